Source: an optimization exercise on an open RTL-to-GDS flow (aim: small area, a short achievable clock period and few clock cycles per item). Production flows keep margins and buffers that such runs may drop.
Where RTL was checked, it was by simulation tests only, not by an equivalence proof against the original.
Order is by start time. A run may have started before the one above it ended, and the first run may already hold edits.
Some runs may be left out. An edit can pass the tests and still lose a function that they never use.
No functional check of the RTL was part of runs 2 and 10.

==> run.sh <==
#!/bin/bash
# synth_recipe.tcl (not shown) runs the flow's synth.tcl, then flattens the netlist and writes it again
# the make line also repeats each setting of config.mk as NAME=value (left out here)
make -C /OpenROAD-flow-scripts/flow DESIGN_CONFIG=/design/flow/config.mk WORK_HOME=/design/flow/orfs CLKGATE_MAP_FILE= SYNTH_SCRIPT=/design/flow/synth_recipe.tcl finish
==> config.mk <==
export PLATFORM = sky130hd
export DESIGN_NAME = running_mean_variance_stats_top
export DESIGN_NICKNAME = running_mean_variance_stats_top
export VERILOG_FILES = /design/flow/design.v
export SDC_FILE = /design/flow/constraint.sdc
export NUM_CORES = 4
export LEC_CHECK = 0
export CAP_MARGIN = 20
export CORE_MARGIN = 2
export CORE_UTILIZATION = 40
export SLEW_MARGIN = 20
==> constraint.sdc <==
create_clock -name core_clock -period 9.5 [get_ports {clk}]
set_input_delay 1.9000 -clock core_clock [delete_from_list [all_inputs] [get_ports {clk}]]
set_output_delay 1.9000 -clock core_clock [all_outputs]
set_load 0.01 [all_outputs]
==> design.v <==
`default_nettype none
package rmvs_pkg;
  localparam int SAMPLE_BITS = 16;
  localparam int COUNT_BITS  = 16;
  localparam int TOTAL_BITS  = 32;
  localparam int SQ_BITS     = 48;
  localparam int MEAN_BITS   = 24;
  localparam int VAR_BITS    = 39;
  localparam int STD_BITS    = 24;
  localparam int EPOCH       = 13;
  localparam int PH_BITS     = 4;
  localparam int VSTEPS      = 4;
  localparam int VQ_BITS     = 40;
  localparam logic signed [SAMPLE_BITS-1:0] SAMPLE_MAX = 16'sh7fff;
  localparam logic signed [SAMPLE_BITS-1:0] SAMPLE_MIN = 16'sh8000;
  localparam logic [COUNT_BITS-1:0]         COUNT_FULL = 16'hffff;
endpackage
`default_nettype wire
`default_nettype none
module rmvs_mac (
  input  wire logic [17:0] ma,
  input  wire logic [16:0] mb,
  input  wire logic [36:0] base,
  output logic [36:0]      sum
);
  logic p0, p1, p2, p3, p4, p5, p6, p7, p8, p9, p10, p11;
  logic p12, p13, p14, p15, p16, p17, p18, p19, p20, p21, p22, p23;
  logic p24, p25, p26, p27, p28, p29, p30, p31, p32, p33, p34, p35;
  logic p36, p37, p38, p39, p40, p41, p42, p43, p44, p45, p46, p47;
  logic p48, p49, p50, p51, p52, p53, p54, p55, p56, p57, p58, p59;
  logic p60, p61, p62, p63, p64, p65, p66, p67, p68, p69, p70, p71;
  logic p72, p73, p74, p75, p76, p77, p78, p79, p80, p81, p82, p83;
  logic p84, p85, p86, p87, p88, p89, p90, p91, p92, p93, p94, p95;
  logic p96, p97, p98, p99, p100, p101, p102, p103, p104, p105, p106, p107;
  logic p108, p109, p110, p111, p112, p113, p114, p115, p116, p117, p118, p119;
  logic p120, p121, p122, p123, p124, p125, p126, p127, p128, p129, p130, p131;
  logic p132, p133, p134, p135, p136, p137, p138, p139, p140, p141, p142, p143;
  logic p144, p145, p146, p147, p148, p149, p150, p151, p152, p153, p154, p155;
  logic p156, p157, p158, p159, p160, p161, p162, p163, p164, p165, p166, p167;
  logic p168, p169, p170, p171, p172, p173, p174, p175, p176, p177, p178, p179;
  logic p180, p181, p182, p183, p184, p185, p186, p187, p188, p189, p190, p191;
  logic p192, p193, p194, p195, p196, p197, p198, p199, p200, p201, p202, p203;
  logic p204, p205, p206, p207, p208, p209, p210, p211, p212, p213, p214, p215;
  logic p216, p217, p218, p219, p220, p221, p222, p223, p224, p225, p226, p227;
  logic p228, p229, p230, p231, p232, p233, p234, p235, p236, p237, p238, p239;
  logic p240, p241, p242, p243, p244, p245, p246, p247, p248, p249, p250, p251;
  logic p252, p253, p254, p255, p256, p257, p258, p259, p260, p261, p262, p263;
  logic p264, p265, p266, p267, p268, p269, p270, p271, p272, p273, p274, p275;
  logic p276, p277, p278, p279, p280, p281, p282, p283, p284, p285, p286, p287;
  logic p288, p289, p290, p291, p292, p293, p294, p295, p296, p297, p298, p299;
  logic p300, p301, p302, p303, p304, p305, h0s, h0c, f1s, f1c, h2s, h2c;
  logic f3s, f3c, f4s, f4c, h5s, h5c, f6s, f6c, f7s, f7c, f8s, f8c;
  logic h9s, h9c, f10s, f10c, f11s, f11c, f12s, f12c, f13s, f13c, f14s, f14c;
  logic f15s, f15c, f16s, f16c, f17s, f17c, f18s, f18c, f19s, f19c, h20s, h20c;
  logic f21s, f21c, f22s, f22c, f23s, f23c, f24s, f24c, f25s, f25c, f26s, f26c;
  logic f27s, f27c, f28s, f28c, f29s, f29c, f30s, f30c, f31s, f31c, f32s, f32c;
  logic f33s, f33c, f34s, f34c, f35s, f35c, h36s, h36c, f37s, f37c, h38s, h38c;
  logic f39s, f39c, f40s, f40c, h41s, h41c, f42s, f42c, f43s, f43c, f44s, f44c;
  logic h45s, h45c, f46s, f46c, f47s, f47c, f48s, f48c, f49s, f49c, f50s, f50c;
  logic f51s, f51c, f52s, f52c, f53s, f53c, f54s, f54c, f55s, f55c, f56s, f56c;
  logic f57s, f57c, f58s, f58c, f59s, f59c, f60s, f60c, f61s, f61c, f62s, f62c;
  logic f63s, f63c, f64s, f64c, f65s, f65c, f66s, f66c, f67s, f67c, f68s, f68c;
  logic f69s, f69c, f70s, f70c, f71s, f71c, f72s, f72c, f73s, f73c, f74s, f74c;
  logic f75s, f75c, f76s, f76c, f77s, f77c, f78s, f78c, f79s, f79c, f80s, f80c;
  logic f81s, f81c, f82s, f82c, f83s, f83c, f84s, f84c, f85s, f85c, f86s, f86c;
  logic f87s, f87c, f88s, f88c, f89s, f89c, f90s, f90c, f91s, f91c, f92s, f92c;
  logic f93s, f93c, f94s, f94c, f95s, f95c, f96s, f96c, f97s, f97c, f98s, f98c;
  logic f99s, f99c, h100s, h100c, f101s, f101c, h102s, h102c, f103s, f103c, f104s, f104c;
  logic h105s, h105c, f106s, f106c, f107s, f107c, f108s, f108c, f109s, f109c, f110s, f110c;
  logic f111s, f111c, f112s, f112c, f113s, f113c, f114s, f114c, f115s, f115c, f116s, f116c;
  logic f117s, f117c, f118s, f118c, f119s, f119c, f120s, f120c, f121s, f121c, f122s, f122c;
  logic f123s, f123c, f124s, f124c, f125s, f125c, f126s, f126c, f127s, f127c, f128s, f128c;
  logic f129s, f129c, f130s, f130c, f131s, f131c, f132s, f132c, f133s, f133c, f134s, f134c;
  logic f135s, f135c, f136s, f136c, f137s, f137c, f138s, f138c, f139s, f139c, f140s, f140c;
  logic f141s, f141c, f142s, f142c, f143s, f143c, f144s, f144c, f145s, f145c, f146s, f146c;
  logic f147s, f147c, f148s, f148c, f149s, f149c, f150s, f150c, f151s, f151c, f152s, f152c;
  logic f153s, f153c, f154s, f154c, f155s, f155c, f156s, f156c, f157s, f157c, f158s, f158c;
  logic f159s, f159c, f160s, f160c, f161s, f161c, f162s, f162c, f163s, f163c, f164s, f164c;
  logic f165s, f165c, f166s, f166c, f167s, f167c, f168s, f168c, h169s, h169c, f170s, f170c;
  logic h171s, h171c, f172s, f172c, f173s, f173c, f174s, f174c, f175s, f175c, f176s, f176c;
  logic f177s, f177c, f178s, f178c, f179s, f179c, f180s, f180c, f181s, f181c, f182s, f182c;
  logic f183s, f183c, f184s, f184c, f185s, f185c, f186s, f186c, f187s, f187c, f188s, f188c;
  logic f189s, f189c, f190s, f190c, f191s, f191c, f192s, f192c, f193s, f193c, f194s, f194c;
  logic f195s, f195c, f196s, f196c, f197s, f197c, f198s, f198c, f199s, f199c, f200s, f200c;
  logic f201s, f201c, f202s, f202c, f203s, f203c, f204s, f204c, f205s, f205c, f206s, f206c;
  logic f207s, f207c, f208s, f208c, f209s, f209c, f210s, f210c, f211s, f211c, f212s, f212c;
  logic f213s, f213c, f214s, f214c, f215s, f215c, f216s, f216c, f217s, f217c, f218s, f218c;
  logic f219s, f219c, f220s, f220c, f221s, f221c, f222s, f222c, f223s, f223c, f224s, f224c;
  logic h225s, h225c, f226s, f226c, f227s, f227c, f228s, f228c, f229s, f229c, f230s, f230c;
  logic f231s, f231c, f232s, f232c, f233s, f233c, f234s, f234c, f235s, f235c, f236s, f236c;
  logic f237s, f237c, f238s, f238c, f239s, f239c, f240s, f240c, f241s, f241c, f242s, f242c;
  logic f243s, f243c, f244s, f244c, f245s, f245c, f246s, f246c, f247s, f247c, f248s, f248c;
  logic f249s, f249c, f250s, f250c, f251s, f251c, f252s, f252c, f253s, f253c, f254s, f254c;
  logic f255s, f255c, h256s, h256c, f257s, f257c, f258s, f258c, f259s, f259c, f260s, f260c;
  logic f261s, f261c, f262s, f262c, f263s, f263c, f264s, f264c, f265s, f265c, f266s, f266c;
  logic f267s, f267c, f268s, f268c, f269s, f269c, f270s, f270c, f271s, f271c, f272s, f272c;
  logic f273s, f273c, f274s, f274c, f275s, f275c, f276s, f276c, f277s, f277c, f278s, f278c;
  logic f279s, f279c, f280s, f280c, f281s, f281c, f282s, f282c, f283s, f283c, f284s, f284c;
  logic f285s, f285c, f286s, f286c, f287s, f287c, f288s, f288c, h289s, h289c, h290s, h290c;
  logic h291s, h291c;
  logic [36:0] ra, rb;
  assign p0 = ma[0] & mb[0];
  assign p1 = ma[0] & mb[1];
  assign p2 = ma[1] & mb[0];
  assign p3 = ma[0] & mb[2];
  assign p4 = ma[1] & mb[1];
  assign p5 = ma[2] & mb[0];
  assign p6 = ma[0] & mb[3];
  assign p7 = ma[1] & mb[2];
  assign p8 = ma[2] & mb[1];
  assign p9 = ma[3] & mb[0];
  assign p10 = ma[0] & mb[4];
  assign p11 = ma[1] & mb[3];
  assign p12 = ma[2] & mb[2];
  assign p13 = ma[3] & mb[1];
  assign p14 = ma[4] & mb[0];
  assign p15 = ma[0] & mb[5];
  assign p16 = ma[1] & mb[4];
  assign p17 = ma[2] & mb[3];
  assign p18 = ma[3] & mb[2];
  assign p19 = ma[4] & mb[1];
  assign p20 = ma[5] & mb[0];
  assign p21 = ma[0] & mb[6];
  assign p22 = ma[1] & mb[5];
  assign p23 = ma[2] & mb[4];
  assign p24 = ma[3] & mb[3];
  assign p25 = ma[4] & mb[2];
  assign p26 = ma[5] & mb[1];
  assign p27 = ma[6] & mb[0];
  assign p28 = ma[0] & mb[7];
  assign p29 = ma[1] & mb[6];
  assign p30 = ma[2] & mb[5];
  assign p31 = ma[3] & mb[4];
  assign p32 = ma[4] & mb[3];
  assign p33 = ma[5] & mb[2];
  assign p34 = ma[6] & mb[1];
  assign p35 = ma[7] & mb[0];
  assign p36 = ma[0] & mb[8];
  assign p37 = ma[1] & mb[7];
  assign p38 = ma[2] & mb[6];
  assign p39 = ma[3] & mb[5];
  assign p40 = ma[4] & mb[4];
  assign p41 = ma[5] & mb[3];
  assign p42 = ma[6] & mb[2];
  assign p43 = ma[7] & mb[1];
  assign p44 = ma[8] & mb[0];
  assign p45 = ma[0] & mb[9];
  assign p46 = ma[1] & mb[8];
  assign p47 = ma[2] & mb[7];
  assign p48 = ma[3] & mb[6];
  assign p49 = ma[4] & mb[5];
  assign p50 = ma[5] & mb[4];
  assign p51 = ma[6] & mb[3];
  assign p52 = ma[7] & mb[2];
  assign p53 = ma[8] & mb[1];
  assign p54 = ma[9] & mb[0];
  assign p55 = ma[0] & mb[10];
  assign p56 = ma[1] & mb[9];
  assign p57 = ma[2] & mb[8];
  assign p58 = ma[3] & mb[7];
  assign p59 = ma[4] & mb[6];
  assign p60 = ma[5] & mb[5];
  assign p61 = ma[6] & mb[4];
  assign p62 = ma[7] & mb[3];
  assign p63 = ma[8] & mb[2];
  assign p64 = ma[9] & mb[1];
  assign p65 = ma[10] & mb[0];
  assign p66 = ma[0] & mb[11];
  assign p67 = ma[1] & mb[10];
  assign p68 = ma[2] & mb[9];
  assign p69 = ma[3] & mb[8];
  assign p70 = ma[4] & mb[7];
  assign p71 = ma[5] & mb[6];
  assign p72 = ma[6] & mb[5];
  assign p73 = ma[7] & mb[4];
  assign p74 = ma[8] & mb[3];
  assign p75 = ma[9] & mb[2];
  assign p76 = ma[10] & mb[1];
  assign p77 = ma[11] & mb[0];
  assign p78 = ma[0] & mb[12];
  assign p79 = ma[1] & mb[11];
  assign p80 = ma[2] & mb[10];
  assign p81 = ma[3] & mb[9];
  assign p82 = ma[4] & mb[8];
  assign p83 = ma[5] & mb[7];
  assign p84 = ma[6] & mb[6];
  assign p85 = ma[7] & mb[5];
  assign p86 = ma[8] & mb[4];
  assign p87 = ma[9] & mb[3];
  assign p88 = ma[10] & mb[2];
  assign p89 = ma[11] & mb[1];
  assign p90 = ma[12] & mb[0];
  assign p91 = ma[0] & mb[13];
  assign p92 = ma[1] & mb[12];
  assign p93 = ma[2] & mb[11];
  assign p94 = ma[3] & mb[10];
  assign p95 = ma[4] & mb[9];
  assign p96 = ma[5] & mb[8];
  assign p97 = ma[6] & mb[7];
  assign p98 = ma[7] & mb[6];
  assign p99 = ma[8] & mb[5];
  assign p100 = ma[9] & mb[4];
  assign p101 = ma[10] & mb[3];
  assign p102 = ma[11] & mb[2];
  assign p103 = ma[12] & mb[1];
  assign p104 = ma[13] & mb[0];
  assign p105 = ma[0] & mb[14];
  assign p106 = ma[1] & mb[13];
  assign p107 = ma[2] & mb[12];
  assign p108 = ma[3] & mb[11];
  assign p109 = ma[4] & mb[10];
  assign p110 = ma[5] & mb[9];
  assign p111 = ma[6] & mb[8];
  assign p112 = ma[7] & mb[7];
  assign p113 = ma[8] & mb[6];
  assign p114 = ma[9] & mb[5];
  assign p115 = ma[10] & mb[4];
  assign p116 = ma[11] & mb[3];
  assign p117 = ma[12] & mb[2];
  assign p118 = ma[13] & mb[1];
  assign p119 = ma[14] & mb[0];
  assign p120 = ma[0] & mb[15];
  assign p121 = ma[1] & mb[14];
  assign p122 = ma[2] & mb[13];
  assign p123 = ma[3] & mb[12];
  assign p124 = ma[4] & mb[11];
  assign p125 = ma[5] & mb[10];
  assign p126 = ma[6] & mb[9];
  assign p127 = ma[7] & mb[8];
  assign p128 = ma[8] & mb[7];
  assign p129 = ma[9] & mb[6];
  assign p130 = ma[10] & mb[5];
  assign p131 = ma[11] & mb[4];
  assign p132 = ma[12] & mb[3];
  assign p133 = ma[13] & mb[2];
  assign p134 = ma[14] & mb[1];
  assign p135 = ma[15] & mb[0];
  assign p136 = ~(ma[0] & mb[16]);
  assign p137 = ma[1] & mb[15];
  assign p138 = ma[2] & mb[14];
  assign p139 = ma[3] & mb[13];
  assign p140 = ma[4] & mb[12];
  assign p141 = ma[5] & mb[11];
  assign p142 = ma[6] & mb[10];
  assign p143 = ma[7] & mb[9];
  assign p144 = ma[8] & mb[8];
  assign p145 = ma[9] & mb[7];
  assign p146 = ma[10] & mb[6];
  assign p147 = ma[11] & mb[5];
  assign p148 = ma[12] & mb[4];
  assign p149 = ma[13] & mb[3];
  assign p150 = ma[14] & mb[2];
  assign p151 = ma[15] & mb[1];
  assign p152 = ma[16] & mb[0];
  assign p153 = ~(ma[1] & mb[16]);
  assign p154 = ma[2] & mb[15];
  assign p155 = ma[3] & mb[14];
  assign p156 = ma[4] & mb[13];
  assign p157 = ma[5] & mb[12];
  assign p158 = ma[6] & mb[11];
  assign p159 = ma[7] & mb[10];
  assign p160 = ma[8] & mb[9];
  assign p161 = ma[9] & mb[8];
  assign p162 = ma[10] & mb[7];
  assign p163 = ma[11] & mb[6];
  assign p164 = ma[12] & mb[5];
  assign p165 = ma[13] & mb[4];
  assign p166 = ma[14] & mb[3];
  assign p167 = ma[15] & mb[2];
  assign p168 = ma[16] & mb[1];
  assign p169 = ~(ma[17] & mb[0]);
  assign p170 = ~(ma[2] & mb[16]);
  assign p171 = ma[3] & mb[15];
  assign p172 = ma[4] & mb[14];
  assign p173 = ma[5] & mb[13];
  assign p174 = ma[6] & mb[12];
  assign p175 = ma[7] & mb[11];
  assign p176 = ma[8] & mb[10];
  assign p177 = ma[9] & mb[9];
  assign p178 = ma[10] & mb[8];
  assign p179 = ma[11] & mb[7];
  assign p180 = ma[12] & mb[6];
  assign p181 = ma[13] & mb[5];
  assign p182 = ma[14] & mb[4];
  assign p183 = ma[15] & mb[3];
  assign p184 = ma[16] & mb[2];
  assign p185 = ~(ma[17] & mb[1]);
  assign p186 = ~(ma[3] & mb[16]);
  assign p187 = ma[4] & mb[15];
  assign p188 = ma[5] & mb[14];
  assign p189 = ma[6] & mb[13];
  assign p190 = ma[7] & mb[12];
  assign p191 = ma[8] & mb[11];
  assign p192 = ma[9] & mb[10];
  assign p193 = ma[10] & mb[9];
  assign p194 = ma[11] & mb[8];
  assign p195 = ma[12] & mb[7];
  assign p196 = ma[13] & mb[6];
  assign p197 = ma[14] & mb[5];
  assign p198 = ma[15] & mb[4];
  assign p199 = ma[16] & mb[3];
  assign p200 = ~(ma[17] & mb[2]);
  assign p201 = ~(ma[4] & mb[16]);
  assign p202 = ma[5] & mb[15];
  assign p203 = ma[6] & mb[14];
  assign p204 = ma[7] & mb[13];
  assign p205 = ma[8] & mb[12];
  assign p206 = ma[9] & mb[11];
  assign p207 = ma[10] & mb[10];
  assign p208 = ma[11] & mb[9];
  assign p209 = ma[12] & mb[8];
  assign p210 = ma[13] & mb[7];
  assign p211 = ma[14] & mb[6];
  assign p212 = ma[15] & mb[5];
  assign p213 = ma[16] & mb[4];
  assign p214 = ~(ma[17] & mb[3]);
  assign p215 = ~(ma[5] & mb[16]);
  assign p216 = ma[6] & mb[15];
  assign p217 = ma[7] & mb[14];
  assign p218 = ma[8] & mb[13];
  assign p219 = ma[9] & mb[12];
  assign p220 = ma[10] & mb[11];
  assign p221 = ma[11] & mb[10];
  assign p222 = ma[12] & mb[9];
  assign p223 = ma[13] & mb[8];
  assign p224 = ma[14] & mb[7];
  assign p225 = ma[15] & mb[6];
  assign p226 = ma[16] & mb[5];
  assign p227 = ~(ma[17] & mb[4]);
  assign p228 = ~(ma[6] & mb[16]);
  assign p229 = ma[7] & mb[15];
  assign p230 = ma[8] & mb[14];
  assign p231 = ma[9] & mb[13];
  assign p232 = ma[10] & mb[12];
  assign p233 = ma[11] & mb[11];
  assign p234 = ma[12] & mb[10];
  assign p235 = ma[13] & mb[9];
  assign p236 = ma[14] & mb[8];
  assign p237 = ma[15] & mb[7];
  assign p238 = ma[16] & mb[6];
  assign p239 = ~(ma[17] & mb[5]);
  assign p240 = ~(ma[7] & mb[16]);
  assign p241 = ma[8] & mb[15];
  assign p242 = ma[9] & mb[14];
  assign p243 = ma[10] & mb[13];
  assign p244 = ma[11] & mb[12];
  assign p245 = ma[12] & mb[11];
  assign p246 = ma[13] & mb[10];
  assign p247 = ma[14] & mb[9];
  assign p248 = ma[15] & mb[8];
  assign p249 = ma[16] & mb[7];
  assign p250 = ~(ma[17] & mb[6]);
  assign p251 = ~(ma[8] & mb[16]);
  assign p252 = ma[9] & mb[15];
  assign p253 = ma[10] & mb[14];
  assign p254 = ma[11] & mb[13];
  assign p255 = ma[12] & mb[12];
  assign p256 = ma[13] & mb[11];
  assign p257 = ma[14] & mb[10];
  assign p258 = ma[15] & mb[9];
  assign p259 = ma[16] & mb[8];
  assign p260 = ~(ma[17] & mb[7]);
  assign p261 = ~(ma[9] & mb[16]);
  assign p262 = ma[10] & mb[15];
  assign p263 = ma[11] & mb[14];
  assign p264 = ma[12] & mb[13];
  assign p265 = ma[13] & mb[12];
  assign p266 = ma[14] & mb[11];
  assign p267 = ma[15] & mb[10];
  assign p268 = ma[16] & mb[9];
  assign p269 = ~(ma[17] & mb[8]);
  assign p270 = ~(ma[10] & mb[16]);
  assign p271 = ma[11] & mb[15];
  assign p272 = ma[12] & mb[14];
  assign p273 = ma[13] & mb[13];
  assign p274 = ma[14] & mb[12];
  assign p275 = ma[15] & mb[11];
  assign p276 = ma[16] & mb[10];
  assign p277 = ~(ma[17] & mb[9]);
  assign p278 = ~(ma[11] & mb[16]);
  assign p279 = ma[12] & mb[15];
  assign p280 = ma[13] & mb[14];
  assign p281 = ma[14] & mb[13];
  assign p282 = ma[15] & mb[12];
  assign p283 = ma[16] & mb[11];
  assign p284 = ~(ma[17] & mb[10]);
  assign p285 = ~(ma[12] & mb[16]);
  assign p286 = ma[13] & mb[15];
  assign p287 = ma[14] & mb[14];
  assign p288 = ma[15] & mb[13];
  assign p289 = ma[16] & mb[12];
  assign p290 = ~(ma[17] & mb[11]);
  assign p291 = ~(ma[13] & mb[16]);
  assign p292 = ma[14] & mb[15];
  assign p293 = ma[15] & mb[14];
  assign p294 = ma[16] & mb[13];
  assign p295 = ~(ma[17] & mb[12]);
  assign p296 = ~(ma[14] & mb[16]);
  assign p297 = ma[15] & mb[15];
  assign p298 = ma[16] & mb[14];
  assign p299 = ~(ma[17] & mb[13]);
  assign p300 = ~(ma[15] & mb[16]);
  assign p301 = ma[16] & mb[15];
  assign p302 = ~(ma[17] & mb[14]);
  assign p303 = ~(ma[16] & mb[16]);
  assign p304 = ~(ma[17] & mb[15]);
  assign p305 = ma[17] & mb[16];
  assign h0s = p78 ^ p79;
  assign h0c = p78 & p79;
  assign f1s = p91 ^ p92 ^ p93;
  assign f1c = (p91 & p92) | (p91 & p93) | (p92 & p93);
  assign h2s = p94 ^ p95;
  assign h2c = p94 & p95;
  assign f3s = p105 ^ p106 ^ p107;
  assign f3c = (p105 & p106) | (p105 & p107) | (p106 & p107);
  assign f4s = p108 ^ p109 ^ p110;
  assign f4c = (p108 & p109) | (p108 & p110) | (p109 & p110);
  assign h5s = p111 ^ p112;
  assign h5c = p111 & p112;
  assign f6s = p120 ^ p121 ^ p122;
  assign f6c = (p120 & p121) | (p120 & p122) | (p121 & p122);
  assign f7s = p123 ^ p124 ^ p125;
  assign f7c = (p123 & p124) | (p123 & p125) | (p124 & p125);
  assign f8s = p126 ^ p127 ^ p128;
  assign f8c = (p126 & p127) | (p126 & p128) | (p127 & p128);
  assign h9s = p129 ^ p130;
  assign h9c = p129 & p130;
  assign f10s = p136 ^ p137 ^ p138;
  assign f10c = (p136 & p137) | (p136 & p138) | (p137 & p138);
  assign f11s = p139 ^ p140 ^ p141;
  assign f11c = (p139 & p140) | (p139 & p141) | (p140 & p141);
  assign f12s = p142 ^ p143 ^ p144;
  assign f12c = (p142 & p143) | (p142 & p144) | (p143 & p144);
  assign f13s = p145 ^ p146 ^ p147;
  assign f13c = (p145 & p146) | (p145 & p147) | (p146 & p147);
  assign f14s = p148 ^ p149 ^ p150;
  assign f14c = (p148 & p149) | (p148 & p150) | (p149 & p150);
  assign f15s = p153 ^ p154 ^ p155;
  assign f15c = (p153 & p154) | (p153 & p155) | (p154 & p155);
  assign f16s = p156 ^ p157 ^ p158;
  assign f16c = (p156 & p157) | (p156 & p158) | (p157 & p158);
  assign f17s = p159 ^ p160 ^ p161;
  assign f17c = (p159 & p160) | (p159 & p161) | (p160 & p161);
  assign f18s = p162 ^ p163 ^ p164;
  assign f18c = (p162 & p163) | (p162 & p164) | (p163 & p164);
  assign f19s = p165 ^ p166 ^ p167;
  assign f19c = (p165 & p166) | (p165 & p167) | (p166 & p167);
  assign h20s = p168 ^ p169;
  assign h20c = p168 & p169;
  assign f21s = p170 ^ p171 ^ p172;
  assign f21c = (p170 & p171) | (p170 & p172) | (p171 & p172);
  assign f22s = p173 ^ p174 ^ p175;
  assign f22c = (p173 & p174) | (p173 & p175) | (p174 & p175);
  assign f23s = p176 ^ p177 ^ p178;
  assign f23c = (p176 & p177) | (p176 & p178) | (p177 & p178);
  assign f24s = p179 ^ p180 ^ p181;
  assign f24c = (p179 & p180) | (p179 & p181) | (p180 & p181);
  assign f25s = p182 ^ p183 ^ p184;
  assign f25c = (p182 & p183) | (p182 & p184) | (p183 & p184);
  assign f26s = p186 ^ p187 ^ p188;
  assign f26c = (p186 & p187) | (p186 & p188) | (p187 & p188);
  assign f27s = p189 ^ p190 ^ p191;
  assign f27c = (p189 & p190) | (p189 & p191) | (p190 & p191);
  assign f28s = p192 ^ p193 ^ p194;
  assign f28c = (p192 & p193) | (p192 & p194) | (p193 & p194);
  assign f29s = p195 ^ p196 ^ p197;
  assign f29c = (p195 & p196) | (p195 & p197) | (p196 & p197);
  assign f30s = p201 ^ p202 ^ p203;
  assign f30c = (p201 & p202) | (p201 & p203) | (p202 & p203);
  assign f31s = p204 ^ p205 ^ p206;
  assign f31c = (p204 & p205) | (p204 & p206) | (p205 & p206);
  assign f32s = p207 ^ p208 ^ p209;
  assign f32c = (p207 & p208) | (p207 & p209) | (p208 & p209);
  assign f33s = p215 ^ p216 ^ p217;
  assign f33c = (p215 & p216) | (p215 & p217) | (p216 & p217);
  assign f34s = p218 ^ p219 ^ p220;
  assign f34c = (p218 & p219) | (p218 & p220) | (p219 & p220);
  assign f35s = p228 ^ p229 ^ p230;
  assign f35c = (p228 & p229) | (p228 & p230) | (p229 & p230);
  assign h36s = p36 ^ p37;
  assign h36c = p36 & p37;
  assign f37s = p45 ^ p46 ^ p47;
  assign f37c = (p45 & p46) | (p45 & p47) | (p46 & p47);
  assign h38s = p48 ^ p49;
  assign h38c = p48 & p49;
  assign f39s = p55 ^ p56 ^ p57;
  assign f39c = (p55 & p56) | (p55 & p57) | (p56 & p57);
  assign f40s = p58 ^ p59 ^ p60;
  assign f40c = (p58 & p59) | (p58 & p60) | (p59 & p60);
  assign h41s = p61 ^ p62;
  assign h41c = p61 & p62;
  assign f42s = p66 ^ p67 ^ p68;
  assign f42c = (p66 & p67) | (p66 & p68) | (p67 & p68);
  assign f43s = p69 ^ p70 ^ p71;
  assign f43c = (p69 & p70) | (p69 & p71) | (p70 & p71);
  assign f44s = p72 ^ p73 ^ p74;
  assign f44c = (p72 & p73) | (p72 & p74) | (p73 & p74);
  assign h45s = p75 ^ p76;
  assign h45c = p75 & p76;
  assign f46s = h0s ^ p80 ^ p81;
  assign f46c = (h0s & p80) | (h0s & p81) | (p80 & p81);
  assign f47s = p82 ^ p83 ^ p84;
  assign f47c = (p82 & p83) | (p82 & p84) | (p83 & p84);
  assign f48s = p85 ^ p86 ^ p87;
  assign f48c = (p85 & p86) | (p85 & p87) | (p86 & p87);
  assign f49s = p88 ^ p89 ^ p90;
  assign f49c = (p88 & p89) | (p88 & p90) | (p89 & p90);
  assign f50s = h0c ^ f1s ^ h2s;
  assign f50c = (h0c & f1s) | (h0c & h2s) | (f1s & h2s);
  assign f51s = p96 ^ p97 ^ p98;
  assign f51c = (p96 & p97) | (p96 & p98) | (p97 & p98);
  assign f52s = p99 ^ p100 ^ p101;
  assign f52c = (p99 & p100) | (p99 & p101) | (p100 & p101);
  assign f53s = p102 ^ p103 ^ p104;
  assign f53c = (p102 & p103) | (p102 & p104) | (p103 & p104);
  assign f54s = f1c ^ h2c ^ f3s;
  assign f54c = (f1c & h2c) | (f1c & f3s) | (h2c & f3s);
  assign f55s = f4s ^ h5s ^ p113;
  assign f55c = (f4s & h5s) | (f4s & p113) | (h5s & p113);
  assign f56s = p114 ^ p115 ^ p116;
  assign f56c = (p114 & p115) | (p114 & p116) | (p115 & p116);
  assign f57s = p117 ^ p118 ^ p119;
  assign f57c = (p117 & p118) | (p117 & p119) | (p118 & p119);
  assign f58s = f3c ^ f4c ^ h5c;
  assign f58c = (f3c & f4c) | (f3c & h5c) | (f4c & h5c);
  assign f59s = f6s ^ f7s ^ f8s;
  assign f59c = (f6s & f7s) | (f6s & f8s) | (f7s & f8s);
  assign f60s = h9s ^ p131 ^ p132;
  assign f60c = (h9s & p131) | (h9s & p132) | (p131 & p132);
  assign f61s = p133 ^ p134 ^ p135;
  assign f61c = (p133 & p134) | (p133 & p135) | (p134 & p135);
  assign f62s = f6c ^ f7c ^ f8c;
  assign f62c = (f6c & f7c) | (f6c & f8c) | (f7c & f8c);
  assign f63s = h9c ^ f10s ^ f11s;
  assign f63c = (h9c & f10s) | (h9c & f11s) | (f10s & f11s);
  assign f64s = f12s ^ f13s ^ f14s;
  assign f64c = (f12s & f13s) | (f12s & f14s) | (f13s & f14s);
  assign f65s = p151 ^ p152 ^ 1'b1;
  assign f65c = (p151 & p152) | (p151 & 1'b1) | (p152 & 1'b1);
  assign f66s = f10c ^ f11c ^ f12c;
  assign f66c = (f10c & f11c) | (f10c & f12c) | (f11c & f12c);
  assign f67s = f13c ^ f14c ^ f15s;
  assign f67c = (f13c & f14c) | (f13c & f15s) | (f14c & f15s);
  assign f68s = f16s ^ f17s ^ f18s;
  assign f68c = (f16s & f17s) | (f16s & f18s) | (f17s & f18s);
  assign f69s = f19s ^ h20s ^ 1'b1;
  assign f69c = (f19s & h20s) | (f19s & 1'b1) | (h20s & 1'b1);
  assign f70s = f15c ^ f16c ^ f17c;
  assign f70c = (f15c & f16c) | (f15c & f17c) | (f16c & f17c);
  assign f71s = f18c ^ f19c ^ h20c;
  assign f71c = (f18c & f19c) | (f18c & h20c) | (f19c & h20c);
  assign f72s = f21s ^ f22s ^ f23s;
  assign f72c = (f21s & f22s) | (f21s & f23s) | (f22s & f23s);
  assign f73s = f24s ^ f25s ^ p185;
  assign f73c = (f24s & f25s) | (f24s & p185) | (f25s & p185);
  assign f74s = f21c ^ f22c ^ f23c;
  assign f74c = (f21c & f22c) | (f21c & f23c) | (f22c & f23c);
  assign f75s = f24c ^ f25c ^ f26s;
  assign f75c = (f24c & f25c) | (f24c & f26s) | (f25c & f26s);
  assign f76s = f27s ^ f28s ^ f29s;
  assign f76c = (f27s & f28s) | (f27s & f29s) | (f28s & f29s);
  assign f77s = p198 ^ p199 ^ p200;
  assign f77c = (p198 & p199) | (p198 & p200) | (p199 & p200);
  assign f78s = f26c ^ f27c ^ f28c;
  assign f78c = (f26c & f27c) | (f26c & f28c) | (f27c & f28c);
  assign f79s = f29c ^ f30s ^ f31s;
  assign f79c = (f29c & f30s) | (f29c & f31s) | (f30s & f31s);
  assign f80s = f32s ^ p210 ^ p211;
  assign f80c = (f32s & p210) | (f32s & p211) | (p210 & p211);
  assign f81s = p212 ^ p213 ^ p214;
  assign f81c = (p212 & p213) | (p212 & p214) | (p213 & p214);
  assign f82s = f30c ^ f31c ^ f32c;
  assign f82c = (f30c & f31c) | (f30c & f32c) | (f31c & f32c);
  assign f83s = f33s ^ f34s ^ p221;
  assign f83c = (f33s & f34s) | (f33s & p221) | (f34s & p221);
  assign f84s = p222 ^ p223 ^ p224;
  assign f84c = (p222 & p223) | (p222 & p224) | (p223 & p224);
  assign f85s = p225 ^ p226 ^ p227;
  assign f85c = (p225 & p226) | (p225 & p227) | (p226 & p227);
  assign f86s = f33c ^ f34c ^ f35s;
  assign f86c = (f33c & f34c) | (f33c & f35s) | (f34c & f35s);
  assign f87s = p231 ^ p232 ^ p233;
  assign f87c = (p231 & p232) | (p231 & p233) | (p232 & p233);
  assign f88s = p234 ^ p235 ^ p236;
  assign f88c = (p234 & p235) | (p234 & p236) | (p235 & p236);
  assign f89s = p237 ^ p238 ^ p239;
  assign f89c = (p237 & p238) | (p237 & p239) | (p238 & p239);
  assign f90s = f35c ^ p240 ^ p241;
  assign f90c = (f35c & p240) | (f35c & p241) | (p240 & p241);
  assign f91s = p242 ^ p243 ^ p244;
  assign f91c = (p242 & p243) | (p242 & p244) | (p243 & p244);
  assign f92s = p245 ^ p246 ^ p247;
  assign f92c = (p245 & p246) | (p245 & p247) | (p246 & p247);
  assign f93s = p248 ^ p249 ^ p250;
  assign f93c = (p248 & p249) | (p248 & p250) | (p249 & p250);
  assign f94s = p251 ^ p252 ^ p253;
  assign f94c = (p251 & p252) | (p251 & p253) | (p252 & p253);
  assign f95s = p254 ^ p255 ^ p256;
  assign f95c = (p254 & p255) | (p254 & p256) | (p255 & p256);
  assign f96s = p257 ^ p258 ^ p259;
  assign f96c = (p257 & p258) | (p257 & p259) | (p258 & p259);
  assign f97s = p261 ^ p262 ^ p263;
  assign f97c = (p261 & p262) | (p261 & p263) | (p262 & p263);
  assign f98s = p264 ^ p265 ^ p266;
  assign f98c = (p264 & p265) | (p264 & p266) | (p265 & p266);
  assign f99s = p270 ^ p271 ^ p272;
  assign f99c = (p270 & p271) | (p270 & p272) | (p271 & p272);
  assign h100s = p15 ^ p16;
  assign h100c = p15 & p16;
  assign f101s = p21 ^ p22 ^ p23;
  assign f101c = (p21 & p22) | (p21 & p23) | (p22 & p23);
  assign h102s = p24 ^ p25;
  assign h102c = p24 & p25;
  assign f103s = p28 ^ p29 ^ p30;
  assign f103c = (p28 & p29) | (p28 & p30) | (p29 & p30);
  assign f104s = p31 ^ p32 ^ p33;
  assign f104c = (p31 & p32) | (p31 & p33) | (p32 & p33);
  assign h105s = p34 ^ p35;
  assign h105c = p34 & p35;
  assign f106s = h36s ^ p38 ^ p39;
  assign f106c = (h36s & p38) | (h36s & p39) | (p38 & p39);
  assign f107s = p40 ^ p41 ^ p42;
  assign f107c = (p40 & p41) | (p40 & p42) | (p41 & p42);
  assign f108s = p43 ^ p44 ^ base[8];
  assign f108c = (p43 & p44) | (p43 & base[8]) | (p44 & base[8]);
  assign f109s = h36c ^ f37s ^ h38s;
  assign f109c = (h36c & f37s) | (h36c & h38s) | (f37s & h38s);
  assign f110s = p50 ^ p51 ^ p52;
  assign f110c = (p50 & p51) | (p50 & p52) | (p51 & p52);
  assign f111s = p53 ^ p54 ^ base[9];
  assign f111c = (p53 & p54) | (p53 & base[9]) | (p54 & base[9]);
  assign f112s = f37c ^ h38c ^ f39s;
  assign f112c = (f37c & h38c) | (f37c & f39s) | (h38c & f39s);
  assign f113s = f40s ^ h41s ^ p63;
  assign f113c = (f40s & h41s) | (f40s & p63) | (h41s & p63);
  assign f114s = p64 ^ p65 ^ base[10];
  assign f114c = (p64 & p65) | (p64 & base[10]) | (p65 & base[10]);
  assign f115s = f39c ^ f40c ^ h41c;
  assign f115c = (f39c & f40c) | (f39c & h41c) | (f40c & h41c);
  assign f116s = f42s ^ f43s ^ f44s;
  assign f116c = (f42s & f43s) | (f42s & f44s) | (f43s & f44s);
  assign f117s = h45s ^ p77 ^ base[11];
  assign f117c = (h45s & p77) | (h45s & base[11]) | (p77 & base[11]);
  assign f118s = f42c ^ f43c ^ f44c;
  assign f118c = (f42c & f43c) | (f42c & f44c) | (f43c & f44c);
  assign f119s = h45c ^ f46s ^ f47s;
  assign f119c = (h45c & f46s) | (h45c & f47s) | (f46s & f47s);
  assign f120s = f48s ^ f49s ^ base[12];
  assign f120c = (f48s & f49s) | (f48s & base[12]) | (f49s & base[12]);
  assign f121s = f46c ^ f47c ^ f48c;
  assign f121c = (f46c & f47c) | (f46c & f48c) | (f47c & f48c);
  assign f122s = f49c ^ f50s ^ f51s;
  assign f122c = (f49c & f50s) | (f49c & f51s) | (f50s & f51s);
  assign f123s = f52s ^ f53s ^ base[13];
  assign f123c = (f52s & f53s) | (f52s & base[13]) | (f53s & base[13]);
  assign f124s = f50c ^ f51c ^ f52c;
  assign f124c = (f50c & f51c) | (f50c & f52c) | (f51c & f52c);
  assign f125s = f53c ^ f54s ^ f55s;
  assign f125c = (f53c & f54s) | (f53c & f55s) | (f54s & f55s);
  assign f126s = f56s ^ f57s ^ base[14];
  assign f126c = (f56s & f57s) | (f56s & base[14]) | (f57s & base[14]);
  assign f127s = f54c ^ f55c ^ f56c;
  assign f127c = (f54c & f55c) | (f54c & f56c) | (f55c & f56c);
  assign f128s = f57c ^ f58s ^ f59s;
  assign f128c = (f57c & f58s) | (f57c & f59s) | (f58s & f59s);
  assign f129s = f60s ^ f61s ^ base[15];
  assign f129c = (f60s & f61s) | (f60s & base[15]) | (f61s & base[15]);
  assign f130s = f58c ^ f59c ^ f60c;
  assign f130c = (f58c & f59c) | (f58c & f60c) | (f59c & f60c);
  assign f131s = f61c ^ f62s ^ f63s;
  assign f131c = (f61c & f62s) | (f61c & f63s) | (f62s & f63s);
  assign f132s = f64s ^ f65s ^ base[16];
  assign f132c = (f64s & f65s) | (f64s & base[16]) | (f65s & base[16]);
  assign f133s = f62c ^ f63c ^ f64c;
  assign f133c = (f62c & f63c) | (f62c & f64c) | (f63c & f64c);
  assign f134s = f65c ^ f66s ^ f67s;
  assign f134c = (f65c & f66s) | (f65c & f67s) | (f66s & f67s);
  assign f135s = f68s ^ f69s ^ base[17];
  assign f135c = (f68s & f69s) | (f68s & base[17]) | (f69s & base[17]);
  assign f136s = f66c ^ f67c ^ f68c;
  assign f136c = (f66c & f67c) | (f66c & f68c) | (f67c & f68c);
  assign f137s = f69c ^ f70s ^ f71s;
  assign f137c = (f69c & f70s) | (f69c & f71s) | (f70s & f71s);
  assign f138s = f72s ^ f73s ^ base[18];
  assign f138c = (f72s & f73s) | (f72s & base[18]) | (f73s & base[18]);
  assign f139s = f70c ^ f71c ^ f72c;
  assign f139c = (f70c & f71c) | (f70c & f72c) | (f71c & f72c);
  assign f140s = f73c ^ f74s ^ f75s;
  assign f140c = (f73c & f74s) | (f73c & f75s) | (f74s & f75s);
  assign f141s = f76s ^ f77s ^ base[19];
  assign f141c = (f76s & f77s) | (f76s & base[19]) | (f77s & base[19]);
  assign f142s = f74c ^ f75c ^ f76c;
  assign f142c = (f74c & f75c) | (f74c & f76c) | (f75c & f76c);
  assign f143s = f77c ^ f78s ^ f79s;
  assign f143c = (f77c & f78s) | (f77c & f79s) | (f78s & f79s);
  assign f144s = f80s ^ f81s ^ base[20];
  assign f144c = (f80s & f81s) | (f80s & base[20]) | (f81s & base[20]);
  assign f145s = f78c ^ f79c ^ f80c;
  assign f145c = (f78c & f79c) | (f78c & f80c) | (f79c & f80c);
  assign f146s = f81c ^ f82s ^ f83s;
  assign f146c = (f81c & f82s) | (f81c & f83s) | (f82s & f83s);
  assign f147s = f84s ^ f85s ^ base[21];
  assign f147c = (f84s & f85s) | (f84s & base[21]) | (f85s & base[21]);
  assign f148s = f82c ^ f83c ^ f84c;
  assign f148c = (f82c & f83c) | (f82c & f84c) | (f83c & f84c);
  assign f149s = f85c ^ f86s ^ f87s;
  assign f149c = (f85c & f86s) | (f85c & f87s) | (f86s & f87s);
  assign f150s = f88s ^ f89s ^ base[22];
  assign f150c = (f88s & f89s) | (f88s & base[22]) | (f89s & base[22]);
  assign f151s = f86c ^ f87c ^ f88c;
  assign f151c = (f86c & f87c) | (f86c & f88c) | (f87c & f88c);
  assign f152s = f89c ^ f90s ^ f91s;
  assign f152c = (f89c & f90s) | (f89c & f91s) | (f90s & f91s);
  assign f153s = f92s ^ f93s ^ base[23];
  assign f153c = (f92s & f93s) | (f92s & base[23]) | (f93s & base[23]);
  assign f154s = f90c ^ f91c ^ f92c;
  assign f154c = (f90c & f91c) | (f90c & f92c) | (f91c & f92c);
  assign f155s = f93c ^ f94s ^ f95s;
  assign f155c = (f93c & f94s) | (f93c & f95s) | (f94s & f95s);
  assign f156s = f96s ^ p260 ^ base[24];
  assign f156c = (f96s & p260) | (f96s & base[24]) | (p260 & base[24]);
  assign f157s = f94c ^ f95c ^ f96c;
  assign f157c = (f94c & f95c) | (f94c & f96c) | (f95c & f96c);
  assign f158s = f97s ^ f98s ^ p267;
  assign f158c = (f97s & f98s) | (f97s & p267) | (f98s & p267);
  assign f159s = p268 ^ p269 ^ base[25];
  assign f159c = (p268 & p269) | (p268 & base[25]) | (p269 & base[25]);
  assign f160s = f97c ^ f98c ^ f99s;
  assign f160c = (f97c & f98c) | (f97c & f99s) | (f98c & f99s);
  assign f161s = p273 ^ p274 ^ p275;
  assign f161c = (p273 & p274) | (p273 & p275) | (p274 & p275);
  assign f162s = p276 ^ p277 ^ base[26];
  assign f162c = (p276 & p277) | (p276 & base[26]) | (p277 & base[26]);
  assign f163s = f99c ^ p278 ^ p279;
  assign f163c = (f99c & p278) | (f99c & p279) | (p278 & p279);
  assign f164s = p280 ^ p281 ^ p282;
  assign f164c = (p280 & p281) | (p280 & p282) | (p281 & p282);
  assign f165s = p283 ^ p284 ^ base[27];
  assign f165c = (p283 & p284) | (p283 & base[27]) | (p284 & base[27]);
  assign f166s = p285 ^ p286 ^ p287;
  assign f166c = (p285 & p286) | (p285 & p287) | (p286 & p287);
  assign f167s = p288 ^ p289 ^ p290;
  assign f167c = (p288 & p289) | (p288 & p290) | (p289 & p290);
  assign f168s = p291 ^ p292 ^ p293;
  assign f168c = (p291 & p292) | (p291 & p293) | (p292 & p293);
  assign h169s = p6 ^ p7;
  assign h169c = p6 & p7;
  assign f170s = p10 ^ p11 ^ p12;
  assign f170c = (p10 & p11) | (p10 & p12) | (p11 & p12);
  assign h171s = p13 ^ p14;
  assign h171c = p13 & p14;
  assign f172s = h100s ^ p17 ^ p18;
  assign f172c = (h100s & p17) | (h100s & p18) | (p17 & p18);
  assign f173s = p19 ^ p20 ^ base[5];
  assign f173c = (p19 & p20) | (p19 & base[5]) | (p20 & base[5]);
  assign f174s = h100c ^ f101s ^ h102s;
  assign f174c = (h100c & f101s) | (h100c & h102s) | (f101s & h102s);
  assign f175s = p26 ^ p27 ^ base[6];
  assign f175c = (p26 & p27) | (p26 & base[6]) | (p27 & base[6]);
  assign f176s = f101c ^ h102c ^ f103s;
  assign f176c = (f101c & h102c) | (f101c & f103s) | (h102c & f103s);
  assign f177s = f104s ^ h105s ^ base[7];
  assign f177c = (f104s & h105s) | (f104s & base[7]) | (h105s & base[7]);
  assign f178s = f103c ^ f104c ^ h105c;
  assign f178c = (f103c & f104c) | (f103c & h105c) | (f104c & h105c);
  assign f179s = f106s ^ f107s ^ f108s;
  assign f179c = (f106s & f107s) | (f106s & f108s) | (f107s & f108s);
  assign f180s = f106c ^ f107c ^ f108c;
  assign f180c = (f106c & f107c) | (f106c & f108c) | (f107c & f108c);
  assign f181s = f109s ^ f110s ^ f111s;
  assign f181c = (f109s & f110s) | (f109s & f111s) | (f110s & f111s);
  assign f182s = f109c ^ f110c ^ f111c;
  assign f182c = (f109c & f110c) | (f109c & f111c) | (f110c & f111c);
  assign f183s = f112s ^ f113s ^ f114s;
  assign f183c = (f112s & f113s) | (f112s & f114s) | (f113s & f114s);
  assign f184s = f112c ^ f113c ^ f114c;
  assign f184c = (f112c & f113c) | (f112c & f114c) | (f113c & f114c);
  assign f185s = f115s ^ f116s ^ f117s;
  assign f185c = (f115s & f116s) | (f115s & f117s) | (f116s & f117s);
  assign f186s = f115c ^ f116c ^ f117c;
  assign f186c = (f115c & f116c) | (f115c & f117c) | (f116c & f117c);
  assign f187s = f118s ^ f119s ^ f120s;
  assign f187c = (f118s & f119s) | (f118s & f120s) | (f119s & f120s);
  assign f188s = f118c ^ f119c ^ f120c;
  assign f188c = (f118c & f119c) | (f118c & f120c) | (f119c & f120c);
  assign f189s = f121s ^ f122s ^ f123s;
  assign f189c = (f121s & f122s) | (f121s & f123s) | (f122s & f123s);
  assign f190s = f121c ^ f122c ^ f123c;
  assign f190c = (f121c & f122c) | (f121c & f123c) | (f122c & f123c);
  assign f191s = f124s ^ f125s ^ f126s;
  assign f191c = (f124s & f125s) | (f124s & f126s) | (f125s & f126s);
  assign f192s = f124c ^ f125c ^ f126c;
  assign f192c = (f124c & f125c) | (f124c & f126c) | (f125c & f126c);
  assign f193s = f127s ^ f128s ^ f129s;
  assign f193c = (f127s & f128s) | (f127s & f129s) | (f128s & f129s);
  assign f194s = f127c ^ f128c ^ f129c;
  assign f194c = (f127c & f128c) | (f127c & f129c) | (f128c & f129c);
  assign f195s = f130s ^ f131s ^ f132s;
  assign f195c = (f130s & f131s) | (f130s & f132s) | (f131s & f132s);
  assign f196s = f130c ^ f131c ^ f132c;
  assign f196c = (f130c & f131c) | (f130c & f132c) | (f131c & f132c);
  assign f197s = f133s ^ f134s ^ f135s;
  assign f197c = (f133s & f134s) | (f133s & f135s) | (f134s & f135s);
  assign f198s = f133c ^ f134c ^ f135c;
  assign f198c = (f133c & f134c) | (f133c & f135c) | (f134c & f135c);
  assign f199s = f136s ^ f137s ^ f138s;
  assign f199c = (f136s & f137s) | (f136s & f138s) | (f137s & f138s);
  assign f200s = f136c ^ f137c ^ f138c;
  assign f200c = (f136c & f137c) | (f136c & f138c) | (f137c & f138c);
  assign f201s = f139s ^ f140s ^ f141s;
  assign f201c = (f139s & f140s) | (f139s & f141s) | (f140s & f141s);
  assign f202s = f139c ^ f140c ^ f141c;
  assign f202c = (f139c & f140c) | (f139c & f141c) | (f140c & f141c);
  assign f203s = f142s ^ f143s ^ f144s;
  assign f203c = (f142s & f143s) | (f142s & f144s) | (f143s & f144s);
  assign f204s = f142c ^ f143c ^ f144c;
  assign f204c = (f142c & f143c) | (f142c & f144c) | (f143c & f144c);
  assign f205s = f145s ^ f146s ^ f147s;
  assign f205c = (f145s & f146s) | (f145s & f147s) | (f146s & f147s);
  assign f206s = f145c ^ f146c ^ f147c;
  assign f206c = (f145c & f146c) | (f145c & f147c) | (f146c & f147c);
  assign f207s = f148s ^ f149s ^ f150s;
  assign f207c = (f148s & f149s) | (f148s & f150s) | (f149s & f150s);
  assign f208s = f148c ^ f149c ^ f150c;
  assign f208c = (f148c & f149c) | (f148c & f150c) | (f149c & f150c);
  assign f209s = f151s ^ f152s ^ f153s;
  assign f209c = (f151s & f152s) | (f151s & f153s) | (f152s & f153s);
  assign f210s = f151c ^ f152c ^ f153c;
  assign f210c = (f151c & f152c) | (f151c & f153c) | (f152c & f153c);
  assign f211s = f154s ^ f155s ^ f156s;
  assign f211c = (f154s & f155s) | (f154s & f156s) | (f155s & f156s);
  assign f212s = f154c ^ f155c ^ f156c;
  assign f212c = (f154c & f155c) | (f154c & f156c) | (f155c & f156c);
  assign f213s = f157s ^ f158s ^ f159s;
  assign f213c = (f157s & f158s) | (f157s & f159s) | (f158s & f159s);
  assign f214s = f157c ^ f158c ^ f159c;
  assign f214c = (f157c & f158c) | (f157c & f159c) | (f158c & f159c);
  assign f215s = f160s ^ f161s ^ f162s;
  assign f215c = (f160s & f161s) | (f160s & f162s) | (f161s & f162s);
  assign f216s = f160c ^ f161c ^ f162c;
  assign f216c = (f160c & f161c) | (f160c & f162c) | (f161c & f162c);
  assign f217s = f163s ^ f164s ^ f165s;
  assign f217c = (f163s & f164s) | (f163s & f165s) | (f164s & f165s);
  assign f218s = f163c ^ f164c ^ f165c;
  assign f218c = (f163c & f164c) | (f163c & f165c) | (f164c & f165c);
  assign f219s = f166s ^ f167s ^ base[28];
  assign f219c = (f166s & f167s) | (f166s & base[28]) | (f167s & base[28]);
  assign f220s = f166c ^ f167c ^ f168s;
  assign f220c = (f166c & f167c) | (f166c & f168s) | (f167c & f168s);
  assign f221s = p294 ^ p295 ^ base[29];
  assign f221c = (p294 & p295) | (p294 & base[29]) | (p295 & base[29]);
  assign f222s = f168c ^ p296 ^ p297;
  assign f222c = (f168c & p296) | (f168c & p297) | (p296 & p297);
  assign f223s = p298 ^ p299 ^ base[30];
  assign f223c = (p298 & p299) | (p298 & base[30]) | (p299 & base[30]);
  assign f224s = p300 ^ p301 ^ p302;
  assign f224c = (p300 & p301) | (p300 & p302) | (p301 & p302);
  assign h225s = p3 ^ p4;
  assign h225c = p3 & p4;
  assign f226s = h169s ^ p8 ^ p9;
  assign f226c = (h169s & p8) | (h169s & p9) | (p8 & p9);
  assign f227s = h169c ^ f170s ^ h171s;
  assign f227c = (h169c & f170s) | (h169c & h171s) | (f170s & h171s);
  assign f228s = f170c ^ h171c ^ f172s;
  assign f228c = (f170c & h171c) | (f170c & f172s) | (h171c & f172s);
  assign f229s = f172c ^ f173c ^ f174s;
  assign f229c = (f172c & f173c) | (f172c & f174s) | (f173c & f174s);
  assign f230s = f174c ^ f175c ^ f176s;
  assign f230c = (f174c & f175c) | (f174c & f176s) | (f175c & f176s);
  assign f231s = f176c ^ f177c ^ f178s;
  assign f231c = (f176c & f177c) | (f176c & f178s) | (f177c & f178s);
  assign f232s = f178c ^ f179c ^ f180s;
  assign f232c = (f178c & f179c) | (f178c & f180s) | (f179c & f180s);
  assign f233s = f180c ^ f181c ^ f182s;
  assign f233c = (f180c & f181c) | (f180c & f182s) | (f181c & f182s);
  assign f234s = f182c ^ f183c ^ f184s;
  assign f234c = (f182c & f183c) | (f182c & f184s) | (f183c & f184s);
  assign f235s = f184c ^ f185c ^ f186s;
  assign f235c = (f184c & f185c) | (f184c & f186s) | (f185c & f186s);
  assign f236s = f186c ^ f187c ^ f188s;
  assign f236c = (f186c & f187c) | (f186c & f188s) | (f187c & f188s);
  assign f237s = f188c ^ f189c ^ f190s;
  assign f237c = (f188c & f189c) | (f188c & f190s) | (f189c & f190s);
  assign f238s = f190c ^ f191c ^ f192s;
  assign f238c = (f190c & f191c) | (f190c & f192s) | (f191c & f192s);
  assign f239s = f192c ^ f193c ^ f194s;
  assign f239c = (f192c & f193c) | (f192c & f194s) | (f193c & f194s);
  assign f240s = f194c ^ f195c ^ f196s;
  assign f240c = (f194c & f195c) | (f194c & f196s) | (f195c & f196s);
  assign f241s = f196c ^ f197c ^ f198s;
  assign f241c = (f196c & f197c) | (f196c & f198s) | (f197c & f198s);
  assign f242s = f198c ^ f199c ^ f200s;
  assign f242c = (f198c & f199c) | (f198c & f200s) | (f199c & f200s);
  assign f243s = f200c ^ f201c ^ f202s;
  assign f243c = (f200c & f201c) | (f200c & f202s) | (f201c & f202s);
  assign f244s = f202c ^ f203c ^ f204s;
  assign f244c = (f202c & f203c) | (f202c & f204s) | (f203c & f204s);
  assign f245s = f204c ^ f205c ^ f206s;
  assign f245c = (f204c & f205c) | (f204c & f206s) | (f205c & f206s);
  assign f246s = f206c ^ f207c ^ f208s;
  assign f246c = (f206c & f207c) | (f206c & f208s) | (f207c & f208s);
  assign f247s = f208c ^ f209c ^ f210s;
  assign f247c = (f208c & f209c) | (f208c & f210s) | (f209c & f210s);
  assign f248s = f210c ^ f211c ^ f212s;
  assign f248c = (f210c & f211c) | (f210c & f212s) | (f211c & f212s);
  assign f249s = f212c ^ f213c ^ f214s;
  assign f249c = (f212c & f213c) | (f212c & f214s) | (f213c & f214s);
  assign f250s = f214c ^ f215c ^ f216s;
  assign f250c = (f214c & f215c) | (f214c & f216s) | (f215c & f216s);
  assign f251s = f216c ^ f217c ^ f218s;
  assign f251c = (f216c & f217c) | (f216c & f218s) | (f217c & f218s);
  assign f252s = f218c ^ f219c ^ f220s;
  assign f252c = (f218c & f219c) | (f218c & f220s) | (f219c & f220s);
  assign f253s = f220c ^ f221c ^ f222s;
  assign f253c = (f220c & f221c) | (f220c & f222s) | (f221c & f222s);
  assign f254s = f222c ^ f223c ^ f224s;
  assign f254c = (f222c & f223c) | (f222c & f224s) | (f223c & f224s);
  assign f255s = f224c ^ p303 ^ p304;
  assign f255c = (f224c & p303) | (f224c & p304) | (p303 & p304);
  assign h256s = p1 ^ p2;
  assign h256c = p1 & p2;
  assign f257s = h225s ^ p5 ^ base[2];
  assign f257c = (h225s & p5) | (h225s & base[2]) | (p5 & base[2]);
  assign f258s = h225c ^ f226s ^ base[3];
  assign f258c = (h225c & f226s) | (h225c & base[3]) | (f226s & base[3]);
  assign f259s = f226c ^ f227s ^ base[4];
  assign f259c = (f226c & f227s) | (f226c & base[4]) | (f227s & base[4]);
  assign f260s = f227c ^ f228s ^ f173s;
  assign f260c = (f227c & f228s) | (f227c & f173s) | (f228s & f173s);
  assign f261s = f228c ^ f229s ^ f175s;
  assign f261c = (f228c & f229s) | (f228c & f175s) | (f229s & f175s);
  assign f262s = f229c ^ f230s ^ f177s;
  assign f262c = (f229c & f230s) | (f229c & f177s) | (f230s & f177s);
  assign f263s = f230c ^ f231s ^ f179s;
  assign f263c = (f230c & f231s) | (f230c & f179s) | (f231s & f179s);
  assign f264s = f231c ^ f232s ^ f181s;
  assign f264c = (f231c & f232s) | (f231c & f181s) | (f232s & f181s);
  assign f265s = f232c ^ f233s ^ f183s;
  assign f265c = (f232c & f233s) | (f232c & f183s) | (f233s & f183s);
  assign f266s = f233c ^ f234s ^ f185s;
  assign f266c = (f233c & f234s) | (f233c & f185s) | (f234s & f185s);
  assign f267s = f234c ^ f235s ^ f187s;
  assign f267c = (f234c & f235s) | (f234c & f187s) | (f235s & f187s);
  assign f268s = f235c ^ f236s ^ f189s;
  assign f268c = (f235c & f236s) | (f235c & f189s) | (f236s & f189s);
  assign f269s = f236c ^ f237s ^ f191s;
  assign f269c = (f236c & f237s) | (f236c & f191s) | (f237s & f191s);
  assign f270s = f237c ^ f238s ^ f193s;
  assign f270c = (f237c & f238s) | (f237c & f193s) | (f238s & f193s);
  assign f271s = f238c ^ f239s ^ f195s;
  assign f271c = (f238c & f239s) | (f238c & f195s) | (f239s & f195s);
  assign f272s = f239c ^ f240s ^ f197s;
  assign f272c = (f239c & f240s) | (f239c & f197s) | (f240s & f197s);
  assign f273s = f240c ^ f241s ^ f199s;
  assign f273c = (f240c & f241s) | (f240c & f199s) | (f241s & f199s);
  assign f274s = f241c ^ f242s ^ f201s;
  assign f274c = (f241c & f242s) | (f241c & f201s) | (f242s & f201s);
  assign f275s = f242c ^ f243s ^ f203s;
  assign f275c = (f242c & f243s) | (f242c & f203s) | (f243s & f203s);
  assign f276s = f243c ^ f244s ^ f205s;
  assign f276c = (f243c & f244s) | (f243c & f205s) | (f244s & f205s);
  assign f277s = f244c ^ f245s ^ f207s;
  assign f277c = (f244c & f245s) | (f244c & f207s) | (f245s & f207s);
  assign f278s = f245c ^ f246s ^ f209s;
  assign f278c = (f245c & f246s) | (f245c & f209s) | (f246s & f209s);
  assign f279s = f246c ^ f247s ^ f211s;
  assign f279c = (f246c & f247s) | (f246c & f211s) | (f247s & f211s);
  assign f280s = f247c ^ f248s ^ f213s;
  assign f280c = (f247c & f248s) | (f247c & f213s) | (f248s & f213s);
  assign f281s = f248c ^ f249s ^ f215s;
  assign f281c = (f248c & f249s) | (f248c & f215s) | (f249s & f215s);
  assign f282s = f249c ^ f250s ^ f217s;
  assign f282c = (f249c & f250s) | (f249c & f217s) | (f250s & f217s);
  assign f283s = f250c ^ f251s ^ f219s;
  assign f283c = (f250c & f251s) | (f250c & f219s) | (f251s & f219s);
  assign f284s = f251c ^ f252s ^ f221s;
  assign f284c = (f251c & f252s) | (f251c & f221s) | (f252s & f221s);
  assign f285s = f252c ^ f253s ^ f223s;
  assign f285c = (f252c & f253s) | (f252c & f223s) | (f253s & f223s);
  assign f286s = f253c ^ f254s ^ base[31];
  assign f286c = (f253c & f254s) | (f253c & base[31]) | (f254s & base[31]);
  assign f287s = f254c ^ f255s ^ base[32];
  assign f287c = (f254c & f255s) | (f254c & base[32]) | (f255s & base[32]);
  assign f288s = f255c ^ p305 ^ base[33];
  assign f288c = (f255c & p305) | (f255c & base[33]) | (p305 & base[33]);
  assign h289s = 1'b1 ^ base[34];
  assign h289c = 1'b1 & base[34];
  assign h290s = 1'b1 ^ base[35];
  assign h290c = 1'b1 & base[35];
  assign h291s = 1'b1 ^ base[36];
  assign h291c = 1'b1 & base[36];
  assign ra[0] = p0;
  assign rb[0] = base[0];
  assign ra[1] = h256s;
  assign rb[1] = base[1];
  assign ra[2] = h256c;
  assign rb[2] = f257s;
  assign ra[3] = f257c;
  assign rb[3] = f258s;
  assign ra[4] = f258c;
  assign rb[4] = f259s;
  assign ra[5] = f259c;
  assign rb[5] = f260s;
  assign ra[6] = f260c;
  assign rb[6] = f261s;
  assign ra[7] = f261c;
  assign rb[7] = f262s;
  assign ra[8] = f262c;
  assign rb[8] = f263s;
  assign ra[9] = f263c;
  assign rb[9] = f264s;
  assign ra[10] = f264c;
  assign rb[10] = f265s;
  assign ra[11] = f265c;
  assign rb[11] = f266s;
  assign ra[12] = f266c;
  assign rb[12] = f267s;
  assign ra[13] = f267c;
  assign rb[13] = f268s;
  assign ra[14] = f268c;
  assign rb[14] = f269s;
  assign ra[15] = f269c;
  assign rb[15] = f270s;
  assign ra[16] = f270c;
  assign rb[16] = f271s;
  assign ra[17] = f271c;
  assign rb[17] = f272s;
  assign ra[18] = f272c;
  assign rb[18] = f273s;
  assign ra[19] = f273c;
  assign rb[19] = f274s;
  assign ra[20] = f274c;
  assign rb[20] = f275s;
  assign ra[21] = f275c;
  assign rb[21] = f276s;
  assign ra[22] = f276c;
  assign rb[22] = f277s;
  assign ra[23] = f277c;
  assign rb[23] = f278s;
  assign ra[24] = f278c;
  assign rb[24] = f279s;
  assign ra[25] = f279c;
  assign rb[25] = f280s;
  assign ra[26] = f280c;
  assign rb[26] = f281s;
  assign ra[27] = f281c;
  assign rb[27] = f282s;
  assign ra[28] = f282c;
  assign rb[28] = f283s;
  assign ra[29] = f283c;
  assign rb[29] = f284s;
  assign ra[30] = f284c;
  assign rb[30] = f285s;
  assign ra[31] = f285c;
  assign rb[31] = f286s;
  assign ra[32] = f286c;
  assign rb[32] = f287s;
  assign ra[33] = f287c;
  assign rb[33] = f288s;
  assign ra[34] = f288c;
  assign rb[34] = h289s;
  assign ra[35] = h289c;
  assign rb[35] = h290s;
  assign ra[36] = h290c;
  assign rb[36] = h291s;
  assign sum = ra + rb;
endmodule
`default_nettype wire
`default_nettype none
module rmvs_front (
  input  wire logic                clk,
  input  wire logic                rst,
  input  wire logic                take,
  input  wire logic                add,
  input  wire logic                cmd,
  input  wire logic signed [15:0]  sample,
  input  wire logic                s2_wr,
  input  wire logic [47:0]         s2_nx,
  output logic [15:0]              n,
  output logic signed [31:0]       sum,
  output logic [47:0]              s2,
  output logic signed [15:0]       lo,
  output logic signed [15:0]       hi,
  output logic                     ovf
);
  always_ff @(posedge clk) begin
    if (rst || (take && cmd)) begin
      n   <= '0;
      sum <= '0;
      s2  <= '0;
      lo  <= rmvs_pkg::SAMPLE_MAX;
      hi  <= rmvs_pkg::SAMPLE_MIN;
      ovf <= 1'b0;
    end else if (take) begin
      if (add) begin
        n   <= n + 1'b1;
        sum <= sum + 32'(sample);
        if (sample < lo) lo <= sample;
        if (sample > hi) hi <= sample;
      end else begin
        ovf <= 1'b1;
      end
    end else if (s2_wr) begin
      s2  <= s2_nx;
    end
  end
endmodule
module rmvs_mid (
  input  wire logic                clk,
  input  wire logic                adv,
  input  wire logic                add,
  input  wire logic signed [15:0]  sample,
  input  wire logic [3:0]          ph,
  input  wire logic [15:0]         n,
  input  wire logic signed [31:0]  sum,
  input  wire logic [47:0]         s2,
  output logic                     s2_wr,
  output logic [47:0]              s2_nx,
  output logic [31:0]              rem,
  output logic [31:0]              dlo,
  output logic [31:0]              den,
  output logic [23:0]              mq
);
  logic p0, p2, p4, p7;
  logic acc_wr, acc_shift, base_acc, vdiv, mdiv;
  always_ff @(posedge clk) begin
    if (adv) begin
      p0 <= 1'b1; p2 <= 1'b0; p4 <= 1'b0; p7 <= 1'b0;
      acc_wr <= 1'b0; acc_shift <= 1'b0; base_acc <= 1'b0;
      vdiv <= 1'b0; mdiv <= 1'b1;
    end else begin
      p0        <= 1'b0;
      p2        <= (ph == 4'd1);
      p4        <= (ph == 4'd3);
      p7        <= (ph == 4'd6);
      acc_wr    <= (ph <= 4'd5);
      acc_shift <= (ph == 4'd1 || ph == 4'd3);
      base_acc  <= (ph >= 4'd1 && ph <= 4'd5);
      vdiv      <= (ph >= 4'd7 && ph <= 4'd10);
      mdiv      <= (ph <= 4'd6);
    end
  end
  logic [17:0] ma;
  logic [16:0] mb;
  logic [17:0] ma_nx;
  logic [16:0] mb_nx;
  logic [36:0] msum;
  always_comb begin
    case (ph)
      4'd0: begin ma_nx = {2'b0, n};                         mb_nx = {1'b0, msum[15:0]};    end
      4'd1: begin ma_nx = 18'(-{2'b0, sum[15:0]});           mb_nx = {1'b0, sum[15:0]};     end
      4'd2: begin ma_nx = {2'b0, n};                         mb_nx = {1'b0, s2[31:16]};     end
      4'd3: begin ma_nx = 18'(-{sum[31], sum[31:16], 1'b0}); mb_nx = {1'b0, sum[15:0]};     end
      4'd4: begin ma_nx = {2'b0, n};                         mb_nx = {1'b0, s2[47:32]};     end
      4'd5: begin ma_nx = 18'(-{{2{sum[31]}}, sum[31:16]});  mb_nx = {sum[31], sum[31:16]}; end
      4'd6: begin ma_nx = {2'b0, n};                         mb_nx = {1'b0, n - 1'b1};      end
      default: begin ma_nx = '0;                             mb_nx = '0;                    end
    endcase
    if (adv) begin
      ma_nx = add ? {{2{sample[15]}}, sample} : '0;
      mb_nx = {sample[15], sample};
    end
  end
  always_ff @(posedge clk) begin
    ma <= ma_nx;
    mb <= mb_nx;
  end
  logic [36:0] acc;
  logic [36:0] base;
  assign base = ({37{p0}} & {1'b0, s2[35:0]}) | ({37{base_acc}} & acc);
  rmvs_mac u_mac (
    .ma   (ma),
    .mb   (mb),
    .base (base),
    .sum  (msum)
  );
  logic [11:0] s2_hi_inc;
  assign s2_hi_inc = s2[47:36] + 1'b1;
  assign s2_wr = p0;
  assign s2_nx = {msum[36] ? s2_hi_inc : s2[47:36], msum[35:0]};
  logic [31:0] dr;
  logic [31:0] dd;
  logic [31:0] amag;
  logic [2:0]  dv_b;
  logic [2:0]  dv_q;
  logic [31:0] rr [4];
  assign amag = sum[31] ? 32'(-sum) : 32'(sum);
  assign dv_b = vdiv ? dlo[31:29] : mq[23:21];
  always_comb begin
    rr[0] = dr;
    for (int i = 0; i < 3; i++) begin
      logic [32:0] t;
      logic        b;
      t = {rr[i], dv_b[2-i]};
      b = (t >= {1'b0, dd});
      rr[i+1] = b ? 32'(t - {1'b0, dd}) : t[31:0];
      dv_q[2-i] = b;
    end
  end
  always_ff @(posedge clk) begin
    if (acc_wr) acc <= acc_shift ? {{16{msum[36]}}, msum[36:16]} : msum;
    if (p2) dlo[15:0]  <= msum[15:0];
    if (p4) dlo[31:16] <= msum[15:0];
    if (p7) dlo <= {dlo[30:0], 1'b0};
    else if (vdiv) dlo <= {dlo[28:0], dv_q};
    if (adv) begin
      dr <= {16'h0, amag[31:16]};
      mq <= {amag[15:0], 8'h00};
      dd <= {16'h0, n[15:1], n[0] | (n == '0)};
    end else begin
      if (p7) begin
        dr <= {acc[30:0], dlo[31]};
        dd <= {msum[31:1], msum[0] | (n[15:1] == '0)};
      end else if (mdiv || vdiv) begin
        dr <= rr[3];
      end
      if (mdiv || p7) mq <= {mq[20:0], dv_q};
    end
  end
  assign rem = dr;
  assign den = dd;
endmodule
`default_nettype wire
`default_nettype none
module rmvs_back (
  input  wire logic                clk,
  input  wire logic                adv,
  input  wire logic [3:0]          ph,
  input  wire logic [15:0]         n_in,
  input  wire logic signed [31:0]  sum_in,
  input  wire logic signed [15:0]  lo_in,
  input  wire logic signed [15:0]  hi_in,
  input  wire logic                ovf_in,
  input  wire logic [23:0]         mq_in,
  input  wire logic [31:0]         rem_in,
  input  wire logic [31:0]         dlo_in,
  input  wire logic [31:0]         den_in,
  output logic [15:0]              sample_count,
  output logic signed [31:0]       total,
  output logic signed [15:0]       smallest,
  output logic signed [15:0]       largest,
  output logic signed [23:0]       mean_q8,
  output logic [38:0]              variance_q8,
  output logic [23:0]              std_dev_q8,
  output logic                     has_data,
  output logic                     variance_valid,
  output logic                     count_saturated
);
  always_ff @(posedge clk) begin
    if (adv) begin
      sample_count    <= n_in;
      total           <= sum_in;
      smallest        <= lo_in;
      largest         <= hi_in;
      count_saturated <= ovf_in;
    end
  end
  assign mean_q8 = total[31] ? 24'(-mq_in) : mq_in;
  assign has_data       = (sample_count != '0);
  assign variance_valid = (sample_count[15:1] != '0);
  logic       vdv;      
  logic       sqv;      
  logic [9:0] wsel;     
  always_ff @(posedge clk) begin
    if (adv) begin
      vdv  <= 1'b1;
      sqv  <= 1'b1;
      wsel <= 10'd1;
    end else begin
      vdv  <= (ph <= 4'd7);
      sqv  <= (ph <= 4'd10);
      wsel <= {wsel[8:0], 1'b0};
    end
  end
  logic [31:0] den;
  logic [31:0] rem;
  logic [38:0] qd;
  logic [31:0] vr [4];
  logic [38:0] vq [4];
  always_comb begin
    vr[0] = rem;
    vq[0] = qd;
    for (int i = 0; i < 3; i++) begin
      logic [32:0] t;
      logic        b;
      t = {vr[i], vq[i][38]};
      b = (t >= {1'b0, den});
      vr[i+1] = b ? 32'(t - {1'b0, den}) : t[31:0];
      vq[i+1] = {vq[i][37:0], b};
    end
  end
  always_ff @(posedge clk) begin
    if (adv) begin
      den <= den_in;
      rem <= rem_in;
      qd  <= {dlo_in[31:13], 8'h00, dlo_in[11:0]};
    end else if (vdv) begin
      rem <= vr[3];
      qd  <= vq[3];
    end
  end
  assign variance_q8 = qd;
  logic [23:0] root;
  logic [24:0] srem;
  logic [3:0]  win;
  logic [23:0] sroot [3];
  logic [24:0] sr    [3];
  always_comb begin
    win = '0;
    for (int c = 0; c < 10; c++) begin
      win = win | ({4{wsel[c]}} & qd[12-c -: 4]);
    end
  end
  always_comb begin
    sroot[0] = root;
    sr[0]    = srem;
    for (int i = 0; i < 2; i++) begin
      logic [26:0] a;
      logic [26:0] t;
      logic        b;
      a = {sr[i], win[3-2*i -: 2]};
      t = {1'b0, sroot[i], 2'b01};
      b = (a >= t);
      sr[i+1]    = b ? 25'(a - t) : a[24:0];
      sroot[i+1] = {sroot[i][22:0], b};
    end
  end
  always_ff @(posedge clk) begin
    if (adv) begin
      root <= '0;
      srem <= '0;
    end else if (sqv) begin
      root <= sroot[2];
      srem <= sr[2];
    end
  end
  assign std_dev_q8 = root;
endmodule
`default_nettype wire
`default_nettype none
module running_mean_variance_stats_top (
  input  wire logic                                    clk,
  input  wire logic                                    rst,
  input  wire logic                                    in_valid,
  output logic                                         in_stall,
  input  wire logic                                    cmd,
  input  wire logic signed [rmvs_pkg::SAMPLE_BITS-1:0] sample,
  output logic                                         out_valid,
  input  wire logic                                    out_stall,
  output logic [rmvs_pkg::COUNT_BITS-1:0]              sample_count,
  output logic signed [rmvs_pkg::TOTAL_BITS-1:0]       total,
  output logic signed [rmvs_pkg::SAMPLE_BITS-1:0]      smallest,
  output logic signed [rmvs_pkg::SAMPLE_BITS-1:0]      largest,
  output logic signed [rmvs_pkg::MEAN_BITS-1:0]        mean_q8,
  output logic [rmvs_pkg::VAR_BITS-1:0]                variance_q8,
  output logic [rmvs_pkg::STD_BITS-1:0]                std_dev_q8,
  output logic                                         has_data,
  output logic                                         variance_valid,
  output logic                                         count_saturated
);
  localparam logic [3:0] PH_LAST = 4'(rmvs_pkg::EPOCH - 1);
  logic [3:0] ph;
  logic       last;
  logic       adv;
  logic       take;
  logic       add;
  logic       m_vld;
  logic       v_vld;
  assign last      = (ph == PH_LAST);
  assign out_valid = last & v_vld;
  assign adv       = last & ~(v_vld & out_stall);
  assign in_stall  = ~adv;
  assign take      = adv & in_valid;
  always_ff @(posedge clk) begin
    if (rst) begin
      ph    <= PH_LAST;
      m_vld <= 1'b0;
      v_vld <= 1'b0;
    end else begin
      if (adv) begin
        ph    <= '0;
        m_vld <= take;
        v_vld <= m_vld;
      end else if (!last) begin
        ph <= ph + 1'b1;
      end
    end
  end
  logic [15:0]        n;
  logic signed [31:0] sum;
  logic [47:0]        s2;
  logic signed [15:0] lo;
  logic signed [15:0] hi;
  logic               ovf;
  logic               s2_wr;
  logic [47:0]        s2_nx;
  logic [31:0]        rem;
  logic [31:0]        dlo;
  logic [31:0]        den;
  logic [23:0]        mq;
  assign add = take & ~cmd & (n != rmvs_pkg::COUNT_FULL);
  rmvs_front u_front (
    .clk          (clk),
    .rst          (rst),
    .take         (take),
    .add          (add),
    .cmd          (cmd),
    .sample       (sample),
    .n            (n),
    .sum          (sum),
    .s2           (s2),
    .lo           (lo),
    .hi           (hi),
    .ovf          (ovf),
    .s2_wr        (s2_wr),
    .s2_nx        (s2_nx)
  );
  rmvs_mid u_mid (
    .clk          (clk),
    .adv          (adv),
    .add          (add),
    .sample       (sample),
    .ph           (ph),
    .n            (n),
    .sum          (sum),
    .s2           (s2),
    .s2_wr        (s2_wr),
    .s2_nx        (s2_nx),
    .rem          (rem),
    .dlo          (dlo),
    .den          (den),
    .mq           (mq)
  );
  rmvs_back u_back (
    .clk             (clk),
    .adv             (adv),
    .ph              (ph),
    .n_in            (n),
    .sum_in          (sum),
    .lo_in           (lo),
    .hi_in           (hi),
    .ovf_in          (ovf),
    .mq_in           (mq),
    .rem_in          (rem),
    .dlo_in          (dlo),
    .den_in          (den),
    .sample_count    (sample_count),
    .total           (total),
    .smallest        (smallest),
    .largest         (largest),
    .mean_q8         (mean_q8),
    .variance_q8     (variance_q8),
    .std_dev_q8      (std_dev_q8),
    .has_data        (has_data),
    .variance_valid  (variance_valid),
    .count_saturated (count_saturated)
  );
endmodule
`default_nettype wire
==> results of run 1 <==
[cells in the mapped netlist, drive strengths merged, types with 22 or more instances]
cell    count  area share (%)
a211oi     42            0.61
a21o      146             2.1
a21oi     468             4.6
a22o       22            0.38
a22oi      68            0.99
a31oi      45            0.55
and2      248             3.0
and3       45            0.55
buf        79            0.82
clkbuf    208             1.5
dfxtp     288              11
edfxtp    292              17
fa        279              11
ha        371             9.0
inv       527             3.9
mux2       56             1.2
mux2i     135             2.6
nand2     646             4.7
nand2b     52            0.63
nand3     133             1.3
nand4      45            0.55
nor2      396             2.9
nor2b      36            0.44
nor3       75            0.73
o211ai     41            0.60
o21a       38            0.56
o21ai     361             3.5
o21bai     46            0.67
o31ai      28            0.45
or3        49            0.68
xnor2     222             3.8
xor2      145             2.5
[worst max-delay path, delay by kind of cell, from the launching register on]
family                     cells  cell delay (ns)
and+or+nand+nor               14             2.86
AOI/OAI and AO/OA             11             2.52
adders and majority gates      3             1.14
buffers and inverters          6             1.04
muxes                          2             0.74
DFF                            1             0.43
[layout make-up]
class | count | area (sq um) | area share (%)
diodes | 3 | 7.51 | 0.0130
clock buffers | 91 | 2000 | 3.45
clock inverters | 40 | 503 | 0.869
inverters | 529 | 1990 | 3.44
multi-input cells | 4536 | 33800 | 58.4
flip-flops and latches | 580 | 14500 | 25.1
well taps | 1662 | 2080 | 3.59
repair buffers | 320 | 2960 | 5.12
[cells by family (layout without fill, tap and decap cells)]
logic type               after synthesis  after routing  synth area share (%)
adder cells (fa/ha/maj)              650            650                  19.9
other                                  0              3                     0
flip-flops                           580            580                  28.3
AO/OA/AOI/OAI                       1506           1507                  18.5
XOR/XNOR                             367            367                  6.26
buffers and inverters                816            980                  6.21
AND/OR/NAND/NOR                     1821           1821                  16.9
multiplexers                         191            191                  3.86
[per-stage QoR]
stage / util (%) / TNS, ns
final: 45.4 / 0
after global placement: 43.3 / -0.691
after detailed placement: 43.3 / -1.57
after global routing: 45.4 / 0
after CTS: 45.3 / 0
after floorplan: - / 0
[what timing repair did]
action,CTS,global route
endpoints found under the setup margin,31,65
gates resized for setup,1,18
hold endpoints to repair,0,0
cloned,1,0
setup buffers,2,3
pin swaps,2,0
[routing by layer]
layer  vias to the layer above  track usage [%]  routed length (um)
met5                         -                0                  13
met4                         2             10.2                7230
met3                       326             3.18               10700
met2                      1602             41.8               78700
met1                     21800             35.6               77800
li1                      20900                -                   -
[worst max-delay path by stage]
stage,from,to,cells after the start
final,u_mid.dd[9]$_DFFE_PP_,u_mid.dr[4]$_DFFE_PP_,36
after global routing,u_mid.dd[4]$_DFFE_PP_,u_mid.dr[1]$_DFFE_PP_,36
after CTS,u_back.rem[5]$_DFFE_PP_,u_back.rem[30]$_DFFE_PP_,34
after detailed placement,u_back.den[10]$_DFFE_PP_,u_back.rem[11]$_DFFE_PP_,36
after global placement,u_back.den[10]$_DFFE_PP_,u_back.rem[11]$_DFFE_PP_,36
after floorplan,u_mid.dd[25]$_SDFFE_PP0P_,u_mid.dr[15]$_DFFE_PP_,40
[registers in the layout, summed over array words and instances, names as in the netlist, 4 cells and up]
register / flops
ph: 4
u_back.den: 32
u_back.largest: 16
u_back.qd: 39
u_back.rem: 32
u_back.root: 24
u_back.sample_count: 16
u_back.smallest: 16
u_back.srem: 25
u_back.total: 32
u_back.wsel: 10
u_front.hi: 16
u_front.lo: 16
u_front.n: 16
u_front.s2: 48
u_front.sum: 32
u_mid.acc: 37
u_mid.dd: 32
u_mid.dlo: 32
u_mid.dr: 32
u_mid.ma: 18
u_mid.mb: 17
u_mid.mq: 24
==> results.txt, run 1 <==
The number of remaining DRC errors is 0. Final hold analysis gives a worst-case slack of 0.431 ns. The cell area that synthesis handed to floorplanning was 51300 sq um. The final setup skew is 0.0476 ns. The final number of hold-violating endpoints came out at 0. The overflow left after global routing came out at 0. The clock latency of the later-clocked register in the worst-skew pair is 0.65 ns. The detail-routed via count per cell is 5.75. The number of iterations in the first detailed-routing pass came out at 7. CTS placed an instance of sky130_fd_sc_hd__clkbuf_16 at the clock tree root. The final clock period utilization by the worst path came out at 95.5%. In this run the vertical extent of the chip is 362 um. The worst hold path begins at u_front.lo[10]$_SDFFE_PP1P_. Counting flops with an async set or reset pin after synthesis yields a share of 0%.

The effective utilization at floorplan is 40.3%. In this run, synthesis produced a sequential element count of 580. The library cell used most frequently in the layout, excluding fill and tap cells, is sky130_fd_sc_hd__nand2_1. Setup repair after global routing left no endpoint under its margin.

The endpoint identified for the worst register-to-register timing path is u_mid.dr[4]$_DFFE_PP_. The library cell contributing the largest single delay on the critical path is sky130_fd_sc_hd__or4_1. The worst register-to-register path has a depth of 36. The sum of net half-perimeters after detailed placement is 134 mm.

After layout, the minimum clock period comes to 9.07 ns. The area growth from synthesis to final layout came out at 12.7%. In this run the deepest clock path goes through 3 buffers. The design area is 57900 sq um.

At the end of the flow, the number of nets in the layout was 6709. The count of port buffers added during placement came out at 192. The via count of the first global-routing pass was 43300. The number of synthesized flops with an enable pin is 292. The count of placed standard cells including taps is 7621. The worst setup path is launched from a flop. Counting every net in the synthesized netlist gives 6602. The total cell area at the placement stage came out at 55200 sq um. The die covers 131000 sq um. The total number of yosys warnings came out at 9. The required time at the endpoint of the critical path is 9.85 ns. The synthesized instance count is 5931. The global router's overall resource usage came out at 26.0%. The TritonCTS clock tree is built. The boundary pin count is 193.

The peak fanout along the critical path came out at 25. The initial DRC count came out at 3949. The fill cell total of the finished layout is 12400. The worst register-to-register path has a setup slack of 0.43 ns. The clock-pin slew reported for the worst setup and hold paths after clock tree synthesis is 0.06 ns.

The H-tree depth came out at 3. The final worst setup slack is 0.429 ns. Summing the sequential cell areas from Yosys gives 28.3% of the chip area.

The number of buffers created by CTS came out at 71. The flow ran to the end and the layout has no timing, DRC or antenna violations. Entering global routing, the biggest net connects 97 pins. The floorplan step defined a core boundary enclosing 128000 sq um. The worst setup path is captured at a flop. The number of antenna violations at the first check in global routing came out at 1. The maximum clock rate came out at 110 MHz.

In this run the worst hold path is classified as flop to flop. The launch instance of the worst register-to-register path is u_mid.dd[9]$_DFFE_PP_. The pin slew with the least headroom to its limit is 1.29 ns. The total of hold buffers inserted after clock tree synthesis is 0.

The placement-stage worst setup slack came out at -0.0831 ns. The first-pass GRT wire length is 265 mm. The top flip-flop cell by instance count after synthesis is sky130_fd_sc_hd__edfxtp_1. The number of placement rows came out at 131.

The number of routed nets with antenna violations came out at 0. The number of sinks handled by clock tree synthesis came out at 580. In the layout the commonest cells are 644 x sky130_fd_sc_hd__nand2_1, 525 x sky130_fd_sc_hd__inv_1, 466 x sky130_fd_sc_hd__a21oi_1.

The max-slew violation total from the final report came out at 0. Max-cap violations in this run came to 0. After detailed routing, the average wire length per cell comes to 22.5 um.

The final RePlAce weighted congestion is 0.985. The count of unique library cells instantiated by Yosys came out at 89. The worst pin sits at a relative slew slack of 13.4%. Across all layers, the routed design uses 44600 vias. The hold path endpoint is u_back.smallest[10]$_DFFE_PP_.

Of the cells placed in the final design, the portion with a size suffix greater than 1 is 6.25%. The worst path arrival time came out at 9.42 ns. The highest cell delay on the worst timing path is 0.52 ns. The worst setup path is of the flop to flop kind.

The worst hold path depth is 0. The horizontal die dimension came out at 362 um. The average instance area after synthesis came out at 8.66 sq um. The count of cells in the finished layout, fillers not included, comes to 7761. The final setup violation count came out at 0. The post-detailed-routing wire length is 174 mm.
Testbench counts, summed over its fixed seeds: cycles 62,512, items 4,800.
Power of run 1 is left out: the tool's default activity adds up to more than one toggle a clock period on the data nets, which glitch-free logic cannot reach.
==> run 2, diff against run 1 <==
--- a/design.v
+++ b/design.v
@@ -8,8 +8,5 @@
   localparam int VAR_BITS    = 39;
   localparam int STD_BITS    = 24;
-  localparam int EPOCH       = 13;
-  localparam int PH_BITS     = 4;
-  localparam int VSTEPS      = 4;
-  localparam int VQ_BITS     = 40;
+  localparam int EPOCH       = 9;
   localparam logic signed [SAMPLE_BITS-1:0] SAMPLE_MAX = 16'sh7fff;
   localparam logic signed [SAMPLE_BITS-1:0] SAMPLE_MIN = 16'sh8000;
@@ -1117,16 +1114,14 @@
   output logic                     s2_wr,
   output logic [47:0]              s2_nx,
-  output logic [31:0]              rem,
+  output logic [31:0]              d_hi,
   output logic [31:0]              dlo,
-  output logic [31:0]              den,
-  output logic [23:0]              mq
+  output logic [31:0]              den
 );
   logic p0, p2, p4, p7;
-  logic acc_wr, acc_shift, base_acc, vdiv, mdiv;
+  logic acc_wr, acc_shift, base_acc;
   always_ff @(posedge clk) begin
     if (adv) begin
       p0 <= 1'b1; p2 <= 1'b0; p4 <= 1'b0; p7 <= 1'b0;
       acc_wr <= 1'b0; acc_shift <= 1'b0; base_acc <= 1'b0;
-      vdiv <= 1'b0; mdiv <= 1'b1;
     end else begin
       p0        <= 1'b0;
@@ -1137,6 +1132,4 @@
       acc_shift <= (ph == 4'd1 || ph == 4'd3);
       base_acc  <= (ph >= 4'd1 && ph <= 4'd5);
-      vdiv      <= (ph >= 4'd7 && ph <= 4'd10);
-      mdiv      <= (ph <= 4'd6);
     end
   end
@@ -1179,48 +1172,37 @@
   assign s2_wr = p0;
   assign s2_nx = {msum[36] ? s2_hi_inc : s2[47:36], msum[35:0]};
-  logic [31:0] dr;
-  logic [31:0] dd;
-  logic [31:0] amag;
-  logic [2:0]  dv_b;
-  logic [2:0]  dv_q;
-  logic [31:0] rr [4];
-  assign amag = sum[31] ? 32'(-sum) : 32'(sum);
-  assign dv_b = vdiv ? dlo[31:29] : mq[23:21];
-  always_comb begin
-    rr[0] = dr;
-    for (int i = 0; i < 3; i++) begin
-      logic [32:0] t;
-      logic        b;
-      t = {rr[i], dv_b[2-i]};
-      b = (t >= {1'b0, dd});
-      rr[i+1] = b ? 32'(t - {1'b0, dd}) : t[31:0];
-      dv_q[2-i] = b;
-    end
-  end
   always_ff @(posedge clk) begin
     if (acc_wr) acc <= acc_shift ? {{16{msum[36]}}, msum[36:16]} : msum;
     if (p2) dlo[15:0]  <= msum[15:0];
     if (p4) dlo[31:16] <= msum[15:0];
-    if (p7) dlo <= {dlo[30:0], 1'b0};
-    else if (vdiv) dlo <= {dlo[28:0], dv_q};
-    if (adv) begin
-      dr <= {16'h0, amag[31:16]};
-      mq <= {amag[15:0], 8'h00};
-      dd <= {16'h0, n[15:1], n[0] | (n == '0)};
-    end else begin
-      if (p7) begin
-        dr <= {acc[30:0], dlo[31]};
-        dd <= {msum[31:1], msum[0] | (n[15:1] == '0)};
-      end else if (mdiv || vdiv) begin
-        dr <= rr[3];
-      end
-      if (mdiv || p7) mq <= {mq[20:0], dv_q};
-    end
+    if (p7) den <= {msum[31:1], msum[0] | (n[15:1] == '0)};
   end
-  assign rem = dr;
-  assign den = dd;
+  assign d_hi = acc[31:0];
 endmodule
 `default_nettype wire
 `default_nettype none
+module rmvs_div3 #(
+  parameter int W = 32
+) (
+  input  wire logic [W-1:0] r_in,
+  input  wire logic [2:0]   b_in,
+  input  wire logic [W-1:0] d,
+  output logic [W-1:0]      r_out,
+  output logic [2:0]        q
+);
+  logic [W-1:0] rr [4];
+  always_comb begin
+    rr[0] = r_in;
+    for (int i = 0; i < 3; i++) begin
+      logic [W:0] t;
+      logic       b;
+      t = {rr[i], b_in[2-i]};
+      b = (t >= {1'b0, d});
+      rr[i+1] = b ? W'(t - {1'b0, d}) : t[W-1:0];
+      q[2-i] = b;
+    end
+  end
+  assign r_out = rr[3];
+endmodule
 module rmvs_back (
   input  wire logic                clk,
@@ -1232,6 +1214,5 @@
   input  wire logic signed [15:0]  hi_in,
   input  wire logic                ovf_in,
-  input  wire logic [23:0]         mq_in,
-  input  wire logic [31:0]         rem_in,
+  input  wire logic [31:0]         d_hi,
   input  wire logic [31:0]         dlo_in,
   input  wire logic [31:0]         den_in,
@@ -1247,67 +1228,114 @@
   output logic                     count_saturated
 );
+  logic       d1v;      
+  logic       d2v;      
+  logic [7:0] wsel;     
   always_ff @(posedge clk) begin
     if (adv) begin
-      sample_count    <= n_in;
-      total           <= sum_in;
-      smallest        <= lo_in;
-      largest         <= hi_in;
-      count_saturated <= ovf_in;
+      d1v  <= 1'b1;
+      d2v  <= 1'b1;
+      wsel <= 8'd1;
+    end else begin
+      d1v  <= (ph <= 4'd6);
+      d2v  <= (ph <= 4'd3);
+      wsel <= {wsel[6:0], 1'b0};
     end
   end
-  assign mean_q8 = total[31] ? 24'(-mq_in) : mq_in;
-  assign has_data       = (sample_count != '0);
-  assign variance_valid = (sample_count[15:1] != '0);
-  logic       vdv;      
-  logic       sqv;      
-  logic [9:0] wsel;     
+  logic [15:0]        n1;
+  logic signed [31:0] sum1;
+  logic signed [15:0] lo1;
+  logic signed [15:0] hi1;
+  logic               ovf1;
+  logic [31:0]        den1;
+  logic [31:0]        rem1;
+  logic [38:0]        qd1;      
+  logic [31:0]        rem1_nx;
+  logic [2:0]         q1;
+  rmvs_div3 #(.W(32)) u_div1 (
+    .r_in  (rem1),
+    .b_in  (qd1[38:36]),
+    .d     (den1),
+    .r_out (rem1_nx),
+    .q     (q1)
+  );
   always_ff @(posedge clk) begin
     if (adv) begin
-      vdv  <= 1'b1;
-      sqv  <= 1'b1;
-      wsel <= 10'd1;
-    end else begin
-      vdv  <= (ph <= 4'd7);
-      sqv  <= (ph <= 4'd10);
-      wsel <= {wsel[8:0], 1'b0};
+      n1   <= n_in;
+      sum1 <= sum_in;
+      lo1  <= lo_in;
+      hi1  <= hi_in;
+      ovf1 <= ovf_in;
+      den1 <= den_in;
+      rem1 <= {d_hi[30:0], dlo_in[31]};       
+      qd1  <= {dlo_in[30:0], 8'h00};          
+    end else if (d1v) begin
+      rem1 <= rem1_nx;
+      qd1  <= {qd1[35:0], q1};
     end
   end
-  logic [31:0] den;
-  logic [31:0] rem;
-  logic [38:0] qd;
-  logic [31:0] vr [4];
-  logic [38:0] vq [4];
-  always_comb begin
-    vr[0] = rem;
-    vq[0] = qd;
-    for (int i = 0; i < 3; i++) begin
-      logic [32:0] t;
-      logic        b;
-      t = {vr[i], vq[i][38]};
-      b = (t >= {1'b0, den});
-      vr[i+1] = b ? 32'(t - {1'b0, den}) : t[31:0];
-      vq[i+1] = {vq[i][37:0], b};
+  logic [31:0] den2;
+  logic [31:0] rem2;
+  logic [38:0] qd2;
+  logic [31:0] rem2_nx;
+  logic [2:0]  q2;
+  rmvs_div3 #(.W(32)) u_div2 (
+    .r_in  (rem2),
+    .b_in  (qd2[38:36]),
+    .d     (den2),
+    .r_out (rem2_nx),
+    .q     (q2)
+  );
+  always_ff @(posedge clk) begin
+    if (adv) begin
+      sample_count    <= n1;
+      total           <= sum1;
+      smallest        <= lo1;
+      largest         <= hi1;
+      count_saturated <= ovf1;
+      den2            <= den1;
+      rem2            <= rem1;
+      qd2             <= qd1;
+    end else if (d2v) begin
+      rem2 <= rem2_nx;
+      qd2  <= {qd2[35:0], q2};
     end
   end
+  assign has_data       = (sample_count != '0);
+  assign variance_valid = (sample_count[15:1] != '0);
+  assign variance_q8    = qd2;
+  logic [31:0] amag1;
+  logic [15:0] ndiv;
+  logic [15:0] mrem;
+  logic [23:0] mq;
+  logic [15:0] mrem_nx;
+  logic [2:0]  mqb;
+  assign amag1 = sum1[31] ? 32'(-sum1) : 32'(sum1);
+  assign ndiv  = {sample_count[15:1], sample_count[0] | (sample_count == '0)};
+  rmvs_div3 #(.W(16)) u_mdiv (
+    .r_in  (mrem),
+    .b_in  (mq[23:21]),
+    .d     (ndiv),
+    .r_out (mrem_nx),
+    .q     (mqb)
+  );
   always_ff @(posedge clk) begin
     if (adv) begin
-      den <= den_in;
-      rem <= rem_in;
-      qd  <= {dlo_in[31:13], 8'h00, dlo_in[11:0]};
-    end else if (vdv) begin
-      rem <= vr[3];
-      qd  <= vq[3];
+      mrem <= amag1[31:16];
+      mq   <= {amag1[15:0], 8'h00};
+    end else if (wsel != '0) begin
+      mrem <= mrem_nx;
+      mq   <= {mq[20:0], mqb};
     end
   end
-  assign variance_q8 = qd;
+  assign mean_q8 = total[31] ? 24'(-mq) : mq;
   logic [23:0] root;
   logic [24:0] srem;
-  logic [3:0]  win;
-  logic [23:0] sroot [3];
-  logic [24:0] sr    [3];
+  logic [5:0]  win;
+  logic [23:0] sroot [4];
+  logic [24:0] sr    [4];
   always_comb begin
-    win = '0;
-    for (int c = 0; c < 10; c++) begin
-      win = win | ({4{wsel[c]}} & qd[12-c -: 4]);
+    win = {6{wsel[6]}} & {qd2[3:0], 2'b00};
+    for (int c = 0; c < 6; c++) begin
+      win = win | ({6{wsel[c]}} & qd2[24-3*c -: 6]);
     end
   end
@@ -1315,9 +1343,9 @@
     sroot[0] = root;
     sr[0]    = srem;
-    for (int i = 0; i < 2; i++) begin
+    for (int i = 0; i < 3; i++) begin
       logic [26:0] a;
       logic [26:0] t;
       logic        b;
-      a = {sr[i], win[3-2*i -: 2]};
+      a = {sr[i], win[5-2*i -: 2]};
       t = {1'b0, sroot[i], 2'b01};
       b = (a >= t);
@@ -1330,7 +1358,7 @@
       root <= '0;
       srem <= '0;
-    end else if (sqv) begin
-      root <= sroot[2];
-      srem <= sr[2];
+    end else if (wsel != '0) begin
+      root <= sroot[3];
+      srem <= sr[3];
     end
   end
@@ -1366,20 +1394,23 @@
   logic       add;
   logic       m_vld;
-  logic       v_vld;
+  logic       v1_vld;
+  logic       v2_vld;
   assign last      = (ph == PH_LAST);
-  assign out_valid = last & v_vld;
-  assign adv       = last & ~(v_vld & out_stall);
+  assign out_valid = last & v2_vld;
+  assign adv       = last & ~(v2_vld & out_stall);
   assign in_stall  = ~adv;
   assign take      = adv & in_valid;
   always_ff @(posedge clk) begin
     if (rst) begin
-      ph    <= PH_LAST;
-      m_vld <= 1'b0;
-      v_vld <= 1'b0;
+      ph     <= PH_LAST;
+      m_vld  <= 1'b0;
+      v1_vld <= 1'b0;
+      v2_vld <= 1'b0;
     end else begin
       if (adv) begin
-        ph    <= '0;
-        m_vld <= take;
-        v_vld <= m_vld;
+        ph     <= '0;
+        m_vld  <= take;
+        v1_vld <= m_vld;
+        v2_vld <= v1_vld;
       end else if (!last) begin
         ph <= ph + 1'b1;
@@ -1395,8 +1426,7 @@
   logic               s2_wr;
   logic [47:0]        s2_nx;
-  logic [31:0]        rem;
+  logic [31:0]        d_hi;
   logic [31:0]        dlo;
   logic [31:0]        den;
-  logic [23:0]        mq;
   assign add = take & ~cmd & (n != rmvs_pkg::COUNT_FULL);
   rmvs_front u_front (
@@ -1407,4 +1437,6 @@
     .cmd          (cmd),
     .sample       (sample),
+    .s2_wr        (s2_wr),
+    .s2_nx        (s2_nx),
     .n            (n),
     .sum          (sum),
@@ -1412,7 +1444,5 @@
     .lo           (lo),
     .hi           (hi),
-    .ovf          (ovf),
-    .s2_wr        (s2_wr),
-    .s2_nx        (s2_nx)
+    .ovf          (ovf)
   );
   rmvs_mid u_mid (
@@ -1427,8 +1457,7 @@
     .s2_wr        (s2_wr),
     .s2_nx        (s2_nx),
-    .rem          (rem),
+    .d_hi         (d_hi),
     .dlo          (dlo),
-    .den          (den),
-    .mq           (mq)
+    .den          (den)
   );
   rmvs_back u_back (
@@ -1441,6 +1470,5 @@
     .hi_in           (hi),
     .ovf_in          (ovf),
-    .mq_in           (mq),
-    .rem_in          (rem),
+    .d_hi            (d_hi),
     .dlo_in          (dlo),
     .den_in          (den),
==> run 2 against run 1 <==
Final cell count increased by 18%. Sequential cell count grew 165. Utilization grew 1.5 points. Critical path depth grew 4. Setup slack lost 0.25 ns. Register-to-register slack worse by 0.25 ns. Worst hold slack got worse by 0.019 ns. Non-clock buffer count rose by 223. Global-route usage decreased by 0.85 points. Cell area is 22% higher. Via count grew 16%. Critical path type unchanged. Largest cell class unchanged.
==> results.txt, run 2 <==
The detail-routed via count per cell came out at 5.67 (was 5.75). Top post-synthesis cells by area: sky130_fd_sc_hd__edfxtp_1 24%, sky130_fd_sc_hd__fa_1 9.3%, sky130_fd_sc_hd__ha_1 9.2% (was sky130_fd_sc_hd__edfxtp_1 17%, sky130_fd_sc_hd__dfxtp_1 11%, sky130_fd_sc_hd__fa_1 11%). The final clock period utilization by the worst path was 98.2% (was 95.5%). Registers with the most flip-flops: u_front.s2 x48, u_back.qd1 x39, u_back.qd2 x39 (was u_front.s2 x48, u_back.qd x39, u_mid.acc x37). The number of antenna violations at the first check in global routing came to 9 (was 1). The global router's overall resource usage was 25.1% (was 26.0%). The final RePlAce weighted congestion came out at 0.960 (was 0.985). The top flip-flop cell by instance count after synthesis is sky130_fd_sc_hd__edfxtp_1 (unchanged). The kind of cell with the highest combined delay on the critical path was compound AO/OA/AOI/OAI gates (was simple AND/OR/NAND/NOR gates). The number of max-cap violations is 0 (unchanged). Leading cell types in the layout, fill and taps excluded: 809 x sky130_fd_sc_hd__nand2_1, 571 x sky130_fd_sc_hd__inv_1, 493 x sky130_fd_sc_hd__edfxtp_1 (was 644 x sky130_fd_sc_hd__nand2_1, 525 x sky130_fd_sc_hd__inv_1, 466 x sky130_fd_sc_hd__a21oi_1). The share of post-route cells with drive strength above 1 is 10.2% (was 6.25%).

The type of the most critical hold path is flop to flop (unchanged). The library cell contributing the largest single delay on the critical path is sky130_fd_sc_hd__a2111o_1 (was sky130_fd_sc_hd__or4_1). The number of flip-flops in the largest register came out at 48 (unchanged).

The total number of yosys warnings came out at 10 (was 9). The required time at the endpoint of the critical path is 9.97 ns (was 9.85 ns). The flop and latch count out of synthesis came out at 745 (was 580). The post-detailed-routing wire length is 200 mm (was 174 mm). The portion of synthesized cell area occupied by the leading cell type was 24.4% (was 17.1%). The library cell with the highest instance count after synthesis is sky130_fd_sc_hd__nand2_1 (unchanged). The pin slew with the least headroom to its limit came out at 1.24 ns (was 1.29 ns). The total nets after synthesis came out at 7438 (was 6602). The number of placement rows is 142 (was 131). The normalized max-slew margin was 17.0% (was 13.4%). The critical path buffer and inverter count came out at 7 (was 6). The sum of net half-perimeters after detailed placement was 151 mm (was 134 mm).

The TritonCTS clock tree is built (unchanged). The effective utilization at floorplan was 40.4% (was 40.3%). The max-slew violation total from the final report came out at 0 (unchanged). The critical path launch point is u_back.den1[1]$_DFFE_PP_ (was u_mid.dd[9]$_DFFE_PP_). The number of buffers created by CTS is 89 (was 71). The worst path arrival time was 9.80 ns (was 9.42 ns).

The peak fanout along the critical path came out at 6 (was 25). The overall die area came to 155000 sq um (was 131000 sq um). Most frequent cells after synthesis: 813 x sky130_fd_sc_hd__nand2_1, 573 x sky130_fd_sc_hd__inv_1, 504 x sky130_fd_sc_hd__a21oi_1 (was 646 x sky130_fd_sc_hd__nand2_1, 527 x sky130_fd_sc_hd__inv_1, 468 x sky130_fd_sc_hd__a21oi_1).

The count of unique library cells instantiated by Yosys came out at 85 (was 89). The time the worst path needs with I/O delays and setup came out at 9.33 ns (was 9.07 ns). The boundary pin count is 193 (unchanged).

The share of synthesized area occupied by flip-flops and latches was 32.7% (was 28.3%). The net count reported at finish came to 7784 (was 6709). The clock tree root driver cell is sky130_fd_sc_hd__clkbuf_16 (unchanged). The startpoint-to-endpoint class of the critical path is flop to flop (unchanged). The maximum clock rate is 107 MHz (was 110 MHz). The number of routed nets with antenna violations came out at 0 (unchanged). The initial DRC count is 5194 (was 3949).

The average instance area after synthesis came out at 9.08 sq um (was 8.66 sq um). The overflow left after global routing came out at 0 (unchanged). The number of sinks handled by clock tree synthesis came out at 745 (was 580).

The post-route worst hold slack came out at 0.412 ns (was 0.431 ns). The cell accounting for the most synthesized area is sky130_fd_sc_hd__edfxtp_1 (unchanged). The highest cell delay on the worst timing path came out at 0.50 ns (was 0.52 ns). The maximum root-to-sink buffer count was 3 (unchanged).

The most common cell after layout, fill and taps aside is sky130_fd_sc_hd__nand2_1 (unchanged). The number of remaining DRC errors is 0 (unchanged). The final setup skew came out at 0.0715 ns (was 0.0476 ns).

The synthesized instance count came out at 6689 (was 5931). The detailed-route wire length per cell is 21.9 um (was 22.5 um). The horizontal die dimension came to 394 um (was 362 um). The H-tree depth came out at 3 (unchanged).

The number of iterations in the first detailed-routing pass is 6 (was 7). The count of port buffers added during placement is 192 (unchanged). The final number of hold-violating endpoints came to 0 (unchanged). The largest register by flop count is u_front.s2 (unchanged). The via count of the first global-routing pass came out at 49900 (was 43300). Result of the run: finished clean (unchanged).

The beginning of the worst hold path was u_back.den1[7]$_DFFE_PP_ (was u_front.lo[10]$_SDFFE_PP1P_). The endpoint kind of the worst setup timing path is a flop (unchanged). The vertical extent of the die is 394 um (was 362 um). The area growth from synthesis to final layout came to 16.0% (was 12.7%). The launch instance of the worst register-to-register path is u_back.den1[1]$_DFFE_PP_ (was u_mid.dd[9]$_DFFE_PP_).

The clock-pin slew reported for the worst setup and hold paths after clock tree synthesis is 0.06 ns (about the same). The clock latency of the later-clocked register in the worst-skew pair was 0.76 ns (was 0.65 ns). The placeable core region is 150000 sq um (was 128000 sq um). The final setup violation count is 0 (unchanged).

The first-pass GRT wire length came out at 305 mm (was 265 mm). The share of synthesized flip-flops with an asynchronous set or reset is 0% (unchanged). The total vias in the final route is 51800 (was 44600). The maximum number of pins on one net before global-route repair is 107 (was 97).

The post-synth design cell area came out at 60700 sq um (was 51300 sq um). The number of synthesized flops with an enable pin came out at 493 (was 292). The type of origin of the critical path is a flop (unchanged).
==> run 2: cell types whose count changed in the layout (fill, tap and decap cells not counted), sizes merged, moves of 40 or more <==
cell	before	now
nor3	75	116
edfxtp	292	493
nand2	646	813
a21oi	468	508
o21ai	361	292
inv	533	580
ha	371	446
buf	128	349
==> run 2: final timing paths <==
check,slack [ns],cells after the start,end
setup / recovery,0.17,40,u_back.rem1[0]$_DFFE_PP_
hold / removal,0.41,0,u_back.den2[7]$_DFFE_PP_
setup reg to reg,0.17,40,u_back.rem1[0]$_DFFE_PP_
hold reg to reg,0.41,0,u_back.den2[7]$_DFFE_PP_
==> run 2: repair_timing <==
action | 4_1_cts | 5_1_grt
setup endpoints to repair | 33 | 96
gates resized for setup | 30 | 57
setup buffers | 14 | 18
hold buffers | 0 | 0
gates cloned | 2 | 2
pin swaps | 15 | 14
==> run 2: cell type report <==
type                       count  area, sq um
multi-input combinational   5079        38000
tap                         2016         2520
antenna                        1         2.50
timing repair buffer         543         4710
sequential                   745        19900
clock buffer                 116         2500
clock inverter                52          732
inverter                     577         2170
fill                       14400        79900
==> run 2: per-stage QoR <==
| step | util [%] | setup TNS, ns | cell area (sq um) | cells | setup slack [ns] |
|---|---|---|---|---|---|
| finish | 46.9 | 0 | 70400 | 9129 | 0.175 |
| CTS | 46.6 | 0 | 70100 | 9108 | 0.0168 |
| floorplan | - | -0.0676 | 60700 | 6689 | -0.0676 |
| detailed placement | 44.3 | -4.42 | 66500 | 8924 | -0.215 |
| global placement | 44.3 | -2.77 | 66500 | 8924 | -0.162 |
| global route | 46.9 | -0.0431 | 70400 | 9128 | -0.0312 |
==> run 2: per-layer routing <==
metal	vias to the layer above	wire length (um)	track usage, %
met2	1828	88100	38.9
met4	6	7180	8.47
met5	-	44	0
met3	405	14200	3.95
met1	25300	90400	35.7
li1	24300	-	-
==> run 2: logic make-up after synthesis <==
kind of cell / share of synthesized area [%]
and+or+nand+nor: 16.8
xor gates and xnor gates: 5.89
adders and majority gates: 18.5
muxes: 3.97
AOI/OAI and AO/OA: 16.6
buffers and inverters: 5.57
DFF: 32.7
Power of run 2 is left out for the same reason.
==> run 3, diff against run 2 <==
--- a/design.v
+++ b/design.v
@@ -1139,15 +1139,19 @@
   logic [16:0] mb_nx;
   logic [36:0] msum;
+  logic [17:0] ma_sel;
+  logic        ma_neg;
   always_comb begin
+    ma_neg = 1'b0;
     case (ph)
-      4'd0: begin ma_nx = {2'b0, n};                         mb_nx = {1'b0, msum[15:0]};    end
-      4'd1: begin ma_nx = 18'(-{2'b0, sum[15:0]});           mb_nx = {1'b0, sum[15:0]};     end
-      4'd2: begin ma_nx = {2'b0, n};                         mb_nx = {1'b0, s2[31:16]};     end
-      4'd3: begin ma_nx = 18'(-{sum[31], sum[31:16], 1'b0}); mb_nx = {1'b0, sum[15:0]};     end
-      4'd4: begin ma_nx = {2'b0, n};                         mb_nx = {1'b0, s2[47:32]};     end
-      4'd5: begin ma_nx = 18'(-{{2{sum[31]}}, sum[31:16]});  mb_nx = {sum[31], sum[31:16]}; end
-      4'd6: begin ma_nx = {2'b0, n};                         mb_nx = {1'b0, n - 1'b1};      end
-      default: begin ma_nx = '0;                             mb_nx = '0;                    end
+      4'd0: begin ma_sel = {2'b0, n};                       mb_nx = {1'b0, msum[15:0]};    end
+      4'd1: begin ma_sel = {2'b0, sum[15:0]};               mb_nx = {1'b0, sum[15:0]};     ma_neg = 1'b1; end
+      4'd2: begin ma_sel = {2'b0, n};                       mb_nx = {1'b0, s2[31:16]};     end
+      4'd3: begin ma_sel = {sum[31], sum[31:16], 1'b0};     mb_nx = {1'b0, sum[15:0]};     ma_neg = 1'b1; end
+      4'd4: begin ma_sel = {2'b0, n};                       mb_nx = {1'b0, s2[47:32]};     end
+      4'd5: begin ma_sel = {{2{sum[31]}}, sum[31:16]};      mb_nx = {sum[31], sum[31:16]}; ma_neg = 1'b1; end
+      4'd6: begin ma_sel = {2'b0, n};                       mb_nx = {1'b0, n - 1'b1};      end
+      default: begin ma_sel = '0;                           mb_nx = '0;                    end
     endcase
+    ma_nx = ma_neg ? 18'(-ma_sel) : ma_sel;
     if (adv) begin
       ma_nx = add ? {{2{sample[15]}}, sample} : '0;
@@ -1229,4 +1233,5 @@
 );
   logic       d1v;      
+  logic       d1last;   
   logic       d2v;      
   logic [7:0] wsel;     
@@ -1234,8 +1239,10 @@
     if (adv) begin
       d1v  <= 1'b1;
+      d1last <= 1'b0;
       d2v  <= 1'b1;
       wsel <= 8'd1;
     end else begin
       d1v  <= (ph <= 4'd6);
+      d1last <= (ph == 4'd6);
       d2v  <= (ph <= 4'd3);
       wsel <= {wsel[6:0], 1'b0};
@@ -1247,5 +1254,4 @@
   logic signed [15:0] hi1;
   logic               ovf1;
-  logic [31:0]        den1;
   logic [31:0]        rem1;
   logic [38:0]        qd1;      
@@ -1255,5 +1261,5 @@
     .r_in  (rem1),
     .b_in  (qd1[38:36]),
-    .d     (den1),
+    .d     (den_in),
     .r_out (rem1_nx),
     .q     (q1)
@@ -1266,5 +1272,4 @@
       hi1  <= hi_in;
       ovf1 <= ovf_in;
-      den1 <= den_in;
       rem1 <= {d_hi[30:0], dlo_in[31]};       
       qd1  <= {dlo_in[30:0], 8'h00};          
@@ -1287,4 +1292,7 @@
   );
   always_ff @(posedge clk) begin
+    if (d1last) den2 <= den_in;
+  end
+  always_ff @(posedge clk) begin
     if (adv) begin
       sample_count    <= n1;
@@ -1293,5 +1301,4 @@
       largest         <= hi1;
       count_saturated <= ovf1;
-      den2            <= den1;
       rem2            <= rem1;
       qd2             <= qd1;
==> run 3 against run 2 <==
Utilization shrank 1.2 points. Count of clock-buffer cells in the layout grew 8. Worst hold slack gained 0.0021 ns. Register-to-register slack gained 0.24 ns. Critical path depth shrank 4. Still clean. Final cell count shrank 3.3%. Routed wire length shrank 1.7%.
==> results.txt, run 3 <==
The horizontal die dimension was 390 um (was 394 um). The net count reported at finish is 7574 (was 7784). The count of placed standard cells in the final layout, fillers left out came out at 8827 (was 9129).

The H-tree depth is 3 (unchanged). The normalized max-slew margin came to 14.8% (was 17.0%). The number of sinks handled by clock tree synthesis came to 713 (was 745). The peak fanout along the critical path came out at 9 (was 6). The total nets after synthesis was 7408 (was 7438). The boundary pin count is 193 (unchanged). The clock latency of the later-clocked register in the worst-skew pair is 0.75 ns (was 0.76 ns). The required time at the endpoint of the critical path came out at 10.14 ns (was 9.97 ns). By instance count, the cell type seen most on the critical path is sky130_fd_sc_hd__a21oi_1. The pin slew with the least headroom to its limit came out at 1.27 ns (was 1.24 ns). The number of remaining DRC errors came to 0 (unchanged).

The largest register by flop count is u_front.s2 (unchanged). The overflow left after global routing came out at 0 (unchanged). The effective utilization at floorplan is 40.4% (about the same). The number of flip-flops in the largest register is 48 (unchanged). The worst path arrival time was 9.72 ns (was 9.80 ns). The total number of yosys warnings is 10 (unchanged). The final setup violation count came out at 0 (unchanged). The highest cell delay on the worst timing path came to 0.64 ns (was 0.50 ns). The flop and latch count out of synthesis came out at 713 (was 745). The share of post-route cells with drive strength above 1 came out at 7.50% (was 10.2%).

The number of iterations in the first detailed-routing pass came out at 6 (unchanged). The library cell contributing the largest single delay on the critical path is sky130_fd_sc_hd__or4_1 (was sky130_fd_sc_hd__a2111o_1). The maximum root-to-sink buffer count came out at 3 (unchanged).

The time the worst path needs with I/O delays and setup came out at 9.08 ns (was 9.33 ns). The share of synthesized flip-flops with an asynchronous set or reset is 0% (unchanged). The initial DRC count was 4536 (was 5194). The clock tree root driver cell is sky130_fd_sc_hd__clkbuf_16 (unchanged). The overall die area is 152000 sq um (was 155000 sq um). The number of max-cap violations came out at 0 (unchanged).

The final RePlAce weighted congestion is 0.985 (was 0.960). The max-slew violation total from the final report is 0 (unchanged). The final number of hold-violating endpoints is 0 (unchanged). The via count of the first global-routing pass is 49200 (was 49900).

The number of antenna violations at the first check in global routing came to 2 (was 9). The synthesized instance count is 6660 (was 6689). Result of the run: finished clean (unchanged). The detailed-route wire length per cell is 22.3 um (was 21.9 um). The number of synthesized flops with an enable pin is 461 (was 493).

The maximum clock rate was 110 MHz (was 107 MHz). The portion of synthesized cell area occupied by the leading cell type is 23.2% (was 24.4%). The maximum number of pins on one net before global-route repair came out at 159 (was 107). The clock-pin slew reported for the worst setup and hold paths after clock tree synthesis came to 0.06 ns (about the same). The post-detailed-routing wire length came to 197 mm (was 200 mm). The post-route worst hold slack came to 0.414 ns (was 0.412 ns).

The total vias in the final route was 50500 (was 51800). The count of unique library cells instantiated by Yosys is 88 (was 85). Top post-synthesis cells by area: sky130_fd_sc_hd__edfxtp_1 23%, sky130_fd_sc_hd__fa_1 9.5%, sky130_fd_sc_hd__ha_1 9.3% (was sky130_fd_sc_hd__edfxtp_1 24%, sky130_fd_sc_hd__fa_1 9.3%, sky130_fd_sc_hd__ha_1 9.2%). The count of inserted antenna diode cells is 0 (was 1). Most frequent cells after synthesis: 874 x sky130_fd_sc_hd__nand2_1, 563 x sky130_fd_sc_hd__inv_1, 512 x sky130_fd_sc_hd__a21oi_1 (was 813 x sky130_fd_sc_hd__nand2_1, 573 x sky130_fd_sc_hd__inv_1, 504 x sky130_fd_sc_hd__a21oi_1). The count of placed standard cells including taps is 8655 (was 8924). The type of origin of the critical path is a flop (unchanged).

The detail-routed via count per cell is 5.72 (was 5.67). The vertical extent of the die is 390 um (was 394 um). Registers with the most flip-flops: u_front.s2 x48, u_back.qd1 x39, u_back.qd2 x39 (unchanged). The cell accounting for the most synthesized area is sky130_fd_sc_hd__edfxtp_1 (unchanged). The average instance area after synthesis is 8.96 sq um (was 9.08 sq um). The area growth from synthesis to final layout came out at 13.1% (was 16.0%). The global router's overall resource usage came out at 25.2% (was 25.1%).

The count of port buffers added during placement came to 192 (unchanged). The share of synthesized area occupied by flip-flops and latches was 31.7% (was 32.7%). The endpoint kind of the worst setup timing path is a flop (unchanged). The placeable core region came to 148000 sq um (was 150000 sq um). The number of routed nets with antenna violations is 0 (unchanged). The post-synth design cell area came to 59700 sq um (was 60700 sq um). The number of placement rows came out at 141 (was 142).

The sum of net half-perimeters after detailed placement came out at 150 mm (was 151 mm). The top flip-flop cell by instance count after synthesis was sky130_fd_sc_hd__edfxtp_1 (unchanged). The first-pass GRT wire length is 296 mm (was 305 mm). The startpoint-to-endpoint class of the critical path is flop to flop (unchanged). The total of hold buffers inserted after clock tree synthesis came out at 0 (unchanged). The final clock period utilization by the worst path came out at 95.6% (was 98.2%). The library cell with the highest instance count after synthesis is sky130_fd_sc_hd__nand2_1 (unchanged).

Leading cell types in the layout, fill and taps excluded: 872 x sky130_fd_sc_hd__nand2_1, 559 x sky130_fd_sc_hd__inv_1, 506 x sky130_fd_sc_hd__a21oi_1 (was 809 x sky130_fd_sc_hd__nand2_1, 571 x sky130_fd_sc_hd__inv_1, 493 x sky130_fd_sc_hd__edfxtp_1). The type of the most critical hold path is flop to flop (unchanged). The TritonCTS clock tree is built (unchanged).

The final setup skew came out at 0.0693 ns (was 0.0715 ns). The number of buffers created by CTS came out at 84 (was 89). The most common cell after layout, fill and taps aside is sky130_fd_sc_hd__nand2_1 (unchanged).
run 3: cell count changes in the layout (fill, tap and decap cells not counted), moves of 15 or more:
cell                       change
sky130_fd_sc_hd__a211oi_1     -18
sky130_fd_sc_hd__a21oi_1      +18
sky130_fd_sc_hd__a222oi_1     -17
sky130_fd_sc_hd__buf_4       -166
sky130_fd_sc_hd__edfxtp_1     -32
sky130_fd_sc_hd__nand2_1      +63
sky130_fd_sc_hd__nand2b_1     +23
sky130_fd_sc_hd__nand3_1      -17
sky130_fd_sc_hd__nor2_1       -52
sky130_fd_sc_hd__nor3_1       -19
sky130_fd_sc_hd__o211ai_1     -15
sky130_fd_sc_hd__o21ai_0      +48
run 3: final cells by class:
cell class / count / area [sq um]
clock buffers: 124 / 2440
clock inverters: 33 / 477
repair buffers: 366 / 3310
inverters: 567 / 2140
multi-input cells: 5094 / 37800
fillers: 14300 / 80400
well taps: 1930 / 2410
flip-flops and latches: 713 / 18900
run 3: worst max-delay path, delay by kind of cell (launching register included):
| kind | cells | cell delay [ns] |
|---|---|---|
| xor+xnor | 1 | 0.08 |
| fa+ha+maj | 3 | 0.89 |
| flops | 1 | 0.49 |
| buf+inv | 7 | 1.08 |
| compound gates | 16 | 3.99 |
| mux | 1 | 0.28 |
| simple gates | 8 | 2.19 |
run 3: metal layers:
layer  vias up  share of wire, %  track usage [%]
met5         -            0.0066                0
met4         2               3.9             9.27
met3       378               6.7             3.87
met2      1778                44             39.3
met1     24600                45             35.3
li1      23700                 -                -
run 3: worst paths after layout:
kind                                 start                               end  slack (ns)  cells past startpoint
setup / recovery  u_back.qd2[15]$_DFFE_PP_      u_back.srem[21]$_SDFFE_PP0N_        0.42                     36
hold / removal      u_back.n1[5]$_DFFE_PP_  u_back.sample_count[5]$_DFFE_PP_        0.41                      0
setup reg to reg  u_back.qd2[15]$_DFFE_PP_      u_back.srem[21]$_SDFFE_PP0N_        0.42                     36
hold reg to reg     u_back.n1[5]$_DFFE_PP_  u_back.sample_count[5]$_DFFE_PP_        0.41                      0
run 3: cells by family (layout without fill, tap and decap cells):
logic type	count (synthesis)	after routing	share of synthesized area, %
muxes	226	226	3.99
AOI/OAI and AO/OA	1601	1603	17.1
adders and majority gates	727	727	18.8
DFF	713	713	31.7
and+or+nand+nor	2130	2130	16.9
xor gates and xnor gates	408	408	5.99
buffers and inverters	855	1090	5.60
run 3: metrics by stage:
| step | setup slack [ns] | area (sq um) | util, % | TNS [ns] |
|---|---|---|---|---|
| finish | 0.415 | 67500 | 45.6 | 0 |
| global route | -0.00662 | 67500 | 45.6 | -0.0100 |
| CTS | 0.125 | 67200 | 45.4 | 0 |
| detailed placement | -0.0192 | 64200 | 43.5 | -0.0371 |
| global placement | 0.253 | 64200 | 43.4 | 0 |
| floorplan | 0.131 | 59700 | - | 0 |
run 3: timing repair:
item	4_1_cts	5_1_grt
gates resized for setup	1	46
pin swaps	0	7
cloned	0	2
setup buffers	0	13
setup endpoints to repair	18	105
Testbench counts for the RTL of run 3, summed over its fixed seeds: cycles 43,352, items 4,800.
Power of run 3 is left out for the same reason.
==> run 4, diff against run 3 <==
--- a/design.v
+++ b/design.v
@@ -1068,4 +1068,5 @@
   input  wire logic                clk,
   input  wire logic                rst,
+  input  wire logic                adv,
   input  wire logic                take,
   input  wire logic                add,
@@ -1079,25 +1080,47 @@
   output logic signed [15:0]       lo,
   output logic signed [15:0]       hi,
-  output logic                     ovf
+  output logic                     ovf,
+  output logic [15:0]              n_nx,
+  output logic signed [31:0]       sum_nx
 );
+  logic               pclr;     
+  logic               padd;     
+  logic               psat;     
+  logic signed [15:0] px;       
+  assign n_nx   = pclr ? '0 : padd ? n + 1'b1 : n;
+  assign sum_nx = pclr ? '0 : padd ? sum + 32'(px) : sum;
   always_ff @(posedge clk) begin
-    if (rst || (take && cmd)) begin
+    if (rst) begin
+      pclr <= 1'b1;
+      padd <= 1'b0;
+      psat <= 1'b0;
+      px   <= '0;
+    end else if (adv) begin
+      pclr <= take & cmd;
+      padd <= add;
+      psat <= take & ~cmd & ~add;
+      px   <= sample;
+    end
+  end
+  always_ff @(posedge clk) begin
+    if (rst || (adv && pclr)) begin
       n   <= '0;
       sum <= '0;
-      s2  <= '0;
       lo  <= rmvs_pkg::SAMPLE_MAX;
       hi  <= rmvs_pkg::SAMPLE_MIN;
       ovf <= 1'b0;
-    end else if (take) begin
-      if (add) begin
-        n   <= n + 1'b1;
-        sum <= sum + 32'(sample);
-        if (sample < lo) lo <= sample;
-        if (sample > hi) hi <= sample;
-      end else begin
-        ovf <= 1'b1;
-      end
+    end else if (adv) begin
+      n   <= n_nx;
+      sum <= sum_nx;
+      if (padd && px < lo) lo <= px;
+      if (padd && px > hi) hi <= px;
+      if (psat) ovf <= 1'b1;
+    end
+  end
+  always_ff @(posedge clk) begin
+    if (rst || (take && cmd)) begin
+      s2 <= '0;
     end else if (s2_wr) begin
-      s2  <= s2_nx;
+      s2 <= s2_nx;
     end
   end
@@ -1118,9 +1141,9 @@
   output logic [31:0]              den
 );
-  logic p0, p2, p4, p7;
+  logic p0, p2, p4;
   logic acc_wr, acc_shift, base_acc;
   always_ff @(posedge clk) begin
     if (adv) begin
-      p0 <= 1'b1; p2 <= 1'b0; p4 <= 1'b0; p7 <= 1'b0;
+      p0 <= 1'b1; p2 <= 1'b0; p4 <= 1'b0;
       acc_wr <= 1'b0; acc_shift <= 1'b0; base_acc <= 1'b0;
     end else begin
@@ -1128,5 +1151,4 @@
       p2        <= (ph == 4'd1);
       p4        <= (ph == 4'd3);
-      p7        <= (ph == 4'd6);
       acc_wr    <= (ph <= 4'd5);
       acc_shift <= (ph == 4'd1 || ph == 4'd3);
@@ -1150,5 +1172,5 @@
       4'd4: begin ma_sel = {2'b0, n};                       mb_nx = {1'b0, s2[47:32]};     end
       4'd5: begin ma_sel = {{2{sum[31]}}, sum[31:16]};      mb_nx = {sum[31], sum[31:16]}; ma_neg = 1'b1; end
-      4'd6: begin ma_sel = {2'b0, n};                       mb_nx = {1'b0, n - 1'b1};      end
+      4'd7, 4'd8: begin ma_sel = {2'b0, n};                 mb_nx = {1'b0, n - 1'b1};      end
       default: begin ma_sel = '0;                           mb_nx = '0;                    end
     endcase
@@ -1180,5 +1202,5 @@
     if (p2) dlo[15:0]  <= msum[15:0];
     if (p4) dlo[31:16] <= msum[15:0];
-    if (p7) den <= {msum[31:1], msum[0] | (n[15:1] == '0)};
+    if (adv) den <= {msum[31:1], msum[0] | (n[15:1] == '0)};
   end
   assign d_hi = acc[31:0];
@@ -1233,5 +1255,4 @@
 );
   logic       d1v;      
-  logic       d1last;   
   logic       d2v;      
   logic [7:0] wsel;     
@@ -1239,19 +1260,12 @@
     if (adv) begin
       d1v  <= 1'b1;
-      d1last <= 1'b0;
       d2v  <= 1'b1;
       wsel <= 8'd1;
     end else begin
       d1v  <= (ph <= 4'd6);
-      d1last <= (ph == 4'd6);
-      d2v  <= (ph <= 4'd3);
+      d2v  <= (ph <= 4'd4);
       wsel <= {wsel[6:0], 1'b0};
     end
   end
-  logic [15:0]        n1;
-  logic signed [31:0] sum1;
-  logic signed [15:0] lo1;
-  logic signed [15:0] hi1;
-  logic               ovf1;
   logic [31:0]        rem1;
   logic [38:0]        qd1;      
@@ -1267,9 +1281,4 @@
   always_ff @(posedge clk) begin
     if (adv) begin
-      n1   <= n_in;
-      sum1 <= sum_in;
-      lo1  <= lo_in;
-      hi1  <= hi_in;
-      ovf1 <= ovf_in;
       rem1 <= {d_hi[30:0], dlo_in[31]};       
       qd1  <= {dlo_in[30:0], 8'h00};          
@@ -1283,27 +1292,31 @@
   logic [38:0] qd2;
   logic [31:0] rem2_nx;
-  logic [2:0]  q2;
-  rmvs_div3 #(.W(32)) u_div2 (
-    .r_in  (rem2),
-    .b_in  (qd2[38:36]),
-    .d     (den2),
-    .r_out (rem2_nx),
-    .q     (q2)
-  );
-  always_ff @(posedge clk) begin
-    if (d1last) den2 <= den_in;
+  logic [1:0]  q2;
+  always_comb begin
+    logic [31:0] r;
+    r = rem2;
+    for (int i = 0; i < 2; i++) begin
+      logic [32:0] t;
+      logic        b;
+      t = {r, qd2[38-i]};
+      b = (t >= {1'b0, den2});
+      r = b ? 32'(t - {1'b0, den2}) : t[31:0];
+      q2[1-i] = b;
+    end
+    rem2_nx = r;
   end
   always_ff @(posedge clk) begin
     if (adv) begin
-      sample_count    <= n1;
-      total           <= sum1;
-      smallest        <= lo1;
-      largest         <= hi1;
-      count_saturated <= ovf1;
-      rem2            <= rem1;
-      qd2             <= qd1;
+      sample_count    <= n_in;
+      total           <= sum_in;
+      smallest        <= lo_in;
+      largest         <= hi_in;
+      count_saturated <= ovf_in;
+      den2            <= den_in;
+      rem2            <= rem1_nx;
+      qd2             <= {qd1[35:0], q1};
     end else if (d2v) begin
       rem2 <= rem2_nx;
-      qd2  <= {qd2[35:0], q2};
+      qd2  <= {qd2[36:0], q2};
     end
   end
@@ -1317,5 +1330,5 @@
   logic [15:0] mrem_nx;
   logic [2:0]  mqb;
-  assign amag1 = sum1[31] ? 32'(-sum1) : 32'(sum1);
+  assign amag1 = sum_in[31] ? 32'(-sum_in) : 32'(sum_in);
   assign ndiv  = {sample_count[15:1], sample_count[0] | (sample_count == '0)};
   rmvs_div3 #(.W(16)) u_mdiv (
@@ -1344,5 +1357,5 @@
     win = {6{wsel[6]}} & {qd2[3:0], 2'b00};
     for (int c = 0; c < 6; c++) begin
-      win = win | ({6{wsel[c]}} & qd2[24-3*c -: 6]);
+      win = win | ({6{wsel[c]}} & qd2[27-4*c -: 6]);
     end
   end
@@ -1436,8 +1449,11 @@
   logic [31:0]        dlo;
   logic [31:0]        den;
-  assign add = take & ~cmd & (n != rmvs_pkg::COUNT_FULL);
+  logic [15:0]        n_nx;
+  logic signed [31:0] sum_nx;
+  assign add = take & ~cmd & (n_nx != rmvs_pkg::COUNT_FULL);
   rmvs_front u_front (
     .clk          (clk),
     .rst          (rst),
+    .adv          (adv),
     .take         (take),
     .add          (add),
@@ -1451,5 +1467,7 @@
     .lo           (lo),
     .hi           (hi),
-    .ovf          (ovf)
+    .ovf          (ovf),
+    .n_nx         (n_nx),
+    .sum_nx       (sum_nx)
   );
   rmvs_mid u_mid (
@@ -1459,6 +1477,6 @@
     .sample       (sample),
     .ph           (ph),
-    .n            (n),
-    .sum          (sum),
+    .n            (n_nx),
+    .sum          (sum_nx),
     .s2           (s2),
     .s2_wr        (s2_wr),
==> run 4 against run 3 <==
Sequential share of layout area down 2.0 points. Clock skew fell by 0.017 ns. Worst hold slack improved by 0.017 ns. Highest routed layer unchanged. Non-clock buffer count is 10 higher. Setup slack gained 0.022 ns. Sequential cell count shrank 63. Global-route usage rose by 1.8 points. First-iteration DRC count is 20% higher. Die area is 3.5% lower.
==> results.txt, run 4 <==
The final number of hold-violating endpoints is 0 (unchanged). The design area is 64800 sq um (was 67500 sq um). The via count of the first global-routing pass came to 48500 (was 49200).

The global router's overall resource usage is 27.0% (was 25.2%). The type of origin of the critical path was a flop (unchanged). The number of buffers created by CTS was 75 (was 84). The top flip-flop cell by instance count after synthesis is sky130_fd_sc_hd__edfxtp_1 (unchanged). The count of unique library cells instantiated by Yosys was 97 (was 88). The number of remaining DRC errors came out at 0 (unchanged). Most frequent cells after synthesis: 822 x sky130_fd_sc_hd__nand2_1, 553 x sky130_fd_sc_hd__inv_1, 505 x sky130_fd_sc_hd__a21oi_1 (was 874 x sky130_fd_sc_hd__nand2_1, 563 x sky130_fd_sc_hd__inv_1, 512 x sky130_fd_sc_hd__a21oi_1). The average instance area after synthesis came to 8.72 sq um (was 8.96 sq um). The maximum number of pins on one net before global-route repair came to 160 (was 159). The final setup violation count came out at 0 (unchanged). Result of the run: finished clean (unchanged). The cell accounting for the most synthesized area is sky130_fd_sc_hd__edfxtp_1 (unchanged). The number of sinks handled by clock tree synthesis came out at 650 (was 713).

The maximum clock rate is 110 MHz (about the same). The clock latency of the later-clocked register in the worst-skew pair is 0.71 ns (was 0.75 ns). The count of port buffers added during placement is 192 (unchanged). The total cell area at the placement stage came out at 62100 sq um (was 64200 sq um).

The H-tree depth came out at 3 (unchanged). The required time at the endpoint of the critical path was 9.88 ns (was 10.14 ns). The number of placement rows came out at 139 (was 141). The sum of net half-perimeters after detailed placement came out at 158 mm (was 150 mm). The total number of yosys warnings came out at 10 (unchanged). The overall die area came out at 147000 sq um (was 152000 sq um).

The net count reported at finish is 7459 (was 7574). The share of synthesized area occupied by flip-flops and latches is 29.2% (was 31.7%). The number of synthesized flops with an enable pin came out at 380 (was 461). The area of combinational cells with multiple inputs is 37700 sq um (was 37800 sq um). The peak fanout along the critical path came out at 18 (was 9). The boundary pin count came out at 193 (unchanged). The pin slew with the least headroom to its limit is 1.22 ns (was 1.27 ns). The placeable core region is 143000 sq um (was 148000 sq um). The highest cell delay on the worst timing path came to 0.43 ns (was 0.64 ns). The clock tree root driver cell is sky130_fd_sc_hd__clkbuf_16 (unchanged). The worst hold path depth came out at 0 (unchanged). The synthesized instance count is 6602 (was 6660). The final setup skew came out at 0.0528 ns (was 0.0693 ns). Leading cell types in the layout, fill and taps excluded: 820 x sky130_fd_sc_hd__nand2_1, 551 x sky130_fd_sc_hd__inv_1, 499 x sky130_fd_sc_hd__a21oi_1 (was 872 x sky130_fd_sc_hd__nand2_1, 559 x sky130_fd_sc_hd__inv_1, 506 x sky130_fd_sc_hd__a21oi_1).

The effective utilization at floorplan is 40.2% (was 40.4%). The TritonCTS clock tree was built (unchanged). The cell depth of the worst flop-to-flop path was 37 (was 36). The share of post-route cells with drive strength above 1 is 7.44% (was 7.50%). The normalized max-slew margin came to 18.2% (was 14.8%). The library cell contributing the largest single delay on the critical path is sky130_fd_sc_hd__a311o_1 (was sky130_fd_sc_hd__or4_1).

The vertical extent of the die came out at 383 um (was 390 um). Top post-synthesis cells by area: sky130_fd_sc_hd__edfxtp_1 20%, sky130_fd_sc_hd__fa_1 9.8%, sky130_fd_sc_hd__dfxtp_1 9.4% (was sky130_fd_sc_hd__edfxtp_1 23%, sky130_fd_sc_hd__fa_1 9.5%, sky130_fd_sc_hd__ha_1 9.3%). Registers with the most flip-flops: u_front.s2 x48, u_back.qd1 x39, u_back.qd2 x39 (unchanged). The detail-routed via count per cell is 5.84 (was 5.72). The endpoint kind of the worst setup timing path is a flop (unchanged). The type of the most critical hold path was flop to flop (unchanged). The largest register by flop count is u_front.s2 (unchanged). The final clock period utilization by the worst path is 95.4% (was 95.6%). The fill cell total of the finished layout came out at 13900 (was 14300). The total nets after synthesis came out at 7318 (was 7408). The register area is 16800 sq um (was 18900 sq um). The post-synth design cell area is 57500 sq um (was 59700 sq um). The most common cell after layout, fill and taps aside was sky130_fd_sc_hd__nand2_1 (unchanged). The total of hold buffers inserted after clock tree synthesis came to 0 (unchanged).

Setup repair after global routing could not meet its margin everywhere. The portion of synthesized cell area occupied by the leading cell type was 19.8% (was 23.2%). The number of antenna violations at the first check in global routing came out at 17 (was 2). The library cell with the highest instance count after synthesis is sky130_fd_sc_hd__nand2_1 (unchanged). The clock-pin slew reported for the worst setup and hold paths after clock tree synthesis came out at 0.07 ns (was 0.06 ns). The detailed-route wire length per cell was 23.5 um (was 22.3 um). The time the worst path needs with I/O delays and setup was 9.06 ns (was 9.08 ns). The horizontal die dimension came out at 383 um (was 390 um). The startpoint-to-endpoint class of the critical path is flop to flop (unchanged).

The total vias in the final route came out at 50900 (was 50500). The initial DRC count was 5454 (was 4536). The post-detailed-routing wire length is 205 mm (was 197 mm).

The number of routed nets with antenna violations came out at 0 (unchanged). The first-pass GRT wire length is 304 mm (was 296 mm). The final RePlAce weighted congestion came out at 0.990 (was 0.985). The area growth from synthesis to final layout came out at 12.6% (was 13.1%). The number of iterations in the first detailed-routing pass is 7 (was 6). The share of synthesized flip-flops with an asynchronous set or reset came to 0% (unchanged). The number of max-cap violations came to 0 (unchanged).

The maximum root-to-sink buffer count came out at 3 (unchanged). The overflow left after global routing is 0 (unchanged). The flop and latch count out of synthesis is 650 (was 713).

The max-slew violation total from the final report is 0 (unchanged). The worst path arrival time is 9.44 ns (was 9.72 ns). The number of flip-flops in the largest register came out at 48 (unchanged).
## run 4: changes by cell type in the layout (fill, tap and decap cells not counted), moves of 17 or more
cell	delta
sky130_fd_sc_hd__nand4_1	+24
sky130_fd_sc_hd__nand3_1	-30
sky130_fd_sc_hd__a211oi_1	+40
sky130_fd_sc_hd__xnor2_1	-25
sky130_fd_sc_hd__nor2_1	+60
sky130_fd_sc_hd__ha_1	-30
sky130_fd_sc_hd__a22oi_1	-18
sky130_fd_sc_hd__edfxtp_1	-81
sky130_fd_sc_hd__dfxtp_1	+18
sky130_fd_sc_hd__nand2b_1	-17
sky130_fd_sc_hd__nand2_1	-52
## run 4: critical path: cells and delay by family, from the launching register on
family          cells  cell delay, ns
buf+inv             5            0.94
simple gates        7            1.44
flops               1            0.39
compound gates     20            4.34
mux                 2            0.58
fa+ha+maj           3            1.02
## run 4: stage by stage
stage	setup slack (ns)	util [%]	hold WS, ns	TNS, ns	instances
floorplan	0.357	-	0.408	0	6602
global placement	-0.0654	43.3	0.417	-0.119	8560
detailed placement	-0.152	43.4	0.417	-2.82	8561
CTS	0.0106	45.1	0.420	0	8699
global route	-0.0575	45.3	0.436	-0.611	8707
finish	0.437	45.3	0.431	0	8710
## run 4: final timing paths
check                                            startpoint                             to  slack, ns
worst max-delay path                 u_mid.den[2]$_DFFE_PP_       u_back.rem1[8]$_DFFE_PP_       0.44
worst min-delay path            u_front.lo[12]$_SDFFE_PP1P_  u_back.smallest[12]$_DFFE_PP_       0.43
worst max register to register       u_mid.den[2]$_DFFE_PP_       u_back.rem1[8]$_DFFE_PP_       0.44
worst min register to register  u_front.lo[12]$_SDFFE_PP1P_  u_back.smallest[12]$_DFFE_PP_       0.43
## run 4: cell type report
type / count / share of cell area (%)
Clock buffer: 90 / 3.10
Timing Repair Buffer: 376 / 5.21
Sequential cell: 650 / 26.0
Inverter: 555 / 3.23
Tap cell: 1903 / 3.68
Antenna cell: 3 / 0.0116
Multi-Input combinational cell: 5085 / 58.1
Clock inverter: 48 / 0.691
## run 4: kinds of logic (layout without fill, tap and decap cells)
family / after synthesis / after routing / synth area share, %
other: 0 / 3 / 0
buffers and inverters: 869 / 1069 / 5.92
and+or+nand+nor: 2115 / 2115 / 17.4
DFF: 650 / 650 / 29.2
AOI/OAI and AO/OA: 1667 / 1669 / 18.8
xor gates and xnor gates: 379 / 379 / 5.77
muxes: 227 / 227 / 4.13
adders and majority gates: 695 / 695 / 18.8
## run 4: timing repair
action                     4_1_cts  5_1_grt
setup buffers                    0        6
resized for setup                3       41
gates cloned                     0        2
pin swaps                        0        5
setup endpoints to repair       57       96
## run 4: metal layers
| layer | vias up | track usage (%) | part of all wire, % |
|---|---|---|---|
| li1 | 23600 | - | - |
| met1 | 25000 | 37.2 | 44 |
| met2 | 1961 | 43.2 | 45 |
| met3 | 368 | 4.00 | 7.1 |
| met4 | 12 | 9.27 | 3.8 |
| met5 | - | 0 | 0.040 |
Testbench counts for the RTL of run 4, summed over its fixed seeds: cycles 43,352, items 4,800.
Power of run 4 is left out for the same reason.
==> run 5, diff against run 4 <==
--- a/config.mk
+++ b/config.mk
@@ -8,4 +8,4 @@
 export CAP_MARGIN = 20
 export CORE_MARGIN = 2
-export CORE_UTILIZATION = 40
+export CORE_UTILIZATION = 65
 export SLEW_MARGIN = 20
==> run 5 against run 4 <==
Sequential cell count did not move. Still clean on timing, DRC and antenna. Non-clock buffer count fell by 56. Worst hold slack got worse by 0.00089 ns. Critical path depth fell by 4. Critical path type unchanged. Final cell count fell by 9.2%. Register-to-register slack got worse by 0.15 ns. Clock skew fell by 0.0098 ns. Die area fell by 38%.
==> results.txt, run 5 <==
The endpoint kind of the worst setup timing path is a flop (unchanged). The flop and latch count out of synthesis came out at 650 (unchanged). The effective utilization at floorplan came to 65.3% (was 40.2%).

The cell depth of the worst flop-to-flop path came out at 33 (was 37). The detail-routed via count per cell came to 6.52 (was 5.84). The type of the most critical hold path is flop to flop (unchanged). The max-slew violation total from the final report came out at 0 (unchanged). The top flip-flop cell by instance count after synthesis is sky130_fd_sc_hd__edfxtp_1 (unchanged).

The post-synth design cell area came out at 57500 sq um (unchanged). The global router's overall resource usage is 40.8% (was 27.0%). The total nets after synthesis came out at 7318 (unchanged). The post-detailed-routing wire length came to 190 mm (was 205 mm). The most common cell after layout, fill and taps aside was sky130_fd_sc_hd__nand2_1 (unchanged). The clock-pin slew reported for the worst setup and hold paths after clock tree synthesis is 0.07 ns (about the same). The number of remaining DRC errors was 0 (unchanged). The overall die area came to 90900 sq um (was 147000 sq um). The time the worst path needs with I/O delays and setup came to 9.22 ns (was 9.06 ns). The overflow left after global routing is 0 (unchanged).

The placeable core region is 88100 sq um (was 143000 sq um). The boundary pin count was 193 (unchanged). The normalized max-slew margin was 23.2% (was 18.2%). The cell accounting for the most synthesized area was sky130_fd_sc_hd__edfxtp_1 (unchanged). The count of unique library cells instantiated by Yosys is 97 (unchanged). The first-pass GRT wire length came out at 286 mm (was 304 mm). The detailed-route wire length per cell came out at 24.0 um (was 23.5 um).

The final RePlAce weighted congestion came out at 1.04 (was 0.990). The worst path arrival time came out at 9.57 ns (was 9.44 ns). The required time at the endpoint of the critical path is 9.85 ns (was 9.88 ns). The number of max-cap violations is 0 (unchanged). The highest cell delay on the worst timing path came out at 0.42 ns (was 0.43 ns). The total negative slack for setup checks was 0 ns (unchanged).

The average instance area after synthesis is 8.72 sq um (unchanged). The number of flip-flops in the largest register is 48 (unchanged). The synthesized instance count is 6602 (unchanged). The post-route worst hold slack was 0.430 ns (was 0.431 ns). The share of synthesized area occupied by flip-flops and latches is 29.2% (unchanged). The type of origin of the critical path is a flop (unchanged). The number of buffers created by CTS is 72 (was 75). The capture point of the worst path is u_back.rem1[8]$_DFFE_PP_ (unchanged). The number of sinks handled by clock tree synthesis is 650 (unchanged). Among the stages of the critical path, the cell type that occurs most often is sky130_fd_sc_hd__a21o_1. The number of antenna violations at the first check in global routing came out at 6 (was 17). The largest register by flop count was u_front.s2 (unchanged). The destination of the worst register-to-register timing path is u_back.rem1[8]$_DFFE_PP_ (unchanged). The number of routed nets with antenna violations came to 0 (unchanged). The fill cell total of the finished layout is 6753 (was 13900). The TritonCTS clock tree was built (unchanged). The peak fanout along the critical path came out at 32 (was 18). The register area is 16800 sq um (about the same).

The number of placement rows is 109 (was 139). The count of port buffers added during placement is 192 (unchanged). The setup slack of the worst register-to-register path was 0.28 ns (was 0.44 ns). The clock latency of the later-clocked register in the worst-skew pair is 0.68 ns (was 0.71 ns). Registers with the most flip-flops: u_front.s2 x48, u_back.qd1 x39, u_back.qd2 x39 (unchanged).

The area growth from synthesis to final layout is 9.95% (was 12.6%). The maximum number of pins on one net before global-route repair came to 112 (was 160). The initial DRC count came out at 5678 (was 5454). Leading cell types in the layout, fill and taps excluded: 820 x sky130_fd_sc_hd__nand2_1, 552 x sky130_fd_sc_hd__inv_1, 500 x sky130_fd_sc_hd__a21oi_1 (was 820 x sky130_fd_sc_hd__nand2_1, 551 x sky130_fd_sc_hd__inv_1, 499 x sky130_fd_sc_hd__a21oi_1). The final setup skew is 0.0430 ns (was 0.0528 ns). The pin slew with the least headroom to its limit is 1.15 ns (was 1.22 ns). The number of iterations in the first detailed-routing pass came to 9 (was 7).

The portion of synthesized cell area occupied by the leading cell type is 19.8% (unchanged). The number of synthesized flops with an enable pin is 380 (unchanged). The H-tree depth came to 3 (unchanged).

The maximum clock rate came out at 109 MHz (was 110 MHz). The total vias in the final route came out at 51600 (was 50900). The maximum root-to-sink buffer count came out at 3 (unchanged). The net count reported at finish was 7399 (was 7459). The launch instance of the worst register-to-register path was u_mid.den[6]$_DFFE_PP_ (was u_mid.den[2]$_DFFE_PP_).

Top post-synthesis cells by area: sky130_fd_sc_hd__edfxtp_1 20%, sky130_fd_sc_hd__fa_1 9.8%, sky130_fd_sc_hd__dfxtp_1 9.4% (unchanged). The horizontal die dimension was 302 um (was 383 um). The final clock period utilization by the worst path is 97.0% (was 95.4%).

The share of post-route cells with drive strength above 1 came out at 6.41% (was 7.44%). The library cell contributing the largest single delay on the critical path is sky130_fd_sc_hd__a311o_1 (unchanged). The via count of the first global-routing pass is 49300 (was 48500). The sum of net half-perimeters after detailed placement is 144 mm (was 158 mm). The total number of yosys warnings is 10 (unchanged).

The startpoint-to-endpoint class of the critical path was flop to flop (unchanged). The share of synthesized flip-flops with an asynchronous set or reset is 0% (unchanged). Result of the run: finished clean (unchanged).

The clock tree root driver cell was sky130_fd_sc_hd__clkbuf_16 (unchanged). The final number of hold-violating endpoints is 0 (unchanged). The critical path launch point was u_mid.den[6]$_DFFE_PP_ (was u_mid.den[2]$_DFFE_PP_).

The library cell with the highest instance count after synthesis is sky130_fd_sc_hd__nand2_1 (unchanged). The total of hold buffers inserted after clock tree synthesis is 0 (unchanged). The final setup violation count is 0 (unchanged).

The vertical extent of the die came to 302 um (was 383 um). The area of combinational cells with multiple inputs came out at 37600 sq um (was 37700 sq um). Most frequent cells after synthesis: 822 x sky130_fd_sc_hd__nand2_1, 553 x sky130_fd_sc_hd__inv_1, 505 x sky130_fd_sc_hd__a21oi_1 (unchanged).
==> run 5: logic make-up (layout without fill, tap and decap cells) <==
logic type | count (synthesis) | count (layout) | synth area share, %
muxes | 227 | 227 | 4.13
AOI/OAI and AO/OA | 1667 | 1668 | 18.8
DFF | 650 | 650 | 29.2
adders and majority gates | 695 | 695 | 18.8
xor gates and xnor gates | 379 | 379 | 5.77
and+or+nand+nor | 2115 | 2115 | 17.4
other | 0 | 2 | 0
buffers and inverters | 869 | 1009 | 5.92
==> run 5: through the flow <==
step	setup WS (ns)	instance area (sq um)	std cells	utilization, %
after floorplan	0.357	57500	6602	-
after global placement	-0.0503	60600	7765	68.8
after detailed placement	-0.228	60700	7765	68.8
after CTS	0.0558	63000	7899	71.5
after global routing	-0.0245	63300	7908	71.8
final	0.284	63300	7910	71.8
==> run 5: metal layers <==
layer | GRT usage (%) | vias to the layer above | part of all wire [%]
li1 | - | 23400 | -
met1 | 55.2 | 24700 | 40
met2 | 63.4 | 2892 | 44
met3 | 7.42 | 567 | 11
met4 | 19.5 | 4 | 5.3
met5 | 0 | - | 0.013
==> run 5: repair_timing <==
item	in CTS	in global routing
cloned	0	1
pin swaps	1	9
setup buffers	0	7
endpoints found under the setup margin	64	109
resized for setup	5	35
==> run 5: final cells by class <==
cell class	count	share of cell area [%]
Antenna cell	2	0.00791
Clock buffer	95	3.09
Clock inverter	39	0.627
Inverter	555	3.30
Multi-Input combinational cell	5084	59.5
Sequential cell	650	26.6
Tap cell	1165	2.30
Timing Repair Buffer	320	4.60
==> run 5: worst min path at each step <==
| stage | start | to | cells after the start |
|---|---|---|---|
| finish | u_front.lo[12]$_SDFFE_PP1P_ | u_back.smallest[12]$_DFFE_PP_ | 0 |
| floorplan | u_front.lo[10]$_SDFFE_PP1P_ | u_back.smallest[10]$_DFFE_PP_ | 0 |
| detailed placement | u_front.lo[3]$_SDFFE_PP1P_ | u_back.smallest[3]$_DFFE_PP_ | 0 |
| global route | u_front.lo[3]$_SDFFE_PP1P_ | u_back.smallest[3]$_DFFE_PP_ | 0 |
| global placement | u_front.lo[1]$_SDFFE_PP1P_ | u_back.smallest[1]$_DFFE_PP_ | 0 |
| CTS | u_front.lo[12]$_SDFFE_PP1P_ | u_back.smallest[12]$_DFFE_PP_ | 0 |
==> run 5: critical path: cells and delay by family (launching register included) <==
family                   cells  cell delay (ns)
AO/OA/AOI/OAI               19             4.69
flip-flops                   1             0.38
AND/OR/NAND/NOR              5             1.33
buffers and inverters        3             0.57
adder cells (fa/ha/maj)      3             0.99
multiplexers                 3             0.94
Power of run 5 is left out for the same reason.
==> run 6, diff against run 5 <==
--- a/config.mk
+++ b/config.mk
@@ -6,6 +6,7 @@
 export NUM_CORES = 4
 export LEC_CHECK = 0
+export ABC_AREA = 1
 export CAP_MARGIN = 20
 export CORE_MARGIN = 2
-export CORE_UTILIZATION = 65
+export CORE_UTILIZATION = 40
 export SLEW_MARGIN = 20
==> run 6 against run 5 <==
Fmax rose by 5.7%. Setup slack better by 0.50 ns. Die area increased by 63%. Still clean. Non-clock buffer count fell by 41. Sequential cell count is the same. Synthesized cell count up 20%. Highest routed layer unchanged. Clock skew down 0.0069 ns.
==> results.txt, run 6 <==
Result of the run: finished clean (unchanged). The first-pass GRT wire length came to 314 mm (was 286 mm). The cell accounting for the most synthesized area is sky130_fd_sc_hd__edfxtp_1 (unchanged). Leading cell types in the layout, fill and taps excluded: 1955 x sky130_fd_sc_hd__nand2_1, 1335 x sky130_fd_sc_hd__inv_1, 611 x sky130_fd_sc_hd__o21ai_0 (was 820 x sky130_fd_sc_hd__nand2_1, 552 x sky130_fd_sc_hd__inv_1, 500 x sky130_fd_sc_hd__a21oi_1).

The worst hold path depth came out at 0 (unchanged). The boundary pin count is 193 (unchanged). The maximum root-to-sink buffer count came to 3 (unchanged). The endpoint kind of the worst setup timing path is a flop (unchanged). The top flip-flop cell by instance count after synthesis is sky130_fd_sc_hd__edfxtp_1 (unchanged). The detail-routed via count per cell came out at 5.40 (was 6.52). The detailed-route wire length per cell came out at 20.9 um (was 24.0 um). The kind of cell with the highest combined delay on the critical path was simple AND/OR/NAND/NOR gates (was compound AO/OA/AOI/OAI gates). The worst path arrival time is 9.27 ns (was 9.57 ns). The cell depth of the worst flop-to-flop path is 48 (was 33).

The number of max-cap violations came out at 0 (unchanged). The flop and latch count out of synthesis was 650 (unchanged). The TritonCTS clock tree is built (unchanged).

The maximum clock rate came out at 115 MHz (was 109 MHz). The type of the most critical hold path is flop to flop (unchanged). The highest cell delay on the worst timing path is 0.45 ns (was 0.42 ns). The startpoint-to-endpoint class of the critical path is flop to flop (unchanged).

The placeable core region came out at 144000 sq um (was 88100 sq um). The final number of hold-violating endpoints came out at 0 (unchanged). The global router's overall resource usage is 27.6% (was 40.8%).

The fill cell total of the finished layout came out at 14500 (was 6753). The number of flip-flops in the largest register came to 48 (unchanged). The final clock period utilization by the worst path came to 91.8% (was 97.0%). The share of post-route cells with drive strength above 1 came to 3.83% (was 6.41%). The final RePlAce weighted congestion came out at 1.04 (about the same). The overall die area is 148000 sq um (was 90900 sq um).

The final setup violation count came out at 0 (unchanged). The total of hold buffers inserted after clock tree synthesis came out at 0 (unchanged). The count of unique library cells instantiated by Yosys is 75 (was 97). The type of origin of the critical path is a flop (unchanged). Setup repair after global routing left no endpoint under its margin. The post-detailed-routing wire length came to 208 mm (was 190 mm).

The destination of the worst register-to-register timing path is u_back.rem1[23]$_DFFE_PP_ (was u_back.rem1[8]$_DFFE_PP_). The area growth from synthesis to final layout came out at 10.6% (was 9.95%). The pin slew with the least headroom to its limit came out at 1.17 ns (was 1.15 ns). The number of iterations in the first detailed-routing pass is 6 (was 9). The synthesized instance count is 7913 (was 6602). The time the worst path needs with I/O delays and setup came out at 8.72 ns (was 9.22 ns). The library cell contributing the largest single delay on the critical path was sky130_fd_sc_hd__edfxtp_1 (was sky130_fd_sc_hd__a311o_1). The normalized max-slew margin is 21.8% (was 23.2%). The share of synthesized area occupied by flip-flops and latches is 29.0% (was 29.2%). The critical path buffer and inverter count is 6 (was 3). The portion of synthesized cell area occupied by the leading cell type is 19.7% (was 19.8%). The number of antenna violations at the first check in global routing is 4 (was 6). The largest register by flop count is u_front.s2 (unchanged). The via count of the first global-routing pass is 51300 (was 49300). The average instance area after synthesis is 7.34 sq um (was 8.72 sq um). The total vias in the final route came to 53700 (was 51600).

The H-tree depth came out at 3 (unchanged). The total negative slack for setup checks is 0 ns (unchanged). The post-route worst hold slack is 0.430 ns (about the same). The clock latency of the later-clocked register in the worst-skew pair came to 0.69 ns (was 0.68 ns). The setup slack of the worst register-to-register path came out at 0.78 ns (was 0.28 ns). The number of sinks handled by clock tree synthesis came to 650 (unchanged). The number of synthesized flops with an enable pin is 380 (unchanged). The post-synth design cell area came out at 58100 sq um (was 57500 sq um). The number of buffers created by CTS came out at 73 (was 72). The count of port buffers added during placement is 192 (unchanged). The clock tree root driver cell is sky130_fd_sc_hd__clkbuf_16 (unchanged). The final setup skew is 0.0361 ns (was 0.0430 ns). The total nets after synthesis came out at 8629 (was 7318).

The total number of yosys warnings is 10 (unchanged). The utilization of the core after routing is 44.6% (was 71.8%). Top post-synthesis cells by area: sky130_fd_sc_hd__edfxtp_1 20%, sky130_fd_sc_hd__nand2_1 13%, sky130_fd_sc_hd__fa_1 9.7% (was sky130_fd_sc_hd__edfxtp_1 20%, sky130_fd_sc_hd__fa_1 9.8%, sky130_fd_sc_hd__dfxtp_1 9.4%). The launch instance of the worst register-to-register path is u_mid.den[1]$_DFFE_PP_ (was u_mid.den[6]$_DFFE_PP_). The maximum number of pins on one net before global-route repair came out at 149 (was 112). The overflow left after global routing is 0 (unchanged).

The required time at the endpoint of the critical path is 10.05 ns (was 9.85 ns). The count of cells resized by post-cts repair came out at 0 (was 5). The horizontal die dimension was 385 um (was 302 um). The beginning of the worst hold path was u_front.hi[5]$_SDFFE_PP0P_ (was u_front.lo[12]$_SDFFE_PP1P_). The count of buffers added by post-CTS timing repair for setup is 0 (unchanged). The most common cell type on the critical path is sky130_fd_sc_hd__nand2_1 (was sky130_fd_sc_hd__a21o_1). The vertical extent of the die came out at 385 um (was 302 um).

The number of routed nets with antenna violations is 0 (unchanged). The max-slew violation total from the final report is 0 (unchanged). The peak fanout along the critical path was 24 (was 32). The effective utilization at floorplan is 40.4% (was 65.3%).

The share of synthesized flip-flops with an asynchronous set or reset came out at 0% (unchanged). The sum of net half-perimeters after detailed placement was 164 mm (was 144 mm). Registers with the most flip-flops: u_front.s2 x48, u_back.qd1 x39, u_back.qd2 x39 (unchanged).

The number of remaining DRC errors is 0 (unchanged). Most frequent cells after synthesis: 1958 x sky130_fd_sc_hd__nand2_1, 1338 x sky130_fd_sc_hd__inv_1, 611 x sky130_fd_sc_hd__o21ai_0 (was 822 x sky130_fd_sc_hd__nand2_1, 553 x sky130_fd_sc_hd__inv_1, 505 x sky130_fd_sc_hd__a21oi_1). The most common cell after layout, fill and taps aside was sky130_fd_sc_hd__nand2_1 (unchanged).

The hold path endpoint is u_back.largest[5]$_DFFE_PP_ (was u_back.smallest[12]$_DFFE_PP_). The net count reported at finish is 8688 (was 7399). The number of placement rows came to 139 (was 109). The library cell with the highest instance count after synthesis is sky130_fd_sc_hd__nand2_1 (unchanged).

The clock-pin slew reported for the worst setup and hold paths after clock tree synthesis is 0.06 ns (was 0.07 ns). The initial DRC count was 4956 (was 5678).
[run 6: changes by cell type after synthesis, moves of 119 or more]
| cell | change |
|---|---|
| sky130_fd_sc_hd__o21ai_0 | +259 |
| sky130_fd_sc_hd__mux2i_1 | -147 |
| sky130_fd_sc_hd__nand3_1 | +255 |
| sky130_fd_sc_hd__nand2_1 | +1136 |
| sky130_fd_sc_hd__inv_1 | +785 |
| sky130_fd_sc_hd__a21o_1 | -132 |
| sky130_fd_sc_hd__xnor2_1 | -119 |
| sky130_fd_sc_hd__and2_1 | -242 |
[run 6: worst max-delay path by stage]
stage / start / end / slack (ns) / cells past startpoint
2_1_floorplan: out_stall / u_back.wsel[0]$_DFF_P_ / 2.29 / 5
3_3_place_gp: u_mid.den[2]$_DFFE_PP_ / u_back.rem1[17]$_DFFE_PP_ / 0.62 / 46
3_5_place_dp: u_mid.den[2]$_DFFE_PP_ / u_back.rem1[9]$_DFFE_PP_ / 0.57 / 46
4_1_cts: u_mid.den[1]$_DFFE_PP_ / u_back.rem1[9]$_DFFE_PP_ / 0.57 / 46
5_1_grt: u_mid.den[2]$_DFFE_PP_ / u_back.rem1[24]$_DFFE_PP_ / 0.02 / 48
6_report: u_mid.den[1]$_DFFE_PP_ / u_back.rem1[23]$_DFFE_PP_ / 0.78 / 48
[run 6: cells by family after synthesis]
kind of cell | synth area share (%)
buffers and inverters | 11.0
XOR/XNOR | 4.75
flip-flops | 29.0
AND/OR/NAND/NOR | 21.8
adder cells (fa/ha/maj) | 18.6
AO/OA/AOI/OAI | 14.9
[run 6: stage by stage]
step	setup WS, ns	area [sq um]	instances
5_1_grt	0.0180	64200	9936
3_3_place_gp	0.624	61700	9800
3_5_place_dp	0.567	61800	9800
6_report	0.782	64200	9940
2_1_floorplan	2.29	58100	7913
4_1_cts	0.571	64200	9936
[run 6: cell type report]
cell class	count	area (sq um)	share of cell area (%)
clock buffer	94	1980	3.08
sequential	650	16800	26.2
antenna	4	10.0	0.0156
clock inverter	42	418	0.651
tap	1903	2380	3.71
timing repair buffer	279	2600	4.05
multi-input combinational	5618	34900	54.4
inverter	1350	5070	7.91
[run 6: metal layers]
metal  track usage, %  wire length [um]  vias up
li1                 -                 -    25800
met1             39.8             94900    25500
met2             42.9             90600     2096
met3             3.83             15900      311
met4             8.18              6320        2
met5                0                20        -
Power of run 6 is left out for the same reason.
==> run 7, diff against run 6 <==
--- a/config.mk
+++ b/config.mk
@@ -10,3 +10,4 @@
 export CORE_MARGIN = 2
 export CORE_UTILIZATION = 40
+export SETUP_SLACK_MARGIN = 1.2
 export SLEW_MARGIN = 20
==> run 7 against run 6 <==
Fmax increased by 10%. Synthesized area stayed put. Still clean on timing, DRC and antenna. Highest routed layer unchanged. Via count is essentially flat. Sequential share of layout area shrank 0.23 points.
==> results.txt, run 7 <==
The number of flip-flops in the largest register was 48 (unchanged). The total vias in the final route is 53700 (about the same). The sum of net half-perimeters after detailed placement is 164 mm (unchanged). The count of placed standard cells including taps came out at 9800 (unchanged).

The number of antenna violations at the first check in global routing was 5 (was 4). Most frequent cells after synthesis: 1958 x sky130_fd_sc_hd__nand2_1, 1338 x sky130_fd_sc_hd__inv_1, 611 x sky130_fd_sc_hd__o21ai_0 (unchanged). The worst path arrival time was 8.32 ns (was 9.27 ns).

The total negative slack for setup checks came to 0 ns (unchanged). The global router's overall resource usage came out at 27.7% (was 27.6%). The number of synthesized flops with an enable pin came out at 380 (unchanged). The top flip-flop cell by instance count after synthesis is sky130_fd_sc_hd__edfxtp_1 (unchanged). The via count of the first global-routing pass came out at 51300 (about the same). The final setup skew came out at 0.0337 ns (was 0.0361 ns). The critical path buffer and inverter count is 6 (unchanged).

The area of combinational cells with multiple inputs was 35300 sq um (was 34900 sq um). The maximum clock rate was 127 MHz (was 115 MHz). The TritonCTS clock tree was built (unchanged). RSZ-0062 raised after global routing: no (unchanged).

The library cell contributing the largest single delay on the critical path was sky130_fd_sc_hd__edfxtp_1 (unchanged). The horizontal die dimension came to 385 um (unchanged). The library cell with the highest instance count after synthesis is sky130_fd_sc_hd__nand2_1 (unchanged). The post-detailed-routing wire length is 209 mm (was 208 mm).

The clock-pin slew reported for the worst setup and hold paths after clock tree synthesis is 0.06 ns (about the same). The pin slew with the least headroom to its limit came out at 1.16 ns (was 1.17 ns). The cell depth of the worst flop-to-flop path is 48 (unchanged). The normalized max-slew margin is 22.6% (was 21.8%). The overflow left after global routing came out at 0 (unchanged). The type of the most critical hold path was flop to flop (unchanged). The setup slack of the worst register-to-register path is 1.61 ns (was 0.78 ns). The required time at the endpoint of the critical path was 9.93 ns (was 10.05 ns).

The max-slew violation total from the final report came to 0 (unchanged). The type of origin of the critical path is a flop (unchanged). The clock latency of the later-clocked register in the worst-skew pair is 0.69 ns (about the same). The highest cell delay on the worst timing path came to 0.42 ns (was 0.45 ns). The portion of synthesized cell area occupied by the leading cell type came out at 19.7% (unchanged). The count of unique library cells instantiated by Yosys came out at 75 (unchanged). The total cell area at the placement stage came out at 61800 sq um (unchanged). The most common cell after layout, fill and taps aside is sky130_fd_sc_hd__nand2_1 (unchanged). Result of the run: finished clean (unchanged). The cell count along the critical path came to 48 (unchanged). The cell accounting for the most synthesized area is sky130_fd_sc_hd__edfxtp_1 (unchanged).

The placeable core region was 144000 sq um (unchanged). The final setup violation count came out at 0 (unchanged). The initial DRC count is 5010 (was 4956). The share of synthesized flip-flops with an asynchronous set or reset was 0% (unchanged).

The area growth from synthesis to final layout is 11.5% (was 10.6%). The detail-routed via count per cell came to 5.39 (was 5.40). The maximum root-to-sink buffer count came to 3 (unchanged).

The number of buffers created by CTS is 73 (unchanged). The kind of cell with the highest combined delay on the critical path is compound AO/OA/AOI/OAI gates (was simple AND/OR/NAND/NOR gates). The final number of hold-violating endpoints came out at 0 (unchanged). The number of routed nets with antenna violations came out at 0 (unchanged). The design area came to 64800 sq um (was 64200 sq um).

The peak fanout along the critical path came out at 23 (was 24). The total number of yosys warnings came out at 10 (unchanged). The time the worst path needs with I/O delays and setup came to 7.89 ns (was 8.72 ns).

The first-pass GRT wire length came to 314 mm (about the same). The boundary pin count is 193 (unchanged). The H-tree depth is 3 (unchanged). The effective utilization at floorplan came to 40.4% (unchanged).

The detailed-route wire length per cell is 21.0 um (was 20.9 um). The number of sinks handled by clock tree synthesis came out at 650 (unchanged). The synthesized instance count is 7913 (unchanged). Registers with the most flip-flops: u_front.s2 x48, u_back.qd1 x39, u_back.qd2 x39 (unchanged). The number of placement rows is 139 (unchanged). The maximum number of pins on one net before global-route repair is 149 (unchanged). The final clock period utilization by the worst path is 83.1% (was 91.8%). The count of port buffers added during placement is 192 (unchanged). The clock tree root driver cell was sky130_fd_sc_hd__clkbuf_16 (unchanged).

The worst hold path depth was 0 (unchanged). The count of placed standard cells in the final layout, fillers left out is 9963 (was 9940). The total nets after synthesis is 8629 (unchanged). The number of max-cap violations came out at 0 (unchanged). The average instance area after synthesis was 7.34 sq um (unchanged). The endpoint kind of the worst setup timing path is a flop (unchanged). The flop and latch count out of synthesis was 650 (unchanged). The overall die area came out at 148000 sq um (unchanged).

Leading cell types in the layout, fill and taps excluded: 1953 x sky130_fd_sc_hd__nand2_1, 1321 x sky130_fd_sc_hd__inv_1, 596 x sky130_fd_sc_hd__o21ai_0 (was 1955 x sky130_fd_sc_hd__nand2_1, 1335 x sky130_fd_sc_hd__inv_1, 611 x sky130_fd_sc_hd__o21ai_0). The total of hold buffers inserted after clock tree synthesis came to 0 (unchanged). The largest register by flop count was u_front.s2 (unchanged). The startpoint-to-endpoint class of the critical path is flop to flop (unchanged).

The fill cell total of the finished layout came out at 14500 (about the same). The share of synthesized area occupied by flip-flops and latches is 29.0% (unchanged). Top post-synthesis cells by area: sky130_fd_sc_hd__edfxtp_1 20%, sky130_fd_sc_hd__nand2_1 13%, sky130_fd_sc_hd__fa_1 9.7% (unchanged). The number of remaining DRC errors came out at 0 (unchanged).

The share of post-route cells with drive strength above 1 is 4.78% (was 3.83%). The final RePlAce weighted congestion is 1.04 (unchanged). The vertical extent of the die is 385 um (unchanged). The net count reported at finish came to 8711 (was 8688). The post-synth design cell area is 58100 sq um (unchanged). The number of iterations in the first detailed-routing pass came out at 6 (unchanged). The register area is 16800 sq um (unchanged).

The most common cell type on the critical path is sky130_fd_sc_hd__nand2_1 (unchanged).
-- run 7: cell counts after synthesis --
Identical to the previous run, type by type.
-- run 7: cells by family after synthesis --
family                   share of synthesized area, %
adder cells (fa/ha/maj)                          18.6
buffers and inverters                            11.0
XOR/XNOR                                         4.75
AO/OA/AOI/OAI                                    14.9
AND/OR/NAND/NOR                                  21.8
flip-flops                                       29.0
-- run 7: repair_timing --
action,4_1_cts,5_1_grt
gates cloned,1,3
setup buffers,2,17
endpoints found under the setup margin,67,109
endpoints found under the hold margin,0,0
resized for setup,12,86
pin swaps,4,11
-- run 7: area by class of cell --
class	count	share of cell area (%)
well taps	1903	3.68
clock inverters	42	0.645
repair buffers	298	4.28
inverters	1350	7.87
diodes	4	0.0155
multi-input cells	5622	54.5
clock buffers	94	3.05
flip-flops and latches	650	26.0
-- run 7: path summary, 6_finish.rpt --
path	from	to
worst max-delay path	u_mid.den[1]$_DFFE_PP_	u_back.rem2[19]$_DFFE_PP_
worst min-delay path	u_front.hi[5]$_SDFFE_PP0P_	u_back.largest[5]$_DFFE_PP_
worst min register to register	u_front.hi[5]$_SDFFE_PP0P_	u_back.largest[5]$_DFFE_PP_
worst max register to register	u_mid.den[1]$_DFFE_PP_	u_back.rem2[19]$_DFFE_PP_
-- run 7: per-stage QoR --
stage | hold WS (ns) | util, % | setup WS, ns
3_5_place_dp | 0.416 | 42.9 | 0.567
6_report | 0.430 | 45.0 | 1.61
3_3_place_gp | 0.417 | 42.9 | 0.624
4_1_cts | 0.431 | 44.6 | 1.23
5_1_grt | 0.440 | 45.0 | 1.21
2_1_floorplan | 0.408 | - | 2.29
-- run 7: routing by layer --
metal | track usage [%] | part of all wire, % | vias to the layer above
met1 | 39.7 | 45 | 25400
met3 | 3.85 | 7.7 | 328
met4 | 8.52 | 3.2 | 4
li1 | - | - | 25900
met2 | 43.0 | 44 | 2030
met5 | 0 | 0.014 | -
-- run 7: worst register-to-register path, delay by kind of cell (launching register included) --
kind | cells | cell delay, ns
flops | 1 | 0.42
buf+inv | 6 | 0.98
compound gates | 18 | 2.80
simple gates | 21 | 2.57
fa+ha+maj | 3 | 0.87
Power of run 7 is left out for the same reason.
==> run 8, diff against run 7 <==
==> design.v (replaced) <==
`default_nettype none
package rmvs_pkg;
  localparam int SAMPLE_BITS = 16;
  localparam int COUNT_BITS  = 16;
  localparam int TOTAL_BITS  = 32;
  localparam int SQ_BITS     = 48;
  localparam int MEAN_BITS   = 24;
  localparam int VAR_BITS    = 39;
  localparam int STD_BITS    = 24;
  localparam int EPOCH       = 9;
  localparam logic signed [SAMPLE_BITS-1:0] SAMPLE_MAX = 16'sh7fff;
  localparam logic signed [SAMPLE_BITS-1:0] SAMPLE_MIN = 16'sh8000;
  localparam logic [COUNT_BITS-1:0]         COUNT_FULL = 16'hffff;
endpackage
`default_nettype wire
`default_nettype none
module rmvs_mac (
  input  wire logic [17:0] ma,
  input  wire logic [16:0] mb,
  input  wire logic [36:0] base,
  output logic [36:0]      sum
);
  logic [18:0] bx;           
  logic [18:0]   ax;           
  logic [8:0] b1, b2, bn;   
  logic [18:0] pp0;
  logic [18:0] pp1;
  logic [18:0] pp2;
  logic [18:0] pp3;
  logic [18:0] pp4;
  logic [18:0] pp5;
  logic [18:0] pp6;
  logic [18:0] pp7;
  logic [18:0] pp8;
  assign bx = {mb[16], mb, 1'b0};
  assign ax = {ma[17], ma};
  always_comb begin
    for (int k = 0; k < 9; k++) begin
      b1[k] = bx[2*k+1] ^ bx[2*k];
      b2[k] = (bx[2*k+2] & ~bx[2*k+1] & ~bx[2*k]) | (~bx[2*k+2] & bx[2*k+1] & bx[2*k]);
      bn[k] = bx[2*k+2];
    end
  end
  assign pp0 = ({19{b1[0]}} & ax | {19{b2[0]}} & {ax[17:0], 1'b0}) ^ {19{bn[0]}};
  assign pp1 = ({19{b1[1]}} & ax | {19{b2[1]}} & {ax[17:0], 1'b0}) ^ {19{bn[1]}};
  assign pp2 = ({19{b1[2]}} & ax | {19{b2[2]}} & {ax[17:0], 1'b0}) ^ {19{bn[2]}};
  assign pp3 = ({19{b1[3]}} & ax | {19{b2[3]}} & {ax[17:0], 1'b0}) ^ {19{bn[3]}};
  assign pp4 = ({19{b1[4]}} & ax | {19{b2[4]}} & {ax[17:0], 1'b0}) ^ {19{bn[4]}};
  assign pp5 = ({19{b1[5]}} & ax | {19{b2[5]}} & {ax[17:0], 1'b0}) ^ {19{bn[5]}};
  assign pp6 = ({19{b1[6]}} & ax | {19{b2[6]}} & {ax[17:0], 1'b0}) ^ {19{bn[6]}};
  assign pp7 = ({19{b1[7]}} & ax | {19{b2[7]}} & {ax[17:0], 1'b0}) ^ {19{bn[7]}};
  assign pp8 = ({19{b1[8]}} & ax | {19{b2[8]}} & {ax[17:0], 1'b0}) ^ {19{bn[8]}};
  logic h0s, h0c, h1s, h1c, f2s, f2c, h3s, h3c, f4s, f4c, h5s, h5c;
  logic f6s, f6c, f7s, f7c, f8s, f8c, h9s, h9c, f10s, f10c, h11s, h11c;
  logic h12s, h12c, h13s, h13c, f14s, f14c, h15s, h15c, f16s, f16c, h17s, h17c;
  logic f18s, f18c, f19s, f19c, h20s, h20c, f21s, f21c, f22s, f22c, h23s, h23c;
  logic f24s, f24c, f25s, f25c, f26s, f26c, f27s, f27c, f28s, f28c, f29s, f29c;
  logic f30s, f30c, f31s, f31c, f32s, f32c, f33s, f33c, f34s, f34c, f35s, f35c;
  logic f36s, f36c, f37s, f37c, f38s, f38c, f39s, f39c, f40s, f40c, f41s, f41c;
  logic f42s, f42c, f43s, f43c, f44s, f44c, f45s, f45c, f46s, f46c, f47s, f47c;
  logic f48s, f48c, f49s, f49c, f50s, f50c, f51s, f51c, f52s, f52c, h53s, h53c;
  logic f54s, f54c, f55s, f55c, f56s, f56c, h57s, h57c, f58s, f58c, h59s, h59c;
  logic h60s, h60c, h61s, h61c, f62s, f62c, h63s, h63c, f64s, f64c, h65s, h65c;
  logic f66s, f66c, f67s, f67c, f68s, f68c, f69s, f69c, f70s, f70c, f71s, f71c;
  logic f72s, f72c, f73s, f73c, f74s, f74c, f75s, f75c, f76s, f76c, f77s, f77c;
  logic f78s, f78c, f79s, f79c, f80s, f80c, f81s, f81c, f82s, f82c, f83s, f83c;
  logic f84s, f84c, f85s, f85c, f86s, f86c, f87s, f87c, f88s, f88c, f89s, f89c;
  logic f90s, f90c, f91s, f91c, f92s, f92c, f93s, f93c, f94s, f94c, f95s, f95c;
  logic f96s, f96c, f97s, f97c, f98s, f98c, f99s, f99c, f100s, f100c, f101s, f101c;
  logic f102s, f102c, f103s, f103c, f104s, f104c, f105s, f105c, f106s, f106c, f107s, f107c;
  logic f108s, f108c, h109s, h109c, f110s, f110c, h111s, h111c, h112s, h112c, h113s, h113c;
  logic f114s, f114c, f115s, f115c, f116s, f116c, f117s, f117c, f118s, f118c, f119s, f119c;
  logic f120s, f120c, f121s, f121c, f122s, f122c, f123s, f123c, f124s, f124c, f125s, f125c;
  logic f126s, f126c, f127s, f127c, f128s, f128c, f129s, f129c, f130s, f130c, f131s, f131c;
  logic f132s, f132c, f133s, f133c, f134s, f134c, f135s, f135c, f136s, f136c, f137s, f137c;
  logic f138s, f138c, f139s, f139c, f140s, f140c, f141s, f141c, f142s, f142c, h143s, h143c;
  logic h144s, h144c, h145s, h145c, f146s, f146c, f147s, f147c, f148s, f148c, f149s, f149c;
  logic f150s, f150c, f151s, f151c, f152s, f152c, f153s, f153c, f154s, f154c, f155s, f155c;
  logic f156s, f156c, f157s, f157c, f158s, f158c, f159s, f159c, f160s, f160c, f161s, f161c;
  logic f162s, f162c, f163s, f163c, f164s, f164c, f165s, f165c, f166s, f166c, f167s, f167c;
  logic f168s, f168c, f169s, f169c, f170s, f170c, f171s, f171c, f172s, f172c, f173s, f173c;
  logic f174s, f174c, f175s, f175c, f176s, f176c, f177s, f177c, f178s, f178c, h179s, h179c;
  logic h180s, h180c;
  logic [36:0] ra, rb;
  assign h0s = pp0[14] ^ pp1[12];
  assign h0c = pp0[14] & pp1[12];
  assign h1s = pp0[15] ^ pp1[13];
  assign h1c = pp0[15] & pp1[13];
  assign f2s = pp0[16] ^ pp1[14] ^ pp2[12];
  assign f2c = (pp0[16] & pp1[14]) | (pp0[16] & pp2[12]) | (pp1[14] & pp2[12]);
  assign h3s = pp3[10] ^ pp4[8];
  assign h3c = pp3[10] & pp4[8];
  assign f4s = pp0[17] ^ pp1[15] ^ pp2[13];
  assign f4c = (pp0[17] & pp1[15]) | (pp0[17] & pp2[13]) | (pp1[15] & pp2[13]);
  assign h5s = pp3[11] ^ pp4[9];
  assign h5c = pp3[11] & pp4[9];
  assign f6s = ~pp0[18] ^ pp1[16] ^ pp2[14];
  assign f6c = (~pp0[18] & pp1[16]) | (~pp0[18] & pp2[14]) | (pp1[16] & pp2[14]);
  assign f7s = pp3[12] ^ pp4[10] ^ pp5[8];
  assign f7c = (pp3[12] & pp4[10]) | (pp3[12] & pp5[8]) | (pp4[10] & pp5[8]);
  assign f8s = pp1[17] ^ pp2[15] ^ pp3[13];
  assign f8c = (pp1[17] & pp2[15]) | (pp1[17] & pp3[13]) | (pp2[15] & pp3[13]);
  assign h9s = pp4[11] ^ pp5[9];
  assign h9c = pp4[11] & pp5[9];
  assign f10s = ~pp1[18] ^ pp2[16] ^ pp3[14];
  assign f10c = (~pp1[18] & pp2[16]) | (~pp1[18] & pp3[14]) | (pp2[16] & pp3[14]);
  assign h11s = pp2[17] ^ pp3[15];
  assign h11c = pp2[17] & pp3[15];
  assign h12s = pp0[8] ^ pp1[6];
  assign h12c = pp0[8] & pp1[6];
  assign h13s = pp0[9] ^ pp1[7];
  assign h13c = pp0[9] & pp1[7];
  assign f14s = pp0[10] ^ pp1[8] ^ pp2[6];
  assign f14c = (pp0[10] & pp1[8]) | (pp0[10] & pp2[6]) | (pp1[8] & pp2[6]);
  assign h15s = pp3[4] ^ pp4[2];
  assign h15c = pp3[4] & pp4[2];
  assign f16s = pp0[11] ^ pp1[9] ^ pp2[7];
  assign f16c = (pp0[11] & pp1[9]) | (pp0[11] & pp2[7]) | (pp1[9] & pp2[7]);
  assign h17s = pp3[5] ^ pp4[3];
  assign h17c = pp3[5] & pp4[3];
  assign f18s = pp0[12] ^ pp1[10] ^ pp2[8];
  assign f18c = (pp0[12] & pp1[10]) | (pp0[12] & pp2[8]) | (pp1[10] & pp2[8]);
  assign f19s = pp3[6] ^ pp4[4] ^ pp5[2];
  assign f19c = (pp3[6] & pp4[4]) | (pp3[6] & pp5[2]) | (pp4[4] & pp5[2]);
  assign h20s = pp6[0] ^ bn[6];
  assign h20c = pp6[0] & bn[6];
  assign f21s = pp0[13] ^ pp1[11] ^ pp2[9];
  assign f21c = (pp0[13] & pp1[11]) | (pp0[13] & pp2[9]) | (pp1[11] & pp2[9]);
  assign f22s = pp3[7] ^ pp4[5] ^ pp5[3];
  assign f22c = (pp3[7] & pp4[5]) | (pp3[7] & pp5[3]) | (pp4[5] & pp5[3]);
  assign h23s = pp6[1] ^ base[13];
  assign h23c = pp6[1] & base[13];
  assign f24s = h0s ^ pp2[10] ^ pp3[8];
  assign f24c = (h0s & pp2[10]) | (h0s & pp3[8]) | (pp2[10] & pp3[8]);
  assign f25s = pp4[6] ^ pp5[4] ^ pp6[2];
  assign f25c = (pp4[6] & pp5[4]) | (pp4[6] & pp6[2]) | (pp5[4] & pp6[2]);
  assign f26s = pp7[0] ^ bn[7] ^ base[14];
  assign f26c = (pp7[0] & bn[7]) | (pp7[0] & base[14]) | (bn[7] & base[14]);
  assign f27s = h0c ^ h1s ^ pp2[11];
  assign f27c = (h0c & h1s) | (h0c & pp2[11]) | (h1s & pp2[11]);
  assign f28s = pp3[9] ^ pp4[7] ^ pp5[5];
  assign f28c = (pp3[9] & pp4[7]) | (pp3[9] & pp5[5]) | (pp4[7] & pp5[5]);
  assign f29s = pp6[3] ^ pp7[1] ^ base[15];
  assign f29c = (pp6[3] & pp7[1]) | (pp6[3] & base[15]) | (pp7[1] & base[15]);
  assign f30s = h1c ^ f2s ^ h3s;
  assign f30c = (h1c & f2s) | (h1c & h3s) | (f2s & h3s);
  assign f31s = pp5[6] ^ pp6[4] ^ pp7[2];
  assign f31c = (pp5[6] & pp6[4]) | (pp5[6] & pp7[2]) | (pp6[4] & pp7[2]);
  assign f32s = pp8[0] ^ bn[8] ^ base[16];
  assign f32c = (pp8[0] & bn[8]) | (pp8[0] & base[16]) | (bn[8] & base[16]);
  assign f33s = f2c ^ h3c ^ f4s;
  assign f33c = (f2c & h3c) | (f2c & f4s) | (h3c & f4s);
  assign f34s = h5s ^ pp5[7] ^ pp6[5];
  assign f34c = (h5s & pp5[7]) | (h5s & pp6[5]) | (pp5[7] & pp6[5]);
  assign f35s = pp7[3] ^ pp8[1] ^ base[17];
  assign f35c = (pp7[3] & pp8[1]) | (pp7[3] & base[17]) | (pp8[1] & base[17]);
  assign f36s = f4c ^ h5c ^ f6s;
  assign f36c = (f4c & h5c) | (f4c & f6s) | (h5c & f6s);
  assign f37s = f7s ^ pp6[6] ^ pp7[4];
  assign f37c = (f7s & pp6[6]) | (f7s & pp7[4]) | (pp6[6] & pp7[4]);
  assign f38s = pp8[2] ^ 1'b1 ^ base[18];
  assign f38c = (pp8[2] & 1'b1) | (pp8[2] & base[18]) | (1'b1 & base[18]);
  assign f39s = f6c ^ f7c ^ f8s;
  assign f39c = (f6c & f7c) | (f6c & f8s) | (f7c & f8s);
  assign f40s = h9s ^ pp6[7] ^ pp7[5];
  assign f40c = (h9s & pp6[7]) | (h9s & pp7[5]) | (pp6[7] & pp7[5]);
  assign f41s = pp8[3] ^ 1'b1 ^ base[19];
  assign f41c = (pp8[3] & 1'b1) | (pp8[3] & base[19]) | (1'b1 & base[19]);
  assign f42s = f8c ^ h9c ^ f10s;
  assign f42c = (f8c & h9c) | (f8c & f10s) | (h9c & f10s);
  assign f43s = pp4[12] ^ pp5[10] ^ pp6[8];
  assign f43c = (pp4[12] & pp5[10]) | (pp4[12] & pp6[8]) | (pp5[10] & pp6[8]);
  assign f44s = pp7[6] ^ pp8[4] ^ base[20];
  assign f44c = (pp7[6] & pp8[4]) | (pp7[6] & base[20]) | (pp8[4] & base[20]);
  assign f45s = f10c ^ h11s ^ pp4[13];
  assign f45c = (f10c & h11s) | (f10c & pp4[13]) | (h11s & pp4[13]);
  assign f46s = pp5[11] ^ pp6[9] ^ pp7[7];
  assign f46c = (pp5[11] & pp6[9]) | (pp5[11] & pp7[7]) | (pp6[9] & pp7[7]);
  assign f47s = pp8[5] ^ 1'b1 ^ base[21];
  assign f47c = (pp8[5] & 1'b1) | (pp8[5] & base[21]) | (1'b1 & base[21]);
  assign f48s = h11c ^ ~pp2[18] ^ pp3[16];
  assign f48c = (h11c & ~pp2[18]) | (h11c & pp3[16]) | (~pp2[18] & pp3[16]);
  assign f49s = pp4[14] ^ pp5[12] ^ pp6[10];
  assign f49c = (pp4[14] & pp5[12]) | (pp4[14] & pp6[10]) | (pp5[12] & pp6[10]);
  assign f50s = pp7[8] ^ pp8[6] ^ base[22];
  assign f50c = (pp7[8] & pp8[6]) | (pp7[8] & base[22]) | (pp8[6] & base[22]);
  assign f51s = pp3[17] ^ pp4[15] ^ pp5[13];
  assign f51c = (pp3[17] & pp4[15]) | (pp3[17] & pp5[13]) | (pp4[15] & pp5[13]);
  assign f52s = pp6[11] ^ pp7[9] ^ pp8[7];
  assign f52c = (pp6[11] & pp7[9]) | (pp6[11] & pp8[7]) | (pp7[9] & pp8[7]);
  assign h53s = 1'b1 ^ base[23];
  assign h53c = 1'b1 & base[23];
  assign f54s = ~pp3[18] ^ pp4[16] ^ pp5[14];
  assign f54c = (~pp3[18] & pp4[16]) | (~pp3[18] & pp5[14]) | (pp4[16] & pp5[14]);
  assign f55s = pp6[12] ^ pp7[10] ^ pp8[8];
  assign f55c = (pp6[12] & pp7[10]) | (pp6[12] & pp8[8]) | (pp7[10] & pp8[8]);
  assign f56s = pp4[17] ^ pp5[15] ^ pp6[13];
  assign f56c = (pp4[17] & pp5[15]) | (pp4[17] & pp6[13]) | (pp5[15] & pp6[13]);
  assign h57s = pp7[11] ^ pp8[9];
  assign h57c = pp7[11] & pp8[9];
  assign f58s = ~pp4[18] ^ pp5[16] ^ pp6[14];
  assign f58c = (~pp4[18] & pp5[16]) | (~pp4[18] & pp6[14]) | (pp5[16] & pp6[14]);
  assign h59s = pp5[17] ^ pp6[15];
  assign h59c = pp5[17] & pp6[15];
  assign h60s = pp0[4] ^ pp1[2];
  assign h60c = pp0[4] & pp1[2];
  assign h61s = pp0[5] ^ pp1[3];
  assign h61c = pp0[5] & pp1[3];
  assign f62s = pp0[6] ^ pp1[4] ^ pp2[2];
  assign f62c = (pp0[6] & pp1[4]) | (pp0[6] & pp2[2]) | (pp1[4] & pp2[2]);
  assign h63s = pp3[0] ^ bn[3];
  assign h63c = pp3[0] & bn[3];
  assign f64s = pp0[7] ^ pp1[5] ^ pp2[3];
  assign f64c = (pp0[7] & pp1[5]) | (pp0[7] & pp2[3]) | (pp1[5] & pp2[3]);
  assign h65s = pp3[1] ^ base[7];
  assign h65c = pp3[1] & base[7];
  assign f66s = h12s ^ pp2[4] ^ pp3[2];
  assign f66c = (h12s & pp2[4]) | (h12s & pp3[2]) | (pp2[4] & pp3[2]);
  assign f67s = pp4[0] ^ bn[4] ^ base[8];
  assign f67c = (pp4[0] & bn[4]) | (pp4[0] & base[8]) | (bn[4] & base[8]);
  assign f68s = h12c ^ h13s ^ pp2[5];
  assign f68c = (h12c & h13s) | (h12c & pp2[5]) | (h13s & pp2[5]);
  assign f69s = pp3[3] ^ pp4[1] ^ base[9];
  assign f69c = (pp3[3] & pp4[1]) | (pp3[3] & base[9]) | (pp4[1] & base[9]);
  assign f70s = h13c ^ f14s ^ h15s;
  assign f70c = (h13c & f14s) | (h13c & h15s) | (f14s & h15s);
  assign f71s = pp5[0] ^ bn[5] ^ base[10];
  assign f71c = (pp5[0] & bn[5]) | (pp5[0] & base[10]) | (bn[5] & base[10]);
  assign f72s = f14c ^ h15c ^ f16s;
  assign f72c = (f14c & h15c) | (f14c & f16s) | (h15c & f16s);
  assign f73s = h17s ^ pp5[1] ^ base[11];
  assign f73c = (h17s & pp5[1]) | (h17s & base[11]) | (pp5[1] & base[11]);
  assign f74s = f16c ^ h17c ^ f18s;
  assign f74c = (f16c & h17c) | (f16c & f18s) | (h17c & f18s);
  assign f75s = f19s ^ h20s ^ base[12];
  assign f75c = (f19s & h20s) | (f19s & base[12]) | (h20s & base[12]);
  assign f76s = f18c ^ f19c ^ h20c;
  assign f76c = (f18c & f19c) | (f18c & h20c) | (f19c & h20c);
  assign f77s = f21s ^ f22s ^ h23s;
  assign f77c = (f21s & f22s) | (f21s & h23s) | (f22s & h23s);
  assign f78s = f21c ^ f22c ^ h23c;
  assign f78c = (f21c & f22c) | (f21c & h23c) | (f22c & h23c);
  assign f79s = f24s ^ f25s ^ f26s;
  assign f79c = (f24s & f25s) | (f24s & f26s) | (f25s & f26s);
  assign f80s = f24c ^ f25c ^ f26c;
  assign f80c = (f24c & f25c) | (f24c & f26c) | (f25c & f26c);
  assign f81s = f27s ^ f28s ^ f29s;
  assign f81c = (f27s & f28s) | (f27s & f29s) | (f28s & f29s);
  assign f82s = f27c ^ f28c ^ f29c;
  assign f82c = (f27c & f28c) | (f27c & f29c) | (f28c & f29c);
  assign f83s = f30s ^ f31s ^ f32s;
  assign f83c = (f30s & f31s) | (f30s & f32s) | (f31s & f32s);
  assign f84s = f30c ^ f31c ^ f32c;
  assign f84c = (f30c & f31c) | (f30c & f32c) | (f31c & f32c);
  assign f85s = f33s ^ f34s ^ f35s;
  assign f85c = (f33s & f34s) | (f33s & f35s) | (f34s & f35s);
  assign f86s = f33c ^ f34c ^ f35c;
  assign f86c = (f33c & f34c) | (f33c & f35c) | (f34c & f35c);
  assign f87s = f36s ^ f37s ^ f38s;
  assign f87c = (f36s & f37s) | (f36s & f38s) | (f37s & f38s);
  assign f88s = f36c ^ f37c ^ f38c;
  assign f88c = (f36c & f37c) | (f36c & f38c) | (f37c & f38c);
  assign f89s = f39s ^ f40s ^ f41s;
  assign f89c = (f39s & f40s) | (f39s & f41s) | (f40s & f41s);
  assign f90s = f39c ^ f40c ^ f41c;
  assign f90c = (f39c & f40c) | (f39c & f41c) | (f40c & f41c);
  assign f91s = f42s ^ f43s ^ f44s;
  assign f91c = (f42s & f43s) | (f42s & f44s) | (f43s & f44s);
  assign f92s = f42c ^ f43c ^ f44c;
  assign f92c = (f42c & f43c) | (f42c & f44c) | (f43c & f44c);
  assign f93s = f45s ^ f46s ^ f47s;
  assign f93c = (f45s & f46s) | (f45s & f47s) | (f46s & f47s);
  assign f94s = f45c ^ f46c ^ f47c;
  assign f94c = (f45c & f46c) | (f45c & f47c) | (f46c & f47c);
  assign f95s = f48s ^ f49s ^ f50s;
  assign f95c = (f48s & f49s) | (f48s & f50s) | (f49s & f50s);
  assign f96s = f48c ^ f49c ^ f50c;
  assign f96c = (f48c & f49c) | (f48c & f50c) | (f49c & f50c);
  assign f97s = f51s ^ f52s ^ h53s;
  assign f97c = (f51s & f52s) | (f51s & h53s) | (f52s & h53s);
  assign f98s = f51c ^ f52c ^ h53c;
  assign f98c = (f51c & f52c) | (f51c & h53c) | (f52c & h53c);
  assign f99s = f54s ^ f55s ^ base[24];
  assign f99c = (f54s & f55s) | (f54s & base[24]) | (f55s & base[24]);
  assign f100s = f54c ^ f55c ^ f56s;
  assign f100c = (f54c & f55c) | (f54c & f56s) | (f55c & f56s);
  assign f101s = h57s ^ 1'b1 ^ base[25];
  assign f101c = (h57s & 1'b1) | (h57s & base[25]) | (1'b1 & base[25]);
  assign f102s = f56c ^ h57c ^ f58s;
  assign f102c = (f56c & h57c) | (f56c & f58s) | (h57c & f58s);
  assign f103s = pp7[12] ^ pp8[10] ^ base[26];
  assign f103c = (pp7[12] & pp8[10]) | (pp7[12] & base[26]) | (pp8[10] & base[26]);
  assign f104s = f58c ^ h59s ^ pp7[13];
  assign f104c = (f58c & h59s) | (f58c & pp7[13]) | (h59s & pp7[13]);
  assign f105s = pp8[11] ^ 1'b1 ^ base[27];
  assign f105c = (pp8[11] & 1'b1) | (pp8[11] & base[27]) | (1'b1 & base[27]);
  assign f106s = h59c ^ ~pp5[18] ^ pp6[16];
  assign f106c = (h59c & ~pp5[18]) | (h59c & pp6[16]) | (~pp5[18] & pp6[16]);
  assign f107s = pp7[14] ^ pp8[12] ^ base[28];
  assign f107c = (pp7[14] & pp8[12]) | (pp7[14] & base[28]) | (pp8[12] & base[28]);
  assign f108s = pp6[17] ^ pp7[15] ^ pp8[13];
  assign f108c = (pp6[17] & pp7[15]) | (pp6[17] & pp8[13]) | (pp7[15] & pp8[13]);
  assign h109s = 1'b1 ^ base[29];
  assign h109c = 1'b1 & base[29];
  assign f110s = ~pp6[18] ^ pp7[16] ^ pp8[14];
  assign f110c = (~pp6[18] & pp7[16]) | (~pp6[18] & pp8[14]) | (pp7[16] & pp8[14]);
  assign h111s = pp7[17] ^ pp8[15];
  assign h111c = pp7[17] & pp8[15];
  assign h112s = pp0[2] ^ pp1[0];
  assign h112c = pp0[2] & pp1[0];
  assign h113s = pp0[3] ^ pp1[1];
  assign h113c = pp0[3] & pp1[1];
  assign f114s = h60s ^ pp2[0] ^ bn[2];
  assign f114c = (h60s & pp2[0]) | (h60s & bn[2]) | (pp2[0] & bn[2]);
  assign f115s = h60c ^ h61s ^ pp2[1];
  assign f115c = (h60c & h61s) | (h60c & pp2[1]) | (h61s & pp2[1]);
  assign f116s = h61c ^ f62s ^ h63s;
  assign f116c = (h61c & f62s) | (h61c & h63s) | (f62s & h63s);
  assign f117s = f62c ^ h63c ^ f64s;
  assign f117c = (f62c & h63c) | (f62c & f64s) | (h63c & f64s);
  assign f118s = f64c ^ h65c ^ f66s;
  assign f118c = (f64c & h65c) | (f64c & f66s) | (h65c & f66s);
  assign f119s = f66c ^ f67c ^ f68s;
  assign f119c = (f66c & f67c) | (f66c & f68s) | (f67c & f68s);
  assign f120s = f68c ^ f69c ^ f70s;
  assign f120c = (f68c & f69c) | (f68c & f70s) | (f69c & f70s);
  assign f121s = f70c ^ f71c ^ f72s;
  assign f121c = (f70c & f71c) | (f70c & f72s) | (f71c & f72s);
  assign f122s = f72c ^ f73c ^ f74s;
  assign f122c = (f72c & f73c) | (f72c & f74s) | (f73c & f74s);
  assign f123s = f74c ^ f75c ^ f76s;
  assign f123c = (f74c & f75c) | (f74c & f76s) | (f75c & f76s);
  assign f124s = f76c ^ f77c ^ f78s;
  assign f124c = (f76c & f77c) | (f76c & f78s) | (f77c & f78s);
  assign f125s = f78c ^ f79c ^ f80s;
  assign f125c = (f78c & f79c) | (f78c & f80s) | (f79c & f80s);
  assign f126s = f80c ^ f81c ^ f82s;
  assign f126c = (f80c & f81c) | (f80c & f82s) | (f81c & f82s);
  assign f127s = f82c ^ f83c ^ f84s;
  assign f127c = (f82c & f83c) | (f82c & f84s) | (f83c & f84s);
  assign f128s = f84c ^ f85c ^ f86s;
  assign f128c = (f84c & f85c) | (f84c & f86s) | (f85c & f86s);
  assign f129s = f86c ^ f87c ^ f88s;
  assign f129c = (f86c & f87c) | (f86c & f88s) | (f87c & f88s);
  assign f130s = f88c ^ f89c ^ f90s;
  assign f130c = (f88c & f89c) | (f88c & f90s) | (f89c & f90s);
  assign f131s = f90c ^ f91c ^ f92s;
  assign f131c = (f90c & f91c) | (f90c & f92s) | (f91c & f92s);
  assign f132s = f92c ^ f93c ^ f94s;
  assign f132c = (f92c & f93c) | (f92c & f94s) | (f93c & f94s);
  assign f133s = f94c ^ f95c ^ f96s;
  assign f133c = (f94c & f95c) | (f94c & f96s) | (f95c & f96s);
  assign f134s = f96c ^ f97c ^ f98s;
  assign f134c = (f96c & f97c) | (f96c & f98s) | (f97c & f98s);
  assign f135s = f98c ^ f99c ^ f100s;
  assign f135c = (f98c & f99c) | (f98c & f100s) | (f99c & f100s);
  assign f136s = f100c ^ f101c ^ f102s;
  assign f136c = (f100c & f101c) | (f100c & f102s) | (f101c & f102s);
  assign f137s = f102c ^ f103c ^ f104s;
  assign f137c = (f102c & f103c) | (f102c & f104s) | (f103c & f104s);
  assign f138s = f104c ^ f105c ^ f106s;
  assign f138c = (f104c & f105c) | (f104c & f106s) | (f105c & f106s);
  assign f139s = f106c ^ f107c ^ f108s;
  assign f139c = (f106c & f107c) | (f106c & f108s) | (f107c & f108s);
  assign f140s = f108c ^ h109c ^ f110s;
  assign f140c = (f108c & h109c) | (f108c & f110s) | (h109c & f110s);
  assign f141s = f110c ^ h111s ^ 1'b1;
  assign f141c = (f110c & h111s) | (f110c & 1'b1) | (h111s & 1'b1);
  assign f142s = h111c ^ ~pp7[18] ^ pp8[16];
  assign f142c = (h111c & ~pp7[18]) | (h111c & pp8[16]) | (~pp7[18] & pp8[16]);
  assign h143s = pp8[17] ^ 1'b1;
  assign h143c = pp8[17] & 1'b1;
  assign h144s = pp0[0] ^ bn[0];
  assign h144c = pp0[0] & bn[0];
  assign h145s = pp0[1] ^ base[1];
  assign h145c = pp0[1] & base[1];
  assign f146s = h112s ^ bn[1] ^ base[2];
  assign f146c = (h112s & bn[1]) | (h112s & base[2]) | (bn[1] & base[2]);
  assign f147s = h112c ^ h113s ^ base[3];
  assign f147c = (h112c & h113s) | (h112c & base[3]) | (h113s & base[3]);
  assign f148s = h113c ^ f114s ^ base[4];
  assign f148c = (h113c & f114s) | (h113c & base[4]) | (f114s & base[4]);
  assign f149s = f114c ^ f115s ^ base[5];
  assign f149c = (f114c & f115s) | (f114c & base[5]) | (f115s & base[5]);
  assign f150s = f115c ^ f116s ^ base[6];
  assign f150c = (f115c & f116s) | (f115c & base[6]) | (f116s & base[6]);
  assign f151s = f116c ^ f117s ^ h65s;
  assign f151c = (f116c & f117s) | (f116c & h65s) | (f117s & h65s);
  assign f152s = f117c ^ f118s ^ f67s;
  assign f152c = (f117c & f118s) | (f117c & f67s) | (f118s & f67s);
  assign f153s = f118c ^ f119s ^ f69s;
  assign f153c = (f118c & f119s) | (f118c & f69s) | (f119s & f69s);
  assign f154s = f119c ^ f120s ^ f71s;
  assign f154c = (f119c & f120s) | (f119c & f71s) | (f120s & f71s);
  assign f155s = f120c ^ f121s ^ f73s;
  assign f155c = (f120c & f121s) | (f120c & f73s) | (f121s & f73s);
  assign f156s = f121c ^ f122s ^ f75s;
  assign f156c = (f121c & f122s) | (f121c & f75s) | (f122s & f75s);
  assign f157s = f122c ^ f123s ^ f77s;
  assign f157c = (f122c & f123s) | (f122c & f77s) | (f123s & f77s);
  assign f158s = f123c ^ f124s ^ f79s;
  assign f158c = (f123c & f124s) | (f123c & f79s) | (f124s & f79s);
  assign f159s = f124c ^ f125s ^ f81s;
  assign f159c = (f124c & f125s) | (f124c & f81s) | (f125s & f81s);
  assign f160s = f125c ^ f126s ^ f83s;
  assign f160c = (f125c & f126s) | (f125c & f83s) | (f126s & f83s);
  assign f161s = f126c ^ f127s ^ f85s;
  assign f161c = (f126c & f127s) | (f126c & f85s) | (f127s & f85s);
  assign f162s = f127c ^ f128s ^ f87s;
  assign f162c = (f127c & f128s) | (f127c & f87s) | (f128s & f87s);
  assign f163s = f128c ^ f129s ^ f89s;
  assign f163c = (f128c & f129s) | (f128c & f89s) | (f129s & f89s);
  assign f164s = f129c ^ f130s ^ f91s;
  assign f164c = (f129c & f130s) | (f129c & f91s) | (f130s & f91s);
  assign f165s = f130c ^ f131s ^ f93s;
  assign f165c = (f130c & f131s) | (f130c & f93s) | (f131s & f93s);
  assign f166s = f131c ^ f132s ^ f95s;
  assign f166c = (f131c & f132s) | (f131c & f95s) | (f132s & f95s);
  assign f167s = f132c ^ f133s ^ f97s;
  assign f167c = (f132c & f133s) | (f132c & f97s) | (f133s & f97s);
  assign f168s = f133c ^ f134s ^ f99s;
  assign f168c = (f133c & f134s) | (f133c & f99s) | (f134s & f99s);
  assign f169s = f134c ^ f135s ^ f101s;
  assign f169c = (f134c & f135s) | (f134c & f101s) | (f135s & f101s);
  assign f170s = f135c ^ f136s ^ f103s;
  assign f170c = (f135c & f136s) | (f135c & f103s) | (f136s & f103s);
  assign f171s = f136c ^ f137s ^ f105s;
  assign f171c = (f136c & f137s) | (f136c & f105s) | (f137s & f105s);
  assign f172s = f137c ^ f138s ^ f107s;
  assign f172c = (f137c & f138s) | (f137c & f107s) | (f138s & f107s);
  assign f173s = f138c ^ f139s ^ h109s;
  assign f173c = (f138c & f139s) | (f138c & h109s) | (f139s & h109s);
  assign f174s = f139c ^ f140s ^ base[30];
  assign f174c = (f139c & f140s) | (f139c & base[30]) | (f140s & base[30]);
  assign f175s = f140c ^ f141s ^ base[31];
  assign f175c = (f140c & f141s) | (f140c & base[31]) | (f141s & base[31]);
  assign f176s = f141c ^ f142s ^ base[32];
  assign f176c = (f141c & f142s) | (f141c & base[32]) | (f142s & base[32]);
  assign f177s = f142c ^ h143s ^ base[33];
  assign f177c = (f142c & h143s) | (f142c & base[33]) | (h143s & base[33]);
  assign f178s = h143c ^ ~pp8[18] ^ base[34];
  assign f178c = (h143c & ~pp8[18]) | (h143c & base[34]) | (~pp8[18] & base[34]);
  assign h179s = 1'b1 ^ base[35];
  assign h179c = 1'b1 & base[35];
  assign h180s = 1'b1 ^ base[36];
  assign h180c = 1'b1 & base[36];
  assign ra[0] = h144s;
  assign rb[0] = base[0];
  assign ra[1] = h144c;
  assign rb[1] = h145s;
  assign ra[2] = h145c;
  assign rb[2] = f146s;
  assign ra[3] = f146c;
  assign rb[3] = f147s;
  assign ra[4] = f147c;
  assign rb[4] = f148s;
  assign ra[5] = f148c;
  assign rb[5] = f149s;
  assign ra[6] = f149c;
  assign rb[6] = f150s;
  assign ra[7] = f150c;
  assign rb[7] = f151s;
  assign ra[8] = f151c;
  assign rb[8] = f152s;
  assign ra[9] = f152c;
  assign rb[9] = f153s;
  assign ra[10] = f153c;
  assign rb[10] = f154s;
  assign ra[11] = f154c;
  assign rb[11] = f155s;
  assign ra[12] = f155c;
  assign rb[12] = f156s;
  assign ra[13] = f156c;
  assign rb[13] = f157s;
  assign ra[14] = f157c;
  assign rb[14] = f158s;
  assign ra[15] = f158c;
  assign rb[15] = f159s;
  assign ra[16] = f159c;
  assign rb[16] = f160s;
  assign ra[17] = f160c;
  assign rb[17] = f161s;
  assign ra[18] = f161c;
  assign rb[18] = f162s;
  assign ra[19] = f162c;
  assign rb[19] = f163s;
  assign ra[20] = f163c;
  assign rb[20] = f164s;
  assign ra[21] = f164c;
  assign rb[21] = f165s;
  assign ra[22] = f165c;
  assign rb[22] = f166s;
  assign ra[23] = f166c;
  assign rb[23] = f167s;
  assign ra[24] = f167c;
  assign rb[24] = f168s;
  assign ra[25] = f168c;
  assign rb[25] = f169s;
  assign ra[26] = f169c;
  assign rb[26] = f170s;
  assign ra[27] = f170c;
  assign rb[27] = f171s;
  assign ra[28] = f171c;
  assign rb[28] = f172s;
  assign ra[29] = f172c;
  assign rb[29] = f173s;
  assign ra[30] = f173c;
  assign rb[30] = f174s;
  assign ra[31] = f174c;
  assign rb[31] = f175s;
  assign ra[32] = f175c;
  assign rb[32] = f176s;
  assign ra[33] = f176c;
  assign rb[33] = f177s;
  assign ra[34] = f177c;
  assign rb[34] = f178s;
  assign ra[35] = f178c;
  assign rb[35] = h179s;
  assign ra[36] = h179c;
  assign rb[36] = h180s;
  assign sum = ra + rb;
endmodule
`default_nettype wire
`default_nettype none
module rmvs_front (
  input  wire logic                clk,
  input  wire logic                rst,
  input  wire logic                adv,
  input  wire logic                take,
  input  wire logic                add,
  input  wire logic                cmd,
  input  wire logic signed [15:0]  sample,
  input  wire logic                s2_wr,
  input  wire logic [47:0]         s2_nx,
  output logic [15:0]              n,
  output logic signed [31:0]       sum,
  output logic [47:0]              s2,
  output logic signed [15:0]       lo,
  output logic signed [15:0]       hi,
  output logic                     ovf,
  output logic [15:0]              n_nx,
  output logic signed [31:0]       sum_nx
);
  logic               pclr;     
  logic               padd;     
  logic               psat;     
  logic signed [15:0] px;       
  assign n_nx   = pclr ? '0 : padd ? n + 1'b1 : n;
  assign sum_nx = pclr ? '0 : padd ? sum + 32'(px) : sum;
  always_ff @(posedge clk) begin
    if (rst) begin
      pclr <= 1'b1;
      padd <= 1'b0;
      psat <= 1'b0;
      px   <= '0;
    end else if (adv) begin
      pclr <= take & cmd;
      padd <= add;
      psat <= take & ~cmd & ~add;
      px   <= sample;
    end
  end
  always_ff @(posedge clk) begin
    if (rst || (adv && pclr)) begin
      n   <= '0;
      sum <= '0;
      lo  <= rmvs_pkg::SAMPLE_MAX;
      hi  <= rmvs_pkg::SAMPLE_MIN;
      ovf <= 1'b0;
    end else if (adv) begin
      n   <= n_nx;
      sum <= sum_nx;
      if (padd && px < lo) lo <= px;
      if (padd && px > hi) hi <= px;
      if (psat) ovf <= 1'b1;
    end
  end
  always_ff @(posedge clk) begin
    if (rst || (take && cmd)) begin
      s2 <= '0;
    end else if (s2_wr) begin
      s2 <= s2_nx;
    end
  end
endmodule
module rmvs_mid (
  input  wire logic                clk,
  input  wire logic                adv,
  input  wire logic                add,
  input  wire logic signed [15:0]  sample,
  input  wire logic [3:0]          ph,
  input  wire logic [15:0]         n,
  input  wire logic signed [31:0]  sum,
  input  wire logic [47:0]         s2,
  output logic                     s2_wr,
  output logic [47:0]              s2_nx,
  output logic [31:0]              d_hi,
  output logic [31:0]              dlo,
  output logic [31:0]              den
);
  logic p0, p2, p4;
  logic acc_wr, acc_shift, base_acc;
  always_ff @(posedge clk) begin
    if (adv) begin
      p0 <= 1'b1; p2 <= 1'b0; p4 <= 1'b0;
      acc_wr <= 1'b0; acc_shift <= 1'b0; base_acc <= 1'b0;
    end else begin
      p0        <= 1'b0;
      p2        <= (ph == 4'd1);
      p4        <= (ph == 4'd3);
      acc_wr    <= (ph <= 4'd5);
      acc_shift <= (ph == 4'd1 || ph == 4'd3);
      base_acc  <= (ph >= 4'd1 && ph <= 4'd5);
    end
  end
  logic [17:0] ma;
  logic [16:0] mb;
  logic [17:0] ma_nx;
  logic [16:0] mb_nx;
  logic [36:0] msum;
  logic [17:0] ma_sel;
  logic        ma_neg;
  always_comb begin
    ma_neg = 1'b0;
    case (ph)
      4'd0: begin ma_sel = {2'b0, n};                       mb_nx = {1'b0, msum[15:0]};    end
      4'd1: begin ma_sel = {2'b0, sum[15:0]};               mb_nx = {1'b0, sum[15:0]};     ma_neg = 1'b1; end
      4'd2: begin ma_sel = {2'b0, n};                       mb_nx = {1'b0, s2[31:16]};     end
      4'd3: begin ma_sel = {sum[31], sum[31:16], 1'b0};     mb_nx = {1'b0, sum[15:0]};     ma_neg = 1'b1; end
      4'd4: begin ma_sel = {2'b0, n};                       mb_nx = {1'b0, s2[47:32]};     end
      4'd5: begin ma_sel = {{2{sum[31]}}, sum[31:16]};      mb_nx = {sum[31], sum[31:16]}; ma_neg = 1'b1; end
      4'd7, 4'd8: begin ma_sel = {2'b0, n};                 mb_nx = {1'b0, n - 1'b1};      end
      default: begin ma_sel = '0;                           mb_nx = '0;                    end
    endcase
    ma_nx = ma_neg ? 18'(-ma_sel) : ma_sel;
    if (adv) begin
      ma_nx = add ? {{2{sample[15]}}, sample} : '0;
      mb_nx = {sample[15], sample};
    end
  end
  always_ff @(posedge clk) begin
    ma <= ma_nx;
    mb <= mb_nx;
  end
  logic [36:0] acc;
  logic [36:0] base;
  assign base = ({37{p0}} & {1'b0, s2[35:0]}) | ({37{base_acc}} & acc);
  rmvs_mac u_mac (
    .ma   (ma),
    .mb   (mb),
    .base (base),
    .sum  (msum)
  );
  logic [11:0] s2_hi_inc;
  assign s2_hi_inc = s2[47:36] + 1'b1;
  assign s2_wr = p0;
  assign s2_nx = {msum[36] ? s2_hi_inc : s2[47:36], msum[35:0]};
  always_ff @(posedge clk) begin
    if (acc_wr) acc <= acc_shift ? {{16{msum[36]}}, msum[36:16]} : msum;
    if (p2) dlo[15:0]  <= msum[15:0];
    if (p4) dlo[31:16] <= msum[15:0];
    if (adv) den <= {msum[31:1], msum[0] | (n[15:1] == '0)};
  end
  assign d_hi = acc[31:0];
endmodule
`default_nettype wire
`default_nettype none
module rmvs_div3 #(
  parameter int W = 32
) (
  input  wire logic [W-1:0] r_in,
  input  wire logic [2:0]   b_in,
  input  wire logic [W-1:0] d,
  output logic [W-1:0]      r_out,
  output logic [2:0]        q
);
  logic [W-1:0] rr [4];
  always_comb begin
    rr[0] = r_in;
    for (int i = 0; i < 3; i++) begin
      logic [W:0] t;
      logic       b;
      t = {rr[i], b_in[2-i]};
      b = (t >= {1'b0, d});
      rr[i+1] = b ? W'(t - {1'b0, d}) : t[W-1:0];
      q[2-i] = b;
    end
  end
  assign r_out = rr[3];
endmodule
module rmvs_back (
  input  wire logic                clk,
  input  wire logic                adv,
  input  wire logic [3:0]          ph,
  input  wire logic [15:0]         n_in,
  input  wire logic signed [31:0]  sum_in,
  input  wire logic signed [15:0]  lo_in,
  input  wire logic signed [15:0]  hi_in,
  input  wire logic                ovf_in,
  input  wire logic [31:0]         d_hi,
  input  wire logic [31:0]         dlo_in,
  input  wire logic [31:0]         den_in,
  output logic [15:0]              sample_count,
  output logic signed [31:0]       total,
  output logic signed [15:0]       smallest,
  output logic signed [15:0]       largest,
  output logic signed [23:0]       mean_q8,
  output logic [38:0]              variance_q8,
  output logic [23:0]              std_dev_q8,
  output logic                     has_data,
  output logic                     variance_valid,
  output logic                     count_saturated
);
  logic       d1v;      
  logic       d2v;      
  logic [7:0] wsel;     
  always_ff @(posedge clk) begin
    if (adv) begin
      d1v  <= 1'b1;
      d2v  <= 1'b1;
      wsel <= 8'd1;
    end else begin
      d1v  <= (ph <= 4'd6);
      d2v  <= (ph <= 4'd4);
      wsel <= {wsel[6:0], 1'b0};
    end
  end
  logic [31:0]        rem1;
  logic [38:0]        qd1;      
  logic [31:0]        rem1_nx;
  logic [2:0]         q1;
  rmvs_div3 #(.W(32)) u_div1 (
    .r_in  (rem1),
    .b_in  (qd1[38:36]),
    .d     (den_in),
    .r_out (rem1_nx),
    .q     (q1)
  );
  always_ff @(posedge clk) begin
    if (adv) begin
      rem1 <= {d_hi[30:0], dlo_in[31]};       
      qd1  <= {dlo_in[30:0], 8'h00};          
    end else if (d1v) begin
      rem1 <= rem1_nx;
      qd1  <= {qd1[35:0], q1};
    end
  end
  logic [31:0] den2;
  logic [31:0] rem2;
  logic [38:0] qd2;
  logic [31:0] rem2_nx;
  logic [1:0]  q2;
  always_comb begin
    logic [31:0] r;
    r = rem2;
    for (int i = 0; i < 2; i++) begin
      logic [32:0] t;
      logic        b;
      t = {r, qd2[38-i]};
      b = (t >= {1'b0, den2});
      r = b ? 32'(t - {1'b0, den2}) : t[31:0];
      q2[1-i] = b;
    end
    rem2_nx = r;
  end
  always_ff @(posedge clk) begin
    if (adv) begin
      sample_count    <= n_in;
      total           <= sum_in;
      smallest        <= lo_in;
      largest         <= hi_in;
      count_saturated <= ovf_in;
      den2            <= den_in;
      qd2             <= {qd1[35:0], q1};
    end else if (d2v) begin
      qd2  <= {qd2[36:0], q2};
    end
  end
  always_ff @(posedge clk) begin
    rem2 <= adv ? rem1_nx : rem2_nx;
  end
  assign has_data       = (sample_count != '0);
  assign variance_valid = (sample_count[15:1] != '0);
  assign variance_q8    = qd2;
  logic [31:0] amag1;
  logic [15:0] ndiv;
  logic [15:0] mrem;
  logic [23:0] mq;
  logic [15:0] mrem_nx;
  logic [2:0]  mqb;
  assign amag1 = sum_in[31] ? 32'(-sum_in) : 32'(sum_in);
  assign ndiv  = {sample_count[15:1], sample_count[0] | (sample_count == '0)};
  rmvs_div3 #(.W(16)) u_mdiv (
    .r_in  (mrem),
    .b_in  (mq[23:21]),
    .d     (ndiv),
    .r_out (mrem_nx),
    .q     (mqb)
  );
  always_ff @(posedge clk) begin
    mrem <= adv ? amag1[31:16] : mrem_nx;
    if (adv) begin
      mq   <= {amag1[15:0], 8'h00};
    end else if (wsel != '0) begin
      mq   <= {mq[20:0], mqb};
    end
  end
  assign mean_q8 = total[31] ? 24'(-mq) : mq;
  logic [23:0] root;
  logic [24:0] srem;
  logic [5:0]  win;
  logic [23:0] sroot [4];
  logic [24:0] sr    [4];
  always_comb begin
    win = {6{wsel[6]}} & {qd2[3:0], 2'b00};
    for (int c = 0; c < 6; c++) begin
      win = win | ({6{wsel[c]}} & qd2[27-4*c -: 6]);
    end
  end
  always_comb begin
    sroot[0] = root;
    sr[0]    = srem;
    for (int i = 0; i < 3; i++) begin
      logic [26:0] a;
      logic [26:0] t;
      logic        b;
      a = {sr[i], win[5-2*i -: 2]};
      t = {1'b0, sroot[i], 2'b01};
      b = (a >= t);
      sr[i+1]    = b ? 25'(a - t) : a[24:0];
      sroot[i+1] = {sroot[i][22:0], b};
    end
  end
  always_ff @(posedge clk) begin
    srem <= adv ? '0 : sr[3];
    if (adv) begin
      root <= '0;
    end else if (wsel != '0) begin
      root <= sroot[3];
    end
  end
  assign std_dev_q8 = root;
endmodule
`default_nettype wire
`default_nettype none
module running_mean_variance_stats_top (
  input  wire logic                                    clk,
  input  wire logic                                    rst,
  input  wire logic                                    in_valid,
  output logic                                         in_stall,
  input  wire logic                                    cmd,
  input  wire logic signed [rmvs_pkg::SAMPLE_BITS-1:0] sample,
  output logic                                         out_valid,
  input  wire logic                                    out_stall,
  output logic [rmvs_pkg::COUNT_BITS-1:0]              sample_count,
  output logic signed [rmvs_pkg::TOTAL_BITS-1:0]       total,
  output logic signed [rmvs_pkg::SAMPLE_BITS-1:0]      smallest,
  output logic signed [rmvs_pkg::SAMPLE_BITS-1:0]      largest,
  output logic signed [rmvs_pkg::MEAN_BITS-1:0]        mean_q8,
  output logic [rmvs_pkg::VAR_BITS-1:0]                variance_q8,
  output logic [rmvs_pkg::STD_BITS-1:0]                std_dev_q8,
  output logic                                         has_data,
  output logic                                         variance_valid,
  output logic                                         count_saturated
);
  localparam logic [3:0] PH_LAST = 4'(rmvs_pkg::EPOCH - 1);
  logic [3:0] ph;
  logic       last;
  logic       adv;
  logic       take;
  logic       add;
  logic       m_vld;
  logic       v1_vld;
  logic       v2_vld;
  assign last      = (ph == PH_LAST);
  assign out_valid = last & v2_vld;
  assign adv       = last & ~(v2_vld & out_stall);
  assign in_stall  = ~adv;
  assign take      = adv & in_valid;
  always_ff @(posedge clk) begin
    if (rst) begin
      ph     <= PH_LAST;
      m_vld  <= 1'b0;
      v1_vld <= 1'b0;
      v2_vld <= 1'b0;
    end else begin
      if (adv) begin
        ph     <= '0;
        m_vld  <= take;
        v1_vld <= m_vld;
        v2_vld <= v1_vld;
      end else if (!last) begin
        ph <= ph + 1'b1;
      end
    end
  end
  logic [15:0]        n;
  logic signed [31:0] sum;
  logic [47:0]        s2;
  logic signed [15:0] lo;
  logic signed [15:0] hi;
  logic               ovf;
  logic               s2_wr;
  logic [47:0]        s2_nx;
  logic [31:0]        d_hi;
  logic [31:0]        dlo;
  logic [31:0]        den;
  logic [15:0]        n_nx;
  logic signed [31:0] sum_nx;
  assign add = take & ~cmd & (n_nx != rmvs_pkg::COUNT_FULL);
  rmvs_front u_front (
    .clk          (clk),
    .rst          (rst),
    .adv          (adv),
    .take         (take),
    .add          (add),
    .cmd          (cmd),
    .sample       (sample),
    .s2_wr        (s2_wr),
    .s2_nx        (s2_nx),
    .n            (n),
    .sum          (sum),
    .s2           (s2),
    .lo           (lo),
    .hi           (hi),
    .ovf          (ovf),
    .n_nx         (n_nx),
    .sum_nx       (sum_nx)
  );
  rmvs_mid u_mid (
    .clk          (clk),
    .adv          (adv),
    .add          (add),
    .sample       (sample),
    .ph           (ph),
    .n            (n_nx),
    .sum          (sum_nx),
    .s2           (s2),
    .s2_wr        (s2_wr),
    .s2_nx        (s2_nx),
    .d_hi         (d_hi),
    .dlo          (dlo),
    .den          (den)
  );
  rmvs_back u_back (
    .clk             (clk),
    .adv             (adv),
    .ph              (ph),
    .n_in            (n),
    .sum_in          (sum),
    .lo_in           (lo),
    .hi_in           (hi),
    .ovf_in          (ovf),
    .d_hi            (d_hi),
    .dlo_in          (dlo),
    .den_in          (den),
    .sample_count    (sample_count),
    .total           (total),
    .smallest        (smallest),
    .largest         (largest),
    .mean_q8         (mean_q8),
    .variance_q8     (variance_q8),
    .std_dev_q8      (std_dev_q8),
    .has_data        (has_data),
    .variance_valid  (variance_valid),
    .count_saturated (count_saturated)
  );
endmodule
`default_nettype wire
--- a/config.mk
+++ b/config.mk
@@ -10,4 +10,3 @@
 export CORE_MARGIN = 2
 export CORE_UTILIZATION = 40
-export SETUP_SLACK_MARGIN = 1.2
 export SLEW_MARGIN = 20
==> run 8 against run 7 <==
Still clean on timing, DRC and antenna. Final cell count shrank 5.7%. Routed wire length shrank 3.2%. Fmax shrank 10%. Critical path depth grew 3. Synthesized area shrank 5.2%. Global-route usage grew 0.35 points. Die area shrank 5.1%. Worst hold slack gained 0.0043 ns. Count of clock-buffer cells in the layout grew 10. Sequential share of layout area grew 0.65 points. Sequential cell count is the same. Largest cell class unchanged. Highest routed layer unchanged.
==> results.txt, run 8 <==
The type of origin of the critical path is a flop (unchanged). Leading cell types in the layout, fill and taps excluded: 1565 x sky130_fd_sc_hd__nand2_1, 1072 x sky130_fd_sc_hd__inv_1, 619 x sky130_fd_sc_hd__o21ai_0 (was 1953 x sky130_fd_sc_hd__nand2_1, 1321 x sky130_fd_sc_hd__inv_1, 596 x sky130_fd_sc_hd__o21ai_0). The worst hold path depth was 0 (unchanged). The time the worst path needs with I/O delays and setup came out at 8.80 ns (was 7.89 ns). The initial DRC count was 5373 (was 5010).

The destination of the worst register-to-register timing path is u_back.rem1[30]$_DFFE_PP_ (was u_back.rem2[19]$_DFFE_PP_). The area of combinational cells with multiple inputs is 33400 sq um (was 35300 sq um). The cell depth of the worst flop-to-flop path came out at 51 (was 48). The met3 wire length is 14.4 mm (was 16.2 mm). The register area is 16300 sq um (was 16800 sq um). The final setup violation count came out at 0 (unchanged). The most common cell after layout, fill and taps aside is sky130_fd_sc_hd__nand2_1 (unchanged). The number of flip-flops in the largest register came out at 48 (unchanged). The library cell contributing the largest single delay on the critical path is sky130_fd_sc_hd__edfxtp_1 (unchanged). The most common cell type on the critical path is sky130_fd_sc_hd__nand2_1 (unchanged). The net count reported at finish is 8129 (was 8711). The vertical extent of the die is 375 um (was 385 um).

The placement-stage worst setup slack came out at 0.734 ns (was 0.567 ns). The flop and latch count out of synthesis is 650 (unchanged). The highest layer used for signal routing is met5 (unchanged). The met2 routed wirelength came out at 89.0 mm (was 91.3 mm). The normalized max-slew margin is 21.5% (was 22.6%).

The number of routed nets with antenna violations is 0 (unchanged). The routed metal-1 wire length came out at 91.3 mm (was 94.8 mm). The highest cell delay on the worst timing path came out at 0.43 ns (was 0.42 ns). The via count of the first global-routing pass is 50000 (was 51300).

The share of synthesized area occupied by flip-flops and latches came out at 29.7% (was 29.0%). The area growth from synthesis to final layout came out at 11.5% (about the same). The pin slew with the least headroom to its limit is 1.17 ns (was 1.16 ns).

The count of unique library cells instantiated by Yosys is 72 (was 75). The startpoint-to-endpoint class of the critical path is flop to flop (unchanged). The utilization of the core after routing came out at 44.8% (was 45.0%). The final RePlAce weighted congestion was 1.00 (was 1.04). The first-pass GRT wire length came out at 305 mm (was 314 mm). The boundary pin count is 193 (unchanged). Top post-synthesis cells by area: sky130_fd_sc_hd__edfxtp_1 18%, sky130_fd_sc_hd__dfxtp_1 12%, sky130_fd_sc_hd__nand2_1 11% (was sky130_fd_sc_hd__edfxtp_1 20%, sky130_fd_sc_hd__nand2_1 13%, sky130_fd_sc_hd__fa_1 9.7%). The count of port buffers added during placement was 192 (unchanged). The overflow left after global routing came out at 0 (unchanged). Result of the run: finished clean (unchanged). The cell accounting for the most synthesized area is sky130_fd_sc_hd__edfxtp_1 (unchanged). The post-detailed-routing wire length is 202 mm (was 209 mm).

The horizontal die dimension came out at 375 um (was 385 um). The total number of yosys warnings is 11 (was 10). The total nets after synthesis is 8062 (was 8629). The clock latency of the later-clocked register in the worst-skew pair is 0.70 ns (was 0.69 ns). The final setup skew is 0.0634 ns (was 0.0337 ns). The share of post-route cells with drive strength above 1 is 4.20% (was 4.78%). The final clock period utilization by the worst path was 92.6% (was 83.1%).

The type of the most critical hold path is flop to flop (unchanged). The sum of net half-perimeters after detailed placement came out at 159 mm (was 164 mm). The final number of hold-violating endpoints is 0 (unchanged).

The max-slew violation total from the final report came to 0 (unchanged). The maximum clock rate was 114 MHz (was 127 MHz). The final worst setup slack came out at 0.700 ns (was 1.61 ns). The global router's overall resource usage is 28.0% (was 27.7%).

The placeable core region came out at 137000 sq um (was 144000 sq um). The overall die area came out at 141000 sq um (was 148000 sq um). The required time at the endpoint of the critical path is 9.93 ns (about the same).

The clock tree root driver cell is sky130_fd_sc_hd__clkbuf_16 (unchanged). The number of placement rows is 136 (was 139). The effective utilization at floorplan is 40.2% (was 40.4%). The beginning of the worst hold path is u_mid.den[18]$_DFFE_PP_ (was u_front.hi[5]$_SDFFE_PP0P_). The top flip-flop cell by instance count after synthesis was sky130_fd_sc_hd__edfxtp_1 (unchanged).

The number of iterations in the first detailed-routing pass is 8 (was 6). The number of remaining DRC errors came to 0 (unchanged). The number of max-cap violations came out at 0 (unchanged). The number of sinks handled by clock tree synthesis was 650 (unchanged). The clock-pin slew reported for the worst setup and hold paths after clock tree synthesis is 0.06 ns (about the same). The maximum root-to-sink buffer count came out at 3 (unchanged).

The endpoint kind of the worst setup timing path is a flop (unchanged). The post-synth design cell area came to 55000 sq um (was 58100 sq um). The maximum number of pins on one net before global-route repair came out at 159 (was 149). The synthesized instance count came to 7465 (was 7913). The total negative slack for setup checks is 0 ns (unchanged). RSZ-0062 raised after global routing: no (unchanged). The average instance area after synthesis is 7.37 sq um (was 7.34 sq um). The TritonCTS clock tree is built (unchanged). The detailed-route wire length per cell came out at 21.5 um (was 21.0 um). The library cell with the highest instance count after synthesis was sky130_fd_sc_hd__nand2_1 (unchanged). The detail-routed via count per cell is 5.56 (was 5.39). Most frequent cells after synthesis: 1566 x sky130_fd_sc_hd__nand2_1, 1075 x sky130_fd_sc_hd__inv_1, 621 x sky130_fd_sc_hd__o21ai_0 (was 1958 x sky130_fd_sc_hd__nand2_1, 1338 x sky130_fd_sc_hd__inv_1, 611 x sky130_fd_sc_hd__o21ai_0).

The launch instance of the worst register-to-register path is u_mid.den[1]$_DFFE_PP_ (unchanged). Registers with the most flip-flops: u_front.s2 x48, u_back.qd1 x39, u_back.qd2 x39 (unchanged). The number of synthesized flops with an enable pin came out at 332 (was 380). The portion of synthesized cell area occupied by the leading cell type is 18.1% (was 19.7%). The setup slack of the worst register-to-register path came to 0.70 ns (was 1.61 ns). The share of synthesized flip-flops with an asynchronous set or reset came out at 0% (unchanged). The H-tree depth came out at 3 (unchanged).

The worst path arrival time came to 9.23 ns (was 8.32 ns). The number of antenna violations at the first check in global routing was 8 (was 5). The hold path endpoint was u_back.den2[18]$_DFFE_PP_ (was u_back.largest[5]$_DFFE_PP_).

The total vias in the final route is 52200 (was 53700). The fill cell total of the finished layout is 13900 (was 14500). The peak fanout along the critical path is 24 (was 23).

The number of buffers created by CTS came out at 79 (was 73). The largest register by flop count is u_front.s2 (unchanged). The total of hold buffers inserted after clock tree synthesis is 0 (unchanged).
==> run 8: worst max-delay path: cells and delay by family (launching register included) <==
kind	cells	cell delay, ns
DFF	1	0.43
adders and majority gates	3	1.00
xor gates and xnor gates	1	0.11
buffers and inverters	6	0.92
AOI/OAI and AO/OA	14	3.17
and+or+nand+nor	27	2.89
==> run 8: worst max-delay path by stage <==
stage / startpoint / to / cells past startpoint
6_report: u_mid.den[1]$_DFFE_PP_ / u_back.rem1[30]$_DFFE_PP_ / 51
5_1_grt: u_mid.den[1]$_DFFE_PP_ / u_back.rem1[30]$_DFFE_PP_ / 51
4_1_cts: u_mid.den[1]$_DFFE_PP_ / u_back.rem1[30]$_DFFE_PP_ / 51
3_5_place_dp: u_mid.den[1]$_DFFE_PP_ / u_back.rem1[30]$_DFFE_PP_ / 51
3_3_place_gp: u_mid.den[1]$_DFFE_PP_ / u_back.rem1[30]$_DFFE_PP_ / 51
2_1_floorplan: out_stall / u_back.wsel[0]$_DFF_P_ / 6
==> run 8: area by class of cell <==
type                            count  area share [%]
Clock inverter                     44           0.797
Timing Repair Buffer              267            4.12
Antenna cell                        4          0.0163
Inverter                         1093            6.70
Sequential cell                   650            26.6
Clock buffer                      104            3.61
Tap cell                         1794            3.66
Multi-Input combinational cell   5441            54.5
==> run 8: cell families after synthesis <==
group | share of synthesized area [%]
flops | 29.7
xor+xnor | 7.33
compound gates | 18.3
fa+ha+maj | 15.2
simple gates | 19.8
mux | 0.0364
buf+inv | 9.72
==> run 8: what timing repair did <==
item / in CTS / in global routing
resized for setup: 0 / 4
setup buffers: 0 / 0
setup endpoints to repair: 0 / 18
==> run 8: through the flow <==
| stage | instances | instance area [sq um] | hold slack [ns] |
|---|---|---|---|
| 2_1_floorplan | 7465 | 55000 | 0.406 |
| 3_3_place_gp | 9244 | 58600 | 0.422 |
| 3_5_place_dp | 9244 | 58600 | 0.416 |
| 4_1_cts | 9392 | 61300 | 0.439 |
| 5_1_grt | 9395 | 61400 | 0.453 |
| 6_report | 9397 | 61400 | 0.434 |
==> run 8: layer usage <==
layer  global-route usage (%)  vias up
met5                        0        -
met4                     10.0        4
met1                     39.6    24800
met2                     44.1     2020
li1                         -    25100
met3                     3.11      364
Testbench counts for the RTL of run 8, summed over its fixed seeds: cycles 43,352, items 4,800.
Power of run 8 is left out for the same reason.
==> run 9, diff against run 8 <==
--- a/config.mk
+++ b/config.mk
@@ -10,3 +10,4 @@
 export CORE_MARGIN = 2
 export CORE_UTILIZATION = 40
+export SETUP_SLACK_MARGIN = 2.2
 export SLEW_MARGIN = 20
==> run 9 against run 8 <==
Cell area up 7.9%. Register-to-register slack better by 1.6 ns. Count of clock-buffer cells in the layout unchanged. Clock skew up 0.0062 ns. Die area unchanged. Setup slack better by 1.6 ns. Routed wire length up 5.1%. Worst hold slack better by 0.00085 ns. Sequential share of layout area down 1.9 points. Critical endpoint is now u_back.rem1[31]$_DFFE_PP_.
==> results.txt, run 9 <==
Result of the run: finished clean (unchanged). The clock latency of the later-clocked register in the worst-skew pair was 0.73 ns (was 0.70 ns). The highest cell delay on the worst timing path came to 0.47 ns (was 0.43 ns). The detailed-route wire length per cell is 22.1 um (was 21.5 um). The net count reported at finish was 8361 (was 8129). The number of routed nets with antenna violations is 0 (unchanged). The average instance area after synthesis is 7.37 sq um (unchanged). The max-slew violation total from the final report came out at 0 (unchanged).

The type of the most critical hold path is flop to flop (unchanged). The maximum number of pins on one net before global-route repair is 127 (was 159). The maximum root-to-sink buffer count is 3 (unchanged).

The post-synth design cell area came out at 55000 sq um (unchanged). The clock-pin slew reported for the worst setup and hold paths after clock tree synthesis is 0.06 ns (about the same). The peak fanout along the critical path came out at 22 (was 24).

The synthesized instance count was 7465 (unchanged). The sum of net half-perimeters after detailed placement is 163 mm (was 159 mm). The library cell with the highest instance count after synthesis was sky130_fd_sc_hd__nand2_1 (unchanged).

The number of placement rows is 136 (unchanged). Registers with the most flip-flops: u_front.s2 x48, u_back.qd1 x39, u_back.qd2 x39 (unchanged). The number of max-cap violations came out at 0 (unchanged). The final setup skew came out at 0.0696 ns (was 0.0634 ns).

The total nets after synthesis came out at 8062 (unchanged). The H-tree depth came to 3 (unchanged). The final number of hold-violating endpoints was 0 (unchanged).

The horizontal die dimension came out at 375 um (unchanged). The total number of yosys warnings was 11 (unchanged). The total negative slack for setup checks was 0 ns (unchanged). The endpoint kind of the worst setup timing path is a flop (unchanged). The top flip-flop cell by instance count after synthesis is sky130_fd_sc_hd__edfxtp_1 (unchanged). The initial DRC count came out at 5029 (was 5373). The design area came out at 66200 sq um (was 61400 sq um).

The number of antenna violations at the first check in global routing is 8 (unchanged). Most frequent cells after synthesis: 1566 x sky130_fd_sc_hd__nand2_1, 1075 x sky130_fd_sc_hd__inv_1, 621 x sky130_fd_sc_hd__o21ai_0 (unchanged). The total of hold buffers inserted after clock tree synthesis came out at 0 (unchanged). The number of buffers created by CTS is 83 (was 79). The overall die area came out at 141000 sq um (unchanged).

RSZ-0062 raised after global routing: yes (was no). The placeable core region came out at 137000 sq um (unchanged). The global router's overall resource usage came out at 29.0% (was 28.0%). The TritonCTS clock tree is built (unchanged). The share of post-route cells with drive strength above 1 is 13.2% (was 4.20%).

The share of synthesized flip-flops with an asynchronous set or reset came out at 0% (unchanged). The startpoint-to-endpoint class of the critical path is flop to flop (unchanged). The maximum clock rate came to 140 MHz (was 114 MHz). The pin slew with the least headroom to its limit came to 1.12 ns (was 1.17 ns). The most common cell type on the critical path is sky130_fd_sc_hd__nand2_2 (was sky130_fd_sc_hd__nand2_1). The number of sinks handled by clock tree synthesis came out at 650 (unchanged). The share of synthesized area occupied by flip-flops and latches is 29.7% (unchanged). The number of iterations in the first detailed-routing pass came to 6 (was 8). Leading cell types in the layout, fill and taps excluded: 1453 x sky130_fd_sc_hd__nand2_1, 1019 x sky130_fd_sc_hd__inv_1, 561 x sky130_fd_sc_hd__a21oi_1 (was 1565 x sky130_fd_sc_hd__nand2_1, 1072 x sky130_fd_sc_hd__inv_1, 619 x sky130_fd_sc_hd__o21ai_0). The detail-routed via count per cell came out at 5.56 (about the same). The number of remaining DRC errors was 0 (unchanged). The number of flip-flops in the largest register is 48 (unchanged). The first-pass GRT wire length came out at 313 mm (was 305 mm). The count of unique library cells instantiated by Yosys came to 72 (unchanged). The required time at the endpoint of the critical path came out at 9.93 ns (about the same). Top post-synthesis cells by area: sky130_fd_sc_hd__edfxtp_1 18%, sky130_fd_sc_hd__dfxtp_1 12%, sky130_fd_sc_hd__nand2_1 11% (unchanged). The worst path arrival time came to 7.58 ns (was 9.23 ns). The portion of synthesized cell area occupied by the leading cell type came to 18.1% (unchanged). The effective utilization at floorplan is 40.2% (unchanged).

The post-detailed-routing wire length came out at 213 mm (was 202 mm). The time the worst path needs with I/O delays and setup came out at 7.15 ns (was 8.80 ns). The final clock period utilization by the worst path is 75.3% (was 92.6%). The most common cell after layout, fill and taps aside is sky130_fd_sc_hd__nand2_1 (unchanged). The final RePlAce weighted congestion came to 1.00 (about the same).

The total vias in the final route is 53600 (was 52200). The number of synthesized flops with an enable pin came out at 332 (unchanged). The boundary pin count is 193 (unchanged).

The via count of the first global-routing pass is 50800 (was 50000). The total cell area at the placement stage came out at 58700 sq um (was 58600 sq um). The flop and latch count out of synthesis is 650 (unchanged). The vertical extent of the die came out at 375 um (unchanged). The library cell contributing the largest single delay on the critical path is sky130_fd_sc_hd__edfxtp_1 (unchanged).

The cell accounting for the most synthesized area is sky130_fd_sc_hd__edfxtp_1 (unchanged). The overflow left after global routing came to 0 (unchanged). The final setup violation count came out at 0 (unchanged).

The count of port buffers added during placement came to 192 (unchanged). The area growth from synthesis to final layout came out at 20.3% (was 11.5%). The type of origin of the critical path is a flop (unchanged). The largest register by flop count is u_front.s2 (unchanged). The normalized max-slew margin is 24.8% (was 21.5%). The clock tree root driver cell is sky130_fd_sc_hd__clkbuf_16 (unchanged).
## run 9: changes by cell type in the layout (fill, tap and decap cells not counted), moves of 28 or more
cell | previous run | this run
sky130_fd_sc_hd__inv_2 | 8 | 50
sky130_fd_sc_hd__o21ai_2 | 7 | 50
sky130_fd_sc_hd__a21oi_2 | 4 | 46
sky130_fd_sc_hd__inv_1 | 1072 | 1019
sky130_fd_sc_hd__nor2_1 | 400 | 372
sky130_fd_sc_hd__ha_1 | 425 | 328
sky130_fd_sc_hd__a21oi_1 | 614 | 561
sky130_fd_sc_hd__o21ai_0 | 619 | 541
sky130_fd_sc_hd__ha_4 | 0 | 82
sky130_fd_sc_hd__nand2_1 | 1565 | 1453
sky130_fd_sc_hd__buf_4 | 72 | 265
sky130_fd_sc_hd__nand2_2 | 12 | 103
## run 9: kinds of logic after synthesis
| group | synth area share, % |
|---|---|
| AOI/OAI and AO/OA | 18.3 |
| xor gates and xnor gates | 7.33 |
| adders and majority gates | 15.2 |
| buffers and inverters | 9.72 |
| DFF | 29.7 |
| muxes | 0.0364 |
| and+or+nand+nor | 19.8 |
## run 9: final timing paths
kind / to / start / slack, ns / cells after the start
min: u_back.largest[2]$_DFFE_PP_ / u_front.hi[2]$_SDFFE_PP0P_ / 0.43 / 0
max reg2reg: u_back.rem1[31]$_DFFE_PP_ / u_back.rem1[15]$_DFFE_PP_ / 2.35 / 42
max: u_back.rem1[31]$_DFFE_PP_ / u_back.rem1[15]$_DFFE_PP_ / 2.35 / 42
min reg2reg: u_back.largest[2]$_DFFE_PP_ / u_front.hi[2]$_SDFFE_PP0P_ / 0.43 / 0
## run 9: metal layers
metal,global-route usage [%],wire length [um]
met5,0,8
met4,10.4,7930
met3,3.76,15400
met2,45.7,94500
met1,40.5,94800
## run 9: what timing repair did
item	CTS	global route
gates resized for setup	275	465
hold endpoints to repair	0	0
setup buffers	79	124
endpoints found under the setup margin	117	158
gates cloned	4	6
pin swaps	51	173
## run 9: area by class of cell
cell class	instances	area [sq um]
Antenna cell	3	7.51
Clock buffer	104	2220
Clock inverter	52	638
Fill cell	13500	70800
Inverter	1093	4200
Multi-Input combinational cell	5445	36100
Sequential cell	650	16400
Tap cell	1794	2240
Timing Repair Buffer	489	4420
Timing Repair inverter	2	16.3
## run 9: metrics by stage
step           util, %  instances  hold WS, ns  setup slack (ns)
2_1_floorplan        -       7465        0.406              2.25
3_3_place_gp      42.9       9259        0.413             0.636
3_5_place_dp      42.9       9259        0.418             0.720
4_1_cts           46.2       9498        0.433              2.20
5_1_grt           48.3       9629        0.437              1.98
6_report          48.3       9632        0.435              2.35
## run 9: critical path: cells and delay by family (launching register included)
kind / cells / cell delay (ns)
buffers and inverters: 9 / 1.34
flip-flops: 1 / 0.47
AO/OA/AOI/OAI: 12 / 2.12
adder cells (fa/ha/maj): 3 / 1.04
AND/OR/NAND/NOR: 18 / 1.92
Power of run 9 is left out for the same reason.
==> run 10, diff against run 9 <==
--- a/design.v
+++ b/design.v
@@ -824,9 +824,29 @@
       logic [26:0] a;
       logic [26:0] t;
+      logic [27:0] G, P;
       logic        b;
       a = {sr[i], win[5-2*i -: 2]};
       t = {1'b0, sroot[i], 2'b01};
-      b = (a >= t);
-      sr[i+1]    = b ? 25'(a - t) : a[24:0];
+      G[0] = 1'b1;
+      P[0] = 1'b0;
+      for (int j = 0; j < 27; j++) begin
+        G[j+1] = a[j] & ~t[j];
+        P[j+1] = a[j] ^ ~t[j];
+      end
+      for (int lv = 0; lv < 5; lv++) begin
+        logic [27:0] Gn, Pn;
+        Gn = G;
+        Pn = P;
+        for (int j = 0; j < 28; j++) begin
+          if ((j >> lv) & 1) begin
+            Gn[j] = G[j] | (P[j] & G[((j >> lv) << lv) - 1]);
+            Pn[j] = P[j] & P[((j >> lv) << lv) - 1];
+          end
+        end
+        G = Gn;
+        P = Pn;
+      end
+      b = G[27];
+      for (int j = 0; j < 25; j++) sr[i+1][j] = a[j] ^ (b & ~(t[j] ^ G[j]));
       sroot[i+1] = {sroot[i][22:0], b};
     end
==> run 10 against run 9 <==
Count of clock-buffer cells in the layout up 2. Die area down 3.1%. Cell area down 2.0%. Synthesized area down 3.1%. Sequential cell count unchanged. Fmax down 11%. First-iteration DRC count down 8.2%. Utilization up 0.92 points. Sequential share of layout area up 0.53 points. Critical path type unchanged. Highest routed layer is now met4.
==> results.txt, run 10 <==
The count of port buffers added during placement was 192 (unchanged). The detail-routed via count per cell is 5.49 (was 5.56). The effective utilization at floorplan came out at 40.4% (was 40.2%). The xor and xnor fraction of the mapped netlist area came out at 7.85% (was 7.33%). The via count of the first global-routing pass is 47800 (was 50800). The startpoint-to-endpoint class of the critical path is flop to flop (unchanged). The most common cell type on the critical path is sky130_fd_sc_hd__nand2_2 (unchanged). The H-tree depth came to 3 (unchanged). The first-pass GRT wire length came out at 286 mm (was 313 mm). Result of the run: finished clean (unchanged). The type of origin of the critical path is a flop (unchanged).

The total nets after synthesis is 7646 (was 8062). The top flip-flop cell by instance count after synthesis is sky130_fd_sc_hd__edfxtp_1 (unchanged). The share of synthesized flip-flops with an asynchronous set or reset was 0% (unchanged).

The number of antenna violations at the first check in global routing came out at 6 (was 8). The number of synthesized flops with an enable pin came to 332 (unchanged). The cell depth of the worst flop-to-flop path came out at 52 (was 42). The flop and latch count out of synthesis came out at 650 (unchanged). Most frequent cells after synthesis: 1444 x sky130_fd_sc_hd__nand2_1, 996 x sky130_fd_sc_hd__inv_1, 582 x sky130_fd_sc_hd__o21ai_0 (was 1566 x sky130_fd_sc_hd__nand2_1, 1075 x sky130_fd_sc_hd__inv_1, 621 x sky130_fd_sc_hd__o21ai_0).

The final RePlAce weighted congestion came out at 0.972 (was 1.00). The setup slack of the worst register-to-register path is 1.48 ns (was 2.35 ns). Leading cell types in the layout, fill and taps excluded: 1344 x sky130_fd_sc_hd__nand2_1, 946 x sky130_fd_sc_hd__inv_1, 518 x sky130_fd_sc_hd__o21ai_0 (was 1453 x sky130_fd_sc_hd__nand2_1, 1019 x sky130_fd_sc_hd__inv_1, 561 x sky130_fd_sc_hd__a21oi_1).

The most common cell after layout, fill and taps aside is sky130_fd_sc_hd__nand2_1 (unchanged). The post-detailed-routing wire length is 192 mm (was 213 mm). The count of unique library cells instantiated by Yosys is 69 (was 72). The fraction of the mapped netlist area in adder cells was 15.5% (was 15.2%).

The max-slew violation total from the final report was 0 (unchanged). The TritonCTS clock tree is built (unchanged). The highest cell delay on the worst timing path was 0.45 ns (was 0.47 ns). The detailed-route wire length per cell was 20.8 um (was 22.1 um).

The synthesized-area fraction occupied by ao, oa, aoi and oai cells came to 17.6% (was 18.3%). The share of post-route cells with drive strength above 1 came out at 14.3% (was 13.2%). The time the worst path needs with I/O delays and setup is 8.02 ns (was 7.15 ns).

The number of buffers created by CTS came out at 80 (was 83). The clock tree root driver cell is sky130_fd_sc_hd__clkbuf_16 (unchanged). Top post-synthesis cells by area: sky130_fd_sc_hd__edfxtp_1 19%, sky130_fd_sc_hd__dfxtp_1 12%, sky130_fd_sc_hd__nand2_1 10% (was sky130_fd_sc_hd__edfxtp_1 18%, sky130_fd_sc_hd__dfxtp_1 12%, sky130_fd_sc_hd__nand2_1 11%). The clock-pin slew reported for the worst setup and hold paths after clock tree synthesis is 0.06 ns (about the same). The clock latency of the later-clocked register in the worst-skew pair was 0.71 ns (was 0.73 ns).

The number of max-cap violations was 0 (unchanged). The portion of synthesized cell area occupied by the leading cell type came to 18.7% (was 18.1%). The total number of yosys warnings is 11 (unchanged). The average instance area after synthesis is 7.56 sq um (was 7.37 sq um). The overflow left after global routing is 0 (unchanged). The endpoint kind of the worst setup timing path is a flop (unchanged).

The number of placement rows is 133 (was 136). The library cell with the highest instance count after synthesis is sky130_fd_sc_hd__nand2_1 (unchanged). The library cell contributing the largest single delay on the critical path is sky130_fd_sc_hd__edfxtp_1 (unchanged). RSZ-0062 raised after global routing: yes (unchanged). The normalized max-slew margin is 19.5% (was 24.8%).

The total of hold buffers inserted after clock tree synthesis is 0 (unchanged). The peak fanout along the critical path is 7 (was 22). The area growth from synthesis to final layout came to 21.8% (was 20.3%). The total negative slack for setup checks was 0 ns (unchanged). The final setup violation count is 0 (unchanged). The cell accounting for the most synthesized area was sky130_fd_sc_hd__edfxtp_1 (unchanged). The overall die area was 136000 sq um (was 141000 sq um). The met3 wire length came out at 12.8 mm (was 15.4 mm). The maximum number of pins on one net before global-route repair came out at 113 (was 127). The maximum root-to-sink buffer count is 3 (unchanged). The boundary pin count was 193 (unchanged). Registers with the most flip-flops: u_front.s2 x48, u_back.qd1 x39, u_back.qd2 x39 (unchanged). The number of iterations in the first detailed-routing pass is 7 (was 6). The worst path arrival time is 8.48 ns (was 7.58 ns).

The largest register by flop count is u_front.s2 (unchanged). The maximum clock rate is 125 MHz (was 140 MHz). The number of flip-flops in the largest register came to 48 (unchanged). The post-synth design cell area is 53300 sq um (was 55000 sq um). The required time at the endpoint of the critical path is 9.96 ns (was 9.93 ns). The placeable core region was 132000 sq um (was 137000 sq um).

The type of the most critical hold path is flop to flop (unchanged). The met2 routed wirelength was 85.5 mm (was 94.5 mm). The pin slew with the least headroom to its limit is 1.20 ns (was 1.12 ns).

The count of inserted antenna diode cells came out at 0 (was 3). The worst hold path depth is 0 (unchanged). The main combinational cell family by area after synthesis is simple AND/OR/NAND/NOR gates (unchanged). The vertical extent of the die is 369 um (was 375 um). The post-synthesis simple-gate area fraction is 19.0% (was 19.8%).

The mux share of post-synthesis cell area came to 0.0188% (was 0.0364%). The number of sinks handled by clock tree synthesis is 650 (unchanged). The horizontal die dimension is 369 um (was 375 um). The global router's overall resource usage came out at 27.0% (was 29.0%). The sum of net half-perimeters after detailed placement is 144 mm (was 163 mm). The synthesized instance count came to 7054 (was 7465). The initial DRC count is 4616 (was 5029). The highest layer used for signal routing is met4 (was met5).

The net count reported at finish came out at 8004 (was 8361). The number of remaining DRC errors is 0 (unchanged). The total vias in the final route came out at 50700 (was 53600). The final setup skew is 0.0500 ns (was 0.0696 ns). The final clock period utilization by the worst path came out at 84.5% (was 75.3%). The final number of hold-violating endpoints was 0 (unchanged). The routed metal-1 wire length came out at 85.0 mm (was 94.8 mm). The number of routed nets with antenna violations came out at 0 (unchanged). The share of synthesized area occupied by flip-flops and latches was 30.6% (was 29.7%).
run 10: cell count changes in the layout (fill, tap and decap cells not counted), moves of 42 or more:
cell	previous run	this run
sky130_fd_sc_hd__nand3_2	12	55
sky130_fd_sc_hd__inv_1	1019	946
sky130_fd_sc_hd__nand3_1	339	236
sky130_fd_sc_hd__ha_1	328	370
sky130_fd_sc_hd__a21oi_1	561	480
sky130_fd_sc_hd__nand2_1	1453	1344
run 10: kinds of logic after synthesis:
kind of cell / after synthesis
mux: 1
buf+inv: 1285
xor+xnor: 478
simple gates: 2398
fa+ha+maj: 571
flops: 650
compound gates: 1671
run 10: final cells by class:
cell class | instances | area [sq um]
clock buffers | 106 | 2200
clock inverters | 43 | 592
fillers | 12800 | 66900
inverters | 1016 | 3930
multi-input cells | 5123 | 34600
flip-flops and latches | 650 | 16400
well taps | 1755 | 2200
repair buffers | 538 | 5050
repair inverters | 3 | 28.8
run 10: final timing paths:
check                                end                  startpoint
max             u_back.rem1[8]$_DFFE_PP_    u_back.rem1[0]$_DFFE_PP_
min          u_back.largest[3]$_DFFE_PP_  u_front.hi[3]$_SDFFE_PP0P_
max reg2reg     u_back.rem1[8]$_DFFE_PP_    u_back.rem1[0]$_DFFE_PP_
min reg2reg  u_back.largest[3]$_DFFE_PP_  u_front.hi[3]$_SDFFE_PP0P_
run 10: stage by stage:
step           util [%]  hold slack [ns]  area, sq um  cells  setup slack [ns]
2_1_floorplan         -            0.408        53700   7054              1.99
3_3_place_gp       43.4            0.418        57300   8818             0.745
3_5_place_dp       43.4            0.422        57300   8818             0.806
4_1_cts            47.6            0.442        62800   9118              1.73
5_1_grt            49.3            0.447        64900   9234              1.11
6_report           49.3            0.438        64900   9234              1.48
run 10: critical path, delay by kind of cell (launching register included):
family	cells	cell delay [ns]
AOI/OAI and AO/OA	20	3.10
xor gates and xnor gates	1	0.20
adders and majority gates	3	0.95
buffers and inverters	8	1.10
DFF	1	0.45
and+or+nand+nor	20	1.90
run 10: routing by layer:
| metal | track usage, % | up-vias |
|---|---|---|
| met5 | 0 | - |
| met4 | 11.5 | 0 |
| met3 | 3.67 | 380 |
| met2 | 42.6 | 1845 |
| met1 | 37.0 | 24100 |
| li1 | - | 24400 |
run 10: what timing repair did:
action | in CTS | in global routing
setup endpoints to repair | 145 | 146
setup buffers | 136 | 111
pin swaps | 112 | 188
cloned | 15 | 5
gates resized for setup | 354 | 326
Power of run 10 is left out for the same reason.
==> run 11, diff against run 10 <==
--- a/design.v
+++ b/design.v
@@ -824,29 +824,9 @@
       logic [26:0] a;
       logic [26:0] t;
-      logic [27:0] G, P;
       logic        b;
       a = {sr[i], win[5-2*i -: 2]};
       t = {1'b0, sroot[i], 2'b01};
-      G[0] = 1'b1;
-      P[0] = 1'b0;
-      for (int j = 0; j < 27; j++) begin
-        G[j+1] = a[j] & ~t[j];
-        P[j+1] = a[j] ^ ~t[j];
-      end
-      for (int lv = 0; lv < 5; lv++) begin
-        logic [27:0] Gn, Pn;
-        Gn = G;
-        Pn = P;
-        for (int j = 0; j < 28; j++) begin
-          if ((j >> lv) & 1) begin
-            Gn[j] = G[j] | (P[j] & G[((j >> lv) << lv) - 1]);
-            Pn[j] = P[j] & P[((j >> lv) << lv) - 1];
-          end
-        end
-        G = Gn;
-        P = Pn;
-      end
-      b = G[27];
-      for (int j = 0; j < 25; j++) sr[i+1][j] = a[j] ^ (b & ~(t[j] ^ G[j]));
+      b = (a >= t);
+      sr[i+1]    = b ? 25'(a - t) : a[24:0];
       sroot[i+1] = {sroot[i][22:0], b};
     end
--- a/config.mk
+++ b/config.mk
@@ -9,5 +9,5 @@
 export CAP_MARGIN = 20
 export CORE_MARGIN = 2
-export CORE_UTILIZATION = 40
+export CORE_UTILIZATION = 55
 export SETUP_SLACK_MARGIN = 2.2
 export SLEW_MARGIN = 20
==> run 11 against run 10 <==
Still clean. Global-route usage grew 11 points. Routed wire length grew 5.3%. Clock skew is 0.015 ns lower. Cell area hardly changed. Sequential cell count did not move. Fmax grew 8.8%. First-iteration DRC count is 30% higher. Critical path type unchanged. Critical endpoint is now u_back.rem1[27]$_DFFE_PP_.
==> results.txt, run 11 <==
Leading cell types in the layout, fill and taps excluded: 1435 x sky130_fd_sc_hd__nand2_1, 1035 x sky130_fd_sc_hd__inv_1, 574 x sky130_fd_sc_hd__a21oi_1 (was 1344 x sky130_fd_sc_hd__nand2_1, 946 x sky130_fd_sc_hd__inv_1, 518 x sky130_fd_sc_hd__o21ai_0). The number of remaining DRC errors came out at 0 (unchanged). The worst hold path depth is 0 (unchanged). The final setup skew came out at 0.0345 ns (was 0.0500 ns).

The effective utilization at floorplan is 55.2% (was 40.4%). The H-tree depth came out at 3 (unchanged). The type of origin of the critical path is a flop (unchanged). The count of placed standard cells in the final layout, fillers left out came out at 9089 (was 9234).

The library cell contributing the largest single delay on the critical path is sky130_fd_sc_hd__nor4_1 (was sky130_fd_sc_hd__edfxtp_1). The final number of hold-violating endpoints is 0 (unchanged). The type of the most critical hold path is flop to flop (unchanged).

The cell accounting for the most synthesized area is sky130_fd_sc_hd__edfxtp_1 (unchanged). The maximum number of pins on one net before global-route repair came out at 168 (was 113). The number of flip-flops in the largest register is 48 (unchanged). The number of antenna violations at the first check in global routing came out at 4 (was 6). The fill cell total of the finished layout is 8867 (was 12800). The worst path arrival time is 7.76 ns (was 8.48 ns). The cell depth of the worst flop-to-flop path came out at 38 (was 52). The initial DRC count was 5998 (was 4616). The total cell area at the placement stage came to 58000 sq um (was 57300 sq um). The boundary pin count came out at 193 (unchanged). The most common cell after layout, fill and taps aside is sky130_fd_sc_hd__nand2_1 (unchanged). The area of combinational cells with multiple inputs is 36100 sq um (was 34600 sq um). The time the worst path needs with I/O delays and setup came out at 7.37 ns (was 8.02 ns). The count of placed standard cells including taps came out at 8749 (was 8818). The highest layer used for signal routing is met5 (was met4). The share of synthesized area occupied by flip-flops and latches is 29.7% (was 30.6%). The max-slew violation total from the final report came out at 0 (unchanged). The clock-pin slew reported for the worst setup and hold paths after clock tree synthesis is 0.07 ns (was 0.06 ns). Result of the run: finished clean (unchanged).

The sum of net half-perimeters after detailed placement came out at 154 mm (was 144 mm). The maximum root-to-sink buffer count is 3 (unchanged). The met2 routed wirelength came out at 90.7 mm (was 85.5 mm).

The TritonCTS clock tree is built (unchanged). Most frequent cells after synthesis: 1566 x sky130_fd_sc_hd__nand2_1, 1075 x sky130_fd_sc_hd__inv_1, 621 x sky130_fd_sc_hd__o21ai_0 (was 1444 x sky130_fd_sc_hd__nand2_1, 996 x sky130_fd_sc_hd__inv_1, 582 x sky130_fd_sc_hd__o21ai_0). The first-pass GRT wire length came out at 300 mm (was 286 mm). The average instance area after synthesis is 7.37 sq um (was 7.56 sq um).

The horizontal die dimension came out at 320 um (was 369 um). The startpoint-to-endpoint class of the critical path is flop to flop (unchanged). The met3 wire length is 18.3 mm (was 12.8 mm). The clock latency of the later-clocked register in the worst-skew pair came out at 0.67 ns (was 0.71 ns). The detail-routed via count per cell came out at 5.95 (was 5.49).

The flop and latch count out of synthesis is 650 (unchanged). The number of iterations in the first detailed-routing pass came out at 8 (was 7). The via count of the first global-routing pass is 50400 (was 47800). Registers with the most flip-flops: u_front.s2 x48, u_back.qd1 x39, u_back.qd2 x39 (unchanged).

The number of routed nets with antenna violations came out at 0 (unchanged). The vertical extent of the die came out at 320 um (was 369 um). The final RePlAce weighted congestion was 1.04 (was 0.972). The post-synth design cell area is 55000 sq um (was 53300 sq um). The library cell with the highest instance count after synthesis is sky130_fd_sc_hd__nand2_1 (unchanged). The area growth from synthesis to final layout came out at 18.0% (was 21.8%). The number of synthesized flops with an enable pin was 332 (unchanged).

The peak fanout along the critical path came out at 24 (was 7). The share of post-route cells with drive strength above 1 came out at 12.1% (was 14.3%). The endpoint kind of the worst setup timing path is a flop (unchanged).

The net count reported at finish came out at 8325 (was 8004). RSZ-0062 raised after global routing: yes (unchanged). The post-detailed-routing wire length is 203 mm (was 192 mm). The global router's overall resource usage is 37.9% (was 27.0%). The total of hold buffers inserted after clock tree synthesis came out at 0 (unchanged). The synthesized instance count was 7465 (was 7054).

The final clock period utilization by the worst path came out at 77.6% (was 84.5%). The pin slew with the least headroom to its limit is 1.16 ns (was 1.20 ns). The number of buffers created by CTS is 74 (was 80). The highest cell delay on the worst timing path is 0.57 ns (was 0.45 ns). The maximum clock rate was 136 MHz (was 125 MHz). The total nets after synthesis is 8062 (was 7646).

Top post-synthesis cells by area: sky130_fd_sc_hd__edfxtp_1 18%, sky130_fd_sc_hd__dfxtp_1 12%, sky130_fd_sc_hd__nand2_1 11% (was sky130_fd_sc_hd__edfxtp_1 19%, sky130_fd_sc_hd__dfxtp_1 12%, sky130_fd_sc_hd__nand2_1 10%). The register area is 16300 sq um (was 16400 sq um). The top flip-flop cell by instance count after synthesis was sky130_fd_sc_hd__edfxtp_1 (unchanged). The count of port buffers added during placement came out at 192 (unchanged). The design area came out at 64900 sq um (about the same).

The placeable core region was 99700 sq um (was 132000 sq um). The share of synthesized flip-flops with an asynchronous set or reset came out at 0% (unchanged). The overflow left after global routing came out at 0 (unchanged). The number of sinks handled by clock tree synthesis came out at 650 (unchanged).

The clock tree root driver cell is sky130_fd_sc_hd__clkbuf_16 (unchanged). The largest register by flop count is u_front.s2 (unchanged). The number of placement rows came to 116 (was 133). The total number of yosys warnings came out at 11 (unchanged).

The overall die area is 103000 sq um (was 136000 sq um). The normalized max-slew margin is 22.7% (was 19.5%). The number of max-cap violations came out at 0 (unchanged). The total negative slack for setup checks is 0 ns (unchanged).

The total vias in the final route came out at 54100 (was 50700). The final setup violation count came to 0 (unchanged). The required time at the endpoint of the critical path came out at 9.89 ns (was 9.96 ns). The portion of synthesized cell area occupied by the leading cell type was 18.1% (was 18.7%). The routed metal-1 wire length was 82.7 mm (was 85.0 mm).

The detailed-route wire length per cell came out at 22.3 um (was 20.8 um). The count of unique library cells instantiated by Yosys came out at 72 (was 69). The most common cell type on the critical path is sky130_fd_sc_hd__nand2_1 (was sky130_fd_sc_hd__nand2_2).
## run 11: final cells by class
class / instances / share of cell area, %
Multi-Input combinational cell: 5450 / 55.6
Sequential cell: 650 / 25.2
Timing Repair Buffer: 456 / 6.53
Inverter: 1093 / 6.43
Clock buffer: 99 / 3.19
Tap cell: 1298 / 2.50
Clock inverter: 38 / 0.576
Timing Repair inverter: 3 / 0.0405
Antenna cell: 2 / 0.00771
## run 11: cell families (layout without fill, tap and decap cells)
logic type,Yosys count,in the layout,synth area share [%]
other,0,2,0
AO/OA/AOI/OAI,1808,1808,18.3
AND/OR/NAND/NOR,2595,2604,19.8
adder cells (fa/ha/maj),576,576,15.2
flip-flops,650,650,29.7
multiplexers,2,2,0.0364
XOR/XNOR,460,460,7.33
buffers and inverters,1374,1689,9.72
## run 11: per-layer routing
layer | GRT usage [%] | up-vias
li1 | - | 25500
met1 | 50.7 | 25500
met2 | 60.4 | 2602
met3 | 6.17 | 533
met4 | 17.2 | 4
met5 | 0 | -
## run 11: final timing paths
check	from	end	slack (ns)
worst max-delay path	u_mid.den[14]$_DFFE_PP_	u_back.rem1[27]$_DFFE_PP_	2.13
worst max register to register	u_mid.den[14]$_DFFE_PP_	u_back.rem1[27]$_DFFE_PP_	2.13
worst min register to register	u_front.hi[7]$_SDFFE_PP0P_	u_back.largest[7]$_DFFE_PP_	0.43
worst min-delay path	u_front.hi[7]$_SDFFE_PP0P_	u_back.largest[7]$_DFFE_PP_	0.43
## run 11: through the flow
step	utilization (%)	worst slack (ns)	hold slack [ns]
floorplan	-	2.25	0.406
global placement	58.1	0.696	0.413
detailed placement	58.1	0.636	0.414
CTS	62.4	2.15	0.433
global route	65.1	1.89	0.446
finish	65.1	2.13	0.429
## run 11: what timing repair did
item / in CTS / in global routing
setup buffers: 78 / 106
cloned: 15 / 2
pin swaps: 39 / 171
resized for setup: 239 / 472
endpoints found under the setup margin: 109 / 160
## run 11: critical path, delay by kind of cell (launching register included)
family | cells | cell delay [ns]
fa+ha+maj | 3 | 1.01
xor+xnor | 1 | 0.14
flops | 1 | 0.51
buf+inv | 7 | 0.93
simple gates | 16 | 2.09
compound gates | 11 | 2.40
Testbench counts for the RTL of run 11, summed over its fixed seeds: cycles 43,352, items 4,800.
Power of run 11 is left out for the same reason.
==> run 12, diff against run 11 <==
--- a/config.mk
+++ b/config.mk
@@ -7,7 +7,7 @@
 export LEC_CHECK = 0
 export ABC_AREA = 1
-export CAP_MARGIN = 20
+export CAP_MARGIN = 5
 export CORE_MARGIN = 2
-export CORE_UTILIZATION = 55
+export CORE_UTILIZATION = 40
 export SETUP_SLACK_MARGIN = 2.2
-export SLEW_MARGIN = 20
+export SLEW_MARGIN = 5
==> run 12 against run 11 <==
Fmax is 3.3% higher. Largest cell class unchanged. Sequential cell count stayed put. Utilization is 17 points lower.
==> results.txt, run 12 <==
Result of the run: finished clean (unchanged). The horizontal die dimension came out at 375 um (was 320 um). The via count of the first global-routing pass is 50500 (was 50400). The destination of the worst register-to-register timing path was u_back.rem1[27]$_DFFE_PP_ (unchanged).

The normalized max-slew margin came to 18.0% (was 22.7%). The worst path arrival time came out at 7.55 ns (was 7.76 ns). The net count reported at finish is 8328 (was 8325). The flop and latch count out of synthesis is 650 (unchanged). The maximum number of pins on one net before global-route repair came out at 127 (was 168). The H-tree depth came to 3 (unchanged).

The highest cell delay on the worst timing path came out at 0.48 ns (was 0.57 ns). The setup slack of the worst register-to-register path came out at 2.36 ns (was 2.13 ns). The final number of hold-violating endpoints came to 0 (unchanged).

The total vias in the final route is 53400 (was 54100). The critical path launch point was u_back.rem1[20]$_DFFE_PP_ (was u_mid.den[14]$_DFFE_PP_). The capture point of the worst path is u_back.rem1[27]$_DFFE_PP_ (unchanged). The pin slew with the least headroom to its limit is 1.23 ns (was 1.16 ns). The boundary pin count came out at 193 (unchanged). The number of flip-flops in the largest register was 48 (unchanged). The placeable core region came out at 137000 sq um (was 99700 sq um). The met3 wire length is 14.9 mm (was 18.3 mm). Top post-synthesis cells by area: sky130_fd_sc_hd__edfxtp_1 18%, sky130_fd_sc_hd__dfxtp_1 12%, sky130_fd_sc_hd__nand2_1 11% (unchanged).

The clock latency of the later-clocked register in the worst-skew pair is 0.70 ns (was 0.67 ns). The max-slew violation total from the final report came to 0 (unchanged). The share of synthesized flip-flops with an asynchronous set or reset is 0% (unchanged). The final setup skew was 0.0500 ns (was 0.0345 ns).

The clock-pin slew reported for the worst setup and hold paths after clock tree synthesis came out at 0.06 ns (was 0.07 ns). The most common cell type on the critical path is sky130_fd_sc_hd__nand2_2 (was sky130_fd_sc_hd__nand2_1). The library cell contributing the largest single delay on the critical path was sky130_fd_sc_hd__edfxtp_1 (was sky130_fd_sc_hd__nor4_1). The total negative slack for setup checks is 0 ns (unchanged).

The initial DRC count is 4894 (was 5998). The post-synthesis simple-gate area fraction was 19.8% (unchanged). Most frequent cells after synthesis: 1566 x sky130_fd_sc_hd__nand2_1, 1075 x sky130_fd_sc_hd__inv_1, 621 x sky130_fd_sc_hd__o21ai_0 (unchanged).

The number of buffers created by CTS was 79 (was 74). The count of port buffers added during placement came out at 192 (unchanged). The register area is 16400 sq um (was 16300 sq um). The post-detailed-routing wire length came out at 212 mm (was 203 mm). The met2 routed wirelength came out at 93.0 mm (was 90.7 mm).

The xor and xnor fraction of the mapped netlist area came out at 7.33% (unchanged). The mux share of post-synthesis cell area is 0.0364% (unchanged). The peak fanout along the critical path is 11 (was 24). The time the worst path needs with I/O delays and setup came out at 7.14 ns (was 7.37 ns). The startpoint-to-endpoint class of the critical path is flop to flop (unchanged). The launch instance of the worst register-to-register path is u_back.rem1[20]$_DFFE_PP_ (was u_mid.den[14]$_DFFE_PP_). The global router's overall resource usage came out at 28.9% (was 37.9%). The detail-routed via count per cell was 5.57 (was 5.95). The overflow left after global routing came out at 0 (unchanged). The first-pass GRT wire length came to 312 mm (was 300 mm).

The sum of net half-perimeters after detailed placement is 163 mm (was 154 mm). The routed metal-1 wire length is 95.2 mm (was 82.7 mm). The total nets after synthesis was 8062 (unchanged). The effective utilization at floorplan came out at 40.2% (was 55.2%).

The TritonCTS clock tree was built (unchanged). Registers with the most flip-flops: u_front.s2 x48, u_back.qd1 x39, u_back.qd2 x39 (unchanged). The endpoint kind of the worst setup timing path is a flop (unchanged). The share of post-route cells with drive strength above 1 came out at 12.5% (was 12.1%). The average instance area after synthesis came out at 7.37 sq um (unchanged). Leading cell types in the layout, fill and taps excluded: 1455 x sky130_fd_sc_hd__nand2_1, 1027 x sky130_fd_sc_hd__inv_1, 564 x sky130_fd_sc_hd__a21oi_1 (was 1435 x sky130_fd_sc_hd__nand2_1, 1035 x sky130_fd_sc_hd__inv_1, 574 x sky130_fd_sc_hd__a21oi_1). The most common cell after layout, fill and taps aside is sky130_fd_sc_hd__nand2_1 (unchanged). The number of routed nets with antenna violations is 0 (unchanged). The overall die area is 141000 sq um (was 103000 sq um).

The portion of synthesized cell area occupied by the leading cell type is 18.1% (unchanged). The synthesized-area fraction occupied by ao, oa, aoi and oai cells came to 18.3% (unchanged). The final setup violation count is 0 (unchanged).

The vertical extent of the die was 375 um (was 320 um). The cell accounting for the most synthesized area is sky130_fd_sc_hd__edfxtp_1 (unchanged). The fraction of the mapped netlist area in adder cells came to 15.2% (unchanged). The area growth from synthesis to final layout is 19.1% (was 18.0%).

The required time at the endpoint of the critical path is 9.91 ns (was 9.89 ns). The type of the most critical hold path was flop to flop (unchanged). The maximum clock rate was 140 MHz (was 136 MHz). The detailed-route wire length per cell is 22.1 um (was 22.3 um). The top flip-flop cell by instance count after synthesis is sky130_fd_sc_hd__edfxtp_1 (unchanged). The fill cell total of the finished layout is 13600 (was 8867). RSZ-0062 raised after global routing: yes (unchanged). The main combinational cell family by area after synthesis is simple AND/OR/NAND/NOR gates (unchanged).

The number of max-cap violations came to 0 (unchanged). The area of combinational cells with multiple inputs came out at 35900 sq um (was 36100 sq um). The number of synthesized flops with an enable pin is 332 (unchanged). The library cell with the highest instance count after synthesis was sky130_fd_sc_hd__nand2_1 (unchanged). The highest layer used for signal routing was met5 (unchanged). The count of unique library cells instantiated by Yosys is 72 (unchanged). The number of placement rows is 136 (was 116). The type of origin of the critical path was a flop (unchanged).

The number of remaining DRC errors is 0 (unchanged). The number of sinks handled by clock tree synthesis came out at 650 (unchanged). The synthesized instance count is 7465 (unchanged). The total number of yosys warnings is 11 (unchanged). The final RePlAce weighted congestion is 1.00 (was 1.04). The post-synth design cell area is 55000 sq um (unchanged). The number of iterations in the first detailed-routing pass came out at 6 (was 8). The cell depth of the worst flop-to-flop path came out at 48 (was 38). The largest register by flop count is u_front.s2 (unchanged). The number of antenna violations at the first check in global routing was 5 (was 4). The maximum root-to-sink buffer count came out at 3 (unchanged).

The final clock period utilization by the worst path came out at 75.1% (was 77.6%). The clock tree root driver cell was sky130_fd_sc_hd__clkbuf_16 (unchanged). The share of synthesized area occupied by flip-flops and latches is 29.7% (unchanged).
## run 12: cell count changes in the layout (fill, tap and decap cells not counted), moves of 12 or more
cell                      change
sky130_fd_sc_hd__nand2_4     -32
sky130_fd_sc_hd__buf_4       +19
sky130_fd_sc_hd__nand2_1     +20
sky130_fd_sc_hd__nand3_1     +33
sky130_fd_sc_hd__ha_1        -27
sky130_fd_sc_hd__o21ai_0     -12
sky130_fd_sc_hd__nand3_2     -22
sky130_fd_sc_hd__nand3_4     -15
sky130_fd_sc_hd__ha_4        +26
## run 12: kinds of logic (layout without fill, tap and decap cells)
| family | count (synthesis) | count (layout) |
|---|---|---|
| other cells | 0 | 4 |
| xor+xnor | 460 | 460 |
| flops | 650 | 650 |
| compound gates | 1808 | 1808 |
| simple gates | 2595 | 2596 |
| fa+ha+maj | 576 | 576 |
| mux | 2 | 2 |
| buf+inv | 1374 | 1705 |
## run 12: through the flow
step | cells | instance area, sq um | setup slack [ns] | util (%) | hold slack (ns)
after global routing | 9591 | 65500 | 2.03 | 47.8 | 0.448
after global placement | 9259 | 58700 | 0.636 | 42.9 | 0.413
after CTS | 9476 | 62800 | 2.19 | 45.9 | 0.430
after floorplan | 7465 | 55000 | 2.25 | - | 0.406
after detailed placement | 9259 | 58700 | 0.680 | 42.9 | 0.420
final | 9595 | 65500 | 2.36 | 47.8 | 0.426
## run 12: critical path: cells and delay by family, from the launching register on
| kind | cells | cell delay (ns) |
|---|---|---|
| buffers and inverters | 6 | 0.82 |
| and+or+nand+nor | 29 | 2.74 |
| DFF | 1 | 0.48 |
| AOI/OAI and AO/OA | 10 | 1.81 |
| adders and majority gates | 3 | 0.98 |
## run 12: worst min-delay path by stage
stage | startpoint | endpoint | slack (ns) | cells after the start
4_1_cts | u_front.ovf$_SDFFE_PP0P_ | u_back.count_saturated$_DFFE_PP_ | 0.43 | 0
6_report | u_front.ovf$_SDFFE_PP0P_ | u_back.count_saturated$_DFFE_PP_ | 0.43 | 0
3_5_place_dp | u_front.hi[5]$_SDFFE_PP0P_ | u_back.largest[5]$_DFFE_PP_ | 0.42 | 0
5_1_grt | u_front.hi[2]$_SDFFE_PP0P_ | u_back.largest[2]$_DFFE_PP_ | 0.45 | 0
2_1_floorplan | u_front.sum[31]$_SDFFE_PP0P_ | u_back.total[31]$_DFFE_PP_ | 0.41 | 0
3_3_place_gp | u_front.hi[2]$_SDFFE_PP0P_ | u_back.largest[2]$_DFFE_PP_ | 0.41 | 0
## run 12: metal layers
metal  GRT usage [%]  vias up
li1                -    25500
met1            40.8    25400
met2            45.4     2068
met3            3.35      405
met4            10.8        2
met5               0        -
## run 12: timing repair
action | 4_1_cts | 5_1_grt
pin swaps | 47 | 129
hold buffers | 0 | 0
cloned | 1 | 6
setup buffers | 69 | 109
endpoints found under the setup margin | 119 | 160
resized for setup | 240 | 431
## run 12: layout make-up
type | count | share of cell area [%]
Timing Repair Buffer | 464 | 6.43
Tap cell | 1794 | 3.43
Multi-Input combinational cell | 5442 | 54.8
Antenna cell | 4 | 0.0153
Inverter | 1093 | 6.36
Clock buffer | 92 | 3.19
Sequential cell | 650 | 25.0
Timing Repair inverter | 1 | 0.0134
Clock inverter | 55 | 0.861
Power of run 12 is left out for the same reason.
==> run 13, diff against run 12 <==
--- a/config.mk
+++ b/config.mk
@@ -10,4 +10,6 @@
 export CORE_MARGIN = 2
 export CORE_UTILIZATION = 40
+export CTS_CLUSTER_DIAMETER = 70
+export CTS_CLUSTER_SIZE = 28
 export SETUP_SLACK_MARGIN = 2.2
 export SLEW_MARGIN = 5
==> run 13 against run 12 <==
Still clean. First-iteration DRC count rose by 1.2%. Setup slack got worse by 0.068 ns. Global-route usage shrank 0.053 points. Sequential share of layout area is 0.11 points lower. Final cell count is essentially flat. Routed wire length grew 0.15%. Worst hold slack improved by 0.016 ns. Count of clock-buffer cells in the layout is 23 lower. Sequential cell count unchanged. Register-to-register slack worse by 0.07 ns. Fmax decreased by 0.94%. Critical endpoint is now u_back.rem1[16]$_DFFE_PP_. Largest cell class unchanged.
==> results.txt, run 13 <==
The number of iterations in the first detailed-routing pass came to 6 (unchanged). Registers with the most flip-flops: u_front.s2 x48, u_back.qd1 x39, u_back.qd2 x39 (unchanged). The final setup skew was 0.0722 ns (was 0.0500 ns).

The library cell with the highest instance count after synthesis is sky130_fd_sc_hd__nand2_1 (unchanged). The count of unique library cells instantiated by Yosys is 72 (unchanged). The startpoint-to-endpoint class of the critical path is flop to flop (unchanged). The number of placement rows is 136 (unchanged). The total vias in the final route is 53300 (was 53400).

The number of max-cap violations is 0 (unchanged). The total number of yosys warnings came out at 11 (unchanged). The synthesized-area fraction occupied by ao, oa, aoi and oai cells came out at 18.3% (unchanged). The portion of synthesized cell area occupied by the leading cell type came out at 18.1% (unchanged). The post-detailed-routing wire length is 212 mm (about the same). The endpoint kind of the worst setup timing path is a flop (unchanged). The worst hold path depth came out at 0 (unchanged). The TritonCTS clock tree is built (unchanged). The routed metal-1 wire length is 94.9 mm (was 95.2 mm).

The clock-pin slew reported for the worst setup and hold paths after clock tree synthesis is 0.08 ns (was 0.06 ns). The final clock period utilization by the worst path is 75.9% (was 75.1%). Top post-synthesis cells by area: sky130_fd_sc_hd__edfxtp_1 18%, sky130_fd_sc_hd__dfxtp_1 12%, sky130_fd_sc_hd__nand2_1 11% (unchanged). The maximum number of pins on one net before global-route repair is 127 (unchanged).

The met3 wire length is 15.4 mm (was 14.9 mm). RSZ-0062 raised after global routing: yes (unchanged). The time the worst path needs with I/O delays and setup is 7.21 ns (was 7.14 ns). The area growth from synthesis to final layout is 19.6% (was 19.1%).

The hold path endpoint is u_back.count_saturated$_DFFE_PP_ (unchanged). The number of synthesized flops with an enable pin came out at 332 (unchanged). The cell accounting for the most synthesized area was sky130_fd_sc_hd__edfxtp_1 (unchanged).

The maximum root-to-sink buffer count is 3 (unchanged). The type of origin of the critical path is a flop (unchanged). The net count reported at finish came out at 8335 (was 8328). The max-slew violation total from the final report came out at 0 (unchanged). The required time at the endpoint of the critical path came out at 9.88 ns (was 9.91 ns). The via count of the first global-routing pass came to 50400 (was 50500). The number of buffers created by CTS came out at 66 (was 79).

The final setup violation count came out at 0 (unchanged). The final RePlAce weighted congestion is 1.00 (unchanged). The overall die area is 141000 sq um (unchanged).

The fill cell total of the finished layout was 13600 (about the same). The pin slew with the least headroom to its limit came out at 1.22 ns (was 1.23 ns). The sum of net half-perimeters after detailed placement is 163 mm (unchanged).

The share of post-route cells with drive strength above 1 is 13.0% (was 12.5%). The post-synth design cell area is 55000 sq um (unchanged). The met2 routed wirelength is 93.7 mm (was 93.0 mm). The synthesized instance count is 7465 (unchanged). The total negative slack for setup checks is 0 ns (unchanged).

The initial DRC count is 4955 (was 4894). The number of antenna violations at the first check in global routing came out at 7 (was 5). The number of routed nets with antenna violations is 0 (unchanged).

The main combinational cell family by area after synthesis is simple AND/OR/NAND/NOR gates (unchanged). The most common cell type on the critical path was sky130_fd_sc_hd__nand2_1 (was sky130_fd_sc_hd__nand2_2). The overflow left after global routing is 0 (unchanged). The setup slack of the worst register-to-register path was 2.29 ns (was 2.36 ns). The type of the most critical hold path is flop to flop (unchanged). The destination of the worst register-to-register timing path is u_back.rem1[16]$_DFFE_PP_ (was u_back.rem1[27]$_DFFE_PP_). The peak fanout along the critical path is 26 (was 11).

The vertical extent of the die is 375 um (unchanged). The clock latency of the later-clocked register in the worst-skew pair is 0.69 ns (was 0.70 ns). The total of hold buffers inserted after clock tree synthesis is 0 (unchanged). The library cell contributing the largest single delay on the critical path is sky130_fd_sc_hd__edfxtp_1 (unchanged). The top flip-flop cell by instance count after synthesis was sky130_fd_sc_hd__edfxtp_1 (unchanged).

The first-pass GRT wire length is 312 mm (about the same). The share of synthesized flip-flops with an asynchronous set or reset came out at 0% (unchanged). The number of remaining DRC errors came out at 0 (unchanged). The clock tree root driver cell is sky130_fd_sc_hd__clkbuf_16 (unchanged). The beginning of the worst hold path is u_front.ovf$_SDFFE_PP0P_ (unchanged). Most frequent cells after synthesis: 1566 x sky130_fd_sc_hd__nand2_1, 1075 x sky130_fd_sc_hd__inv_1, 621 x sky130_fd_sc_hd__o21ai_0 (unchanged). The total nets after synthesis came out at 8062 (unchanged). The xor and xnor fraction of the mapped netlist area came out at 7.33% (unchanged). The post-synthesis simple-gate area fraction is 19.8% (unchanged). The fraction of the mapped netlist area in adder cells is 15.2% (unchanged). The utilization of the core after routing is 48.1% (was 47.8%). The horizontal die dimension came out at 375 um (unchanged).

The placeable core region came out at 137000 sq um (unchanged). The cell depth of the worst flop-to-flop path is 42 (was 48). The number of sinks handled by clock tree synthesis is 650 (unchanged). The share of synthesized area occupied by flip-flops and latches came out at 29.7% (unchanged). The highest layer used for signal routing is met5 (unchanged). The detailed-route wire length per cell is 22.1 um (about the same).

The average instance area after synthesis came out at 7.37 sq um (unchanged). The largest register by flop count is u_front.s2 (unchanged). Result of the run: finished clean (unchanged). The maximum clock rate is 139 MHz (was 140 MHz). The highest cell delay on the worst timing path is 0.43 ns (was 0.48 ns). The most common cell after layout, fill and taps aside is sky130_fd_sc_hd__nand2_1 (unchanged). The number of flip-flops in the largest register came to 48 (unchanged). The global router's overall resource usage came out at 28.9% (about the same).

The count of port buffers added during placement is 192 (unchanged). The final number of hold-violating endpoints came out at 0 (unchanged). The worst path arrival time was 7.59 ns (was 7.55 ns). The effective utilization at floorplan is 40.2% (unchanged). Leading cell types in the layout, fill and taps excluded: 1432 x sky130_fd_sc_hd__nand2_1, 1024 x sky130_fd_sc_hd__inv_1, 567 x sky130_fd_sc_hd__a21oi_1 (was 1455 x sky130_fd_sc_hd__nand2_1, 1027 x sky130_fd_sc_hd__inv_1, 564 x sky130_fd_sc_hd__a21oi_1). The boundary pin count is 193 (unchanged). The flop and latch count out of synthesis is 650 (unchanged). The post-route worst hold slack came out at 0.442 ns (was 0.426 ns). The detail-routed via count per cell is 5.56 (was 5.57). The H-tree depth is 3 (unchanged). The mux share of post-synthesis cell area came to 0.0364% (unchanged). The launch instance of the worst register-to-register path is u_mid.den[13]$_DFFE_PP_ (was u_back.rem1[20]$_DFFE_PP_). The normalized max-slew margin is 18.5% (was 18.0%).
[run 13: how the worst max path moves through the flow]
stage	cells after the start	from	end	slack, ns
4_1_cts	38	u_mid.den[4]$_DFFE_PP_	u_back.rem1[15]$_DFFE_PP_	2.20
5_1_grt	53	u_back.rem1[29]$_DFFE_PP_	u_back.rem1[22]$_DFFE_PP_	1.99
6_report	42	u_mid.den[13]$_DFFE_PP_	u_back.rem1[16]$_DFFE_PP_	2.29
3_3_place_gp	47	u_mid.den[1]$_DFFE_PP_	u_back.rem1[30]$_DFFE_PP_	0.64
3_5_place_dp	47	u_mid.den[1]$_DFFE_PP_	u_back.rem1[30]$_DFFE_PP_	0.68
2_1_floorplan	49	u_back.sample_count[14]$_DFFE_PP_	u_back.mrem[10]$_DFF_P_	2.25
[run 13: cell families after synthesis]
kind of cell	count (synthesis)
muxes	2
DFF	650
xor gates and xnor gates	460
and+or+nand+nor	2595
AOI/OAI and AO/OA	1808
buffers and inverters	1374
adders and majority gates	576
[run 13: worst max-delay path, delay by kind of cell, from the launching register on]
kind / cells / cell delay [ns]
xor gates and xnor gates: 1 / 0.18
DFF: 1 / 0.43
adders and majority gates: 3 / 0.93
and+or+nand+nor: 18 / 2.07
AOI/OAI and AO/OA: 11 / 1.99
buffers and inverters: 9 / 1.30
[run 13: cell type report]
type                       count  area (sq um)  share of cell area (%)
multi-input combinational   5443         36100                    54.8
sequential                   650         16400                    24.8
timing repair buffer         482          4400                    6.68
inverter                    1093          4200                    6.38
tap                         1794          2240                    3.41
clock buffer                  69          1690                    2.57
clock inverter                52           815                    1.24
timing repair inverter         2          15.0                  0.0228
antenna                        3          7.51                  0.0114
[run 13: through the flow]
| step | setup WS [ns] | area [sq um] | instances |
|---|---|---|---|
| 2_1_floorplan | 2.25 | 55000 | 7465 |
| 3_3_place_gp | 0.636 | 58700 | 9259 |
| 3_5_place_dp | 0.680 | 58700 | 9259 |
| 4_1_cts | 2.20 | 62700 | 9448 |
| 5_1_grt | 1.99 | 65800 | 9585 |
| 6_report | 2.29 | 65800 | 9588 |
[run 13: what timing repair did]
action | in CTS | in global routing
pin swaps | 46 | 145
setup buffers | 67 | 126
gates cloned | 1 | 11
gates resized for setup | 247 | 507
setup endpoints to repair | 119 | 148
[run 13: layer usage]
layer / up-vias / GRT usage [%]
met4: 4 / 11.1
met1: 25300 / 40.6
met3: 379 / 3.46
li1: 25500 / -
met2: 2155 / 45.2
met5: - / 0
Power of run 13 is left out for the same reason.
==> run 14, diff against run 13 <==
--- a/config.mk
+++ b/config.mk
@@ -10,6 +10,4 @@
 export CORE_MARGIN = 2
 export CORE_UTILIZATION = 40
-export CTS_CLUSTER_DIAMETER = 70
-export CTS_CLUSTER_SIZE = 28
-export SETUP_SLACK_MARGIN = 2.2
+export SETUP_SLACK_MARGIN = 2.0
 export SLEW_MARGIN = 5
==> run 14 against run 13 <==
Utilization down 1.2 points. Fmax down 0.72%. Sequential cell count unchanged. Cell area down 2.5%. Sequential share of layout area up 0.62 points. Count of clock-buffer cells in the layout up 40. Critical path depth did not move. Setup slack lost 0.053 ns. Clock skew down 0.0098 ns. Critical endpoint is now u_back.rem1[28]$_DFFE_PP_.
==> results.txt, run 14 <==
The total vias in the final route came to 53200 (was 53300). The total number of yosys warnings is 11 (unchanged). The setup slack of the worst register-to-register path was 2.24 ns (was 2.29 ns).

The library cell contributing the largest single delay on the critical path was sky130_fd_sc_hd__edfxtp_1 (unchanged). The number of iterations in the first detailed-routing pass came to 6 (unchanged). The most common cell after layout, fill and taps aside is sky130_fd_sc_hd__nand2_1 (unchanged). The final RePlAce weighted congestion came out at 0.990 (was 1.00). The launch instance of the worst register-to-register path is u_mid.den[17]$_DFFE_PP_ (was u_mid.den[13]$_DFFE_PP_).

The startpoint-to-endpoint class of the critical path is flop to flop (unchanged). The type of origin of the critical path is a flop (unchanged). The worst path arrival time is 7.69 ns (was 7.59 ns). The type of the most critical hold path is flop to flop (unchanged).

The detailed-route wire length per cell came to 21.6 um (was 22.1 um). The number of synthesized flops with an enable pin came out at 332 (unchanged). The detail-routed via count per cell is 5.58 (was 5.56).

The TritonCTS clock tree is built (unchanged). The time the worst path needs with I/O delays and setup came out at 7.26 ns (was 7.21 ns). The busiest layer in global routing is met2 (unchanged).

The vertical extent of the die is 375 um (unchanged). The number of routed nets with antenna violations was 0 (unchanged). The post-detailed-routing wire length came out at 206 mm (was 212 mm). The kind of cell with the highest combined delay on the critical path is simple AND/OR/NAND/NOR gates (unchanged). Leading cell types in the layout, fill and taps excluded: 1507 x sky130_fd_sc_hd__nand2_1, 1041 x sky130_fd_sc_hd__inv_1, 570 x sky130_fd_sc_hd__a21oi_1 (was 1432 x sky130_fd_sc_hd__nand2_1, 1024 x sky130_fd_sc_hd__inv_1, 567 x sky130_fd_sc_hd__a21oi_1). The mux share of post-synthesis cell area is 0.0364% (unchanged).

RSZ-0062 raised after global routing: yes (unchanged). The library cell with the highest instance count after synthesis is sky130_fd_sc_hd__nand2_1 (unchanged). The xor and xnor fraction of the mapped netlist area is 7.33% (unchanged). The synthesized-area fraction occupied by ao, oa, aoi and oai cells is 18.3% (unchanged).

The final number of hold-violating endpoints is 0 (unchanged). The number of sinks handled by clock tree synthesis came out at 650 (unchanged). The pin slew with the least headroom to its limit is 1.15 ns (was 1.22 ns).

Most frequent cells after synthesis: 1566 x sky130_fd_sc_hd__nand2_1, 1075 x sky130_fd_sc_hd__inv_1, 621 x sky130_fd_sc_hd__o21ai_0 (unchanged). The horizontal die dimension came out at 375 um (unchanged). The critical path buffer and inverter count came to 9 (unchanged). The portion of synthesized cell area occupied by the leading cell type is 18.1% (unchanged). The cell depth of the worst flop-to-flop path is 42 (unchanged). The maximum number of pins on one net before global-route repair came to 155 (was 127). The area growth from synthesis to final layout was 16.7% (was 19.6%). The total cell area at the placement stage is 58600 sq um (was 58700 sq um). Top post-synthesis cells by area: sky130_fd_sc_hd__edfxtp_1 18%, sky130_fd_sc_hd__dfxtp_1 12%, sky130_fd_sc_hd__nand2_1 11% (unchanged). The fraction of the mapped netlist area in adder cells is 15.2% (unchanged). The peak fanout along the critical path came out at 15 (was 26).

Result of the run: finished clean (unchanged). Registers with the most flip-flops: u_front.s2 x48, u_back.qd1 x39, u_back.qd2 x39 (unchanged). The initial DRC count came out at 5517 (was 4955). The clock-pin slew reported for the worst setup and hold paths after clock tree synthesis was 0.06 ns (was 0.08 ns).

The number of antenna violations at the first check in global routing is 13 (was 7). The net count reported at finish came out at 8262 (was 8335). The H-tree depth is 3 (unchanged). The final setup skew came out at 0.0624 ns (was 0.0722 ns).

The share of synthesized flip-flops with an asynchronous set or reset came out at 0% (unchanged). The overflow left after global routing is 0 (unchanged). The placeable core region came out at 137000 sq um (unchanged).

The maximum clock rate is 138 MHz (was 139 MHz). The maximum root-to-sink buffer count is 3 (unchanged). The destination of the worst register-to-register timing path was u_back.rem1[28]$_DFFE_PP_ (was u_back.rem1[16]$_DFFE_PP_). The cell accounting for the most synthesized area is sky130_fd_sc_hd__edfxtp_1 (unchanged). The count of port buffers added during placement came out at 192 (unchanged).

The post-synth design cell area is 55000 sq um (unchanged). The via count of the first global-routing pass came out at 50000 (was 50400). The cell count along the critical path is 42 (unchanged). The met3 capacity usage during global routing was 3.67% (was 3.46%). The total negative slack for setup checks was 0 ns (unchanged). The number of buffers created by CTS came out at 79 (was 66). The post-synthesis simple-gate area fraction came out at 19.8% (unchanged). The largest register by flop count is u_front.s2 (unchanged). The number of placement rows is 136 (unchanged). The critical path launch point was u_mid.den[17]$_DFFE_PP_ (was u_mid.den[13]$_DFFE_PP_). The required time at the endpoint of the critical path is 9.93 ns (was 9.88 ns). The total nets after synthesis came out at 8062 (unchanged).

The top flip-flop cell by instance count after synthesis is sky130_fd_sc_hd__edfxtp_1 (unchanged). The endpoint kind of the worst setup timing path is a flop (unchanged). The clock latency of the later-clocked register in the worst-skew pair is 0.71 ns (was 0.69 ns). The synthesized instance count came out at 7465 (unchanged). The number of max-cap violations is 0 (unchanged). The total of hold buffers inserted after clock tree synthesis is 0 (unchanged). The final clock period utilization by the worst path is 76.4% (was 75.9%). The average instance area after synthesis came out at 7.37 sq um (unchanged). The effective utilization at floorplan is 40.2% (unchanged). The boundary pin count came out at 193 (unchanged). The utilization of the core after routing came out at 46.9% (was 48.1%). The routing usage on met1 came out at 39.3% (was 40.6%). The global-route track usage on met2 was 44.5% (was 45.2%).

The share of post-route cells with drive strength above 1 came out at 9.76% (was 13.0%). The number of flip-flops in the largest register is 48 (unchanged). The overall die area is 141000 sq um (unchanged). The clock tree root driver cell is sky130_fd_sc_hd__clkbuf_16 (unchanged). The share of synthesized area occupied by flip-flops and latches is 29.7% (unchanged). The first-pass GRT wire length is 305 mm (was 312 mm). The capture point of the worst path is u_back.rem1[28]$_DFFE_PP_ (was u_back.rem1[16]$_DFFE_PP_). The max-slew violation total from the final report came out at 0 (unchanged). The global router's overall resource usage came out at 28.2% (was 28.9%). The count of unique library cells instantiated by Yosys came out at 72 (unchanged). The design area came out at 64200 sq um (was 65800 sq um).

The highest cell delay on the worst timing path is 0.45 ns (was 0.43 ns). The normalized max-slew margin came out at 23.2% (was 18.5%). The flop and latch count out of synthesis is 650 (unchanged).

The sum of net half-perimeters after detailed placement came out at 158 mm (was 163 mm). The number of remaining DRC errors is 0 (unchanged). The final setup violation count is 0 (unchanged). The main combinational cell family by area after synthesis is simple AND/OR/NAND/NOR gates (unchanged).
-- run 14: cell counts after synthesis --
No cell type changed its count.
-- run 14: final cells by class --
type	instances	area (sq um)
timing repair inverter	1	7.51
fill	13700	72800
tap	1794	2240
clock buffer	109	2230
sequential	650	16400
inverter	1093	4150
clock inverter	39	475
antenna	3	7.51
timing repair buffer	391	3670
multi-input combinational	5449	35100
-- run 14: logic make-up (layout without fill, tap and decap cells) --
family          after synthesis  in the layout
simple gates               2595           2603
compound gates             1808           1808
buf+inv                    1374           1633
flops                       650            650
fa+ha+maj                   576            576
xor+xnor                    460            460
mux                           2              2
other cells                   0              3
-- run 14: how the worst min path moves through the flow --
stage	startpoint	slack, ns	cells past startpoint	endpoint
floorplan	u_front.sum[31]$_SDFFE_PP0P_	0.41	0	u_back.total[31]$_DFFE_PP_
global placement	u_front.hi[8]$_SDFFE_PP0P_	0.43	0	u_back.largest[8]$_DFFE_PP_
detailed placement	u_front.hi[8]$_SDFFE_PP0P_	0.42	0	u_back.largest[8]$_DFFE_PP_
CTS	u_front.hi[10]$_SDFFE_PP0P_	0.45	0	u_back.largest[10]$_DFFE_PP_
global route	u_front.hi[4]$_SDFFE_PP0P_	0.46	0	u_back.largest[4]$_DFFE_PP_
finish	u_front.hi[6]$_SDFFE_PP0P_	0.44	0	u_back.largest[6]$_DFFE_PP_
-- run 14: repair_timing --
item	CTS	global route
setup buffers	39	84
cloned	6	8
setup endpoints to repair	112	138
pin swaps	36	84
resized for setup	163	298
-- run 14: per-stage QoR --
step / std cells / worst slack [ns] / hold WS (ns)
after CTS: 9434 / 2.00 / 0.448
after floorplan: 7465 / 2.19 / 0.406
after global routing: 9528 / 1.94 / 0.457
after detailed placement: 9241 / 0.750 / 0.418
final: 9529 / 2.24 / 0.442
after global placement: 9241 / 0.994 / 0.428
-- run 14: layer usage --
layer,vias up,wire [um]
met2,2136,91400
met3,383,15700
met1,25200,90900
met5,-,31
li1,25400,-
met4,4,8090
Power of run 14 is left out for the same reason.
==> run 15, diff against run 14 <==
--- a/config.mk
+++ b/config.mk
@@ -10,4 +10,4 @@
 export CORE_MARGIN = 2
 export CORE_UTILIZATION = 40
-export SETUP_SLACK_MARGIN = 2.0
+export SETUP_SLACK_MARGIN = 2.5
 export SLEW_MARGIN = 5
==> run 15 against run 14 <==
Cell area rose by 6.2%. Sequential share of layout area is 1.5 points lower. Synthesized area stayed put. Global-route usage increased by 0.62 points. Critical endpoint is now u_back.rem1[8]$_DFFE_PP_. Final cell count increased by 1.9%. Critical path type unchanged. Utilization increased by 2.9 points. Via count rose by 2.3%. Setup slack gained 0.056 ns. Worst hold slack worse by 0.0095 ns. Highest routed layer unchanged. Largest cell class unchanged.
==> results.txt, run 15 <==
The max-slew violation total from the final report came to 0 (unchanged). The destination of the worst register-to-register timing path is u_back.rem1[8]$_DFFE_PP_ (was u_back.rem1[28]$_DFFE_PP_). The cell accounting for the most synthesized area was sky130_fd_sc_hd__edfxtp_1 (unchanged). The share of post-route cells with drive strength above 1 came out at 16.1% (was 9.76%).

The number of synthesized flops with an enable pin came out at 332 (unchanged). The number of max-cap violations came to 0 (unchanged). The worst hold path depth is 0 (unchanged). The post-synth design cell area came to 55000 sq um (unchanged).

The overall die area is 141000 sq um (unchanged). The post-detailed-routing wire length came out at 213 mm (was 206 mm). Top post-synthesis cells by area: sky130_fd_sc_hd__edfxtp_1 18%, sky130_fd_sc_hd__dfxtp_1 12%, sky130_fd_sc_hd__nand2_1 11% (unchanged).

The final number of hold-violating endpoints is 0 (unchanged). The portion of synthesized cell area occupied by the leading cell type came to 18.1% (unchanged). The overflow left after global routing is 0 (unchanged). The initial DRC count came out at 5589 (was 5517). The type of the most critical hold path is flop to flop (unchanged). The number of sinks handled by clock tree synthesis came out at 650 (unchanged). The total negative slack for setup checks is 0 ns (unchanged). RSZ-0062 raised after global routing: yes (unchanged). The number of placement rows is 136 (unchanged).

The worst path arrival time came out at 7.60 ns (was 7.69 ns). The effective utilization at floorplan is 40.2% (unchanged). The count of unique library cells instantiated by Yosys came out at 72 (unchanged).

The count of port buffers added during placement came out at 192 (unchanged). The final RePlAce weighted congestion came to 0.994 (was 0.990). The endpoint kind of the worst setup timing path is a flop (unchanged). The clock latency of the later-clocked register in the worst-skew pair came out at 0.70 ns (was 0.71 ns).

Registers with the most flip-flops: u_front.s2 x48, u_back.qd1 x39, u_back.qd2 x39 (unchanged). The maximum number of pins on one net before global-route repair was 169 (was 155). The share of synthesized flip-flops with an asynchronous set or reset came to 0% (unchanged). The area growth from synthesis to final layout was 23.9% (was 16.7%). The horizontal die dimension is 375 um (unchanged). The net count reported at finish is 8443 (was 8262). The share of synthesized area occupied by flip-flops and latches is 29.7% (unchanged). The library cell contributing the largest single delay on the critical path was sky130_fd_sc_hd__edfxtp_1 (unchanged).

The cell depth of the worst flop-to-flop path is 41 (was 42). The via count of the first global-routing pass came out at 51600 (was 50000). The number of iterations in the first detailed-routing pass is 6 (unchanged). The final clock period utilization by the worst path is 75.8% (was 76.4%).

The fill cell total of the finished layout came out at 13200 (was 13700). The H-tree depth came to 3 (unchanged). In this design, the critical path's most frequently occurring cell is sky130_fd_sc_hd__nand2_1. The detailed-route wire length per cell is 21.9 um (was 21.6 um). The flop and latch count out of synthesis came out at 650 (unchanged). The number of flip-flops in the largest register came to 48 (unchanged). The number of antenna violations at the first check in global routing was 7 (was 13). The clock tree root driver cell is sky130_fd_sc_hd__clkbuf_16 (unchanged). The largest register by flop count is u_front.s2 (unchanged).

The final setup skew is 0.0493 ns (was 0.0624 ns). Most frequent cells after synthesis: 1566 x sky130_fd_sc_hd__nand2_1, 1075 x sky130_fd_sc_hd__inv_1, 621 x sky130_fd_sc_hd__o21ai_0 (unchanged). The number of routed nets with antenna violations is 0 (unchanged). The type of origin of the critical path is a flop (unchanged). Leading cell types in the layout, fill and taps excluded: 1382 x sky130_fd_sc_hd__nand2_1, 1009 x sky130_fd_sc_hd__inv_1, 564 x sky130_fd_sc_hd__a21oi_1 (was 1507 x sky130_fd_sc_hd__nand2_1, 1041 x sky130_fd_sc_hd__inv_1, 570 x sky130_fd_sc_hd__a21oi_1). The startpoint-to-endpoint class of the critical path is flop to flop (unchanged). The total nets after synthesis came to 8062 (unchanged). The detail-routed via count per cell was 5.60 (was 5.58). The total number of yosys warnings is 11 (unchanged).

The clock-pin slew reported for the worst setup and hold paths after clock tree synthesis came out at 0.06 ns (about the same). The top flip-flop cell by instance count after synthesis is sky130_fd_sc_hd__edfxtp_1 (unchanged). The number of buffers created by CTS is 78 (was 79). The average instance area after synthesis came out at 7.37 sq um (unchanged). The hold path endpoint is u_back.count_saturated$_DFFE_PP_ (was u_back.largest[6]$_DFFE_PP_). The setup slack of the worst register-to-register path came out at 2.30 ns (was 2.24 ns). The number of remaining DRC errors is 0 (unchanged). The library cell with the highest instance count after synthesis is sky130_fd_sc_hd__nand2_1 (unchanged). The launch instance of the worst register-to-register path is u_back.rem1[18]$_DFFE_PP_ (was u_mid.den[17]$_DFFE_PP_).

The global router's overall resource usage came out at 28.8% (was 28.2%). Result of the run: finished clean (unchanged). The TritonCTS clock tree was built (unchanged). The maximum clock rate came out at 139 MHz (was 138 MHz). The pin slew with the least headroom to its limit is 1.27 ns (was 1.15 ns).

The placeable core region came out at 137000 sq um (unchanged). The synthesized instance count came to 7465 (unchanged). The time the worst path needs with I/O delays and setup was 7.20 ns (was 7.26 ns). The boundary pin count came out at 193 (unchanged). The vertical extent of the die is 375 um (unchanged).

The beginning of the worst hold path is u_front.ovf$_SDFFE_PP0P_ (was u_front.hi[6]$_SDFFE_PP0P_). The final setup violation count is 0 (unchanged). The normalized max-slew margin is 15.3% (was 23.2%).

The sum of net half-perimeters after detailed placement came out at 158 mm (about the same). The total vias in the final route is 54400 (was 53200). The highest cell delay on the worst timing path is 0.48 ns (was 0.45 ns).

The most common cell after layout, fill and taps aside is sky130_fd_sc_hd__nand2_1 (unchanged). The peak fanout along the critical path came out at 7 (was 15). The first-pass GRT wire length is 314 mm (was 305 mm). The required time at the endpoint of the critical path is 9.90 ns (was 9.93 ns). The maximum root-to-sink buffer count came out at 3 (unchanged).
## run 15: cell types whose count changed in the layout (fill, tap and decap cells not counted), moves of 48 or more
cell,delta
sky130_fd_sc_hd__buf_4,+142
sky130_fd_sc_hd__ha_4,+48
sky130_fd_sc_hd__nand2_1,-125
sky130_fd_sc_hd__nand2_2,+53
sky130_fd_sc_hd__nand2_4,+67
sky130_fd_sc_hd__nand3_1,-60
## run 15: cell families (layout without fill, tap and decap cells)
logic type                 Yosys count  after routing  synth area share [%]
AOI/OAI and AO/OA                 1808           1808                  18.3
xor gates and xnor gates           460            460                  7.33
adders and majority gates          576            576                  15.2
buffers and inverters             1374           1814                  9.72
DFF                                650            650                  29.7
muxes                                2              2                0.0364
other                                0              3                     0
and+or+nand+nor                   2595           2601                  19.8
## run 15: through the flow
step | area, sq um | utilization [%] | hold WS, ns | worst slack [ns] | std cells
floorplan | 55100 | - | 0.406 | 2.51 | 7465
global placement | 58600 | 42.8 | 0.413 | 0.967 | 9245
detailed placement | 58600 | 42.8 | 0.416 | 0.859 | 9245
CTS | 65100 | 47.6 | 0.431 | 2.33 | 9566
global route | 68200 | 49.8 | 0.443 | 1.97 | 9705
finish | 68200 | 49.8 | 0.432 | 2.30 | 9708
## run 15: worst max-delay path, delay by kind of cell, from the launching register on
kind / cells / cell delay [ns]
AOI/OAI and AO/OA: 10 / 1.56
xor gates and xnor gates: 1 / 0.21
adders and majority gates: 3 / 1.19
buffers and inverters: 10 / 1.26
DFF: 1 / 0.48
and+or+nand+nor: 17 / 2.22
## run 15: worst max-delay path by stage
stage,from,endpoint,cells past startpoint
finish,u_back.rem1[18]$_DFFE_PP_,u_back.rem1[8]$_DFFE_PP_,41
global route,u_back.rem1[22]$_DFFE_PP_,u_back.qd2[0]$_DFFE_PP_,51
CTS,u_back.rem1[30]$_DFFE_PP_,u_back.rem1[30]$_DFFE_PP_,54
detailed placement,u_mid.den[0]$_DFFE_PP_,u_back.rem1[30]$_DFFE_PP_,46
global placement,u_mid.den[0]$_DFFE_PP_,u_back.rem1[30]$_DFFE_PP_,46
floorplan,u_back.sample_count[3]$_DFFE_PP_,u_back.mrem[10]$_DFF_P_,49
## run 15: layer usage
layer / wire (um) / vias to the layer above / global-route usage (%) / share of wire [%]
met4: 8760 / 4 / 11.0 / 4.1
met5: 34 / - / 0 / 0.016
met1: 92300 / 25900 / 39.7 / 43
li1: - / 25800 / - / -
met2: 95900 / 2214 / 46.0 / 45
met3: 15800 / 438 / 3.48 / 7.4
## run 15: cell type report
| type | count | area (sq um) | share of cell area, % |
|---|---|---|---|
| multi-input combinational | 5447 | 37300 | 54.6 |
| sequential | 650 | 16400 | 24.0 |
| timing repair buffer | 575 | 5480 | 8.04 |
| inverter | 1093 | 4200 | 6.16 |
| tap | 1794 | 2240 | 3.29 |
| clock buffer | 94 | 2120 | 3.10 |
| clock inverter | 51 | 512 | 0.751 |
| timing repair inverter | 1 | 11.3 | 0.0165 |
| antenna | 3 | 7.51 | 0.0110 |
## run 15: what timing repair did
item                                    in CTS  in global routing
gates resized for setup                    552                464
pin swaps                                  143                210
gates cloned                                17                  4
setup buffers                              159                135
hold buffers                                 0                  0
endpoints found under the setup margin     143                175
hold endpoints to repair                     0                  0
Power of run 15 is left out for the same reason.
==> run 16, diff against run 15 <==
--- a/config.mk
+++ b/config.mk
@@ -7,7 +7,7 @@
 export LEC_CHECK = 0
 export ABC_AREA = 1
-export CAP_MARGIN = 5
+export CAP_MARGIN = 0
 export CORE_MARGIN = 2
 export CORE_UTILIZATION = 40
-export SETUP_SLACK_MARGIN = 2.5
-export SLEW_MARGIN = 5
+export SETUP_SLACK_MARGIN = 2.2
+export SLEW_MARGIN = 0
==> run 16 against run 15 <==
Via count shrank 1.8%. Critical path type unchanged. Cell area shrank 3.9%. Sequential cell count is the same. Synthesized cell count is the same. Count of clock-buffer cells in the layout shrank 2. Sequential share of layout area grew 0.96 points. Largest cell class unchanged. Fmax grew 0.91%.
==> results.txt, run 16 <==
The overflow left after global routing is 0 (unchanged). The number of max-cap violations was 0 (unchanged). The endpoint kind of the worst setup timing path is a flop (unchanged).

The global router's overall resource usage came out at 28.9% (was 28.8%). Leading cell types in the layout, fill and taps excluded: 1455 x sky130_fd_sc_hd__nand2_1, 1027 x sky130_fd_sc_hd__inv_1, 564 x sky130_fd_sc_hd__a21oi_1 (was 1382 x sky130_fd_sc_hd__nand2_1, 1009 x sky130_fd_sc_hd__inv_1, 564 x sky130_fd_sc_hd__a21oi_1). Registers with the most flip-flops: u_front.s2 x48, u_back.qd1 x39, u_back.qd2 x39 (unchanged). The first-pass GRT wire length came out at 312 mm (was 314 mm). The area growth from synthesis to final layout is 19.1% (was 23.9%). The detail-routed via count per cell is 5.57 (was 5.60).

The cell accounting for the most synthesized area was sky130_fd_sc_hd__edfxtp_1 (unchanged). The max-slew violation total from the final report came out at 0 (unchanged). The number of iterations in the first detailed-routing pass is 6 (unchanged). The boundary pin count was 193 (unchanged). The largest register by flop count is u_front.s2 (unchanged). The total nets after synthesis came to 8062 (unchanged). The detailed-route wire length per cell is 22.1 um (was 21.9 um). The peak fanout along the critical path is 11 (was 7). The area of combinational cells with multiple inputs is 35900 sq um (was 37300 sq um). The fill cell total of the finished layout came out at 13600 (was 13200). The horizontal die dimension came out at 375 um (unchanged). The cell count along the critical path is 48 (was 41). The register area came out at 16400 sq um (about the same). The share of post-route cells with drive strength above 1 came out at 12.5% (was 16.1%).

The library cell with the highest instance count after synthesis is sky130_fd_sc_hd__nand2_1 (unchanged). The synthesized instance count is 7465 (unchanged). The time the worst path needs with I/O delays and setup came out at 7.14 ns (was 7.20 ns).

The number of remaining DRC errors was 0 (unchanged). The total of hold buffers inserted after clock tree synthesis is 0 (unchanged). The net count reported at finish is 8328 (was 8443). The final number of hold-violating endpoints came out at 0 (unchanged). The share of synthesized flip-flops with an asynchronous set or reset is 0% (unchanged).

The number of synthesized flops with an enable pin came out at 332 (unchanged). The final clock period utilization by the worst path came out at 75.1% (was 75.8%). The total negative slack for setup checks came out at 0 ns (unchanged). The startpoint-to-endpoint class of the critical path was flop to flop (unchanged). The post-synth design cell area is 55000 sq um (unchanged). The portion of synthesized cell area occupied by the leading cell type is 18.1% (unchanged). Result of the run: finished clean (unchanged).

The clock-pin slew reported for the worst setup and hold paths after clock tree synthesis is 0.06 ns (about the same). The worst hold path depth came out at 0 (unchanged). The cell depth of the worst flop-to-flop path came to 48 (was 41). The pin slew with the least headroom to its limit came out at 1.23 ns (was 1.27 ns).

The maximum root-to-sink buffer count came out at 3 (unchanged). The worst path arrival time came out at 7.55 ns (was 7.60 ns). The via count of the first global-routing pass is 50500 (was 51600).

The average instance area after synthesis was 7.37 sq um (unchanged). The clock latency of the later-clocked register in the worst-skew pair came out at 0.70 ns (about the same). The most common cell after layout, fill and taps aside is sky130_fd_sc_hd__nand2_1 (unchanged). The required time at the endpoint of the critical path is 9.91 ns (was 9.90 ns).

The clock tree root driver cell is sky130_fd_sc_hd__clkbuf_16 (unchanged). The critical path buffer and inverter count came to 6 (was 10). The share of synthesized area occupied by flip-flops and latches came to 29.7% (unchanged). Most frequent cells after synthesis: 1566 x sky130_fd_sc_hd__nand2_1, 1075 x sky130_fd_sc_hd__inv_1, 621 x sky130_fd_sc_hd__o21ai_0 (unchanged). The top flip-flop cell by instance count after synthesis is sky130_fd_sc_hd__edfxtp_1 (unchanged). The initial DRC count came out at 4894 (was 5589). The number of buffers created by CTS is 79 (was 78). The total number of yosys warnings came out at 11 (unchanged). The sum of net half-perimeters after detailed placement is 163 mm (was 158 mm). The most common cell type on the critical path is sky130_fd_sc_hd__nand2_2 (was sky130_fd_sc_hd__nand2_1).

The number of antenna violations at the first check in global routing was 5 (was 7). The final setup skew was 0.0500 ns (was 0.0493 ns). The flop and latch count out of synthesis came out at 650 (unchanged).

RSZ-0062 raised after global routing: yes (unchanged). The count of port buffers added during placement is 192 (unchanged). The type of the most critical hold path is flop to flop (unchanged). The library cell contributing the largest single delay on the critical path is sky130_fd_sc_hd__edfxtp_1 (unchanged). The number of placement rows is 136 (unchanged). The number of flip-flops in the largest register is 48 (unchanged). The post-detailed-routing wire length was 212 mm (was 213 mm).

The kind of cell with the highest combined delay on the critical path is simple AND/OR/NAND/NOR gates (unchanged). Top post-synthesis cells by area: sky130_fd_sc_hd__edfxtp_1 18%, sky130_fd_sc_hd__dfxtp_1 12%, sky130_fd_sc_hd__nand2_1 11% (unchanged). The H-tree depth came to 3 (unchanged). The effective utilization at floorplan is 40.2% (unchanged). The number of sinks handled by clock tree synthesis is 650 (unchanged). The final setup violation count came to 0 (unchanged). The total vias in the final route came out at 53400 (was 54400). The overall die area was 141000 sq um (unchanged). The count of unique library cells instantiated by Yosys is 72 (unchanged).

The maximum clock rate came to 140 MHz (was 139 MHz). The type of origin of the critical path is a flop (unchanged). The normalized max-slew margin came out at 18.0% (was 15.3%).

The TritonCTS clock tree is built (unchanged). The placeable core region is 137000 sq um (unchanged). The maximum number of pins on one net before global-route repair is 127 (was 169). The final RePlAce weighted congestion came out at 1.00 (was 0.994). The number of routed nets with antenna violations came out at 0 (unchanged).

The highest cell delay on the worst timing path is 0.48 ns (about the same). The vertical extent of the die came out at 375 um (unchanged).
-- run 16: cells by family (layout without fill, tap and decap cells) --
group / count (synthesis) / count (layout) / share of synthesized area (%)
compound gates: 1808 / 1808 / 18.3
flops: 650 / 650 / 29.7
buf+inv: 1374 / 1705 / 9.72
other cells: 0 / 4 / 0
simple gates: 2595 / 2596 / 19.8
fa+ha+maj: 576 / 576 / 15.2
mux: 2 / 2 / 0.0364
xor+xnor: 460 / 460 / 7.33
-- run 16: final cells by class --
cell class	instances	share of cell area [%]
clock inverter	55	0.861
tap	1794	3.43
timing repair inverter	1	0.0134
antenna	4	0.0153
multi-input combinational	5442	54.8
timing repair buffer	464	6.43
clock buffer	92	3.19
inverter	1093	6.36
sequential	650	25.0
-- run 16: worst paths after layout --
path	start	endpoint	slack, ns
max	u_back.rem1[20]$_DFFE_PP_	u_back.rem1[27]$_DFFE_PP_	2.36
min	u_front.ovf$_SDFFE_PP0P_	u_back.count_saturated$_DFFE_PP_	0.43
max reg2reg	u_back.rem1[20]$_DFFE_PP_	u_back.rem1[27]$_DFFE_PP_	2.36
min reg2reg	u_front.ovf$_SDFFE_PP0P_	u_back.count_saturated$_DFFE_PP_	0.43
-- run 16: metrics by stage --
| step | cells | hold slack (ns) | worst slack [ns] | cell area [sq um] | util, % |
|---|---|---|---|---|---|
| global route | 9591 | 0.448 | 2.03 | 65500 | 47.8 |
| detailed placement | 9259 | 0.420 | 0.680 | 58700 | 42.9 |
| floorplan | 7465 | 0.406 | 2.25 | 55000 | - |
| global placement | 9259 | 0.413 | 0.636 | 58700 | 42.9 |
| finish | 9595 | 0.426 | 2.36 | 65500 | 47.8 |
| CTS | 9476 | 0.430 | 2.19 | 62800 | 45.9 |
-- run 16: timing repair --
action / 4_1_cts / 5_1_grt
setup endpoints to repair: 119 / 160
gates resized for setup: 240 / 431
pin swaps: 47 / 129
gates cloned: 1 / 6
setup buffers: 69 / 109
-- run 16: routing by layer --
layer / track usage (%) / routed length, um
met2: 45.4 / 93000
met1: 40.8 / 95200
met4: 10.8 / 8770
met5: 0 / 10
met3: 3.35 / 14900
Power of run 16 is left out for the same reason.
==> run 17, diff against run 16 <==
--- a/config.mk
+++ b/config.mk
@@ -7,7 +7,7 @@
 export LEC_CHECK = 0
 export ABC_AREA = 1
-export CAP_MARGIN = 0
+export CAP_MARGIN = 5
 export CORE_MARGIN = 2
-export CORE_UTILIZATION = 40
+export CORE_UTILIZATION = 45
 export SETUP_SLACK_MARGIN = 2.2
-export SLEW_MARGIN = 0
+export SLEW_MARGIN = 5
==> run 17 against run 16 <==
Still clean. Non-clock buffer count down 14. Count of clock-buffer cells in the layout up 7. Via count down 0.84%. Synthesized cell count unchanged. Register-to-register slack about the same. Sequential cell count unchanged. Critical endpoint is now u_back.mrem[5]$_DFF_P_. Largest cell class unchanged.
==> results.txt, run 17 <==
Result of the run: finished clean (unchanged). The sum of net half-perimeters after detailed placement is 160 mm (was 163 mm). The clock tree root driver cell was sky130_fd_sc_hd__clkbuf_16 (unchanged).

The highest layer used for signal routing is met5 (unchanged). The share of synthesized flip-flops with an asynchronous set or reset is 0% (unchanged). The vertical extent of the die came to 354 um (was 375 um). The destination of the worst register-to-register timing path is u_back.mrem[5]$_DFF_P_ (was u_back.rem1[27]$_DFFE_PP_). Top post-synthesis cells by area: sky130_fd_sc_hd__edfxtp_1 18%, sky130_fd_sc_hd__dfxtp_1 12%, sky130_fd_sc_hd__nand2_1 11% (unchanged). RSZ-0062 raised after global routing: yes (unchanged).

Registers with the most flip-flops: u_front.s2 x48, u_back.qd1 x39, u_back.qd2 x39 (unchanged). The total cell area at the placement stage is 58600 sq um (was 58700 sq um). The highest cell delay on the worst timing path was 0.40 ns (was 0.48 ns). The overflow left after global routing is 0 (unchanged). The number of routed nets with antenna violations came out at 0 (unchanged).

The number of iterations in the first detailed-routing pass came out at 8 (was 6). The post-detailed-routing wire length is 207 mm (was 212 mm). The effective utilization at floorplan came out at 45.3% (was 40.2%).

The total nets after synthesis is 8062 (unchanged). The routed metal-1 wire length is 91.2 mm (was 95.2 mm). The type of origin of the critical path is a flop (unchanged). The most common cell after layout, fill and taps aside was sky130_fd_sc_hd__nand2_1 (unchanged). The number of remaining DRC errors came out at 0 (unchanged).

The horizontal die dimension came to 354 um (was 375 um). The setup slack of the worst register-to-register path came out at 2.36 ns (about the same). The detailed-route wire length per cell is 22.0 um (was 22.1 um). The via count of the first global-routing pass is 49800 (was 50500). The number of buffers created by CTS came out at 79 (unchanged). The startpoint-to-endpoint class of the critical path was flop to flop (unchanged). The total vias in the final route is 53000 (was 53400). The final clock period utilization by the worst path came to 75.2% (was 75.1%).

The flop and latch count out of synthesis was 650 (unchanged). The overall die area is 125000 sq um (was 141000 sq um). The number of sinks handled by clock tree synthesis came out at 650 (unchanged). The number of synthesized flops with an enable pin came to 332 (unchanged). The detail-routed via count per cell is 5.62 (was 5.57).

The final number of hold-violating endpoints was 0 (unchanged). The net count reported at finish was 8322 (was 8328). The maximum clock rate came out at 140 MHz (about the same). The peak fanout along the critical path is 6 (was 11). The met2 routed wirelength came out at 92.7 mm (was 93.0 mm). The first-pass GRT wire length is 306 mm (was 312 mm).

The cell accounting for the most synthesized area is sky130_fd_sc_hd__edfxtp_1 (unchanged). The share of synthesized area occupied by flip-flops and latches came out at 29.7% (unchanged). The max-slew violation total from the final report came out at 0 (unchanged). The final setup violation count was 0 (unchanged). The global router's overall resource usage was 31.7% (was 28.9%). The clock-pin slew reported for the worst setup and hold paths after clock tree synthesis came to 0.06 ns (about the same).

The post-synth design cell area was 55000 sq um (unchanged). The library cell contributing the largest single delay on the critical path was sky130_fd_sc_hd__edfxtp_1 (unchanged). The count of port buffers added during placement is 192 (unchanged). The final RePlAce weighted congestion came out at 1.01 (was 1.00). The share of post-route cells with drive strength above 1 came out at 12.4% (was 12.5%). The final setup skew is 0.0354 ns (was 0.0500 ns).

The count of unique library cells instantiated by Yosys came out at 72 (unchanged). The average instance area after synthesis is 7.37 sq um (unchanged). The synthesized instance count is 7465 (unchanged). The top flip-flop cell by instance count after synthesis is sky130_fd_sc_hd__edfxtp_1 (unchanged). The library cell with the highest instance count after synthesis was sky130_fd_sc_hd__nand2_1 (unchanged). The H-tree depth was 3 (unchanged).

The area growth from synthesis to final layout came out at 19.2% (was 19.1%). The endpoint kind of the worst setup timing path is a flop (unchanged). The normalized max-slew margin is 21.7% (was 18.0%). The cell depth of the worst flop-to-flop path came out at 46 (was 48).

The total number of yosys warnings is 11 (unchanged). Leading cell types in the layout, fill and taps excluded: 1439 x sky130_fd_sc_hd__nand2_1, 1031 x sky130_fd_sc_hd__inv_1, 563 x sky130_fd_sc_hd__a21oi_1 (was 1455 x sky130_fd_sc_hd__nand2_1, 1027 x sky130_fd_sc_hd__inv_1, 564 x sky130_fd_sc_hd__a21oi_1). The number of antenna violations at the first check in global routing came out at 8 (was 5). The critical path launch point is u_back.sample_count[6]$_DFFE_PP_ (was u_back.rem1[20]$_DFFE_PP_). The initial DRC count came out at 5319 (was 4894).

The met3 wire length came out at 15.4 mm (was 14.9 mm). The number of placement rows is 128 (was 136). The launch instance of the worst register-to-register path was u_back.sample_count[6]$_DFFE_PP_ (was u_back.rem1[20]$_DFFE_PP_). The TritonCTS clock tree is built (unchanged). The maximum root-to-sink buffer count came out at 3 (unchanged). The boundary pin count came out at 193 (unchanged).

The capture point of the worst path is u_back.mrem[5]$_DFF_P_ (was u_back.rem1[27]$_DFFE_PP_). The total negative slack for setup checks is 0 ns (unchanged). The clock latency of the later-clocked register in the worst-skew pair is 0.71 ns (was 0.70 ns). The maximum number of pins on one net before global-route repair came out at 158 (was 127). The type of the most critical hold path is flop to flop (unchanged).

The pin slew with the least headroom to its limit is 1.17 ns (was 1.23 ns). The largest register by flop count is u_front.s2 (unchanged). The time the worst path needs with I/O delays and setup came out at 7.14 ns (about the same). The number of max-cap violations came out at 0 (unchanged). The design area came out at 65600 sq um (was 65500 sq um). The beginning of the worst hold path is u_front.hi[4]$_SDFFE_PP0P_ (was u_front.ovf$_SDFFE_PP0P_). Most frequent cells after synthesis: 1566 x sky130_fd_sc_hd__nand2_1, 1075 x sky130_fd_sc_hd__inv_1, 621 x sky130_fd_sc_hd__o21ai_0 (unchanged).

The worst path arrival time was 7.76 ns (was 7.55 ns). The placeable core region came out at 122000 sq um (was 137000 sq um). The portion of synthesized cell area occupied by the leading cell type came to 18.1% (unchanged). The required time at the endpoint of the critical path is 10.12 ns (was 9.91 ns). The number of flip-flops in the largest register came out at 48 (unchanged).
[run 17: worst min path at each step]
stage | slack (ns) | end | cells after the start
after floorplan | 0.41 | u_back.total[31]$_DFFE_PP_ | 0
after global placement | 0.41 | u_back.count_saturated$_DFFE_PP_ | 0
after detailed placement | 0.42 | u_back.largest[4]$_DFFE_PP_ | 0
after CTS | 0.44 | u_back.largest[4]$_DFFE_PP_ | 0
after global routing | 0.44 | u_back.largest[4]$_DFFE_PP_ | 0
final | 0.43 | u_back.largest[4]$_DFFE_PP_ | 0
[run 17: area by class of cell]
cell class                      instances  area, sq um
Inverter                             1093         4160
Sequential cell                       650        16300
Clock inverter                         49          664
Clock buffer                           99         2110
Antenna cell                            2         5.00
Fill cell                           11600        56000
Timing Repair inverter                  2         13.8
Multi-Input combinational cell       5449        36000
Timing Repair Buffer                  450         4220
Tap cell                             1625         2030
[run 17: timing repair]
| item | CTS | global route |
|---|---|---|
| pin swaps | 39 | 158 |
| resized for setup | 205 | 491 |
| gates cloned | 8 | 10 |
| hold endpoints to repair | 0 | 0 |
| hold buffers | 0 | 0 |
| setup buffers | 60 | 96 |
| endpoints found under the setup margin | 111 | 152 |
[run 17: logic make-up after synthesis]
family	count (synthesis)	share of synthesized area [%]
compound gates	1808	18.3
buf+inv	1374	9.72
fa+ha+maj	576	15.2
simple gates	2595	19.8
xor+xnor	460	7.33
mux	2	0.0364
flops	650	29.7
[run 17: through the flow]
step / utilization (%) / hold slack, ns / worst slack, ns / instances
floorplan: - / 0.406 / 2.25 / 7465
global placement: 48.2 / 0.414 / 0.939 / 9095
finish: 54.0 / 0.432 / 2.36 / 9419
global route: 54.0 / 0.438 / 1.94 / 9417
detailed placement: 48.2 / 0.418 / 0.813 / 9095
CTS: 51.7 / 0.436 / 2.20 / 9311
[run 17: worst max-delay path, delay by kind of cell (launching register included)]
| kind | cells | cell delay (ns) |
|---|---|---|
| AND/OR/NAND/NOR | 15 | 1.66 |
| adder cells (fa/ha/maj) | 3 | 0.80 |
| flip-flops | 1 | 0.40 |
| AO/OA/AOI/OAI | 22 | 3.28 |
| buffers and inverters | 6 | 0.93 |
[run 17: routing by layer]
layer,vias to the layer above,global-route usage (%)
met3,330,4.45
met5,-,0
met1,25200,44.2
li1,25500,-
met4,6,11.8
met2,1933,49.8
Power of run 17 is left out for the same reason.

## what the ideal ports hide
No port has a modelled driver above. Below, the same layouts with a new extraction and two added sets of constraints.
Step 1 assumes that a clkbuf_16 drives the clock port and a buf_2 every other input.
Step 2 adds t to the input delays and takes it off the output delays; t is the mean of the earliest and latest rising clock arrival at the registers after step 1. Input paths then give back, and output paths get back, about the clock's delay inside the block.
a / b / c = ideal ports / drivers / drivers and shift; a / b = the first two.
| run | t, ns | slack for setup (ns) | worst hold slack (ns) | worst data-port slew with drivers (ns) | cell pins on the clock port's net |
|---|---|---|---|---|---|
| run 1 | 0.710 | 0.429 / 0.429 / 0.429 | 0.431 / 0.431 / 0.431 | 0.06 | 1 |
| run 2 | 0.792 | 0.175 / 0.175 / 0.175 | 0.412 / 0.412 / 0.412 | 0.18 | 1 |
| run 3 | 0.790 | 0.415 / 0.415 / 0.415 | 0.414 / 0.414 / 0.414 | 0.14 | 1 |
| run 4 | 0.760 | 0.437 / 0.437 / 0.437 | 0.431 / 0.431 / 0.431 | 0.09 | 1 |
| run 5 | 0.738 | 0.284 / 0.284 / 0.284 | 0.430 / 0.430 / 0.430 | 0.04 | 1 |
| run 6 | 0.754 | 0.782 / 0.782 / 0.782 | 0.430 / 0.430 / 0.430 | 0.08 | 1 |
| run 7 | 0.751 | 1.606 / 1.606 / 1.606 | 0.430 / 0.430 / 0.430 | 0.08 | 1 |
| run 8 | 0.743 | 0.700 / 0.700 / 0.700 | 0.434 / 0.434 / 0.434 | 0.20 | 1 |
| run 9 | 0.768 | 2.349 / 2.349 / 2.349 | 0.435 / 0.435 / 0.435 | 0.20 | 1 |
| run 10 | 0.759 | 1.477 / 1.477 / 1.477 | 0.438 / 0.438 / 0.438 | 0.06 | 1 |
| run 11 | 0.726 | 2.126 / 2.126 / 2.126 | 0.429 / 0.429 / 0.429 | 0.16 | 1 |
| run 12 | 0.746 | 2.362 / 2.362 / 2.362 | 0.426 / 0.426 / 0.426 | 0.17 | 1 |
| run 13 | 0.736 | 2.294 / 2.294 / 2.294 | 0.442 / 0.442 / 0.442 | 0.18 | 1 |
| run 14 | 0.751 | 2.241 / 2.241 / 2.241 | 0.442 / 0.442 / 0.442 | 0.17 | 1 |
| run 15 | 0.748 | 2.297 / 2.297 / 2.297 | 0.432 / 0.432 / 0.432 | 0.17 | 1 |
| run 16 | 0.746 | 2.362 / 2.362 / 2.362 | 0.426 / 0.426 / 0.426 | 0.17 | 1 |
| run 17 | 0.762 | 2.360 / 2.360 / 2.360 | 0.432 / 0.432 / 0.432 | 0.17 | 1 |
After both steps every run listed still meets setup and hold.
